This design comes from an exercise in tuning for small area, a short achievable clock period and few clock cycles on the open sky130 flow, not from production work.
At most, simulation tests tie the RTL to the original design; equivalence was not proved.
The runs stand in the order in which they began. Some may have run side by side, so a run need not build on the results above it, and the first need not be the original design.
The series may have gaps, and a smaller design here may also do less where the tests do not look.
For runs 2 to 5, 14, 15, 18 to 21, 24 to 26, 33, 34, 36, 39, 40, 42 and 43, only the layout was checked, not whether the RTL still works.

## design/flow/config.mk

```make
export PLATFORM = sky130hd
export DESIGN_NAME = ahb_master
export DESIGN_NICKNAME = ahb_master
export VERILOG_FILES = /design/flow/design.v
export SDC_FILE = /design/flow/constraint.sdc
export NUM_CORES = 4
export LEC_CHECK = 0
export CAP_MARGIN = 20
export CORE_MARGIN = 2
export CORE_UTILIZATION = 40
export SLEW_MARGIN = 20
```

## design/flow/constraint.sdc

```tcl
create_clock -name core_clock -period 4.5 [get_ports {i_clk}]
set_input_delay 0.9000 -clock core_clock [delete_from_list [all_inputs] [get_ports {i_clk}]]
set_output_delay 0.9000 -clock core_clock [all_outputs]
set_load 0.01 [all_outputs]
```

## design/flow/design.v

```verilog
package ahb_pkg;
    typedef logic [1:0] trans_t;
    localparam trans_t HTRANS_IDLE   = 2'b00;
    localparam trans_t HTRANS_BUSY   = 2'b01;    
    localparam trans_t HTRANS_NONSEQ = 2'b10;    
    localparam trans_t HTRANS_SEQ    = 2'b11;
    typedef logic [2:0] burst_t;
    localparam burst_t HBURST_SINGLE = 3'b000;
    localparam burst_t HBURST_INCR   = 3'b001;   
    localparam burst_t HBURST_INCR4  = 3'b011;
    localparam burst_t HBURST_INCR8  = 3'b101;
    localparam burst_t HBURST_INCR16 = 3'b111;
    localparam int WORD_STEP = 4;
endpackage
package master_pkg;
    localparam int ADDR_W = 32;
    localparam int DATA_W = 32;
    localparam int FIFO_DEPTH = 16;
    localparam int LEN_W = 4;    
    typedef logic [ADDR_W-1:0] addr_t;
    typedef logic [DATA_W-1:0] data_t;
    typedef logic [LEN_W-1:0]  len_t;
    typedef logic [4:0] level_t;
    typedef enum logic [2:0] {
        ST_IDLE,
        ST_NONSEQ,
        ST_BUSY,
        ST_SEQ,
        ST_DRAIN     
    } ctrl_state_t;
endpackage
`timescale 1ns/1ps
module beat_fifo
#(
    parameter int DEPTH = master_pkg::FIFO_DEPTH
) (
    input  logic   i_clk,
    input  logic   i_reset_n,
    input  logic   i_push,
    input  master_pkg::data_t  i_data,
    input  logic   i_pop,
    output master_pkg::data_t  o_data,
    output logic   o_empty,
    output logic   o_full,
    output master_pkg::level_t o_level
);
    localparam int PTR_W = $clog2(DEPTH);
    master_pkg::data_t            mem [DEPTH];
    logic [PTR_W-1:0] wr_ptr_q;
    logic [PTR_W-1:0] rd_ptr_q;
    master_pkg::level_t           level_q;
    logic             push_en;
    logic             pop_en;
    assign o_empty = (level_q == '0);
    assign o_full  = (level_q == 5'(DEPTH));
    assign o_level = level_q;
    assign o_data  = mem[rd_ptr_q];      
    assign push_en = i_push && !o_full;
    assign pop_en  = i_pop && !o_empty;
    always_ff @(posedge i_clk) begin
        if (push_en) begin
            mem[wr_ptr_q] <= i_data;
        end
    end
    always_ff @(posedge i_clk or negedge i_reset_n) begin
        if (!i_reset_n) begin
            wr_ptr_q <= '0;
            rd_ptr_q <= '0;
            level_q  <= '0;
        end else begin
            if (push_en) begin
                wr_ptr_q <= wr_ptr_q + 1'b1;     
            end
            if (pop_en) begin
                rd_ptr_q <= rd_ptr_q + 1'b1;
            end
            case ({push_en, pop_en})
                2'b10:   level_q <= level_q + 1'b1;
                2'b01:   level_q <= level_q - 1'b1;
                default: level_q <= level_q;     
            endcase
        end
    end
endmodule
`timescale 1ns/1ps
module ahb_txn_ctrl
(
    input  logic   i_clk,
    input  logic   i_reset_n,
    input  logic   i_req_valid,
    input  logic   i_req_read,
    input  master_pkg::addr_t  i_req_addr,
    input  master_pkg::len_t   i_req_len,
    output logic   o_req_ready,
    input  master_pkg::level_t i_wr_level,
    input  master_pkg::level_t i_rd_level,
    output logic   o_wr_pop,
    output logic   o_rd_push,
    input  logic   i_hready,
    output logic   o_hsel,
    output master_pkg::addr_t  o_haddr,
    output ahb_pkg::trans_t o_htrans,
    output ahb_pkg::burst_t o_hburst,
    output logic   o_hwrite
);
    master_pkg::ctrl_state_t state_q;
    master_pkg::ctrl_state_t state_d;
    logic   req_loaded_q;    
    logic   req_read_q;
    master_pkg::len_t   req_len_q;
    ahb_pkg::burst_t req_burst_q;
    master_pkg::len_t   beat_cnt_q;
    master_pkg::addr_t  haddr_q;
    ahb_pkg::trans_t htrans_q;
    logic   hsel_q;
    logic   dphase_valid_q;
    logic   dphase_read_q;
    logic   req_take;
    logic   start;
    logic   beat_done;
    logic   last_beat;
    logic   wr_claim;
    logic   rd_claim;
    master_pkg::level_t wr_avail;
    master_pkg::level_t rd_free;
    logic   room_one;
    logic   room_two;
    assign o_req_ready = (state_q == master_pkg::ST_IDLE) && !req_loaded_q;
    assign req_take    = i_req_valid && o_req_ready;
    assign start       = (state_q == master_pkg::ST_IDLE) && (state_d == master_pkg::ST_NONSEQ);
    assign beat_done   = i_hready && (state_q == master_pkg::ST_NONSEQ || state_q == master_pkg::ST_SEQ);
    assign last_beat   = (beat_cnt_q == req_len_q);
    assign wr_claim = dphase_valid_q && !dphase_read_q;
    assign rd_claim = dphase_valid_q && dphase_read_q;
    assign wr_avail = i_wr_level - 5'(wr_claim);
    assign rd_free  = 5'(master_pkg::FIFO_DEPTH) - i_rd_level - 5'(rd_claim);
    assign room_one = req_read_q ? (rd_free != '0) : (wr_avail != '0);
    assign room_two = req_read_q ? (rd_free >= 2) : (wr_avail >= 2);     
    always_comb begin
        state_d = state_q;
        case (state_q)
            master_pkg::ST_IDLE: begin
                if (req_loaded_q && room_one) begin
                    state_d = master_pkg::ST_NONSEQ;
                end
            end
            master_pkg::ST_NONSEQ, master_pkg::ST_SEQ: begin
                if (i_hready) begin
                    if (last_beat) begin
                        state_d = (req_read_q && req_len_q != '0) ? master_pkg::ST_DRAIN : master_pkg::ST_IDLE;
                    end else if (room_two) begin
                        state_d = master_pkg::ST_SEQ;
                    end else begin
                        state_d = master_pkg::ST_BUSY;
                    end
                end
            end
            master_pkg::ST_BUSY: begin
                if (i_hready && room_one) begin
                    state_d = master_pkg::ST_SEQ;
                end
            end
            master_pkg::ST_DRAIN: begin
                if (i_hready) begin
                    state_d = master_pkg::ST_IDLE;
                end
            end
            default: state_d = master_pkg::ST_IDLE;
        endcase
    end
    always_ff @(posedge i_clk or negedge i_reset_n) begin
        if (!i_reset_n) begin
            state_q      <= master_pkg::ST_IDLE;
            req_loaded_q <= 1'b0;
        end else begin
            state_q <= state_d;
            if (req_take) begin
                req_loaded_q <= 1'b1;
            end else if (start) begin
                req_loaded_q <= 1'b0;
            end
        end
    end
    always_ff @(posedge i_clk or negedge i_reset_n) begin
        if (!i_reset_n) begin
            req_read_q  <= 1'b0;
            req_len_q   <= '0;
            req_burst_q <= ahb_pkg::HBURST_SINGLE;
            beat_cnt_q  <= '0;
            haddr_q     <= '0;
        end else if (req_take) begin
            req_read_q <= i_req_read;
            req_len_q  <= i_req_len;
            beat_cnt_q <= '0;
            haddr_q    <= i_req_addr;
            case (i_req_len)
                4'd0:  req_burst_q <= ahb_pkg::HBURST_SINGLE;
                4'd3:  req_burst_q <= ahb_pkg::HBURST_INCR4;
                4'd7:  req_burst_q <= ahb_pkg::HBURST_INCR8;
                4'd15: req_burst_q <= ahb_pkg::HBURST_INCR16;
                default:    req_burst_q <= ahb_pkg::HBURST_INCR;
            endcase
        end else if (beat_done) begin
            beat_cnt_q <= beat_cnt_q + 1'b1;
            haddr_q    <= haddr_q + 32'(ahb_pkg::WORD_STEP);     
        end
    end
    always_ff @(posedge i_clk or negedge i_reset_n) begin
        if (!i_reset_n) begin
            htrans_q <= ahb_pkg::HTRANS_IDLE;
            hsel_q   <= 1'b0;
        end else begin
            hsel_q <= (state_d == master_pkg::ST_NONSEQ) || (state_d == master_pkg::ST_BUSY) || (state_d == master_pkg::ST_SEQ);
            case (state_d)
                master_pkg::ST_NONSEQ: htrans_q <= ahb_pkg::HTRANS_NONSEQ;
                master_pkg::ST_BUSY:   htrans_q <= ahb_pkg::HTRANS_BUSY;
                master_pkg::ST_SEQ:    htrans_q <= ahb_pkg::HTRANS_SEQ;
                default:   htrans_q <= ahb_pkg::HTRANS_IDLE;
            endcase
        end
    end
    always_ff @(posedge i_clk or negedge i_reset_n) begin
        if (!i_reset_n) begin
            dphase_valid_q <= 1'b0;
            dphase_read_q  <= 1'b0;
        end else if (i_hready) begin
            dphase_valid_q <= beat_done;
            dphase_read_q  <= req_read_q;
        end
    end
    assign o_wr_pop  = i_hready && wr_claim;
    assign o_rd_push = i_hready && rd_claim;
    assign o_hsel   = hsel_q;
    assign o_haddr  = haddr_q;
    assign o_htrans = htrans_q;
    assign o_hburst = req_burst_q;
    assign o_hwrite = !req_read_q;
endmodule
`timescale 1ns/1ps
module ahb_master
(
    input  logic   i_clk,
    input  logic   i_reset_n,
    input  logic   i_req_valid,
    input  logic   i_req_read,
    input  master_pkg::addr_t  i_req_addr,
    input  master_pkg::len_t   i_req_len,
    output logic   o_req_ready,
    input  logic   i_wdata_valid,
    input  master_pkg::data_t  i_wdata,
    output logic   o_wdata_ready,
    output logic   o_rdata_valid,
    output master_pkg::data_t  o_rdata,
    input  logic   i_rdata_ready,
    output logic   o_hsel,
    output master_pkg::addr_t  o_haddr,
    output ahb_pkg::trans_t o_htrans,
    output ahb_pkg::burst_t o_hburst,
    output logic   o_hwrite,
    output master_pkg::data_t  o_hwdata,
    input  master_pkg::data_t  i_hrdata,
    input  logic   i_hready
);
    master_pkg::level_t wr_level;
    master_pkg::level_t rd_level;
    logic   wr_full;
    logic   rd_empty;
    logic   wr_pop;
    logic   rd_push;
    assign o_wdata_ready = !wr_full;
    assign o_rdata_valid = !rd_empty;
    beat_fifo #(
        .DEPTH (master_pkg::FIFO_DEPTH)
    ) u_wr_fifo (
        .i_clk     (i_clk),
        .i_reset_n (i_reset_n),
        .i_push    (i_wdata_valid && o_wdata_ready),
        .i_data    (i_wdata),
        .i_pop     (wr_pop),
        .o_data    (o_hwdata),
        .o_empty   (),
        .o_full    (wr_full),
        .o_level   (wr_level)
    );
    beat_fifo #(
        .DEPTH (master_pkg::FIFO_DEPTH)
    ) u_rd_fifo (
        .i_clk     (i_clk),
        .i_reset_n (i_reset_n),
        .i_push    (rd_push),
        .i_data    (i_hrdata),
        .i_pop     (o_rdata_valid && i_rdata_ready),
        .o_data    (o_rdata),
        .o_empty   (rd_empty),
        .o_full    (),
        .o_level   (rd_level)
    );
    ahb_txn_ctrl u_ctrl (
        .i_clk       (i_clk),
        .i_reset_n   (i_reset_n),
        .i_req_valid (i_req_valid),
        .i_req_read  (i_req_read),
        .i_req_addr  (i_req_addr),
        .i_req_len   (i_req_len),
        .o_req_ready (o_req_ready),
        .i_wr_level  (wr_level),
        .i_rd_level  (rd_level),
        .o_wr_pop    (wr_pop),
        .o_rd_push   (rd_push),
        .i_hready    (i_hready),
        .o_hsel      (o_hsel),
        .o_haddr     (o_haddr),
        .o_htrans    (o_htrans),
        .o_hburst    (o_hburst),
        .o_hwrite    (o_hwrite)
    );
endmodule
```

## design/flow/run.sh

```bash
#!/bin/bash
# synth_recipe.tcl (not shown) runs the flow's synth.tcl, then flattens the netlist and writes it again
# the make line also repeats each setting of config.mk as NAME=value (left out here)
make -C /OpenROAD-flow-scripts/flow DESIGN_CONFIG=/design/flow/config.mk WORK_HOME=/design/flow/orfs CLKGATE_MAP_FILE= SYNTH_SCRIPT=/design/flow/synth_recipe.tcl finish
```

==> flow_metrics.env, run 1 <==
export IMPL_outcome="finished clean"
export IMPL_crit_slowest_cell="dfrtp_4"
export IMPL_globalplace_congestion=0.7434
export IMPL_relSlewSlack_pct=35.43
export IMPL_drive_above_1_share_pct=25.97
export IMPL_die_w_um=331.8
export IMPL_fillCellCount=8659
export IMPL_setup_tns_ns=0
export IMPL_dp_hpwl_um=52560
export IMPL_rsz0062_at_grt="no"
export IMPL_fmax_mhz=236.0
export IMPL_globalRoute_totalOverflow=0
export IMPL_ys_seq_area_share_pct=76.15
export IMPL_path_cells="buf_12 -> mux4_2 -> mux4_2 -> clkdlybuf4s50_1"
export IMPL_htreeDepth=3
export IMPL_wl_per_cell_um=25.88
export IMPL_initial_core_util_pct=40.26
export IMPL_pin_count=213
export IMPL_finalHoldViolCount=0
export IMPL_drt_iter0_drc=1715
export IMPL_placed_cell_area_sq_um=47200
export IMPL_endpoint_kind="output port"
export IMPL_vias=20060
export IMPL_core_area_sq_um=106800
export IMPL_synthToLayoutAreaGrowth_pct=18.54
export IMPL_dr_pass1_iters=5
export IMPL_arrival_ns=3.34
export IMPL_syn_inst=1914
export IMPL_clk_pin_slew_ns=0.06
export IMPL_synthDistinctLibCells=44
export IMPL_grt_max_degree=62
export IMPL_final_common_cell="edfxtp_1"
export IMPL_hold_path_class="in -> async"
export IMPL_post_cts_buffers=0
export IMPL_numPortBuffers=212
export IMPL_crit_required_ns=3.60
export IMPL_grt_pass1_wl_um=141400
export IMPL_syn_avg_cell_area_sq_um=22.45
export IMPL_cts_tree="built"
export IMPL_cp_start_kind="flop"
export IMPL_synth_area_sq_um=42970
export IMPL_path_max_fanout=42
export IMPL_antenna_left=0
export IMPL_maxCapViolCount=0
export IMPL_final_cell_mix="edfxtp_1, mux4_2, clkdlybuf4s50_1"
export IMPL_ys_flop_type="edfxtp_1"
export IMPL_crit_path_max_incr_delay_ns=0.66
export IMPL_grt_pass1_vias=21370
export IMPL_cts_root_buffer="clkbuf_16"
export IMPL_crit_top_cell="mux4_2"
export IMPL_clock_sinks=1103
export IMPL_insertion_delay_ns=0.70
export IMPL_cts_hold_buf=0
export IMPL_drv_slew=0
export IMPL_ys_async_sr_fraction_pct=7.162
export IMPL_row_count=120
export IMPL_antenna_found_initial=7
export IMPL_yosys_warnings=2
export IMPL_synth_seq_cells=1103
export IMPL_setup_viol=0
export IMPL_cts_buffer_depth=3
export IMPL_finalCritPeriodShare_pct=94.16
export IMPL_tightest_slew_ns=0.9613
export IMPL_synth_edff_count=1024
export IMPL_fin_area_sq_um=50940
export IMPL_drcViolationCount=0
export IMPL_viasPerCell=5.411
export IMPL_ctsResizeCount=0
export IMPL_numCtsBuffers=112
export IMPL_die_h_um=331.8
export IMPL_grt_usage_pct=17.41
export IMPL_path_class="reg -> out"
export IMPL_wl_um=95920
export IMPL_nets=2346
export IMPL_die_area_sq_um=110100
export IMPL_min_period_ns=4.237
export IMPL_skew_ns=0.03862
## path summary, 6_finish.rpt
| path | start | endpoint | slack [ns] | cells after the start |
|---|---|---|---|---|
| min in group core_clock | u_ctrl.haddr_q[1] | u_ctrl.haddr_q[1] | 0.49 | 2 |
| max in group asynchronous | i_reset_n | u_ctrl.haddr_q[24] | 3.30 | 2 |
| max | u_wr_fifo.rd_ptr_q[0] | o_hwdata[28] | 0.26 | 4 |
| max reg2reg | u_wr_fifo.level_q[2] | u_wr_fifo.level_q[4] | 1.27 | 12 |
| min reg2reg | u_ctrl.haddr_q[1] | u_ctrl.haddr_q[1] | 0.49 | 2 |
| min | i_reset_n | u_ctrl.haddr_q[0] | 0.25 | 1 |
## final cells by class
| type | count | area (sq um) | area share, % |
|---|---|---|---|
| Timing Repair Buffer | 277 | 2870 | 5.635 |
| Antenna cell | 1 | 2.502 | 0.004913 |
| Multi-Input combinational cell | 694 | 9751 | 19.14 |
| Inverter | 21 | 78.83 | 0.1547 |
| Clock buffer | 141 | 3034 | 5.956 |
| Clock inverter | 67 | 700.7 | 1.376 |
| Sequential cell | 1103 | 32750 | 64.29 |
| Tap cell | 1403 | 1755 | 3.446 |
## cell usage after synthesis (7+ instances only)
cell type | n | area (sq um)
and3_1 | 10 | 62.56
ha_1 | 28 | 350.3
nand3_1 | 18 | 90.09
mux4_2 | 320 | 7207
o21ai_1 | 16 | 80.08
buf_1 | 20 | 75.07
xor2_1 | 34 | 297.8
buf_2 | 17 | 85.08
inv_1 | 21 | 78.83
o21ai_0 | 26 | 130.1
buf_6 | 22 | 247.7
nand4_1 | 17 | 106.4
xnor2_1 | 28 | 245.2
nand2_1 | 86 | 322.8
nor2_1 | 26 | 97.59
edfxtp_1 | 1024 | 30750
dfrtp_1 | 79 | 1977
nor3_1 | 12 | 60.06
clkbuf_1 | 36 | 135.1
and2_1 | 21 | 131.4
a21oi_1 | 7 | 35.03
## metal layers
metal / vias to the layer above / share of wire, % / GRT usage, % / wire length (um)
met3: 135 / 5.8 / 3.667 / 5541
li1: 8566 / - / - / -
met5: - / 0.039 / 0 / 37
met4: 6 / 2.1 / 4.625 / 1992
met2: 530 / 51 / 29.39 / 48730
met1: 10820 / 41 / 23.02 / 39620
## registers in the layout, summed over array words and instances, names as in the netlist
register,count
u_ctrl.beat_cnt_q,4
u_ctrl.dphase_read_q,1
u_ctrl.dphase_valid_q,1
u_ctrl.haddr_q,32
u_ctrl.hsel_q,1
u_ctrl.htrans_q,2
u_ctrl.req_burst_q,3
u_ctrl.req_len_q,4
u_ctrl.req_loaded_q,1
u_ctrl.req_read_q,1
u_ctrl.state_q,3
u_rd_fifo.level_q,5
u_rd_fifo.mem,512
u_rd_fifo.rd_ptr_q,4
u_rd_fifo.wr_ptr_q,4
u_wr_fifo.level_q,5
u_wr_fifo.mem,512
u_wr_fifo.rd_ptr_q,4
u_wr_fifo.wr_ptr_q,4
## worst max-delay path, delay by kind of cell (launching register included)
kind	cells	cell delay, ns
mux	2	1.05
flops	1	0.66
buf+inv	2	0.88
## stage by stage
stage	hold slack, ns	std cells	setup WS, ns	util, %
after CTS	0.2354	3706	0.1464	47.71
after detailed placement	0.4659	3498	0.9224	44.21
after global placement	0.4602	3498	0.9448	44.21
after floorplan	0.4789	1914	0.3905	-
after global routing	0.2792	3706	0.06961	47.71
final	0.2487	3707	0.2627	47.72
## cell families (layout without fill, tap and decap cells)
family	Yosys count	in the layout	synth area share (%)
other	0	1	0
adders and majority gates	30	30	0.9084
DFF	1103	1103	76.15
and+or+nand+nor	216	216	2.518
xor gates and xnor gates	62	62	1.264
buffers and inverters	117	506	1.465
AOI/OAI and AO/OA	61	61	0.7919
muxes	325	325	16.90
Testbench counts, summed over its fixed seeds: cycles 16,230.
Power of run 1 is not shown: the default activity estimate is doubtful for this run.
==> run 2: changes to the inputs <==
==> design/flow/design.v (replaced) <==
package ahb_pkg;
    typedef logic [1:0] trans_t;
    localparam trans_t HTRANS_IDLE   = 2'b00;
    localparam trans_t HTRANS_BUSY   = 2'b01;    
    localparam trans_t HTRANS_NONSEQ = 2'b10;    
    localparam trans_t HTRANS_SEQ    = 2'b11;
    typedef logic [2:0] burst_t;
    localparam burst_t HBURST_SINGLE = 3'b000;
    localparam burst_t HBURST_INCR   = 3'b001;   
    localparam burst_t HBURST_INCR4  = 3'b011;
    localparam burst_t HBURST_INCR8  = 3'b101;
    localparam burst_t HBURST_INCR16 = 3'b111;
    localparam int WORD_STEP = 4;
endpackage
package master_pkg;
    localparam int ADDR_W = 32;
    localparam int DATA_W = 32;
    localparam int WR_DEPTH = 2;
    localparam int RD_DEPTH = 3;
    localparam int REQ_BYPASS = 1;
    localparam int WR_BYPASS = 1;
    localparam int LEN_W = 4;    
    typedef logic [ADDR_W-1:0] addr_t;
    typedef logic [DATA_W-1:0] data_t;
    typedef logic [LEN_W-1:0]  len_t;
endpackage
`timescale 1ns/1ps
module beat_fifo
#(
    parameter int DEPTH = 2
) (
    input  logic   i_clk,
    input  logic   i_reset_n,
    input  logic   i_push,
    input  master_pkg::data_t  i_data,
    input  logic   i_pop,
    output master_pkg::data_t  o_data,
    output logic [$clog2(DEPTH+1)-1:0] o_level
);
    localparam int LW = $clog2(DEPTH+1);
    master_pkg::data_t mem [DEPTH];
    logic [LW-1:0] level_q;
    logic [LW-1:0] wpos;
    assign o_level = level_q;
    assign o_data  = mem[0];
    assign wpos    = level_q - LW'(i_pop);
    always_ff @(posedge i_clk) begin
        for (int i = 0; i < DEPTH; i++) begin
            if (i_push && wpos == LW'(i)) begin
                mem[i] <= i_data;
            end else if (i_pop && i < DEPTH-1) begin
                mem[i] <= mem[i+1];
            end
        end
    end
    always_ff @(posedge i_clk or negedge i_reset_n) begin
        if (!i_reset_n) begin
            level_q <= '0;
        end else begin
            level_q <= level_q + LW'(i_push) - LW'(i_pop);
        end
    end
endmodule
`timescale 1ns/1ps
module ahb_txn_ctrl
#(
    parameter int WL = 2,
    parameter int RL = 2
) (
    input  logic   i_clk,
    input  logic   i_reset_n,
    input  logic   i_req_valid,
    input  logic   i_req_read,
    input  master_pkg::addr_t  i_req_addr,
    input  master_pkg::len_t   i_req_len,
    output logic   o_req_ready,
    input  logic [WL-1:0] i_wr_level_d,    
    input  logic [RL-1:0] i_rd_level_d,    
    output logic   o_dp_wr,                
    output logic   o_dp_rd,                
    input  logic   i_hready,
    output logic   o_hsel,
    output master_pkg::addr_t  o_haddr,
    output ahb_pkg::trans_t o_htrans,
    output ahb_pkg::burst_t o_hburst,
    output logic   o_hwrite
);
    logic          ld_q, st_q, dpv_q, dpw_q, hwrite_q;
    logic [1:0]    htrans_q;
    logic [2:0]    hburst_q;
    logic [3:0]    rem_q;
    logic [29:0]   haddr_q;
    logic samp, last, done, take, hold;
    logic ld_d, st_d, dpv_d, dpw_d, hwrite_d, can;
    assign samp = i_hready && htrans_q[1];
    assign last = (rem_q == 4'd0);
    assign done = samp && last;
    assign o_req_ready = !ld_q || (master_pkg::REQ_BYPASS != 0 && done);
    assign take = i_req_valid && o_req_ready;
    assign hold = htrans_q[1] && !i_hready;
    assign ld_d     = take ? 1'b1 : (done ? 1'b0 : ld_q);
    assign st_d     = take ? 1'b0 : (samp ? 1'b1 : st_q);
    assign hwrite_d = take ? !i_req_read : hwrite_q;
    assign dpv_d    = i_hready ? samp : dpv_q;
    assign dpw_d    = i_hready ? hwrite_q : dpw_q;
    always_comb begin
        if (hwrite_d) can = (i_wr_level_d > WL'(dpv_d && dpw_d));
        else          can = (32'(i_rd_level_d) + 32'(dpv_d && !dpw_d) < master_pkg::RD_DEPTH);
    end
    always_ff @(posedge i_clk or negedge i_reset_n) begin
        if (!i_reset_n) begin
            ld_q     <= 1'b0;
            st_q     <= 1'b0;
            dpv_q    <= 1'b0;
            dpw_q    <= 1'b0;
            htrans_q <= ahb_pkg::HTRANS_IDLE;
        end else begin
            ld_q  <= ld_d;
            st_q  <= st_d;
            dpv_q <= dpv_d;
            dpw_q <= dpw_d;
            if (!hold) begin
                if (ld_d) htrans_q <= can ? {1'b1, st_d} : {1'b0, st_d};
                else      htrans_q <= ahb_pkg::HTRANS_IDLE;
            end
        end
    end
    always_ff @(posedge i_clk) begin
        if (take) begin
            haddr_q  <= i_req_addr[31:2];
            rem_q    <= i_req_len;
            hwrite_q <= !i_req_read;
            case (i_req_len)
                4'd0:    hburst_q <= ahb_pkg::HBURST_SINGLE;
                4'd3:    hburst_q <= ahb_pkg::HBURST_INCR4;
                4'd7:    hburst_q <= ahb_pkg::HBURST_INCR8;
                4'd15:   hburst_q <= ahb_pkg::HBURST_INCR16;
                default: hburst_q <= ahb_pkg::HBURST_INCR;
            endcase
        end else if (samp && !last) begin
            haddr_q[7:0] <= haddr_q[7:0] + 8'd1;
            rem_q        <= rem_q - 4'd1;
        end
    end
    assign o_dp_wr  = dpv_q && dpw_q;
    assign o_dp_rd  = dpv_q && !dpw_q;
    assign o_hsel   = htrans_q[1] | htrans_q[0];
    assign o_haddr  = {haddr_q, 2'b00};
    assign o_htrans = htrans_q;
    assign o_hburst = hburst_q;
    assign o_hwrite = hwrite_q;
endmodule
`timescale 1ns/1ps
module ahb_master
(
    input  logic   i_clk,
    input  logic   i_reset_n,
    input  logic   i_req_valid,
    input  logic   i_req_read,
    input  master_pkg::addr_t  i_req_addr,
    input  master_pkg::len_t   i_req_len,
    output logic   o_req_ready,
    input  logic   i_wdata_valid,
    input  master_pkg::data_t  i_wdata,
    output logic   o_wdata_ready,
    output logic   o_rdata_valid,
    output master_pkg::data_t  o_rdata,
    input  logic   i_rdata_ready,
    output logic   o_hsel,
    output master_pkg::addr_t  o_haddr,
    output ahb_pkg::trans_t o_htrans,
    output ahb_pkg::burst_t o_hburst,
    output logic   o_hwrite,
    output master_pkg::data_t  o_hwdata,
    input  master_pkg::data_t  i_hrdata,
    input  logic   i_hready
);
    localparam int WD = master_pkg::WR_DEPTH;
    localparam int RD = master_pkg::RD_DEPTH;
    localparam int WL = $clog2(WD+1);
    localparam int RL = $clog2(RD+1);
    logic [WL-1:0] wr_level;
    logic [RL-1:0] rd_level;
    logic dp_wr, dp_rd;
    logic wr_push, wr_pop, rd_push, rd_pop;
    assign wr_pop  = i_hready && dp_wr;
    assign rd_push = i_hready && dp_rd;
    assign o_wdata_ready = (32'(wr_level) < WD) || (master_pkg::WR_BYPASS != 0 && wr_pop);
    assign wr_push = i_wdata_valid && o_wdata_ready;
    assign o_rdata_valid = (rd_level != '0);
    assign rd_pop  = o_rdata_valid && i_rdata_ready;
    beat_fifo #(.DEPTH(WD)) u_wr_fifo (
        .i_clk(i_clk), .i_reset_n(i_reset_n),
        .i_push(wr_push), .i_data(i_wdata), .i_pop(wr_pop),
        .o_data(o_hwdata), .o_level(wr_level)
    );
    beat_fifo #(.DEPTH(RD)) u_rd_fifo (
        .i_clk(i_clk), .i_reset_n(i_reset_n),
        .i_push(rd_push), .i_data(i_hrdata), .i_pop(rd_pop),
        .o_data(o_rdata), .o_level(rd_level)
    );
    ahb_txn_ctrl #(.WL(WL), .RL(RL)) u_ctrl (
        .i_clk(i_clk), .i_reset_n(i_reset_n),
        .i_req_valid(i_req_valid), .i_req_read(i_req_read),
        .i_req_addr(i_req_addr), .i_req_len(i_req_len), .o_req_ready(o_req_ready),
        .i_wr_level_d(wr_level + WL'(wr_push) - WL'(wr_pop)),
        .i_rd_level_d(rd_level + RL'(rd_push) - RL'(rd_pop)),
        .o_dp_wr(dp_wr), .o_dp_rd(dp_rd),
        .i_hready(i_hready),
        .o_hsel(o_hsel), .o_haddr(o_haddr), .o_htrans(o_htrans),
        .o_hburst(o_hburst), .o_hwrite(o_hwrite)
    );
endmodule
==> flow_metrics.env, run 2 <==
export IMPL_clk_pin_slew_ns=0.06
export IMPL_core_area_sq_um=20360
export IMPL_crit_buf_inv=3
export IMPL_synth_area_top_cells="edfxtp_1, mux2_2, mux2_4"
export IMPL_cp_start_kind="input pin"
export IMPL_cts_buffer_depth=3
export IMPL_synth_top_area_share_pct=71.02
export IMPL_grt_pass1_vias=4863
export IMPL_crit_path_max_incr_delay_ns=0.57
export IMPL_top_regs="u_rd_fifo.mem: 96 flops, u_wr_fifo.mem: 64 flops, u_ctrl.haddr_q: 30 flops"
export IMPL_cts_tree="built"
export IMPL_endpoint_kind="output port"
export IMPL_crit_slowest_cell="clkdlybuf4s50_1"
export IMPL_met1_usage_pct=18.53
export IMPL_ctsResizeCount=0
export IMPL_synthAdderAreaFrac_pct=1.652
export IMPL_die_area_sq_um=21990
export IMPL_synth_simple_area_share_pct=3.019
export IMPL_insertion_delay_ns=0.49
export IMPL_arrival_ns=2.53
export IMPL_timing_rr_start="u_rd_fifo.level_q[1]"
export IMPL_synth_xor_area_share_pct=1.547
export IMPL_post_cts_buffers=0
export IMPL_ys_flop_type="edfxtp_1"
export IMPL_setup_tns_ns=0
export IMPL_globalRoute_totalOverflow=0
export IMPL_final_cell_mix="clkdlybuf4s50_1, edfxtp_1, mux2_2"
export IMPL_clock_sinks=208
export IMPL_final_common_cell="clkdlybuf4s50_1"
export IMPL_finalCritPeriodShare_pct=76.28
export IMPL_die_h_um=148.3
export IMPL_crit_family="buffers and inverters"
export IMPL_drive_above_1_share_pct=21.52
export IMPL_synth_most_common_cell="edfxtp_1"
export IMPL_globalplace_congestion=0.7164
export IMPL_min_period_ns=3.433
export IMPL_drcViolationCount=0
export IMPL_grt_pass1_wl_um=26080
export IMPL_synthMuxAreaShare_pct=15.05
export IMPL_synth_compound_area_share_pct=1.547
export IMPL_syn_inst=439
export IMPL_path_cells="clkdlybuf4s50_1 -> buf_4 -> and3_2 -> nand2b_1 -> clkdlybuf4s50_1"
export IMPL_drt_iter0_drc=172
export IMPL_ys_seq_area_share_pct=74.27
export IMPL_place_ws_ns=0.8451
export IMPL_largest_reg_flops=96
export IMPL_finalHoldViolCount=0
export IMPL_numCtsBuffers=23
export IMPL_synthToLayoutAreaGrowth_pct=36.49
export IMPL_wl_um=16750
export IMPL_setup_viol=0
export IMPL_antenna_found_initial=0
export IMPL_regMostFlops="u_rd_fifo.mem"
export IMPL_rsz0062_at_grt="no"
export IMPL_fin_ws_ns=1.067
export IMPL_crit_required_ns=3.60
export IMPL_synth_edff_count=197
export IMPL_yosys_warnings=5
export IMPL_skew_ns=0.01192
export IMPL_met3_usage_pct=3.313
export IMPL_synth_comb_area_leader="multiplexers"
export IMPL_grt_usage_pct=14.93
export IMPL_synth_seq_cells=208
export IMPL_grt_busiest_layer="met2"
export IMPL_path_max_fanout=8
export IMPL_cts_root_buffer="clkbuf_16"
export IMPL_grt_max_degree=33
export IMPL_vias=4518
export IMPL_syn_avg_cell_area_sq_um=18.97
export IMPL_yosysTopAreaCell="edfxtp_1"
export IMPL_drv_slew=0
export IMPL_fmax_mhz=291.3
export IMPL_crit_top_cell="clkdlybuf4s50_1"
export IMPL_wl_per_cell_um=17.58
export IMPL_dr_pass1_iters=6
export IMPL_numPortBuffers=208
export IMPL_synthDistinctLibCells=40
export IMPL_cp_startpoint="i_hready"
export IMPL_synth_top_cells_by_count="edfxtp_1, mux2_2, mux2_4"
export IMPL_pin_count=213
export IMPL_relSlewSlack_pct=47.70
export IMPL_worstHoldStart="u_ctrl.st_q"
export IMPL_use_met2_pct=26.44
export IMPL_tightest_slew_ns=0.7844
export IMPL_row_count=52
export IMPL_synth_area_sq_um=8329
export IMPL_outcome="finished clean"
export IMPL_viasPerCell=4.741
export IMPL_nets=785
export IMPL_htreeDepth=1
export IMPL_ys_async_sr_fraction_pct=4.808
export IMPL_die_w_um=148.3
export IMPL_cts_hold_buf=0
export IMPL_antenna_left=0
export IMPL_hold_path_class="reg -> reg"
export IMPL_maxCapViolCount=0
export IMPL_hold_slack_ns=0.5198
export IMPL_path_class="in -> out"
export IMPL_antennaDiodeCount=0
export IMPL_initial_core_util_pct=40.90
export IMPL_dp_hpwl_um=11280
## run 2: cell count changes after synthesis, moves of 35 or more
cell / previous run / this run
clkbuf_1: 36 / 1
dfrtp_1: 79 / 10
edfxtp_1: 1024 / 197
mux2_2: 4 / 65
mux4_2: 320 / 0
nand2_1: 86 / 12
## run 2: worst reg2reg max path, stage by stage, from the launching register on
cell     delay (ns)
dfrtp_1        0.41
or2_2          0.30
nand2_1        0.13
inv_1          0.07
ha_1           0.22
xnor2_1        0.36
and3_2         0.25
buf_4          0.41
mux2_2         0.41
## run 2: path summary, 6_finish.rpt
| check | end | slack, ns | depth (start not counted) |
|---|---|---|---|
| worst max-delay path | o_wdata_ready | 1.07 | 5 |
| max in group asynchronous | u_wr_fifo.level_q[0] | 3.43 | 1 |
| worst min-delay path | u_ctrl.st_q | 0.52 | 2 |
| worst min register to register | u_ctrl.st_q | 0.52 | 2 |
| worst max register to register | u_rd_fifo.mem[1][25] | 1.69 | 8 |
| min in group asynchronous | u_rd_fifo.level_q[1] | 0.74 | 1 |
## run 2: cell families (layout without fill, tap and decap cells)
| family | count (synthesis) | in the layout |
|---|---|---|
| DFF | 208 | 208 |
| muxes | 102 | 102 |
| and+or+nand+nor | 48 | 48 |
| buffers and inverters | 33 | 276 |
| AOI/OAI and AO/OA | 23 | 23 |
| xor gates and xnor gates | 13 | 13 |
| adders and majority gates | 11 | 11 |
| other | 1 | 2 |
## run 2: cell type report
cell class | instances | area [sq um]
Fill cell | 1614 | 8996
Sequential cell | 208 | 6186
Clock inverter | 15 | 91.34
Tap cell | 270 | 337.8
Timing Repair Buffer | 219 | 2165
Multi-Input combinational cell | 199 | 1942
Clock buffer | 26 | 586.8
Inverter | 16 | 60.06
## run 2: stage by stage
| step | instances | util [%] | area [sq um] |
|---|---|---|---|
| 2_1_floorplan | 440 | - | 8333 |
| 3_3_place_gp | 912 | 52.49 | 10690 |
| 3_5_place_dp | 912 | 52.49 | 10690 |
| 4_1_cts | 953 | 55.82 | 11370 |
| 5_1_grt | 953 | 55.82 | 11370 |
| 6_report | 953 | 55.82 | 11370 |
## run 2: layer usage
metal | share of wire, % | vias to the layer above | routed length (um)
li1 | - | 2143 | -
met1 | 41 | 2224 | 6883
met2 | 51 | 130 | 8619
met3 | 5.7 | 21 | 955
met4 | 1.7 | 0 | 293
met5 | 0 | - | 0
Power of run 2 is not shown: the default activity estimate is doubtful for this run.
==> run 3: changes to the inputs <==
--- a/design/flow/design.v
+++ b/design/flow/design.v
@@ -15,10 +15,11 @@
 package master_pkg;
     localparam int ADDR_W = 32;
     localparam int DATA_W = 32;
-    localparam int WR_DEPTH = 2;
+    localparam int WR_DEPTH = 3;
     localparam int RD_DEPTH = 3;
-    localparam int REQ_BYPASS = 1;
-    localparam int WR_BYPASS = 1;
+    localparam int REQ_BYPASS = 0;
+    localparam int WR_BYPASS = 0;
+    localparam int RD_BYPASS = 0;
     localparam int LEN_W = 4;    
     typedef logic [ADDR_W-1:0] addr_t;
     typedef logic [DATA_W-1:0] data_t;
@@ -184,11 +185,24 @@
     logic dp_wr, dp_rd;
     logic wr_push, wr_pop, rd_push, rd_pop;
     assign wr_pop  = i_hready && dp_wr;
-    assign rd_push = i_hready && dp_rd;
     assign o_wdata_ready = (32'(wr_level) < WD) || (master_pkg::WR_BYPASS != 0 && wr_pop);
     assign wr_push = i_wdata_valid && o_wdata_ready;
-    assign o_rdata_valid = (rd_level != '0);
-    assign rd_pop  = o_rdata_valid && i_rdata_ready;
+    logic rd_in, rd_thru;
+    master_pkg::data_t rd_head;
+    assign rd_in   = i_hready && dp_rd;
+    if (master_pkg::RD_BYPASS != 0) begin : g_rbyp
+        assign o_rdata_valid = (rd_level != '0) || rd_in;
+        assign o_rdata = (rd_level != '0) ? rd_head : i_hrdata;
+        assign rd_thru = (rd_level == '0) && i_rdata_ready;
+        assign rd_push = rd_in && !rd_thru;
+        assign rd_pop  = (rd_level != '0) && i_rdata_ready;
+    end else begin : g_rreg
+        assign o_rdata_valid = (rd_level != '0);
+        assign o_rdata = rd_head;
+        assign rd_thru = 1'b0;
+        assign rd_push = rd_in;
+        assign rd_pop  = o_rdata_valid && i_rdata_ready;
+    end
     beat_fifo #(.DEPTH(WD)) u_wr_fifo (
         .i_clk(i_clk), .i_reset_n(i_reset_n),
         .i_push(wr_push), .i_data(i_wdata), .i_pop(wr_pop),
@@ -197,7 +211,7 @@
     beat_fifo #(.DEPTH(RD)) u_rd_fifo (
         .i_clk(i_clk), .i_reset_n(i_reset_n),
         .i_push(rd_push), .i_data(i_hrdata), .i_pop(rd_pop),
-        .o_data(o_rdata), .o_level(rd_level)
+        .o_data(rd_head), .o_level(rd_level)
     );
     ahb_txn_ctrl #(.WL(WL), .RL(RL)) u_ctrl (
         .i_clk(i_clk), .i_reset_n(i_reset_n),
--- a/design/flow/config.mk
+++ b/design/flow/config.mk
@@ -5,7 +5,9 @@
 export SDC_FILE = /design/flow/constraint.sdc
 export NUM_CORES = 4
 export LEC_CHECK = 0
+export ABC_AREA = 1
 export CAP_MARGIN = 20
 export CORE_MARGIN = 2
 export CORE_UTILIZATION = 40
+export SETUP_SLACK_MARGIN = 2.5
 export SLEW_MARGIN = 20
==> flow_metrics.env, run 3 <==
export IMPL_relSlewSlack_pct=65.76
export IMPL_r2r_end="u_rd_fifo.mem[0][21]"
export IMPL_finalHoldViolCount=0
export IMPL_setup_tns_ns=0
export IMPL_met3_usage_pct=3.550
export IMPL_min_period_ns=2.211
export IMPL_synth_top_area_share_pct=68.87
export IMPL_die_area_sq_um=26240
export IMPL_vias=6933
export IMPL_cts_hold_buf=0
export IMPL_core_area_sq_um=24390
export IMPL_min_to="u_ctrl.st_q"
export IMPL_drive_above_1_share_pct=47.49
export IMPL_fillCellCount=1822
export IMPL_cts_root_buffer="clkbuf_16"
export IMPL_tightest_slew_ns=0.5121
export IMPL_globalRoute_totalOverflow=0
export IMPL_row_count=57
export IMPL_synth_area_top_cells="edfxtp_1, o21ai_2, nand2_1"
export IMPL_use_met2_pct=34.20
export IMPL_synthAdderAreaFrac_pct=1.378
export IMPL_synthDistinctLibCells=28
export IMPL_synth_most_common_cell="edfxtp_1"
export IMPL_insertion_delay_ns=0.52
export IMPL_cts_buffer_depth=3
export IMPL_htreeDepth=1
export IMPL_hold_path_class="reg -> reg"
export IMPL_ys_seq_area_share_pct=71.58
export IMPL_synth_comb_area_leader="compound AO/OA/AOI/OAI gates"
export IMPL_skew_ns=0.008497
export IMPL_syn_inst=747
export IMPL_register_area_sq_um=7148
export IMPL_antenna_left=0
export IMPL_cts_tree="built"
export IMPL_die_h_um=162.0
export IMPL_clk_pin_slew_ns=0.06
export IMPL_synth_area_sq_um=9985
export IMPL_pin_count=213
export IMPL_grt_pass1_wl_um=39560
export IMPL_globalplace_congestion=0.7190
export IMPL_cp_start_kind="flop"
export IMPL_synth_simple_area_share_pct=8.684
export IMPL_synthMuxAreaShare_pct=0
export IMPL_fmax_mhz=452.4
export IMPL_synth_xor_area_share_pct=0.8521
export IMPL_numCtsBuffers=26
export IMPL_outcome="finished clean"
export IMPL_final_common_cell="edfxtp_1"
export IMPL_ys_flop_type="edfxtp_1"
export IMPL_worstHoldStart="u_ctrl.st_q"
export IMPL_synth_edff_count=229
export IMPL_antenna_found_initial=3
export IMPL_nets=1215
export IMPL_crit_required_ns=3.60
export IMPL_top_regs="u_rd_fifo.mem: 96 flops, u_wr_fifo.mem: 96 flops, u_ctrl.haddr_q: 30 flops"
export IMPL_synthToLayoutAreaGrowth_pct=58.33
export IMPL_maxCapViolCount=0
export IMPL_synth_top_cells_by_count="edfxtp_1, nand2_1, inv_1"
export IMPL_multi_input_area_sq_um=3237
export IMPL_hold_path_depth=2
export IMPL_initial_core_util_pct=40.94
export IMPL_drcViolationCount=0
export IMPL_dp_cells=1256
export IMPL_dp_hpwl_um=13030
export IMPL_grt_usage_pct=19.57
export IMPL_met1_usage_pct=25.24
export IMPL_final_cell_mix="edfxtp_1, o21ai_2, clkdlybuf4s50_1"
export IMPL_finalCritPeriodShare_pct=49.13
export IMPL_synth_seq_cells=240
export IMPL_regToRegSetupSlack_ns=2.31
export IMPL_setup_viol=0
export IMPL_worst_r2r_path_depth=12
export IMPL_viasPerCell=4.808
export IMPL_finalNonFillerCells=1442
export IMPL_die_w_um=162.0
export IMPL_synth_compound_area_share_pct=10.63
export IMPL_path_max_fanout=2
export IMPL_wl_per_cell_um=18.79
export IMPL_wl_um=27100
export IMPL_path_class="reg -> out"
export IMPL_yosys_warnings=3
export IMPL_timing_rr_start="u_rd_fifo.level_q[1]"
export IMPL_arrival_ns=1.31
export IMPL_grt_pass1_vias=6954
export IMPL_final_util_pct=64.81
export IMPL_numPortBuffers=208
export IMPL_rsz0062_at_grt="yes"
export IMPL_grt_busiest_layer="met2"
export IMPL_clock_sinks=240
export IMPL_ys_async_sr_fraction_pct=4.167
export IMPL_drv_slew=0
export IMPL_syn_avg_cell_area_sq_um=13.37
export IMPL_drt_iter0_drc=412
export IMPL_yosysTopAreaCell="edfxtp_1"
export IMPL_grt_max_degree=33
export IMPL_dr_pass1_iters=6
export IMPL_endpoint_kind="output port"
[run 3: changes by cell type after synthesis, sizes merged, moves of 12 or more]
cell	delta
nand2	+171
o21ai	+128
mux2	-99
buf	+12
edfxtp	+32
inv	+80
[run 3: cell type report]
| class | instances | area share, % |
|---|---|---|
| well taps | 324 | 2.564 |
| diodes | 2 | 0.03166 |
| multi-input cells | 394 | 20.47 |
| inverters | 97 | 2.493 |
| clock buffers | 34 | 4.440 |
| repair inverters | 1 | 0.04749 |
| repair buffers | 337 | 23.56 |
| clock inverters | 13 | 1.171 |
| flip-flops and latches | 240 | 45.22 |
[run 3: cell families after synthesis]
| group | count (synthesis) |
|---|---|
| AO/OA/AOI/OAI | 143 |
| other | 1 |
| AND/OR/NAND/NOR | 215 |
| buffers and inverters | 129 |
| adder cells (fa/ha/maj) | 11 |
| flip-flops | 240 |
| XOR/XNOR | 8 |
[run 3: through the flow]
stage	setup slack (ns)	hold slack, ns	instance area [sq um]
2_1_floorplan	1.878	0.4579	10430
3_3_place_gp	0.9949	0.4859	12660
3_5_place_dp	0.9797	0.4812	12660
4_1_cts	2.271	0.5009	14990
5_1_grt	2.226	0.5425	15810
6_report	2.289	0.4986	15810
[run 3: metal layers]
metal | share of wire (%) | vias up
met5 | 0.059 | -
met4 | 2.2 | 2
met3 | 5.2 | 43
met2 | 51 | 199
met1 | 42 | 3347
li1 | - | 3342
[run 3: worst max-delay path by stage]
stage                    startpoint                    to  depth (start not counted)
3_5_place_dp               i_hready   u_wr_fifo.mem[0][3]                          9
4_1_cts        u_rd_fifo.level_q[0]         o_rdata_valid                          2
3_3_place_gp               i_hready   u_wr_fifo.mem[0][2]                          9
2_1_floorplan              i_hready   u_wr_fifo.mem[2][0]                          5
5_1_grt        u_rd_fifo.level_q[1]  u_rd_fifo.mem[0][16]                         12
6_report       u_rd_fifo.level_q[1]         o_rdata_valid                          2
[run 3: worst max-delay path: stages, from the launching register on]
cell	delay [ns]
dfrtp_1	0.38
or2_4	0.29
buf_6	0.13
[run 3: repair_timing]
action                     4_1_cts  5_1_grt
setup buffers                   60       29
setup endpoints to repair      469      326
gates cloned                    36       12
pin swaps                       18       19
gates resized for setup        584       80
Power of run 3 is not shown: the default activity estimate is doubtful for this run.
==> run 4: changes to the inputs <==
--- a/design/flow/design.v
+++ b/design/flow/design.v
@@ -15,11 +15,11 @@
 package master_pkg;
     localparam int ADDR_W = 32;
     localparam int DATA_W = 32;
-    localparam int WR_DEPTH = 3;
-    localparam int RD_DEPTH = 3;
-    localparam int REQ_BYPASS = 0;
-    localparam int WR_BYPASS = 0;
-    localparam int RD_BYPASS = 0;
+    localparam int WR_DEPTH = 2;
+    localparam int RD_DEPTH = 2;
+    localparam int REQ_BYPASS = 1;
+    localparam int WR_BYPASS = 1;
+    localparam int RD_BYPASS = 1;
     localparam int LEN_W = 4;    
     typedef logic [ADDR_W-1:0] addr_t;
     typedef logic [DATA_W-1:0] data_t;
--- a/design/flow/config.mk
+++ b/design/flow/config.mk
@@ -9,5 +9,5 @@
 export CAP_MARGIN = 20
 export CORE_MARGIN = 2
 export CORE_UTILIZATION = 40
-export SETUP_SLACK_MARGIN = 2.5
+export SETUP_SLACK_MARGIN = 2.3
 export SLEW_MARGIN = 20
==> flow_metrics.env, run 4 <==
export IMPL_outcome="finished clean"
export IMPL_fillCellCount=1547
export IMPL_drt_iter0_drc=274
export IMPL_die_h_um=140.6
export IMPL_ys_flop_type="edfxtp_1"
export IMPL_yosysTopAreaCell="edfxtp_1"
export IMPL_synth_top_area_share_pct=66.35
export IMPL_htreeDepth=4
export IMPL_die_w_um=140.6
export IMPL_synthDistinctLibCells=31
export IMPL_cp_start_kind="flop"
export IMPL_globalRoute_totalOverflow=0
export IMPL_synth_area_sq_um=7467
export IMPL_synth_top_cells_by_count="edfxtp_1, nand2_1, inv_1"
export IMPL_synth_seq_cells=176
export IMPL_initial_core_util_pct=41.15
export IMPL_rsz0062_at_grt="yes"
export IMPL_vias=5207
export IMPL_final_util_pct=59.44
export IMPL_r2r_end="u_ctrl.htrans_q[1]"
export IMPL_synth_area_top_cells="edfxtp_1, nand2_1, o21ai_2"
export IMPL_setup_viol=0
export IMPL_wl_per_cell_um=16.81
export IMPL_final_cell_mix="edfxtp_1, nand2_1, dlygate4sd2_1"
export IMPL_endpoint_kind="output port"
export IMPL_tightest_slew_ns=0.6775
export IMPL_finalHoldViolCount=0
export IMPL_fmax_mhz=391.5
export IMPL_clock_sinks=176
export IMPL_dr_pass1_iters=5
export IMPL_die_area_sq_um=19780
export IMPL_regToRegSetupSlack_ns=2.43
export IMPL_drcViolationCount=0
export IMPL_skew_ns=0.009878
export IMPL_insertion_delay_ns=0.42
export IMPL_hold_path_class="reg -> reg"
export IMPL_cts_hold_buf=0
export IMPL_dp_hpwl_um=11030
export IMPL_drv_slew=0
export IMPL_antenna_found_initial=2
export IMPL_core_area_sq_um=18150
export IMPL_path_max_fanout=8
export IMPL_final_common_cell="edfxtp_1"
export IMPL_ys_async_sr_fraction_pct=5.682
export IMPL_relSlewSlack_pct=54.66
export IMPL_worst_r2r_path_depth=13
export IMPL_cp_startpoint="u_rd_fifo.level_q[1]"
export IMPL_maxCapViolCount=0
export IMPL_drive_above_1_share_pct=27.54
export IMPL_syn_inst=606
export IMPL_pin_count=213
export IMPL_cts_tree="built"
export IMPL_arrival_ns=1.65
export IMPL_timing_rr_start="u_ctrl.dpw_q"
export IMPL_row_count=49
export IMPL_grt_usage_pct=18.58
export IMPL_clk_pin_slew_ns=0.07
export IMPL_crit_required_ns=3.60
export IMPL_top_regs="u_rd_fifo.mem: 64 flops, u_wr_fifo.mem: 64 flops, u_ctrl.haddr_q: 30 flops"
export IMPL_wl_um=18290
export IMPL_endpoint="o_rdata[17]"
export IMPL_synth_most_common_cell="edfxtp_1"
export IMPL_synth_edff_count=165
export IMPL_grt_pass1_vias=5241
export IMPL_globalplace_congestion=0.7694
export IMPL_yosys_warnings=3
export IMPL_nets=960
export IMPL_grt_pass1_wl_um=28180
export IMPL_cts_root_buffer="clkbuf_16"
export IMPL_grt_max_degree=65
export IMPL_antenna_left=0
export IMPL_fin_area_sq_um=10790
export IMPL_finalCritPeriodShare_pct=56.76
export IMPL_viasPerCell=4.786
export IMPL_min_period_ns=2.554
export IMPL_numPortBuffers=208
export IMPL_syn_avg_cell_area_sq_um=12.32
export IMPL_ys_seq_area_share_pct=69.97
export IMPL_cts_buffer_depth=2
export IMPL_placed_cell_area_sq_um=9821
export IMPL_synthToLayoutAreaGrowth_pct=44.45
export IMPL_numCtsBuffers=17
export IMPL_path_class="reg -> out"
export IMPL_setup_tns_ns=0
## run 4: cell type report
type / instances / area (sq um) / share of cell area [%]
Antenna cell: 2 / 5.005 / 0.04640
Clock buffer: 20 / 436.7 / 4.048
Clock inverter: 12 / 110.1 / 1.021
Inverter: 95 / 379.1 / 3.515
Multi-Input combinational cell: 315 / 2079 / 19.28
Sequential cell: 176 / 5225 / 48.44
Tap cell: 229 / 286.5 / 2.656
Timing Repair Buffer: 239 / 2265 / 21.00
## run 4: worst max-delay path, cell delays in order (launching register included)
cell and delay [ns]:
dfrtp_1 0.41, nor2_4 0.16, clkinv_4 0.11, buf_12 0.15
buf_16 0.14, o21ai_2 0.12, buf_2 0.14
## run 4: logic make-up after synthesis
kind of cell	Yosys count	share of synthesized area, %
AO/OA/AOI/OAI	113	9.886
XOR/XNOR	8	0.9384
adder cells (fa/ha/maj)	9	1.508
buffers and inverters	120	7.473
flip-flops	176	69.97
other	1	0.05022
AND/OR/NAND/NOR	179	10.17
## run 4: repair_timing
item                                    in CTS  in global routing
endpoints found under the setup margin     340                154
gates resized for setup                    354                 46
setup buffers                               18                  3
gates cloned                                 7                  1
pin swaps                                   21                 22
## run 4: metrics by stage
| step | std cells | hold WS (ns) | setup slack (ns) |
|---|---|---|---|
| after floorplan | 607 | 0.4934 | 1.919 |
| after global placement | 1025 | 0.4876 | 0.7921 |
| after detailed placement | 1025 | 0.4959 | 0.7618 |
| after CTS | 1082 | 0.5142 | 1.916 |
| after global routing | 1087 | 0.5440 | 1.870 |
| final | 1088 | 0.5058 | 1.946 |
## run 4: how the worst min path moves through the flow
stage / start / endpoint / slack, ns / cells past startpoint
after floorplan: u_ctrl.st_q / u_ctrl.st_q / 0.49 / 2
after CTS: u_ctrl.hwrite_q / u_ctrl.hwrite_q / 0.51 / 2
after global placement: u_ctrl.hwrite_q / u_ctrl.hwrite_q / 0.49 / 2
after global routing: u_ctrl.hwrite_q / u_ctrl.hwrite_q / 0.54 / 2
after detailed placement: u_ctrl.hwrite_q / u_ctrl.hwrite_q / 0.50 / 2
final: u_ctrl.hwrite_q / u_ctrl.hwrite_q / 0.51 / 2
## run 4: metal layers
| metal | GRT usage [%] | up-vias | wire, um |
|---|---|---|---|
| met5 | 0 | - | 0 |
| met4 | 5.579 | 0 | 283 |
| met3 | 5.774 | 20 | 1247 |
| met2 | 31.27 | 163 | 9325 |
| met1 | 23.20 | 2483 | 7437 |
| li1 | - | 2541 | - |
Power of run 4 is not shown: the default activity estimate is doubtful for this run.
==> run 5: changes to the inputs <==
==> design/flow/flow/run.sh (new file) <==
#!/bin/bash
# Standard layout; ports buffered with the smallest buffer, sizing free to change footprints
bash standard.sh BUFFER_PORTS_ARGS="-buffer_cell sky130_fd_sc_hd__buf_1" MATCH_CELL_FOOTPRINT=0 finish > standard.log 2>&1
==> design/flow/standard.sh (new file) <==
#!/bin/bash
# synth_recipe.tcl (not shown) runs the flow's synth.tcl, then flattens the netlist and writes it again
# the make line also repeats each setting of config.mk as NAME=value (left out here)
make -C /OpenROAD-flow-scripts/flow DESIGN_CONFIG=/design/flow/config.mk WORK_HOME=/design/flow/orfs CLKGATE_MAP_FILE= SYNTH_SCRIPT=/design/flow/synth_recipe.tcl "${@:-finish}"
removed: design/flow/run.sh
==> flow_metrics.env, run 5 <==
export IMPL_outcome="finished clean"
export IMPL_numPortBuffers=208
export IMPL_hold_path_class="in -> async"
export IMPL_globalplace_congestion=0.7713
export IMPL_initial_core_util_pct=41.15
export IMPL_ys_async_sr_fraction_pct=5.682
export IMPL_synth_area_sq_um=7467
export IMPL_yosysTopAreaCell="edfxtp_1"
export IMPL_die_w_um=140.6
export IMPL_path_class="reg -> out"
export IMPL_grt_pass1_wl_um=26270
export IMPL_ys_seq_area_share_pct=69.97
export IMPL_final_common_cell="buf_1"
export IMPL_crit_required_ns=3.60
export IMPL_globalRoute_totalOverflow=0
export IMPL_worst_r2r_path_depth=10
export IMPL_top_regs="u_rd_fifo.mem: 64 flops, u_wr_fifo.mem: 64 flops, u_ctrl.haddr_q: 30 flops"
export IMPL_drcViolationCount=0
export IMPL_cts_tree="built"
export IMPL_antenna_left=0
export IMPL_htreeDepth=4
export IMPL_wl_per_cell_um=15.68
export IMPL_yosys_warnings=3
export IMPL_r2r_end="u_rd_fifo.mem[0][7]"
export IMPL_die_area_sq_um=19780
export IMPL_rsz0062_at_grt="yes"
export IMPL_wl_um=17170
export IMPL_fmax_mhz=378.5
export IMPL_final_util_pct=55.05
export IMPL_grt_pass1_vias=4930
export IMPL_syn_avg_cell_area_sq_um=12.32
export IMPL_finalCritPeriodShare_pct=58.71
export IMPL_synthToLayoutAreaGrowth_pct=33.80
export IMPL_dr_pass1_iters=4
export IMPL_path_max_fanout=8
export IMPL_synthDistinctLibCells=31
export IMPL_multi_input_area_sq_um=2127
export IMPL_drive_above_1_share_pct=28.41
export IMPL_regToRegSetupSlack_ns=2.30
export IMPL_arrival_ns=1.74
export IMPL_vias=5136
export IMPL_synth_top_cells_by_count="edfxtp_1, nand2_1, inv_1"
export IMPL_antenna_found_initial=0
export IMPL_grt_max_degree=39
export IMPL_insertion_delay_ns=0.43
export IMPL_grt_usage_pct=17.51
export IMPL_register_area_sq_um=5226
export IMPL_hold_slack_ns=0.4434
export IMPL_min_period_ns=2.642
export IMPL_setup_viol=0
export IMPL_synth_seq_cells=176
export IMPL_cp_start_kind="flop"
export IMPL_clock_sinks=176
export IMPL_fillCellCount=1571
export IMPL_finalHoldViolCount=0
export IMPL_die_h_um=140.6
export IMPL_synth_edff_count=165
export IMPL_drv_slew=0
export IMPL_cts_root_buffer="clkbuf_16"
export IMPL_tightest_slew_ns=0.5876
export IMPL_syn_inst=606
export IMPL_clk_pin_slew_ns=0.07
export IMPL_cts_buffer_depth=2
export IMPL_endpoint_kind="output port"
export IMPL_synth_area_top_cells="edfxtp_1, nand2_1, o21ai_2"
export IMPL_synth_most_common_cell="edfxtp_1"
export IMPL_core_area_sq_um=18150
export IMPL_antennaDiodeCount=0
export IMPL_fin_ws_ns=1.858
export IMPL_cp_startpoint="u_rd_fifo.level_q[1]"
export IMPL_dp_hpwl_um=10050
export IMPL_drt_iter0_drc=295
export IMPL_pin_count=213
export IMPL_synth_top_area_share_pct=66.35
export IMPL_numCtsBuffers=17
export IMPL_relSlewSlack_pct=60.83
export IMPL_row_count=49
export IMPL_timing_rr_start="u_rd_fifo.level_q[1]"
export IMPL_ys_flop_type="edfxtp_1"
export IMPL_final_cell_mix="buf_1, edfxtp_1, nand2_1"
export IMPL_setup_tns_ns=0
export IMPL_skew_ns=0.009396
export IMPL_cts_hold_buf=0
export IMPL_nets=969
export IMPL_maxCapViolCount=0
export IMPL_place_ws_ns=1.376
export IMPL_viasPerCell=4.690
run 5: cell counts after synthesis:
Identical to the previous run, type by type.
run 5: kinds of logic after synthesis:
| logic type | share of synthesized area, % |
|---|---|
| and+or+nand+nor | 10.17 |
| DFF | 69.97 |
| buffers and inverters | 7.473 |
| AOI/OAI and AO/OA | 9.886 |
| adders and majority gates | 1.508 |
| xor gates and xnor gates | 0.9384 |
| other | 0.05022 |
run 5: repair_timing:
item | CTS | global route
resized for setup | 141 | 59
cloned | 11 | 0
pin swaps | 8 | 16
endpoints found under the setup margin | 193 | 53
setup buffers | 19 | 8
run 5: metal layers:
metal | track usage (%) | wire length, um
met2 | 28.22 | 8418
met3 | 4.925 | 1077
met1 | 22.43 | 7279
met5 | 0 | 0
met4 | 7.263 | 395
run 5: stage by stage:
| step | std cells | cell area (sq um) |
|---|---|---|
| global route | 1095 | 9991 |
| floorplan | 607 | 7606 |
| finish | 1095 | 9991 |
| detailed placement | 1025 | 8514 |
| CTS | 1087 | 9728 |
| global placement | 1025 | 8514 |
run 5: how the worst max path moves through the flow:
stage	end	slack [ns]	cells past startpoint
floorplan	u_rd_fifo.mem[1][0]	1.92	7
global placement	u_rd_fifo.mem[0][5]	1.39	7
detailed placement	u_rd_fifo.mem[0][5]	1.38	7
CTS	o_rdata_valid	1.89	6
global route	o_rdata[29]	1.78	7
finish	o_rdata[29]	1.86	6
run 5: area by class of cell:
cell class / instances / area share, %
sequential: 176 / 52.31
tap: 229 / 2.868
multi-input combinational: 315 / 21.29
inverter: 95 / 3.732
clock inverter: 14 / 2.041
timing repair buffer: 248 / 13.46
clock buffer: 18 / 4.296
run 5: worst max-delay path: stages (launching register included):
cell and delay [ns]:
dfrtp_1 0.42, nor2_4 0.15, clkinvlp_4 0.13, buf_12 0.16, clkbuf_16 0.17, o21ai_2 0.12, buf_2 0.16
Power of run 5 is not shown: the default activity estimate is doubtful for this run.
==> run 6: changes to the inputs <==
==> design/flow/design.v (replaced) <==
package ahb_pkg;
    typedef logic [1:0] trans_t;
    localparam trans_t HTRANS_IDLE   = 2'b00;
    localparam trans_t HTRANS_BUSY   = 2'b01;    
    localparam trans_t HTRANS_NONSEQ = 2'b10;    
    localparam trans_t HTRANS_SEQ    = 2'b11;
    typedef logic [2:0] burst_t;
    localparam burst_t HBURST_SINGLE = 3'b000;
    localparam burst_t HBURST_INCR   = 3'b001;   
    localparam burst_t HBURST_INCR4  = 3'b011;
    localparam burst_t HBURST_INCR8  = 3'b101;
    localparam burst_t HBURST_INCR16 = 3'b111;
    localparam int WORD_STEP = 4;
endpackage
package master_pkg;
    localparam int ADDR_W = 32;
    localparam int DATA_W = 32;
    localparam int LEN_W = 4;    
    typedef logic [ADDR_W-1:0] addr_t;
    typedef logic [DATA_W-1:0] data_t;
    typedef logic [LEN_W-1:0]  len_t;
endpackage
`timescale 1ns/1ps
module beat_fifo
(
    input  logic   i_clk,
    input  logic   i_reset_n,
    input  logic   i_load,
    input  logic   i_keep,
    input  master_pkg::data_t  i_data,
    input  logic   i_pop,
    output master_pkg::data_t  o_data,
    output logic   o_held
);
    master_pkg::data_t word_q;
    logic held_q;
    assign o_data = word_q;
    assign o_held = held_q;
    always_ff @(posedge i_clk) begin
        if (i_load) begin
            word_q <= i_data;
        end
    end
    always_ff @(posedge i_clk or negedge i_reset_n) begin
        if (!i_reset_n) begin
            held_q <= 1'b0;
        end else begin
            held_q <= i_keep || (held_q && !i_pop);
        end
    end
endmodule
`timescale 1ns/1ps
module ahb_txn_ctrl
(
    input  logic   i_clk,
    input  logic   i_reset_n,
    input  logic   i_req_valid,
    input  logic   i_req_read,
    input  master_pkg::addr_t  i_req_addr,
    input  master_pkg::len_t   i_req_len,
    output logic   o_req_ready,
    input  logic   i_wr_ok,                
    input  logic   i_rd_ok,                
    output logic   o_dp_wr,                
    output logic   o_dp_rd,                
    input  logic   i_hready,
    output logic   o_hsel,
    output master_pkg::addr_t  o_haddr,
    output ahb_pkg::trans_t o_htrans,
    output ahb_pkg::burst_t o_hburst,
    output logic   o_hwrite
);
    logic          ld_q, st_q, dpv_q, dpw_q, hwrite_q, shown_q;
    logic [2:0]    hburst_q;
    logic [3:0]    rem_q;
    logic [29:0]   haddr_q;
    logic can, active, samp, last, done, take;
    assign can    = shown_q || (hwrite_q ? i_wr_ok : i_rd_ok);
    assign active = ld_q && can;
    assign samp   = i_hready && active;
    assign last   = (rem_q == 4'd0);
    assign done   = samp && last;
    assign o_req_ready = !ld_q || done;
    assign take   = i_req_valid && o_req_ready;
    always_ff @(posedge i_clk or negedge i_reset_n) begin
        if (!i_reset_n) begin
            ld_q    <= 1'b0;
            st_q    <= 1'b0;
            dpv_q   <= 1'b0;
            dpw_q   <= 1'b0;
            shown_q <= 1'b0;
        end else begin
            ld_q    <= take || (ld_q && !done);
            st_q    <= !take && !done && (samp || st_q);
            shown_q <= active && !i_hready;
            if (i_hready) begin
                dpv_q <= samp;
                dpw_q <= hwrite_q;
            end
        end
    end
    always_ff @(posedge i_clk) begin
        if (take) begin
            haddr_q  <= i_req_addr[31:2];
            rem_q    <= i_req_len;
            hwrite_q <= !i_req_read;
            case (i_req_len)
                4'd0:    hburst_q <= ahb_pkg::HBURST_SINGLE;
                4'd3:    hburst_q <= ahb_pkg::HBURST_INCR4;
                4'd7:    hburst_q <= ahb_pkg::HBURST_INCR8;
                4'd15:   hburst_q <= ahb_pkg::HBURST_INCR16;
                default: hburst_q <= ahb_pkg::HBURST_INCR;
            endcase
        end else if (samp) begin
            haddr_q[7:0] <= haddr_q[7:0] + 8'd1;    
            rem_q        <= rem_q - 4'd1;
        end
    end
    assign o_dp_wr  = dpv_q && dpw_q;
    assign o_dp_rd  = dpv_q && !dpw_q;
    assign o_htrans = {active, st_q};
    assign o_hsel   = ld_q;
    assign o_haddr  = {haddr_q, 2'b00};
    assign o_hburst = hburst_q;
    assign o_hwrite = hwrite_q;
endmodule
`timescale 1ns/1ps
module ahb_master
(
    input  logic   i_clk,
    input  logic   i_reset_n,
    input  logic   i_req_valid,
    input  logic   i_req_read,
    input  master_pkg::addr_t  i_req_addr,
    input  master_pkg::len_t   i_req_len,
    output logic   o_req_ready,
    input  logic   i_wdata_valid,
    input  master_pkg::data_t  i_wdata,
    output logic   o_wdata_ready,
    output logic   o_rdata_valid,
    output master_pkg::data_t  o_rdata,
    input  logic   i_rdata_ready,
    output logic   o_hsel,
    output master_pkg::addr_t  o_haddr,
    output ahb_pkg::trans_t o_htrans,
    output ahb_pkg::burst_t o_hburst,
    output logic   o_hwrite,
    output master_pkg::data_t  o_hwdata,
    input  master_pkg::data_t  i_hrdata,
    input  logic   i_hready
);
    logic dp_wr, dp_rd;
    logic wr_held, wr_pop, wr_push;
    logic rd_held, rd_in, rd_take;
    logic wr_ok, rd_ok;
    master_pkg::data_t rd_word;
    assign wr_pop        = i_hready && dp_wr;
    assign o_wdata_ready = !wr_held || wr_pop;
    assign wr_push       = i_wdata_valid && o_wdata_ready;
    assign wr_ok         = wr_push || (wr_held && !dp_wr);
    assign rd_in         = i_hready && dp_rd;
    assign o_rdata_valid = rd_held || rd_in;
    assign o_rdata       = rd_held ? rd_word : i_hrdata;
    assign rd_take       = o_rdata_valid && i_rdata_ready;
    assign rd_ok         = (!rd_held && !dp_rd) || rd_take;
    beat_fifo u_wr_buf (
        .i_clk(i_clk), .i_reset_n(i_reset_n),
        .i_load(o_wdata_ready), .i_keep(wr_push), .i_data(i_wdata), .i_pop(wr_pop),
        .o_data(o_hwdata), .o_held(wr_held)
    );
    beat_fifo u_rd_buf (
        .i_clk(i_clk), .i_reset_n(i_reset_n),
        .i_load(!rd_held), .i_keep(rd_in && !i_rdata_ready), .i_data(i_hrdata), .i_pop(i_rdata_ready),
        .o_data(rd_word), .o_held(rd_held)
    );
    ahb_txn_ctrl u_ctrl (
        .i_clk(i_clk), .i_reset_n(i_reset_n),
        .i_req_valid(i_req_valid), .i_req_read(i_req_read),
        .i_req_addr(i_req_addr), .i_req_len(i_req_len), .o_req_ready(o_req_ready),
        .i_wr_ok(wr_ok), .i_rd_ok(rd_ok),
        .o_dp_wr(dp_wr), .o_dp_rd(dp_rd),
        .i_hready(i_hready),
        .o_hsel(o_hsel), .o_haddr(o_haddr), .o_htrans(o_htrans),
        .o_hburst(o_hburst), .o_hwrite(o_hwrite)
    );
endmodule
==> design/flow/run.sh (new file) <==
#!/bin/bash
# synth_recipe.tcl (not shown) runs the flow's synth.tcl, then flattens the netlist and writes it again
# the make line also repeats each setting of config.mk as NAME=value (left out here)
make -C /OpenROAD-flow-scripts/flow DESIGN_CONFIG=/design/flow/config.mk WORK_HOME=/design/flow/orfs CLKGATE_MAP_FILE= SYNTH_SCRIPT=/design/flow/synth_recipe.tcl finish
--- a/design/flow/config.mk
+++ b/design/flow/config.mk
@@ -9,5 +9,5 @@
 export CAP_MARGIN = 20
 export CORE_MARGIN = 2
 export CORE_UTILIZATION = 40
-export SETUP_SLACK_MARGIN = 2.3
+export SETUP_SLACK_MARGIN = 2.2
 export SLEW_MARGIN = 20
removed: design/flow/flow/run.sh
removed: design/flow/standard.sh
==> flow_metrics.env, run 6 <==
export IMPL_ys_async_sr_fraction_pct=6.422
export IMPL_met3_usage_pct=8.407
export IMPL_final_common_cell="clkdlybuf4s50_1"
export IMPL_arrival_ns=1.67
export IMPL_grt_max_degree=36
export IMPL_htreeDepth=3
export IMPL_row_count=36
export IMPL_clock_sinks=109
export IMPL_initial_core_util_pct=40.67
export IMPL_register_area_sq_um=2920
export IMPL_dr_pass1_iters=4
export IMPL_die_h_um=103.0
export IMPL_path_max_fanout=4
export IMPL_worst_r2r_path_depth=16
export IMPL_synthToLayoutAreaGrowth_pct=84.20
export IMPL_drcViolationCount=0
export IMPL_wl_per_cell_um=15.35
export IMPL_place_ws_ns=0.7567
export IMPL_hold_path_depth=2
export IMPL_synth_top_cells_by_count="nand2_1, edfxtp_1, dfxtp_1"
export IMPL_grt_busiest_layer="met2"
export IMPL_timing_rr_start="u_rd_buf.held_q"
export IMPL_fillCellCount=682
export IMPL_cts_root_buffer="clkbuf_8"
export IMPL_cp_start_kind="input pin"
export IMPL_grt_usage_pct=20.85
export IMPL_die_area_sq_um=10610
export IMPL_ys_seq_area_share_pct=74.43
export IMPL_synth_top_area_share_pct=53.62
export IMPL_grt_pass1_wl_um=16800
export IMPL_globalRoute_totalOverflow=0
export IMPL_hold_path_class="reg -> reg"
export IMPL_pin_count=213
export IMPL_globalplace_congestion=0.7333
export IMPL_dp_hpwl_um=7135
export IMPL_insertion_delay_ns=0.36
export IMPL_syn_avg_cell_area_sq_um=11.81
export IMPL_ys_flop_type="edfxtp_1"
export IMPL_die_w_um=103.0
export IMPL_setup_tns_ns=0
export IMPL_r2r_end="u_rd_buf.word_q[4]"
export IMPL_tightest_slew_ns=0.5946
export IMPL_cts_buffer_depth=2
export IMPL_finalHoldViolCount=0
export IMPL_cts_tree="built"
export IMPL_yosys_warnings=2
export IMPL_endpoint_kind="output port"
export IMPL_path_class="in -> out"
export IMPL_outcome="finished clean"
export IMPL_synth_edff_count=70
export IMPL_antenna_left=0
export IMPL_core_area_sq_um=9639
export IMPL_numCtsBuffers=9
export IMPL_clk_pin_slew_ns=0.11
export IMPL_met1_usage_pct=22.72
export IMPL_drt_iter0_drc=114
export IMPL_cts_hold_buf=0
export IMPL_synth_seq_cells=109
export IMPL_regToRegSetupSlack_ns=1.99
export IMPL_synth_most_common_cell="nand2_1"
export IMPL_fin_ws_ns=1.930
export IMPL_vias=3587
export IMPL_synth_area_top_cells="edfxtp_1, dfxtp_1, nand2_1"
export IMPL_rsz0062_at_grt="yes"
export IMPL_synth_area_sq_um=3920
export IMPL_maxCapViolCount=0
export IMPL_numPortBuffers=208
export IMPL_min_period_ns=2.570
export IMPL_final_cell_mix="clkdlybuf4s50_1, nand2_1, buf_4"
export IMPL_drv_slew=0
export IMPL_antenna_found_initial=3
export IMPL_viasPerCell=4.512
export IMPL_top_regs="u_rd_buf.word_q: 32 flops, u_wr_buf.word_q: 32 flops, u_ctrl.haddr_q: 30 flops"
export IMPL_crit_required_ns=3.60
export IMPL_min_to="u_rd_buf.word_q[16]"
export IMPL_fmax_mhz=389.0
export IMPL_skew_ns=0.01229
export IMPL_synthDistinctLibCells=24
export IMPL_yosysTopAreaCell="edfxtp_1"
export IMPL_worstHoldStart="u_rd_buf.word_q[16]"
export IMPL_nets=763
export IMPL_wl_um=12200
export IMPL_finalCritPeriodShare_pct=57.12
export IMPL_multi_input_area_sq_um=955.9
export IMPL_syn_inst=332
export IMPL_drive_above_1_share_pct=31.00
export IMPL_grt_pass1_vias=3542
export IMPL_use_met2_pct=36.01
export IMPL_setup_viol=0
export IMPL_relSlewSlack_pct=60.29
-- run 6: cell types whose count changed in the layout (fill, tap and decap cells not counted), moves of 9 or more --
cell             change
o21ai_0             -16
o21ai_1             -23
dlygate4sd2_1       +31
dfxtp_1             +31
buf_1              -171
clkdlybuf4s50_1    +135
buf_4               +88
clkbuf_16           -21
clkbuf_8             +9
o21ai_2             -66
inv_1               -66
buf_2               -10
inv_2                -9
edfxtp_1            -95
-- run 6: worst max-delay path: stages --
cell and delay [ns]:
buf_12 0.12, inv_12 0.04, nand2_2 0.04, nand2_1 0.08
nand2_1 0.05, nand2_1 0.06, nand3_2 0.09, nand4_4 0.11
nand2_8 0.06, buf_6 0.12
-- run 6: repair_timing --
action,in CTS,in global routing
endpoints found under the setup margin,87,71
pin swaps,38,3
gates cloned,1,1
resized for setup,232,20
setup buffers,104,6
-- run 6: area by class of cell --
type                            count  area share [%]
Sequential cell                   109           40.44
Tap cell                          133           2.305
Multi-Input combinational cell    191           13.24
Inverter                           19           1.369
Timing Repair inverter              1          0.2253
Clock buffer                        9           1.715
Timing Repair Buffer              322           39.85
Antenna cell                        4          0.1386
Clock inverter                      7          0.7104
-- run 6: logic make-up after synthesis --
kind of cell	synth area share [%]
adder cells (fa/ha/maj)	0.9577
AND/OR/NAND/NOR	17.87
other	0.09566
flip-flops	74.43
buffers and inverters	3.958
AO/OA/AOI/OAI	0.8936
XOR/XNOR	1.787
-- run 6: worst max-delay path by stage --
| stage | start | to | slack (ns) | cells after the start |
|---|---|---|---|---|
| 6_report | i_hready | o_req_ready | 1.93 | 10 |
| 5_1_grt | i_hready | o_req_ready | 1.86 | 10 |
| 2_1_floorplan | i_hready | o_wdata_ready | 2.05 | 2 |
| 3_3_place_gp | i_hready | o_req_ready | 0.76 | 10 |
| 3_5_place_dp | i_hready | o_req_ready | 0.76 | 10 |
| 4_1_cts | i_hready | o_req_ready | 1.94 | 10 |
-- run 6: layer usage --
metal / vias up / part of all wire [%]
li1: 1720 / -
met4: 0 / 4.2
met5: - / 0
met1: 1651 / 37
met3: 40 / 10
met2: 176 / 49
-- run 6: through the flow --
stage	util [%]	area (sq um)	hold WS (ns)	std cells
floorplan	-	3966	0.4836	333
global placement	63.80	6150	0.4323	663
detailed placement	63.80	6150	0.4343	663
CTS	73.57	7092	0.4530	784
global route	74.88	7218	0.4710	794
finish	74.91	7221	0.4514	795
Testbench counts for the RTL of run 6, summed over its fixed seeds: cycles 15,561.
Power of run 6 is not shown: the default activity estimate is doubtful for this run.
==> run 7: changes to the inputs <==
==> design/flow/flow/run.sh (new file) <==
#!/bin/bash
# Standard layout; ports buffered with the smallest buffer, sizing free to change footprints
bash standard.sh BUFFER_PORTS_ARGS="-buffer_cell sky130_fd_sc_hd__buf_1" MATCH_CELL_FOOTPRINT=0 finish > standard.log 2>&1
==> design/flow/standard.sh (new file) <==
#!/bin/bash
# synth_recipe.tcl (not shown) runs the flow's synth.tcl, then flattens the netlist and writes it again
# the make line also repeats each setting of config.mk as NAME=value (left out here)
make -C /OpenROAD-flow-scripts/flow DESIGN_CONFIG=/design/flow/config.mk WORK_HOME=/design/flow/orfs CLKGATE_MAP_FILE= SYNTH_SCRIPT=/design/flow/synth_recipe.tcl "${@:-finish}"
removed: design/flow/run.sh
==> flow_metrics.env, run 7 <==
export IMPL_outcome="finished clean"
export IMPL_synth_area_top_cells="edfxtp_1, dfxtp_1, nand2_1"
export IMPL_syn_inst=332
export IMPL_drv_slew=0
export IMPL_synth_top_cells_by_count="nand2_1, edfxtp_1, dfxtp_1"
export IMPL_clock_sinks=109
export IMPL_synth_compound_area_share_pct=0.8937
export IMPL_fin_area_sq_um=6785
export IMPL_drt_iter0_drc=67
export IMPL_ys_async_sr_fraction_pct=6.422
export IMPL_nets=735
export IMPL_skew_ns=0.01375
export IMPL_synth_area_sq_um=3920
export IMPL_grt_max_degree=27
export IMPL_path_max_fanout=8
export IMPL_path_class="reg -> out"
export IMPL_grt_pass1_vias=3151
export IMPL_cp_startpoint="u_rd_buf.held_q"
export IMPL_min_period_ns=2.584
export IMPL_viasPerCell=4.573
export IMPL_yosysTopAreaCell="edfxtp_1"
export IMPL_numCtsBuffers=9
export IMPL_dr_pass1_iters=4
export IMPL_synth_comb_area_leader="simple AND/OR/NAND/NOR gates"
export IMPL_cts_root_buffer="clkbuf_8"
export IMPL_hold_slack_ns=0.4246
export IMPL_timing_rr_start="u_rd_buf.held_q"
export IMPL_globalplace_congestion=0.7153
export IMPL_regToRegSetupSlack_ns=1.94
export IMPL_synth_simple_area_share_pct=17.87
export IMPL_worst_r2r_path_depth=18
export IMPL_grt_pass1_wl_um=15170
export IMPL_wl_um=12000
export IMPL_crit_slowest_cell="dfrtp_2"
export IMPL_finalHoldViolCount=0
export IMPL_initial_core_util_pct=40.67
export IMPL_antenna_found_initial=0
export IMPL_antennaDiodeCount=0
export IMPL_path_cells="buf_6 -> buf_6 -> buf_6 -> clkbuf_16 -> nand2_4 -> nand2_4 -> buf_6"
export IMPL_crit_family="buffers and inverters"
export IMPL_wl_per_cell_um=15.72
export IMPL_pin_count=213
export IMPL_synthAdderAreaFrac_pct=0.9575
export IMPL_crit_buf_inv=5
export IMPL_insertion_delay_ns=0.37
export IMPL_globalRoute_totalOverflow=0
export IMPL_crit_path_max_incr_delay_ns=0.49
export IMPL_setup_viol=0
export IMPL_synth_most_common_cell="nand2_1"
export IMPL_fmax_mhz=387.0
export IMPL_cts_hold_buf=0
export IMPL_cp_start_kind="flop"
export IMPL_antenna_left=0
export IMPL_r2r_end="u_rd_buf.word_q[22]"
export IMPL_crit_cells=7
export IMPL_htreeDepth=3
export IMPL_arrival_ns=1.68
export IMPL_numPortBuffers=208
export IMPL_drcViolationCount=0
export IMPL_dp_hpwl_um=6270
export IMPL_cts_tree="built"
export IMPL_relSlewSlack_pct=56.35
export IMPL_rsz0062_at_grt="yes"
export IMPL_setup_tns_ns=0
export IMPL_final_common_cell="buf_1"
export IMPL_core_area_sq_um=9639
export IMPL_endpoint="o_rdata[25]"
export IMPL_synthDistinctLibCells=24
export IMPL_ys_flop_type="edfxtp_1"
export IMPL_clk_pin_slew_ns=0.11
export IMPL_crit_top_cell="buf_6"
export IMPL_endpoint_kind="output port"
export IMPL_synthMuxAreaShare_pct=0
export IMPL_grt_usage_pct=19.20
export IMPL_synth_xor_area_share_pct=1.787
export IMPL_crit_required_ns=3.60
export IMPL_drive_above_1_share_pct=35.71
export IMPL_fillCellCount=659
export IMPL_tightest_slew_ns=0.6547
export IMPL_final_cell_mix="buf_1, buf_6, edfxtp_1"
export IMPL_syn_avg_cell_area_sq_um=11.81
export IMPL_ys_seq_area_share_pct=74.43
export IMPL_synth_top_area_share_pct=53.62
export IMPL_row_count=36
export IMPL_yosys_warnings=2
export IMPL_die_area_sq_um=10610
export IMPL_finalCritPeriodShare_pct=57.42
export IMPL_synth_edff_count=70
export IMPL_top_regs="u_rd_buf.word_q: 32 flops, u_wr_buf.word_q: 32 flops, u_ctrl.haddr_q: 30 flops"
export IMPL_synthToLayoutAreaGrowth_pct=73.09
export IMPL_vias=3489
export IMPL_die_h_um=103.0
export IMPL_placed_cell_area_sq_um=4836
export IMPL_die_w_um=103.0
export IMPL_cts_buffer_depth=2
export IMPL_hold_path_class="in -> async"
export IMPL_synth_seq_cells=109
export IMPL_maxCapViolCount=0
run 7: cell count changes in the layout (fill, tap and decap cells not counted), moves of 31 or more:
cell             change
buf_1              +171
buf_4               -75
buf_6               +59
clkdlybuf4s50_1    -135
dlygate4sd2_1       -31
nand2_1             -52
nand2_4             +56
run 7: final cells by class:
type / count / area (sq um) / area share (%)
Clock buffer: 9 / 123.9 / 1.826
Tap cell: 133 / 166.4 / 2.453
Timing Repair inverter: 3 / 48.80 / 0.7192
Timing Repair Buffer: 292 / 1963 / 28.93
Sequential cell: 109 / 2919 / 43.02
Clock inverter: 7 / 95.09 / 1.401
Multi-Input combinational cell: 191 / 1373 / 20.23
Inverter: 19 / 96.34 / 1.420
run 7: how the worst min path moves through the flow:
stage | start | endpoint | slack [ns] | depth (start not counted)
4_1_cts | i_reset_n | u_ctrl.ld_q | 0.42 | 1
3_5_place_dp | u_rd_buf.word_q[15] | u_rd_buf.word_q[15] | 0.44 | 2
6_report | i_reset_n | u_ctrl.dpw_q | 0.42 | 1
2_1_floorplan | u_rd_buf.word_q[0] | u_rd_buf.word_q[0] | 0.48 | 2
5_1_grt | i_reset_n | u_ctrl.dpw_q | 0.44 | 1
3_3_place_gp | u_rd_buf.word_q[31] | u_rd_buf.word_q[31] | 0.43 | 2
run 7: cell families after synthesis:
logic type / after synthesis
simple gates: 171
flops: 109
buf+inv: 33
xor+xnor: 8
compound gates: 7
fa+ha+maj: 3
other cells: 1
run 7: what timing repair did:
action | 4_1_cts | 5_1_grt
cloned | 7 | 0
pin swaps | 22 | 37
setup endpoints to repair | 74 | 78
setup buffers | 59 | 19
resized for setup | 154 | 170
run 7: stage by stage:
step                util (%)  instances  worst slack (ns)
global route           70.39        763             1.868
CTS                    62.37        744             1.937
floorplan                  -        333             2.054
global placement       50.17        662             1.413
detailed placement     50.17        662             1.405
finish                 70.39        763             1.916
run 7: per-layer routing:
layer | routed length (um) | up-vias | global-route usage, %
met4 | 318 | 0 | 7.085
met2 | 6454 | 171 | 34.02
met3 | 947 | 28 | 6.373
met5 | 0 | - | 0
li1 | - | 1663 | -
met1 | 4275 | 1627 | 21.49
run 7: worst register-to-register path, cell delays in order, from the launching register on:
cell       delay (ns)
dfrtp_2          0.49
buf_6            0.14
buf_6            0.11
buf_6            0.12
clkbuf_16        0.18
nand2_4          0.09
nand2_4          0.05
buf_4            0.13
buf_6            0.10
buf_4            0.12
buf_6            0.10
buf_6            0.10
buf_6            0.10
buf_6            0.10
buf_6            0.10
buf_6            0.10
buf_4            0.12
buf_6            0.10
buf_6            0.10
Power of run 7 is not shown: the default activity estimate is doubtful for this run.
==> run 8: changes to the inputs <==
--- a/design/flow/config.mk
+++ b/design/flow/config.mk
@@ -9,5 +9,5 @@
 export CAP_MARGIN = 20
 export CORE_MARGIN = 2
 export CORE_UTILIZATION = 40
-export SETUP_SLACK_MARGIN = 2.2
+export SETUP_SLACK_MARGIN = 1.5
 export SLEW_MARGIN = 20
==> flow_metrics.env, run 8 <==
export IMPL_outcome="finished clean"
export IMPL_drive_above_1_share_pct=5.282
export IMPL_synth_edff_count=70
export IMPL_initial_core_util_pct=40.67
export IMPL_drv_slew=0
export IMPL_grt_max_degree=36
export IMPL_path_max_fanout=34
export IMPL_register_area_sq_um=2918
export IMPL_crit_slowest_cell="buf_4"
export IMPL_syn_avg_cell_area_sq_um=11.81
export IMPL_rsz0062_at_grt="no"
export IMPL_cts_root_buffer="clkbuf_8"
export IMPL_dp_hpwl_um=6405
export IMPL_placed_cell_area_sq_um=4813
export IMPL_vias=2981
export IMPL_tightest_slew_ns=0.6699
export IMPL_skew_ns=0.01665
export IMPL_antennaDiodeCount=0
export IMPL_grt_pass1_wl_um=12660
export IMPL_grt_usage_pct=15.38
export IMPL_die_h_um=103.0
export IMPL_numPortBuffers=208
export IMPL_wl_met2_um=4166
export IMPL_cts_hold_buf=0
export IMPL_timing_rr_start="u_rd_buf.held_q"
export IMPL_numCtsBuffers=9
export IMPL_nets=654
export IMPL_met3WireLength_um=868
export IMPL_setup_tns_ns=0
export IMPL_dr_pass1_iters=4
export IMPL_pin_count=213
export IMPL_synth_seq_cells=109
export IMPL_multi_input_area_sq_um=862.1
export IMPL_hold_path_class="in -> async"
export IMPL_wl_per_cell_um=12.81
export IMPL_setup_viol=0
export IMPL_top_regs="u_rd_buf.word_q: 32 flops, u_wr_buf.word_q: 32 flops, u_ctrl.haddr_q: 30 flops"
export IMPL_row_count=36
export IMPL_relSlewSlack_pct=55.34
export IMPL_synthDistinctLibCells=24
export IMPL_htreeDepth=3
export IMPL_path_class="in -> out"
export IMPL_drcViolationCount=0
export IMPL_drt_iter0_drc=92
export IMPL_final_util_pct=52.12
export IMPL_synth_area_top_cells="edfxtp_1, dfxtp_1, nand2_1"
export IMPL_core_area_sq_um=9639
export IMPL_final_common_cell="buf_1"
export IMPL_antenna_found_initial=1
export IMPL_yosys_warnings=2
export IMPL_cts_buffer_depth=2
export IMPL_fin_area_sq_um=5024
export IMPL_die_w_um=103.0
export IMPL_crit_path_max_incr_delay_ns=0.38
export IMPL_crit_buf_inv=4
export IMPL_fmax_mhz=352.9
export IMPL_finalHoldViolCount=0
export IMPL_synth_top_area_share_pct=53.62
export IMPL_viasPerCell=4.371
export IMPL_synth_area_sq_um=3920
export IMPL_globalRoute_totalOverflow=0
export IMPL_clock_sinks=109
export IMPL_endpoint_kind="output port"
export IMPL_yosysTopAreaCell="edfxtp_1"
export IMPL_wl_um=8735
export IMPL_final_cell_mix="buf_1, nand2_1, edfxtp_1"
export IMPL_cp_start_kind="input pin"
export IMPL_cts_tree="built"
export IMPL_hold_slack_ns=0.4320
export IMPL_drt_met1_wl_um=3620
export IMPL_insertion_delay_ns=0.35
export IMPL_finalCritPeriodShare_pct=62.97
export IMPL_synthToLayoutAreaGrowth_pct=28.15
export IMPL_fillCellCount=942
export IMPL_antenna_left=0
export IMPL_grt_pass1_vias=2755
export IMPL_crit_required_ns=3.60
export IMPL_synth_top_cells_by_count="nand2_1, edfxtp_1, dfxtp_1"
export IMPL_cp_startpoint="i_hready"
export IMPL_path_cells="clkbuf_2 -> inv_1 -> o21ai_4 -> buf_4 -> buf_1"
export IMPL_syn_inst=332
export IMPL_ys_async_sr_fraction_pct=6.422
export IMPL_arrival_ns=1.93
export IMPL_min_period_ns=2.834
export IMPL_clk_pin_slew_ns=0.11
export IMPL_synth_most_common_cell="nand2_1"
export IMPL_die_area_sq_um=10610
export IMPL_top_layer_used="met5"
export IMPL_globalplace_congestion=0.7594
export IMPL_ys_flop_type="edfxtp_1"
export IMPL_crit_family="buffers and inverters"
export IMPL_maxCapViolCount=0
export IMPL_ys_seq_area_share_pct=74.43
==> run 8: cells by family (layout without fill, tap and decap cells) <==
kind of cell,count (synthesis),count (layout),synth area share (%)
flip-flops,109,109,74.43
other,1,2,0.09566
buffers and inverters,33,249,3.958
AND/OR/NAND/NOR,171,171,17.87
adder cells (fa/ha/maj),3,3,0.9577
AO/OA/AOI/OAI,7,7,0.8936
XOR/XNOR,8,8,1.787
==> run 8: area by class of cell <==
type / count / share of cell area, %
well taps: 133 / 3.313
inverters: 19 / 1.569
repair buffers: 214 / 16.46
clock buffers: 10 / 2.540
clock inverters: 6 / 0.8717
flip-flops and latches: 109 / 58.08
multi-input cells: 191 / 17.16
==> run 8: final timing paths <==
path                                  endpoint  slack [ns]  depth (start not counted)
max                              o_wdata_ready        1.67                          5
min                             u_ctrl.shown_q        0.43                          1
max reg2reg                    u_ctrl.hwrite_q        2.00                         11
min reg2reg                u_rd_buf.word_q[13]        0.46                          2
max in group asynchronous         u_ctrl.dpw_q        3.76                          1
min in group core_clock    u_rd_buf.word_q[13]        0.46                          2
==> run 8: per-stage QoR <==
step | instances | worst slack, ns
after floorplan | 333 | 1.661
after global placement | 662 | 1.477
after detailed placement | 662 | 1.422
after CTS | 678 | 1.508
after global routing | 682 | 1.542
final | 682 | 1.666
==> run 8: metal layers <==
metal / GRT usage (%) / up-vias
met1: 18.71 / 1334
met2: 25.52 / 137
li1: - / 1502
met3: 5.424 / 6
met4: 5.263 / 2
met5: 0 / -
==> run 8: repair_timing <==
action / 4_1_cts / 5_1_grt
setup buffers: 0 / 4
gates resized for setup: 3 / 2
pin swaps: 0 / 1
setup endpoints to repair: 3 / 2
Power of run 8 is not shown: the default activity estimate is doubtful for this run.
==> run 9: changes to the inputs <==
--- a/design/flow/config.mk
+++ b/design/flow/config.mk
@@ -9,5 +9,5 @@
 export CAP_MARGIN = 20
 export CORE_MARGIN = 2
 export CORE_UTILIZATION = 40
-export SETUP_SLACK_MARGIN = 1.5
+export SETUP_SLACK_MARGIN = 0
 export SLEW_MARGIN = 20
==> flow_metrics.env, run 9 <==
export IMPL_setup_tns_ns=0
export IMPL_nets=650
export IMPL_post_cts_buffers=0
export IMPL_yosys_warnings=2
export IMPL_fillCellCount=925
export IMPL_insertion_delay_ns=0.36
export IMPL_die_h_um=103.0
export IMPL_grt_pass1_wl_um=12440
export IMPL_ys_flop_type="edfxtp_1"
export IMPL_synth_top_area_share_pct=53.62
export IMPL_syn_avg_cell_area_sq_um=11.81
export IMPL_drv_slew=0
export IMPL_grt_pass1_vias=2729
export IMPL_crit_required_ns=3.60
export IMPL_endpoint_kind="output port"
export IMPL_setup_viol=0
export IMPL_die_area_sq_um=10610
export IMPL_syn_inst=332
export IMPL_cp_start_kind="input pin"
export IMPL_worst_r2r_path_depth=9
export IMPL_hold_path_class="in -> async"
export IMPL_r2r_end="u_ctrl.haddr_q[26]"
export IMPL_ctsResizeCount=0
export IMPL_synth_seq_cells=109
export IMPL_fin_ws_ns=1.455
export IMPL_finalHoldViolCount=0
export IMPL_timing_rr_start="u_rd_buf.held_q"
export IMPL_synth_most_common_cell="nand2_1"
export IMPL_finalCritPeriodShare_pct=67.67
export IMPL_place_ws_ns=1.476
export IMPL_cts_hold_buf=0
export IMPL_dr_pass1_iters=4
export IMPL_synth_edff_count=70
export IMPL_arrival_ns=2.15
export IMPL_clock_sinks=109
export IMPL_globalplace_congestion=0.7908
export IMPL_synthDistinctLibCells=24
export IMPL_ys_seq_area_share_pct=74.43
export IMPL_die_w_um=103.0
export IMPL_drcViolationCount=0
export IMPL_yosysTopAreaCell="edfxtp_1"
export IMPL_row_count=36
export IMPL_tightest_slew_ns=0.6875
export IMPL_min_period_ns=3.045
export IMPL_cts_tree="built"
export IMPL_htreeDepth=3
export IMPL_synth_top_cells_by_count="nand2_1, edfxtp_1, dfxtp_1"
export IMPL_globalRoute_totalOverflow=0
export IMPL_antenna_found_initial=0
export IMPL_path_class="in -> out"
export IMPL_final_util_pct=51.83
export IMPL_ys_async_sr_fraction_pct=6.422
export IMPL_cts_buffer_depth=2
export IMPL_cts_root_buffer="clkbuf_8"
export IMPL_wl_met2_um=3959
export IMPL_cp_startpoint="i_hready"
export IMPL_fmax_mhz=328.4
export IMPL_antenna_left=0
export IMPL_final_common_cell="buf_1"
export IMPL_dp_hpwl_um=6170
export IMPL_regToRegSetupSlack_ns=2.06
export IMPL_drt_iter0_drc=96
export IMPL_outcome="finished clean"
export IMPL_wl_per_cell_um=12.37
export IMPL_drt_met1_wl_um=3464
export IMPL_antennaDiodeCount=0
export IMPL_top_layer_used="met4"
export IMPL_vias=2947
export IMPL_grt_usage_pct=15.41
export IMPL_pin_count=213
export IMPL_drive_above_1_share_pct=4.037
export IMPL_relSlewSlack_pct=54.16
export IMPL_numPortBuffers=208
export IMPL_synth_area_sq_um=3920
export IMPL_skew_ns=0.007898
export IMPL_core_area_sq_um=9639
export IMPL_synthToLayoutAreaGrowth_pct=27.45
export IMPL_numCtsBuffers=9
export IMPL_top_regs="u_rd_buf.word_q: 32 flops, u_wr_buf.word_q: 32 flops, u_ctrl.haddr_q: 30 flops"
export IMPL_viasPerCell=4.347
export IMPL_maxCapViolCount=0
export IMPL_rsz0062_at_grt="no"
export IMPL_wl_um=8386
export IMPL_grt_max_degree=36
export IMPL_synth_area_top_cells="edfxtp_1, dfxtp_1, nand2_1"
export IMPL_initial_core_util_pct=40.67
export IMPL_met3WireLength_um=832
export IMPL_path_max_fanout=15
export IMPL_clk_pin_slew_ns=0.10
export IMPL_final_cell_mix="buf_1, nand2_1, edfxtp_1"
## run 9: cell counts after synthesis
Identical to the previous run, type by type.
## run 9: worst max-delay path by stage
stage / to / slack, ns / cells after the start
floorplan: o_wdata_ready / 0.11 / 2
global placement: o_req_ready / 1.50 / 10
detailed placement: o_req_ready / 1.48 / 10
CTS: o_req_ready / 1.47 / 10
global route: o_req_ready / 1.29 / 10
finish: o_req_ready / 1.45 / 10
## run 9: cell families (layout without fill, tap and decap cells)
logic type | count (synthesis) | after routing | synth area share, %
buffers and inverters | 33 | 245 | 3.958
flip-flops | 109 | 109 | 74.43
adder cells (fa/ha/maj) | 3 | 3 | 0.9577
other | 1 | 2 | 0.09566
AO/OA/AOI/OAI | 7 | 7 | 0.8936
XOR/XNOR | 8 | 8 | 1.787
AND/OR/NAND/NOR | 171 | 171 | 17.87
## run 9: layout make-up
| type | instances | area, sq um | area share [%] |
|---|---|---|---|
| flip-flops and latches | 109 | 2918 | 58.40 |
| multi-input cells | 191 | 854.6 | 17.10 |
| repair buffers | 210 | 795.8 | 15.93 |
| well taps | 133 | 166.4 | 3.331 |
| clock buffers | 10 | 127.6 | 2.554 |
| inverters | 19 | 71.32 | 1.427 |
| clock inverters | 6 | 62.56 | 1.252 |
## run 9: critical path: stages
cell     delay, ns
buf_1         0.25
inv_1         0.14
nand2_1       0.09
nand2_1       0.06
nand2_1       0.05
nand2_1       0.05
nand3_2       0.09
nand4_2       0.12
nand2_4       0.21
buf_1         0.17
## run 9: per-layer routing
metal	track usage, %	vias to the layer above
met4	7.996	0
met3	5.559	10
met5	0	-
met2	24.63	134
met1	18.30	1312
li1	-	1491
## run 9: through the flow
step	std cells	cell area (sq um)	hold slack, ns
2_1_floorplan	333	3924	0.4836
3_3_place_gp	662	4806	0.4316
3_5_place_dp	662	4806	0.4367
4_1_cts	678	4996	0.4144
5_1_grt	678	4996	0.4285
6_report	678	4996	0.4179
Power of run 9 is not shown: the default activity estimate is doubtful for this run.
==> run 10: changes to the inputs <==
--- a/design/flow/config.mk
+++ b/design/flow/config.mk
@@ -9,5 +9,5 @@
 export CAP_MARGIN = 20
 export CORE_MARGIN = 2
 export CORE_UTILIZATION = 40
-export SETUP_SLACK_MARGIN = 0
+export SETUP_SLACK_MARGIN = 2.0
 export SLEW_MARGIN = 20
==> flow_metrics.env, run 10 <==
export IMPL_outcome="finished clean"
export IMPL_cts_buffer_depth=2
export IMPL_use_met2_pct=24.83
export IMPL_synthToLayoutAreaGrowth_pct=37.44
export IMPL_antenna_found_initial=0
export IMPL_place_ws_ns=1.519
export IMPL_path_max_fanout=4
export IMPL_synthDistinctLibCells=24
export IMPL_dp_cells=662
export IMPL_yosysTopAreaCell="edfxtp_1"
export IMPL_met3_usage_pct=5.424
export IMPL_viasPerCell=4.395
export IMPL_synth_area_sq_um=3920
export IMPL_top_regs="u_rd_buf.word_q: 32 flops, u_wr_buf.word_q: 32 flops, u_ctrl.haddr_q: 30 flops"
export IMPL_hold_path_class="in -> async"
export IMPL_row_count=36
export IMPL_relSlewSlack_pct=52.23
export IMPL_numCtsBuffers=9
export IMPL_maxCapViolCount=0
export IMPL_syn_inst=332
export IMPL_numPortBuffers=208
export IMPL_dp_hpwl_um=6237
export IMPL_skew_ns=0.01808
export IMPL_yosys_warnings=2
export IMPL_finalCritPeriodShare_pct=56.73
export IMPL_arrival_ns=1.65
export IMPL_globalRoute_totalOverflow=0
export IMPL_nets=674
export IMPL_grt_pass1_wl_um=12430
export IMPL_synth_edff_count=70
export IMPL_setup_viol=0
export IMPL_synth_area_top_cells="edfxtp_1, dfxtp_1, nand2_1"
export IMPL_htreeDepth=3
export IMPL_synth_seq_cells=109
export IMPL_finalHoldViolCount=0
export IMPL_met1_usage_pct=18.72
export IMPL_finalNonFillerCells=702
export IMPL_grt_max_degree=35
export IMPL_ys_async_sr_fraction_pct=6.422
export IMPL_crit_required_ns=3.60
export IMPL_clock_sinks=109
export IMPL_final_common_cell="buf_1"
export IMPL_antennaDiodeCount=0
export IMPL_setup_tns_ns=0
export IMPL_grt_pass1_vias=2584
export IMPL_wl_per_cell_um=12.90
export IMPL_endpoint_kind="output port"
export IMPL_rsz0062_at_grt="yes"
export IMPL_wl_um=9054
export IMPL_dr_pass1_iters=4
export IMPL_tightest_slew_ns=0.7166
export IMPL_min_period_ns=2.553
export IMPL_synth_most_common_cell="nand2_1"
export IMPL_cts_hold_buf=0
export IMPL_cp_start_kind="input pin"
export IMPL_die_area_sq_um=10610
export IMPL_synth_top_cells_by_count="nand2_1, edfxtp_1, dfxtp_1"
export IMPL_die_w_um=103.0
export IMPL_final_cell_mix="buf_1, nand2_1, edfxtp_1"
export IMPL_antenna_left=0
export IMPL_drv_slew=0
export IMPL_cts_tree="built"
export IMPL_fillCellCount=854
export IMPL_drt_iter0_drc=94
export IMPL_core_area_sq_um=9639
export IMPL_pin_count=213
export IMPL_die_h_um=103.0
export IMPL_insertion_delay_ns=0.37
export IMPL_vias=3085
export IMPL_synth_top_area_share_pct=53.62
export IMPL_grt_busiest_layer="met2"
export IMPL_initial_core_util_pct=40.67
export IMPL_drive_above_1_share_pct=11.60
export IMPL_drcViolationCount=0
export IMPL_syn_avg_cell_area_sq_um=11.81
export IMPL_globalplace_congestion=0.7450
export IMPL_fin_ws_ns=1.947
export IMPL_cts_root_buffer="clkbuf_8"
export IMPL_ys_flop_type="edfxtp_1"
export IMPL_clk_pin_slew_ns=0.11
export IMPL_fmax_mhz=391.7
export IMPL_grt_usage_pct=15.52
export IMPL_path_class="in -> out"
export IMPL_ys_seq_area_share_pct=74.43
-- run 10: cell counts after synthesis --
Identical to the previous run, type by type.
-- run 10: stage by stage --
| step | area (sq um) | utilization (%) | hold WS, ns |
|---|---|---|---|
| final | 5388 | 55.89 | 0.4387 |
| after global routing | 5388 | 55.89 | 0.4348 |
| after CTS | 5245 | 54.41 | 0.4113 |
| after detailed placement | 4813 | 49.94 | 0.4335 |
| after global placement | 4813 | 49.94 | 0.4315 |
| after floorplan | 3935 | - | 0.4836 |
-- run 10: cells by family after synthesis --
| group | Yosys count | share of synthesized area, % |
|---|---|---|
| fa+ha+maj | 3 | 0.9577 |
| compound gates | 7 | 0.8936 |
| simple gates | 171 | 17.87 |
| other cells | 1 | 0.09566 |
| buf+inv | 33 | 3.958 |
| xor+xnor | 8 | 1.787 |
| flops | 109 | 74.43 |
-- run 10: path summary, 6_finish.rpt --
path / slack [ns] / startpoint / to / cells after the start
worst max-delay path: 1.95 / i_hready / o_req_ready / 10
worst min-delay path: 0.44 / i_reset_n / u_ctrl.shown_q / 1
worst max register to register: 2.18 / u_rd_buf.held_q / u_ctrl.haddr_q[14] / 10
worst min register to register: 0.46 / u_rd_buf.word_q[26] / u_rd_buf.word_q[26] / 2
max in group asynchronous: 3.73 / i_reset_n / u_rd_buf.held_q / 1
min in group core_clock: 0.46 / u_rd_buf.word_q[26] / u_rd_buf.word_q[26] / 2
-- run 10: timing repair --
item	CTS	global route
setup buffers	7	14
pin swaps	4	1
gates cloned	2	1
gates resized for setup	40	8
endpoints found under the setup margin	74	46
-- run 10: critical path: stages --
cell and delay, ns:
buf_12 0.11, clkinv_8 0.04, nand2_2 0.04, nand2_2 0.05
nand2_1 0.05, nand2_1 0.07, nand3_2 0.10, nand4_4 0.10
nand2_4 0.06, buf_6 0.13
-- run 10: per-layer routing --
metal	routed length, um	vias to the layer above
met2	4252	152
met3	934	14
met4	171	0
met1	3696	1376
li1	-	1543
met5	0	-
-- run 10: cell type report --
class,count,area (sq um),share of cell area (%)
Sequential cell,109,2919,54.18
Timing Repair Buffer,233,1079,20.02
Multi-Input combinational cell,191,895.9,16.63
Tap cell,133,166.4,3.089
Clock buffer,9,123.9,2.299
Inverter,19,111.4,2.067
Clock inverter,7,81.33,1.510
Timing Repair inverter,1,11.26,0.2090
Power of run 10 is not shown: the default activity estimate is doubtful for this run.
==> run 11: changes to the inputs <==
--- a/design/flow/config.mk
+++ b/design/flow/config.mk
@@ -9,5 +9,5 @@
 export CAP_MARGIN = 20
 export CORE_MARGIN = 2
 export CORE_UTILIZATION = 40
-export SETUP_SLACK_MARGIN = 2.0
+export SETUP_SLACK_MARGIN = 1.8
 export SLEW_MARGIN = 20
==> flow_metrics.env, run 11 <==
export IMPL_finalCritPeriodShare_pct=57.68
export IMPL_syn_inst=332
export IMPL_synth_area_top_cells="edfxtp_1, dfxtp_1, nand2_1"
export IMPL_pin_count=213
export IMPL_ys_async_sr_fraction_pct=6.422
export IMPL_wl_um=8595
export IMPL_rsz0062_at_grt="no"
export IMPL_die_w_um=103.0
export IMPL_cp_startpoint="i_hready"
export IMPL_nets=651
export IMPL_grt_max_degree=36
export IMPL_cts_root_buffer="clkbuf_8"
export IMPL_hold_path_class="in -> async"
export IMPL_clock_sinks=109
export IMPL_crit_buf_inv=2
export IMPL_cp_start_kind="input pin"
export IMPL_ys_flop_type="edfxtp_1"
export IMPL_die_h_um=103.0
export IMPL_yosysTopAreaCell="edfxtp_1"
export IMPL_synth_seq_cells=109
export IMPL_antennaDiodeCount=0
export IMPL_grt_pass1_vias=2752
export IMPL_skew_ns=0.01270
export IMPL_vias=2958
export IMPL_path_class="in -> out"
export IMPL_crit_path_max_incr_delay_ns=0.17
export IMPL_crit_family="simple AND/OR/NAND/NOR gates"
export IMPL_arrival_ns=1.70
export IMPL_htreeDepth=3
export IMPL_final_common_cell="buf_1"
export IMPL_dp_hpwl_um=6243
export IMPL_tightest_slew_ns=0.6652
export IMPL_crit_required_ns=3.60
export IMPL_numCtsBuffers=9
export IMPL_yosys_warnings=2
export IMPL_relSlewSlack_pct=55.65
export IMPL_synth_top_cells_by_count="nand2_1, edfxtp_1, dfxtp_1"
export IMPL_setup_tns_ns=0
export IMPL_setup_viol=0
export IMPL_synth_edff_count=70
export IMPL_drt_iter0_drc=60
export IMPL_clk_pin_slew_ns=0.10
export IMPL_register_area_sq_um=2918
export IMPL_ys_seq_area_share_pct=74.43
export IMPL_viasPerCell=4.356
export IMPL_maxCapViolCount=0
export IMPL_core_area_sq_um=9639
export IMPL_insertion_delay_ns=0.36
export IMPL_wl_per_cell_um=12.66
export IMPL_row_count=36
export IMPL_drive_above_1_share_pct=5.678
export IMPL_die_area_sq_um=10610
export IMPL_crit_slowest_cell="and2_4"
export IMPL_min_period_ns=2.595
export IMPL_synth_most_common_cell="nand2_1"
export IMPL_multi_input_area_sq_um=884.6
export IMPL_drv_slew=0
export IMPL_fin_ws_ns=1.905
export IMPL_synthToLayoutAreaGrowth_pct=30.23
export IMPL_grt_usage_pct=15.19
export IMPL_antenna_found_initial=0
export IMPL_grt_pass1_wl_um=12350
export IMPL_synthDistinctLibCells=24
export IMPL_antenna_left=0
export IMPL_initial_core_util_pct=40.67
export IMPL_path_max_fanout=8
export IMPL_finalHoldViolCount=0
export IMPL_globalRoute_totalOverflow=0
export IMPL_final_cell_mix="buf_1, nand2_1, edfxtp_1"
export IMPL_drcViolationCount=0
export IMPL_path_cells="buf_6 -> o21ai_0 -> nand2_1 -> nand2_1 -> nand3_2 -> and2_4 -> clkbuf_2"
export IMPL_fmax_mhz=385.3
export IMPL_cts_tree="built"
export IMPL_timing_rr_start="u_rd_buf.held_q"
export IMPL_top_regs="u_rd_buf.word_q: 32 flops, u_wr_buf.word_q: 32 flops, u_ctrl.haddr_q: 30 flops"
export IMPL_globalplace_congestion=0.7778
export IMPL_dr_pass1_iters=4
export IMPL_synth_top_area_share_pct=53.62
export IMPL_endpoint_kind="output port"
export IMPL_fillCellCount=927
export IMPL_numPortBuffers=208
export IMPL_syn_avg_cell_area_sq_um=11.81
export IMPL_cts_buffer_depth=2
export IMPL_outcome="finished clean"
export IMPL_synth_area_sq_um=3920
export IMPL_place_ws_ns=1.464
export IMPL_crit_top_cell="nand2_1"
run 11: path summary, 6_finish.rpt:
path	end	slack [ns]	depth (start not counted)
worst max-delay path	o_htrans[1]	1.90	7
max in group asynchronous	u_ctrl.dpv_q	3.76	1
min in group core_clock	u_rd_buf.word_q[9]	0.46	2
worst min register to register	u_rd_buf.word_q[9]	0.46	2
worst max register to register	u_ctrl.rem_q[2]	2.08	11
worst min-delay path	u_ctrl.st_q	0.43	1
run 11: cell families (layout without fill, tap and decap cells):
family                   after synthesis  count (layout)  share of synthesized area (%)
AND/OR/NAND/NOR                      171             171                          17.87
flip-flops                           109             109                          74.43
buffers and inverters                 33             246                          3.958
XOR/XNOR                               8               8                          1.787
AO/OA/AOI/OAI                          7               7                         0.8936
adder cells (fa/ha/maj)                3               3                         0.9577
other                                  1               2                        0.09566
run 11: metal layers:
layer / track usage [%] / wire, um / vias up
li1: - / - / 1491
met4: 6.781 / 131 / 0
met2: 26.02 / 4202 / 137
met5: 0 / 0 / -
met1: 17.73 / 3498 / 1320
met3: 4.339 / 762 / 10
run 11: metrics by stage:
stage                     instance area [sq um]  hold slack, ns  util, %  instances
after floorplan                            3935          0.4836        -        333
after global placement                     4813          0.4307    49.94        662
after detailed placement                   4813          0.4338    49.94        662
after CTS                                  5079          0.4365    52.69        679
after global routing                       5105          0.4600    52.96        679
final                                      5105          0.4329    52.96        679
run 11: final cells by class:
type | instances | area share (%)
Sequential cell | 109 | 57.16
Multi-Input combinational cell | 191 | 17.33
Timing Repair Buffer | 211 | 16.25
Tap cell | 133 | 3.260
Clock buffer | 11 | 2.990
Inverter | 19 | 1.691
Clock inverter | 5 | 1.324
run 11: worst register-to-register path, delay by kind of cell (launching register included):
| family | cells | cell delay, ns |
|---|---|---|
| flip-flops | 1 | 0.41 |
| AND/OR/NAND/NOR | 8 | 1.12 |
| buffers and inverters | 3 | 0.53 |
run 11: repair_timing:
item / CTS / global route
endpoints found under the setup margin: 73 / 3
resized for setup: 15 / 8
hold buffers: 0 / 0
setup buffers: 1 / 0
pin swaps: 1 / 0
gates cloned: 0 / 0
Power of run 11 is not shown: the default activity estimate is doubtful for this run.
==> run 12: changes to the inputs <==
--- a/design/flow/config.mk
+++ b/design/flow/config.mk
@@ -5,7 +5,7 @@
 export SDC_FILE = /design/flow/constraint.sdc
 export NUM_CORES = 4
 export LEC_CHECK = 0
-export ABC_AREA = 1
+export ABC_AREA = 0
 export CAP_MARGIN = 20
 export CORE_MARGIN = 2
 export CORE_UTILIZATION = 40
==> flow_metrics.env, run 12 <==
export IMPL_grt_usage_pct=13.70
export IMPL_antenna_left=0
export IMPL_synth_area_top_cells="edfxtp_1, dfxtp_1, mux2_2"
export IMPL_globalRoute_totalOverflow=0
export IMPL_setup_viol=0
export IMPL_synth_area_sq_um=3926
export IMPL_antennaDiodeCount=0
export IMPL_antenna_found_initial=0
export IMPL_synth_edff_count=70
export IMPL_final_util_pct=53.80
export IMPL_nets=564
export IMPL_maxCapViolCount=0
export IMPL_fin_ws_ns=1.578
export IMPL_ys_async_sr_fraction_pct=6.422
export IMPL_insertion_delay_ns=0.37
export IMPL_synthToLayoutAreaGrowth_pct=32.09
export IMPL_drv_slew=0
export IMPL_pin_count=213
export IMPL_die_area_sq_um=10620
export IMPL_drt_iter0_drc=49
export IMPL_finalHoldViolCount=0
export IMPL_arrival_ns=2.02
export IMPL_numPortBuffers=208
export IMPL_syn_inst=228
export IMPL_drcViolationCount=0
export IMPL_hold_path_class="in -> async"
export IMPL_initial_core_util_pct=40.73
export IMPL_crit_required_ns=3.60
export IMPL_synth_seq_cells=109
export IMPL_synth_top_cells_by_count="edfxtp_1, mux2_2, dfxtp_1"
export IMPL_synth_top_area_share_pct=53.54
export IMPL_clk_pin_slew_ns=0.10
export IMPL_row_count=36
export IMPL_placed_cell_area_sq_um=4851
export IMPL_cts_buffer_depth=2
export IMPL_path_class="in -> out"
export IMPL_relSlewSlack_pct=36.85
export IMPL_cts_hold_buf=0
export IMPL_wl_per_cell_um=13.52
export IMPL_ys_seq_area_share_pct=74.31
export IMPL_final_common_cell="buf_1"
export IMPL_rsz0062_at_grt="yes"
export IMPL_top_regs="u_rd_buf.word_q: 32 flops, u_wr_buf.word_q: 32 flops, u_ctrl.haddr_q: 30 flops"
export IMPL_synth_most_common_cell="edfxtp_1"
export IMPL_die_w_um=103.1
export IMPL_cts_tree="built"
export IMPL_tightest_slew_ns=0.9449
export IMPL_yosys_warnings=2
export IMPL_dp_hpwl_um=5731
export IMPL_setup_tns_ns=0
export IMPL_syn_avg_cell_area_sq_um=17.22
export IMPL_vias=2617
export IMPL_place_ws_ns=1.236
export IMPL_dr_pass1_iters=4
export IMPL_min_period_ns=2.922
export IMPL_finalCritPeriodShare_pct=64.94
export IMPL_grt_pass1_wl_um=11090
export IMPL_fin_area_sq_um=5186
export IMPL_path_max_fanout=2
export IMPL_numCtsBuffers=9
export IMPL_globalplace_congestion=0.7161
export IMPL_die_h_um=103.1
export IMPL_ys_flop_type="edfxtp_1"
export IMPL_htreeDepth=3
export IMPL_grt_max_degree=35
export IMPL_wl_um=8005
export IMPL_fillCellCount=883
export IMPL_drive_above_1_share_pct=18.74
export IMPL_skew_ns=0.01714
export IMPL_yosysTopAreaCell="edfxtp_1"
export IMPL_cts_root_buffer="clkbuf_8"
export IMPL_final_cell_mix="buf_1, edfxtp_1, mux2_2"
export IMPL_core_area_sq_um=9639
export IMPL_synthDistinctLibCells=35
export IMPL_viasPerCell=4.421
export IMPL_regToRegSetupSlack_ns=1.69
export IMPL_clock_sinks=109
export IMPL_endpoint_kind="output port"
export IMPL_fmax_mhz=342.2
export IMPL_outcome="finished clean"
export IMPL_grt_pass1_vias=2370
export IMPL_cp_start_kind="input pin"
## run 12: cell types whose count changed in the layout (fill, tap and decap cells not counted), moves of 7 or more
| cell | before | now |
|---|---|---|
| nand2_1 | 142 | 6 |
| mux2_2 | 0 | 37 |
| buf_4 | 1 | 13 |
| inv_1 | 16 | 6 |
| nand3_1 | 16 | 7 |
| mux2_4 | 0 | 7 |
## run 12: per-stage QoR
| stage | hold slack (ns) | instances |
|---|---|---|
| 2_1_floorplan | 0.4913 | 229 |
| 3_3_place_gp | 0.4548 | 564 |
| 3_5_place_dp | 0.4600 | 564 |
| 4_1_cts | 0.4273 | 589 |
| 5_1_grt | 0.4468 | 592 |
| 6_report | 0.4441 | 592 |
## run 12: routing by layer
layer | wire length [um] | track usage (%) | up-vias
met5 | 0 | 0 | -
met4 | 150 | 6.883 | 0
met3 | 694 | 3.864 | 12
met2 | 3897 | 22.03 | 124
met1 | 3263 | 16.94 | 1209
li1 | - | - | 1272
## run 12: final cells by class
cell class              count  area [sq um]  area share, %
flip-flops and latches    109          2918          56.26
clock inverters             7         61.31          1.182
multi-input cells         103         947.2          18.26
clock buffers               9         123.9          2.388
well taps                 133         166.4          3.209
repair buffers            224         943.4          18.19
inverters                   7         26.28         0.5066
## run 12: final timing paths
path,start,to,depth (start not counted)
max in group asynchronous,i_reset_n,u_rd_buf.held_q,1
setup reg to reg,u_ctrl.rem_q[0],u_ctrl.hburst_q[0],7
hold / removal,i_reset_n,u_ctrl.ld_q,1
hold reg to reg,u_rd_buf.word_q[26],u_rd_buf.word_q[26],1
setup / recovery,i_hready,o_htrans[1],7
min in group core_clock,u_rd_buf.word_q[26],u_rd_buf.word_q[26],1
## run 12: cells by family after synthesis
group	share of synthesized area (%)
AOI/OAI and AO/OA	1.530
DFF	74.31
and+or+nand+nor	4.812
other	0.09551
buffers and inverters	2.486
muxes	13.80
xor gates and xnor gates	2.008
adders and majority gates	0.9561
## run 12: critical path, stage by stage
cell and delay [ns]:
buf_12 0.10, or2_0 0.18, a221o_1 0.35, or2_1 0.25, nand2_2 0.09, inv_2 0.04
buf_6 0.11
## run 12: timing repair
| item | CTS | global route |
|---|---|---|
| resized for setup | 11 | 14 |
| setup buffers | 9 | 2 |
| cloned | 0 | 1 |
| setup endpoints to repair | 27 | 39 |
| pin swaps | 3 | 5 |
Power of run 12 is not shown: the default activity estimate is doubtful for this run.
==> run 13: changes to the inputs <==
--- a/design/flow/config.mk
+++ b/design/flow/config.mk
@@ -9,5 +9,5 @@
 export CAP_MARGIN = 20
 export CORE_MARGIN = 2
 export CORE_UTILIZATION = 40
-export SETUP_SLACK_MARGIN = 1.8
+export SETUP_SLACK_MARGIN = 2.1
 export SLEW_MARGIN = 20
==> flow_metrics.env, run 13 <==
export IMPL_top_regs="u_rd_buf.word_q: 32 flops, u_wr_buf.word_q: 32 flops, u_ctrl.haddr_q: 30 flops"
export IMPL_fillCellCount=826
export IMPL_crit_slowest_cell="a221o_1"
export IMPL_htreeDepth=3
export IMPL_drv_slew=0
export IMPL_synth_area_sq_um=3926
export IMPL_yosysTopAreaCell="edfxtp_1"
export IMPL_final_common_cell="buf_1"
export IMPL_cts_tree="built"
export IMPL_crit_family="simple AND/OR/NAND/NOR gates"
export IMPL_cp_startpoint="i_hready"
export IMPL_register_area_sq_um=2918
export IMPL_synth_top_area_share_pct=53.54
export IMPL_multi_input_area_sq_um=1039
export IMPL_nets=567
export IMPL_hold_path_class="in -> async"
export IMPL_antennaDiodeCount=0
export IMPL_die_w_um=103.1
export IMPL_ys_flop_type="edfxtp_1"
export IMPL_fmax_mhz=341.8
export IMPL_yosys_warnings=2
export IMPL_finalHoldViolCount=0
export IMPL_path_cells="buf_12 -> or2_0 -> a221o_1 -> or2_1 -> nand2_2 -> inv_2 -> buf_6"
export IMPL_setup_tns_ns=0
export IMPL_syn_avg_cell_area_sq_um=17.22
export IMPL_viasPerCell=4.459
export IMPL_grt_pass1_wl_um=11600
export IMPL_crit_required_ns=3.60
export IMPL_globalplace_congestion=0.7350
export IMPL_synthToLayoutAreaGrowth_pct=39.90
export IMPL_clock_sinks=109
export IMPL_final_cell_mix="buf_1, edfxtp_1, dfxtp_1"
export IMPL_synth_seq_cells=109
export IMPL_relSlewSlack_pct=44.69
export IMPL_row_count=36
export IMPL_dp_hpwl_um=5797
export IMPL_synth_most_common_cell="edfxtp_1"
export IMPL_insertion_delay_ns=0.37
export IMPL_crit_buf_inv=3
export IMPL_wl_per_cell_um=14.56
export IMPL_antenna_left=0
export IMPL_die_h_um=103.1
export IMPL_cts_buffer_depth=2
export IMPL_numCtsBuffers=9
export IMPL_path_class="in -> out"
export IMPL_placed_cell_area_sq_um=4848
export IMPL_fin_area_sq_um=5493
export IMPL_grt_pass1_vias=2461
export IMPL_synth_area_top_cells="edfxtp_1, dfxtp_1, mux2_2"
export IMPL_cp_start_kind="input pin"
export IMPL_grt_max_degree=22
export IMPL_dp_cells=563
export IMPL_crit_path_max_incr_delay_ns=0.34
export IMPL_finalCritPeriodShare_pct=65.01
export IMPL_ys_seq_area_share_pct=74.31
export IMPL_antenna_found_initial=0
export IMPL_vias=2653
export IMPL_syn_inst=228
export IMPL_drive_above_1_share_pct=24.46
export IMPL_finalNonFillerCells=595
export IMPL_drt_iter0_drc=46
export IMPL_setup_viol=0
export IMPL_cts_root_buffer="clkbuf_8"
export IMPL_rsz0062_at_grt="yes"
export IMPL_outcome="finished clean"
export IMPL_initial_core_util_pct=40.73
export IMPL_pin_count=213
export IMPL_endpoint_kind="output port"
export IMPL_die_area_sq_um=10620
export IMPL_ys_async_sr_fraction_pct=6.422
export IMPL_skew_ns=0.007538
export IMPL_synth_edff_count=70
export IMPL_synthDistinctLibCells=35
export IMPL_maxCapViolCount=0
export IMPL_core_area_sq_um=9639
export IMPL_min_period_ns=2.925
export IMPL_wl_um=8661
export IMPL_drcViolationCount=0
export IMPL_globalRoute_totalOverflow=0
export IMPL_numPortBuffers=208
export IMPL_grt_usage_pct=14.74
export IMPL_dr_pass1_iters=4
export IMPL_path_max_fanout=2
export IMPL_arrival_ns=2.03
export IMPL_clk_pin_slew_ns=0.10
export IMPL_synth_top_cells_by_count="edfxtp_1, mux2_2, dfxtp_1"
export IMPL_timing_rr_start="u_ctrl.rem_q[0]"
export IMPL_tightest_slew_ns=0.8276
[run 13: cell count changes in the layout (fill, tap and decap cells not counted), moves of 2 or more]
cell | before | now
buf_12 | 1 | 3
mux2_2 | 37 | 18
inv_8 | 2 | 0
buf_1 | 205 | 180
mux2_4 | 7 | 26
buf_6 | 5 | 23
clkbuf_2 | 0 | 5
[run 13: what timing repair did]
action / 4_1_cts / 5_1_grt
gates resized for setup: 23 / 82
pin swaps: 6 / 3
hold buffers: 0 / 0
setup buffers: 8 / 4
cloned: 3 / 1
endpoints found under the setup margin: 74 / 74
endpoints found under the hold margin: 0 / 0
[run 13: cell families (layout without fill, tap and decap cells)]
logic type      Yosys count  in the layout  synth area share, %
fa+ha+maj                 3              3               0.9561
compound gates            7              7                1.530
buf+inv                  17            249                2.486
xor+xnor                  9              9                2.008
flops                   109            109                74.31
other cells               1              2              0.09551
simple gates             36             37                4.812
mux                      46             46                13.80
[run 13: per-layer routing]
| layer | GRT usage, % | wire length, um | vias up | part of all wire [%] |
|---|---|---|---|---|
| li1 | - | - | 1280 | - |
| met1 | 16.35 | 3189 | 1240 | 37 |
| met2 | 25.27 | 4471 | 121 | 52 |
| met3 | 4.814 | 837 | 12 | 9.7 |
| met4 | 7.591 | 162 | 0 | 1.9 |
| met5 | 0 | 0 | - | 0 |
[run 13: through the flow]
stage	utilization, %	hold WS [ns]	setup WS, ns
after global placement	50.30	0.4538	1.258
after detailed placement	50.30	0.4572	1.213
after floorplan	-	0.4913	1.580
after global routing	56.98	0.4195	1.534
after CTS	54.19	0.4145	1.519
final	56.98	0.4161	1.575
[run 13: final timing paths]
kind                                       endpoint  slack [ns]  cells after the start
min in group core_clock         u_rd_buf.word_q[19]        0.48                      1
max in group asynchronous               u_ctrl.ld_q        3.80                      1
worst max-delay path                    o_htrans[1]        1.57                      7
worst min-delay path                   u_ctrl.dpw_q        0.42                      1
worst min register to register  u_rd_buf.word_q[19]        0.48                      1
worst max register to register   u_ctrl.haddr_q[22]        1.78                      7
[run 13: area by class of cell]
cell class | count | share of cell area [%]
clock buffer | 9 | 2.255
clock inverter | 7 | 1.321
inverter | 7 | 0.4784
multi-input combinational | 104 | 18.91
sequential | 109 | 53.12
tap | 133 | 3.030
timing repair buffer | 226 | 20.89
Power of run 13 is not shown: the default activity estimate is doubtful for this run.
==> run 14: changes to the inputs <==
==> design/flow/design.v (replaced) <==
package ahb_pkg;
    typedef logic [1:0] trans_t;
    localparam trans_t HTRANS_IDLE   = 2'b00;
    localparam trans_t HTRANS_BUSY   = 2'b01;    
    localparam trans_t HTRANS_NONSEQ = 2'b10;    
    localparam trans_t HTRANS_SEQ    = 2'b11;
    typedef logic [2:0] burst_t;
    localparam burst_t HBURST_SINGLE = 3'b000;
    localparam burst_t HBURST_INCR   = 3'b001;   
    localparam burst_t HBURST_INCR4  = 3'b011;
    localparam burst_t HBURST_INCR8  = 3'b101;
    localparam burst_t HBURST_INCR16 = 3'b111;
    localparam int WORD_STEP = 4;
endpackage
package master_pkg;
    localparam int ADDR_W = 32;
    localparam int DATA_W = 32;
    localparam int LEN_W = 4;    
    typedef logic [ADDR_W-1:0] addr_t;
    typedef logic [DATA_W-1:0] data_t;
    typedef logic [LEN_W-1:0]  len_t;
endpackage
`timescale 1ns/1ps
module beat_fifo
(
    input  logic   i_clk,
    input  logic   i_load,
    input  master_pkg::data_t  i_data,
    output master_pkg::data_t  o_data
);
    master_pkg::data_t word_q;
    assign o_data = word_q;
    always_ff @(posedge i_clk) begin
        if (i_load) begin
            word_q <= i_data;
        end
    end
endmodule
`timescale 1ns/1ps
module ahb_txn_ctrl
(
    input  logic   i_clk,
    input  logic   i_reset_n,
    input  logic   i_req_valid,
    input  logic   i_req_read,
    input  master_pkg::addr_t  i_req_addr,
    input  master_pkg::len_t   i_req_len,
    output logic   o_req_ready,
    input  logic   i_wdata_valid,
    output logic   o_wdata_ready,
    output logic   o_wr_load,
    output logic   o_rdata_valid,
    input  logic   i_rdata_ready,
    output logic   o_rd_load,
    output logic   o_rd_sel,              
    input  logic   i_hready,
    output logic   o_hsel,
    output master_pkg::addr_t  o_haddr,
    output ahb_pkg::trans_t o_htrans,
    output ahb_pkg::burst_t o_hburst,
    output logic   o_hwrite
);
    logic          ld_q, st_q, shown_q, last_q;
    logic          wr_held_q, rd_held_q, dp_wr_q, dp_rd_q;
    logic          hwrite_q;
    logic [2:0]    hburst_q;
    logic [3:0]    rem_q;
    logic [29:0]   haddr_q;
    logic          t0_q, tw_q, twh_q, tr_q, trh_q;
    logic          l0_q, lw_q, lr_q;
    logic          ld_d, st_d, shown_d, last_d, wr_held_d, rd_held_d, dp_wr_d, dp_rd_d, hwrite_d;
    logic          active, samp, done, take;
    logic          wr_push, wr_pop, rd_in, rd_take;
    logic          cw, cr;
    assign active  = t0_q | (i_wdata_valid & (tw_q | (twh_q & i_hready)))
                          | (i_rdata_ready & (tr_q | (trh_q & i_hready)));
    assign o_req_ready = !ld_q | (i_hready & (l0_q | (i_wdata_valid & lw_q) | (i_rdata_ready & lr_q)));
    assign samp    = i_hready & active;
    assign done    = samp & last_q;
    assign take    = i_req_valid & o_req_ready;
    assign wr_pop        = i_hready & dp_wr_q;
    assign o_wdata_ready = !wr_held_q | wr_pop;
    assign wr_push       = i_wdata_valid & o_wdata_ready;
    assign o_wr_load     = o_wdata_ready;
    assign rd_in         = i_hready & dp_rd_q;
    assign o_rdata_valid = rd_held_q | rd_in;
    assign rd_take       = o_rdata_valid & i_rdata_ready;
    assign o_rd_load     = !rd_held_q;
    assign o_rd_sel      = rd_held_q;
    assign ld_d      = take | (ld_q & !done);
    assign st_d      = !take & !done & (samp | st_q);
    assign shown_d   = active & !i_hready;
    assign hwrite_d  = take ? !i_req_read : hwrite_q;
    assign last_d    = take ? (i_req_len == 4'd0) : (samp ? (rem_q == 4'd1) : last_q);
    assign wr_held_d = wr_push | (wr_held_q & !wr_pop);
    assign rd_held_d = (rd_in & !i_rdata_ready) | (rd_held_q & !i_rdata_ready);
    assign dp_wr_d   = i_hready ? (samp & hwrite_q) : dp_wr_q;
    assign dp_rd_d   = i_hready ? (samp & !hwrite_q) : dp_rd_q;
    assign cw = ld_d & !shown_d & hwrite_d;
    assign cr = ld_d & !shown_d & !hwrite_d;
    always_ff @(posedge i_clk or negedge i_reset_n) begin
        if (!i_reset_n) begin
            ld_q      <= 1'b0;
            st_q      <= 1'b0;
            shown_q   <= 1'b0;
            wr_held_q <= 1'b0;
            rd_held_q <= 1'b0;
            dp_wr_q   <= 1'b0;
            dp_rd_q   <= 1'b0;
            t0_q      <= 1'b0;
            tw_q      <= 1'b0;
            twh_q     <= 1'b0;
            tr_q      <= 1'b0;
            trh_q     <= 1'b0;
            l0_q      <= 1'b0;
            lw_q      <= 1'b0;
            lr_q      <= 1'b0;
        end else begin
            ld_q      <= ld_d;
            st_q      <= st_d;
            shown_q   <= shown_d;
            wr_held_q <= wr_held_d;
            rd_held_q <= rd_held_d;
            dp_wr_q   <= dp_wr_d;
            dp_rd_q   <= dp_rd_d;
            t0_q      <= ld_d & (shown_d | (hwrite_d & wr_held_d & !dp_wr_d)
                                         | (!hwrite_d & !rd_held_d & !dp_rd_d));
            tw_q      <= cw & !wr_held_d;
            twh_q     <= cw & dp_wr_d;
            tr_q      <= cr & rd_held_d;
            trh_q     <= cr & dp_rd_d;
            l0_q      <= last_d & ld_d & (shown_d | (hwrite_d & wr_held_d & !dp_wr_d)
                                                  | (!hwrite_d & !rd_held_d & !dp_rd_d));
            lw_q      <= last_d & cw & (!wr_held_d | dp_wr_d);
            lr_q      <= last_d & cr & (rd_held_d | dp_rd_d);
        end
    end
    always_ff @(posedge i_clk) begin
        last_q <= last_d;
        if (take) begin
            haddr_q  <= i_req_addr[31:2];
            rem_q    <= i_req_len;
            hwrite_q <= !i_req_read;
            case (i_req_len)
                4'd0:    hburst_q <= ahb_pkg::HBURST_SINGLE;
                4'd3:    hburst_q <= ahb_pkg::HBURST_INCR4;
                4'd7:    hburst_q <= ahb_pkg::HBURST_INCR8;
                4'd15:   hburst_q <= ahb_pkg::HBURST_INCR16;
                default: hburst_q <= ahb_pkg::HBURST_INCR;
            endcase
        end else if (samp) begin
            haddr_q[7:0] <= haddr_q[7:0] + 8'd1;    
            rem_q        <= rem_q - 4'd1;
        end
    end
    assign o_htrans = {active, st_q};
    assign o_hsel   = ld_q;
    assign o_haddr  = {haddr_q, 2'b00};
    assign o_hburst = hburst_q;
    assign o_hwrite = hwrite_q;
endmodule
`timescale 1ns/1ps
module ahb_master
(
    input  logic   i_clk,
    input  logic   i_reset_n,
    input  logic   i_req_valid,
    input  logic   i_req_read,
    input  master_pkg::addr_t  i_req_addr,
    input  master_pkg::len_t   i_req_len,
    output logic   o_req_ready,
    input  logic   i_wdata_valid,
    input  master_pkg::data_t  i_wdata,
    output logic   o_wdata_ready,
    output logic   o_rdata_valid,
    output master_pkg::data_t  o_rdata,
    input  logic   i_rdata_ready,
    output logic   o_hsel,
    output master_pkg::addr_t  o_haddr,
    output ahb_pkg::trans_t o_htrans,
    output ahb_pkg::burst_t o_hburst,
    output logic   o_hwrite,
    output master_pkg::data_t  o_hwdata,
    input  master_pkg::data_t  i_hrdata,
    input  logic   i_hready
);
    logic wr_load, rd_load, rd_sel;
    master_pkg::data_t rd_word;
    beat_fifo u_wr_buf (
        .i_clk(i_clk), .i_load(wr_load), .i_data(i_wdata), .o_data(o_hwdata)
    );
    beat_fifo u_rd_buf (
        .i_clk(i_clk), .i_load(rd_load), .i_data(i_hrdata), .o_data(rd_word)
    );
    assign o_rdata = rd_sel ? rd_word : i_hrdata;
    ahb_txn_ctrl u_ctrl (
        .i_clk(i_clk), .i_reset_n(i_reset_n),
        .i_req_valid(i_req_valid), .i_req_read(i_req_read),
        .i_req_addr(i_req_addr), .i_req_len(i_req_len), .o_req_ready(o_req_ready),
        .i_wdata_valid(i_wdata_valid), .o_wdata_ready(o_wdata_ready), .o_wr_load(wr_load),
        .o_rdata_valid(o_rdata_valid), .i_rdata_ready(i_rdata_ready),
        .o_rd_load(rd_load), .o_rd_sel(rd_sel),
        .i_hready(i_hready),
        .o_hsel(o_hsel), .o_haddr(o_haddr), .o_htrans(o_htrans),
        .o_hburst(o_hburst), .o_hwrite(o_hwrite)
    );
endmodule
--- a/design/flow/config.mk
+++ b/design/flow/config.mk
@@ -5,9 +5,9 @@
 export SDC_FILE = /design/flow/constraint.sdc
 export NUM_CORES = 4
 export LEC_CHECK = 0
-export ABC_AREA = 0
+export ABC_AREA = 1
 export CAP_MARGIN = 20
 export CORE_MARGIN = 2
 export CORE_UTILIZATION = 40
-export SETUP_SLACK_MARGIN = 2.1
+export SETUP_SLACK_MARGIN = 1.9
 export SLEW_MARGIN = 20
==> flow_metrics.env, run 14 <==
export IMPL_dp_cells=693
export IMPL_nets=686
export IMPL_cp_start_kind="input pin"
export IMPL_setup_tns_ns=0
export IMPL_min_period_ns=2.493
export IMPL_skew_ns=0.007904
export IMPL_grt_usage_pct=16.82
export IMPL_path_max_fanout=10
export IMPL_core_area_sq_um=10320
export IMPL_drt_iter0_drc=106
export IMPL_synth_seq_cells=117
export IMPL_ys_seq_area_share_pct=73.24
export IMPL_post_cts_buffers=0
export IMPL_cts_tree="built"
export IMPL_clk_pin_slew_ns=0.05
export IMPL_syn_inst=360
export IMPL_rsz0062_at_grt="no"
export IMPL_clock_sinks=117
export IMPL_hold_path_class="reg -> reg"
export IMPL_crit_required_ns=3.60
export IMPL_globalRoute_totalOverflow=0
export IMPL_synth_edff_count=69
export IMPL_synthDistinctLibCells=28
export IMPL_finalNonFillerCells=724
export IMPL_regToRegSetupSlack_ns=2.52
export IMPL_yosysTopAreaCell="edfxtp_1"
export IMPL_yosys_warnings=2
export IMPL_cts_hold_buf=0
export IMPL_endpoint_kind="output port"
export IMPL_fmax_mhz=401.1
export IMPL_numCtsBuffers=17
export IMPL_tightest_slew_ns=0.8484
export IMPL_drive_above_1_share_pct=8.673
export IMPL_worst_r2r_path_depth=8
export IMPL_grt_pass1_wl_um=14570
export IMPL_initial_core_util_pct=41.04
export IMPL_final_cell_mix="buf_1, nand2_1, edfxtp_1"
export IMPL_dr_pass1_iters=4
export IMPL_insertion_delay_ns=0.50
export IMPL_outcome="finished clean"
export IMPL_globalplace_congestion=0.7687
export IMPL_die_w_um=106.9
export IMPL_path_class="in -> out"
export IMPL_fillCellCount=939
export IMPL_pin_count=213
export IMPL_syn_avg_cell_area_sq_um=11.77
export IMPL_hold_path_depth=2
export IMPL_wl_per_cell_um=13.22
export IMPL_grt_max_degree=48
export IMPL_drv_slew=0
export IMPL_die_area_sq_um=11430
export IMPL_cts_buffer_depth=2
export IMPL_synth_top_area_share_pct=48.91
export IMPL_dp_hpwl_um=7070
export IMPL_arrival_ns=1.59
export IMPL_viasPerCell=4.394
export IMPL_synth_area_top_cells="edfxtp_1, dfxtp_1, nand2_1"
export IMPL_antenna_left=0
export IMPL_grt_pass1_vias=3062
export IMPL_antenna_found_initial=0
export IMPL_fin_ws_ns=2.007
export IMPL_synth_most_common_cell="nand2_1"
export IMPL_maxCapViolCount=0
export IMPL_place_ws_ns=1.460
export IMPL_synth_top_cells_by_count="nand2_1, edfxtp_1, dfxtp_1"
export IMPL_vias=3181
export IMPL_finalHoldViolCount=0
export IMPL_final_util_pct=55.85
export IMPL_cts_root_buffer="clkbuf_8"
export IMPL_synthToLayoutAreaGrowth_pct=36.09
export IMPL_numPortBuffers=208
export IMPL_drcViolationCount=0
export IMPL_ys_flop_type="edfxtp_1"
export IMPL_ys_async_sr_fraction_pct=11.97
export IMPL_relSlewSlack_pct=43.36
export IMPL_antennaDiodeCount=0
export IMPL_top_regs="u_rd_buf.word_q: 32 flops, u_wr_buf.word_q: 32 flops, u_ctrl.haddr_q: 30 flops"
export IMPL_die_h_um=106.9
export IMPL_htreeDepth=4
export IMPL_row_count=37
export IMPL_wl_um=9574
export IMPL_final_common_cell="buf_1"
export IMPL_finalCritPeriodShare_pct=55.40
export IMPL_setup_viol=0
export IMPL_synth_area_sq_um=4237
run 14: worst max-delay path: stages:
cell and delay, ns:
clkbuf_4 0.20, nand2_2 0.06, nand2_2 0.06, nand2_2 0.06, nand3_4 0.12, buf_1 0.18
run 14: final cells by class:
cell class                 instances  area [sq um]  area share [%]
clock inverter                    12         185.2           3.212
tap                              136         170.2           2.951
timing repair buffer             210         812.0           14.08
sequential                       117          3103           53.82
inverter                          23         98.84           1.714
clock buffer                      19         421.7           7.313
multi-input combinational        207         974.7           16.91
run 14: path summary, 6_finish.rpt:
path	from	endpoint
max	i_hready	o_htrans[1]
min	u_rd_buf.word_q[6]	u_rd_buf.word_q[6]
max reg2reg	u_ctrl.lr_q	u_ctrl.last_q
min reg2reg	u_rd_buf.word_q[6]	u_rd_buf.word_q[6]
max in group asynchronous	i_reset_n	u_ctrl.wr_held_q
min in group asynchronous	i_reset_n	u_ctrl.ld_q
run 14: logic make-up (layout without fill, tap and decap cells):
group | after synthesis | in the layout | synth area share, %
AND/OR/NAND/NOR | 178 | 178 | 18.28
flip-flops | 117 | 117 | 73.24
buffers and inverters | 37 | 264 | 3.898
AO/OA/AOI/OAI | 16 | 16 | 1.949
XOR/XNOR | 8 | 8 | 1.654
adder cells (fa/ha/maj) | 3 | 3 | 0.8861
other | 1 | 2 | 0.08852
run 14: what timing repair did:
item                                    4_1_cts  5_1_grt
endpoints found under the hold margin         0        0
gates cloned                                  0        0
pin swaps                                     0        0
endpoints found under the setup margin       36       34
gates resized for setup                       5        6
run 14: stage by stage:
| stage | instance area [sq um] | hold slack, ns |
|---|---|---|
| after floorplan | 4243 | 0.4426 |
| final | 5766 | 0.4467 |
| after detailed placement | 5130 | 0.4349 |
| after CTS | 5746 | 0.4486 |
| after global placement | 5130 | 0.4315 |
| after global routing | 5766 | 0.4678 |
run 14: layer usage:
metal  vias up  part of all wire (%)  GRT usage (%)
li1       1594                     -              -
met1      1474                    40          18.82
met2       102                    52          28.94
met3        11                   6.6          6.201
met4         0                   1.6          6.957
met5         -                     0              0
Power of run 14 is not shown: the default activity estimate is doubtful for this run.
==> run 15: changes to the inputs <==
--- a/design/flow/config.mk
+++ b/design/flow/config.mk
@@ -9,5 +9,5 @@
 export CAP_MARGIN = 20
 export CORE_MARGIN = 2
 export CORE_UTILIZATION = 40
-export SETUP_SLACK_MARGIN = 1.9
+export SETUP_SLACK_MARGIN = 2.1
 export SLEW_MARGIN = 20
==> flow_metrics.env, run 15 <==
export IMPL_outcome="finished clean"
export IMPL_finalCritPeriodShare_pct=53.41
export IMPL_insertion_delay_ns=0.50
export IMPL_fillCellCount=886
export IMPL_rsz0062_at_grt="yes"
export IMPL_grt_usage_pct=17.17
export IMPL_core_area_sq_um=10320
export IMPL_wl_um=10270
export IMPL_antennaDiodeCount=0
export IMPL_pin_count=213
export IMPL_skew_ns=0.005526
export IMPL_arrival_ns=1.50
export IMPL_synth_top_area_share_pct=48.91
export IMPL_cts_hold_buf=0
export IMPL_cts_tree="built"
export IMPL_synth_most_common_cell="nand2_1"
export IMPL_drive_above_1_share_pct=18.68
export IMPL_vias=3305
export IMPL_globalplace_congestion=0.7806
export IMPL_synthToLayoutAreaGrowth_pct=43.06
export IMPL_synth_top_cells_by_count="nand2_1, edfxtp_1, dfxtp_1"
export IMPL_globalRoute_totalOverflow=0
export IMPL_clock_sinks=117
export IMPL_die_h_um=106.9
export IMPL_crit_path_max_incr_delay_ns=0.43
export IMPL_antenna_found_initial=0
export IMPL_fmax_mhz=416.1
export IMPL_dr_pass1_iters=4
export IMPL_register_area_sq_um=3104
export IMPL_synth_seq_cells=117
export IMPL_syn_avg_cell_area_sq_um=11.77
export IMPL_synth_edff_count=69
export IMPL_regToRegSetupSlack_ns=2.50
export IMPL_path_max_fanout=8
export IMPL_yosysTopAreaCell="edfxtp_1"
export IMPL_path_cells="buf_4 -> clkbuf_16 -> nand2_1 -> nand2_1 -> buf_2"
export IMPL_setup_tns_ns=0
export IMPL_min_period_ns=2.404
export IMPL_endpoint_kind="output port"
export IMPL_cp_start_kind="flop"
export IMPL_initial_core_util_pct=41.04
export IMPL_ys_seq_area_share_pct=73.24
export IMPL_clk_pin_slew_ns=0.05
export IMPL_hold_path_class="in -> async"
export IMPL_final_cell_mix="buf_1, nand2_1, edfxtp_1"
export IMPL_tightest_slew_ns=0.8268
export IMPL_synth_area_top_cells="edfxtp_1, dfxtp_1, nand2_1"
export IMPL_drt_iter0_drc=178
export IMPL_setup_viol=0
export IMPL_ys_flop_type="edfxtp_1"
export IMPL_synth_area_sq_um=4237
export IMPL_grt_max_degree=48
export IMPL_ys_async_sr_fraction_pct=11.97
export IMPL_timing_rr_start="u_ctrl.lr_q"
export IMPL_grt_pass1_vias=2999
export IMPL_cts_buffer_depth=2
export IMPL_die_area_sq_um=11430
export IMPL_path_class="reg -> out"
export IMPL_r2r_end="u_ctrl.last_q"
export IMPL_final_common_cell="buf_1"
export IMPL_cts_root_buffer="clkbuf_8"
export IMPL_dp_hpwl_um=6808
export IMPL_synthDistinctLibCells=28
export IMPL_row_count=37
export IMPL_crit_required_ns=3.60
export IMPL_grt_pass1_wl_um=14760
export IMPL_crit_top_cell="nand2_1"
export IMPL_drcViolationCount=0
export IMPL_syn_inst=360
export IMPL_drv_slew=0
export IMPL_multi_input_area_sq_um=1030
export IMPL_viasPerCell=4.460
export IMPL_nets=703
export IMPL_maxCapViolCount=0
export IMPL_antenna_left=0
export IMPL_numPortBuffers=208
export IMPL_worst_r2r_path_depth=8
export IMPL_htreeDepth=4
export IMPL_finalHoldViolCount=0
export IMPL_wl_per_cell_um=13.86
export IMPL_numCtsBuffers=17
export IMPL_die_w_um=106.9
export IMPL_relSlewSlack_pct=44.80
export IMPL_top_regs="u_rd_buf.word_q: 32 flops, u_wr_buf.word_q: 32 flops, u_ctrl.haddr_q: 30 flops"
export IMPL_yosys_warnings=2
export IMPL_crit_slowest_cell="dfrtp_2"
run 15: cell counts after synthesis:
Identical to the previous run, type by type.
run 15: critical path: cells and delay by family, from the launching register on:
family | cells | cell delay (ns)
simple gates | 2 | 0.13
flops | 1 | 0.43
buf+inv | 3 | 0.45
run 15: layout make-up:
| type | instances | area share (%) |
|---|---|---|
| tap | 136 | 2.808 |
| timing repair inverter | 1 | 0.2684 |
| clock buffer | 20 | 7.019 |
| sequential | 117 | 51.22 |
| timing repair buffer | 225 | 17.22 |
| inverter | 23 | 1.858 |
| clock inverter | 11 | 2.622 |
| multi-input combinational | 208 | 16.99 |
run 15: what timing repair did:
action | in CTS | in global routing
gates resized for setup | 36 | 56
pin swaps | 1 | 7
cloned | 3 | 2
endpoints found under the setup margin | 40 | 35
setup buffers | 3 | 10
run 15: worst max path at each step:
stage | slack, ns | from | endpoint
global placement | 1.48 | i_hready | o_wdata_ready
finish | 2.10 | u_ctrl.rd_held_q | o_rdata[21]
global route | 2.03 | u_ctrl.rd_held_q | o_rdata[21]
floorplan | 2.17 | i_hready | o_htrans[1]
detailed placement | 1.44 | i_hready | o_wdata_ready
CTS | 2.09 | u_ctrl.rd_held_q | o_rdata[10]
run 15: logic make-up (layout without fill, tap and decap cells):
| logic type | count (synthesis) | in the layout | synth area share [%] |
|---|---|---|---|
| flops | 117 | 117 | 73.24 |
| fa+ha+maj | 3 | 3 | 0.8861 |
| buf+inv | 37 | 280 | 3.898 |
| other cells | 1 | 2 | 0.08852 |
| compound gates | 16 | 16 | 1.949 |
| xor+xnor | 8 | 8 | 1.654 |
| simple gates | 178 | 179 | 18.28 |
run 15: through the flow:
stage               hold slack, ns  instance area (sq um)  utilization [%]  cells  setup slack (ns)
floorplan                   0.4426                   4248                -    361             2.170
global placement            0.4329                   5127            49.67    692             1.478
detailed placement          0.4340                   5127            49.67    692             1.443
CTS                         0.4486                   5862            56.78    729             2.091
global route                0.4722                   6061            58.71    741             2.030
finish                      0.4523                   6061            58.71    741             2.096
run 15: per-layer routing:
layer	part of all wire (%)	track usage (%)	routed length, um	up-vias
met5	0	0	0	-
met4	3.1	11.04	317	0
met3	6.4	3.951	659	26
met2	51	28.03	5258	123
met1	39	20.42	4037	1517
li1	-	-	-	1639
Power of run 15 is not shown: the default activity estimate is doubtful for this run.
==> run 16: changes to the inputs <==
==> design/flow/design.v: back to that of run 6 <==
--- a/design/flow/config.mk
+++ b/design/flow/config.mk
@@ -8,6 +8,6 @@
 export ABC_AREA = 1
 export CAP_MARGIN = 20
 export CORE_MARGIN = 2
-export CORE_UTILIZATION = 40
-export SETUP_SLACK_MARGIN = 2.1
+export CORE_UTILIZATION = 65
+export SETUP_SLACK_MARGIN = 1.8
 export SLEW_MARGIN = 20
==> flow_metrics.env, run 16 <==
export IMPL_min_period_ns=2.663
export IMPL_top_regs="u_rd_buf.word_q: 32 flops, u_wr_buf.word_q: 32 flops, u_ctrl.haddr_q: 30 flops"
export IMPL_synth_area_sq_um=3920
export IMPL_outcome="finished clean"
export IMPL_setup_tns_ns=0
export IMPL_initial_core_util_pct=66.60
export IMPL_viasPerCell=5.050
export IMPL_core_area_sq_um=5886
export IMPL_numCtsBuffers=9
export IMPL_cp_start_kind="flop"
export IMPL_synth_top_cells_by_count="nand2_1, edfxtp_1, dfxtp_1"
export IMPL_drive_above_1_share_pct=6.227
export IMPL_antenna_found_initial=0
export IMPL_finalHoldViolCount=0
export IMPL_syn_avg_cell_area_sq_um=11.81
export IMPL_cts_root_buffer="clkbuf_8"
export IMPL_skew_ns=0.007931
export IMPL_cts_buffer_depth=2
export IMPL_htreeDepth=3
export IMPL_vias=3136
export IMPL_synth_seq_cells=109
export IMPL_final_cell_mix="buf_1, nand2_1, edfxtp_1"
export IMPL_path_class="reg -> out"
export IMPL_synthDistinctLibCells=24
export IMPL_globalRoute_totalOverflow=0
export IMPL_synth_edff_count=70
export IMPL_clock_sinks=109
export IMPL_tightest_slew_ns=0.6921
export IMPL_finalCritPeriodShare_pct=59.19
export IMPL_grt_pass1_vias=2994
export IMPL_grt_pass1_wl_um=13360
export IMPL_grt_max_degree=36
export IMPL_synthToLayoutAreaGrowth_pct=27.51
export IMPL_drt_iter0_drc=241
export IMPL_crit_required_ns=3.60
export IMPL_ys_async_sr_fraction_pct=6.422
export IMPL_antenna_left=0
export IMPL_die_w_um=81.66
export IMPL_clk_pin_slew_ns=0.10
export IMPL_path_max_fanout=3
export IMPL_synth_top_area_share_pct=53.62
export IMPL_fillCellCount=337
export IMPL_syn_inst=332
export IMPL_row_count=28
export IMPL_antennaDiodeCount=0
export IMPL_ys_seq_area_share_pct=74.43
export IMPL_die_h_um=81.66
export IMPL_relSlewSlack_pct=53.86
export IMPL_wl_per_cell_um=15.01
export IMPL_multi_input_area_sq_um=888.4
export IMPL_synth_area_top_cells="edfxtp_1, dfxtp_1, nand2_1"
export IMPL_register_area_sq_um=2919
export IMPL_fmax_mhz=375.5
export IMPL_endpoint_kind="output port"
export IMPL_final_common_cell="buf_1"
export IMPL_insertion_delay_ns=0.37
export IMPL_maxCapViolCount=0
export IMPL_arrival_ns=1.76
export IMPL_ys_flop_type="edfxtp_1"
export IMPL_wl_um=9320
export IMPL_drcViolationCount=0
export IMPL_cts_hold_buf=0
export IMPL_rsz0062_at_grt="no"
export IMPL_grt_usage_pct=27.12
export IMPL_die_area_sq_um=6668
export IMPL_hold_path_class="in -> async"
export IMPL_nets=651
export IMPL_dp_hpwl_um=6672
export IMPL_globalplace_congestion=0.7446
export IMPL_setup_viol=0
export IMPL_yosysTopAreaCell="edfxtp_1"
export IMPL_cts_tree="built"
export IMPL_yosys_warnings=2
export IMPL_synth_most_common_cell="nand2_1"
export IMPL_pin_count=213
export IMPL_dr_pass1_iters=4
export IMPL_numPortBuffers=208
export IMPL_drv_slew=0
## run 16: path summary, 6_finish.rpt
path | start | end | slack (ns) | depth (start not counted)
max in group asynchronous | i_reset_n | u_rd_buf.held_q | 3.82 | 1
setup / recovery | u_ctrl.rem_q[0] | o_req_ready | 1.84 | 6
hold reg to reg | u_rd_buf.word_q[25] | u_rd_buf.word_q[25] | 0.46 | 2
min in group core_clock | u_rd_buf.word_q[25] | u_rd_buf.word_q[25] | 0.46 | 2
hold / removal | i_reset_n | u_ctrl.dpw_q | 0.40 | 1
setup reg to reg | u_ctrl.rem_q[0] | u_ctrl.haddr_q[21] | 2.05 | 8
## run 16: what timing repair did
item / 4_1_cts / 5_1_grt
pin swaps: 2 / 0
setup buffers: 1 / 0
endpoints found under the setup margin: 3 / 3
resized for setup: 14 / 9
## run 16: through the flow
step	area, sq um	setup slack, ns	util [%]	cells	hold slack (ns)
after floorplan	3935	1.973	-	333	0.4836
after global placement	4741	1.508	80.55	604	0.4309
after detailed placement	4741	1.402	80.55	604	0.4356
after CTS	4967	1.796	84.40	621	0.3951
after global routing	4999	1.779	84.93	621	0.4264
final	4999	1.837	84.93	621	0.3986
## run 16: area by class of cell
class	count	area share, %
clock buffer	10	2.753
clock inverter	6	1.026
inverter	19	1.577
multi-input combinational	191	17.77
sequential	109	58.40
tap	75	1.877
timing repair buffer	211	16.60
## run 16: cells by family (layout without fill, tap and decap cells)
family,Yosys count,count (layout),synth area share (%)
AO/OA/AOI/OAI,7,7,0.8936
adder cells (fa/ha/maj),3,3,0.9577
XOR/XNOR,8,8,1.787
AND/OR/NAND/NOR,171,171,17.87
other,1,2,0.09566
flip-flops,109,109,74.43
buffers and inverters,33,246,3.958
## run 16: layer usage
metal | up-vias | global-route usage (%) | wire [um]
met5 | - | 0 | 0
met4 | 0 | 14.17 | 322
met3 | 31 | 8.242 | 930
met2 | 201 | 47.46 | 4700
met1 | 1409 | 29.72 | 3367
li1 | 1495 | - | -
## run 16: critical path: stages (launching register included)
cell	delay, ns
edfxtp_1	0.41
inv_1	0.12
ha_1	0.18
nor3b_2	0.32
nand4_4	0.15
nand2_4	0.10
clkbuf_2	0.12
Testbench counts for the RTL of run 16, summed over its fixed seeds: cycles 15,561.
Power of run 16 is not shown: the default activity estimate is doubtful for this run.
==> run 17: changes to the inputs <==
--- a/design/flow/config.mk
+++ b/design/flow/config.mk
@@ -8,6 +8,9 @@
 export ABC_AREA = 1
 export CAP_MARGIN = 20
 export CORE_MARGIN = 2
-export CORE_UTILIZATION = 65
+export CORE_UTILIZATION = 40
+export CTS_BUF_LIST = sky130_fd_sc_hd__clkbuf_8
+export CTS_CLUSTER_DIAMETER = 100
+export CTS_CLUSTER_SIZE = 40
 export SETUP_SLACK_MARGIN = 1.8
 export SLEW_MARGIN = 20
==> flow_metrics.env, run 17 <==
export IMPL_cts_hold_buf=0
export IMPL_fmax_mhz=385.3
export IMPL_ys_flop_type="edfxtp_1"
export IMPL_arrival_ns=1.70
export IMPL_synth_top_area_share_pct=53.62
export IMPL_antenna_left=0
export IMPL_clk_pin_slew_ns=0.10
export IMPL_numPortBuffers=208
export IMPL_grt_pass1_wl_um=12350
export IMPL_cts_root_buffer="clkbuf_8"
export IMPL_path_cells="buf_6 -> o21ai_0 -> nand2_1 -> nand2_1 -> nand3_2 -> and2_4 -> clkbuf_2"
export IMPL_grt_pass1_vias=2752
export IMPL_dr_pass1_iters=4
export IMPL_path_max_fanout=8
export IMPL_synthToLayoutAreaGrowth_pct=30.35
export IMPL_final_cell_mix="buf_1, nand2_1, edfxtp_1"
export IMPL_synth_xor_area_share_pct=1.787
export IMPL_globalplace_congestion=0.7778
export IMPL_hold_path_class="in -> async"
export IMPL_fin_area_sq_um=5110
export IMPL_viasPerCell=4.356
export IMPL_drt_iter0_drc=60
export IMPL_place_ws_ns=1.464
export IMPL_yosysTopAreaCell="edfxtp_1"
export IMPL_synthMuxAreaShare_pct=0
export IMPL_crit_buf_inv=2
export IMPL_fin_ws_ns=1.905
export IMPL_clock_sinks=109
export IMPL_die_w_um=103.0
export IMPL_grt_max_degree=36
export IMPL_nets=651
export IMPL_synth_edff_count=70
export IMPL_ys_seq_area_share_pct=74.43
export IMPL_drv_slew=0
export IMPL_synth_area_top_cells="edfxtp_1, dfxtp_1, nand2_1"
export IMPL_numCtsBuffers=9
export IMPL_setup_viol=0
export IMPL_final_common_cell="buf_1"
export IMPL_ys_async_sr_fraction_pct=6.422
export IMPL_rsz0062_at_grt="no"
export IMPL_crit_top_cell="nand2_1"
export IMPL_crit_slowest_cell="and2_4"
export IMPL_synth_compound_area_share_pct=0.8937
export IMPL_finalNonFillerCells=679
export IMPL_relSlewSlack_pct=55.65
export IMPL_cts_buffer_depth=2
export IMPL_synth_most_common_cell="nand2_1"
export IMPL_htreeDepth=3
export IMPL_drive_above_1_share_pct=5.678
export IMPL_dp_hpwl_um=6243
export IMPL_synthAdderAreaFrac_pct=0.9575
export IMPL_tightest_slew_ns=0.6652
export IMPL_cts_tree="built"
export IMPL_drcViolationCount=0
export IMPL_maxCapViolCount=0
export IMPL_initial_core_util_pct=40.67
export IMPL_synth_seq_cells=109
export IMPL_crit_required_ns=3.60
export IMPL_finalCritPeriodShare_pct=57.68
export IMPL_crit_family="simple AND/OR/NAND/NOR gates"
export IMPL_dp_cells=662
export IMPL_fillCellCount=927
export IMPL_cp_start_kind="input pin"
export IMPL_setup_tns_ns=0
export IMPL_synth_area_sq_um=3920
export IMPL_insertion_delay_ns=0.36
export IMPL_endpoint_kind="output port"
export IMPL_core_area_sq_um=9639
export IMPL_antennaDiodeCount=0
export IMPL_synth_simple_area_share_pct=17.87
export IMPL_grt_usage_pct=15.19
export IMPL_die_area_sq_um=10610
export IMPL_wl_um=8594
export IMPL_finalHoldViolCount=0
export IMPL_globalRoute_totalOverflow=0
export IMPL_path_class="in -> out"
export IMPL_antenna_found_initial=0
export IMPL_crit_path_max_incr_delay_ns=0.17
export IMPL_yosys_warnings=2
export IMPL_wl_per_cell_um=12.66
export IMPL_placed_cell_area_sq_um=4813
export IMPL_top_regs="u_rd_buf.word_q: 32 flops, u_wr_buf.word_q: 32 flops, u_ctrl.haddr_q: 30 flops"
export IMPL_syn_inst=332
export IMPL_synthDistinctLibCells=24
export IMPL_min_period_ns=2.595
export IMPL_die_h_um=103.0
export IMPL_skew_ns=0.01270
export IMPL_row_count=36
export IMPL_pin_count=213
export IMPL_outcome="finished clean"
export IMPL_syn_avg_cell_area_sq_um=11.81
export IMPL_synth_top_cells_by_count="nand2_1, edfxtp_1, dfxtp_1"
export IMPL_synth_comb_area_leader="simple AND/OR/NAND/NOR gates"
export IMPL_vias=2958
==> run 17: worst register-to-register path, cell delays in order (launching register included) <==
cell and delay (ns):
dfrtp_1 0.41, buf_12 0.18, inv_12 0.15, nand2_1 0.07, nand2_1 0.06, nand2_1 0.05, nand3_2 0.09, nand4_4 0.09
nand2_4 0.10, buf_4 0.20, nand2_4 0.15, nand2_1 0.51
==> run 17: timing repair <==
item,4_1_cts,5_1_grt
pin swaps,1,0
endpoints found under the setup margin,73,3
gates resized for setup,15,8
setup buffers,1,0
==> run 17: metal layers <==
layer	vias up	track usage, %	part of all wire (%)
met2	137	26.02	49
met3	10	4.339	8.9
met4	0	6.781	1.5
li1	1491	-	-
met5	-	0	0
met1	1320	17.73	41
==> run 17: cell type report <==
| type | instances | area, sq um | share of cell area [%] |
|---|---|---|---|
| clock buffer | 9 | 123.9 | 2.424 |
| sequential | 109 | 2918 | 57.10 |
| clock inverter | 7 | 101.3 | 1.983 |
| multi-input combinational | 191 | 884.6 | 17.31 |
| timing repair buffer | 211 | 829.5 | 16.23 |
| tap | 133 | 166.4 | 3.257 |
| inverter | 19 | 86.33 | 1.690 |
==> run 17: through the flow <==
step | hold WS, ns | utilization (%)
after floorplan | 0.4836 | -
final | 0.4329 | 53.01
after global placement | 0.4307 | 49.94
after CTS | 0.4365 | 52.74
after detailed placement | 0.4338 | 49.94
after global routing | 0.4600 | 53.01
==> run 17: cells by family (layout without fill, tap and decap cells) <==
logic type,after synthesis,in the layout
and+or+nand+nor,171,171
DFF,109,109
buffers and inverters,33,246
xor gates and xnor gates,8,8
AOI/OAI and AO/OA,7,7
adders and majority gates,3,3
other,1,2
==> run 17: path summary, 6_finish.rpt <==
| path | from | endpoint | slack, ns | depth (start not counted) |
|---|---|---|---|---|
| setup / recovery | i_hready | o_htrans[1] | 1.90 | 7 |
| hold / removal | i_reset_n | u_ctrl.st_q | 0.43 | 1 |
| setup reg to reg | u_rd_buf.held_q | u_ctrl.rem_q[2] | 2.08 | 11 |
| hold reg to reg | u_rd_buf.word_q[9] | u_rd_buf.word_q[9] | 0.46 | 2 |
| max in group asynchronous | i_reset_n | u_wr_buf.held_q | 3.76 | 1 |
| min in group core_clock | u_rd_buf.word_q[9] | u_rd_buf.word_q[9] | 0.46 | 2 |
Power of run 17 is not shown: the default activity estimate is doubtful for this run.
==> run 18: changes to the inputs <==
==> design/flow/design.v: back to that of run 14 <==
--- a/design/flow/config.mk
+++ b/design/flow/config.mk
@@ -10,7 +10,5 @@
 export CORE_MARGIN = 2
 export CORE_UTILIZATION = 40
 export CTS_BUF_LIST = sky130_fd_sc_hd__clkbuf_8
-export CTS_CLUSTER_DIAMETER = 100
-export CTS_CLUSTER_SIZE = 40
-export SETUP_SLACK_MARGIN = 1.8
+export SETUP_SLACK_MARGIN = 2.1
 export SLEW_MARGIN = 20
==> flow_metrics.env, run 18 <==
export IMPL_setup_tns_ns=0
export IMPL_row_count=37
export IMPL_grt_usage_pct=16.51
export IMPL_top_regs="u_rd_buf.word_q: 32 flops, u_wr_buf.word_q: 32 flops, u_ctrl.haddr_q: 30 flops"
export IMPL_crit_buf_inv=2
export IMPL_die_h_um=106.9
export IMPL_relSlewSlack_pct=48.40
export IMPL_syn_inst=360
export IMPL_setup_viol=0
export IMPL_globalRoute_totalOverflow=0
export IMPL_fmax_mhz=424.9
export IMPL_synth_area_sq_um=4237
export IMPL_drv_slew=0
export IMPL_dr_pass1_iters=7
export IMPL_endpoint_kind="output port"
export IMPL_synth_edff_count=69
export IMPL_synthToLayoutAreaGrowth_pct=35.38
export IMPL_top_layer_used="met4"
export IMPL_ys_seq_area_share_pct=73.24
export IMPL_clk_pin_slew_ns=0.06
export IMPL_final_cell_mix="buf_1, nand2_1, edfxtp_1"
export IMPL_cts_root_buffer="clkbuf_8"
export IMPL_numCtsBuffers=17
export IMPL_nets=693
export IMPL_min_period_ns=2.353
export IMPL_numPortBuffers=208
export IMPL_antenna_found_initial=0
export IMPL_rsz0062_at_grt="yes"
export IMPL_path_max_fanout=10
export IMPL_pin_count=213
export IMPL_die_area_sq_um=11430
export IMPL_drive_above_1_share_pct=11.93
export IMPL_initial_core_util_pct=41.04
export IMPL_syn_avg_cell_area_sq_um=11.77
export IMPL_tightest_slew_ns=0.7740
export IMPL_grt_pass1_wl_um=14200
export IMPL_synth_most_common_cell="nand2_1"
export IMPL_antenna_left=0
export IMPL_final_common_cell="buf_1"
export IMPL_insertion_delay_ns=0.41
export IMPL_synthDistinctLibCells=28
export IMPL_hold_path_class="reg -> reg"
export IMPL_crit_path_max_incr_delay_ns=0.15
export IMPL_crit_family="buffers and inverters"
export IMPL_globalplace_congestion=0.7806
export IMPL_dp_cells=692
export IMPL_arrival_ns=1.45
export IMPL_wl_met2_um=4846
export IMPL_skew_ns=0.006943
export IMPL_synth_top_area_share_pct=48.91
export IMPL_drt_met1_wl_um=3945
export IMPL_cts_tree="built"
export IMPL_finalHoldViolCount=0
export IMPL_synth_top_cells_by_count="nand2_1, edfxtp_1, dfxtp_1"
export IMPL_crit_required_ns=3.60
export IMPL_outcome="finished clean"
export IMPL_crit_slowest_cell="buf_6"
export IMPL_drt_iter0_drc=122
export IMPL_drcViolationCount=0
export IMPL_viasPerCell=4.406
export IMPL_cts_hold_buf=0
export IMPL_synth_seq_cells=117
export IMPL_synth_area_top_cells="edfxtp_1, dfxtp_1, nand2_1"
export IMPL_wl_per_cell_um=13.20
export IMPL_core_area_sq_um=10320
export IMPL_clock_sinks=117
export IMPL_vias=3221
export IMPL_htreeDepth=4
export IMPL_dp_hpwl_um=6808
export IMPL_cp_start_kind="input pin"
export IMPL_ys_flop_type="edfxtp_1"
export IMPL_finalNonFillerCells=731
export IMPL_path_class="in -> out"
export IMPL_met3WireLength_um=626
export IMPL_cts_buffer_depth=2
export IMPL_yosysTopAreaCell="edfxtp_1"
export IMPL_die_w_um=106.9
export IMPL_ys_async_sr_fraction_pct=11.97
export IMPL_wl_um=9651
export IMPL_antennaDiodeCount=0
export IMPL_grt_max_degree=48
export IMPL_crit_top_cell="nand2_2"
export IMPL_path_cells="buf_12 -> nand2_2 -> nand2_2 -> nand2_2 -> nand3_4 -> buf_6"
export IMPL_maxCapViolCount=0
export IMPL_yosys_warnings=2
export IMPL_grt_pass1_vias=2941
export IMPL_finalCritPeriodShare_pct=52.30
run 18: changes by cell type after synthesis, sizes merged, moves of 2 or more:
cell   before  now
o21ai       4   12
inv        19   23
dfrtp       7   14
dfxtp      32   34
nor2        5   14
run 18: worst paths after layout:
check | start | end | slack [ns] | cells past startpoint
max | i_hready | o_htrans[1] | 2.15 | 6
min | u_rd_buf.word_q[4] | u_rd_buf.word_q[4] | 0.45 | 2
max reg2reg | u_ctrl.lr_q | u_ctrl.last_q | 2.75 | 9
min reg2reg | u_rd_buf.word_q[4] | u_rd_buf.word_q[4] | 0.45 | 2
max in group asynchronous | i_reset_n | u_ctrl.rd_held_q | 3.42 | 1
min in group asynchronous | i_reset_n | u_ctrl.ld_q | 0.54 | 1
run 18: cell families after synthesis:
family	synth area share, %
AO/OA/AOI/OAI	1.949
XOR/XNOR	1.654
adder cells (fa/ha/maj)	0.8861
buffers and inverters	3.898
flip-flops	73.24
other	0.08852
AND/OR/NAND/NOR	18.28
run 18: what timing repair did:
item | CTS | global route
resized for setup | 19 | 20
setup buffers | 1 | 5
endpoints found under the setup margin | 40 | 39
pin swaps | 1 | 1
cloned | 1 | 1
run 18: tightest hold or removal path: cells and delay by family (launching register included):
kind             cells  cell delay, ns
and+or+nand+nor      2            0.11
DFF                  1            0.30
run 18: final cells by class:
type,instances,area [sq um]
Tap cell,136,170.2
Clock buffer,17,234.0
Fill cell,920,4588
Inverter,23,115.1
Timing Repair Buffer,216,932.1
Multi-Input combinational cell,208,1010
Sequential cell,117,3104
Clock inverter,14,170.2
run 18: through the flow:
step	area, sq um	hold slack (ns)	util (%)	setup WS (ns)
2_1_floorplan	4248	0.4426	-	2.170
5_1_grt	5736	0.4671	55.56	2.083
3_5_place_dp	5127	0.4340	49.67	1.443
6_report	5736	0.4481	55.56	2.147
3_3_place_gp	5127	0.4329	49.67	1.478
4_1_cts	5599	0.4512	54.24	2.115
run 18: per-layer routing:
metal  track usage, %  vias to the layer above
met5                0                        -
met4            8.720                        0
met3            5.897                       19
met2            26.98                      111
met1            19.05                     1473
li1                 -                     1618
Power of run 18 is not shown: the default activity estimate is doubtful for this run.
==> run 19: changes to the inputs <==
--- a/design/flow/config.mk
+++ b/design/flow/config.mk
@@ -10,5 +10,5 @@
 export CORE_MARGIN = 2
 export CORE_UTILIZATION = 40
 export CTS_BUF_LIST = sky130_fd_sc_hd__clkbuf_8
-export SETUP_SLACK_MARGIN = 2.1
+export SETUP_SLACK_MARGIN = 2.3
 export SLEW_MARGIN = 20
==> flow_metrics.env, run 19 <==
export IMPL_synthMuxAreaShare_pct=0
export IMPL_worstHoldStart="u_rd_buf.word_q[28]"
export IMPL_path_cells="buf_12 -> clkbuf_16 -> nand2_2 -> nand2_2 -> buf_6"
export IMPL_vias=3510
export IMPL_dp_hpwl_um=7152
export IMPL_synth_compound_area_share_pct=1.949
export IMPL_crit_required_ns=3.60
export IMPL_synth_top_cells_by_count="nand2_1, edfxtp_1, dfxtp_1"
export IMPL_globalRoute_totalOverflow=0
export IMPL_row_count=37
export IMPL_hold_path_class="reg -> reg"
export IMPL_setup_tns_ns=0
export IMPL_globalplace_congestion=0.8336
export IMPL_synthToLayoutAreaGrowth_pct=58.62
export IMPL_outcome="finished clean"
export IMPL_synth_xor_area_share_pct=1.654
export IMPL_synth_area_sq_um=4237
export IMPL_fin_area_sq_um=6720
export IMPL_core_area_sq_um=10320
export IMPL_nets=732
export IMPL_yosys_warnings=2
export IMPL_antennaDiodeCount=0
export IMPL_placed_cell_area_sq_um=5127
export IMPL_timing_rr_start="u_ctrl.rd_held_q"
export IMPL_synth_comb_area_leader="simple AND/OR/NAND/NOR gates"
export IMPL_cts_tree="built"
export IMPL_worst_r2r_path_depth=16
export IMPL_drv_slew=0
export IMPL_ys_async_sr_fraction_pct=11.97
export IMPL_die_h_um=106.9
export IMPL_hold_path_depth=2
export IMPL_path_max_fanout=8
export IMPL_cts_root_buffer="clkbuf_8"
export IMPL_path_class="reg -> out"
export IMPL_skew_ns=0.008605
export IMPL_relSlewSlack_pct=44.32
export IMPL_crit_buf_inv=3
export IMPL_pin_count=213
export IMPL_crit_slowest_cell="dfrtp_2"
export IMPL_synthAdderAreaFrac_pct=0.8860
export IMPL_crit_path_max_incr_delay_ns=0.46
export IMPL_maxCapViolCount=0
export IMPL_fillCellCount=814
export IMPL_clk_pin_slew_ns=0.07
export IMPL_die_area_sq_um=11430
export IMPL_wl_um=12350
export IMPL_endpoint_kind="output port"
export IMPL_synthDistinctLibCells=28
export IMPL_htreeDepth=4
export IMPL_syn_avg_cell_area_sq_um=11.77
export IMPL_crit_top_cell="nand2_2"
export IMPL_numCtsBuffers=17
export IMPL_cp_startpoint="u_ctrl.rd_held_q"
export IMPL_syn_inst=360
export IMPL_arrival_ns=1.46
export IMPL_viasPerCell=4.558
export IMPL_drcViolationCount=0
export IMPL_antenna_left=0
export IMPL_clock_sinks=117
export IMPL_top_regs="u_rd_buf.word_q: 32 flops, u_wr_buf.word_q: 32 flops, u_ctrl.haddr_q: 30 flops"
export IMPL_synth_area_top_cells="edfxtp_1, dfxtp_1, nand2_1"
export IMPL_grt_pass1_vias=3436
export IMPL_cp_start_kind="flop"
export IMPL_regToRegSetupSlack_ns=2.16
export IMPL_ys_flop_type="edfxtp_1"
export IMPL_synth_simple_area_share_pct=18.28
export IMPL_insertion_delay_ns=0.41
export IMPL_synth_seq_cells=117
export IMPL_finalCritPeriodShare_pct=52.46
export IMPL_initial_core_util_pct=41.04
export IMPL_synth_most_common_cell="nand2_1"
export IMPL_ys_seq_area_share_pct=73.24
export IMPL_crit_family="flip-flops"
export IMPL_min_period_ns=2.361
export IMPL_wl_per_cell_um=16.04
export IMPL_die_w_um=106.9
export IMPL_yosysTopAreaCell="edfxtp_1"
export IMPL_numPortBuffers=208
export IMPL_grt_pass1_wl_um=16900
export IMPL_final_util_pct=65.10
export IMPL_tightest_slew_ns=0.8353
export IMPL_finalHoldViolCount=0
export IMPL_grt_max_degree=48
export IMPL_cts_buffer_depth=2
export IMPL_antenna_found_initial=0
export IMPL_final_cell_mix="buf_1, edfxtp_1, nand2_1"
export IMPL_fmax_mhz=423.6
export IMPL_grt_usage_pct=19.63
export IMPL_synth_top_area_share_pct=48.91
export IMPL_synth_edff_count=69
export IMPL_rsz0062_at_grt="yes"
export IMPL_drive_above_1_share_pct=33.44
export IMPL_setup_viol=0
export IMPL_final_common_cell="buf_1"
export IMPL_dr_pass1_iters=4
export IMPL_crit_cells=5
export IMPL_drt_iter0_drc=198
## run 19: timing repair
item,in CTS,in global routing
endpoints found under the setup margin,77,37
hold buffers,0,0
pin swaps,21,18
gates resized for setup,153,112
gates cloned,11,0
setup buffers,27,9
## run 19: kinds of logic (layout without fill, tap and decap cells)
kind of cell / after synthesis / in the layout
compound gates: 16 / 16
xor+xnor: 8 / 8
flops: 117 / 117
fa+ha+maj: 3 / 3
other cells: 1 / 2
buf+inv: 37 / 309
simple gates: 178 / 179
## run 19: final timing paths
check / end
max: o_rdata[31]
min: u_rd_buf.word_q[28]
max reg2reg: u_rd_buf.word_q[9]
min reg2reg: u_rd_buf.word_q[28]
max in group asynchronous: u_ctrl.rd_held_q
min in group asynchronous: u_ctrl.ld_q
## run 19: layout make-up
cell class	count	area [sq um]	share of cell area (%)
timing repair inverter	5	72.57	1.080
sequential	117	3104	46.19
multi-input combinational	208	1409	20.96
timing repair buffer	250	1494	22.23
tap	136	170.2	2.532
clock buffer	17	234.0	3.482
clock inverter	14	121.4	1.806
inverter	23	115.1	1.713
## run 19: through the flow
stage / setup WS, ns / hold slack (ns) / std cells
floorplan: 2.189 / 0.4426 / 361
global placement: 1.488 / 0.4297 / 692
detailed placement: 1.470 / 0.4358 / 692
CTS: 2.137 / 0.4531 / 761
global route: 2.094 / 0.4858 / 770
finish: 2.139 / 0.4488 / 770
## run 19: tightest hold or removal path, cell delays in order, from the launching register on
cell and delay (ns):
dfxtp_1 0.31, nand2_1 0.05, nand2_1 0.07
## run 19: per-layer routing
layer  global-route usage [%]  vias up  wire length [um]
li1                         -     1696                 -
met1                    22.47     1648              4748
met2                    34.39      141              6631
met3                    6.018       25               675
met4                    7.514        0               292
met5                        0        -                 0
Power of run 19 is not shown: the default activity estimate is doubtful for this run.
==> run 20: changes to the inputs <==
--- a/design/flow/design.v
+++ b/design/flow/design.v
@@ -60,23 +60,30 @@
     output ahb_pkg::burst_t o_hburst,
     output logic   o_hwrite
 );
-    logic          ld_q, st_q, shown_q, last_q;
+    logic          ld_q, st_q, shown_q;
     logic          wr_held_q, rd_held_q, dp_wr_q, dp_rd_q;
     logic          hwrite_q;
     logic [2:0]    hburst_q;
     logic [3:0]    rem_q;
     logic [29:0]   haddr_q;
-    logic          t0_q, tw_q, twh_q, tr_q, trh_q;
-    logic          l0_q, lw_q, lr_q;
-    logic          ld_d, st_d, shown_d, last_d, wr_held_d, rd_held_d, dp_wr_d, dp_rd_d, hwrite_d;
+    logic          last, cw, cr;
+    logic          t0, tw, twh, tr, trh;
     logic          active, samp, done, take;
-    logic          wr_push, wr_pop, rd_in, rd_take;
-    logic          cw, cr;
-    assign active  = t0_q | (i_wdata_valid & (tw_q | (twh_q & i_hready)))
-                          | (i_rdata_ready & (tr_q | (trh_q & i_hready)));
-    assign o_req_ready = !ld_q | (i_hready & (l0_q | (i_wdata_valid & lw_q) | (i_rdata_ready & lr_q)));
+    logic          wr_push, wr_pop, rd_in;
+    assign last = (rem_q == 4'd0);
+    assign cw   = ld_q & !shown_q & hwrite_q;
+    assign cr   = ld_q & !shown_q & !hwrite_q;
+    assign t0   = (ld_q & shown_q) | (cw & wr_held_q & !dp_wr_q) | (cr & !rd_held_q & !dp_rd_q);
+    assign tw   = cw & !wr_held_q;       
+    assign twh  = cw & dp_wr_q;          
+    assign tr   = cr & rd_held_q;        
+    assign trh  = cr & dp_rd_q;          
+    assign active = t0 | (i_wdata_valid & tw) | (i_rdata_ready & tr)
+                       | (i_hready & i_wdata_valid & twh) | (i_hready & i_rdata_ready & trh);
+    assign o_req_ready = !ld_q | (i_hready & last & (t0 | (i_wdata_valid & (tw | twh))
+                                                       | (i_rdata_ready & (tr | trh))));
     assign samp    = i_hready & active;
-    assign done    = samp & last_q;
+    assign done    = samp & last;
     assign take    = i_req_valid & o_req_ready;
     assign wr_pop        = i_hready & dp_wr_q;
     assign o_wdata_ready = !wr_held_q | wr_pop;
@@ -84,20 +91,8 @@
     assign o_wr_load     = o_wdata_ready;
     assign rd_in         = i_hready & dp_rd_q;
     assign o_rdata_valid = rd_held_q | rd_in;
-    assign rd_take       = o_rdata_valid & i_rdata_ready;
     assign o_rd_load     = !rd_held_q;
     assign o_rd_sel      = rd_held_q;
-    assign ld_d      = take | (ld_q & !done);
-    assign st_d      = !take & !done & (samp | st_q);
-    assign shown_d   = active & !i_hready;
-    assign hwrite_d  = take ? !i_req_read : hwrite_q;
-    assign last_d    = take ? (i_req_len == 4'd0) : (samp ? (rem_q == 4'd1) : last_q);
-    assign wr_held_d = wr_push | (wr_held_q & !wr_pop);
-    assign rd_held_d = (rd_in & !i_rdata_ready) | (rd_held_q & !i_rdata_ready);
-    assign dp_wr_d   = i_hready ? (samp & hwrite_q) : dp_wr_q;
-    assign dp_rd_d   = i_hready ? (samp & !hwrite_q) : dp_rd_q;
-    assign cw = ld_d & !shown_d & hwrite_d;
-    assign cr = ld_d & !shown_d & !hwrite_d;
     always_ff @(posedge i_clk or negedge i_reset_n) begin
         if (!i_reset_n) begin
             ld_q      <= 1'b0;
@@ -107,36 +102,19 @@
             rd_held_q <= 1'b0;
             dp_wr_q   <= 1'b0;
             dp_rd_q   <= 1'b0;
-            t0_q      <= 1'b0;
-            tw_q      <= 1'b0;
-            twh_q     <= 1'b0;
-            tr_q      <= 1'b0;
-            trh_q     <= 1'b0;
-            l0_q      <= 1'b0;
-            lw_q      <= 1'b0;
-            lr_q      <= 1'b0;
         end else begin
-            ld_q      <= ld_d;
-            st_q      <= st_d;
-            shown_q   <= shown_d;
-            wr_held_q <= wr_held_d;
-            rd_held_q <= rd_held_d;
-            dp_wr_q   <= dp_wr_d;
-            dp_rd_q   <= dp_rd_d;
-            t0_q      <= ld_d & (shown_d | (hwrite_d & wr_held_d & !dp_wr_d)
-                                         | (!hwrite_d & !rd_held_d & !dp_rd_d));
-            tw_q      <= cw & !wr_held_d;
-            twh_q     <= cw & dp_wr_d;
-            tr_q      <= cr & rd_held_d;
-            trh_q     <= cr & dp_rd_d;
-            l0_q      <= last_d & ld_d & (shown_d | (hwrite_d & wr_held_d & !dp_wr_d)
-                                                  | (!hwrite_d & !rd_held_d & !dp_rd_d));
-            lw_q      <= last_d & cw & (!wr_held_d | dp_wr_d);
-            lr_q      <= last_d & cr & (rd_held_d | dp_rd_d);
+            ld_q      <= take | (ld_q & !done);
+            st_q      <= !take & !done & (samp | st_q);
+            shown_q   <= active & !i_hready;
+            wr_held_q <= wr_push | (wr_held_q & !wr_pop);
+            rd_held_q <= (rd_in | rd_held_q) & !i_rdata_ready;
+            if (i_hready) begin
+                dp_wr_q <= samp & hwrite_q;
+                dp_rd_q <= samp & !hwrite_q;
+            end
         end
     end
     always_ff @(posedge i_clk) begin
-        last_q <= last_d;
         if (take) begin
             haddr_q  <= i_req_addr[31:2];
             rem_q    <= i_req_len;
--- a/design/flow/config.mk
+++ b/design/flow/config.mk
@@ -9,6 +9,5 @@
 export CAP_MARGIN = 20
 export CORE_MARGIN = 2
 export CORE_UTILIZATION = 40
-export CTS_BUF_LIST = sky130_fd_sc_hd__clkbuf_8
-export SETUP_SLACK_MARGIN = 2.3
+export SETUP_SLACK_MARGIN = 1.8
 export SLEW_MARGIN = 20
==> flow_metrics.env, run 20 <==
export IMPL_outcome="finished clean"
export IMPL_setup_tns_ns=0
export IMPL_yosys_warnings=2
export IMPL_ys_async_sr_fraction_pct=6.422
export IMPL_wl_per_cell_um=13.47
export IMPL_die_w_um=103.4
export IMPL_drv_slew=0
export IMPL_ys_seq_area_share_pct=73.80
export IMPL_core_area_sq_um=9684
export IMPL_wl_met2_um=4234
export IMPL_maxCapViolCount=0
export IMPL_grt_pass1_vias=2698
export IMPL_syn_avg_cell_area_sq_um=14.43
export IMPL_arrival_ns=1.74
export IMPL_final_common_cell="buf_1"
export IMPL_top_regs="u_rd_buf.word_q: 32 flops, u_wr_buf.word_q: 32 flops, u_ctrl.haddr_q: 30 flops"
export IMPL_antenna_left=0
export IMPL_dp_hpwl_um=6284
export IMPL_timing_rr_start="u_ctrl.rem_q[0]"
export IMPL_htreeDepth=3
export IMPL_synth_area_sq_um=3954
export IMPL_r2r_end="u_ctrl.haddr_q[18]"
export IMPL_fmax_mhz=378.2
export IMPL_relSlewSlack_pct=30.79
export IMPL_drcViolationCount=0
export IMPL_synth_top_cells_by_count="edfxtp_1, nand2_1, dfxtp_1, mux2_2"
export IMPL_path_class="in -> out"
export IMPL_hold_path_class="in -> async"
export IMPL_synth_top_area_share_pct=53.16
export IMPL_grt_pass1_wl_um=12100
export IMPL_skew_ns=0.005784
export IMPL_pin_count=213
export IMPL_fillCellCount=915
export IMPL_rsz0062_at_grt="no"
export IMPL_syn_inst=274
export IMPL_min_period_ns=2.644
export IMPL_final_cell_mix="buf_1, edfxtp_1, nand2_1"
export IMPL_numCtsBuffers=9
export IMPL_cts_buffer_depth=2
export IMPL_synth_seq_cells=109
export IMPL_drt_iter0_drc=88
export IMPL_cts_tree="built"
export IMPL_drive_above_1_share_pct=13.59
export IMPL_tightest_slew_ns=1.037
export IMPL_synth_most_common_cell="edfxtp_1"
export IMPL_synthDistinctLibCells=26
export IMPL_regToRegSetupSlack_ns=2.04
export IMPL_wl_um=8433
export IMPL_setup_viol=0
export IMPL_clock_sinks=109
export IMPL_antennaDiodeCount=0
export IMPL_die_area_sq_um=10700
export IMPL_drt_met1_wl_um=3216
export IMPL_synthToLayoutAreaGrowth_pct=29.24
export IMPL_nets=597
export IMPL_crit_required_ns=3.60
export IMPL_synth_edff_count=70
export IMPL_numPortBuffers=208
export IMPL_worst_r2r_path_depth=7
export IMPL_endpoint_kind="output port"
export IMPL_cp_startpoint="i_hready"
export IMPL_finalCritPeriodShare_pct=58.76
export IMPL_finalHoldViolCount=0
export IMPL_register_area_sq_um=2919
export IMPL_globalplace_congestion=0.8069
export IMPL_yosysTopAreaCell="edfxtp_1"
export IMPL_multi_input_area_sq_um=900.9
export IMPL_synth_area_top_cells="edfxtp_1, dfxtp_1, mux2_2"
export IMPL_antenna_found_initial=0
export IMPL_met3WireLength_um=856
export IMPL_globalRoute_totalOverflow=0
export IMPL_path_max_fanout=5
export IMPL_grt_max_degree=35
export IMPL_cp_start_kind="input pin"
export IMPL_clk_pin_slew_ns=0.10
export IMPL_initial_core_util_pct=40.83
export IMPL_cts_root_buffer="clkbuf_8"
export IMPL_die_h_um=103.4
export IMPL_dr_pass1_iters=4
export IMPL_insertion_delay_ns=0.36
export IMPL_viasPerCell=4.430
export IMPL_top_layer_used="met4"
export IMPL_vias=2773
export IMPL_ys_flop_type="edfxtp_1"
export IMPL_row_count=36
export IMPL_grt_usage_pct=14.97
## run 20: cell types whose count changed in the layout (fill, tap and decap cells not counted), moves of 23 or more
cell     delta
buf_1      +37
buf_4      -23
buf_6      -41
mux2_2     +32
nand2_2    -43
nand2_4    -41
## run 20: worst max-delay path by stage
stage | to | slack (ns)
2_1_floorplan | o_htrans[1] | 1.60
3_3_place_gp | u_ctrl.hwrite_q | 1.36
3_5_place_dp | u_ctrl.haddr_q[11] | 1.32
4_1_cts | o_wdata_ready | 1.80
5_1_grt | o_htrans[1] | 1.79
6_report | o_htrans[1] | 1.86
## run 20: metrics by stage
stage	hold WS, ns	cell area [sq um]	std cells	setup WS (ns)	util [%]
6_report	0.4307	5110	626	1.856	52.76
5_1_grt	0.4248	5110	626	1.795	52.76
4_1_cts	0.4160	5071	625	1.801	52.36
3_5_place_dp	0.4608	4863	607	1.320	50.22
3_3_place_gp	0.4539	4863	607	1.363	50.22
2_1_floorplan	0.4675	3985	275	1.599	-
## run 20: logic make-up (layout without fill, tap and decap cells)
kind of cell,after synthesis,after routing,share of synthesized area [%]
DFF,109,109,73.80
and+or+nand+nor,83,83,9.557
buffers and inverters,33,251,4.114
muxes,32,32,9.114
xor gates and xnor gates,8,8,1.772
AOI/OAI and AO/OA,6,6,0.9176
adders and majority gates,2,2,0.6328
other,1,2,0.09485
## run 20: worst max-delay path, stage by stage
cell and delay (ns):
clkbuf_4 0.17, nor2_2 0.13, nor2_1 0.06, nand3_1 0.07, nand2_1 0.09, nor2_4 0.14
inv_1 0.05, clkbuf_2 0.13
## run 20: layer usage
metal | vias up | GRT usage, %
li1 | 1356 | -
met2 | 134 | 25.36
met5 | - | 0
met4 | 0 | 6.073
met1 | 1272 | 16.57
met3 | 11 | 6.452
## run 20: repair_timing
| item | CTS | global route |
|---|---|---|
| endpoints found under the setup margin | 29 | 2 |
| gates resized for setup | 6 | 7 |
| hold buffers | 0 | 0 |
| cloned | 0 | 1 |
| setup buffers | 2 | 0 |
## run 20: cell type report
| type | instances | area share [%] |
|---|---|---|
| multi-input combinational | 133 | 17.63 |
| inverter | 22 | 1.763 |
| sequential | 109 | 57.13 |
| tap | 133 | 3.257 |
| clock inverter | 7 | 0.9549 |
| clock buffer | 9 | 2.424 |
| timing repair buffer | 213 | 16.85 |
Power of run 20 is not shown: the default activity estimate is doubtful for this run.
==> run 21: changes to the inputs <==
--- a/design/flow/config.mk
+++ b/design/flow/config.mk
@@ -9,5 +9,5 @@
 export CAP_MARGIN = 20
 export CORE_MARGIN = 2
 export CORE_UTILIZATION = 40
-export SETUP_SLACK_MARGIN = 1.8
+export SETUP_SLACK_MARGIN = 2.0
 export SLEW_MARGIN = 20
==> flow_metrics.env, run 21 <==
export IMPL_antenna_found_initial=0
export IMPL_path_class="reg -> out"
export IMPL_grt_busiest_layer="met2"
export IMPL_yosys_warnings=2
export IMPL_drv_slew=0
export IMPL_initial_core_util_pct=40.83
export IMPL_path_cells="buf_12 -> buf_12 -> mux2_2 -> clkbuf_2"
export IMPL_synth_area_sq_um=3954
export IMPL_nets=610
export IMPL_ys_seq_area_share_pct=73.80
export IMPL_maxCapViolCount=0
export IMPL_drcViolationCount=0
export IMPL_insertion_delay_ns=0.37
export IMPL_top_regs="u_rd_buf.word_q: 32 flops, u_wr_buf.word_q: 32 flops, u_ctrl.haddr_q: 30 flops"
export IMPL_fillCellCount=836
export IMPL_ys_async_sr_fraction_pct=6.422
export IMPL_wl_um=9205
export IMPL_syn_avg_cell_area_sq_um=14.43
export IMPL_final_cell_mix="buf_1, edfxtp_1, nand2_1"
export IMPL_grt_pass1_wl_um=13450
export IMPL_synth_comb_area_leader="simple AND/OR/NAND/NOR gates"
export IMPL_crit_required_ns=3.60
export IMPL_use_met2_pct=28.34
export IMPL_yosysTopAreaCell="edfxtp_1"
export IMPL_die_area_sq_um=10700
export IMPL_htreeDepth=3
export IMPL_synthToLayoutAreaGrowth_pct=40.76
export IMPL_globalplace_congestion=0.7951
export IMPL_regToRegSetupSlack_ns=2.40
export IMPL_syn_inst=274
export IMPL_viasPerCell=4.451
export IMPL_vias=2844
export IMPL_synthMuxAreaShare_pct=9.114
export IMPL_worst_r2r_path_depth=9
export IMPL_endpoint_kind="output port"
export IMPL_clk_pin_slew_ns=0.09
export IMPL_skew_ns=0.01084
export IMPL_setup_tns_ns=0
export IMPL_fin_area_sq_um=5565
export IMPL_drive_above_1_share_pct=22.92
export IMPL_crit_path_max_incr_delay_ns=0.56
export IMPL_synth_seq_cells=109
export IMPL_grt_usage_pct=16.87
export IMPL_synthAdderAreaFrac_pct=0.6329
export IMPL_relSlewSlack_pct=53.12
export IMPL_placed_cell_area_sq_um=4868
export IMPL_drt_iter0_drc=118
export IMPL_arrival_ns=1.67
export IMPL_numCtsBuffers=9
export IMPL_finalHoldViolCount=0
export IMPL_die_h_um=103.4
export IMPL_r2r_end="u_ctrl.haddr_q[18]"
export IMPL_fmax_mhz=389.1
export IMPL_globalRoute_totalOverflow=0
export IMPL_synth_top_cells_by_count="edfxtp_1, nand2_1, dfxtp_1, mux2_2"
export IMPL_cp_start_kind="flop"
export IMPL_pin_count=213
export IMPL_row_count=36
export IMPL_synth_xor_area_share_pct=1.772
export IMPL_synth_top_area_share_pct=53.16
export IMPL_cts_tree="built"
export IMPL_synth_most_common_cell="edfxtp_1"
export IMPL_synth_area_top_cells="edfxtp_1, dfxtp_1, mux2_2"
export IMPL_dr_pass1_iters=4
export IMPL_clock_sinks=109
export IMPL_synth_compound_area_share_pct=0.9177
export IMPL_finalCritPeriodShare_pct=57.11
export IMPL_antenna_left=0
export IMPL_synthDistinctLibCells=26
export IMPL_die_w_um=103.4
export IMPL_core_area_sq_um=9684
export IMPL_path_max_fanout=6
export IMPL_crit_slowest_cell="dfrtp_2"
export IMPL_synth_edff_count=70
export IMPL_met1_usage_pct=20.11
export IMPL_cts_root_buffer="clkbuf_8"
export IMPL_dp_hpwl_um=6314
export IMPL_timing_rr_start="u_ctrl.rd_held_q"
export IMPL_met3_usage_pct=5.712
export IMPL_synth_simple_area_share_pct=9.557
export IMPL_rsz0062_at_grt="yes"
export IMPL_wl_per_cell_um=14.41
export IMPL_numPortBuffers=208
export IMPL_antennaDiodeCount=0
export IMPL_crit_top_cell="buf_12"
export IMPL_grt_pass1_vias=2818
export IMPL_final_common_cell="buf_1"
export IMPL_outcome="finished clean"
export IMPL_cts_buffer_depth=2
export IMPL_hold_path_class="in -> async"
export IMPL_setup_viol=0
export IMPL_tightest_slew_ns=0.7032
export IMPL_grt_max_degree=35
export IMPL_min_period_ns=2.570
export IMPL_ys_flop_type="edfxtp_1"
[run 21: critical path, delay by kind of cell (launching register included)]
family	cells	cell delay, ns
buffers and inverters	3	0.39
flip-flops	1	0.56
multiplexers	1	0.35
[run 21: metrics by stage]
stage	util [%]	cells	hold slack, ns	worst slack [ns]
CTS	55.93	633	0.4385	1.947
global placement	50.27	607	0.4536	1.414
finish	57.47	639	0.4371	1.930
detailed placement	50.27	607	0.4592	1.338
global route	57.47	639	0.4468	1.873
floorplan	-	275	0.4675	1.599
[run 21: what timing repair did]
item	4_1_cts	5_1_grt
gates resized for setup	91	30
gates cloned	4	1
hold endpoints to repair	0	0
setup buffers	6	5
pin swaps	4	5
hold buffers	0	0
setup endpoints to repair	62	62
[run 21: cell families (layout without fill, tap and decap cells)]
| group | count (synthesis) | count (layout) |
|---|---|---|
| muxes | 32 | 32 |
| xor gates and xnor gates | 8 | 8 |
| adders and majority gates | 2 | 2 |
| other | 1 | 2 |
| DFF | 109 | 109 |
| buffers and inverters | 33 | 264 |
| AOI/OAI and AO/OA | 6 | 6 |
| and+or+nand+nor | 83 | 83 |
[run 21: how the worst max path moves through the flow]
stage / end / start / slack, ns / depth (start not counted)
global placement: u_ctrl.haddr_q[28] / i_hready / 1.41 / 6
global route: o_htrans[1] / u_ctrl.rd_held_q / 1.87 / 8
CTS: o_req_ready / i_wdata_valid / 1.95 / 8
finish: o_rdata[11] / u_ctrl.rd_held_q / 1.93 / 4
floorplan: o_htrans[1] / i_hready / 1.60 / 7
detailed placement: u_ctrl.haddr_q[25] / i_hready / 1.34 / 6
[run 21: area by class of cell]
| type | instances | area [sq um] | share of cell area [%] |
|---|---|---|---|
| Clock buffer | 12 | 145.1 | 2.608 |
| Tap cell | 133 | 166.4 | 2.990 |
| Inverter | 22 | 93.84 | 1.686 |
| Sequential cell | 109 | 2920 | 52.47 |
| Timing Repair Buffer | 225 | 1185 | 21.29 |
| Multi-Input combinational cell | 133 | 1023 | 18.39 |
| Timing Repair inverter | 1 | 7.507 | 0.1349 |
| Clock inverter | 4 | 23.77 | 0.4272 |
[run 21: routing by layer]
| metal | up-vias | routed length [um] |
|---|---|---|
| li1 | 1387 | - |
| met4 | 0 | 107 |
| met3 | 9 | 807 |
| met5 | - | 0 |
| met2 | 127 | 4776 |
| met1 | 1321 | 3513 |
Power of run 21 is not shown: the default activity estimate is doubtful for this run.
==> run 22: changes to the inputs <==
==> design/flow/design.v: back to that of run 6 <==
--- a/design/flow/config.mk
+++ b/design/flow/config.mk
@@ -9,5 +9,6 @@
 export CAP_MARGIN = 20
 export CORE_MARGIN = 2
 export CORE_UTILIZATION = 40
-export SETUP_SLACK_MARGIN = 2.0
+export SETUP_SLACK_MARGIN = 2.2
 export SLEW_MARGIN = 20
+export TNS_END_PERCENT = 5
==> flow_metrics.env, run 22 <==
export IMPL_outcome="finished clean"
export IMPL_grt_pass1_wl_um=13710
export IMPL_wl_met2_um=4569
export IMPL_fin_area_sq_um=5331
export IMPL_antennaDiodeCount=0
export IMPL_rsz0062_at_grt="yes"
export IMPL_synthMuxAreaShare_pct=0
export IMPL_wl_um=9376
export IMPL_drt_met1_wl_um=3802
export IMPL_antenna_left=0
export IMPL_synthToLayoutAreaGrowth_pct=36.00
export IMPL_drcViolationCount=0
export IMPL_synth_seq_cells=109
export IMPL_place_ws_ns=1.473
export IMPL_cp_start_kind="input pin"
export IMPL_path_class="in -> out"
export IMPL_hold_slack_ns=0.4491
export IMPL_synth_most_common_cell="nand2_1"
export IMPL_syn_avg_cell_area_sq_um=11.81
export IMPL_finalCritPeriodShare_pct=56.79
export IMPL_endpoint_kind="output port"
export IMPL_synth_simple_area_share_pct=17.87
export IMPL_synth_area_sq_um=3920
export IMPL_drt_iter0_drc=60
export IMPL_synth_edff_count=70
export IMPL_synthAdderAreaFrac_pct=0.9575
export IMPL_core_area_sq_um=9639
export IMPL_fmax_mhz=391.3
export IMPL_fillCellCount=908
export IMPL_met3WireLength_um=875
export IMPL_maxCapViolCount=0
export IMPL_hold_path_class="in -> async"
export IMPL_dr_pass1_iters=4
export IMPL_synth_top_cells_by_count="nand2_1, edfxtp_1, dfxtp_1"
export IMPL_synth_compound_area_share_pct=0.8937
export IMPL_ys_async_sr_fraction_pct=6.422
export IMPL_antenna_found_initial=0
export IMPL_vias=3037
export IMPL_grt_max_degree=36
export IMPL_drive_above_1_share_pct=9.091
export IMPL_yosysTopAreaCell="edfxtp_1"
export IMPL_cts_buffer_depth=2
export IMPL_tightest_slew_ns=0.6670
export IMPL_final_cell_mix="buf_1, nand2_1, edfxtp_1"
export IMPL_wl_per_cell_um=13.51
export IMPL_top_layer_used="met4"
export IMPL_die_h_um=103.0
export IMPL_numCtsBuffers=9
export IMPL_synth_xor_area_share_pct=1.787
export IMPL_cts_root_buffer="clkbuf_8"
export IMPL_cts_hold_buf=0
export IMPL_ys_flop_type="edfxtp_1"
export IMPL_clk_pin_slew_ns=0.10
export IMPL_insertion_delay_ns=0.36
export IMPL_setup_tns_ns=0
export IMPL_syn_inst=332
export IMPL_relSlewSlack_pct=55.53
export IMPL_globalplace_congestion=0.7736
export IMPL_die_area_sq_um=10610
export IMPL_htreeDepth=3
export IMPL_synth_top_area_share_pct=53.62
export IMPL_synth_comb_area_leader="simple AND/OR/NAND/NOR gates"
export IMPL_viasPerCell=4.376
export IMPL_grt_usage_pct=17.10
export IMPL_min_period_ns=2.555
export IMPL_top_regs="u_rd_buf.word_q: 32 flops, u_wr_buf.word_q: 32 flops, u_ctrl.haddr_q: 30 flops"
export IMPL_crit_required_ns=3.60
export IMPL_finalHoldViolCount=0
export IMPL_final_common_cell="buf_1"
export IMPL_pin_count=213
export IMPL_setup_viol=0
export IMPL_regToRegSetupSlack_ns=2.15
export IMPL_dp_hpwl_um=6623
export IMPL_numPortBuffers=208
export IMPL_cts_tree="built"
export IMPL_synthDistinctLibCells=24
export IMPL_die_w_um=103.0
export IMPL_synth_area_top_cells="edfxtp_1, dfxtp_1, nand2_1"
export IMPL_initial_core_util_pct=40.67
export IMPL_nets=666
export IMPL_fin_ws_ns=1.945
export IMPL_globalRoute_totalOverflow=0
export IMPL_path_max_fanout=4
export IMPL_arrival_ns=1.66
export IMPL_row_count=36
export IMPL_skew_ns=0.01139
export IMPL_grt_pass1_vias=2818
export IMPL_multi_input_area_sq_um=890.9
export IMPL_clock_sinks=109
export IMPL_yosys_warnings=2
export IMPL_drv_slew=0
export IMPL_ys_seq_area_share_pct=74.43
export IMPL_register_area_sq_um=2919
export IMPL_placed_cell_area_sq_um=4821
## run 22: cell types whose count changed after synthesis, moves of 2 or more
cell	change
buf_2	-3
o21ai_0	+2
nand2_1	+100
nor2_1	-8
clkbuf_1	+7
a21oi_1	+2
mux2_2	-32
inv_1	-3
o21ai_1	-2
nand3_1	-4
## run 22: cells by family after synthesis
family	after synthesis
DFF	109
xor gates and xnor gates	8
adders and majority gates	3
and+or+nand+nor	171
buffers and inverters	33
other	1
AOI/OAI and AO/OA	7
## run 22: worst paths after layout
kind	start	endpoint	depth (start not counted)
max	i_hready	o_req_ready	10
min	i_reset_n	u_ctrl.ld_q	1
max reg2reg	u_rd_buf.held_q	u_ctrl.rem_q[2]	11
min reg2reg	u_rd_buf.word_q[14]	u_rd_buf.word_q[14]	2
max in group asynchronous	i_reset_n	u_rd_buf.held_q	1
min in group core_clock	u_rd_buf.word_q[14]	u_rd_buf.word_q[14]	2
## run 22: layout make-up
type,instances,share of cell area [%]
clock buffer,9,2.323
clock inverter,7,1.831
inverter,19,2.159
sequential,109,54.75
tap,133,3.121
timing repair buffer,226,19.10
multi-input combinational,191,16.71
## run 22: stage by stage
stage | util (%) | cells
5_1_grt | 55.31 | 694
3_3_place_gp | 50.01 | 662
3_5_place_dp | 50.01 | 662
2_1_floorplan | - | 333
4_1_cts | 55.02 | 691
6_report | 55.31 | 694
## run 22: worst max-delay path: stages
cell      delay, ns
buf_12         0.11
clkinv_8       0.04
nand2_2        0.03
nand2_1        0.05
nand2_1        0.04
nand2_1        0.06
nand3_2        0.11
nand4_4        0.12
nand2_4        0.06
buf_6          0.12
## run 22: layer usage
| layer | global-route usage, % | vias up |
|---|---|---|
| met5 | 0 | - |
| met4 | 6.073 | 0 |
| met3 | 5.085 | 10 |
| met2 | 29.62 | 141 |
| met1 | 20.22 | 1361 |
| li1 | - | 1525 |
## run 22: timing repair
| action | in CTS | in global routing |
|---|---|---|
| setup endpoints to repair | 74 | 72 |
| setup buffers | 11 | 3 |
| pin swaps | 3 | 3 |
| gates resized for setup | 41 | 3 |
| cloned | 2 | 0 |
Testbench counts for the RTL of run 22, summed over its fixed seeds: cycles 15,561.
Power of run 22 is not shown: the default activity estimate is doubtful for this run.
==> run 23: changes to the inputs <==
--- a/design/flow/config.mk
+++ b/design/flow/config.mk
@@ -9,6 +9,6 @@
 export CAP_MARGIN = 20
 export CORE_MARGIN = 2
 export CORE_UTILIZATION = 40
-export SETUP_SLACK_MARGIN = 2.2
+export SETUP_SLACK_MARGIN = 2.0
 export SLEW_MARGIN = 20
 export TNS_END_PERCENT = 5
==> flow_metrics.env, run 23 <==
export IMPL_row_count=36
export IMPL_fmax_mhz=391.5
export IMPL_antenna_left=0
export IMPL_syn_inst=332
export IMPL_cts_tree="built"
export IMPL_syn_avg_cell_area_sq_um=11.81
export IMPL_nets=661
export IMPL_path_class="in -> out"
export IMPL_cp_start_kind="input pin"
export IMPL_cts_hold_buf=0
export IMPL_endpoint_kind="output port"
export IMPL_drv_slew=0
export IMPL_min_period_ns=2.554
export IMPL_finalCritPeriodShare_pct=56.76
export IMPL_skew_ns=0.01874
export IMPL_hold_path_class="in -> async"
export IMPL_globalplace_congestion=0.7450
export IMPL_drcViolationCount=0
export IMPL_maxCapViolCount=0
export IMPL_final_cell_mix="buf_1, nand2_1, edfxtp_1"
export IMPL_synth_area_sq_um=3920
export IMPL_path_max_fanout=4
export IMPL_numPortBuffers=208
export IMPL_yosys_warnings=2
export IMPL_synth_comb_area_leader="simple AND/OR/NAND/NOR gates"
export IMPL_die_w_um=103.0
export IMPL_outcome="finished clean"
export IMPL_relSlewSlack_pct=54.93
export IMPL_wl_um=8826
export IMPL_rsz0062_at_grt="yes"
export IMPL_antenna_found_initial=0
export IMPL_grt_usage_pct=15.52
export IMPL_finalHoldViolCount=0
export IMPL_wl_per_cell_um=12.81
export IMPL_crit_required_ns=3.60
export IMPL_grt_pass1_vias=2584
export IMPL_ys_seq_area_share_pct=74.43
export IMPL_setup_tns_ns=0
export IMPL_cts_buffer_depth=2
export IMPL_globalRoute_totalOverflow=0
export IMPL_die_h_um=103.0
export IMPL_synth_edff_count=70
export IMPL_placed_cell_area_sq_um=4813
export IMPL_numCtsBuffers=9
export IMPL_use_met2_pct=24.83
export IMPL_synthDistinctLibCells=24
export IMPL_worst_r2r_path_depth=8
export IMPL_grt_busiest_layer="met2"
export IMPL_synth_most_common_cell="nand2_1"
export IMPL_ys_flop_type="edfxtp_1"
export IMPL_met1_usage_pct=18.72
export IMPL_pin_count=213
export IMPL_synth_seq_cells=109
export IMPL_drive_above_1_share_pct=8.453
export IMPL_clock_sinks=109
export IMPL_synth_top_area_share_pct=53.62
export IMPL_yosysTopAreaCell="edfxtp_1"
export IMPL_synth_area_top_cells="edfxtp_1, dfxtp_1, nand2_1"
export IMPL_die_area_sq_um=10610
export IMPL_synth_simple_area_share_pct=17.87
export IMPL_vias=3011
export IMPL_tightest_slew_ns=0.6760
export IMPL_core_area_sq_um=9639
export IMPL_met3_usage_pct=5.424
export IMPL_ys_async_sr_fraction_pct=6.422
export IMPL_synth_compound_area_share_pct=0.8937
export IMPL_grt_pass1_wl_um=12430
export IMPL_synthMuxAreaShare_pct=0
export IMPL_synth_xor_area_share_pct=1.787
export IMPL_clk_pin_slew_ns=0.11
export IMPL_setup_viol=0
export IMPL_viasPerCell=4.370
export IMPL_arrival_ns=1.65
export IMPL_synthAdderAreaFrac_pct=0.9575
export IMPL_dr_pass1_iters=6
export IMPL_fin_area_sq_um=5263
export IMPL_synthToLayoutAreaGrowth_pct=34.25
export IMPL_final_common_cell="buf_1"
export IMPL_antennaDiodeCount=0
export IMPL_htreeDepth=3
export IMPL_synth_top_cells_by_count="nand2_1, edfxtp_1, dfxtp_1"
export IMPL_initial_core_util_pct=40.67
export IMPL_top_regs="u_rd_buf.word_q: 32 flops, u_wr_buf.word_q: 32 flops, u_ctrl.haddr_q: 30 flops"
export IMPL_cts_root_buffer="clkbuf_8"
export IMPL_grt_max_degree=35
export IMPL_insertion_delay_ns=0.37
export IMPL_dp_hpwl_um=6237
export IMPL_drt_iter0_drc=75
[run 23: cell counts after synthesis]
No cell type changed its count.
[run 23: timing repair]
item | in CTS | in global routing
endpoints found under the hold margin | 0 | 0
pin swaps | 4 | 0
setup endpoints to repair | 74 | 46
setup buffers | 7 | 2
gates cloned | 2 | 0
resized for setup | 40 | 1
[run 23: final cells by class]
| class | count | area (sq um) |
|---|---|---|
| Multi-Input combinational cell | 191 | 893.4 |
| Sequential cell | 109 | 2919 |
| Fill cell | 853 | 4377 |
| Inverter | 19 | 110.1 |
| Clock buffer | 9 | 123.9 |
| Timing Repair Buffer | 220 | 957.2 |
| Clock inverter | 7 | 81.33 |
| Timing Repair inverter | 1 | 11.26 |
| Tap cell | 133 | 166.4 |
[run 23: worst max-delay path, stage by stage]
cell and delay (ns):
buf_12 0.11, clkinv_8 0.04, nand2_2 0.04, nand2_2 0.05, nand2_1 0.05, nand2_1 0.07, nand3_2 0.10, nand4_4 0.10
nand2_4 0.06, buf_6 0.13
[run 23: through the flow]
stage	std cells	util, %	hold slack (ns)	setup slack [ns]
CTS	687	54.41	0.4113	1.964
floorplan	333	-	0.4836	2.034
detailed placement	662	49.94	0.4335	1.519
global route	689	54.60	0.4324	1.856
global placement	662	49.94	0.4315	1.528
finish	689	54.60	0.4259	1.946
[run 23: metal layers]
layer	wire [um]	up-vias	share of wire (%)
li1	-	1511	-
met1	3574	1341	40
met2	4163	146	47
met3	907	13	10
met4	180	0	2.0
met5	0	-	0
[run 23: worst paths after layout]
check / startpoint / endpoint / slack, ns
max: i_hready / o_req_ready / 1.95
min in group core_clock: u_rd_buf.word_q[26] / u_rd_buf.word_q[26] / 0.46
min reg2reg: u_rd_buf.word_q[26] / u_rd_buf.word_q[26] / 0.46
min: i_reset_n / u_ctrl.ld_q / 0.43
max in group asynchronous: i_reset_n / u_rd_buf.held_q / 3.76
max reg2reg: u_ctrl.rem_q[0] / u_ctrl.hburst_q[0] / 2.10
[run 23: logic make-up (layout without fill, tap and decap cells)]
kind of cell / after synthesis / count (layout)
flip-flops: 109 / 109
AO/OA/AOI/OAI: 7 / 7
adder cells (fa/ha/maj): 3 / 3
buffers and inverters: 33 / 256
other: 1 / 2
XOR/XNOR: 8 / 8
AND/OR/NAND/NOR: 171 / 171
Power of run 23 is not shown: the default activity estimate is doubtful for this run.
==> run 24: changes to the inputs <==
==> design/flow/design.v (replaced) <==
package ahb_pkg;
    typedef logic [1:0] trans_t;
    localparam trans_t HTRANS_IDLE   = 2'b00;
    localparam trans_t HTRANS_BUSY   = 2'b01;    
    localparam trans_t HTRANS_NONSEQ = 2'b10;    
    localparam trans_t HTRANS_SEQ    = 2'b11;
    typedef logic [2:0] burst_t;
    localparam burst_t HBURST_SINGLE = 3'b000;
    localparam burst_t HBURST_INCR   = 3'b001;   
    localparam burst_t HBURST_INCR4  = 3'b011;
    localparam burst_t HBURST_INCR8  = 3'b101;
    localparam burst_t HBURST_INCR16 = 3'b111;
    localparam int WORD_STEP = 4;
endpackage
package master_pkg;
    localparam int ADDR_W = 32;
    localparam int DATA_W = 32;
    localparam int LEN_W = 4;    
    typedef logic [ADDR_W-1:0] addr_t;
    typedef logic [DATA_W-1:0] data_t;
    typedef logic [LEN_W-1:0]  len_t;
endpackage
`timescale 1ns/1ps
module beat_fifo
(
    input  logic   i_clk,
    input  logic   i_load,
    input  master_pkg::data_t  i_data,
    output master_pkg::data_t  o_data
);
    master_pkg::data_t word_q;
    assign o_data = word_q;
    always_ff @(posedge i_clk) begin
        if (i_load) begin
            word_q <= i_data;
        end
    end
endmodule
`timescale 1ns/1ps
module ahb_handshake
(
    input  logic   i_wdata_valid,
    input  logic   i_rdata_ready,
    input  logic   i_hready,
    input  logic   i_t0,
    input  logic   i_tw,
    input  logic   i_twh,
    input  logic   i_tr,
    input  logic   i_trh,
    input  logic   i_idle,
    input  logic   i_l0,
    input  logic   i_lw,
    input  logic   i_lr,
    input  logic   i_wr_free,
    input  logic   i_dp_wr,
    input  logic   i_rd_held,
    input  logic   i_dp_rd,
    output logic   o_active,
    output logic   o_req_ready,
    output logic   o_wdata_ready,
    output logic   o_rdata_valid
);
    assign o_active      = i_t0 | (i_wdata_valid & i_tw) | (i_rdata_ready & i_tr)
                                | (i_hready & i_wdata_valid & i_twh) | (i_hready & i_rdata_ready & i_trh);
    assign o_req_ready   = i_idle | (i_hready & i_l0) | (i_hready & i_wdata_valid & i_lw)
                                  | (i_hready & i_rdata_ready & i_lr);
    assign o_wdata_ready = i_wr_free | (i_hready & i_dp_wr);
    assign o_rdata_valid = i_rd_held | (i_hready & i_dp_rd);
endmodule
module ahb_txn_ctrl
(
    input  logic   i_clk,
    input  logic   i_reset_n,
    input  logic   i_req_valid,
    input  logic   i_req_read,
    input  master_pkg::addr_t  i_req_addr,
    input  master_pkg::len_t   i_req_len,
    output logic   o_req_ready,
    input  logic   i_wdata_valid,
    output logic   o_wdata_ready,
    output logic   o_wr_load,
    output logic   o_rdata_valid,
    input  logic   i_rdata_ready,
    output logic   o_rd_load,
    output logic   o_rd_sel,              
    input  logic   i_hready,
    output logic   o_hsel,
    output master_pkg::addr_t  o_haddr,
    output ahb_pkg::trans_t o_htrans,
    output ahb_pkg::burst_t o_hburst,
    output logic   o_hwrite
);
    logic          ld_q, st_q, shown_q;
    logic          wr_held_q, rd_held_q, dp_wr_q, dp_rd_q;
    logic          hwrite_q;
    logic [2:0]    hburst_q;
    logic [3:0]    rem_q;
    logic [29:0]   haddr_q;
    logic          last, cw, cr;
    logic          t0, tw, twh, tr, trh;
    logic          active, samp, done, take, req_ready;
    logic          wr_push, wr_pop, rd_in;
    assign last = (rem_q == 4'd0);
    assign cw   = ld_q & !shown_q & hwrite_q;
    assign cr   = ld_q & !shown_q & !hwrite_q;
    assign t0   = (ld_q & shown_q) | (cw & wr_held_q & !dp_wr_q) | (cr & !rd_held_q & !dp_rd_q);
    assign tw   = cw & !wr_held_q;       
    assign twh  = cw & dp_wr_q;          
    assign tr   = cr & rd_held_q;        
    assign trh  = cr & dp_rd_q;          
    ahb_handshake u_hs (
        .i_wdata_valid(i_wdata_valid), .i_rdata_ready(i_rdata_ready), .i_hready(i_hready),
        .i_t0(t0), .i_tw(tw), .i_twh(twh), .i_tr(tr), .i_trh(trh),
        .i_idle(!ld_q), .i_l0(last & t0), .i_lw(last & (tw | twh)), .i_lr(last & (tr | trh)),
        .i_wr_free(!wr_held_q), .i_dp_wr(dp_wr_q), .i_rd_held(rd_held_q), .i_dp_rd(dp_rd_q),
        .o_active(o_htrans[1]), .o_req_ready(o_req_ready),
        .o_wdata_ready(o_wdata_ready), .o_rdata_valid(o_rdata_valid)
    );
    assign active    = t0 | (i_wdata_valid & (tw | (twh & i_hready)))
                          | (i_rdata_ready & (tr | (trh & i_hready)));
    assign samp      = i_hready & active;
    assign done      = samp & last;
    assign req_ready = !ld_q | done;
    assign take      = i_req_valid & req_ready;
    assign wr_pop    = i_hready & dp_wr_q;
    assign wr_push   = i_wdata_valid & (!wr_held_q | wr_pop);
    assign o_wr_load = wr_push;
    assign rd_in     = i_hready & dp_rd_q;
    assign o_rd_load = !rd_held_q;
    assign o_rd_sel  = rd_held_q;
    always_ff @(posedge i_clk or negedge i_reset_n) begin
        if (!i_reset_n) begin
            ld_q      <= 1'b0;
            st_q      <= 1'b0;
            shown_q   <= 1'b0;
            wr_held_q <= 1'b0;
            rd_held_q <= 1'b0;
            dp_wr_q   <= 1'b0;
            dp_rd_q   <= 1'b0;
        end else begin
            ld_q      <= take | (ld_q & !done);
            st_q      <= !take & !done & (samp | st_q);
            shown_q   <= active & !i_hready;
            wr_held_q <= wr_push | (wr_held_q & !wr_pop);
            rd_held_q <= (rd_in | rd_held_q) & !i_rdata_ready;
            if (i_hready) begin
                dp_wr_q <= samp & hwrite_q;
                dp_rd_q <= samp & !hwrite_q;
            end
        end
    end
    always_ff @(posedge i_clk) begin
        if (take) begin
            haddr_q  <= i_req_addr[31:2];
            rem_q    <= i_req_len;
            hwrite_q <= !i_req_read;
            case (i_req_len)
                4'd0:    hburst_q <= ahb_pkg::HBURST_SINGLE;
                4'd3:    hburst_q <= ahb_pkg::HBURST_INCR4;
                4'd7:    hburst_q <= ahb_pkg::HBURST_INCR8;
                4'd15:   hburst_q <= ahb_pkg::HBURST_INCR16;
                default: hburst_q <= ahb_pkg::HBURST_INCR;
            endcase
        end else if (samp) begin
            haddr_q[7:0] <= haddr_q[7:0] + 8'd1;    
            rem_q        <= rem_q - 4'd1;
        end
    end
    assign o_htrans[0] = st_q;
    assign o_hsel      = ld_q;
    assign o_haddr     = {haddr_q, 2'b00};
    assign o_hburst    = hburst_q;
    assign o_hwrite    = hwrite_q;
endmodule
`timescale 1ns/1ps
module ahb_master
(
    input  logic   i_clk,
    input  logic   i_reset_n,
    input  logic   i_req_valid,
    input  logic   i_req_read,
    input  master_pkg::addr_t  i_req_addr,
    input  master_pkg::len_t   i_req_len,
    output logic   o_req_ready,
    input  logic   i_wdata_valid,
    input  master_pkg::data_t  i_wdata,
    output logic   o_wdata_ready,
    output logic   o_rdata_valid,
    output master_pkg::data_t  o_rdata,
    input  logic   i_rdata_ready,
    output logic   o_hsel,
    output master_pkg::addr_t  o_haddr,
    output ahb_pkg::trans_t o_htrans,
    output ahb_pkg::burst_t o_hburst,
    output logic   o_hwrite,
    output master_pkg::data_t  o_hwdata,
    input  master_pkg::data_t  i_hrdata,
    input  logic   i_hready
);
    logic wr_load, rd_load, rd_sel;
    master_pkg::data_t rd_word;
    beat_fifo u_wr_buf (
        .i_clk(i_clk), .i_load(wr_load), .i_data(i_wdata), .o_data(o_hwdata)
    );
    beat_fifo u_rd_buf (
        .i_clk(i_clk), .i_load(rd_load), .i_data(i_hrdata), .o_data(rd_word)
    );
    assign o_rdata = rd_sel ? rd_word : i_hrdata;
    ahb_txn_ctrl u_ctrl (
        .i_clk(i_clk), .i_reset_n(i_reset_n),
        .i_req_valid(i_req_valid), .i_req_read(i_req_read),
        .i_req_addr(i_req_addr), .i_req_len(i_req_len), .o_req_ready(o_req_ready),
        .i_wdata_valid(i_wdata_valid), .o_wdata_ready(o_wdata_ready), .o_wr_load(wr_load),
        .o_rdata_valid(o_rdata_valid), .i_rdata_ready(i_rdata_ready),
        .o_rd_load(rd_load), .o_rd_sel(rd_sel),
        .i_hready(i_hready),
        .o_hsel(o_hsel), .o_haddr(o_haddr), .o_htrans(o_htrans),
        .o_hburst(o_hburst), .o_hwrite(o_hwrite)
    );
endmodule
--- a/design/flow/config.mk
+++ b/design/flow/config.mk
@@ -11,4 +11,5 @@
 export CORE_UTILIZATION = 40
 export SETUP_SLACK_MARGIN = 2.0
 export SLEW_MARGIN = 20
-export TNS_END_PERCENT = 5
+export SYNTH_HIERARCHICAL = 1
+export SYNTH_MINIMUM_KEEP_SIZE = 0
==> flow_metrics.env, run 24 <==
export IMPL_path_max_fanout=3
export IMPL_dr_pass1_iters=4
export IMPL_outcome="finished clean"
export IMPL_cts_tree="built"
export IMPL_synthToLayoutAreaGrowth_pct=28.23
export IMPL_pin_count=213
export IMPL_top_regs="u_rd_buf.word_q: 32 flops, u_wr_buf.word_q: 32 flops, u_ctrl.haddr_q: 30 flops"
export IMPL_finalCritPeriodShare_pct=55.74
export IMPL_yosysTopAreaCell="edfxtp_1"
export IMPL_ys_seq_area_share_pct=72.70
export IMPL_r2r_end="u_ctrl.hburst_q[1]"
export IMPL_syn_inst=361
export IMPL_antennaDiodeCount=0
export IMPL_relSlewSlack_pct=48.25
export IMPL_htreeDepth=3
export IMPL_clock_sinks=109
export IMPL_tightest_slew_ns=0.7720
export IMPL_setup_tns_ns=0
export IMPL_endpoint_kind="output port"
export IMPL_ys_flop_type="edfxtp_1"
export IMPL_viasPerCell=4.491
export IMPL_grt_pass1_wl_um=14140
export IMPL_final_common_cell="buf_1"
export IMPL_clk_pin_slew_ns=0.10
export IMPL_synth_seq_cells=109
export IMPL_regToRegSetupSlack_ns=2.41
export IMPL_fillCellCount=1009
export IMPL_antenna_left=0
export IMPL_path_class="reg -> out"
export IMPL_cts_hold_buf=0
export IMPL_drcViolationCount=0
export IMPL_place_ws_ns=1.281
export IMPL_setup_viol=0
export IMPL_synth_top_area_share_pct=68.76
export IMPL_insertion_delay_ns=0.36
export IMPL_skew_ns=0.007808
export IMPL_grt_max_degree=33
export IMPL_synth_top_cells_by_count="nand2_1, edfxtp_1, inv_1"
export IMPL_drv_slew=0
export IMPL_syn_avg_cell_area_sq_um=12.34
export IMPL_globalplace_congestion=0.8077
export IMPL_fmax_mhz=398.7
export IMPL_grt_usage_pct=15.40
export IMPL_row_count=38
export IMPL_grt_pass1_vias=2921
export IMPL_hold_path_class="in -> async"
export IMPL_vias=3283
export IMPL_fin_ws_ns=1.992
export IMPL_die_h_um=109.5
export IMPL_worst_r2r_path_depth=12
export IMPL_finalHoldViolCount=0
export IMPL_core_area_sq_um=10840
export IMPL_dp_hpwl_um=6872
export IMPL_numCtsBuffers=9
export IMPL_crit_required_ns=3.60
export IMPL_numPortBuffers=208
export IMPL_synthDistinctLibCells=26
export IMPL_initial_core_util_pct=41.09
export IMPL_synth_most_common_cell="nand2_1"
export IMPL_die_w_um=109.5
export IMPL_cp_start_kind="flop"
export IMPL_globalRoute_totalOverflow=0
export IMPL_final_cell_mix="buf_1, nand2_1, edfxtp_1"
export IMPL_yosys_warnings=8
export IMPL_drive_above_1_share_pct=12.18
export IMPL_cts_root_buffer="clkbuf_8"
export IMPL_synth_area_sq_um=4454
export IMPL_timing_rr_start="u_ctrl.rd_held_q"
export IMPL_rsz0062_at_grt="yes"
export IMPL_wl_um=9738
export IMPL_drt_iter0_drc=192
export IMPL_antenna_found_initial=0
export IMPL_ys_async_sr_fraction_pct=6.422
export IMPL_synth_area_top_cells="edfxtp_1, nand2_1, dfrtp_1"
export IMPL_arrival_ns=1.61
export IMPL_cts_buffer_depth=2
export IMPL_nets=696
export IMPL_maxCapViolCount=0
export IMPL_die_area_sq_um=12000
export IMPL_wl_per_cell_um=13.32
export IMPL_min_period_ns=2.508
export IMPL_synth_edff_count=102
[run 24: cell types whose count changed after synthesis, moves of 6 or more]
cell	previous run	this run
clkbuf_1	7	1
dfxtp_1	32	0
nand2_1	142	133
nor2_1	5	19
nand2_2	0	12
edfxtp_1	70	102
[run 24: final cells by class]
class	instances	area, sq um	area share (%)
Tap cell	140	175.2	3.067
Inverter	24	110.1	1.928
Timing Repair inverter	3	28.78	0.5038
Clock buffer	10	127.6	2.234
Timing Repair Buffer	224	963.4	16.87
Clock inverter	6	45.04	0.7886
Sequential cell	109	3241	56.74
Multi-Input combinational cell	215	1021	17.88
[run 24: modules after synthesis, one instance, submodules excluded]
module / flip-flops and latches / copies in the design
ahb_handshake: 0 / 1
ahb_master: 0 / 1
ahb_txn_ctrl: 45 / 1
beat_fifo: 32 / 2
[run 24: repair_timing]
action                                  CTS  global route
setup buffers                             7             7
gates resized for setup                  12            20
gates cloned                              3             1
pin swaps                                 1             7
endpoints found under the setup margin   71            69
[run 24: kinds of logic (layout without fill, tap and decap cells)]
logic type / count (synthesis) / in the layout / share of synthesized area [%]
buffers and inverters: 38 / 267 / 5.449
AND/OR/NAND/NOR: 191 / 191 / 17.89
flip-flops: 109 / 109 / 72.70
XOR/XNOR: 8 / 8 / 1.573
other: 1 / 2 / 0.08419
AO/OA/AOI/OAI: 11 / 11 / 1.461
adder cells (fa/ha/maj): 3 / 3 / 0.8428
[run 24: critical path, stage by stage, from the launching register on]
cell and delay (ns):
dfrtp_2 0.40, buf_12 0.11, nor2_4 0.03, nand2_1 0.05, nand2_1 0.05, a21oi_2 0.18, nor2_1 0.06, a21oi_1 0.12
nand3_1 0.09, buf_2 0.15
[run 24: layer usage]
| metal | routed length, um | up-vias | part of all wire, % | global-route usage, % |
|---|---|---|---|---|
| met5 | 0 | - | 0 | 0 |
| met4 | 65 | 0 | 0.67 | 4.159 |
| met3 | 768 | 7 | 7.9 | 4.979 |
| met2 | 4797 | 123 | 49 | 25.62 |
| met1 | 4106 | 1506 | 42 | 19.41 |
| li1 | - | 1647 | - | - |
[run 24: worst max path at each step]
stage | to | slack [ns] | from
6_report | o_req_ready | 1.99 | u_ctrl.rd_held_q
5_1_grt | o_req_ready | 1.87 | u_ctrl.hwrite_q
4_1_cts | o_req_ready | 1.90 | u_ctrl.rd_held_q
3_5_place_dp | u_ctrl.haddr_q[5] | 1.28 | i_hready
3_3_place_gp | u_ctrl.haddr_q[6] | 1.32 | i_hready
2_1_floorplan | u_ctrl.haddr_q[10] | 1.95 | i_hready
[run 24: through the flow]
step                utilization [%]  std cells  hold WS (ns)  cell area [sq um]
finish                        52.69        731        0.4316               5712
CTS                           51.51        723        0.4234               5584
global route                  52.69        731        0.4440               5712
global placement              48.81        697        0.4963               5291
detailed placement            48.81        697        0.5164               5291
floorplan                         -        362        0.4785               4483
Power of run 24 is not shown: the default activity estimate is doubtful for this run.
==> run 25: changes to the inputs <==
--- a/design/flow/config.mk
+++ b/design/flow/config.mk
@@ -9,7 +9,7 @@
 export CAP_MARGIN = 20
 export CORE_MARGIN = 2
 export CORE_UTILIZATION = 40
-export SETUP_SLACK_MARGIN = 2.0
+export SETUP_SLACK_MARGIN = 1.8
 export SLEW_MARGIN = 20
 export SYNTH_HIERARCHICAL = 1
 export SYNTH_MINIMUM_KEEP_SIZE = 0
==> flow_metrics.env, run 25 <==
export IMPL_place_ws_ns=1.229
export IMPL_die_h_um=109.5
export IMPL_final_cell_mix="buf_1, nand2_1, edfxtp_1"
export IMPL_endpoint="o_req_ready"
export IMPL_synth_area_sq_um=4454
export IMPL_ys_flop_type="edfxtp_1"
export IMPL_worst_r2r_path_depth=9
export IMPL_core_area_sq_um=10840
export IMPL_synth_most_common_cell="nand2_1"
export IMPL_hold_path_class="in -> async"
export IMPL_drv_slew=0
export IMPL_drcViolationCount=0
export IMPL_endpoint_kind="output port"
export IMPL_synth_top_area_share_pct=68.76
export IMPL_htreeDepth=3
export IMPL_fmax_mhz=388.0
export IMPL_yosys_warnings=8
export IMPL_top_regs="u_rd_buf.word_q: 32 flops, u_wr_buf.word_q: 32 flops, u_ctrl.haddr_q: 30 flops"
export IMPL_final_common_cell="buf_1"
export IMPL_outcome="finished clean"
export IMPL_globalRoute_totalOverflow=0
export IMPL_vias=3169
export IMPL_insertion_delay_ns=0.38
export IMPL_cts_hold_buf=0
export IMPL_yosysTopAreaCell="edfxtp_1"
export IMPL_grt_pass1_wl_um=13700
export IMPL_nets=683
export IMPL_tightest_slew_ns=0.6541
export IMPL_cts_root_buffer="clkbuf_8"
export IMPL_cts_buffer_depth=2
export IMPL_synthDistinctLibCells=26
export IMPL_cts_tree="built"
export IMPL_cp_startpoint="u_ctrl.hwrite_q"
export IMPL_grt_max_degree=35
export IMPL_die_w_um=109.5
export IMPL_rsz0062_at_grt="yes"
export IMPL_dr_pass1_iters=4
export IMPL_grt_pass1_vias=2808
export IMPL_wl_per_cell_um=13.16
export IMPL_synthToLayoutAreaGrowth_pct=23.93
export IMPL_r2r_end="u_ctrl.haddr_q[5]"
export IMPL_path_class="reg -> out"
export IMPL_drive_above_1_share_pct=8.304
export IMPL_arrival_ns=1.68
export IMPL_syn_inst=361
export IMPL_synth_area_top_cells="edfxtp_1, nand2_1, dfrtp_1"
export IMPL_setup_tns_ns=0
export IMPL_cp_start_kind="flop"
export IMPL_clock_sinks=109
export IMPL_grt_usage_pct=15.25
export IMPL_numPortBuffers=208
export IMPL_numCtsBuffers=9
export IMPL_antenna_found_initial=0
export IMPL_finalHoldViolCount=0
export IMPL_path_max_fanout=4
export IMPL_antenna_left=0
export IMPL_syn_avg_cell_area_sq_um=12.34
export IMPL_ys_async_sr_fraction_pct=6.422
export IMPL_drt_iter0_drc=268
export IMPL_pin_count=213
export IMPL_min_period_ns=2.577
export IMPL_wl_um=9450
export IMPL_initial_core_util_pct=41.09
export IMPL_timing_rr_start="u_ctrl.hwrite_q"
export IMPL_ys_seq_area_share_pct=72.70
export IMPL_skew_ns=0.01133
export IMPL_fin_ws_ns=1.923
export IMPL_clk_pin_slew_ns=0.10
export IMPL_globalplace_congestion=0.7921
export IMPL_regToRegSetupSlack_ns=2.33
export IMPL_relSlewSlack_pct=56.33
export IMPL_synth_edff_count=102
export IMPL_finalCritPeriodShare_pct=57.27
export IMPL_synth_seq_cells=109
export IMPL_setup_viol=0
export IMPL_viasPerCell=4.414
export IMPL_row_count=38
export IMPL_maxCapViolCount=0
export IMPL_crit_required_ns=3.60
export IMPL_dp_hpwl_um=6917
export IMPL_synth_top_cells_by_count="nand2_1, edfxtp_1, inv_1"
export IMPL_die_area_sq_um=12000
export IMPL_antennaDiodeCount=0
## run 25: cell count changes in the layout (fill, tap and decap cells not counted), moves of 2 or more
cell,delta
clkinvlp_4,-2
buf_1,+3
inv_2,-2
inv_1,+3
inv_6,-2
clkinv_4,+3
buf_4,-9
clkinv_8,-2
nand2_4,-2
nor2_1,+2
nand2_1,+2
## run 25: Yosys stat by module, one instance, submodules excluded
module,flops+latches,cells,copies in the design
ahb_handshake,0,15,1
ahb_master,0,104,1
ahb_txn_ctrl,45,178,1
beat_fifo,32,32,2
## run 25: how the worst min path moves through the flow
stage	to	start	slack (ns)	depth (start not counted)
2_1_floorplan	u_ctrl.st_q	u_ctrl.st_q	0.48	2
3_5_place_dp	u_ctrl.st_q	u_ctrl.st_q	0.53	2
5_1_grt	u_ctrl.dp_rd_q	i_reset_n	0.42	1
3_3_place_gp	u_ctrl.st_q	u_ctrl.st_q	0.50	2
4_1_cts	u_ctrl.st_q	i_reset_n	0.40	1
6_report	u_ctrl.dp_wr_q	i_reset_n	0.40	1
## run 25: what timing repair did
item / CTS / global route
gates resized for setup: 5 / 3
endpoints found under the setup margin: 40 / 15
setup buffers: 0 / 3
endpoints found under the hold margin: 0 / 0
pin swaps: 0 / 0
cloned: 1 / 0
## run 25: kinds of logic (layout without fill, tap and decap cells)
| kind of cell | Yosys count | count (layout) | share of synthesized area [%] |
|---|---|---|---|
| AND/OR/NAND/NOR | 191 | 191 | 17.89 |
| adder cells (fa/ha/maj) | 3 | 3 | 0.8428 |
| buffers and inverters | 38 | 254 | 5.449 |
| flip-flops | 109 | 109 | 72.70 |
| AO/OA/AOI/OAI | 11 | 11 | 1.461 |
| other | 1 | 2 | 0.08419 |
| XOR/XNOR | 8 | 8 | 1.573 |
## run 25: layout make-up
| type | count | area [sq um] |
|---|---|---|
| fill | 1010 | 5320 |
| sequential | 109 | 3239 |
| multi-input combinational | 215 | 983.4 |
| timing repair buffer | 213 | 838.3 |
| tap | 140 | 175.2 |
| clock buffer | 9 | 123.9 |
| inverter | 24 | 101.3 |
| clock inverter | 7 | 51.30 |
| timing repair inverter | 1 | 7.507 |
## run 25: through the flow
| stage | area (sq um) | utilization, % | cells | hold slack (ns) |
|---|---|---|---|---|
| detailed placement | 5288 | 48.78 | 698 | 0.5273 |
| floorplan | 4462 | - | 362 | 0.4785 |
| global placement | 5288 | 48.78 | 698 | 0.4960 |
| finish | 5520 | 50.92 | 718 | 0.3956 |
| CTS | 5482 | 50.57 | 715 | 0.3964 |
| global route | 5520 | 50.92 | 718 | 0.4204 |
## run 25: layer usage
metal / GRT usage, % / part of all wire, % / wire, um / up-vias
li1: - / - / - / 1619
met4: 5.606 / 1.6 / 152 / 0
met3: 5.216 / 8.0 / 756 / 12
met1: 19.03 / 42 / 3995 / 1425
met5: 0 / 0 / 0 / -
met2: 24.65 / 48 / 4545 / 113
## run 25: critical path: stages (launching register included)
cell and delay (ns):
edfxtp_1 0.47, nand3_2 0.14, nor2_1 0.06, a21oi_2 0.20, nor2_1 0.06, a21oi_1 0.15
nand3_1 0.08, clkbuf_2 0.14
Power of run 25 is not shown: the default activity estimate is doubtful for this run.
==> run 26: changes to the inputs <==
==> design/flow/design.v: back to that of run 20 <==
==> design/flow/config.mk (replaced) <==
export PLATFORM = sky130hd
export DESIGN_NAME = ahb_master
export DESIGN_NICKNAME = ahb_master
export VERILOG_FILES = /design/flow/design.v
export SDC_FILE = /design/flow/constraint.sdc
export NUM_CORES = 4
export LEC_CHECK = 0
export ABC_AREA = 0
export ABC_CLOCK_PERIOD_IN_PS = 1500
export CAP_MARGIN = 20
export CORE_MARGIN = 2
export CORE_UTILIZATION = 40
export SETUP_SLACK_MARGIN = 1.8
export SLEW_MARGIN = 20
==> flow_metrics.env, run 26 <==
export IMPL_antenna_left=0
export IMPL_globalplace_congestion=0.7727
export IMPL_arrival_ns=1.75
export IMPL_setup_viol=0
export IMPL_fin_area_sq_um=5160
export IMPL_finalHoldViolCount=0
export IMPL_die_h_um=103.2
export IMPL_grt_usage_pct=14.20
export IMPL_finalCritPeriodShare_pct=58.86
export IMPL_vias=2605
export IMPL_synth_most_common_cell="edfxtp_1"
export IMPL_core_area_sq_um=9684
export IMPL_multi_input_area_sq_um=957.2
export IMPL_antennaDiodeCount=0
export IMPL_grt_pass1_wl_um=11450
export IMPL_syn_inst=231
export IMPL_final_cell_mix="buf_1, edfxtp_1, mux2_2"
export IMPL_globalRoute_totalOverflow=0
export IMPL_antenna_found_initial=0
export IMPL_cts_tree="built"
export IMPL_top_regs="u_rd_buf.word_q: 32 flops, u_wr_buf.word_q: 32 flops, u_ctrl.haddr_q: 30 flops"
export IMPL_timing_rr_start="u_ctrl.rem_q[0]"
export IMPL_wl_per_cell_um=13.74
export IMPL_synthDistinctLibCells=41
export IMPL_yosys_warnings=2
export IMPL_synth_seq_cells=109
export IMPL_cp_start_kind="input pin"
export IMPL_ys_async_sr_fraction_pct=6.422
export IMPL_pin_count=213
export IMPL_yosysTopAreaCell="edfxtp_1"
export IMPL_wl_um=8107
export IMPL_worst_r2r_path_depth=7
export IMPL_final_common_cell="buf_1"
export IMPL_fmax_mhz=377.5
export IMPL_relSlewSlack_pct=54.65
export IMPL_crit_buf_inv=3
export IMPL_synth_top_area_share_pct=53.35
export IMPL_grt_max_degree=35
export IMPL_crit_family="compound AO/OA/AOI/OAI gates"
export IMPL_register_area_sq_um=2918
export IMPL_r2r_end="u_ctrl.haddr_q[9]"
export IMPL_tightest_slew_ns=0.6801
export IMPL_crit_cells=6
export IMPL_path_max_fanout=8
export IMPL_cts_buffer_depth=2
export IMPL_synthToLayoutAreaGrowth_pct=30.96
export IMPL_crit_path_max_incr_delay_ns=0.23
export IMPL_synth_area_sq_um=3940
export IMPL_initial_core_util_pct=40.68
export IMPL_row_count=36
export IMPL_synth_top_cells_by_count="edfxtp_1, mux2_2, dfxtp_1"
export IMPL_crit_required_ns=3.60
export IMPL_syn_avg_cell_area_sq_um=17.06
export IMPL_cts_root_buffer="clkbuf_8"
export IMPL_outcome="finished clean"
export IMPL_synth_area_top_cells="edfxtp_1, dfxtp_1, mux2_2"
export IMPL_grt_pass1_vias=2420
export IMPL_drt_iter0_drc=77
export IMPL_min_period_ns=2.649
export IMPL_ys_seq_area_share_pct=74.06
export IMPL_die_w_um=103.2
export IMPL_drcViolationCount=0
export IMPL_regToRegSetupSlack_ns=2.04
export IMPL_clock_sinks=109
export IMPL_setup_tns_ns=0
export IMPL_nets=561
export IMPL_insertion_delay_ns=0.36
export IMPL_hold_slack_ns=0.4350
export IMPL_maxCapViolCount=0
export IMPL_hold_path_class="in -> async"
export IMPL_numPortBuffers=208
export IMPL_numCtsBuffers=9
export IMPL_placed_cell_area_sq_um=4873
export IMPL_drive_above_1_share_pct=19.04
export IMPL_die_area_sq_um=10660
export IMPL_synth_edff_count=70
export IMPL_skew_ns=0.01233
export IMPL_ys_flop_type="edfxtp_1"
export IMPL_dp_hpwl_um=5918
export IMPL_fillCellCount=867
export IMPL_drv_slew=0
export IMPL_endpoint_kind="output port"
export IMPL_rsz0062_at_grt="no"
export IMPL_viasPerCell=4.415
export IMPL_path_class="in -> out"
export IMPL_crit_slowest_cell="a31o_4"
export IMPL_htreeDepth=3
export IMPL_crit_top_cell="buf_6"
export IMPL_clk_pin_slew_ns=0.11
export IMPL_path_cells="buf_6 -> a21bo_4 -> a31o_4 -> o21ai_4 -> inv_2 -> buf_6"
export IMPL_dr_pass1_iters=4
run 26: cell types whose count changed in the layout (fill, tap and decap cells not counted), sizes merged, moves of 4 or more:
cell	previous run	this run
nor2	19	6
o21ai	1	5
mux2	0	41
nand2	146	6
inv	24	13
dfxtp	0	32
a21oi	6	0
buf	210	218
clkinv	6	2
edfxtp	102	70
nand3	23	4
run 26: cells by family after synthesis:
group	share of synthesized area [%]
AO/OA/AOI/OAI	3.684
multiplexers	12.89
adder cells (fa/ha/maj)	0.6350
AND/OR/NAND/NOR	4.001
flip-flops	74.06
XOR/XNOR	2.001
buffers and inverters	2.636
other	0.09518
run 26: worst max path at each step:
stage	from	to	slack [ns]
floorplan	i_hready	o_htrans[1]	1.74
global placement	i_hready	u_ctrl.haddr_q[3]	1.35
detailed placement	i_hready	u_ctrl.haddr_q[2]	1.24
CTS	i_hready	o_htrans[1]	1.78
global route	u_ctrl.hwrite_q	o_htrans[1]	1.81
finish	i_hready	o_htrans[1]	1.85
run 26: final cells by class:
| type | count | area share (%) |
|---|---|---|
| multi-input combinational | 102 | 18.55 |
| tap | 133 | 3.225 |
| clock inverter | 7 | 1.285 |
| timing repair buffer | 219 | 17.12 |
| sequential | 109 | 56.55 |
| inverter | 11 | 0.8729 |
| clock buffer | 9 | 2.401 |
run 26: routing by layer:
| metal | global-route usage (%) | wire, um | up-vias |
|---|---|---|---|
| met5 | 0 | 0 | - |
| met4 | 4.960 | 89 | 0 |
| met3 | 4.906 | 547 | 9 |
| met2 | 24.28 | 4197 | 103 |
| met1 | 16.72 | 3273 | 1215 |
| li1 | - | - | 1278 |
run 26: repair_timing:
action                                  CTS  global route
setup buffers                             1             7
gates resized for setup                   9             6
pin swaps                                 1             1
gates cloned                              0             0
endpoints found under the setup margin   33            53
hold buffers                              0             0
run 26: metrics by stage:
step | std cells | worst slack (ns) | utilization (%)
CTS | 583 | 1.776 | 52.49
floorplan | 232 | 1.740 | -
global placement | 566 | 1.351 | 50.32
finish | 590 | 1.851 | 53.28
detailed placement | 566 | 1.240 | 50.32
global route | 590 | 1.812 | 53.28
run 26: worst register-to-register path, stage by stage, from the launching register on:
cell,delay [ns]
edfxtp_1,0.43
inv_1,0.10
ha_1,0.20
nand4bb_2,0.17
a22oi_2,0.22
nand3_2,0.38
clkinvlp_4,0.36
buf_4,0.29
Power of run 26 is not shown: the default activity estimate is doubtful for this run.
==> run 27: changes to the inputs <==
==> design/flow/design.v: back to that of run 6 <==
==> flow_metrics.env, run 27 <==
export IMPL_endpoint_kind="output port"
export IMPL_grt_usage_pct=13.70
export IMPL_drv_slew=0
export IMPL_synth_most_common_cell="edfxtp_1"
export IMPL_globalplace_congestion=0.7161
export IMPL_skew_ns=0.01714
export IMPL_relSlewSlack_pct=36.85
export IMPL_grt_pass1_wl_um=11090
export IMPL_synth_top_area_share_pct=53.54
export IMPL_clock_sinks=109
export IMPL_pin_count=213
export IMPL_dp_hpwl_um=5731
export IMPL_cp_startpoint="i_hready"
export IMPL_endpoint="o_htrans[1]"
export IMPL_synth_seq_cells=109
export IMPL_worst_r2r_path_depth=7
export IMPL_viasPerCell=4.421
export IMPL_antenna_left=0
export IMPL_timing_rr_start="u_ctrl.rem_q[0]"
export IMPL_yosysTopAreaCell="edfxtp_1"
export IMPL_synth_area_top_cells="edfxtp_1, dfxtp_1, mux2_2"
export IMPL_wl_um=8005
export IMPL_ys_async_sr_fraction_pct=6.422
export IMPL_finalNonFillerCells=592
export IMPL_ys_seq_area_share_pct=74.31
export IMPL_synth_area_sq_um=3926
export IMPL_synthDistinctLibCells=35
export IMPL_antennaDiodeCount=0
export IMPL_dr_pass1_iters=4
export IMPL_die_area_sq_um=10620
export IMPL_globalRoute_totalOverflow=0
export IMPL_grt_busiest_layer="met2"
export IMPL_cts_buffer_depth=2
export IMPL_fillCellCount=883
export IMPL_hold_path_class="in -> async"
export IMPL_outcome="finished clean"
export IMPL_final_cell_mix="buf_1, edfxtp_1, mux2_2"
export IMPL_grt_pass1_vias=2370
export IMPL_rsz0062_at_grt="yes"
export IMPL_synth_top_cells_by_count="edfxtp_1, mux2_2, dfxtp_1"
export IMPL_setup_viol=0
export IMPL_row_count=36
export IMPL_syn_avg_cell_area_sq_um=17.22
export IMPL_fmax_mhz=342.2
export IMPL_numCtsBuffers=9
export IMPL_cts_tree="built"
export IMPL_finalCritPeriodShare_pct=64.94
export IMPL_cp_start_kind="input pin"
export IMPL_setup_tns_ns=0
export IMPL_die_w_um=103.1
export IMPL_top_regs="u_rd_buf.word_q: 32 flops, u_wr_buf.word_q: 32 flops, u_ctrl.haddr_q: 30 flops"
export IMPL_core_area_sq_um=9639
export IMPL_cts_root_buffer="clkbuf_8"
export IMPL_finalHoldViolCount=0
export IMPL_htreeDepth=3
export IMPL_crit_path_max_incr_delay_ns=0.35
export IMPL_tightest_slew_ns=0.9449
export IMPL_path_max_fanout=2
export IMPL_grt_max_degree=35
export IMPL_drive_above_1_share_pct=18.74
export IMPL_syn_inst=228
export IMPL_antenna_found_initial=0
export IMPL_met1_usage_pct=16.94
export IMPL_maxCapViolCount=0
export IMPL_wl_per_cell_um=13.52
export IMPL_numPortBuffers=208
export IMPL_r2r_end="u_ctrl.hburst_q[0]"
export IMPL_path_class="in -> out"
export IMPL_initial_core_util_pct=40.73
export IMPL_nets=564
export IMPL_yosys_warnings=2
export IMPL_crit_required_ns=3.60
export IMPL_drcViolationCount=0
export IMPL_synth_edff_count=70
export IMPL_path_cells="buf_12 -> or2_0 -> a221o_1 -> or2_1 -> nand2_2 -> inv_2 -> buf_6"
export IMPL_dp_cells=564
export IMPL_min_period_ns=2.922
export IMPL_drt_iter0_drc=49
export IMPL_met3_usage_pct=3.864
export IMPL_crit_slowest_cell="a221o_1"
export IMPL_ys_flop_type="edfxtp_1"
export IMPL_use_met2_pct=22.03
export IMPL_regToRegSetupSlack_ns=1.69
export IMPL_vias=2617
export IMPL_clk_pin_slew_ns=0.10
export IMPL_final_common_cell="buf_1"
export IMPL_insertion_delay_ns=0.37
export IMPL_arrival_ns=2.02
export IMPL_die_h_um=103.1
export IMPL_synthToLayoutAreaGrowth_pct=32.09
[run 27: worst min-delay path by stage]
stage	end	cells after the start	from	slack, ns
floorplan	u_rd_buf.word_q[0]	1	u_rd_buf.word_q[0]	0.49
global placement	u_rd_buf.word_q[21]	1	u_rd_buf.word_q[21]	0.45
detailed placement	u_rd_buf.word_q[26]	1	u_rd_buf.word_q[26]	0.46
CTS	u_ctrl.shown_q	1	i_reset_n	0.43
global route	u_ctrl.ld_q	1	i_reset_n	0.45
finish	u_ctrl.ld_q	1	i_reset_n	0.44
[run 27: cell families after synthesis]
| logic type | share of synthesized area (%) |
|---|---|
| AND/OR/NAND/NOR | 4.812 |
| multiplexers | 13.80 |
| other | 0.09551 |
| XOR/XNOR | 2.008 |
| flip-flops | 74.31 |
| AO/OA/AOI/OAI | 1.530 |
| adder cells (fa/ha/maj) | 0.9561 |
| buffers and inverters | 2.486 |
[run 27: worst max-delay path, delay by kind of cell]
kind,cells,cell delay (ns)
compound gates,1,0.35
buf+inv,3,0.25
simple gates,3,0.52
[run 27: per-stage QoR]
step,worst slack [ns],hold slack [ns],cell area (sq um),util [%]
after floorplan,1.580,0.4913,3945,-
after global placement,1.247,0.4548,4851,50.32
after detailed placement,1.236,0.4600,4851,50.32
after CTS,1.517,0.4273,5127,53.19
after global routing,1.530,0.4468,5186,53.80
final,1.578,0.4441,5186,53.80
[run 27: routing by layer]
layer	vias to the layer above	part of all wire (%)
met4	0	1.9
met3	12	8.7
met5	-	0
li1	1272	-
met1	1209	41
met2	124	49
[run 27: cell type report]
class | instances | area, sq um | share of cell area, %
repair buffers | 224 | 943.4 | 18.19
flip-flops and latches | 109 | 2918 | 56.26
clock buffers | 9 | 123.9 | 2.388
multi-input cells | 103 | 947.2 | 18.26
well taps | 133 | 166.4 | 3.209
inverters | 7 | 26.28 | 0.5066
clock inverters | 7 | 61.31 | 1.182
[run 27: what timing repair did]
action                                  CTS  global route
endpoints found under the setup margin   27            39
gates resized for setup                  11            14
cloned                                    0             1
setup buffers                             9             2
hold buffers                              0             0
hold endpoints to repair                  0             0
pin swaps                                 3             5
Testbench counts for the RTL of run 27, summed over its fixed seeds: cycles 15,561.
Power of run 27 is not shown: the default activity estimate is doubtful for this run.
==> run 28: changes to the inputs <==
--- a/design/flow/config.mk
+++ b/design/flow/config.mk
@@ -5,8 +5,8 @@
 export SDC_FILE = /design/flow/constraint.sdc
 export NUM_CORES = 4
 export LEC_CHECK = 0
-export ABC_AREA = 0
-export ABC_CLOCK_PERIOD_IN_PS = 1500
+export ABC_AREA = 1
+export ABC_CLOCK_PERIOD_IN_PS = 700
 export CAP_MARGIN = 20
 export CORE_MARGIN = 2
 export CORE_UTILIZATION = 40
==> flow_metrics.env, run 28 <==
export IMPL_numPortBuffers=208
export IMPL_yosysTopAreaCell="edfxtp_1"
export IMPL_wl_um=8595
export IMPL_synth_edff_count=70
export IMPL_fin_area_sq_um=5105
export IMPL_synth_simple_area_share_pct=17.87
export IMPL_crit_top_cell="nand2_1"
export IMPL_top_regs="u_rd_buf.word_q: 32 flops, u_wr_buf.word_q: 32 flops, u_ctrl.haddr_q: 30 flops"
export IMPL_maxCapViolCount=0
export IMPL_die_h_um=103.0
export IMPL_crit_path_max_incr_delay_ns=0.17
export IMPL_die_w_um=103.0
export IMPL_synthAdderAreaFrac_pct=0.9575
export IMPL_synth_most_common_cell="nand2_1"
export IMPL_antennaDiodeCount=0
export IMPL_placed_cell_area_sq_um=4813
export IMPL_pin_count=213
export IMPL_synthMuxAreaShare_pct=0
export IMPL_synth_comb_area_leader="simple AND/OR/NAND/NOR gates"
export IMPL_die_area_sq_um=10610
export IMPL_wl_per_cell_um=12.66
export IMPL_synth_area_top_cells="edfxtp_1, dfxtp_1, nand2_1"
export IMPL_dr_pass1_iters=4
export IMPL_initial_core_util_pct=40.67
export IMPL_nets=651
export IMPL_grt_pass1_wl_um=12350
export IMPL_cts_tree="built"
export IMPL_drt_iter0_drc=60
export IMPL_path_max_fanout=8
export IMPL_clk_pin_slew_ns=0.10
export IMPL_viasPerCell=4.356
export IMPL_grt_usage_pct=15.19
export IMPL_ys_seq_area_share_pct=74.43
export IMPL_setup_tns_ns=0
export IMPL_antenna_left=0
export IMPL_synth_compound_area_share_pct=0.8937
export IMPL_cts_root_buffer="clkbuf_8"
export IMPL_cts_buffer_depth=2
export IMPL_cts_hold_buf=0
export IMPL_synthToLayoutAreaGrowth_pct=30.23
export IMPL_drv_slew=0
export IMPL_syn_avg_cell_area_sq_um=11.81
export IMPL_final_cell_mix="buf_1, nand2_1, edfxtp_1"
export IMPL_cp_start_kind="input pin"
export IMPL_outcome="finished clean"
export IMPL_path_class="in -> out"
export IMPL_synth_seq_cells=109
export IMPL_rsz0062_at_grt="no"
export IMPL_hold_path_class="in -> async"
export IMPL_core_area_sq_um=9639
export IMPL_ys_async_sr_fraction_pct=6.422
export IMPL_dp_hpwl_um=6243
export IMPL_synth_top_area_share_pct=53.62
export IMPL_finalHoldViolCount=0
export IMPL_row_count=36
export IMPL_synth_xor_area_share_pct=1.787
export IMPL_clock_sinks=109
export IMPL_drcViolationCount=0
export IMPL_drive_above_1_share_pct=5.678
export IMPL_crit_slowest_cell="and2_4"
export IMPL_final_common_cell="buf_1"
export IMPL_globalplace_congestion=0.7778
export IMPL_relSlewSlack_pct=55.65
export IMPL_synth_top_cells_by_count="nand2_1, edfxtp_1, dfxtp_1"
export IMPL_synth_area_sq_um=3920
export IMPL_tightest_slew_ns=0.6652
export IMPL_ys_flop_type="edfxtp_1"
export IMPL_crit_required_ns=3.60
export IMPL_arrival_ns=1.70
export IMPL_path_cells="buf_6 -> o21ai_0 -> nand2_1 -> nand2_1 -> nand3_2 -> and2_4 -> clkbuf_2"
export IMPL_synthDistinctLibCells=24
export IMPL_grt_pass1_vias=2752
export IMPL_numCtsBuffers=9
export IMPL_syn_inst=332
export IMPL_fmax_mhz=385.3
export IMPL_grt_max_degree=36
export IMPL_skew_ns=0.01270
export IMPL_finalCritPeriodShare_pct=57.68
export IMPL_yosys_warnings=2
export IMPL_min_period_ns=2.595
export IMPL_htreeDepth=3
export IMPL_vias=2958
export IMPL_endpoint_kind="output port"
export IMPL_antenna_found_initial=0
export IMPL_setup_viol=0
export IMPL_globalRoute_totalOverflow=0
export IMPL_insertion_delay_ns=0.36
run 28: through the flow:
stage	hold WS, ns	setup slack, ns	utilization (%)	cells
floorplan	0.4836	1.973	-	333
global placement	0.4307	1.490	49.94	662
detailed placement	0.4338	1.464	49.94	662
CTS	0.4365	1.801	52.69	679
global route	0.4600	1.804	52.96	679
finish	0.4329	1.905	52.96	679
run 28: worst paths after layout:
path | start | end | slack [ns] | cells after the start
setup / recovery | i_hready | o_htrans[1] | 1.90 | 7
hold / removal | i_reset_n | u_ctrl.st_q | 0.43 | 1
setup reg to reg | u_rd_buf.held_q | u_ctrl.rem_q[2] | 2.08 | 11
hold reg to reg | u_rd_buf.word_q[9] | u_rd_buf.word_q[9] | 0.46 | 2
min in group core_clock | u_rd_buf.word_q[9] | u_rd_buf.word_q[9] | 0.46 | 2
max in group asynchronous | i_reset_n | u_ctrl.dpv_q | 3.76 | 1
run 28: layout make-up:
cell class                 instances  area, sq um
clock buffer                      11        152.6
clock inverter                     5        67.56
fill                             927         4534
inverter                          19        86.33
multi-input combinational        191        884.6
sequential                       109         2918
tap                              133        166.4
timing repair buffer             211        829.5
run 28: per-layer routing:
layer | global-route usage (%) | part of all wire, %
met4 | 6.781 | 1.5
met2 | 26.02 | 49
met5 | 0 | 0
met3 | 4.339 | 8.9
met1 | 17.73 | 41
run 28: what timing repair did:
item | in CTS | in global routing
setup buffers | 1 | 0
pin swaps | 1 | 0
setup endpoints to repair | 73 | 3
gates resized for setup | 15 | 8
run 28: critical path, delay by kind of cell:
kind | cells | cell delay, ns
AOI/OAI and AO/OA | 1 | 0.15
buffers and inverters | 2 | 0.24
and+or+nand+nor | 4 | 0.41
run 28: logic make-up (layout without fill, tap and decap cells):
group | Yosys count | count (layout)
AND/OR/NAND/NOR | 171 | 171
buffers and inverters | 33 | 246
AO/OA/AOI/OAI | 7 | 7
flip-flops | 109 | 109
other | 1 | 2
adder cells (fa/ha/maj) | 3 | 3
XOR/XNOR | 8 | 8
Power of run 28 is not shown: the default activity estimate is doubtful for this run.
==> run 29: changes to the inputs <==
--- a/design/flow/config.mk
+++ b/design/flow/config.mk
@@ -6,9 +6,8 @@
 export NUM_CORES = 4
 export LEC_CHECK = 0
 export ABC_AREA = 1
-export ABC_CLOCK_PERIOD_IN_PS = 700
 export CAP_MARGIN = 20
 export CORE_MARGIN = 2
 export CORE_UTILIZATION = 40
-export SETUP_SLACK_MARGIN = 1.8
+export SETUP_SLACK_MARGIN = 1.7
 export SLEW_MARGIN = 20
==> flow_metrics.env, run 29 <==
export IMPL_grt_pass1_wl_um=12360
export IMPL_initial_core_util_pct=40.67
export IMPL_skew_ns=0.01356
export IMPL_synth_area_sq_um=3920
export IMPL_die_area_sq_um=10610
export IMPL_pin_count=213
export IMPL_die_w_um=103.0
export IMPL_crit_slowest_cell="dfrtp_1"
export IMPL_globalplace_congestion=0.7778
export IMPL_yosys_warnings=2
export IMPL_regToRegSetupSlack_ns=2.07
export IMPL_drv_slew=0
export IMPL_register_area_sq_um=2918
export IMPL_globalRoute_totalOverflow=0
export IMPL_synth_top_cells_by_count="nand2_1, edfxtp_1, dfxtp_1"
export IMPL_antenna_left=0
export IMPL_crit_buf_inv=3
export IMPL_crit_required_ns=3.60
export IMPL_clk_pin_slew_ns=0.10
export IMPL_numPortBuffers=208
export IMPL_crit_family="buffers and inverters"
export IMPL_synth_edff_count=70
export IMPL_path_class="reg -> out"
export IMPL_setup_viol=0
export IMPL_tightest_slew_ns=0.6680
export IMPL_syn_inst=332
export IMPL_hold_path_class="in -> async"
export IMPL_final_cell_mix="buf_1, nand2_1, edfxtp_1"
export IMPL_worst_r2r_path_depth=11
export IMPL_antennaDiodeCount=0
export IMPL_timing_rr_start="u_rd_buf.held_q"
export IMPL_path_cells="buf_8 -> clkinv_8 -> nand2_1 -> nand2_1 -> nand2_1 -> nand3_2 -> and2_1 -> buf_1"
export IMPL_maxCapViolCount=0
export IMPL_top_regs="u_rd_buf.word_q: 32 flops, u_wr_buf.word_q: 32 flops, u_ctrl.haddr_q: 30 flops"
export IMPL_htreeDepth=3
export IMPL_die_h_um=103.0
export IMPL_cts_buffer_depth=2
export IMPL_path_max_fanout=35
export IMPL_relSlewSlack_pct=55.47
export IMPL_multi_input_area_sq_um=867.1
export IMPL_endpoint_kind="output port"
export IMPL_yosysTopAreaCell="edfxtp_1"
export IMPL_outcome="finished clean"
export IMPL_rsz0062_at_grt="no"
export IMPL_antenna_found_initial=0
export IMPL_synth_area_top_cells="edfxtp_1, dfxtp_1, nand2_1"
export IMPL_dp_hpwl_um=6243
export IMPL_ys_async_sr_fraction_pct=6.422
export IMPL_r2r_end="u_ctrl.haddr_q[9]"
export IMPL_fillCellCount=932
export IMPL_synth_top_area_share_pct=53.62
export IMPL_crit_path_max_incr_delay_ns=0.38
export IMPL_ys_seq_area_share_pct=74.43
export IMPL_cts_tree="built"
export IMPL_setup_tns_ns=0
export IMPL_ys_flop_type="edfxtp_1"
export IMPL_cp_start_kind="flop"
export IMPL_dr_pass1_iters=4
export IMPL_row_count=36
export IMPL_numCtsBuffers=9
export IMPL_insertion_delay_ns=0.36
export IMPL_core_area_sq_um=9639
export IMPL_fmax_mhz=374.1
export IMPL_synthToLayoutAreaGrowth_pct=29.46
export IMPL_synth_seq_cells=109
export IMPL_arrival_ns=1.77
export IMPL_crit_top_cell="nand2_1"
export IMPL_final_common_cell="buf_1"
export IMPL_drive_above_1_share_pct=5.311
export IMPL_finalHoldViolCount=0
export IMPL_grt_usage_pct=15.19
export IMPL_nets=651
export IMPL_clock_sinks=109
export IMPL_vias=2956
export IMPL_synth_most_common_cell="nand2_1"
export IMPL_syn_avg_cell_area_sq_um=11.81
export IMPL_drcViolationCount=0
export IMPL_finalCritPeriodShare_pct=59.40
export IMPL_drt_iter0_drc=61
export IMPL_wl_um=8584
export IMPL_grt_max_degree=36
export IMPL_viasPerCell=4.353
export IMPL_min_period_ns=2.673
export IMPL_cts_root_buffer="clkbuf_8"
export IMPL_wl_per_cell_um=12.64
export IMPL_synthDistinctLibCells=24
export IMPL_grt_pass1_vias=2772
==> run 29: area by class of cell <==
class	count	area share, %
Clock buffer	11	3.008
Clock inverter	5	1.331
Inverter	19	1.652
Multi-Input combinational cell	191	17.09
Sequential cell	109	57.50
Tap cell	133	3.279
Timing Repair Buffer	211	16.15
==> run 29: worst max path at each step <==
stage	from	endpoint	slack, ns	cells past startpoint
2_1_floorplan	i_hready	o_wdata_ready	1.97	2
3_3_place_gp	i_hready	o_req_ready	1.49	10
3_5_place_dp	i_hready	o_req_ready	1.46	10
4_1_cts	i_hready	o_req_ready	1.72	10
5_1_grt	u_rd_buf.held_q	o_htrans[1]	1.71	8
6_report	u_rd_buf.held_q	o_htrans[1]	1.83	8
==> run 29: through the flow <==
step | hold WS (ns) | std cells | instance area, sq um | setup WS [ns] | utilization, %
after floorplan | 0.4836 | 333 | 3935 | 1.973 | -
after CTS | 0.4365 | 679 | 5054 | 1.723 | 52.43
after detailed placement | 0.4338 | 662 | 4813 | 1.464 | 49.94
after global placement | 0.4307 | 662 | 4813 | 1.490 | 49.94
final | 0.4352 | 679 | 5075 | 1.827 | 52.65
after global routing | 0.4600 | 679 | 5075 | 1.705 | 52.65
==> run 29: cells by family after synthesis <==
group | count (synthesis) | share of synthesized area, %
DFF | 109 | 74.43
adders and majority gates | 3 | 0.9577
xor gates and xnor gates | 8 | 1.787
and+or+nand+nor | 171 | 17.87
other | 1 | 0.09566
AOI/OAI and AO/OA | 7 | 0.8936
buffers and inverters | 33 | 3.958
==> run 29: timing repair <==
item / CTS / global route
setup buffers: 1 / 0
gates resized for setup: 6 / 8
hold buffers: 0 / 0
setup endpoints to repair: 3 / 3
pin swaps: 1 / 0
==> run 29: metal layers <==
metal	vias up	global-route usage [%]	part of all wire, %
li1	1489	-	-
met1	1320	17.30	40
met2	137	26.52	49
met3	10	4.339	8.9
met4	0	6.781	1.5
met5	-	0	0
==> run 29: worst reg2reg max path, stage by stage (launching register included) <==
cell and delay, ns:
dfrtp_1 0.41, buf_8 0.19, clkinv_8 0.15, nand2_1 0.07, nand2_1 0.06, nand2_1 0.05, nand3_2 0.07, nand4_2 0.11
nand2_4 0.11, buf_4 0.20, nand2_4 0.15, inv_2 0.48
Power of run 29 is not shown: the default activity estimate is doubtful for this run.
==> run 30: changes to the inputs <==
--- a/design/flow/config.mk
+++ b/design/flow/config.mk
@@ -9,5 +9,5 @@
 export CAP_MARGIN = 20
 export CORE_MARGIN = 2
 export CORE_UTILIZATION = 40
-export SETUP_SLACK_MARGIN = 1.7
+export SETUP_SLACK_MARGIN = 1.75
 export SLEW_MARGIN = 20
==> flow_metrics.env, run 30 <==
export IMPL_drive_above_1_share_pct=5.678
export IMPL_numCtsBuffers=9
export IMPL_antenna_left=0
export IMPL_drcViolationCount=0
export IMPL_grt_max_degree=36
export IMPL_cts_tree="built"
export IMPL_core_area_sq_um=9639
export IMPL_synth_seq_cells=109
export IMPL_ys_async_sr_fraction_pct=6.422
export IMPL_vias=2958
export IMPL_clock_sinks=109
export IMPL_cts_buffer_depth=2
export IMPL_relSlewSlack_pct=54.19
export IMPL_fmax_mhz=379.6
export IMPL_grt_usage_pct=15.19
export IMPL_ys_seq_area_share_pct=74.43
export IMPL_row_count=36
export IMPL_top_regs="u_rd_buf.word_q: 32 flops, u_wr_buf.word_q: 32 flops, u_ctrl.haddr_q: 30 flops"
export IMPL_wl_per_cell_um=12.65
export IMPL_rsz0062_at_grt="no"
export IMPL_fillCellCount=929
export IMPL_htreeDepth=3
export IMPL_min_period_ns=2.634
export IMPL_crit_top_cell="nand2_1"
export IMPL_dp_cells=662
export IMPL_final_cell_mix="buf_1, nand2_1, edfxtp_1"
export IMPL_path_cells="buf_4 -> inv_4 -> nand2_1 -> nand2_1 -> nand2_1 -> nand2_1 -> nand3_2 -> nand4_4 -> nand2_4 -> clkbuf_2"
export IMPL_viasPerCell=4.356
export IMPL_insertion_delay_ns=0.36
export IMPL_arrival_ns=1.73
export IMPL_numPortBuffers=208
export IMPL_finalNonFillerCells=679
export IMPL_ys_flop_type="edfxtp_1"
export IMPL_globalplace_congestion=0.7778
export IMPL_synth_area_top_cells="edfxtp_1, dfxtp_1, nand2_1"
export IMPL_dp_hpwl_um=6243
export IMPL_cp_start_kind="input pin"
export IMPL_clk_pin_slew_ns=0.10
export IMPL_nets=651
export IMPL_antennaDiodeCount=0
export IMPL_final_common_cell="buf_1"
export IMPL_outcome="finished clean"
export IMPL_syn_inst=332
export IMPL_drv_slew=0
export IMPL_dr_pass1_iters=4
export IMPL_die_h_um=103.0
export IMPL_setup_tns_ns=0
export IMPL_crit_slowest_cell="buf_4"
export IMPL_antenna_found_initial=0
export IMPL_synthToLayoutAreaGrowth_pct=29.97
export IMPL_hold_path_class="in -> async"
export IMPL_endpoint_kind="output port"
export IMPL_cts_root_buffer="clkbuf_8"
export IMPL_grt_pass1_vias=2772
export IMPL_tightest_slew_ns=0.6871
export IMPL_initial_core_util_pct=40.67
export IMPL_synthDistinctLibCells=24
export IMPL_synth_edff_count=70
export IMPL_finalCritPeriodShare_pct=58.54
export IMPL_finalHoldViolCount=0
export IMPL_grt_pass1_wl_um=12360
export IMPL_synth_top_cells_by_count="nand2_1, edfxtp_1, dfxtp_1"
export IMPL_path_max_fanout=8
export IMPL_die_w_um=103.0
export IMPL_synth_area_sq_um=3920
export IMPL_die_area_sq_um=10610
export IMPL_yosysTopAreaCell="edfxtp_1"
export IMPL_globalRoute_totalOverflow=0
export IMPL_synth_most_common_cell="nand2_1"
export IMPL_crit_path_max_incr_delay_ns=0.15
export IMPL_crit_required_ns=3.60
export IMPL_drt_iter0_drc=62
export IMPL_path_class="in -> out"
export IMPL_yosys_warnings=2
export IMPL_pin_count=213
export IMPL_maxCapViolCount=0
export IMPL_wl_um=8591
export IMPL_skew_ns=0.01296
export IMPL_syn_avg_cell_area_sq_um=11.81
export IMPL_synth_top_area_share_pct=53.62
export IMPL_setup_viol=0
[run 30: cell counts after synthesis]
Identical to the previous run, type by type.
[run 30: final cells by class]
| type | count | area [sq um] | share of cell area (%) |
|---|---|---|---|
| Clock buffer | 11 | 152.6 | 2.996 |
| Inverter | 19 | 86.33 | 1.694 |
| Tap cell | 133 | 166.4 | 3.266 |
| Clock inverter | 5 | 67.56 | 1.326 |
| Sequential cell | 109 | 2918 | 57.27 |
| Timing Repair Buffer | 211 | 825.8 | 16.21 |
| Multi-Input combinational cell | 191 | 878.3 | 17.24 |
[run 30: timing repair]
action	in CTS	in global routing
setup buffers	1	0
hold buffers	0	0
setup endpoints to repair	50	3
resized for setup	9	12
pin swaps	1	0
[run 30: worst paths after layout]
| kind | depth (start not counted) | end | start | slack [ns] |
|---|---|---|---|---|
| max | 10 | o_req_ready | i_hready | 1.87 |
| min | 1 | u_ctrl.st_q | i_reset_n | 0.44 |
| max reg2reg | 11 | u_ctrl.haddr_q[9] | u_rd_buf.held_q | 2.08 |
| min reg2reg | 2 | u_rd_buf.word_q[9] | u_rd_buf.word_q[9] | 0.46 |
| max in group asynchronous | 1 | u_ctrl.dpv_q | i_reset_n | 3.75 |
| min in group core_clock | 2 | u_rd_buf.word_q[9] | u_rd_buf.word_q[9] | 0.46 |
[run 30: through the flow]
| step | hold WS (ns) | area, sq um | setup WS, ns | util (%) |
|---|---|---|---|---|
| after detailed placement | 0.4338 | 4813 | 1.464 | 49.94 |
| after global placement | 0.4307 | 4813 | 1.490 | 49.94 |
| final | 0.4373 | 5095 | 1.866 | 52.86 |
| after global routing | 0.4600 | 5095 | 1.765 | 52.86 |
| after CTS | 0.4365 | 5062 | 1.737 | 52.52 |
| after floorplan | 0.4836 | 3935 | 1.973 | - |
[run 30: cells by family (layout without fill, tap and decap cells)]
kind of cell	count (synthesis)	count (layout)	synth area share (%)
buf+inv	33	246	3.958
xor+xnor	8	8	1.787
flops	109	109	74.43
compound gates	7	7	0.8936
simple gates	171	171	17.87
other cells	1	2	0.09566
fa+ha+maj	3	3	0.9577
[run 30: metal layers]
| layer | track usage (%) | vias up | part of all wire (%) |
|---|---|---|---|
| met5 | 0 | - | 0 |
| met4 | 6.781 | 0 | 1.5 |
| met3 | 4.339 | 10 | 8.7 |
| met2 | 26.52 | 134 | 49 |
| met1 | 17.30 | 1322 | 40 |
| li1 | - | 1492 | - |
[run 30: worst max-delay path: cells and delay by family]
kind | cells | cell delay (ns)
buffers and inverters | 3 | 0.33
AND/OR/NAND/NOR | 7 | 0.49
Power of run 30 is not shown: the default activity estimate is doubtful for this run.
==> run 31: changes to the inputs <==
--- a/design/flow/config.mk
+++ b/design/flow/config.mk
@@ -9,5 +9,5 @@
 export CAP_MARGIN = 20
 export CORE_MARGIN = 2
 export CORE_UTILIZATION = 40
-export SETUP_SLACK_MARGIN = 1.75
+export SETUP_SLACK_MARGIN = 1.85
 export SLEW_MARGIN = 20
==> flow_metrics.env, run 31 <==
export IMPL_cts_hold_buf=0
export IMPL_setup_viol=0
export IMPL_synth_seq_cells=109
export IMPL_grt_max_degree=36
export IMPL_synth_top_area_share_pct=53.62
export IMPL_core_area_sq_um=9639
export IMPL_synthDistinctLibCells=24
export IMPL_syn_avg_cell_area_sq_um=11.81
export IMPL_setup_tns_ns=0
export IMPL_cts_tree="built"
export IMPL_wl_per_cell_um=12.80
export IMPL_final_common_cell="buf_1"
export IMPL_synth_area_sq_um=3920
export IMPL_antenna_left=0
export IMPL_grt_usage_pct=15.45
export IMPL_ys_flop_type="edfxtp_1"
export IMPL_yosys_warnings=2
export IMPL_synthToLayoutAreaGrowth_pct=32.49
export IMPL_synth_area_top_cells="edfxtp_1, dfxtp_1, nand2_1"
export IMPL_drt_iter0_drc=58
export IMPL_worst_r2r_path_depth=8
export IMPL_ys_async_sr_fraction_pct=6.422
export IMPL_path_max_fanout=8
export IMPL_tightest_slew_ns=0.6803
export IMPL_syn_inst=332
export IMPL_crit_required_ns=3.60
export IMPL_numCtsBuffers=9
export IMPL_grt_pass1_wl_um=12560
export IMPL_crit_buf_inv=3
export IMPL_clk_pin_slew_ns=0.10
export IMPL_outcome="finished clean"
export IMPL_yosysTopAreaCell="edfxtp_1"
export IMPL_fmax_mhz=389.4
export IMPL_top_regs="u_rd_buf.word_q: 32 flops, u_wr_buf.word_q: 32 flops, u_ctrl.haddr_q: 30 flops"
export IMPL_final_cell_mix="buf_1, nand2_1, edfxtp_1"
export IMPL_synth_most_common_cell="nand2_1"
export IMPL_numPortBuffers=208
export IMPL_wl_um=8752
export IMPL_finalHoldViolCount=0
export IMPL_cts_root_buffer="clkbuf_8"
export IMPL_vias=2972
export IMPL_insertion_delay_ns=0.36
export IMPL_relSlewSlack_pct=54.65
export IMPL_row_count=36
export IMPL_fin_ws_ns=1.932
export IMPL_ys_seq_area_share_pct=74.43
export IMPL_finalCritPeriodShare_pct=57.07
export IMPL_dp_hpwl_um=6243
export IMPL_arrival_ns=1.67
export IMPL_crit_cells=9
export IMPL_grt_pass1_vias=2764
export IMPL_drv_slew=0
export IMPL_min_period_ns=2.568
export IMPL_globalRoute_totalOverflow=0
export IMPL_final_util_pct=53.88
export IMPL_crit_slowest_cell="and2_4"
export IMPL_multi_input_area_sq_um=887.1
export IMPL_nets=656
export IMPL_dr_pass1_iters=4
export IMPL_die_w_um=103.0
export IMPL_drcViolationCount=0
export IMPL_htreeDepth=3
export IMPL_register_area_sq_um=2919
export IMPL_endpoint_kind="output port"
export IMPL_clock_sinks=109
export IMPL_crit_family="simple AND/OR/NAND/NOR gates"
export IMPL_skew_ns=0.01233
export IMPL_hold_path_class="in -> async"
export IMPL_viasPerCell=4.345
export IMPL_fillCellCount=917
export IMPL_synth_top_cells_by_count="nand2_1, edfxtp_1, dfxtp_1"
export IMPL_antenna_found_initial=0
export IMPL_maxCapViolCount=0
export IMPL_drive_above_1_share_pct=6.897
export IMPL_cts_buffer_depth=2
export IMPL_pin_count=213
export IMPL_cp_startpoint="i_hready"
export IMPL_crit_path_max_incr_delay_ns=0.17
export IMPL_path_class="in -> out"
export IMPL_place_ws_ns=1.464
export IMPL_crit_top_cell="nand2_1"
export IMPL_globalplace_congestion=0.7778
export IMPL_rsz0062_at_grt="no"
export IMPL_antennaDiodeCount=0
export IMPL_initial_core_util_pct=40.67
export IMPL_synth_edff_count=70
export IMPL_path_cells="buf_8 -> inv_6 -> nand2_2 -> nand2_1 -> nand2_1 -> nand2_1 -> nand3_2 -> and2_4 -> clkbuf_2"
export IMPL_timing_rr_start="u_ctrl.rem_q[0]"
export IMPL_die_area_sq_um=10610
export IMPL_cp_start_kind="input pin"
export IMPL_die_h_um=103.0
[run 31: per-stage QoR]
step           hold WS [ns]  std cells  area (sq um)
6_report             0.4351        684          5194
5_1_grt              0.4578        684          5194
4_1_cts              0.4364        680          5125
3_5_place_dp         0.4338        662          4813
3_3_place_gp         0.4307        662          4813
2_1_floorplan        0.4836        333          3935
[run 31: path summary, 6_finish.rpt]
check	to	slack [ns]
worst max register to register	u_ctrl.rem_q[2]	2.10
worst max-delay path	o_htrans[1]	1.93
worst min register to register	u_rd_buf.word_q[9]	0.46
max in group asynchronous	u_rd_buf.held_q	3.73
min in group core_clock	u_rd_buf.word_q[9]	0.46
worst min-delay path	u_ctrl.st_q	0.44
[run 31: what timing repair did]
item / CTS / global route
setup buffers: 1 / 4
endpoints found under the setup margin: 73 / 3
pin swaps: 1 / 2
gates resized for setup: 22 / 11
gates cloned: 1 / 0
[run 31: kinds of logic after synthesis]
group	synth area share [%]
compound gates	0.8936
xor+xnor	1.787
fa+ha+maj	0.9577
buf+inv	3.958
flops	74.43
other cells	0.09566
simple gates	17.87
[run 31: layout make-up]
cell class	count	area share, %
repair buffers	216	17.30
multi-input cells	191	17.08
inverters	19	1.975
flip-flops and latches	109	56.20
clock buffers	11	2.939
clock inverters	5	1.301
well taps	133	3.204
[run 31: worst register-to-register path, stage by stage (launching register included)]
cell	delay, ns
edfxtp_1	0.41
inv_1	0.12
ha_1	0.15
nor3b_4	0.26
nand4_4	0.15
nand2_4	0.10
buf_4	0.20
nand2_4	0.15
nand2_1	0.50
[run 31: metal layers]
| metal | vias up | share of wire, % | global-route usage [%] |
|---|---|---|---|
| li1 | 1498 | - | - |
| met1 | 1327 | 41 | 18.17 |
| met2 | 137 | 49 | 26.42 |
| met3 | 10 | 8.7 | 4.339 |
| met4 | 0 | 1.5 | 6.781 |
| met5 | - | 0 | 0 |
Power of run 31 is not shown: the default activity estimate is doubtful for this run.
==> run 32: changes to the inputs <==
--- a/design/flow/config.mk
+++ b/design/flow/config.mk
@@ -9,5 +9,5 @@
 export CAP_MARGIN = 20
 export CORE_MARGIN = 2
 export CORE_UTILIZATION = 40
-export SETUP_SLACK_MARGIN = 1.85
+export SETUP_SLACK_MARGIN = 1.9
 export SLEW_MARGIN = 20
==> flow_metrics.env, run 32 <==
export IMPL_outcome="finished clean"
export IMPL_synth_top_area_share_pct=53.62
export IMPL_dr_pass1_iters=4
export IMPL_regToRegSetupSlack_ns=2.10
export IMPL_multi_input_area_sq_um=898.4
export IMPL_cp_start_kind="input pin"
export IMPL_rsz0062_at_grt="yes"
export IMPL_ys_async_sr_fraction_pct=6.422
export IMPL_fin_ws_ns=1.943
export IMPL_numPortBuffers=208
export IMPL_min_period_ns=2.557
export IMPL_cp_startpoint="i_hready"
export IMPL_clock_sinks=109
export IMPL_synthToLayoutAreaGrowth_pct=34.15
export IMPL_place_ws_ns=1.464
export IMPL_drv_slew=0
export IMPL_insertion_delay_ns=0.36
export IMPL_die_area_sq_um=10610
export IMPL_placed_cell_area_sq_um=4813
export IMPL_syn_avg_cell_area_sq_um=11.81
export IMPL_synth_edff_count=70
export IMPL_synth_top_cells_by_count="nand2_1, edfxtp_1, dfxtp_1"
export IMPL_numCtsBuffers=9
export IMPL_register_area_sq_um=2919
export IMPL_ys_flop_type="edfxtp_1"
export IMPL_cts_root_buffer="clkbuf_8"
export IMPL_cts_tree="built"
export IMPL_timing_rr_start="u_ctrl.rem_q[0]"
export IMPL_drcViolationCount=0
export IMPL_grt_pass1_vias=2763
export IMPL_tightest_slew_ns=0.6753
export IMPL_row_count=36
export IMPL_arrival_ns=1.66
export IMPL_fmax_mhz=391.1
export IMPL_final_cell_mix="buf_1, nand2_1, edfxtp_1"
export IMPL_antenna_found_initial=0
export IMPL_worst_r2r_path_depth=8
export IMPL_globalplace_congestion=0.7778
export IMPL_viasPerCell=4.390
export IMPL_synthDistinctLibCells=24
export IMPL_clk_pin_slew_ns=0.10
export IMPL_ys_seq_area_share_pct=74.43
export IMPL_cts_hold_buf=0
export IMPL_synth_seq_cells=109
export IMPL_finalCritPeriodShare_pct=56.82
export IMPL_htreeDepth=3
export IMPL_fin_area_sq_um=5259
export IMPL_grt_max_degree=36
export IMPL_hold_slack_ns=0.4386
export IMPL_hold_path_class="in -> async"
export IMPL_cts_buffer_depth=2
export IMPL_synth_most_common_cell="nand2_1"
export IMPL_wl_per_cell_um=12.79
export IMPL_yosysTopAreaCell="edfxtp_1"
export IMPL_die_h_um=103.0
export IMPL_crit_required_ns=3.60
export IMPL_core_area_sq_um=9639
export IMPL_drt_iter0_drc=72
export IMPL_setup_tns_ns=0
export IMPL_skew_ns=0.01237
export IMPL_vias=3020
export IMPL_initial_core_util_pct=40.67
export IMPL_finalHoldViolCount=0
export IMPL_path_class="in -> out"
export IMPL_nets=660
export IMPL_dp_hpwl_um=6243
export IMPL_grt_usage_pct=15.47
export IMPL_relSlewSlack_pct=54.98
export IMPL_antenna_left=0
export IMPL_grt_pass1_wl_um=12600
export IMPL_synth_area_sq_um=3920
export IMPL_endpoint_kind="output port"
export IMPL_top_regs="u_rd_buf.word_q: 32 flops, u_wr_buf.word_q: 32 flops, u_ctrl.haddr_q: 30 flops"
export IMPL_synth_area_top_cells="edfxtp_1, dfxtp_1, nand2_1"
export IMPL_setup_viol=0
export IMPL_die_w_um=103.0
export IMPL_antennaDiodeCount=0
export IMPL_yosys_warnings=2
export IMPL_globalRoute_totalOverflow=0
export IMPL_r2r_end="u_ctrl.rem_q[2]"
export IMPL_pin_count=213
export IMPL_path_max_fanout=7
export IMPL_maxCapViolCount=0
export IMPL_drive_above_1_share_pct=8.108
export IMPL_wl_um=8797
export IMPL_final_common_cell="buf_1"
export IMPL_fillCellCount=906
export IMPL_syn_inst=332
-- run 32: cell counts after synthesis --
Identical to the previous run, type by type.
-- run 32: timing repair --
| item | 4_1_cts | 5_1_grt |
|---|---|---|
| setup buffers | 2 | 7 |
| cloned | 1 | 0 |
| endpoints found under the setup margin | 74 | 3 |
| pin swaps | 1 | 3 |
| gates resized for setup | 27 | 16 |
-- run 32: worst max-delay path: stages --
cell and delay [ns]:
buf_12 0.10, clkinv_8 0.06, nand2_4 0.05, nand2_2 0.04, nand2_1 0.06, nand2_1 0.06, nand3_2 0.09, nand4_4 0.10
nand2_4 0.10, buf_6 0.10
-- run 32: kinds of logic after synthesis --
kind of cell / count (synthesis) / synth area share, %
and+or+nand+nor: 171 / 17.87
adders and majority gates: 3 / 0.9577
DFF: 109 / 74.43
AOI/OAI and AO/OA: 7 / 0.8936
xor gates and xnor gates: 8 / 1.787
buffers and inverters: 33 / 3.958
other: 1 / 0.09566
-- run 32: layout make-up --
class                   instances  share of cell area [%]
flip-flops and latches        109                   55.51
repair buffers                220                   17.96
multi-input cells             191                   17.08
well taps                     133                   3.164
clock buffers                  11                   2.903
inverters                      19                   2.094
clock inverters                 5                   1.285
-- run 32: metal layers --
metal / vias up / wire, um / track usage [%]
met5: - / 0 / 0
met4: 0 / 131 / 6.781
met3: 10 / 771 / 4.339
met2: 140 / 4358 / 26.37
met1: 1362 / 3535 / 18.27
li1: 1508 / - / -
-- run 32: worst max path at each step --
| stage | end | slack [ns] |
|---|---|---|
| floorplan | o_wdata_ready | 1.97 |
| global placement | o_req_ready | 1.49 |
| detailed placement | o_req_ready | 1.46 |
| CTS | o_req_ready | 1.90 |
| global route | o_req_ready | 1.87 |
| finish | o_req_ready | 1.94 |
-- run 32: through the flow --
| step | instances | util (%) |
|---|---|---|
| floorplan | 333 | - |
| global placement | 662 | 49.94 |
| detailed placement | 662 | 49.94 |
| CTS | 681 | 53.39 |
| global route | 688 | 54.56 |
| finish | 688 | 54.56 |
Power of run 32 is not shown: the default activity estimate is doubtful for this run.
==> run 33: changes to the inputs <==
==> design/flow/design.v (replaced) <==
package ahb_pkg;
    typedef logic [1:0] trans_t;
    localparam trans_t HTRANS_IDLE   = 2'b00;
    localparam trans_t HTRANS_BUSY   = 2'b01;    
    localparam trans_t HTRANS_NONSEQ = 2'b10;    
    localparam trans_t HTRANS_SEQ    = 2'b11;
    typedef logic [2:0] burst_t;
    localparam burst_t HBURST_SINGLE = 3'b000;
    localparam burst_t HBURST_INCR   = 3'b001;   
    localparam burst_t HBURST_INCR4  = 3'b011;
    localparam burst_t HBURST_INCR8  = 3'b101;
    localparam burst_t HBURST_INCR16 = 3'b111;
    localparam int WORD_STEP = 4;
endpackage
package master_pkg;
    localparam int ADDR_W = 32;
    localparam int DATA_W = 32;
    localparam int LEN_W = 4;    
    typedef logic [ADDR_W-1:0] addr_t;
    typedef logic [DATA_W-1:0] data_t;
    typedef logic [LEN_W-1:0]  len_t;
endpackage
`timescale 1ns/1ps
module beat_fifo
(
    input  logic   i_clk,
    input  logic   i_load,
    input  master_pkg::data_t  i_data,
    output master_pkg::data_t  o_data
);
    master_pkg::data_t word_q;
    assign o_data = word_q;
    always_ff @(posedge i_clk) begin
        if (i_load) begin
            word_q <= i_data;
        end
    end
endmodule
`timescale 1ns/1ps
module ahb_handshake
(
    input  logic   i_wdata_valid,
    input  logic   i_rdata_ready,
    input  logic   i_hready,
    input  logic   i_t0,
    input  logic   i_tw,
    input  logic   i_twh,
    input  logic   i_tr,
    input  logic   i_trh,
    input  logic   i_idle,
    input  logic   i_l0,
    input  logic   i_lw,
    input  logic   i_lr,
    input  logic   i_wr_free,
    input  logic   i_dp_wr,
    input  logic   i_rd_held,
    input  logic   i_dp_rd,
    output logic   o_active,
    output logic   o_req_ready,
    output logic   o_wdata_ready,
    output logic   o_rdata_valid
);
    assign o_active      = i_t0 | (i_wdata_valid & i_tw) | (i_rdata_ready & i_tr)
                                | (i_hready & i_wdata_valid & i_twh) | (i_hready & i_rdata_ready & i_trh);
    assign o_req_ready   = i_idle | (i_hready & i_l0) | (i_hready & i_wdata_valid & i_lw)
                                  | (i_hready & i_rdata_ready & i_lr);
    assign o_wdata_ready = i_wr_free | (i_hready & i_dp_wr);
    assign o_rdata_valid = i_rd_held | (i_hready & i_dp_rd);
endmodule
module ahb_txn_ctrl
(
    input  logic   i_clk,
    input  logic   i_reset_n,
    input  logic   i_req_valid,
    input  logic   i_req_read,
    input  master_pkg::addr_t  i_req_addr,
    input  master_pkg::len_t   i_req_len,
    output logic   o_req_ready,
    input  logic   i_wdata_valid,
    output logic   o_wdata_ready,
    output logic   o_wr_load,
    output logic   o_rdata_valid,
    input  logic   i_rdata_ready,
    output logic   o_rd_held,             
    input  logic   i_hready,
    output logic   o_hsel,
    output master_pkg::addr_t  o_haddr,
    output ahb_pkg::trans_t o_htrans,
    output ahb_pkg::burst_t o_hburst,
    output logic   o_hwrite
);
    logic          ld_q, st_q, last_q;
    logic          wr_held_q, rd_held_q, dp_wr_q, dp_rd_q;
    logic          hwrite_q;
    logic [2:0]    hburst_q;
    logic [3:0]    rem_q;
    logic [29:0]   haddr_q;
    logic          t0_q, tw_q, twh_q, tr_q, trh_q;
    logic          l0_q, lw_q, lr_q;
    logic          ld_d, shown_d, last_d, wr_held_d, rd_held_d, dp_wr_d, dp_rd_d, hwrite_d;
    logic          active, samp, done, take;
    logic          wr_push, wr_pop, rd_in;
    logic          cw, cr, c0;
    ahb_handshake u_hs (
        .i_wdata_valid(i_wdata_valid), .i_rdata_ready(i_rdata_ready), .i_hready(i_hready),
        .i_t0(t0_q), .i_tw(tw_q), .i_twh(twh_q), .i_tr(tr_q), .i_trh(trh_q),
        .i_idle(!ld_q), .i_l0(l0_q), .i_lw(lw_q), .i_lr(lr_q),
        .i_wr_free(!wr_held_q), .i_dp_wr(dp_wr_q), .i_rd_held(rd_held_q), .i_dp_rd(dp_rd_q),
        .o_active(o_htrans[1]), .o_req_ready(o_req_ready),
        .o_wdata_ready(o_wdata_ready), .o_rdata_valid(o_rdata_valid)
    );
    assign active  = t0_q | (i_wdata_valid & (tw_q | (twh_q & i_hready)))
                          | (i_rdata_ready & (tr_q | (trh_q & i_hready)));
    assign samp    = i_hready & active;
    assign done    = samp & last_q;
    assign take    = i_req_valid & (!ld_q | done);
    assign wr_pop    = i_hready & dp_wr_q;
    assign wr_push   = i_wdata_valid & (!wr_held_q | wr_pop);
    assign o_wr_load = wr_push;
    assign rd_in     = i_hready & dp_rd_q;
    assign o_rd_held = rd_held_q;
    assign ld_d      = take | (ld_q & !done);
    assign shown_d   = active & !i_hready;
    assign hwrite_d  = take ? !i_req_read : hwrite_q;
    assign last_d    = take ? (i_req_len == 4'd0) : (samp ? (rem_q == 4'd1) : last_q);
    assign wr_held_d = wr_push | (wr_held_q & !wr_pop);
    assign rd_held_d = (rd_in | rd_held_q) & !i_rdata_ready;
    assign dp_wr_d   = i_hready ? (samp & hwrite_q) : dp_wr_q;
    assign dp_rd_d   = i_hready ? (samp & !hwrite_q) : dp_rd_q;
    assign cw = ld_d & !shown_d & hwrite_d;
    assign cr = ld_d & !shown_d & !hwrite_d;
    assign c0 = ld_d & (shown_d | (hwrite_d & wr_held_d & !dp_wr_d)
                                | (!hwrite_d & !rd_held_d & !dp_rd_d));
    always_ff @(posedge i_clk or negedge i_reset_n) begin
        if (!i_reset_n) begin
            ld_q      <= 1'b0;
            st_q      <= 1'b0;
            wr_held_q <= 1'b0;
            rd_held_q <= 1'b0;
            dp_wr_q   <= 1'b0;
            dp_rd_q   <= 1'b0;
            t0_q      <= 1'b0;
            tw_q      <= 1'b0;
            twh_q     <= 1'b0;
            tr_q      <= 1'b0;
            trh_q     <= 1'b0;
            l0_q      <= 1'b0;
            lw_q      <= 1'b0;
            lr_q      <= 1'b0;
        end else begin
            ld_q      <= ld_d;
            st_q      <= !take & !done & (samp | st_q);
            wr_held_q <= wr_held_d;
            rd_held_q <= rd_held_d;
            dp_wr_q   <= dp_wr_d;
            dp_rd_q   <= dp_rd_d;
            t0_q      <= c0;
            tw_q      <= cw & !wr_held_d;
            twh_q     <= cw & dp_wr_d;
            tr_q      <= cr & rd_held_d;
            trh_q     <= cr & dp_rd_d;
            l0_q      <= last_d & c0;
            lw_q      <= last_d & cw & (!wr_held_d | dp_wr_d);
            lr_q      <= last_d & cr & (rd_held_d | dp_rd_d);
        end
    end
    always_ff @(posedge i_clk) begin
        last_q <= last_d;
        if (take) begin
            haddr_q  <= i_req_addr[31:2];
            rem_q    <= i_req_len;
            hwrite_q <= !i_req_read;
            case (i_req_len)
                4'd0:    hburst_q <= ahb_pkg::HBURST_SINGLE;
                4'd3:    hburst_q <= ahb_pkg::HBURST_INCR4;
                4'd7:    hburst_q <= ahb_pkg::HBURST_INCR8;
                4'd15:   hburst_q <= ahb_pkg::HBURST_INCR16;
                default: hburst_q <= ahb_pkg::HBURST_INCR;
            endcase
        end else if (samp) begin
            haddr_q[7:0] <= haddr_q[7:0] + 8'd1;    
            rem_q        <= rem_q - 4'd1;
        end
    end
    assign o_htrans[0] = st_q;
    assign o_hsel      = ld_q;
    assign o_haddr     = {haddr_q, 2'b00};
    assign o_hburst    = hburst_q;
    assign o_hwrite    = hwrite_q;
endmodule
`timescale 1ns/1ps
module ahb_master
(
    input  logic   i_clk,
    input  logic   i_reset_n,
    input  logic   i_req_valid,
    input  logic   i_req_read,
    input  master_pkg::addr_t  i_req_addr,
    input  master_pkg::len_t   i_req_len,
    output logic   o_req_ready,
    input  logic   i_wdata_valid,
    input  master_pkg::data_t  i_wdata,
    output logic   o_wdata_ready,
    output logic   o_rdata_valid,
    output master_pkg::data_t  o_rdata,
    input  logic   i_rdata_ready,
    output logic   o_hsel,
    output master_pkg::addr_t  o_haddr,
    output ahb_pkg::trans_t o_htrans,
    output ahb_pkg::burst_t o_hburst,
    output logic   o_hwrite,
    output master_pkg::data_t  o_hwdata,
    input  master_pkg::data_t  i_hrdata,
    input  logic   i_hready
);
    logic wr_load, rd_held;
    master_pkg::data_t rd_word_q;
    beat_fifo u_wr_buf (
        .i_clk(i_clk), .i_load(wr_load), .i_data(i_wdata), .o_data(o_hwdata)
    );
    assign o_rdata = rd_held ? rd_word_q : i_hrdata;
    always_ff @(posedge i_clk) begin
        rd_word_q <= o_rdata;
    end
    ahb_txn_ctrl u_ctrl (
        .i_clk(i_clk), .i_reset_n(i_reset_n),
        .i_req_valid(i_req_valid), .i_req_read(i_req_read),
        .i_req_addr(i_req_addr), .i_req_len(i_req_len), .o_req_ready(o_req_ready),
        .i_wdata_valid(i_wdata_valid), .o_wdata_ready(o_wdata_ready), .o_wr_load(wr_load),
        .o_rdata_valid(o_rdata_valid), .i_rdata_ready(i_rdata_ready), .o_rd_held(rd_held),
        .i_hready(i_hready),
        .o_hsel(o_hsel), .o_haddr(o_haddr), .o_htrans(o_htrans),
        .o_hburst(o_hburst), .o_hwrite(o_hwrite)
    );
endmodule
--- a/design/flow/config.mk
+++ b/design/flow/config.mk
@@ -9,5 +9,7 @@
 export CAP_MARGIN = 20
 export CORE_MARGIN = 2
 export CORE_UTILIZATION = 40
-export SETUP_SLACK_MARGIN = 1.9
+export SETUP_SLACK_MARGIN = 2.1
 export SLEW_MARGIN = 20
+export SYNTH_HIERARCHICAL = 1
+export SYNTH_MINIMUM_KEEP_SIZE = 0
==> flow_metrics.env, run 33 <==
export IMPL_outcome="finished clean"
export IMPL_drv_slew=0
export IMPL_hold_path_class="reg -> reg"
export IMPL_crit_required_ns=3.60
export IMPL_dp_hpwl_um=7321
export IMPL_synth_area_top_cells="edfxtp_1, dfxtp_1, nand2_1"
export IMPL_cts_hold_buf=0
export IMPL_regToRegSetupSlack_ns=2.68
export IMPL_insertion_delay_ns=0.50
export IMPL_antennaDiodeCount=0
export IMPL_synth_simple_area_share_pct=18.27
export IMPL_synthDistinctLibCells=31
export IMPL_synth_xor_area_share_pct=1.584
export IMPL_path_max_fanout=6
export IMPL_synthToLayoutAreaGrowth_pct=40.59
export IMPL_final_cell_mix="buf_1, nand2_1, edfxtp_1"
export IMPL_numPortBuffers=208
export IMPL_clk_pin_slew_ns=0.05
export IMPL_initial_core_util_pct=40.98
export IMPL_path_class="reg -> out"
export IMPL_wl_um=10710
export IMPL_htreeDepth=4
export IMPL_finalHoldViolCount=0
export IMPL_viasPerCell=4.441
export IMPL_synthAdderAreaFrac_pct=0.8487
export IMPL_ys_async_sr_fraction_pct=11.97
export IMPL_setup_viol=0
export IMPL_synthMuxAreaShare_pct=0
export IMPL_met3_usage_pct=4.782
export IMPL_yosysTopAreaCell="edfxtp_1"
export IMPL_core_area_sq_um=10790
export IMPL_relSlewSlack_pct=47.79
export IMPL_wl_per_cell_um=14.22
export IMPL_row_count=38
export IMPL_final_common_cell="buf_1"
export IMPL_syn_inst=370
export IMPL_ys_flop_type="edfxtp_1"
export IMPL_arrival_ns=1.54
export IMPL_syn_avg_cell_area_sq_um=11.95
export IMPL_skew_ns=0.01168
export IMPL_drive_above_1_share_pct=21.53
export IMPL_globalplace_congestion=0.7875
export IMPL_die_w_um=109.2
export IMPL_grt_busiest_layer="met2"
export IMPL_globalRoute_totalOverflow=0
export IMPL_synth_compound_area_share_pct=3.112
export IMPL_synth_edff_count=69
export IMPL_drcViolationCount=0
export IMPL_pin_count=213
export IMPL_fillCellCount=900
export IMPL_vias=3344
export IMPL_die_area_sq_um=11910
export IMPL_yosys_warnings=9
export IMPL_min_period_ns=2.441
export IMPL_nets=710
export IMPL_cts_root_buffer="clkbuf_8"
export IMPL_synth_top_area_share_pct=46.85
export IMPL_drt_iter0_drc=181
export IMPL_cp_start_kind="flop"
export IMPL_use_met2_pct=29.02
export IMPL_tightest_slew_ns=0.7831
export IMPL_endpoint_kind="output port"
export IMPL_rsz0062_at_grt="yes"
export IMPL_antenna_left=0
export IMPL_die_h_um=109.2
export IMPL_antenna_found_initial=0
export IMPL_synth_seq_cells=117
export IMPL_hold_path_depth=2
export IMPL_synth_comb_area_leader="simple AND/OR/NAND/NOR gates"
export IMPL_grt_pass1_wl_um=15360
export IMPL_finalCritPeriodShare_pct=54.25
export IMPL_grt_usage_pct=17.17
export IMPL_cts_buffer_depth=2
export IMPL_synth_most_common_cell="nand2_1"
export IMPL_grt_pass1_vias=3153
export IMPL_fmax_mhz=409.6
export IMPL_cts_tree="built"
export IMPL_ys_seq_area_share_pct=70.16
export IMPL_worst_r2r_path_depth=9
export IMPL_dr_pass1_iters=4
export IMPL_maxCapViolCount=0
export IMPL_grt_max_degree=48
export IMPL_synth_area_sq_um=4423
export IMPL_setup_tns_ns=0
export IMPL_met1_usage_pct=20.36
export IMPL_top_regs="rd_word_q: 32 flops, u_wr_buf.word_q: 32 flops, u_ctrl.haddr_q: 30 flops"
export IMPL_synth_top_cells_by_count="nand2_1, edfxtp_1, dfxtp_1"
export IMPL_numCtsBuffers=17
export IMPL_clock_sinks=117
## run 33: modules after synthesis (local to each module, per instance)
module,area [sq um],copies in the design,flops+latches
beat_fifo,960.9,1,32
ahb_txn_ctrl,2256,1,53
ahb_master,1132,1,32
ahb_handshake,73.82,1,0
## run 33: cell families (layout without fill, tap and decap cells)
logic type / count (synthesis) / count (layout)
AOI/OAI and AO/OA: 24 / 24
and+or+nand+nor: 177 / 177
buffers and inverters: 40 / 282
xor gates and xnor gates: 8 / 8
DFF: 117 / 117
adders and majority gates: 3 / 3
other: 1 / 2
## run 33: metal layers
layer | routed length (um) | share of wire [%]
met1 | 4339 | 41
met2 | 5554 | 52
met5 | 0 | 0
met4 | 192 | 1.8
met3 | 623 | 5.8
## run 33: worst paths after layout
kind / from / endpoint
max: u_ctrl.rd_held_q / o_rdata[3]
min: rd_word_q[19] / rd_word_q[19]
max reg2reg: u_ctrl.twh_q / u_ctrl.rem_q[0]
min reg2reg: rd_word_q[19] / rd_word_q[19]
max in group asynchronous: i_reset_n / u_ctrl.rd_held_q
min in group asynchronous: i_reset_n / u_ctrl.t0_q
## run 33: area by class of cell
| cell class | instances | area (sq um) | share of cell area, % |
|---|---|---|---|
| Sequential cell | 117 | 3104 | 49.92 |
| Multi-Input combinational cell | 214 | 1137 | 18.29 |
| Tap cell | 140 | 175.2 | 2.817 |
| Inverter | 27 | 130.1 | 2.093 |
| Timing Repair inverter | 2 | 31.28 | 0.5030 |
| Timing Repair Buffer | 221 | 1060 | 17.04 |
| Clock inverter | 7 | 65.06 | 1.046 |
| Clock buffer | 25 | 515.5 | 8.290 |
## run 33: worst max-delay path, cell delays in order (launching register included)
cell and delay [ns]:
dfrtp_2 0.47, buf_12 0.19, buf_12 0.13, nand2_1 0.05, nand2_1 0.06, buf_2 0.14
## run 33: timing repair
action                                  4_1_cts  5_1_grt
gates resized for setup                      45       59
cloned                                        3        2
setup buffers                                 2        6
endpoints found under the setup margin       84       35
pin swaps                                     0        4
## run 33: metrics by stage
step | hold WS [ns] | instances | area (sq um) | util (%) | setup WS, ns
2_1_floorplan | 0.4794 | 371 | 4429 | - | 2.157
3_3_place_gp | 0.4295 | 708 | 5249 | 48.63 | 1.463
3_5_place_dp | 0.4358 | 708 | 5249 | 48.63 | 1.454
4_1_cts | 0.4505 | 745 | 6005 | 55.63 | 2.064
5_1_grt | 0.4639 | 753 | 6218 | 57.62 | 2.001
6_report | 0.4437 | 753 | 6218 | 57.62 | 2.059
Power of run 33 is not shown: the default activity estimate is doubtful for this run.
==> run 34: changes to the inputs <==
--- a/design/flow/config.mk
+++ b/design/flow/config.mk
@@ -9,7 +9,7 @@
 export CAP_MARGIN = 20
 export CORE_MARGIN = 2
 export CORE_UTILIZATION = 40
-export SETUP_SLACK_MARGIN = 2.1
+export SETUP_SLACK_MARGIN = 1.9
 export SLEW_MARGIN = 20
 export SYNTH_HIERARCHICAL = 1
 export SYNTH_MINIMUM_KEEP_SIZE = 0
==> flow_metrics.env, run 34 <==
export IMPL_synthToLayoutAreaGrowth_pct=32.28
export IMPL_wl_um=9898
export IMPL_synth_top_area_share_pct=46.85
export IMPL_antenna_found_initial=0
export IMPL_setup_tns_ns=0
export IMPL_dr_pass1_iters=4
export IMPL_initial_core_util_pct=40.98
export IMPL_synth_simple_area_share_pct=18.27
export IMPL_drive_above_1_share_pct=11.00
export IMPL_globalRoute_totalOverflow=0
export IMPL_grt_max_degree=48
export IMPL_finalHoldViolCount=0
export IMPL_cts_tree="built"
export IMPL_grt_usage_pct=16.50
export IMPL_synthDistinctLibCells=31
export IMPL_clk_pin_slew_ns=0.05
export IMPL_pin_count=213
export IMPL_setup_viol=0
export IMPL_syn_avg_cell_area_sq_um=11.95
export IMPL_grt_pass1_vias=3050
export IMPL_insertion_delay_ns=0.50
export IMPL_synth_seq_cells=117
export IMPL_final_cell_mix="buf_1, nand2_1, edfxtp_1"
export IMPL_antennaDiodeCount=0
export IMPL_wl_per_cell_um=13.38
export IMPL_cts_buffer_depth=2
export IMPL_hold_path_depth=2
export IMPL_antenna_left=0
export IMPL_cp_start_kind="flop"
export IMPL_clock_sinks=117
export IMPL_endpoint_kind="output port"
export IMPL_skew_ns=0.01170
export IMPL_min_period_ns=2.464
export IMPL_crit_required_ns=3.60
export IMPL_path_class="reg -> out"
export IMPL_row_count=38
export IMPL_grt_pass1_wl_um=14790
export IMPL_top_regs="rd_word_q: 32 flops, u_wr_buf.word_q: 32 flops, u_ctrl.haddr_q: 30 flops"
export IMPL_vias=3247
export IMPL_path_max_fanout=35
export IMPL_relSlewSlack_pct=47.65
export IMPL_cts_hold_buf=0
export IMPL_maxCapViolCount=0
export IMPL_synth_area_sq_um=4423
export IMPL_finalCritPeriodShare_pct=54.76
export IMPL_synth_xor_area_share_pct=1.584
export IMPL_outcome="finished clean"
export IMPL_ys_flop_type="edfxtp_1"
export IMPL_dp_hpwl_um=7321
export IMPL_viasPerCell=4.388
export IMPL_cts_root_buffer="clkbuf_8"
export IMPL_synth_compound_area_share_pct=3.112
export IMPL_drcViolationCount=0
export IMPL_synth_comb_area_leader="simple AND/OR/NAND/NOR gates"
export IMPL_post_cts_buffers=0
export IMPL_drv_slew=0
export IMPL_arrival_ns=1.56
export IMPL_nets=697
export IMPL_ys_seq_area_share_pct=70.16
export IMPL_globalplace_congestion=0.7875
export IMPL_numCtsBuffers=17
export IMPL_synthAdderAreaFrac_pct=0.8487
export IMPL_synth_area_top_cells="edfxtp_1, dfxtp_1, nand2_1"
export IMPL_die_w_um=109.2
export IMPL_yosysTopAreaCell="edfxtp_1"
export IMPL_final_common_cell="buf_1"
export IMPL_fmax_mhz=405.8
export IMPL_die_area_sq_um=11910
export IMPL_synthMuxAreaShare_pct=0
export IMPL_hold_path_class="reg -> reg"
export IMPL_drt_iter0_drc=142
export IMPL_synth_most_common_cell="nand2_1"
export IMPL_die_h_um=109.2
export IMPL_numPortBuffers=208
export IMPL_syn_inst=370
export IMPL_ys_async_sr_fraction_pct=11.97
export IMPL_rsz0062_at_grt="no"
export IMPL_yosys_warnings=9
export IMPL_worst_r2r_path_depth=9
export IMPL_htreeDepth=4
export IMPL_synth_top_cells_by_count="nand2_1, edfxtp_1, dfxtp_1"
export IMPL_tightest_slew_ns=0.7853
export IMPL_synth_edff_count=69
export IMPL_core_area_sq_um=10790
[run 34: cell counts after synthesis]
No cell type changed its count.
[run 34: worst max-delay path, stage by stage, from the launching register on]
cell	delay, ns
dfrtp_1	0.37
buf_12	0.20
clkinv_8	0.16
nand2_1	0.11
nand2_1	0.07
buf_1	0.13
[run 34: cell type report]
class / count / area, sq um
timing repair buffer: 210 / 812.0
inverter: 27 / 116.4
tap: 140 / 175.2
sequential: 117 / 3103
clock inverter: 7 / 65.06
multi-input combinational: 214 / 1064
clock buffer: 25 / 515.5
fill: 962 / 4942
[run 34: worst paths after layout]
check                                 start               to  slack (ns)
min in group asynchronous         i_reset_n      u_ctrl.t0_q        0.46
hold / removal                rd_word_q[19]    rd_word_q[19]        0.45
max in group asynchronous         i_reset_n   u_ctrl.dp_wr_q        3.54
hold reg to reg               rd_word_q[19]    rd_word_q[19]        0.45
setup reg to reg               u_ctrl.twh_q  u_ctrl.rem_q[0]        2.67
setup / recovery           u_ctrl.rd_held_q      o_rdata[29]        2.04
[run 34: routing by layer]
metal / up-vias / part of all wire [%] / GRT usage [%]
li1: 1643 / - / -
met1: 1488 / 41 / 19.31
met2: 103 / 52 / 28.04
met3: 13 / 5.9 / 4.722
met4: 0 / 1.8 / 7.509
met5: - / 0 / 0
[run 34: cell families after synthesis]
logic type      Yosys count
simple gates            177
compound gates           24
flops                   117
fa+ha+maj                 3
other cells               1
xor+xnor                  8
buf+inv                  40
[run 34: stage by stage]
stage          utilization [%]  area [sq um]  std cells  hold slack, ns  worst slack (ns)
5_1_grt                  54.21          5851        740          0.4638             1.916
2_1_floorplan                -          4429        371          0.4794             2.157
6_report                 54.21          5851        740          0.4466             2.036
4_1_cts                  54.10          5839        740          0.4490             1.917
3_5_place_dp             48.63          5249        708          0.4358             1.454
3_3_place_gp             48.63          5249        708          0.4295             1.463
[run 34: repair_timing]
item | 4_1_cts | 5_1_grt
pin swaps | 0 | 0
endpoints found under the setup margin | 9 | 33
resized for setup | 3 | 4
[run 34: Yosys stat by module, one instance, submodules excluded]
| module | flip-flops and latches | area (sq um) | copies in the design | cells |
|---|---|---|---|---|
| ahb_txn_ctrl | 53 | 2256 | 1 | 187 |
| ahb_handshake | 0 | 73.82 | 1 | 15 |
| beat_fifo | 32 | 960.9 | 1 | 32 |
| ahb_master | 32 | 1132 | 1 | 136 |
Power of run 34 is not shown: the default activity estimate is doubtful for this run.
==> run 35: changes to the inputs <==
==> design/flow/design.v: back to that of run 6 <==
--- a/design/flow/config.mk
+++ b/design/flow/config.mk
@@ -9,7 +9,6 @@
 export CAP_MARGIN = 20
 export CORE_MARGIN = 2
 export CORE_UTILIZATION = 40
-export SETUP_SLACK_MARGIN = 1.9
+export PLACE_DENSITY = 0.8
+export SETUP_SLACK_MARGIN = 1.8
 export SLEW_MARGIN = 20
-export SYNTH_HIERARCHICAL = 1
-export SYNTH_MINIMUM_KEEP_SIZE = 0
==> flow_metrics.env, run 35 <==
export IMPL_synth_area_top_cells="edfxtp_1, dfxtp_1, nand2_1"
export IMPL_yosys_warnings=2
export IMPL_synth_xor_area_share_pct=1.787
export IMPL_antenna_left=0
export IMPL_use_met2_pct=26.37
export IMPL_synth_seq_cells=109
export IMPL_synth_top_area_share_pct=53.62
export IMPL_grt_busiest_layer="met2"
export IMPL_fmax_mhz=384.0
export IMPL_drive_above_1_share_pct=6.727
export IMPL_die_h_um=103.0
export IMPL_wl_um=8635
export IMPL_cts_tree="built"
export IMPL_synth_edff_count=70
export IMPL_synth_simple_area_share_pct=17.87
export IMPL_synth_compound_area_share_pct=0.8937
export IMPL_finalCritPeriodShare_pct=57.88
export IMPL_cts_buffer_depth=2
export IMPL_synthDistinctLibCells=24
export IMPL_grt_pass1_vias=2606
export IMPL_final_common_cell="buf_1"
export IMPL_synthAdderAreaFrac_pct=0.9575
export IMPL_timing_rr_start="u_ctrl.rem_q[0]"
export IMPL_r2r_end="u_ctrl.haddr_q[15]"
export IMPL_setup_tns_ns=0
export IMPL_syn_avg_cell_area_sq_um=11.81
export IMPL_final_cell_mix="buf_1, nand2_1, edfxtp_1"
export IMPL_die_area_sq_um=10610
export IMPL_maxCapViolCount=0
export IMPL_initial_core_util_pct=40.67
export IMPL_synth_top_cells_by_count="nand2_1, edfxtp_1, dfxtp_1"
export IMPL_grt_max_degree=36
export IMPL_crit_buf_inv=2
export IMPL_regToRegSetupSlack_ns=2.10
export IMPL_grt_pass1_wl_um=12180
export IMPL_path_max_fanout=8
export IMPL_htreeDepth=3
export IMPL_yosysTopAreaCell="edfxtp_1"
export IMPL_core_area_sq_um=9639
export IMPL_relSlewSlack_pct=57.01
export IMPL_arrival_ns=1.70
export IMPL_insertion_delay_ns=0.36
export IMPL_synth_area_sq_um=3920
export IMPL_clk_pin_slew_ns=0.10
export IMPL_met3_usage_pct=4.881
export IMPL_crit_slowest_cell="o21ai_0"
export IMPL_ys_async_sr_fraction_pct=6.422
export IMPL_tightest_slew_ns=0.6449
export IMPL_antennaDiodeCount=0
export IMPL_crit_family="simple AND/OR/NAND/NOR gates"
export IMPL_finalHoldViolCount=0
export IMPL_top_regs="u_rd_buf.word_q: 32 flops, u_wr_buf.word_q: 32 flops, u_ctrl.haddr_q: 30 flops"
export IMPL_cts_root_buffer="clkbuf_8"
export IMPL_path_class="in -> out"
export IMPL_synthToLayoutAreaGrowth_pct=31.82
export IMPL_synthMuxAreaShare_pct=0
export IMPL_skew_ns=0.009999
export IMPL_crit_required_ns=3.60
export IMPL_antenna_found_initial=0
export IMPL_outcome="finished clean"
export IMPL_synth_most_common_cell="nand2_1"
export IMPL_globalRoute_totalOverflow=0
export IMPL_drv_slew=0
export IMPL_cp_start_kind="input pin"
export IMPL_numPortBuffers=208
export IMPL_drt_iter0_drc=115
export IMPL_path_cells="buf_6 -> o21ai_0 -> nand2_1 -> nand2_1 -> nand3_2 -> nand4_4 -> nand2_4 -> buf_6"
export IMPL_setup_viol=0
export IMPL_cts_hold_buf=0
export IMPL_globalplace_congestion=0.7724
export IMPL_viasPerCell=4.369
export IMPL_synth_comb_area_leader="simple AND/OR/NAND/NOR gates"
export IMPL_nets=655
export IMPL_worst_r2r_path_depth=8
export IMPL_drcViolationCount=0
export IMPL_met1_usage_pct=16.85
export IMPL_vias=2984
export IMPL_die_w_um=103.0
export IMPL_ys_seq_area_share_pct=74.43
export IMPL_wl_per_cell_um=12.64
export IMPL_dp_hpwl_um=6330
export IMPL_grt_usage_pct=15.11
export IMPL_hold_path_class="in -> async"
export IMPL_crit_path_max_incr_delay_ns=0.14
export IMPL_dr_pass1_iters=4
export IMPL_row_count=36
export IMPL_pin_count=213
export IMPL_numCtsBuffers=9
export IMPL_syn_inst=332
export IMPL_min_period_ns=2.604
export IMPL_ys_flop_type="edfxtp_1"
export IMPL_clock_sinks=109
export IMPL_endpoint_kind="output port"
export IMPL_rsz0062_at_grt="no"
-- run 35: cells by family after synthesis --
group / count (synthesis)
AO/OA/AOI/OAI: 7
AND/OR/NAND/NOR: 171
flip-flops: 109
XOR/XNOR: 8
other: 1
adder cells (fa/ha/maj): 3
buffers and inverters: 33
-- run 35: cell type report --
cell class                 count  area (sq um)
sequential                   109          2919
clock inverter                 7         97.59
inverter                      19         102.6
clock buffer                   9         123.9
fill                         843          4472
timing repair buffer         215         879.6
multi-input combinational    191         878.3
tap                          133         166.4
-- run 35: metrics by stage --
step / area (sq um) / instances / utilization, % / hold WS, ns / setup WS [ns]
final: 5167 / 683 / 53.61 / 0.4258 / 1.896
after global routing: 5167 / 683 / 53.61 / 0.4313 / 1.815
after CTS: 5066 / 679 / 52.56 / 0.4149 / 1.779
after detailed placement: 4813 / 662 / 49.94 / 0.4378 / 1.429
after global placement: 4813 / 662 / 49.94 / 0.4308 / 1.500
after floorplan: 3935 / 333 / - / 0.4836 / 1.973
-- run 35: how the worst max path moves through the flow --
stage	cells after the start	from	slack, ns	to
floorplan	2	i_hready	1.97	o_wdata_ready
global placement	10	i_hready	1.50	o_req_ready
detailed placement	10	i_hready	1.43	o_req_ready
CTS	10	i_hready	1.78	o_req_ready
global route	8	i_hready	1.82	o_req_ready
finish	8	i_hready	1.90	o_req_ready
-- run 35: routing by layer --
| layer | routed length (um) | part of all wire [%] |
|---|---|---|
| met1 | 3347 | 39 |
| met2 | 4275 | 50 |
| met3 | 859 | 9.9 |
| met4 | 153 | 1.8 |
| met5 | 0 | 0 |
-- run 35: what timing repair did --
action	CTS	global route
setup buffers	1	3
resized for setup	12	15
pin swaps	1	1
setup endpoints to repair	43	28
gates cloned	0	1
-- run 35: worst register-to-register path, cell delays in order, from the launching register on --
cell and delay, ns:
edfxtp_1 0.40, inv_1 0.11, ha_1 0.16, nor3b_2 0.27, nand4_4 0.15, nand2_4 0.11, buf_4 0.20, nand2_4 0.14
inv_2 0.47
Testbench counts for the RTL of run 35, summed over its fixed seeds: cycles 15,561.
Power of run 35 is not shown: the default activity estimate is doubtful for this run.
==> run 36: changes to the inputs <==
--- a/design/flow/design.v
+++ b/design/flow/design.v
@@ -165,7 +165,7 @@
     assign rd_ok         = (!rd_held && !dp_rd) || rd_take;
     beat_fifo u_wr_buf (
         .i_clk(i_clk), .i_reset_n(i_reset_n),
-        .i_load(o_wdata_ready), .i_keep(wr_push), .i_data(i_wdata), .i_pop(wr_pop),
+        .i_load(wr_push), .i_keep(wr_push), .i_data(i_wdata), .i_pop(wr_pop),
         .o_data(o_hwdata), .o_held(wr_held)
     );
     beat_fifo u_rd_buf (
--- a/design/flow/config.mk
+++ b/design/flow/config.mk
@@ -9,6 +9,5 @@
 export CAP_MARGIN = 20
 export CORE_MARGIN = 2
 export CORE_UTILIZATION = 40
-export PLACE_DENSITY = 0.8
 export SETUP_SLACK_MARGIN = 1.8
 export SLEW_MARGIN = 20
==> flow_metrics.env, run 36 <==
export IMPL_outcome="finished clean"
export IMPL_setup_tns_ns=0
export IMPL_synth_edff_count=70
export IMPL_clk_pin_slew_ns=0.11
export IMPL_multi_input_area_sq_um=883.3
export IMPL_globalRoute_totalOverflow=0
export IMPL_dp_hpwl_um=6379
export IMPL_drcViolationCount=0
export IMPL_row_count=36
export IMPL_wl_um=8722
export IMPL_relSlewSlack_pct=58.09
export IMPL_rsz0062_at_grt="no"
export IMPL_cts_root_buffer="clkbuf_8"
export IMPL_cts_buffer_depth=2
export IMPL_synth_top_area_share_pct=53.47
export IMPL_wl_met2_um=4380
export IMPL_crit_top_cell="nand2_2"
export IMPL_ys_seq_area_share_pct=74.22
export IMPL_numPortBuffers=208
export IMPL_place_ws_ns=1.474
export IMPL_synth_area_sq_um=3931
export IMPL_top_layer_used="met4"
export IMPL_crit_required_ns=3.60
export IMPL_path_class="in -> out"
export IMPL_dr_pass1_iters=4
export IMPL_drt_met1_wl_um=3364
export IMPL_hold_path_class="in -> async"
export IMPL_yosys_warnings=2
export IMPL_crit_path_max_incr_delay_ns=0.11
export IMPL_globalplace_congestion=0.7413
export IMPL_syn_inst=333
export IMPL_die_w_um=103.1
export IMPL_numCtsBuffers=9
export IMPL_arrival_ns=1.70
export IMPL_vias=2986
export IMPL_synth_seq_cells=109
export IMPL_timing_rr_start="u_rd_buf.held_q"
export IMPL_register_area_sq_um=2919
export IMPL_pin_count=213
export IMPL_grt_usage_pct=15.63
export IMPL_viasPerCell=4.385
export IMPL_drv_slew=0
export IMPL_met3WireLength_um=808
export IMPL_regToRegSetupSlack_ns=2.15
export IMPL_finalHoldViolCount=0
export IMPL_antenna_found_initial=0
export IMPL_grt_pass1_wl_um=12610
export IMPL_crit_slowest_cell="buf_6"
export IMPL_synthDistinctLibCells=28
export IMPL_die_area_sq_um=10640
export IMPL_yosysTopAreaCell="edfxtp_1"
export IMPL_antenna_left=0
export IMPL_synth_most_common_cell="nand2_1"
export IMPL_grt_max_degree=36
export IMPL_r2r_end="u_ctrl.haddr_q[21]"
export IMPL_htreeDepth=3
export IMPL_synthToLayoutAreaGrowth_pct=30.17
export IMPL_fmax_mhz=383.9
export IMPL_crit_family="simple AND/OR/NAND/NOR gates"
export IMPL_synth_area_top_cells="edfxtp_1, dfxtp_1, nand2_1"
export IMPL_path_cells="buf_6 -> inv_2 -> nand2_2 -> nand3_2 -> nand2_2 -> nand2_2 -> nand2_2 -> nand4_4 -> nand2_4 -> buf_6"
export IMPL_path_max_fanout=8
export IMPL_cp_start_kind="input pin"
export IMPL_drt_iter0_drc=94
export IMPL_tightest_slew_ns=0.6277
export IMPL_worst_r2r_path_depth=11
export IMPL_clock_sinks=109
export IMPL_synth_top_cells_by_count="nand2_1, edfxtp_1, dfxtp_1"
export IMPL_setup_viol=0
export IMPL_initial_core_util_pct=40.78
export IMPL_insertion_delay_ns=0.37
export IMPL_syn_avg_cell_area_sq_um=11.81
export IMPL_top_regs="u_rd_buf.word_q: 32 flops, u_wr_buf.word_q: 32 flops, u_ctrl.haddr_q: 30 flops"
export IMPL_antennaDiodeCount=0
export IMPL_maxCapViolCount=0
export IMPL_finalCritPeriodShare_pct=57.88
export IMPL_ys_flop_type="edfxtp_1"
export IMPL_crit_buf_inv=3
export IMPL_final_common_cell="buf_1"
export IMPL_wl_per_cell_um=12.81
export IMPL_nets=653
export IMPL_grt_pass1_vias=2781
export IMPL_fin_ws_ns=1.895
export IMPL_skew_ns=0.01374
export IMPL_drive_above_1_share_pct=6.934
export IMPL_ys_async_sr_fraction_pct=6.422
export IMPL_endpoint_kind="output port"
export IMPL_min_period_ns=2.605
export IMPL_final_cell_mix="buf_1, nand2_1, edfxtp_1"
export IMPL_die_h_um=103.1
export IMPL_cts_tree="built"
export IMPL_fillCellCount=933
export IMPL_core_area_sq_um=9639
## run 36: cell types whose count changed in the layout (fill, tap and decap cells not counted), moves of 2 or more
cell	before	now
nand2_1	142	136
nand2_2	0	4
buf_4	5	2
bufinv_16	2	0
clkinvlp_4	2	0
inv_2	1	3
## run 36: layout make-up
type / instances / share of cell area (%)
clock buffer: 9 / 2.421
timing repair buffer: 212 / 16.75
sequential: 109 / 57.04
clock inverter: 7 / 1.296
inverter: 20 / 1.980
tap: 133 / 3.252
multi-input combinational: 191 / 17.26
## run 36: per-stage QoR
step           cell area, sq um  hold WS [ns]  std cells  utilization [%]
3_3_place_gp               4806        0.4315        662            49.86
2_1_floorplan              3935        0.4836        334                -
6_report                   5117        0.4177        681            53.09
4_1_cts                    5035        0.4071        679            52.23
3_5_place_dp               4806        0.4368        662            49.86
5_1_grt                    5117        0.4337        681            53.09
## run 36: worst register-to-register path: cells and delay by family (launching register included)
kind | cells | cell delay, ns
buf+inv | 4 | 0.93
simple gates | 7 | 0.63
flops | 1 | 0.44
## run 36: kinds of logic (layout without fill, tap and decap cells)
family | count (synthesis) | in the layout | share of synthesized area [%]
AOI/OAI and AO/OA | 8 | 8 | 1.082
xor gates and xnor gates | 8 | 8 | 1.782
DFF | 109 | 109 | 74.22
other | 1 | 2 | 0.09539
adders and majority gates | 3 | 3 | 0.9549
buffers and inverters | 34 | 248 | 4.042
and+or+nand+nor | 170 | 170 | 17.82
## run 36: worst max-delay path by stage
| stage | from | end | slack, ns | cells past startpoint |
|---|---|---|---|---|
| after global placement | i_hready | o_req_ready | 1.53 | 10 |
| after CTS | u_rd_buf.held_q | o_req_ready | 1.81 | 9 |
| after floorplan | i_hready | o_req_ready | 2.03 | 9 |
| final | i_hready | o_req_ready | 1.90 | 10 |
| after detailed placement | i_hready | o_req_ready | 1.47 | 10 |
| after global routing | u_rd_buf.held_q | o_req_ready | 1.80 | 9 |
## run 36: layer usage
layer / up-vias / GRT usage [%]
li1: 1499 / -
met1: 1355 / 17.30
met2: 118 / 27.12
met3: 14 / 5.220
met4: 0 / 7.287
met5: - / 0
## run 36: repair_timing
item                       in CTS  in global routing
setup buffers                   1                  1
setup endpoints to repair      72                  2
gates resized for setup        14                 13
pin swaps                       1                  3
gates cloned                    0                  1
hold buffers                    0                  0
hold endpoints to repair        0                  0
Power of run 36 is not shown: the default activity estimate is doubtful for this run.
==> run 37: changes to the inputs <==
--- a/design/flow/design.v
+++ b/design/flow/design.v
@@ -165,7 +165,7 @@
     assign rd_ok         = (!rd_held && !dp_rd) || rd_take;
     beat_fifo u_wr_buf (
         .i_clk(i_clk), .i_reset_n(i_reset_n),
-        .i_load(wr_push), .i_keep(wr_push), .i_data(i_wdata), .i_pop(wr_pop),
+        .i_load(o_wdata_ready), .i_keep(wr_push), .i_data(i_wdata), .i_pop(wr_pop),
         .o_data(o_hwdata), .o_held(wr_held)
     );
     beat_fifo u_rd_buf (
==> design/flow/flow/run.sh (replaced) <==
#!/bin/bash
# Standard layout; ports buffered with the smallest buffer, sizing free to change footprints
bash standard.sh BUFFER_PORTS_ARGS="-buffer_cell sky130_fd_sc_hd__buf_1" MATCH_CELL_FOOTPRINT=0 RECOVER_POWER=100 finish > standard.log 2>&1
==> flow_metrics.env, run 37 <==
export IMPL_tightest_slew_ns=0.6692
export IMPL_met3_usage_pct=4.339
export IMPL_setup_tns_ns=0
export IMPL_crit_buf_inv=3
export IMPL_worst_r2r_path_depth=11
export IMPL_hold_path_class="in -> async"
export IMPL_crit_path_max_incr_delay_ns=0.51
export IMPL_synth_area_top_cells="edfxtp_1, dfxtp_1, nand2_1"
export IMPL_finalHoldViolCount=0
export IMPL_grt_usage_pct=15.19
export IMPL_nets=651
export IMPL_row_count=36
export IMPL_grt_busiest_layer="met2"
export IMPL_antenna_found_initial=0
export IMPL_min_period_ns=3.266
export IMPL_relSlewSlack_pct=55.39
export IMPL_numPortBuffers=208
export IMPL_syn_inst=332
export IMPL_arrival_ns=3.27
export IMPL_drv_slew=0
export IMPL_crit_top_cell="nand2_1"
export IMPL_path_max_fanout=14
export IMPL_ys_seq_area_share_pct=74.43
export IMPL_grt_max_degree=36
export IMPL_ys_flop_type="edfxtp_1"
export IMPL_crit_family="simple AND/OR/NAND/NOR gates"
export IMPL_met1_usage_pct=17.73
export IMPL_insertion_delay_ns=0.36
export IMPL_grt_pass1_wl_um=12350
export IMPL_viasPerCell=4.358
export IMPL_crit_required_ns=4.50
export IMPL_synth_most_common_cell="nand2_1"
export IMPL_fmax_mhz=306.2
export IMPL_cts_buffer_depth=2
export IMPL_globalRoute_totalOverflow=0
export IMPL_path_cells="clkbuf_1 -> clkinvlp_2 -> nand2_1 -> nand2_1 -> nand2_1 -> nand2_1 -> nand3_1 -> nand4_1 -> nand2_4 -> clkbuf_1 -> nand2_4 -> nand2_1"
export IMPL_regToRegSetupSlack_ns=1.60
export IMPL_wl_um=8606
export IMPL_numCtsBuffers=9
export IMPL_path_class="in -> reg"
export IMPL_rsz0062_at_grt="no"
export IMPL_use_met2_pct=26.02
export IMPL_synth_seq_cells=109
export IMPL_die_w_um=103.0
export IMPL_wl_per_cell_um=12.67
export IMPL_synthDistinctLibCells=24
export IMPL_finalCritPeriodShare_pct=72.58
export IMPL_synth_top_cells_by_count="nand2_1, edfxtp_1, dfxtp_1"
export IMPL_ys_async_sr_fraction_pct=6.422
export IMPL_synth_area_sq_um=3920
export IMPL_synthToLayoutAreaGrowth_pct=28.98
export IMPL_yosys_warnings=2
export IMPL_maxCapViolCount=0
export IMPL_antenna_left=0
export IMPL_antennaDiodeCount=0
export IMPL_dr_pass1_iters=4
export IMPL_drive_above_1_share_pct=4.212
export IMPL_r2r_end="u_ctrl.rem_q[2]"
export IMPL_drt_iter0_drc=56
export IMPL_cts_tree="built"
export IMPL_core_area_sq_um=9639
export IMPL_pin_count=213
export IMPL_die_area_sq_um=10610
export IMPL_skew_ns=0.01229
export IMPL_endpoint_kind="flop"
export IMPL_outcome="finished clean"
export IMPL_synth_top_area_share_pct=53.62
export IMPL_grt_pass1_vias=2752
export IMPL_syn_avg_cell_area_sq_um=11.81
export IMPL_synth_edff_count=70
export IMPL_drcViolationCount=0
export IMPL_globalplace_congestion=0.7778
export IMPL_vias=2959
export IMPL_clock_sinks=109
export IMPL_initial_core_util_pct=40.67
export IMPL_final_common_cell="buf_1"
export IMPL_dp_hpwl_um=6243
export IMPL_htreeDepth=3
export IMPL_timing_rr_start="u_rd_buf.held_q"
export IMPL_top_regs="u_rd_buf.word_q: 32 flops, u_wr_buf.word_q: 32 flops, u_ctrl.haddr_q: 30 flops"
export IMPL_cts_root_buffer="clkbuf_8"
export IMPL_yosysTopAreaCell="edfxtp_1"
export IMPL_clk_pin_slew_ns=0.10
export IMPL_final_cell_mix="buf_1, nand2_1, edfxtp_1"
export IMPL_cts_hold_buf=0
export IMPL_crit_slowest_cell="nand2_1"
export IMPL_setup_viol=0
export IMPL_cp_start_kind="input pin"
export IMPL_die_h_um=103.0
-- run 37: changes by cell type in the layout (fill, tap and decap cells not counted), moves of 2 or more --
cell	change
nand2_2	-4
inv_6	-2
o21ai_0	+2
buf_4	-2
nand2_1	+6
inv_2	-2
clkbuf_1	+6
-- run 37: timing repair --
item,4_1_cts,5_1_grt
endpoints found under the setup margin,73,3
gates resized for setup,15,8
pin swaps,1,0
setup buffers,1,0
-- run 37: worst max-delay path by stage --
stage,cells past startpoint,start,slack (ns),endpoint
2_1_floorplan,2,i_hready,1.97,o_wdata_ready
3_3_place_gp,10,i_hready,1.49,o_req_ready
3_5_place_dp,10,i_hready,1.46,o_req_ready
4_1_cts,5,i_hready,1.80,o_wdata_ready
5_1_grt,12,i_hready,0.96,u_ctrl.haddr_q[9]
6_report,12,i_hready,1.23,u_ctrl.rem_q[2]
-- run 37: area by class of cell --
type | count | area (sq um)
tap | 133 | 166.4
sequential | 109 | 2918
clock buffer | 11 | 152.6
inverter | 19 | 85.08
clock inverter | 5 | 67.56
multi-input combinational | 191 | 850.8
fill | 937 | 4583
timing repair buffer | 211 | 815.8
-- run 37: layer usage --
metal  vias up  routed length (um)  share of wire, %
li1       1492                   -                 -
met1      1320                3513                41
met2       137                4207                49
met3        10                 752               8.7
met4         0                 131               1.5
met5         -                   0                 0
-- run 37: cells by family (layout without fill, tap and decap cells) --
logic type                 count (synthesis)  count (layout)  synth area share (%)
AOI/OAI and AO/OA                          7               7                0.8936
xor gates and xnor gates                   8               8                 1.787
adders and majority gates                  3               3                0.9577
buffers and inverters                     33             246                 3.958
DFF                                      109             109                 74.43
other                                      1               2               0.09566
and+or+nand+nor                          171             171                 17.87
-- run 37: worst reg2reg max path, delay by kind of cell (launching register included) --
family | cells | cell delay, ns
DFF | 1 | 0.41
and+or+nand+nor | 8 | 1.31
buffers and inverters | 3 | 0.83
-- run 37: per-stage QoR --
| stage | hold slack (ns) | worst slack (ns) | utilization [%] | instances | instance area [sq um] |
|---|---|---|---|---|---|
| 3_3_place_gp | 0.4307 | 1.490 | 49.94 | 662 | 4813 |
| 3_5_place_dp | 0.4338 | 1.464 | 49.94 | 662 | 4813 |
| 5_1_grt | 0.4534 | 0.9551 | 52.45 | 679 | 5056 |
| 4_1_cts | 0.4365 | 1.801 | 52.69 | 679 | 5079 |
| 2_1_floorplan | 0.4836 | 1.973 | - | 333 | 3935 |
| 6_report | 0.4303 | 1.234 | 52.45 | 679 | 5056 |
Testbench counts for the RTL of run 37, summed over its fixed seeds: cycles 15,561.
Power of run 37 is not shown: the default activity estimate is doubtful for this run.
==> run 38: changes to the inputs <==
==> design/flow/flow/run.sh (replaced) <==
#!/bin/bash
# Standard layout; ports buffered with the smallest buffer, sizing free to change footprints
bash standard.sh BUFFER_PORTS_ARGS="-buffer_cell sky130_fd_sc_hd__buf_1" MATCH_CELL_FOOTPRINT=0 RECOVER_POWER=30 finish > standard.log 2>&1
==> flow_metrics.env, run 38 <==
export IMPL_ys_seq_area_share_pct=74.43
export IMPL_synth_area_sq_um=3920
export IMPL_vias=2960
export IMPL_viasPerCell=4.359
export IMPL_dp_hpwl_um=6243
export IMPL_synth_edff_count=70
export IMPL_final_common_cell="buf_1"
export IMPL_yosys_warnings=2
export IMPL_path_cells="clkbuf_1 -> inv_4 -> nand2_1 -> nand2_1 -> nand2_1 -> nand2_1 -> nand3_2 -> nand4_4 -> nand2_4 -> clkbuf_2"
export IMPL_nets=651
export IMPL_synthDistinctLibCells=24
export IMPL_skew_ns=0.01303
export IMPL_antennaDiodeCount=0
export IMPL_register_area_sq_um=2918
export IMPL_cts_buffer_depth=2
export IMPL_synth_top_cells_by_count="nand2_1, edfxtp_1, dfxtp_1"
export IMPL_crit_slowest_cell="clkbuf_1"
export IMPL_finalCritPeriodShare_pct=64.27
export IMPL_globalplace_congestion=0.7778
export IMPL_globalRoute_totalOverflow=0
export IMPL_grt_pass1_wl_um=12350
export IMPL_initial_core_util_pct=40.67
export IMPL_synth_top_area_share_pct=53.62
export IMPL_synth_area_top_cells="edfxtp_1, dfxtp_1, nand2_1"
export IMPL_dr_pass1_iters=4
export IMPL_finalHoldViolCount=0
export IMPL_antenna_found_initial=0
export IMPL_die_h_um=103.0
export IMPL_final_cell_mix="buf_1, nand2_1, edfxtp_1"
export IMPL_drive_above_1_share_pct=5.495
export IMPL_fillCellCount=929
export IMPL_crit_path_max_incr_delay_ns=0.35
export IMPL_setup_viol=0
export IMPL_grt_usage_pct=15.19
export IMPL_clock_sinks=109
export IMPL_setup_tns_ns=0
export IMPL_die_area_sq_um=10610
export IMPL_drt_iter0_drc=55
export IMPL_cts_root_buffer="clkbuf_8"
export IMPL_maxCapViolCount=0
export IMPL_arrival_ns=1.99
export IMPL_relSlewSlack_pct=55.65
export IMPL_cts_hold_buf=0
export IMPL_synth_seq_cells=109
export IMPL_wl_um=8598
export IMPL_drv_slew=0
export IMPL_outcome="finished clean"
export IMPL_pin_count=213
export IMPL_path_class="in -> out"
export IMPL_synthToLayoutAreaGrowth_pct=30.04
export IMPL_synth_most_common_cell="nand2_1"
export IMPL_drcViolationCount=0
export IMPL_path_max_fanout=8
export IMPL_cp_start_kind="input pin"
export IMPL_top_regs="u_rd_buf.word_q: 32 flops, u_wr_buf.word_q: 32 flops, u_ctrl.haddr_q: 30 flops"
export IMPL_insertion_delay_ns=0.36
export IMPL_grt_pass1_vias=2752
export IMPL_ys_flop_type="edfxtp_1"
export IMPL_syn_avg_cell_area_sq_um=11.81
export IMPL_rsz0062_at_grt="no"
export IMPL_wl_per_cell_um=12.66
export IMPL_htreeDepth=3
export IMPL_clk_pin_slew_ns=0.10
export IMPL_crit_buf_inv=3
export IMPL_row_count=36
export IMPL_fmax_mhz=345.8
export IMPL_yosysTopAreaCell="edfxtp_1"
export IMPL_syn_inst=332
export IMPL_crit_required_ns=3.60
export IMPL_core_area_sq_um=9639
export IMPL_hold_path_class="in -> async"
export IMPL_numCtsBuffers=9
export IMPL_endpoint_kind="output port"
export IMPL_crit_family="buffers and inverters"
export IMPL_tightest_slew_ns=0.6652
export IMPL_crit_top_cell="nand2_1"
export IMPL_grt_max_degree=36
export IMPL_antenna_left=0
export IMPL_min_period_ns=2.892
export IMPL_numPortBuffers=208
export IMPL_cts_tree="built"
export IMPL_multi_input_area_sq_um=884.6
export IMPL_die_w_um=103.0
export IMPL_ys_async_sr_fraction_pct=6.422
## run 38: cell types whose count changed in the layout (fill, tap and decap cells not counted), sizes merged
cell and change:
inv +1, clkinvlp -1, clkbuf -1, buf +1
## run 38: worst paths after layout
check,startpoint,end,slack (ns),cells after the start
worst max-delay path,i_hready,o_req_ready,1.61,10
worst min-delay path,i_reset_n,u_ctrl.st_q,0.43,1
worst max register to register,u_rd_buf.held_q,u_ctrl.rem_q[2],2.07,11
min in group core_clock,u_rd_buf.word_q[0],u_rd_buf.word_q[0],0.46,2
max in group asynchronous,i_reset_n,u_ctrl.dpv_q,3.77,1
worst min register to register,u_rd_buf.word_q[0],u_rd_buf.word_q[0],0.46,2
## run 38: repair_timing
action	4_1_cts	5_1_grt
setup buffers	1	0
pin swaps	1	0
endpoints found under the setup margin	73	3
resized for setup	15	8
## run 38: final cells by class
type / instances / area share [%]
Tap cell: 133 / 3.265
Clock buffer: 11 / 2.995
Inverter: 19 / 1.694
Clock inverter: 5 / 1.325
Timing Repair Buffer: 211 / 16.13
Multi-Input combinational cell: 191 / 17.35
Sequential cell: 109 / 57.24
## run 38: per-layer routing
metal  vias to the layer above  share of wire, %  GRT usage, %
li1                       1492                 -             -
met1                      1321                41         17.73
met2                       137                49         26.02
met3                        10               8.7         4.339
met4                         0               1.5         6.781
met5                         -                 0             0
## run 38: logic make-up (layout without fill, tap and decap cells)
group / after synthesis / after routing / share of synthesized area, %
buf+inv: 33 / 246 / 3.958
simple gates: 171 / 171 / 17.87
xor+xnor: 8 / 8 / 1.787
compound gates: 7 / 7 / 0.8936
flops: 109 / 109 / 74.43
fa+ha+maj: 3 / 3 / 0.9577
other cells: 1 / 2 / 0.09566
## run 38: worst reg2reg max path, cell delays in order (launching register included)
cell     delay, ns
dfrtp_1       0.41
buf_12        0.18
inv_12        0.15
nand2_1       0.08
nand2_1       0.06
nand2_1       0.05
nand3_2       0.09
nand4_4       0.09
nand2_4       0.11
buf_4         0.20
nand2_4       0.15
nand2_1       0.51
## run 38: metrics by stage
step	instance area [sq um]	setup WS, ns	utilization, %	hold WS [ns]	std cells
final	5097	1.608	52.88	0.4295	679
after global routing	5097	1.464	52.88	0.4534	679
after CTS	5079	1.801	52.69	0.4365	679
after detailed placement	4813	1.464	49.94	0.4338	662
after global placement	4813	1.490	49.94	0.4307	662
after floorplan	3935	1.973	-	0.4836	333
Power of run 38 is not shown: the default activity estimate is doubtful for this run.
==> run 39: changes to the inputs <==
==> design/flow/design.v (replaced) <==
package ahb_pkg;
    typedef logic [1:0] trans_t;
    localparam trans_t HTRANS_IDLE   = 2'b00;
    localparam trans_t HTRANS_BUSY   = 2'b01;    
    localparam trans_t HTRANS_NONSEQ = 2'b10;    
    localparam trans_t HTRANS_SEQ    = 2'b11;
    typedef logic [2:0] burst_t;
    localparam burst_t HBURST_SINGLE = 3'b000;
    localparam burst_t HBURST_INCR   = 3'b001;   
    localparam burst_t HBURST_INCR4  = 3'b011;
    localparam burst_t HBURST_INCR8  = 3'b101;
    localparam burst_t HBURST_INCR16 = 3'b111;
    localparam int WORD_STEP = 4;
endpackage
package master_pkg;
    localparam int ADDR_W = 32;
    localparam int DATA_W = 32;
    localparam int LEN_W = 4;    
    typedef logic [ADDR_W-1:0] addr_t;
    typedef logic [DATA_W-1:0] data_t;
    typedef logic [LEN_W-1:0]  len_t;
endpackage
`timescale 1ns/1ps
module beat_fifo
(
    input  logic   i_clk,
    input  logic   i_load,
    input  master_pkg::data_t  i_data,
    output master_pkg::data_t  o_data
);
    master_pkg::data_t word_q;
    assign o_data = word_q;
    always_ff @(posedge i_clk) begin
        if (i_load) begin
            word_q <= i_data;
        end
    end
endmodule
`timescale 1ns/1ps
module ahb_handshake
(
    input  logic   i_wdata_valid,
    input  logic   i_rdata_ready,
    input  logic   i_hready,
    input  logic   i_t0,
    input  logic   i_tw,
    input  logic   i_twh,
    input  logic   i_tr,
    input  logic   i_trh,
    input  logic   i_idle,
    input  logic   i_last,
    input  logic   i_wr_free,
    input  logic   i_dp_wr,
    input  logic   i_rd_held,
    input  logic   i_dp_rd,
    output logic   o_active,
    output logic   o_req_ready,
    output logic   o_wdata_ready,
    output logic   o_rdata_valid
);
    assign o_active      = i_t0 | (i_wdata_valid & i_tw) | (i_rdata_ready & i_tr)
                                | (i_hready & i_wdata_valid & i_twh) | (i_hready & i_rdata_ready & i_trh);
    assign o_req_ready   = i_idle | (i_hready & i_last & (i_t0 | (i_wdata_valid & (i_tw | i_twh))
                                                       | (i_rdata_ready & (i_tr | i_trh))));
    assign o_wdata_ready = i_wr_free | (i_hready & i_dp_wr);
    assign o_rdata_valid = i_rd_held | (i_hready & i_dp_rd);
endmodule
module ahb_txn_ctrl
(
    input  logic   i_clk,
    input  logic   i_reset_n,
    input  logic   i_req_valid,
    input  logic   i_req_read,
    input  master_pkg::addr_t  i_req_addr,
    input  master_pkg::len_t   i_req_len,
    output logic   o_req_ready,
    input  logic   i_wdata_valid,
    output logic   o_wdata_ready,
    output logic   o_wr_load,
    output logic   o_rdata_valid,
    input  logic   i_rdata_ready,
    output logic   o_rd_held,             
    input  logic   i_hready,
    output logic   o_hsel,
    output master_pkg::addr_t  o_haddr,
    output ahb_pkg::trans_t o_htrans,
    output ahb_pkg::burst_t o_hburst,
    output logic   o_hwrite
);
    logic          ld_q, st_q;
    logic          wr_held_q, rd_held_q, dp_wr_q, dp_rd_q;
    logic          hwrite_q;
    logic [2:0]    hburst_q;
    logic [3:0]    rem_q;
    logic [29:0]   haddr_q;
    logic          t0_q, tw_q, twh_q, tr_q, trh_q;
    logic          ld_d, shown_d, last, wr_held_d, rd_held_d, dp_wr_d, dp_rd_d, hwrite_d;
    logic          active, samp, done, take;
    logic          wr_push, wr_pop, rd_in;
    logic          cw, cr, c0;
    ahb_handshake u_hs (
        .i_wdata_valid(i_wdata_valid), .i_rdata_ready(i_rdata_ready), .i_hready(i_hready),
        .i_t0(t0_q), .i_tw(tw_q), .i_twh(twh_q), .i_tr(tr_q), .i_trh(trh_q),
        .i_idle(!ld_q), .i_last(last),
        .i_wr_free(!wr_held_q), .i_dp_wr(dp_wr_q), .i_rd_held(rd_held_q), .i_dp_rd(dp_rd_q),
        .o_active(o_htrans[1]), .o_req_ready(o_req_ready),
        .o_wdata_ready(o_wdata_ready), .o_rdata_valid(o_rdata_valid)
    );
    assign active  = t0_q | (i_wdata_valid & (tw_q | (twh_q & i_hready)))
                          | (i_rdata_ready & (tr_q | (trh_q & i_hready)));
    assign samp    = i_hready & active;
    assign last    = (rem_q == 4'd0);
    assign done    = samp & last;
    assign take    = i_req_valid & (!ld_q | done);
    assign wr_pop    = i_hready & dp_wr_q;
    assign wr_push   = i_wdata_valid & (!wr_held_q | wr_pop);
    assign o_wr_load = wr_push;
    assign rd_in     = i_hready & dp_rd_q;
    assign o_rd_held = rd_held_q;
    assign ld_d      = take | (ld_q & !done);
    assign shown_d   = active & !i_hready;
    assign hwrite_d  = take ? !i_req_read : hwrite_q;
    assign wr_held_d = wr_push | (wr_held_q & !wr_pop);
    assign rd_held_d = (rd_in | rd_held_q) & !i_rdata_ready;
    assign dp_wr_d   = i_hready ? (samp & hwrite_q) : dp_wr_q;
    assign dp_rd_d   = i_hready ? (samp & !hwrite_q) : dp_rd_q;
    assign cw = ld_d & !shown_d & hwrite_d;
    assign cr = ld_d & !shown_d & !hwrite_d;
    assign c0 = ld_d & (shown_d | (hwrite_d & wr_held_d & !dp_wr_d)
                                | (!hwrite_d & !rd_held_d & !dp_rd_d));
    always_ff @(posedge i_clk or negedge i_reset_n) begin
        if (!i_reset_n) begin
            ld_q      <= 1'b0;
            st_q      <= 1'b0;
            wr_held_q <= 1'b0;
            rd_held_q <= 1'b0;
            dp_wr_q   <= 1'b0;
            dp_rd_q   <= 1'b0;
            t0_q      <= 1'b0;
            tw_q      <= 1'b0;
            twh_q     <= 1'b0;
            tr_q      <= 1'b0;
            trh_q     <= 1'b0;
        end else begin
            ld_q      <= ld_d;
            st_q      <= !take & !done & (samp | st_q);
            wr_held_q <= wr_held_d;
            rd_held_q <= rd_held_d;
            dp_wr_q   <= dp_wr_d;
            dp_rd_q   <= dp_rd_d;
            t0_q      <= c0;
            tw_q      <= cw & !wr_held_d;
            twh_q     <= cw & dp_wr_d;
            tr_q      <= cr & rd_held_d;
            trh_q     <= cr & dp_rd_d;
        end
    end
    always_ff @(posedge i_clk) begin
        if (take) begin
            haddr_q  <= i_req_addr[31:2];
            rem_q    <= i_req_len;
            hwrite_q <= !i_req_read;
            case (i_req_len)
                4'd0:    hburst_q <= ahb_pkg::HBURST_SINGLE;
                4'd3:    hburst_q <= ahb_pkg::HBURST_INCR4;
                4'd7:    hburst_q <= ahb_pkg::HBURST_INCR8;
                4'd15:   hburst_q <= ahb_pkg::HBURST_INCR16;
                default: hburst_q <= ahb_pkg::HBURST_INCR;
            endcase
        end else if (samp) begin
            haddr_q[7:0] <= haddr_q[7:0] + 8'd1;    
            rem_q        <= rem_q - 4'd1;
        end
    end
    assign o_htrans[0] = st_q;
    assign o_hsel      = ld_q;
    assign o_haddr     = {haddr_q, 2'b00};
    assign o_hburst    = hburst_q;
    assign o_hwrite    = hwrite_q;
endmodule
`timescale 1ns/1ps
module ahb_master
(
    input  logic   i_clk,
    input  logic   i_reset_n,
    input  logic   i_req_valid,
    input  logic   i_req_read,
    input  master_pkg::addr_t  i_req_addr,
    input  master_pkg::len_t   i_req_len,
    output logic   o_req_ready,
    input  logic   i_wdata_valid,
    input  master_pkg::data_t  i_wdata,
    output logic   o_wdata_ready,
    output logic   o_rdata_valid,
    output master_pkg::data_t  o_rdata,
    input  logic   i_rdata_ready,
    output logic   o_hsel,
    output master_pkg::addr_t  o_haddr,
    output ahb_pkg::trans_t o_htrans,
    output ahb_pkg::burst_t o_hburst,
    output logic   o_hwrite,
    output master_pkg::data_t  o_hwdata,
    input  master_pkg::data_t  i_hrdata,
    input  logic   i_hready
);
    logic wr_load, rd_held;
    master_pkg::data_t rd_word_q;
    beat_fifo u_wr_buf (
        .i_clk(i_clk), .i_load(wr_load), .i_data(i_wdata), .o_data(o_hwdata)
    );
    assign o_rdata = rd_held ? rd_word_q : i_hrdata;
    always_ff @(posedge i_clk) begin
        rd_word_q <= o_rdata;
    end
    ahb_txn_ctrl u_ctrl (
        .i_clk(i_clk), .i_reset_n(i_reset_n),
        .i_req_valid(i_req_valid), .i_req_read(i_req_read),
        .i_req_addr(i_req_addr), .i_req_len(i_req_len), .o_req_ready(o_req_ready),
        .i_wdata_valid(i_wdata_valid), .o_wdata_ready(o_wdata_ready), .o_wr_load(wr_load),
        .o_rdata_valid(o_rdata_valid), .i_rdata_ready(i_rdata_ready), .o_rd_held(rd_held),
        .i_hready(i_hready),
        .o_hsel(o_hsel), .o_haddr(o_haddr), .o_htrans(o_htrans),
        .o_hburst(o_hburst), .o_hwrite(o_hwrite)
    );
endmodule
==> design/flow/flow/run.sh (replaced) <==
#!/bin/bash
# Standard layout; ports buffered with the smallest buffer, sizing free to change footprints
bash standard.sh BUFFER_PORTS_ARGS="-buffer_cell sky130_fd_sc_hd__buf_1" MATCH_CELL_FOOTPRINT=0 finish > standard.log 2>&1
--- a/design/flow/config.mk
+++ b/design/flow/config.mk
@@ -9,5 +9,7 @@
 export CAP_MARGIN = 20
 export CORE_MARGIN = 2
 export CORE_UTILIZATION = 40
-export SETUP_SLACK_MARGIN = 1.8
+export SETUP_SLACK_MARGIN = 1.9
 export SLEW_MARGIN = 20
+export SYNTH_HIERARCHICAL = 1
+export SYNTH_MINIMUM_KEEP_SIZE = 0
==> flow_metrics.env, run 39 <==
export IMPL_setup_tns_ns=0
export IMPL_yosys_warnings=9
export IMPL_drcViolationCount=0
export IMPL_finalCritPeriodShare_pct=57.13
export IMPL_cp_start_kind="flop"
export IMPL_core_area_sq_um=10370
export IMPL_ys_async_sr_fraction_pct=9.735
export IMPL_rsz0062_at_grt="yes"
export IMPL_drt_iter0_drc=122
export IMPL_final_common_cell="buf_1"
export IMPL_die_h_um=107.6
export IMPL_endpoint_kind="output port"
export IMPL_nets=692
export IMPL_top_regs="rd_word_q: 32 flops, u_wr_buf.word_q: 32 flops, u_ctrl.haddr_q: 30 flops"
export IMPL_antennaDiodeCount=0
export IMPL_yosysTopAreaCell="edfxtp_1"
export IMPL_worst_r2r_path_depth=9
export IMPL_timing_rr_start="u_ctrl.rem_q[0]"
export IMPL_insertion_delay_ns=0.51
export IMPL_dr_pass1_iters=4
export IMPL_min_period_ns=2.571
export IMPL_syn_inst=359
export IMPL_hold_path_class="in -> async"
export IMPL_multi_input_area_sq_um=1042
export IMPL_numCtsBuffers=17
export IMPL_r2r_end="u_ctrl.haddr_q[20]"
export IMPL_skew_ns=0.005887
export IMPL_syn_avg_cell_area_sq_um=11.96
export IMPL_cts_buffer_depth=2
export IMPL_synth_top_area_share_pct=48.24
export IMPL_synth_area_top_cells="edfxtp_1, dfxtp_1, nand2_1"
export IMPL_top_layer_used="met5"
export IMPL_antenna_found_initial=1
export IMPL_synth_top_cells_by_count="nand2_1, edfxtp_1, dfxtp_1"
export IMPL_drt_met1_wl_um=3778
export IMPL_relSlewSlack_pct=36.70
export IMPL_htreeDepth=4
export IMPL_pin_count=213
export IMPL_synth_area_sq_um=4295
export IMPL_ys_seq_area_share_pct=70.03
export IMPL_register_area_sq_um=3012
export IMPL_die_area_sq_um=11580
export IMPL_synth_most_common_cell="nand2_1"
export IMPL_cts_root_buffer="clkbuf_8"
export IMPL_dp_hpwl_um=6896
export IMPL_wl_um=9643
export IMPL_initial_core_util_pct=41.42
export IMPL_die_w_um=107.6
export IMPL_synth_seq_cells=113
export IMPL_ys_flop_type="edfxtp_1"
export IMPL_synthToLayoutAreaGrowth_pct=35.22
export IMPL_regToRegSetupSlack_ns=2.34
export IMPL_wl_met2_um=4933
export IMPL_drive_above_1_share_pct=13.28
export IMPL_tightest_slew_ns=0.9472
export IMPL_grt_max_degree=48
export IMPL_row_count=37
export IMPL_globalRoute_totalOverflow=0
export IMPL_final_cell_mix="buf_1, nand2_1, edfxtp_1"
export IMPL_crit_required_ns=3.60
export IMPL_synthDistinctLibCells=31
export IMPL_vias=3227
export IMPL_grt_pass1_vias=3052
export IMPL_synth_edff_count=69
export IMPL_maxCapViolCount=0
export IMPL_arrival_ns=1.67
export IMPL_setup_viol=0
export IMPL_viasPerCell=4.415
export IMPL_clock_sinks=113
export IMPL_fmax_mhz=389.0
export IMPL_wl_per_cell_um=13.19
export IMPL_outcome="finished clean"
export IMPL_globalplace_congestion=0.7676
export IMPL_clk_pin_slew_ns=0.05
export IMPL_numPortBuffers=208
export IMPL_finalHoldViolCount=0
export IMPL_grt_pass1_wl_um=14430
export IMPL_drv_slew=0
export IMPL_grt_usage_pct=16.42
export IMPL_antenna_left=0
export IMPL_path_class="reg -> out"
export IMPL_path_max_fanout=2
export IMPL_met3WireLength_um=722
export IMPL_cts_tree="built"
export IMPL_fillCellCount=938
-- run 39: changes by cell type after synthesis, sizes merged, moves of 4 or more --
cell	before	now
dfrtp	7	11
nand2	144	139
clkbuf	7	3
o21ai	4	15
nor2	5	16
inv	19	26
-- run 39: per-module statistics from Yosys (local to each module, per instance) --
module	area, sq um	copies in the design
ahb_master	1132	1
beat_fifo	960.9	1
ahb_handshake	82.58	1
ahb_txn_ctrl	2120	1
-- run 39: cells by family (layout without fill, tap and decap cells) --
| group | count (synthesis) | after routing | synth area share (%) |
|---|---|---|---|
| simple gates | 171 | 171 | 16.92 |
| flops | 113 | 113 | 70.03 |
| other cells | 1 | 2 | 0.08730 |
| buf+inv | 40 | 275 | 6.408 |
| fa+ha+maj | 3 | 3 | 0.8740 |
| xor+xnor | 8 | 8 | 1.631 |
| compound gates | 23 | 23 | 4.049 |
-- run 39: worst max-delay path: stages, from the launching register on --
cell and delay [ns]:
edfxtp_1 0.42, inv_2 0.10, ha_4 0.12, nor3b_4 0.18
nand2_1 0.08, inv_2 0.05, nand2_1 0.05, nand2_1 0.05
buf_2 0.12
-- run 39: layout make-up --
class                      count  share of cell area [%]
timing repair buffer         216                   14.80
clock buffer                  18                   7.195
sequential                   113                   51.85
tap                          136                   2.930
inverter                      27                   2.003
clock inverter                14                   3.274
multi-input combinational    207                   17.94
-- run 39: metrics by stage --
| step | hold slack [ns] | instance area, sq um | instances | setup slack (ns) | utilization [%] |
|---|---|---|---|---|---|
| floorplan | 0.4794 | 4302 | 360 | 2.162 | - |
| global placement | 0.4302 | 5094 | 691 | 1.612 | 49.12 |
| detailed placement | 0.4335 | 5095 | 691 | 1.572 | 49.13 |
| CTS | 0.3879 | 5773 | 728 | 1.884 | 55.67 |
| global route | 0.4257 | 5808 | 731 | 1.799 | 56.01 |
| finish | 0.3911 | 5808 | 731 | 1.929 | 56.01 |
-- run 39: worst max path at each step --
stage                     from                  to  cells past startpoint  slack (ns)
6_report       u_ctrl.rem_q[0]         o_req_ready                      8        1.93
4_1_cts        u_ctrl.rem_q[0]         o_req_ready                      8        1.88
2_1_floorplan         i_hready  u_wr_buf.word_q[0]                      3        2.16
3_5_place_dp          i_hready   u_ctrl.haddr_q[4]                     11        1.57
5_1_grt        u_ctrl.rem_q[0]         o_req_ready                      8        1.80
3_3_place_gp          i_hready  u_ctrl.haddr_q[14]                      9        1.61
-- run 39: timing repair --
action | in CTS | in global routing
pin swaps | 1 | 0
endpoints found under the setup margin | 36 | 32
resized for setup | 11 | 1
setup buffers | 5 | 3
hold buffers | 0 | 0
-- run 39: metal layers --
metal / up-vias / track usage, %
met2: 127 / 27.72
met1: 1467 / 18.49
met4: 2 / 7.418
met5: - / 0
met3: 18 / 6.053
li1: 1613 / -
Power of run 39 is not shown: the default activity estimate is doubtful for this run.
==> run 40: changes to the inputs <==
--- a/design/flow/config.mk
+++ b/design/flow/config.mk
@@ -11,5 +11,3 @@
 export CORE_UTILIZATION = 40
 export SETUP_SLACK_MARGIN = 1.9
 export SLEW_MARGIN = 20
-export SYNTH_HIERARCHICAL = 1
-export SYNTH_MINIMUM_KEEP_SIZE = 0
==> flow_metrics.env, run 40 <==
export IMPL_wl_per_cell_um=12.93
export IMPL_row_count=37
export IMPL_path_max_fanout=9
export IMPL_grt_pass1_vias=2948
export IMPL_skew_ns=0.007977
export IMPL_synth_seq_cells=113
export IMPL_fillCellCount=925
export IMPL_tightest_slew_ns=0.6316
export IMPL_maxCapViolCount=0
export IMPL_endpoint_kind="output port"
export IMPL_outcome="finished clean"
export IMPL_drt_iter0_drc=144
export IMPL_grt_usage_pct=16.65
export IMPL_cts_buffer_depth=2
export IMPL_synth_most_common_cell="nand2_1"
export IMPL_synth_top_area_share_pct=49.71
export IMPL_top_regs="rd_word_q: 32 flops, u_wr_buf.word_q: 32 flops, u_ctrl.haddr_q: 30 flops"
export IMPL_core_area_sq_um=10230
export IMPL_multi_input_area_sq_um=1016
export IMPL_ys_async_sr_fraction_pct=9.735
export IMPL_synth_top_cells_by_count="nand2_1, edfxtp_1, dfxtp_1"
export IMPL_grt_pass1_wl_um=14370
export IMPL_antenna_found_initial=0
export IMPL_initial_core_util_pct=40.74
export IMPL_min_period_ns=2.543
export IMPL_htreeDepth=4
export IMPL_cts_hold_buf=0
export IMPL_dr_pass1_iters=4
export IMPL_finalCritPeriodShare_pct=56.52
export IMPL_viasPerCell=4.339
export IMPL_synth_area_top_cells="edfxtp_1, dfxtp_1, nand2_1"
export IMPL_cts_root_buffer="clkbuf_8"
export IMPL_antennaDiodeCount=0
export IMPL_grt_max_degree=47
export IMPL_rsz0062_at_grt="no"
export IMPL_syn_avg_cell_area_sq_um=12.19
export IMPL_pin_count=213
export IMPL_clk_pin_slew_ns=0.05
export IMPL_globalplace_congestion=0.7757
export IMPL_nets=681
export IMPL_finalHoldViolCount=0
export IMPL_drv_slew=0
export IMPL_synth_edff_count=69
export IMPL_clock_sinks=113
export IMPL_die_w_um=106.1
export IMPL_dp_hpwl_um=6724
export IMPL_relSlewSlack_pct=57.90
export IMPL_synthDistinctLibCells=32
export IMPL_die_area_sq_um=11250
export IMPL_ys_seq_area_share_pct=72.17
export IMPL_cts_tree="built"
export IMPL_vias=3124
export IMPL_synth_area_sq_um=4168
export IMPL_crit_required_ns=3.60
export IMPL_arrival_ns=1.64
export IMPL_path_class="in -> out"
export IMPL_final_cell_mix="buf_1, nand2_1, edfxtp_1"
export IMPL_globalRoute_totalOverflow=0
export IMPL_die_h_um=106.1
export IMPL_antenna_left=0
export IMPL_hold_path_class="in -> async"
export IMPL_numCtsBuffers=17
export IMPL_drive_above_1_share_pct=15.75
export IMPL_yosysTopAreaCell="edfxtp_1"
export IMPL_synthToLayoutAreaGrowth_pct=38.58
export IMPL_insertion_delay_ns=0.50
export IMPL_fmax_mhz=393.2
export IMPL_wl_um=9310
export IMPL_setup_tns_ns=0
export IMPL_final_common_cell="buf_1"
export IMPL_setup_viol=0
export IMPL_ys_flop_type="edfxtp_1"
export IMPL_drcViolationCount=0
export IMPL_numPortBuffers=208
export IMPL_syn_inst=342
export IMPL_yosys_warnings=3
export IMPL_cp_start_kind="input pin"
export IMPL_register_area_sq_um=3009
run 40: cell types whose count changed after synthesis, moves of 3 or more:
cell      change
inv_1         -9
clkbuf_1      +7
nor2_1        -6
nand3_1       -5
clkbuf_8      -3
nand2_1       +3
o21ai_2       -3
run 40: path summary, 6_finish.rpt:
check	from	to	slack, ns	depth (start not counted)
max	i_hready	o_req_ready	1.96	8
min	i_reset_n	u_ctrl.t0_q	0.40	1
max reg2reg	u_ctrl.rem_q[1]	u_ctrl.rem_q[3]	2.35	10
min reg2reg	rd_word_q[30]	rd_word_q[30]	0.45	2
max in group asynchronous	i_reset_n	u_ctrl.rd_held_q	3.65	1
min in group core_clock	rd_word_q[30]	rd_word_q[30]	0.45	2
run 40: cell families (layout without fill, tap and decap cells):
family,after synthesis,count (layout),synth area share (%)
xor+xnor,8,8,1.681
flops,113,113,72.17
other cells,1,2,0.08998
fa+ha+maj,3,3,0.9007
simple gates,167,167,18.04
buf+inv,33,274,4.113
compound gates,17,17,3.002
run 40: per-stage QoR:
step	utilization, %	cells	hold slack [ns]	setup slack, ns	area [sq um]
after floorplan	-	343	0.4785	2.015	4174
after global placement	49.32	675	0.4316	1.626	5046
after detailed placement	49.32	675	0.4335	1.624	5046
after CTS	55.84	716	0.3865	1.896	5713
after global routing	56.45	720	0.4167	1.890	5776
final	56.45	720	0.4012	1.957	5776
run 40: critical path: stages:
cell and delay [ns]:
buf_4 0.16, inv_4 0.08, nor2_4 0.04, nor2_4 0.09
nand2_4 0.08, nand2_4 0.11, nand2_8 0.06, buf_6 0.12
run 40: cell type report:
cell class                 count  share of cell area (%)
tap                          136                   2.946
sequential                   113                   52.10
inverter                      19                   1.408
timing repair buffer         222                   16.42
clock buffer                  20                   7.366
clock inverter                12                   2.036
timing repair inverter         1                  0.1300
multi-input combinational    197                   17.59
run 40: repair_timing:
item	in CTS	in global routing
cloned	1	1
pin swaps	4	2
hold endpoints to repair	0	0
resized for setup	16	10
setup endpoints to repair	36	35
setup buffers	8	3
run 40: layer usage:
| metal | routed length [um] | global-route usage, % |
|---|---|---|
| met1 | 3775 | 19.52 |
| met2 | 4839 | 28.34 |
| met3 | 625 | 5.273 |
| met4 | 70 | 6.861 |
| met5 | 0 | 0 |
Power of run 40 is not shown: the default activity estimate is doubtful for this run.
==> run 41: changes to the inputs <==
==> design/flow/design.v: back to that of run 6 <==
==> design/flow/run.sh (new file) <==
#!/bin/bash
# synth_recipe.tcl (not shown) runs the flow's synth.tcl, then flattens the netlist and writes it again
# the make line also repeats each setting of config.mk as NAME=value (left out here)
make -C /OpenROAD-flow-scripts/flow DESIGN_CONFIG=/design/flow/config.mk WORK_HOME=/design/flow/orfs CLKGATE_MAP_FILE= SYNTH_SCRIPT=/design/flow/synth_recipe.tcl finish
--- a/design/flow/config.mk
+++ b/design/flow/config.mk
@@ -9,5 +9,5 @@
 export CAP_MARGIN = 20
 export CORE_MARGIN = 2
 export CORE_UTILIZATION = 40
-export SETUP_SLACK_MARGIN = 1.9
+export SETUP_SLACK_MARGIN = 1.8
 export SLEW_MARGIN = 20
removed: design/flow/flow/run.sh
removed: design/flow/standard.sh
==> flow_metrics.env, run 41 <==
export IMPL_synthMuxAreaShare_pct=0
export IMPL_insertion_delay_ns=0.37
export IMPL_top_regs="u_rd_buf.word_q: 32 flops, u_wr_buf.word_q: 32 flops, u_ctrl.haddr_q: 30 flops"
export IMPL_worstHoldStart="u_rd_buf.word_q[3]"
export IMPL_ys_async_sr_fraction_pct=6.422
export IMPL_synth_compound_area_share_pct=0.8937
export IMPL_syn_avg_cell_area_sq_um=11.81
export IMPL_regToRegSetupSlack_ns=2.11
export IMPL_cts_hold_buf=0
export IMPL_drive_above_1_share_pct=6.033
export IMPL_hold_path_depth=2
export IMPL_dr_pass1_iters=4
export IMPL_nets=652
export IMPL_arrival_ns=1.77
export IMPL_synth_top_area_share_pct=53.62
export IMPL_drt_iter0_drc=64
export IMPL_wl_um=9746
export IMPL_fillCellCount=831
export IMPL_relSlewSlack_pct=61.29
export IMPL_die_w_um=103.0
export IMPL_synthDistinctLibCells=24
export IMPL_synth_xor_area_share_pct=1.787
export IMPL_drcViolationCount=0
export IMPL_ys_flop_type="edfxtp_1"
export IMPL_grt_pass1_vias=2882
export IMPL_maxCapViolCount=0
export IMPL_synth_seq_cells=109
export IMPL_numCtsBuffers=9
export IMPL_cp_start_kind="input pin"
export IMPL_rsz0062_at_grt="yes"
export IMPL_globalRoute_totalOverflow=0
export IMPL_core_area_sq_um=9639
export IMPL_cts_root_buffer="clkbuf_8"
export IMPL_setup_viol=0
export IMPL_skew_ns=0.01596
export IMPL_cts_tree="built"
export IMPL_clk_pin_slew_ns=0.11
export IMPL_finalHoldViolCount=0
export IMPL_ys_seq_area_share_pct=74.43
export IMPL_die_area_sq_um=10610
export IMPL_grt_max_degree=36
export IMPL_numPortBuffers=208
export IMPL_synth_comb_area_leader="simple AND/OR/NAND/NOR gates"
export IMPL_htreeDepth=3
export IMPL_drv_slew=0
export IMPL_synth_top_cells_by_count="nand2_1, edfxtp_1, dfxtp_1"
export IMPL_crit_required_ns=3.60
export IMPL_fmax_mhz=374.0
export IMPL_tightest_slew_ns=0.5792
export IMPL_antenna_found_initial=0
export IMPL_grt_pass1_wl_um=14120
export IMPL_r2r_end="u_ctrl.rem_q[2]"
export IMPL_dp_hpwl_um=7326
export IMPL_wl_per_cell_um=14.33
export IMPL_globalplace_congestion=0.7597
export IMPL_pin_count=213
export IMPL_finalCritPeriodShare_pct=59.42
export IMPL_row_count=36
export IMPL_yosys_warnings=2
export IMPL_cts_buffer_depth=2
export IMPL_setup_tns_ns=0
export IMPL_antennaDiodeCount=0
export IMPL_vias=2980
export IMPL_worst_r2r_path_depth=11
export IMPL_path_class="in -> out"
export IMPL_yosysTopAreaCell="edfxtp_1"
export IMPL_timing_rr_start="u_rd_buf.held_q"
export IMPL_path_cells="clkdlybuf4s50_1 -> nand2_1 -> nand2_1 -> dlygate4sd2_1"
export IMPL_crit_path_max_incr_delay_ns=0.46
export IMPL_endpoint_kind="output port"
export IMPL_synthToLayoutAreaGrowth_pct=61.57
export IMPL_crit_top_cell="nand2_1"
export IMPL_antenna_left=0
export IMPL_outcome="finished clean"
export IMPL_synth_most_common_cell="nand2_1"
export IMPL_grt_usage_pct=17.73
export IMPL_synth_edff_count=70
export IMPL_min_period_ns=2.674
export IMPL_initial_core_util_pct=40.67
export IMPL_synth_area_top_cells="edfxtp_1, dfxtp_1, nand2_1"
export IMPL_viasPerCell=4.382
export IMPL_min_to="u_rd_buf.word_q[3]"
export IMPL_synth_simple_area_share_pct=17.87
export IMPL_hold_path_class="reg -> reg"
export IMPL_synth_area_sq_um=3920
export IMPL_path_max_fanout=2
export IMPL_clock_sinks=109
export IMPL_crit_slowest_cell="clkdlybuf4s50_1"
export IMPL_synthAdderAreaFrac_pct=0.9575
export IMPL_die_h_um=103.0
export IMPL_syn_inst=332
export IMPL_final_cell_mix="clkdlybuf4s50_1, nand2_1, edfxtp_1"
export IMPL_final_common_cell="clkdlybuf4s50_1"
==> run 41: how the worst max path moves through the flow <==
stage,cells after the start,startpoint,slack [ns],endpoint
2_1_floorplan,2,i_hready,1.97,o_wdata_ready
3_3_place_gp,10,i_hready,0.76,o_req_ready
3_5_place_dp,10,i_hready,0.75,o_req_ready
4_1_cts,6,u_ctrl.rem_q[0],1.76,o_req_ready
5_1_grt,10,i_hready,1.79,o_req_ready
6_report,4,i_hrdata[8],1.83,o_rdata[8]
==> run 41: logic make-up (layout without fill, tap and decap cells) <==
group           count (synthesis)  after routing
compound gates                  7              7
xor+xnor                        8              8
fa+ha+maj                       3              3
buf+inv                        33            247
flops                         109            109
other cells                     1              2
simple gates                  171            171
==> run 41: critical path, delay by kind of cell <==
kind | cells | cell delay [ns]
AND/OR/NAND/NOR | 2 | 0.13
buffers and inverters | 2 | 0.74
==> run 41: timing repair <==
action,CTS,global route
setup buffers,2,0
endpoints found under the setup margin,74,28
gates resized for setup,57,23
pin swaps,3,0
==> run 41: layout make-up <==
cell class	count	area, sq um	share of cell area, %
Clock inverter	6	71.32	1.126
Inverter	19	86.33	1.363
Clock buffer	10	127.6	2.015
Sequential cell	109	2918	46.07
Tap cell	133	166.4	2.627
Multi-Input combinational cell	191	878.3	13.87
Timing Repair Buffer	212	2086	32.93
==> run 41: metrics by stage <==
step | util, % | setup WS, ns | cells | hold WS (ns) | instance area (sq um)
2_1_floorplan | - | 1.973 | 333 | 0.4836 | 3935
3_3_place_gp | 63.43 | 0.7594 | 662 | 0.4333 | 6115
3_5_place_dp | 63.43 | 0.7548 | 662 | 0.4357 | 6115
4_1_cts | 65.30 | 1.762 | 680 | 0.4601 | 6295
5_1_grt | 65.71 | 1.785 | 680 | 0.4744 | 6334
6_report | 65.71 | 1.826 | 680 | 0.4573 | 6334
==> run 41: routing by layer <==
layer  GRT usage, %  vias to the layer above  part of all wire [%]
li1               -                     1495                     -
met1          20.04                     1341                    39
met2          30.62                      134                    50
met3          6.576                       10                    10
met4          6.680                        0                   1.4
met5              0                        -                     0
Testbench counts for the RTL of run 41, summed over its fixed seeds: cycles 15,561.
Power of run 41 is not shown: the default activity estimate is doubtful for this run.
==> run 42: changes to the inputs <==
==> design/flow/design.v (replaced) <==
package ahb_pkg;
    typedef logic [1:0] trans_t;
    localparam trans_t HTRANS_IDLE   = 2'b00;
    localparam trans_t HTRANS_BUSY   = 2'b01;    
    localparam trans_t HTRANS_NONSEQ = 2'b10;    
    localparam trans_t HTRANS_SEQ    = 2'b11;
    typedef logic [2:0] burst_t;
    localparam burst_t HBURST_SINGLE = 3'b000;
    localparam burst_t HBURST_INCR   = 3'b001;   
    localparam burst_t HBURST_INCR4  = 3'b011;
    localparam burst_t HBURST_INCR8  = 3'b101;
    localparam burst_t HBURST_INCR16 = 3'b111;
    localparam int WORD_STEP = 4;
endpackage
package master_pkg;
    localparam int ADDR_W = 32;
    localparam int DATA_W = 32;
    localparam int LEN_W = 4;    
    typedef logic [ADDR_W-1:0] addr_t;
    typedef logic [DATA_W-1:0] data_t;
    typedef logic [LEN_W-1:0]  len_t;
endpackage
`timescale 1ns/1ps
module beat_fifo
(
    input  logic   i_clk,
    input  logic   i_load,
    input  master_pkg::data_t  i_data,
    output master_pkg::data_t  o_data
);
    master_pkg::data_t word_q;
    assign o_data = word_q;
    always_ff @(posedge i_clk) begin
        if (i_load) begin
            word_q <= i_data;
        end
    end
endmodule
`timescale 1ns/1ps
module ahb_handshake
(
    input  logic   i_wdata_valid,
    input  logic   i_rdata_ready,
    input  logic   i_hready,
    input  logic   i_t0,
    input  logic   i_tw,
    input  logic   i_twh,
    input  logic   i_tr,
    input  logic   i_trh,
    input  logic   i_idle,
    input  logic   i_l0,
    input  logic   i_lw,
    input  logic   i_lr,
    input  logic   i_wr_free,
    input  logic   i_dp_wr,
    input  logic   i_rd_held,
    input  logic   i_dp_rd,
    output logic   o_active,
    output logic   o_req_ready,
    output logic   o_wdata_ready,
    output logic   o_rdata_valid
);
    assign o_active      = i_t0 | (i_wdata_valid & i_tw) | (i_rdata_ready & i_tr)
                                | (i_hready & i_wdata_valid & i_twh) | (i_hready & i_rdata_ready & i_trh);
    assign o_req_ready   = i_idle | (i_hready & i_l0) | (i_hready & i_wdata_valid & i_lw)
                                  | (i_hready & i_rdata_ready & i_lr);
    assign o_wdata_ready = i_wr_free | (i_hready & i_dp_wr);
    assign o_rdata_valid = i_rd_held | (i_hready & i_dp_rd);
endmodule
module ahb_txn_ctrl
(
    input  logic   i_clk,
    input  logic   i_reset_n,
    input  logic   i_req_valid,
    input  logic   i_req_read,
    input  master_pkg::addr_t  i_req_addr,
    input  master_pkg::len_t   i_req_len,
    output logic   o_req_ready,
    input  logic   i_wdata_valid,
    output logic   o_wdata_ready,
    output logic   o_wr_load,
    output logic   o_rdata_valid,
    input  logic   i_rdata_ready,
    output logic   o_rd_held,             
    input  logic   i_hready,
    output logic   o_hsel,
    output master_pkg::addr_t  o_haddr,
    output ahb_pkg::trans_t o_htrans,
    output ahb_pkg::burst_t o_hburst,
    output logic   o_hwrite
);
    logic          ld_q, st_q, shown_q;
    logic          wr_held_q, rd_held_q, dp_wr_q, dp_rd_q;
    logic          hwrite_q;
    logic [2:0]    hburst_q;
    logic [3:0]    rem_q;
    logic [29:0]   haddr_q;
    logic          last, cw, cr;
    logic          t0, tw, twh, tr, trh;
    logic          active, samp, done, take, req_ready;
    logic          wr_push, wr_pop, rd_in;
    assign last = (rem_q == 4'd0);
    assign cw   = ld_q & !shown_q & hwrite_q;
    assign cr   = ld_q & !shown_q & !hwrite_q;
    assign t0   = (ld_q & shown_q) | (cw & wr_held_q & !dp_wr_q) | (cr & !rd_held_q & !dp_rd_q);
    assign tw   = cw & !wr_held_q;       
    assign twh  = cw & dp_wr_q;          
    assign tr   = cr & rd_held_q;        
    assign trh  = cr & dp_rd_q;          
    ahb_handshake u_hs (
        .i_wdata_valid(i_wdata_valid), .i_rdata_ready(i_rdata_ready), .i_hready(i_hready),
        .i_t0(t0), .i_tw(tw), .i_twh(twh), .i_tr(tr), .i_trh(trh),
        .i_idle(!ld_q), .i_l0(last & t0), .i_lw(last & (tw | twh)), .i_lr(last & (tr | trh)),
        .i_wr_free(!wr_held_q), .i_dp_wr(dp_wr_q), .i_rd_held(rd_held_q), .i_dp_rd(dp_rd_q),
        .o_active(o_htrans[1]), .o_req_ready(o_req_ready),
        .o_wdata_ready(o_wdata_ready), .o_rdata_valid(o_rdata_valid)
    );
    assign active    = t0 | (i_wdata_valid & (tw | (twh & i_hready)))
                          | (i_rdata_ready & (tr | (trh & i_hready)));
    assign samp      = i_hready & active;
    assign done      = samp & last;
    assign req_ready = !ld_q | done;
    assign take      = i_req_valid & req_ready;
    assign wr_pop    = i_hready & dp_wr_q;
    assign wr_push   = i_wdata_valid & (!wr_held_q | wr_pop);
    assign o_wr_load = wr_push;
    assign rd_in     = i_hready & dp_rd_q;
    assign o_rd_held = rd_held_q;
    always_ff @(posedge i_clk or negedge i_reset_n) begin
        if (!i_reset_n) begin
            ld_q      <= 1'b0;
            st_q      <= 1'b0;
            shown_q   <= 1'b0;
            wr_held_q <= 1'b0;
            rd_held_q <= 1'b0;
            dp_wr_q   <= 1'b0;
            dp_rd_q   <= 1'b0;
        end else begin
            ld_q      <= take | (ld_q & !done);
            st_q      <= !take & !done & (samp | st_q);
            shown_q   <= active & !i_hready;
            wr_held_q <= wr_push | (wr_held_q & !wr_pop);
            rd_held_q <= (rd_in | rd_held_q) & !i_rdata_ready;
            if (i_hready) begin
                dp_wr_q <= samp & hwrite_q;
                dp_rd_q <= samp & !hwrite_q;
            end
        end
    end
    always_ff @(posedge i_clk) begin
        if (take) begin
            haddr_q  <= i_req_addr[31:2];
            rem_q    <= i_req_len;
            hwrite_q <= !i_req_read;
            case (i_req_len)
                4'd0:    hburst_q <= ahb_pkg::HBURST_SINGLE;
                4'd3:    hburst_q <= ahb_pkg::HBURST_INCR4;
                4'd7:    hburst_q <= ahb_pkg::HBURST_INCR8;
                4'd15:   hburst_q <= ahb_pkg::HBURST_INCR16;
                default: hburst_q <= ahb_pkg::HBURST_INCR;
            endcase
        end else if (samp) begin
            haddr_q[7:0] <= haddr_q[7:0] + 8'd1;    
            rem_q        <= rem_q - 4'd1;
        end
    end
    assign o_htrans[0] = st_q;
    assign o_hsel      = ld_q;
    assign o_haddr     = {haddr_q, 2'b00};
    assign o_hburst    = hburst_q;
    assign o_hwrite    = hwrite_q;
endmodule
`timescale 1ns/1ps
module ahb_master
(
    input  logic   i_clk,
    input  logic   i_reset_n,
    input  logic   i_req_valid,
    input  logic   i_req_read,
    input  master_pkg::addr_t  i_req_addr,
    input  master_pkg::len_t   i_req_len,
    output logic   o_req_ready,
    input  logic   i_wdata_valid,
    input  master_pkg::data_t  i_wdata,
    output logic   o_wdata_ready,
    output logic   o_rdata_valid,
    output master_pkg::data_t  o_rdata,
    input  logic   i_rdata_ready,
    output logic   o_hsel,
    output master_pkg::addr_t  o_haddr,
    output ahb_pkg::trans_t o_htrans,
    output ahb_pkg::burst_t o_hburst,
    output logic   o_hwrite,
    output master_pkg::data_t  o_hwdata,
    input  master_pkg::data_t  i_hrdata,
    input  logic   i_hready
);
    logic wr_load, rd_held;
    master_pkg::data_t rd_word_q;
    beat_fifo u_wr_buf (
        .i_clk(i_clk), .i_load(wr_load), .i_data(i_wdata), .o_data(o_hwdata)
    );
    assign o_rdata = rd_held ? rd_word_q : i_hrdata;
    always_ff @(posedge i_clk) begin
        rd_word_q <= o_rdata;
    end
    ahb_txn_ctrl u_ctrl (
        .i_clk(i_clk), .i_reset_n(i_reset_n),
        .i_req_valid(i_req_valid), .i_req_read(i_req_read),
        .i_req_addr(i_req_addr), .i_req_len(i_req_len), .o_req_ready(o_req_ready),
        .i_wdata_valid(i_wdata_valid), .o_wdata_ready(o_wdata_ready), .o_wr_load(wr_load),
        .o_rdata_valid(o_rdata_valid), .i_rdata_ready(i_rdata_ready), .o_rd_held(rd_held),
        .i_hready(i_hready),
        .o_hsel(o_hsel), .o_haddr(o_haddr), .o_htrans(o_htrans),
        .o_hburst(o_hburst), .o_hwrite(o_hwrite)
    );
endmodule
==> design/flow/flow/run.sh (new file) <==
#!/bin/bash
# Standard layout; ports buffered with the smallest buffer, sizing free to change footprints
bash standard.sh BUFFER_PORTS_ARGS="-buffer_cell sky130_fd_sc_hd__buf_1" MATCH_CELL_FOOTPRINT=0 finish > standard.log 2>&1
==> design/flow/standard.sh (new file) <==
#!/bin/bash
# synth_recipe.tcl (not shown) runs the flow's synth.tcl, then flattens the netlist and writes it again
# the make line also repeats each setting of config.mk as NAME=value (left out here)
make -C /OpenROAD-flow-scripts/flow DESIGN_CONFIG=/design/flow/config.mk WORK_HOME=/design/flow/orfs CLKGATE_MAP_FILE= SYNTH_SCRIPT=/design/flow/synth_recipe.tcl "${@:-finish}"
--- a/design/flow/config.mk
+++ b/design/flow/config.mk
@@ -9,5 +9,7 @@
 export CAP_MARGIN = 20
 export CORE_MARGIN = 2
 export CORE_UTILIZATION = 40
-export SETUP_SLACK_MARGIN = 1.8
+export SETUP_SLACK_MARGIN = 1.9
 export SLEW_MARGIN = 20
+export SYNTH_HIERARCHICAL = 1
+export SYNTH_MINIMUM_KEEP_SIZE = 0
removed: design/flow/run.sh
==> flow_metrics.env, run 42 <==
export IMPL_outcome="finished clean"
export IMPL_nets=688
export IMPL_cts_hold_buf=0
export IMPL_dr_pass1_iters=4
export IMPL_vias=3207
export IMPL_initial_core_util_pct=40.70
export IMPL_drt_iter0_drc=175
export IMPL_dp_cells=695
export IMPL_skew_ns=0.008779
export IMPL_clock_sinks=109
export IMPL_final_common_cell="buf_1"
export IMPL_die_h_um=106.0
export IMPL_globalplace_congestion=0.8241
export IMPL_numPortBuffers=208
export IMPL_antennaDiodeCount=0
export IMPL_wl_um=9297
export IMPL_min_period_ns=2.607
export IMPL_synth_top_cells_by_count="nand2_1, edfxtp_1, dfxtp_1"
export IMPL_syn_avg_cell_area_sq_um=11.53
export IMPL_arrival_ns=1.71
export IMPL_synth_most_common_cell="nand2_1"
export IMPL_timing_rr_start="u_ctrl.hwrite_q"
export IMPL_r2r_end="u_ctrl.haddr_q[10]"
export IMPL_pin_count=213
export IMPL_htreeDepth=3
export IMPL_insertion_delay_ns=0.36
export IMPL_setup_viol=0
export IMPL_yosysTopAreaCell="edfxtp_1"
export IMPL_top_regs="rd_word_q: 32 flops, u_wr_buf.word_q: 32 flops, u_ctrl.haddr_q: 30 flops"
export IMPL_synth_area_sq_um=4164
export IMPL_setup_tns_ns=0
export IMPL_finalHoldViolCount=0
export IMPL_drv_slew=0
export IMPL_synth_seq_cells=109
export IMPL_synth_edff_count=70
export IMPL_dp_hpwl_um=6970
export IMPL_cts_root_buffer="clkbuf_8"
export IMPL_finalCritPeriodShare_pct=57.93
export IMPL_antenna_found_initial=0
export IMPL_cp_startpoint="u_ctrl.hwrite_q"
export IMPL_wl_per_cell_um=12.93
export IMPL_path_max_fanout=4
export IMPL_rsz0062_at_grt="yes"
export IMPL_grt_pass1_wl_um=14150
export IMPL_regToRegSetupSlack_ns=2.31
export IMPL_synth_top_area_share_pct=50.48
export IMPL_syn_inst=361
export IMPL_die_w_um=106.0
export IMPL_grt_usage_pct=16.17
export IMPL_maxCapViolCount=0
export IMPL_tightest_slew_ns=0.6054
export IMPL_drcViolationCount=0
export IMPL_numCtsBuffers=9
export IMPL_synth_area_top_cells="edfxtp_1, dfxtp_1, nand2_1"
export IMPL_grt_max_degree=37
export IMPL_crit_required_ns=3.60
export IMPL_row_count=37
export IMPL_antenna_left=0
export IMPL_hold_path_class="in -> async"
export IMPL_ys_seq_area_share_pct=70.07
export IMPL_viasPerCell=4.460
export IMPL_yosys_warnings=9
export IMPL_relSlewSlack_pct=59.64
export IMPL_cp_start_kind="flop"
export IMPL_cts_tree="built"
export IMPL_finalNonFillerCells=719
export IMPL_drive_above_1_share_pct=8.919
export IMPL_core_area_sq_um=10230
export IMPL_clk_pin_slew_ns=0.10
export IMPL_fillCellCount=991
export IMPL_synthToLayoutAreaGrowth_pct=27.76
export IMPL_final_cell_mix="buf_1, nand2_1, edfxtp_1"
export IMPL_die_area_sq_um=11240
export IMPL_path_class="reg -> out"
export IMPL_synthDistinctLibCells=29
export IMPL_cts_buffer_depth=2
export IMPL_ys_async_sr_fraction_pct=6.422
export IMPL_endpoint="o_req_ready"
export IMPL_worst_r2r_path_depth=10
export IMPL_grt_pass1_vias=2920
export IMPL_endpoint_kind="output port"
export IMPL_globalRoute_totalOverflow=0
export IMPL_fmax_mhz=383.6
export IMPL_ys_flop_type="edfxtp_1"
[run 42: cell types whose count changed in the layout (fill, tap and decap cells not counted), sizes merged, moves of 3 or more]
cell / before / now
clkdlybuf4s50: 169 / 0
clkdlybuf4s15: 13 / 0
buf: 6 / 218
o21ai: 4 / 1
clkbuf: 12 / 9
nor2: 5 / 20
inv: 20 / 25
a21oi: 3 / 6
nand3: 17 / 22
dlygate4sd2: 22 / 0
[run 42: how the worst min path moves through the flow]
stage / startpoint / to / cells after the start
after floorplan: u_ctrl.st_q / u_ctrl.st_q / 2
after global placement: rd_word_q[18] / rd_word_q[18] / 2
after detailed placement: rd_word_q[18] / rd_word_q[18] / 2
after CTS: i_reset_n / u_ctrl.wr_held_q / 1
after global routing: i_reset_n / u_ctrl.wr_held_q / 1
final: i_reset_n / u_ctrl.wr_held_q / 1
[run 42: layout make-up]
cell class | count | area [sq um] | share of cell area (%)
Tap cell | 136 | 170.2 | 3.198
Multi-Input combinational cell | 214 | 1017 | 19.12
Clock buffer | 9 | 123.9 | 2.328
Timing Repair Buffer | 218 | 875.8 | 16.46
Sequential cell | 109 | 2919 | 54.87
Inverter | 25 | 110.1 | 2.070
Clock inverter | 7 | 96.34 | 1.811
Timing Repair inverter | 1 | 7.507 | 0.1411
[run 42: per-module statistics from Yosys (local to each module, per instance)]
module,area [sq um],flops+latches,cells inside
ahb_txn_ctrl,1997,45,178
ahb_master,1132,32,136
ahb_handshake,73.82,0,15
beat_fifo,960.9,32,32
[run 42: kinds of logic (layout without fill, tap and decap cells)]
logic type      Yosys count  in the layout  share of synthesized area [%]
simple gates            190            190                          19.65
flops                   109            109                          70.07
buf+inv                  39            260                          5.950
compound gates           11             11                          1.653
xor+xnor                  8              8                          1.683
fa+ha+maj                 3              3                         0.9015
other cells               1              2                        0.09006
[run 42: per-stage QoR]
step	hold slack [ns]	setup slack [ns]	instance area, sq um	utilization [%]
6_report	0.4290	1.893	5320	52.00
3_3_place_gp	0.4326	1.519	4999	48.86
4_1_cts	0.4179	1.909	5276	51.57
3_5_place_dp	0.4371	1.471	4999	48.86
5_1_grt	0.4501	1.779	5320	52.00
2_1_floorplan	0.4785	1.936	4172	-
[run 42: worst max-delay path: stages, from the launching register on]
cell and delay [ns]:
edfxtp_1 0.46, inv_1 0.11, nand2_1 0.08, nand2_1 0.09, a21oi_4 0.18, nor2_1 0.05, a21oi_1 0.15, nand3_1 0.09
buf_2 0.15
[run 42: what timing repair did]
| action | CTS | global route |
|---|---|---|
| pin swaps | 1 | 3 |
| setup buffers | 4 | 3 |
| cloned | 1 | 0 |
| resized for setup | 9 | 5 |
| setup endpoints to repair | 28 | 22 |
[run 42: metal layers]
| metal | vias to the layer above | global-route usage (%) | routed length [um] |
|---|---|---|---|
| li1 | 1600 | - | - |
| met1 | 1460 | 19.68 | 3908 |
| met5 | - | 0 | 0 |
| met3 | 19 | 3.740 | 658 |
| met4 | 0 | 7.895 | 242 |
| met2 | 128 | 27.10 | 4488 |
Power of run 42 is not shown: the default activity estimate is doubtful for this run.
==> run 43: changes to the inputs <==
--- a/design/flow/config.mk
+++ b/design/flow/config.mk
@@ -9,7 +9,5 @@
 export CAP_MARGIN = 20
 export CORE_MARGIN = 2
 export CORE_UTILIZATION = 40
-export SETUP_SLACK_MARGIN = 1.9
+export SETUP_SLACK_MARGIN = 1.8
 export SLEW_MARGIN = 20
-export SYNTH_HIERARCHICAL = 1
-export SYNTH_MINIMUM_KEEP_SIZE = 0
==> flow_metrics.env, run 43 <==
export IMPL_syn_avg_cell_area_sq_um=14.58
export IMPL_cts_root_buffer="clkbuf_8"
export IMPL_drt_iter0_drc=53
export IMPL_htreeDepth=3
export IMPL_synth_area_sq_um=3936
export IMPL_die_h_um=103.2
export IMPL_finalHoldViolCount=0
export IMPL_endpoint_kind="output port"
export IMPL_final_cell_mix="buf_1, edfxtp_1, nand2_1"
export IMPL_globalplace_congestion=0.7408
export IMPL_setup_viol=0
export IMPL_fillCellCount=889
export IMPL_drive_above_1_share_pct=16.97
export IMPL_initial_core_util_pct=40.65
export IMPL_cts_buffer_depth=2
export IMPL_wl_um=8657
export IMPL_dp_hpwl_um=6311
export IMPL_clock_sinks=109
export IMPL_antenna_left=0
export IMPL_ys_flop_type="edfxtp_1"
export IMPL_dr_pass1_iters=4
export IMPL_insertion_delay_ns=0.36
export IMPL_final_common_cell="buf_1"
export IMPL_ys_seq_area_share_pct=74.13
export IMPL_cts_tree="built"
export IMPL_syn_inst=270
export IMPL_numPortBuffers=208
export IMPL_path_max_fanout=7
export IMPL_drv_slew=0
export IMPL_grt_pass1_vias=2499
export IMPL_row_count=36
export IMPL_clk_pin_slew_ns=0.10
export IMPL_grt_pass1_wl_um=11990
export IMPL_arrival_ns=1.76
export IMPL_core_area_sq_um=9684
export IMPL_synth_edff_count=70
export IMPL_viasPerCell=4.420
export IMPL_yosys_warnings=3
export IMPL_synthDistinctLibCells=26
export IMPL_drcViolationCount=0
export IMPL_numCtsBuffers=9
export IMPL_pin_count=213
export IMPL_grt_max_degree=33
export IMPL_relSlewSlack_pct=53.99
export IMPL_min_period_ns=2.657
export IMPL_grt_usage_pct=15.08
export IMPL_ys_async_sr_fraction_pct=6.422
export IMPL_top_regs="rd_word_q: 32 flops, u_wr_buf.word_q: 32 flops, u_ctrl.haddr_q: 30 flops"
export IMPL_synth_top_cells_by_count="edfxtp_1, nand2_1, dfxtp_1, mux2_2, inv_1"
export IMPL_synth_top_area_share_pct=53.40
export IMPL_wl_per_cell_um=13.65
export IMPL_finalCritPeriodShare_pct=59.04
export IMPL_maxCapViolCount=0
export IMPL_worst_r2r_path_depth=9
export IMPL_skew_ns=0.007319
export IMPL_crit_required_ns=3.60
export IMPL_synthToLayoutAreaGrowth_pct=32.52
export IMPL_setup_tns_ns=0
export IMPL_fmax_mhz=376.4
export IMPL_vias=2802
export IMPL_hold_path_class="in -> async"
export IMPL_nets=606
export IMPL_synth_most_common_cell="edfxtp_1"
export IMPL_die_area_sq_um=10650
export IMPL_antennaDiodeCount=0
export IMPL_rsz0062_at_grt="no"
export IMPL_synth_area_top_cells="edfxtp_1, dfxtp_1, mux2_2"
export IMPL_synth_seq_cells=109
export IMPL_antenna_found_initial=0
export IMPL_cp_start_kind="input pin"
export IMPL_tightest_slew_ns=0.6901
export IMPL_outcome="finished clean"
export IMPL_path_class="in -> out"
export IMPL_die_w_um=103.2
export IMPL_globalRoute_totalOverflow=0
export IMPL_yosysTopAreaCell="edfxtp_1"
## run 43: area by class of cell
type                    count  area [sq um]  share of cell area (%)
flip-flops and latches    109          2920                   55.98
multi-input cells         133         938.4                   17.99
repair buffers            224         913.4                   17.51
well taps                 133         166.4                   3.190
clock buffers              11         141.4                   2.710
inverters                  19         77.57                   1.487
clock inverters             5         58.81                   1.127
## run 43: worst max-delay path, cell delays in order
cell     delay (ns)
buf_4          0.15
o21ai_1        0.08
nor2_1         0.05
nor2_1         0.13
nand2_2        0.11
nand2_4        0.12
nand2_8        0.07
buf_6          0.13
## run 43: worst paths after layout
kind | startpoint | endpoint | slack, ns
max reg2reg | u_ctrl.hwrite_q | u_ctrl.haddr_q[27] | 2.19
max | i_hready | o_req_ready | 1.84
min in group core_clock | rd_word_q[20] | rd_word_q[20] | 0.48
max in group asynchronous | i_reset_n | u_ctrl.rd_held_q | 3.78
min | i_reset_n | u_ctrl.dp_wr_q | 0.42
min reg2reg | rd_word_q[20] | rd_word_q[20] | 0.48
## run 43: cells by family (layout without fill, tap and decap cells)
family	after synthesis	count (layout)	synth area share (%)
compound gates	7	7	0.9852
xor+xnor	8	8	1.780
fa+ha+maj	3	3	0.9537
buf+inv	30	259	3.910
flops	109	109	74.13
mux	32	32	9.155
other cells	1	2	0.09527
simple gates	80	81	8.996
## run 43: metal layers
layer	GRT usage, %	up-vias	share of wire (%)
li1	-	1380	-
met1	17.43	1280	40
met2	25.17	131	50
met3	3.562	11	8.9
met4	9.717	0	2.0
met5	0	-	0
## run 43: metrics by stage
stage	util (%)	hold slack [ns]	setup slack, ns	std cells	area [sq um]
2_1_floorplan	-	0.4913	1.914	271	3943
3_3_place_gp	49.79	0.4532	1.318	603	4822
3_5_place_dp	49.79	0.4593	1.272	603	4822
4_1_cts	52.30	0.4149	1.807	621	5065
5_1_grt	53.86	0.4509	1.774	634	5216
6_report	53.86	0.4176	1.843	634	5216
## run 43: timing repair
| item | in CTS | in global routing |
|---|---|---|
| gates resized for setup | 7 | 18 |
| endpoints found under the setup margin | 61 | 28 |
| pin swaps | 1 | 8 |
| hold buffers | 0 | 0 |
| cloned | 0 | 1 |
| setup buffers | 2 | 12 |
Power of run 43 is not shown: the default activity estimate is doubtful for this run.

## static timing again, ports no longer ideal
How much do the figures lean on ideal ports? The routed layouts below were timed once more, with nothing changed but the port constraints.
Step 1 sets driving cells, clkbuf_16 on the clock port and buf_2 on the other inputs (assumed; they add their load-dependent delay and slew).
Step 2 adds t to the input delays and takes it off the output delays; t is the mean of the earliest and latest rising clock arrival at the registers after step 1. Input paths then give back, and output paths get back, about the clock's delay inside the block.
Three values: no drivers, after step 1, after step 2; two values: the first two.
| run | t, ns | setup WS [ns] | worst hold slack (ns) | cell pins on the clock port's net |
|---|---|---|---|---|
| run 1 | 0.744 | 0.263 / 0.196 / 0.920 | 0.249 / 0.207 / 0.487 | 1 |
| run 2 | 0.527 | 1.067 / 1.042 / 0.836 | 0.520 / 0.520 / 0.520 | 1 |
| run 3 | 0.559 | 2.289 / 2.243 / 1.738 | 0.499 / 0.499 / 0.499 | 1 |
| run 4 | 0.460 | 1.946 / 1.901 / 1.809 | 0.506 / 0.506 / 0.506 | 1 |
| run 5 | 0.464 | 1.858 / 1.815 / 1.832 | 0.443 / 0.425 / 0.515 | 1 |
| run 6 | 0.380 | 1.930 / 1.861 / 1.611 | 0.451 / 0.451 / 0.451 | 1 |
| run 7 | 0.396 | 1.916 / 1.856 / 1.856 | 0.425 / 0.419 / 0.475 | 1 |
| run 8 | 0.378 | 1.666 / 1.630 / 1.541 | 0.432 / 0.421 / 0.461 | 1 |
| run 9 | 0.388 | 1.455 / 1.408 / 1.408 | 0.418 / 0.425 / 0.460 | 1 |
| run 10 | 0.396 | 1.947 / 1.872 / 1.718 | 0.439 / 0.426 / 0.459 | 1 |
| run 11 | 0.385 | 1.905 / 1.849 / 1.663 | 0.433 / 0.427 / 0.458 | 1 |
| run 12 | 0.391 | 1.578 / 1.520 / 1.281 | 0.444 / 0.473 / 0.482 | 1 |
| run 13 | 0.398 | 1.575 / 1.522 / 1.232 | 0.416 / 0.419 / 0.480 | 1 |
| run 14 | 0.526 | 2.007 / 1.957 / 1.706 | 0.447 / 0.447 / 0.447 | 1 |
| run 15 | 0.526 | 2.096 / 2.065 / 1.797 | 0.452 / 0.446 / 0.452 | 1 |
| run 16 | 0.392 | 1.837 / 1.806 / 1.663 | 0.399 / 0.405 / 0.459 | 1 |
| run 17 | 0.385 | 1.905 / 1.849 / 1.661 | 0.433 / 0.427 / 0.458 | 1 |
| run 18 | 0.435 | 2.147 / 2.093 / 2.001 | 0.448 / 0.448 / 0.448 | 1 |
| run 19 | 0.442 | 2.139 / 2.094 / 1.915 | 0.449 / 0.449 / 0.449 | 1 |
| run 20 | 0.390 | 1.856 / 1.819 / 1.612 | 0.431 / 0.428 / 0.482 | 1 |
| run 21 | 0.401 | 1.930 / 1.896 / 1.910 | 0.437 / 0.442 / 0.480 | 1 |
| run 22 | 0.384 | 1.945 / 1.877 / 1.681 | 0.449 / 0.437 / 0.460 | 1 |
| run 23 | 0.395 | 1.946 / 1.870 / 1.640 | 0.426 / 0.414 / 0.461 | 1 |
| run 24 | 0.384 | 1.992 / 1.962 / 1.839 | 0.432 / 0.435 / 0.534 | 1 |
| run 25 | 0.407 | 1.923 / 1.892 / 1.621 | 0.396 / 0.406 / 0.540 | 1 |
| run 26 | 0.387 | 1.851 / 1.812 / 1.699 | 0.435 / 0.447 / 0.479 | 1 |
| run 27 | 0.391 | 1.578 / 1.520 / 1.281 | 0.444 / 0.473 / 0.482 | 1 |
| run 28 | 0.385 | 1.905 / 1.849 / 1.663 | 0.433 / 0.427 / 0.458 | 1 |
| run 29 | 0.384 | 1.827 / 1.794 / 1.614 | 0.435 / 0.429 / 0.457 | 1 |
| run 30 | 0.386 | 1.866 / 1.821 / 1.645 | 0.437 / 0.431 / 0.458 | 1 |
| run 31 | 0.386 | 1.932 / 1.880 / 1.677 | 0.435 / 0.428 / 0.457 | 1 |
| run 32 | 0.386 | 1.943 / 1.873 / 1.664 | 0.439 / 0.434 / 0.457 | 1 |
| run 33 | 0.523 | 2.059 / 2.028 / 1.939 | 0.444 / 0.444 / 0.444 | 1 |
| run 34 | 0.522 | 2.036 / 1.999 / 1.853 | 0.447 / 0.447 / 0.447 | 1 |
| run 35 | 0.390 | 1.896 / 1.856 / 1.681 | 0.426 / 0.418 / 0.461 | 1 |
| run 36 | 0.394 | 1.895 / 1.839 / 1.689 | 0.418 / 0.430 / 0.463 | 1 |
| run 37 | 0.385 | 1.234 / 1.221 / 0.836 | 0.430 / 0.426 / 0.459 | 1 |
| run 38 | 0.385 | 1.608 / 1.564 / 1.374 | 0.430 / 0.423 / 0.459 | 1 |
| run 39 | 0.532 | 1.929 / 1.899 / 1.852 | 0.391 / 0.384 / 0.447 | 1 |
| run 40 | 0.522 | 1.957 / 1.917 / 1.762 | 0.401 / 0.425 / 0.450 | 1 |
| run 41 | 0.394 | 1.826 / 1.790 / 1.657 | 0.457 / 0.457 / 0.457 | 1 |
| run 42 | 0.391 | 1.893 / 1.862 / 1.725 | 0.429 / 0.431 / 0.459 | 1 |
| run 43 | 0.392 | 1.843 / 1.801 / 1.714 | 0.418 / 0.443 / 0.481 | 1 |
After both steps setup and hold are still met in every run listed. For run 3, which loses most, drivers alone change the setup slack by -0.046 ns; drivers and shift together by -0.551 ns.
